Source: an optimization exercise on an open RTL-to-GDS flow (aim: small area, a short achievable clock period and few clock cycles per item). Production flows keep margins and buffers that such runs may drop.
RTL that was checked went through simulation tests only; none was proved equivalent to the original.
Runs are listed by start time; runs that overlapped did not see each other's results, and the first one shown may already differ from the original design.
The series may have gaps, and a smaller design here may also do less where the tests do not look.
Function not checked in runs 9, 10, 18 to 20, 27, 29 and 32: the RTL went through the layout flow alone.
Power figures rest on the tool's default switching activity, not on a simulated workload.

==> flow/design.v <==
package preprocess_pkg;
    localparam int unsigned NUM_ENTRY_DEFAULT = 36;
    localparam int unsigned WW_DEFAULT        = 5;
    localparam int unsigned OW_DEFAULT        = 6;
    typedef enum logic {
        IDLE = 1'b0,
        SCAN = 1'b1
    } state_t;
endpackage
module first_one_finder #(
    parameter int unsigned N  = 36,
    parameter int unsigned IW = $clog2(N)
) (
    input  logic [N-1:0]  vec,
    output logic [IW-1:0] idx,
    output logic          found
);
    always_comb begin
        idx   = '0;
        found = 1'b0;
        for (int i = N - 1; i >= 0; i--) begin
            if (vec[i]) begin
                idx   = IW'(i);
                found = 1'b1;
            end
        end
    end
endmodule
module filter_compactor #(
    parameter  int unsigned NUM_ENTRY = preprocess_pkg::NUM_ENTRY_DEFAULT,
    parameter  int unsigned WW        = preprocess_pkg::WW_DEFAULT,
    parameter  int unsigned OW        = preprocess_pkg::OW_DEFAULT,
    localparam int unsigned IW        = $clog2(NUM_ENTRY),
    localparam int unsigned CW        = $clog2(NUM_ENTRY + 1)
) (
    input  logic                    clk,
    input  logic                    reset,
    input  logic                    in_valid,
    output logic                    in_ready,
    input  logic [NUM_ENTRY-1:0]    in_bit,
    input  logic [NUM_ENTRY*WW-1:0] in_weight,
    input  logic [NUM_ENTRY*OW-1:0] in_out,
    input  logic [NUM_ENTRY-1:0]    in_drop,
    output logic                    out_valid,
    input  logic                    out_ready,
    output logic                    out_bit,
    output logic [WW-1:0]           out_weight,
    output logic [OW-1:0]           out_out,
    output logic [IW-1:0]           out_index,
    output logic                    out_last,
    output logic [CW-1:0]           kept_count,
    output logic                    frame_empty
);
    preprocess_pkg::state_t  state;
    logic [NUM_ENTRY-1:0]    mask;
    logic [NUM_ENTRY-1:0]    bit_q;
    logic [NUM_ENTRY*WW-1:0] weight_q;
    logic [NUM_ENTRY*OW-1:0] out_q;
    logic [IW-1:0]           idx;
    logic [NUM_ENTRY-1:0]    keep_vec;
    logic [NUM_ENTRY-1:0]    rest_mask;
    logic [NUM_ENTRY-1:0]    find_vec;
    logic [IW-1:0]           find_idx;
    logic                    find_ok;
    logic                    find_single;
    logic [CW-1:0]           kept_c;
    always_comb begin
        keep_vec    = ~in_drop;
        rest_mask   = mask & ~(NUM_ENTRY'(1) << idx);
        find_vec    = (state == preprocess_pkg::IDLE) ? keep_vec : rest_mask;
        find_single = (find_vec & (find_vec - NUM_ENTRY'(1))) == '0;
        kept_c      = '0;
        for (int i = 0; i < NUM_ENTRY; i++) begin
            kept_c = kept_c + CW'(keep_vec[i]);
        end
    end
    first_one_finder #(
        .N  (NUM_ENTRY),
        .IW (IW)
    ) u_finder (
        .vec   (find_vec),
        .idx   (find_idx),
        .found (find_ok)
    );
    always_ff @(posedge clk or posedge reset) begin
        if (reset) begin
            state       <= preprocess_pkg::IDLE;
            idx         <= '0;
            mask        <= '0;
            bit_q       <= '0;
            weight_q    <= '0;
            out_q       <= '0;
            kept_count  <= '0;
            frame_empty <= 1'b0;
            in_ready    <= 1'b1;
            out_valid   <= 1'b0;
            out_last    <= 1'b0;
            out_bit     <= 1'b0;
            out_weight  <= '0;
            out_out     <= '0;
            out_index   <= '0;
        end else begin
            frame_empty <= 1'b0;
            case (state)
                preprocess_pkg::IDLE: begin
                    if (in_valid) begin
                        bit_q      <= in_bit;
                        weight_q   <= in_weight;
                        out_q      <= in_out;
                        mask       <= keep_vec;
                        kept_count <= kept_c;
                        idx        <= find_idx;
                        if (find_ok) begin
                            state      <= preprocess_pkg::SCAN;
                            in_ready   <= 1'b0;
                            out_valid  <= 1'b1;
                            out_last   <= find_single;
                            out_index  <= find_idx;
                            out_bit    <= in_bit[find_idx];
                            out_weight <= in_weight[find_idx*WW +: WW];
                            out_out    <= in_out[find_idx*OW +: OW];
                        end else begin
                            frame_empty <= 1'b1;
                        end
                    end
                end
                preprocess_pkg::SCAN: begin
                    if (out_ready) begin
                        mask <= rest_mask;
                        if (out_last) begin
                            state     <= preprocess_pkg::IDLE;
                            in_ready  <= 1'b1;
                            out_valid <= 1'b0;
                            out_last  <= 1'b0;
                        end else begin
                            idx        <= find_idx;
                            out_last   <= find_single;
                            out_index  <= find_idx;
                            out_bit    <= bit_q[find_idx];
                            out_weight <= weight_q[find_idx*WW +: WW];
                            out_out    <= out_q[find_idx*OW +: OW];
                        end
                    end
                end
                default: state <= preprocess_pkg::IDLE;
            endcase
        end
    end
endmodule
==> flow/run.sh <==
#!/bin/bash
# synth_recipe.tcl (not shown) runs the flow's synth.tcl, then flattens the netlist and writes it again
# the make line also repeats each setting of config.mk as NAME=value (left out here)
make -C /OpenROAD-flow-scripts/flow DESIGN_CONFIG=/design/flow/config.mk WORK_HOME=/design/flow/orfs CLKGATE_MAP_FILE= SYNTH_SCRIPT=/design/flow/synth_recipe.tcl finish
==> flow/config.mk <==
export PLATFORM = sky130hd
export DESIGN_NAME = filter_compactor
export DESIGN_NICKNAME = filter_compactor
export VERILOG_FILES = /design/flow/design.v
export SDC_FILE = /design/flow/constraint.sdc
export NUM_CORES = 4
export LEC_CHECK = 0
export CAP_MARGIN = 20
export CORE_MARGIN = 2
export CORE_UTILIZATION = 40
export SLEW_MARGIN = 20
==> flow/constraint.sdc <==
create_clock -name core_clock -period 6.0 [get_ports {clk}]
set_input_delay 1.2000 -clock core_clock [delete_from_list [all_inputs] [get_ports {clk}]]
set_output_delay 1.2000 -clock core_clock [all_outputs]
set_load 0.01 [all_outputs]
==> summary.txt, run 1 <==
- Result of the run: finished clean
* Post-CTS setup buffers: 0
* Count of distinct cell types in the synthesized netlist: 101
- Critical Path RT: between 6 and 7 ns
* Setup TNS: 0 ns
- Walking the worst path, the cells encountered are clkdlybuf4s50_1 > fa_1 > inv_1 > fa_1 > fa_1 > fa_1 > fa_1 > fa_1 > ha_1 > inv_1 > fa_1 > inv_1 > a21o_1 > a21oi_1 > xor2_1 > o21ai_0.
- The worst setup path is captured at a flop.
- Worst rel slew slack: about a quarter
- Shortest clock period the worst path allows after layout: 5.47 ns
- For this run, the total global-route usage over all layers was measured as 32.1%.
- Final routed DRC violation total: 0
* Maximum clock skew at final layout: a little over 0.03 ns
- Cell repeated most along the worst path: sky130_fd_sc_hd__fa_1
* Pin slew with the least headroom to its limit: approximately 1.1 ns
- The initialized floorplan defines around 100 standard-cell rows.
- Clock-pin slew reported for the worst setup and hold paths after clock tree synthesis: around 0.060 ns
* Chip Width: roughly 280 µm
* Mean Syn Cell Area: between 7 and 8 µm²
- Initial core utilization: about two fifths
- Number of warnings issued by yosys: 2
* I/O pin total: 500
- The worst path uses 91.2% of the clock period.
- Root cell of the clock tree: sky130_fd_sc_hd__clkbuf_16
- Number of H-tree levels: 2
* Total design power: 20.5 mW
- Max-cap violation count: 0
- Vias after detailed routing: roughly 31000
- Area of the core: about 77000 µm²
* Number of clock sinks: 503
- CP startpoint kind: input pin
- Setup violations remaining at the end of the flow were counted as 0.
- Total power per unit cell area: 515 nW/µm²
- Delay of the slowest cell on the worst path: between 0.5 and 0.6 ns
- After synthesis the netlist holds a flip-flop and latch count of slightly above 500.
- Count of nets left with antenna violations after detail routing: 0
- TritonCTS created 60 clock buffers.
- On the critical path, the stage with the largest delay is an instance of sky130_fd_sc_hd__fa_1.
* HPWL Detailed: approximately 92000 µm
* Input/output buffers: 499
- Clock latency on the worst-skew pair, taken at its later pin, is about 0.66 ns.
* Static leakage: between 15 and 20 nW
- TritonCTS built the clock tree.
* Hold buffer count at CTS: 0
- Dividing the detail-routed wire length by the instance count gives between 20 and 25 µm.
- Number of antenna violations at the first check in global routing: 35
- Register area share after synthesis: between 40 and 50%
* Dominant delay contributor by cell family on the critical path: adder cells
- Met2 track utilization from global routing: between 50 and 60%
- RSZ-0062 raised after global routing: no
- The number of global-route vias before repair came to between 30000 and 40000.
* Hold Violations, Final: 0
* Layer with the highest usage: met2
- Count of cells resized by post-cts repair: 0
- Number of nets in the finished design: between 4000 and 5000
- The final max-slew violation count came to 0.
* Data arrival time of the critical path: roughly 6 ns
* Max VDD drop: around 0.43 mV
- Met1 Use GR: 42.7%
- Fill cells in the final layout number 7474.
- Compared with the post-synthesis result, the final layout area differs by 27.5%.
* Number of enable-type register cells in the synthesized netlist: 0
* Maximum buffer depth of the clock tree: 3
- Of all nets on the critical path, the largest fanout is 2.
- For this run, asynchronously set or reset flops after synthesis account for between 90% and 100%.
- For this run, the leading register cell type out of synthesis is sky130_fd_sc_hd__dfrtp_1.
* Met3 Usage GRT: around 7.3%
* Global-route wire length before repair: 197000 µm
* Die footprint: roughly 80000 µm²
* Die span in y: between 200 and 300 µm
- The number of buffers and inverters on the critical path is 4.
- In this run the cell area of the synthesized design comes to ~31000 µm².
- After detailed routing, the number of vias per cell comes to about 5.8.
- Summed over all layers, the routed wires come to 131000 µm.
* Highest clock rate: about 180 MHz
- The total overflow left after global routing is 0.
* Post-Synthesis Net Count: 4458
* Pin count of the biggest net entering global routing: 194
- Iteration-0 DRC Markers: roughly 3400
- The critical path in this run is classified as input pin to flop.
* Proportion of layout cells with a drive suffix above 1: a little under a tenth
* Weighted congestion at the end of routability-driven global placement: 0.930
* Type of the worst min-delay path: flop to flop
* Gate count after technology mapping: roughly 4000
* Drt first pass iters: 7
## final timing paths
| kind | from | end | slack [ns] | depth (start not counted) |
|---|---|---|---|---|
| setup / recovery | in_drop[29] | kept_count[4]$_DFFE_PP0P_ | 0.53 | 16 |
| hold / removal | out_q[200]$_DFFE_PP0P_ | out_q[200]$_DFFE_PP0P_ | 0.47 | 2 |
| setup reg to reg | state$_DFF_PP0_ | out_weight[3]$_DFFE_PP0P_ | 0.75 | 14 |
| hold reg to reg | out_q[200]$_DFFE_PP0P_ | out_q[200]$_DFFE_PP0P_ | 0.47 | 2 |
| max in group asynchronous | reset | weight_q[85]$_DFFE_PP0P_ | 3.71 | 3 |
| min in group asynchronous | reset | out_q[203]$_DFFE_PP0P_ | 1.06 | 2 |
## worst register-to-register path, delay by kind of cell (launching register included)
family / cells / cell delay (ns)
AOI/OAI and AO/OA: 6 / 1.27
buffers and inverters: 3 / 0.67
DFF: 1 / 0.85
and+or+nand+nor: 5 / 2.35
## final cells by class
cell class                 count  area [µm²]  share of cell area (%)
timing repair buffer         637        6260                    15.7
clock inverter                22         204                   0.512
tap                         1040        1300                    3.27
multi-input combinational   3060       17200                    43.2
clock buffer                  88        1840                    4.62
antenna                       19        47.5                   0.119
inverter                     100         384                   0.964
sequential                   503       12600                    31.6
## power by group
part | switching (mW) | internal, mW | leakage, nW
combinational | 7.02 | 4.62 | 10.8
clock | 1.59 | 2.24 | 1.02
sequential | 0.679 | 4.38 | 6.31
## through the flow
stage          instances  hold WS, ns  util, %  setup slack [ns]  instance area [µm²]
2_1_floorplan       3950        0.440        -             -2.03                31300
5_1_grt             5465        0.483     51.4             0.304                39800
6_report            5469        0.468     51.4             0.531                39800
3_5_place_dp        5340        0.459     48.7           -0.0743                37800
3_3_place_gp        5340        0.452     48.7           -0.0852                37800
4_1_cts             5450        0.473     51.4             0.556                39800
## synth_stat cells (25+ instances only)
cell type / number / area share (%)
sky130_fd_sc_hd__nand2_1: 1552 / 19
sky130_fd_sc_hd__dfrtp_1: 502 / 40
sky130_fd_sc_hd__clkbuf_1: 197 / 2.4
sky130_fd_sc_hd__nor2_1: 195 / 2.3
sky130_fd_sc_hd__o21ai_0: 161 / 2.6
sky130_fd_sc_hd__a21oi_1: 126 / 2.0
sky130_fd_sc_hd__o22ai_1: 126 / 2.5
sky130_fd_sc_hd__mux2i_1: 100 / 3.2
sky130_fd_sc_hd__inv_1: 99 / 1.2
sky130_fd_sc_hd__nand3_1: 89 / 1.4
sky130_fd_sc_hd__buf_2: 59 / 0.94
sky130_fd_sc_hd__mux4_2: 55 / 4.0
sky130_fd_sc_hd__mux2_2: 48 / 1.7
sky130_fd_sc_hd__o211ai_1: 48 / 1.2
sky130_fd_sc_hd__nor3_1: 46 / 0.74
sky130_fd_sc_hd__o221ai_1: 40 / 1.1
sky130_fd_sc_hd__a211oi_1: 28 / 0.67
sky130_fd_sc_hd__fa_1: 28 / 1.8
sky130_fd_sc_hd__a31oi_1: 26 / 0.52
sky130_fd_sc_hd__and3_1: 25 / 0.50
sky130_fd_sc_hd__nor2b_1: 25 / 0.50
## cell usage in the layout (no fill, tap or decap), drive strengths merged, types with 12 or more instances in the layout
| master | netlist | routed |
|---|---|---|
| o221ai | 40 | 40 |
| nand3 | 89 | 89 |
| clkdlybuf4s50 | 0 | 497 |
| o22ai | 126 | 126 |
| o211ai | 50 | 50 |
| nor3 | 47 | 47 |
| a31oi | 26 | 26 |
| buf | 90 | 140 |
| nand2b | 19 | 19 |
| diode | 0 | 19 |
| dfrtp | 502 | 502 |
| nand2 | 1553 | 1553 |
| nand4 | 14 | 14 |
| mux2 | 48 | 48 |
| nor4 | 15 | 15 |
| a22oi | 14 | 14 |
| and3 | 25 | 25 |
| a21oi | 127 | 127 |
| inv | 100 | 99 |
| nor2b | 25 | 25 |
| mux4 | 55 | 55 |
| fa | 28 | 28 |
| nor2 | 197 | 197 |
| o21ai | 170 | 170 |
| clkbuf | 197 | 88 |
| or3 | 20 | 20 |
| a211o | 12 | 12 |
| mux2i | 100 | 100 |
| o32ai | 13 | 13 |
| a211oi | 29 | 29 |
| o31ai | 19 | 19 |
| clkinv | 0 | 16 |
## flip-flops by register name, indices dropped and copies added, names as in the netlist, 5 cells and up
signal      cells
idx             6
out_out         6
kept_count      6
bit_q          36
out_weight      5
out_index       6
out_q         216
mask           36
weight_q      180
## metal layers
layer	vias to the layer above	wire length (µm)
met1	15200	53300
met2	1537	60200
li1	14400	-
met4	34	5490
met5	-	213
met3	281	12200
## cells by family after synthesis
family | count (synthesis) | share of synthesized area, %
XOR/XNOR | 3 | 0.0841
buffers and inverters | 387 | 5.11
adder cells (fa/ha/maj) | 38 | 2.18
AND/OR/NAND/NOR | 2066 | 27.4
multiplexers | 203 | 8.90
AO/OA/AOI/OAI | 750 | 16.1
flip-flops | 503 | 40.3
Testbench counts, summed over its fixed seeds: cycles 30,700, items 29,100.
==> run 2: changes to the inputs <==
==> flow/design.v (replaced) <==
package preprocess_pkg;
    localparam int unsigned NUM_ENTRY_DEFAULT = 36;
    localparam int unsigned WW_DEFAULT        = 5;
    localparam int unsigned OW_DEFAULT        = 6;
    typedef enum logic {
        IDLE = 1'b0,
        SCAN = 1'b1
    } state_t;
endpackage
module first_one_finder #(
    parameter int unsigned N = 36
) (
    input  logic [N-1:0] vec,
    output logic [N-1:0] first,
    output logic [N-1:0] rest,
    output logic         le1
);
    localparam int unsigned LG = (N > 1) ? $clog2(N) : 1;
    logic [LG:0][N-1:0] pre;
    logic [N-1:0]       below;   
    always_comb begin
        pre[0] = vec;
        for (int k = 0; k < LG; k++) begin
            for (int i = 0; i < N; i++) begin
                if (i >= (1 << k)) pre[k+1][i] = pre[k][i] | pre[k][i-(1<<k)];
                else               pre[k+1][i] = pre[k][i];
            end
        end
        below = {pre[LG][N-2:0], 1'b0};
        first = vec & ~below;
        rest  = vec & below;
        le1   = ~|rest;
    end
endmodule
module filter_compactor #(
    parameter  int unsigned NUM_ENTRY = preprocess_pkg::NUM_ENTRY_DEFAULT,
    parameter  int unsigned WW        = preprocess_pkg::WW_DEFAULT,
    parameter  int unsigned OW        = preprocess_pkg::OW_DEFAULT,
    localparam int unsigned IW        = $clog2(NUM_ENTRY),
    localparam int unsigned CW        = $clog2(NUM_ENTRY + 1)
) (
    input  logic                    clk,
    input  logic                    reset,
    input  logic                    in_valid,
    output logic                    in_ready,
    input  logic [NUM_ENTRY-1:0]    in_bit,
    input  logic [NUM_ENTRY*WW-1:0] in_weight,
    input  logic [NUM_ENTRY*OW-1:0] in_out,
    input  logic [NUM_ENTRY-1:0]    in_drop,
    output logic                    out_valid,
    input  logic                    out_ready,
    output logic                    out_bit,
    output logic [WW-1:0]           out_weight,
    output logic [OW-1:0]           out_out,
    output logic [IW-1:0]           out_index,
    output logic                    out_last,
    output logic [CW-1:0]           kept_count,
    output logic                    frame_empty
);
    localparam int unsigned DW = 1 + WW + OW;               
    localparam int unsigned GS = 6;                         
    localparam int unsigned NG = (NUM_ENTRY + GS - 1) / GS;
    localparam int unsigned GW = $clog2(GS + 1);
    logic [NUM_ENTRY-1:0]   keep;
    logic [NG-1:0][GW-1:0]  grp_d, grp_q;
    logic [IW-1:0]          fidx_d, fidx_q;
    logic                   all_drop;
    always_comb begin
        keep     = ~in_drop;
        all_drop = &in_drop;
        for (int g = 0; g < NG; g++) begin
            grp_d[g] = '0;
            for (int j = 0; j < GS; j++) begin
                if (g * GS + j < NUM_ENTRY) grp_d[g] = grp_d[g] + GW'(keep[g*GS+j]);
            end
        end
        fidx_d = '0;
        for (int i = NUM_ENTRY - 1; i >= 0; i--) begin
            if (keep[i]) fidx_d = IW'(i);
        end
    end
    always_ff @(posedge clk) begin
        grp_q  <= grp_d;
        fidx_q <= fidx_d;
    end
    logic [CW-1:0]        cnt_pre;
    logic                 empty_pre;
    logic                 single_pre;
    logic [NUM_ENTRY-1:0] fdec;
    logic [NG-1:0]        grp_lsb;
    logic                 grp_big;
    logic                 grp_two;
    always_comb begin
        cnt_pre = '0;
        grp_big = 1'b0;
        grp_two = 1'b0;
        for (int g = 0; g < NG; g++) begin
            cnt_pre    = cnt_pre + CW'(grp_q[g]);
            grp_lsb[g] = grp_q[g][0];
            grp_big    = grp_big | (|grp_q[g][GW-1:1]);
        end
        for (int g = 0; g < NG; g++) begin
            for (int h = g + 1; h < NG; h++) begin
                grp_two = grp_two | (grp_lsb[g] & grp_lsb[h]);
            end
        end
        empty_pre  = ~grp_big & ~|grp_lsb;
        single_pre = ~grp_big & ~grp_two & |grp_lsb;
        for (int i = 0; i < NUM_ENTRY; i++) begin
            fdec[i] = (fidx_q == IW'(i));
        end
    end
    logic [NUM_ENTRY-1:0]        bit_q,    bit_d;
    logic [NUM_ENTRY*WW-1:0]     weight_q, weight_d;
    logic [NUM_ENTRY*OW-1:0]     out_q,    out_d;
    logic [NUM_ENTRY-1:0]        mask;
    logic                        mask_zero;    
    logic [NUM_ENTRY-1:0] low, rest;
    logic                 le1;
    first_one_finder #(
        .N (NUM_ENTRY)
    ) u_finder (
        .vec   (mask),
        .first (low),
        .rest  (rest),
        .le1   (le1)
    );
    always_comb begin
        bit_d    = mask_zero ? in_bit    : bit_q;
        weight_d = mask_zero ? in_weight : weight_q;
        out_d    = mask_zero ? in_out    : out_q;
    end
    always_ff @(posedge clk) begin
        bit_q    <= bit_d;
        weight_q <= weight_d;
        out_q    <= out_d;
    end
    logic                 acc, acc_full, adv;
    logic [NUM_ENTRY-1:0] sel;
    logic [DW-1:0]        nxt_data;
    logic [IW-1:0]        low_idx, nxt_idx;
    logic                 nxt_last;
    logic [NUM_ENTRY-1:0] mask_d;
    logic                 mask_zero_d;
    always_comb begin
        acc      = in_valid & in_ready;
        acc_full = acc & mask_zero;
        adv      = out_ready | ~out_valid;
        sel = low | (fdec & {NUM_ENTRY{mask_zero}});
        nxt_data = '0;
        for (int i = 0; i < NUM_ENTRY; i++) begin
            nxt_data = nxt_data | ({DW{sel[i]}} &
                       {bit_d[i], weight_d[i*WW +: WW], out_d[i*OW +: OW]});
        end
        low_idx = '0;
        for (int i = 0; i < NUM_ENTRY; i++) begin
            low_idx = low_idx | (low[i] ? IW'(i) : IW'(0));
        end
        nxt_idx  = mask_zero ? fidx_q : low_idx;
        nxt_last = mask_zero ? single_pre : le1;
        mask_d = ({NUM_ENTRY{acc_full}} & keep & ~({NUM_ENTRY{adv}} & fdec)) |
                 (mask & (rest | {NUM_ENTRY{~adv}}));
        mask_zero_d = acc_full ? (empty_pre | (adv & single_pre))
                               : (mask_zero | (adv & le1));
    end
    always_ff @(posedge clk or posedge reset) begin
        if (reset) begin
            mask        <= '0;
            mask_zero   <= 1'b1;
            in_ready    <= 1'b0;
            out_valid   <= 1'b0;
            kept_count  <= '0;
            frame_empty <= 1'b0;
        end else begin
            mask        <= mask_d;
            mask_zero   <= mask_zero_d;
            in_ready    <= in_valid & ~acc & (mask_zero_d | all_drop);
            if (adv) out_valid <= mask_zero ? (acc_full & ~empty_pre) : 1'b1;
            if (acc) kept_count <= cnt_pre;
            frame_empty <= acc & empty_pre;
        end
    end
    always_ff @(posedge clk) begin
        if (adv) begin
            {out_bit, out_weight, out_out} <= nxt_data;
            out_index <= nxt_idx;
            out_last  <= nxt_last;
        end
    end
endmodule
==> summary.txt, run 2 <==
* Count of cells resized by post-cts repair: 0 (unchanged)
- The critical path required time was 6.36 ns (-0.19 ns).
- Post-CTS setup buffers: 0 (unchanged)
- The root buffer cell chosen for the clock tree is sky130_fd_sc_hd__clkbuf_16.
- The critical path starts at mask_zero$_DFF_PP1_.
- Number of clock sinks: 521 (+3.6%)
- The total of endpoints with negative setup slack in the final report is 0 (unchanged).
- Reg-to-Reg End: out_bit$_DFFE_PP_
- The power per unit of standard cell area was 570 nW/µm² (+11%).
- The first-pass detailed-route iteration total was 6 (-1).
* Pin count of the biggest net entering global routing: 134 (-31%)
* Die footprint: 59300 µm² (-26%)
- Input/output buffers: 499 (unchanged)
- The clock latency on the worst-skew pair came to 0.64 ns (-0.02 ns).
- Gate count after technology mapping: 2109 (-47%)
- The all-layer global routing usage is 32.5% (+0.45 points).
* Post-Synthesis Net Count: 2629 (-41%)
* I/O pin total: 500 (unchanged)
- HPWL Detailed: 77700 µm (-16%)
- The cell leakage power came to 12.1 nW (-33%).
- Max FFs per register: 216 (unchanged)
- The number of filler instances in the final layout came to 4968 (-34%).
- The number of global-route vias before repair is 19600 (-36%).
* Count of nets left with antenna violations after detail routing: 0 (unchanged)
- Area of the core: 56500 µm² (-27%)
* Hold buffer count at CTS: 0 (unchanged)
- The reg-to-reg setup timing slack was 1.40 ns (+0.65 ns).
- Detailed-route vias per instance: 5.71 (-0.86%)
* Die span in y: 243 µm (-14%)
* Pin slew with the least headroom to its limit: 1.20 ns (+0.0953 ns)
- Maximum buffer depth of the clock tree: 3 (unchanged)
- The average cell area after synthesis is 10.9 µm² (+37%).
* Number of cells on the worst reg-to-reg path: 7 (-7)
- Hold Violations, Final: 0 (unchanged)
- By startpoint and endpoint, the worst setup path is classified as flop to flop.
- The sequential share of the synthesized area came to 47.3% (+7.0 points).
* Initial core utilization: 40.6% (+0.25 points)
* Layout Cell Area excl Fill: 30900 µm² (-23%)
* Most frequent cell after synthesis: sky130_fd_sc_hd__dfxtp_1
* Register Area: 10900 µm² (-14%)
* Flip-flop and latch count after synthesis: 521 (+3.6%)
- Weighted congestion at the end of routability-driven global placement: 0.943 (+1.4%)
- out_q holds more flip-flops than any other register.
* Clock-pin slew reported for the worst setup and hold paths after clock tree synthesis: 0.06 ns (about the same)
- The maximum fanout count along the critical path was 72 (+70).
- The sum of overflow across all layers after global routing came to 0 (unchanged).
- By area the synthesized netlist is led by sky130_fd_sc_hd__dfxtp_1 40%, sky130_fd_sc_hd__mux2_2 20%, sky130_fd_sc_hd__dfrtp_1 4.9%.
- Relative area change from synthesis to final layout: 34.5%
- Worst rel slew slack: 18.7% (-7.5 points)
* Ranking of synthesized cells by instance count: 456 x sky130_fd_sc_hd__dfxtp_1, 401 x sky130_fd_sc_hd__mux2_2, 123 x sky130_fd_sc_hd__nand2_1
* Site Rows: 87 (-15%)
- Final worst setup slack: 1.40 ns (+0.864 ns)
* Dpl cells: 3300 (-38%)
* Average wire length per cell after detail routing: 29.3 µm (+22%)
* Max-cap violation count: 0 (unchanged)
- Cell repeated most along the worst path: sky130_fd_sc_hd__nand4_1
- Total design power: 17.6 mW (-14%)
- The share of the cycle needed by the critical path after routing came to 76.7% (-14 points).
* Worst Hold Margin: 0.459 ns (-0.00929 ns)
- Main synth FF type: sky130_fd_sc_hd__dfxtp_1
* Pins Over Slew Limit: 0 (unchanged)
- Result of the run: finished clean
* RSZ-0062 raised after global routing: no
- The x dimension of the die came to 243 µm (-14%).
- The worst slack after detailed placement is 1.44 ns (+1.52 ns).
- The total number of nets in the final design was 3121 (-36%).
- Data arrival time of the critical path: 4.97 ns (-1.05 ns)
* Shortest clock period the worst path allows after layout: 4.60 ns (-0.864 ns)
* Number of enable-type register cells in the synthesized netlist: 19 (+19)
- The DRC violation count after routing came to 0 (unchanged).
* Delay of the slowest cell on the worst path: 1.19 ns (+0.62 ns)
- Setup TNS: 0 ns (unchanged)
- Proportion of layout cells with a drive suffix above 1: 21.7% (+13 points)
- The vias after detailed routing is 19500 (-38%).
* Hold path startpoint: out_q[192]$_DFF_P_
- The number of distinct standard cells referenced by the synthesized netlist came to 86 (-15%).
* Worst reg2reg startpoint: mask_zero$_DFF_PP1_
* Post-layout utilization of the core: 54.6% (+3.2 points)
- The largest registers in the layout are out_q: 216 flops, weight_q: 180 flops.
- The number of DRC violations after detailed-routing iteration 0 was 2053 (-40%).
- Most used cells in the layout excluding fill and tap cells: 499 x sky130_fd_sc_hd__clkdlybuf4s50_1, 456 x sky130_fd_sc_hd__dfxtp_1, 401 x sky130_fd_sc_hd__mux2_2
- Cell area after synthesis: 22900 µm² (-27%)
- The area of placed instances is 28900 µm² (-24%).
- Highest clock rate: 217 MHz (+19%)
- Worst setup path end: out_bit$_DFFE_PP_
* Max VDD drop: 0.280 mV (-35%)
- The total wire length after detailed routing was 100000 µm (-24%).
* Non-filler cells in the finished layout: 3416 (-38%)
- Post-synth top area cell: sky130_fd_sc_hd__dfxtp_1
* Number of warnings issued by yosys: 2 (unchanged)
- Clock tree from TritonCTS: done
* Cell with the largest stage delay on the worst path: sky130_fd_sc_hd__dfstp_4
- CP startpoint kind: flop
- Number of buffers inserted during clock tree synthesis: 55 (-8.3%)
- Walking the worst path, the cells encountered are buf_4 > mux2_2 > a222oi_1 > nand4_1 > a221oi_1 > nand4_1 > or4b_2.
- Global-route wire length before repair: 140000 µm (-29%)
- The worst hold path belongs to the class flop to flop.
* Footprint of the multi-input gates: 11300 µm² (-34%)
- The initial antenna violation count was 16 (-54%).
* Setup crit end kind: flop
- The maximum clock skew at final layout was 0.0439 ns (+0.0137 ns).
- The async set-reset flop share out of synthesis came to 8.83% (-91 points).
* Area fraction of the dominant cell type after synthesis: 39.8% (-0.39 points)
- The H-tree depth came to 2 (unchanged).
- Most common cell after layout, fill and taps aside: sky130_fd_sc_hd__clkdlybuf4s50_1
## run 2: worst min-delay path by stage
| stage | endpoint | slack (ns) | cells after the start |
|---|---|---|---|
| 2_1_floorplan | weight_q[12]$_DFF_P_ | 0.42 | 2 |
| 3_3_place_gp | weight_q[155]$_DFF_P_ | 0.43 | 2 |
| 3_5_place_dp | weight_q[164]$_DFF_P_ | 0.44 | 2 |
| 4_1_cts | out_q[192]$_DFF_P_ | 0.46 | 2 |
| 5_1_grt | weight_q[155]$_DFF_P_ | 0.48 | 2 |
| 6_report | out_q[192]$_DFF_P_ | 0.46 | 2 |
## run 2: layer usage
layer / track usage [%] / vias up / part of all wire, %
met5: 0 / - / 0.068
li1: - / 8798 / -
met4: 10.6 / 12 / 3.2
met2: 56.7 / 835 / 49
met1: 40.6 / 9686 / 40
met3: 5.61 / 158 / 7.3
## run 2: final cells by class
cell class | instances | share of cell area, %
clock buffer | 86 | 5.60
multi-input combinational | 1373 | 36.6
clock inverter | 17 | 0.673
antenna | 13 | 0.105
sequential | 521 | 35.2
inverter | 98 | 1.19
timing repair buffer | 552 | 17.6
tap | 756 | 3.07
## run 2: worst max-delay path: cells and delay by family, from the launching register on
family / cells / cell delay [ns]
AOI/OAI and AO/OA: 2 / 0.93
buffers and inverters: 1 / 0.58
DFF: 1 / 1.19
muxes: 1 / 0.48
and+or+nand+nor: 3 / 1.05
## run 2: cells by family after synthesis
kind of cell | count (synthesis) | synth area share, %
adder cells (fa/ha/maj) | 49 | 3.64
AO/OA/AOI/OAI | 397 | 12.9
AND/OR/NAND/NOR | 493 | 11.2
buffers and inverters | 215 | 3.78
multiplexers | 433 | 21.1
flip-flops | 521 | 47.3
XOR/XNOR | 1 | 0.0382
## run 2: power by group
group          internal, mW  total, mW  leakage (nW)  switching (mW)
Clock                  2.12       3.60         0.957            1.48
Sequential             5.36       6.11          4.65           0.751
Combinational          3.47       7.89          6.53            4.42
Testbench counts for the RTL of run 2, summed over its fixed seeds: cycles 29,203, items 29,100.
==> run 3: changes to the inputs <==
--- a/flow/config.mk
+++ b/flow/config.mk
@@ -7,5 +7,7 @@
 export LEC_CHECK = 0
+export ABC_CLOCK_PERIOD_IN_PS = 2400
 export CAP_MARGIN = 20
 export CORE_MARGIN = 2
-export CORE_UTILIZATION = 40
+export CORE_UTILIZATION = 55
+export SETUP_SLACK_MARGIN = 3.6
 export SLEW_MARGIN = 20
==> summary.txt, run 3 <==
* Critical Path RT: 6.36 ns (about the same)
- The multi-input logic area is 12600 µm² (+11%).
- Weighted congestion at the end of routability-driven global placement: 1.02 (+8.0%)
- Count of nets left with antenna violations after detail routing: 0 (unchanged)
- The maximum root-to-sink buffer count came to 3 (unchanged).
- Final worst setup slack: 2.52 ns (+1.13 ns)
- Proportion of layout cells with a drive suffix above 1: 33.6% (+12 points)
- The number of hold-slack violations in the final timing report is 0 (unchanged).
* HPWL Detailed: 68500 µm (-12%)
- The count of mapped cells out of synthesis came to 2109 (unchanged).
* Post-synth top area cell: sky130_fd_sc_hd__dfxtp_1
- Max VDD drop: 0.350 mV (+25%)
* Main synth FF type: sky130_fd_sc_hd__dfxtp_1
- Dpl cells: 3063 (-7.2%)
* Max-cap violation count: 0 (unchanged)
- The final setup TNS was 0 ns (unchanged).
* Max FFs per register: 216 (unchanged)
- The area growth from synthesis to layout is 46.6%.
- The x dimension of the die is 208 µm (-14%).
- The number of DRC violations after detailed-routing iteration 0 was 2613 (+27%).
- Worst Hold Margin: 0.468 ns (+0.00912 ns)
* Total wirelength of the detailed-routed design: 105000 µm (+4.5%)
- The post-CTS clock slew at the launch and capture registers of the worst setup and hold paths was 0.06 ns (about the same).
- The net count after synthesis was 2629 (unchanged).
- Via count of the first global-routing pass: 22300 (+14%)
- Fillers: 2300 (-54%)
- The worst-margin pin slew came to 0.967 ns (-0.235 ns).
* Global-route wire length before repair: 145000 µm (+4.3%)
- The number of warnings printed during yosys synthesis came to 2 (unchanged).
- The flop and latch count out of synthesis was 521 (unchanged).
- Setup repair after global routing could not meet its margin everywhere.
- Number of nets in the finished design: 3257 (+4.4%)
* Remaining global-route overflow: 0 (unchanged)
* Mean Syn Cell Area: 10.9 µm² (unchanged)
- The count of flip-flops with a built-in enable after synthesis was 19 (unchanged).
- The sequential share of the synthesized area was 47.3% (unchanged).
* Highest clock rate: 288 MHz (+32%)
* Most frequent cell after synthesis: sky130_fd_sc_hd__dfxtp_1
* Detailed-route vias per instance: 6.66 (+17%)
- The largest net degree at the start of global routing was 47 (-65%).
- The minimum clock period after layout is 3.48 ns (-1.13 ns).
* Vias after detailed routing: 22200 (+14%)
- Final cycle utilization of the critical path: 57.9% (-19 points)
- Delay of the slowest cell on the worst path: 0.75 ns (-0.44 ns)
- Die footprint: 43400 µm² (-27%)
* Dominant delay contributor by cell family on the critical path: simple AND/OR/NAND/NOR gates
- Root cell of the clock tree: sky130_fd_sc_hd__clkbuf_16
* Cell repeated most along the worst path: sky130_fd_sc_hd__nand4_1
* Final routed DRC violation total: 0 (unchanged)
- Count of distinct cell types in the synthesized netlist: 86 (unchanged)
* Global Route Usage Sum: 45.5% (+13 points)
- Most common cell after layout, fill and taps aside: sky130_fd_sc_hd__dfxtp_1
* Number of clock sinks: 521 (unchanged)
- The largest registers in the layout are out_q: 216 flops, weight_q: 180 flops.
- Drt first pass iters: 8 (+2)
- The total chip power is 20.6 mW (+17%).
- In the layout the commonest cells are 447 x sky130_fd_sc_hd__dfxtp_1, 437 x sky130_fd_sc_hd__clkdlybuf4s50_1, 377 x sky130_fd_sc_hd__mux2_2.
* Type of the worst min-delay path: flop to flop
- The effective utilization at floorplan was 55.9% (+15 points).
- Data arrival time of the critical path: 3.83 ns (-1.14 ns)
- Average wire length per cell after detail routing: 31.4 µm (+7.2%)
- The combined buffer and inverter count along the critical path was 1 (unchanged).
- Area fraction of the dominant cell type after synthesis: 39.8% (unchanged)
- Non-filler cells in the finished layout: 3330 (-2.5%)
* Cell breakdown of the critical path: buf_4 > nor2b_1 > nand2_2 > o22ai_2 > a222oi_1 > nand4_1 > nor4_4 > nand4_1
- The total of endpoints with negative setup slack in the final report is 0 (unchanged).
- Number of H-tree levels: 2 (unchanged)
* Cell with the largest stage delay on the worst path: sky130_fd_sc_hd__a222oi_1
- The async set-reset flop share out of synthesis came to 8.83% (unchanged).
* Total power per unit cell area: 611 nW/µm² (+7.2%)
* Setup crit end kind: flop
* Maximum fanout along the worst path: 17 (-76%)
* Register Area: 10900 µm² (+0.35%)
* Number of buffers inserted during clock tree synthesis: 53 (-3.6%)
- Type of the worst setup path: flop to flop
- The worst setup path is launched from a flop.
- After synthesis, the most frequently instantiated cells are 456 x sky130_fd_sc_hd__dfxtp_1, 401 x sky130_fd_sc_hd__mux2_2, 123 x sky130_fd_sc_hd__nand2_1.
* Register containing the most flip-flops in the final layout: out_q
- The cell leakage power is 13.5 nW (+12%).
* Cell area after synthesis: 22900 µm² (unchanged)
- Number of antenna violations at the first check in global routing: 22 (+6)
- Die span in y: 208 µm (-14%)
- The number of placement rows is 74 (-15%).
- The total of buffers placed on input and output ports was 499 (unchanged).
- The worst max-slew margin expressed relative to the limit was 35.4% (+17 points).
- The clock latency on the worst-skew pair is 0.63 ns (about the same).
- Result of the run: finished clean
- TritonCTS built the clock tree.
* Post-placement worst setup slack: 1.25 ns (-0.190 ns)
* Maximum clock skew at final layout: 0.0425 ns (-0.00139 ns)
- Area contributors post-synth: sky130_fd_sc_hd__dfxtp_1 40%, sky130_fd_sc_hd__mux2_2 20%, sky130_fd_sc_hd__dfrtp_1 4.9%
- Area of the core: 41000 µm² (-27%)
* Pins Over Slew Limit: 0 (unchanged)
- I/O pin total: 500 (unchanged)
[run 3: worst register-to-register path, stage by stage, from the launching register on]
cell and delay [ns]:
sky130_fd_sc_hd__dfxtp_1 0.32, sky130_fd_sc_hd__buf_4 0.28, sky130_fd_sc_hd__nor2b_1 0.15, sky130_fd_sc_hd__nand2_2 0.30, sky130_fd_sc_hd__o22ai_2 0.41, sky130_fd_sc_hd__a222oi_1 0.76, sky130_fd_sc_hd__nand4_1 0.50, sky130_fd_sc_hd__nor4_4 0.38
sky130_fd_sc_hd__nand4_1 0.15
[run 3: metal layers]
metal | vias to the layer above | share of wire, % | global-route usage [%]
li1 | 9086 | - | -
met1 | 10700 | 34 | 53.0
met2 | 1807 | 45 | 73.2
met3 | 567 | 11 | 11.0
met4 | 4 | 9.1 | 33.4
met5 | - | 0.026 | 0
[run 3: final cells by class]
type                    count  share of cell area, %
diodes                     19                  0.141
flip-flops and latches    521                   32.4
clock inverters            13                  0.566
inverters                  98                   1.11
multi-input cells        1374                   37.3
repair buffers            689                   21.7
clock buffers              84                   4.74
well taps                 532                   1.98
[run 3: per-stage QoR]
stage / utilization, % / instance area (µm²)
2_1_floorplan: - / 23400
3_3_place_gp: 70.0 / 28700
5_1_grt: 81.9 / 33600
6_report: 82.0 / 33600
3_5_place_dp: 70.0 / 28700
4_1_cts: 80.0 / 32800
[run 3: cell families after synthesis]
kind of cell	synth area share [%]
compound gates	12.9
fa+ha+maj	3.64
flops	47.3
simple gates	11.2
xor+xnor	0.0382
mux	21.1
buf+inv	3.78
[run 3: power breakdown]
part | internal, mW | leakage (nW) | total, mW | switching (mW)
Combinational | 5.14 | 8.04 | 10.9 | 5.79
Sequential | 5.38 | 4.62 | 6.21 | 0.832
Clock | 1.96 | 0.869 | 3.41 | 1.45
Total | 12.5 | 13.5 | 20.6 | 8.07
[run 3: worst paths after layout]
path / slack [ns] / to / from / depth (start not counted)
setup / recovery: 2.52 / out_weight[3]$_DFFE_PP_ / fidx_q[1]$_SDFF_PP0_ / 8
hold / removal: 0.47 / out_q[192]$_DFF_P_ / out_q[192]$_DFF_P_ / 2
setup reg to reg: 2.52 / out_weight[3]$_DFFE_PP_ / fidx_q[1]$_SDFF_PP0_ / 8
hold reg to reg: 0.47 / out_q[192]$_DFF_P_ / out_q[192]$_DFF_P_ / 2
max in group asynchronous: 4.43 / mask[27]$_DFF_PP0_ / reset / 3
min in group asynchronous: 1.06 / mask[19]$_DFF_PP0_ / reset / 3
[run 3: timing repair]
action,4_1_cts,5_1_grt
setup endpoints to repair,425,70
pin swaps,92,57
hold buffers,0,0
gates resized for setup,497,90
setup buffers,101,25
cloned,19,6
==> run 4: changes to the inputs <==
--- a/flow/config.mk
+++ b/flow/config.mk
@@ -7,3 +7,2 @@
 export LEC_CHECK = 0
-export ABC_CLOCK_PERIOD_IN_PS = 2400
 export CAP_MARGIN = 20
==> summary.txt, run 4 <==
- The final max-slew violation count was 0 (unchanged).
* Highest clock rate: 288 MHz (unchanged)
- The final setup TNS was 0 ns (unchanged).
* CP startpoint kind: flop
- The number of buffers added by the clock tree synthesis step was 53 (unchanged).
* Die footprint: 43400 µm² (unchanged)
- Area after DPL: 28700 µm² (unchanged)
- Number of cells on the worst reg-to-reg path: 8 (unchanged)
* Post-synth top area cell: sky130_fd_sc_hd__dfxtp_1
- Chip Width: 208 µm (unchanged)
- The number of distinct standard cells referenced by the synthesized netlist was 86 (unchanged).
- Number of warnings issued by yosys: 2 (unchanged)
* Area contributors post-synth: sky130_fd_sc_hd__dfxtp_1 40%, sky130_fd_sc_hd__mux2_2 20%, sky130_fd_sc_hd__dfrtp_1 4.9%
- Max VDD drop: 0.350 mV (unchanged)
- The vias after detailed routing was 22200 (unchanged).
- The per-cell routed wire length came to 31.4 µm (unchanged).
- Skew-Pair Late Insertion Delay: 0.63 ns (about the same)
- Total wirelength of the detailed-routed design: 105000 µm (unchanged)
* Result of the run: finished clean
* Largest registers: out_q: 216 flops, weight_q: 180 flops
* Site Rows: 74 (unchanged)
- Post-placement worst setup slack: 1.25 ns (unchanged)
* Root cell of the clock tree: sky130_fd_sc_hd__clkbuf_16
- I/O pin total: 500 (unchanged)
* Weighted congestion at the end of routability-driven global placement: 1.02 (unchanged)
- Via count of the first global-routing pass: 22300 (unchanged)
- Register containing the most flip-flops in the final layout: out_q
- The minimum clock period after layout was 3.48 ns (unchanged).
- Worst rel slew slack: 35.4% (unchanged)
* Clock tree from TritonCTS: done
- Number of nets in the finished design: 3257 (unchanged)
- Data arrival time of the critical path: 3.83 ns (about the same)
* Hold Violations, Final: 0 (unchanged)
- Type of the worst min-delay path: flop to flop
- Type of the worst setup path: flop to flop
- The power per unit of standard cell area is 611 nW/µm² (unchanged).
- The net count after synthesis is 2629 (unchanged).
- Leaving out fill and tap cells, the most frequent cell in the layout is sky130_fd_sc_hd__dfxtp_1.
* Number of antenna violations at the first check in global routing: 22 (unchanged)
- The largest net degree at the start of global routing is 47 (unchanged).
- Clock-pin slew reported for the worst setup and hold paths after clock tree synthesis: 0.06 ns (about the same)
- The combined area of all synthesized cells is 22900 µm² (unchanged).
- Final routed DRC violation total: 0 (unchanged)
- Detailed-route vias per instance: 6.66 (unchanged)
* Number of enable-type register cells in the synthesized netlist: 19 (unchanged)
- The area of all placed cells without fillers was 33600 µm² (unchanged).
* Maximum fanout along the worst path: 17 (unchanged)
- The average cell area after synthesis is 10.9 µm² (unchanged).
- Setup crit end kind: flop
- Main synth FF type: sky130_fd_sc_hd__dfxtp_1
- Pin slew with the least headroom to its limit: 0.967 ns (unchanged)
- RSZ-0062 raised after global routing: yes
- Drt first pass iters: 8 (unchanged)
- Max-cap violation count: 0 (unchanged)
- Global-route wire length before repair: 145000 µm (unchanged)
- The sum of overflow across all layers after global routing was 0 (unchanged).
* Flip-flop and latch count after synthesis: 521 (unchanged)
* Area of the core: 41000 µm² (unchanged)
- Number of clock sinks: 521 (unchanged)
* Hold buffer count at CTS: 0 (unchanged)
* Count of nets left with antenna violations after detail routing: 0 (unchanged)
- The layout cell share with drive strength beyond 1 was 33.6% (unchanged).
* Gate count after technology mapping: 2109 (unchanged)
- Most used cells in the layout excluding fill and tap cells: 447 x sky130_fd_sc_hd__dfxtp_1, 437 x sky130_fd_sc_hd__clkdlybuf4s50_1, 377 x sky130_fd_sc_hd__mux2_2
- Number of H-tree levels: 2 (unchanged)
- Final worst setup slack: 2.52 ns (unchanged)
- The flip-flop count of the largest register, all copies and words added was 216 (unchanged).
- The number of DRC violations after detailed-routing iteration 0 is 2613 (unchanged).
* Maximum buffer depth of the clock tree: 3 (unchanged)
- The relative area change from synthesis to final layout was 46.6% (unchanged).
- The cell leakage power came to 13.5 nW (unchanged).
- Critical Path RT: 6.36 ns (about the same)
* Register-to-register setup slack: 2.52 ns (about the same)
- Input/output buffers: 499 (unchanged)
- Final cycle utilization of the critical path: 57.9% (unchanged)
* Initial core utilization: 55.9% (unchanged)
- Ranking of synthesized cells by instance count: 456 x sky130_fd_sc_hd__dfxtp_1, 401 x sky130_fd_sc_hd__mux2_2, 123 x sky130_fd_sc_hd__nand2_1
- Async SR Flop Fraction: 8.83% (unchanged)
- The half-perimeter wire length after placement is 68500 µm (unchanged).
* Maximum clock skew at final layout: 0.0425 ns (unchanged)
- The worst hold path stage count was 2 (unchanged).
- The vertical extent of the die is 208 µm (unchanged).
- Number of setup violations in the final report: 0 (unchanged)
* Register area share after synthesis: 47.3% (unchanged)
- The proportion of netlist area held by the largest area contributor came to 39.8% (unchanged).
- In the post-synthesis netlist, the cell with the most instances is sky130_fd_sc_hd__dfxtp_1.
* Global Route Usage Sum: 45.5% (unchanged)
-- run 4: cell counts after synthesis --
Identical to the previous run, type by type.
-- run 4: metal layers --
| metal | vias to the layer above | global-route usage, % | part of all wire, % |
|---|---|---|---|
| met1 | 10700 | 53.0 | 34 |
| li1 | 9086 | - | - |
| met3 | 567 | 11.0 | 11 |
| met2 | 1807 | 73.2 | 45 |
| met4 | 4 | 33.4 | 9.1 |
| met5 | - | 0 | 0.026 |
-- run 4: cells by family after synthesis --
kind of cell / synth area share (%)
AND/OR/NAND/NOR: 11.2
multiplexers: 21.1
AO/OA/AOI/OAI: 12.9
flip-flops: 47.3
adder cells (fa/ha/maj): 3.64
XOR/XNOR: 0.0382
buffers and inverters: 3.78
-- run 4: report_power, final --
group | internal, mW | switching (mW) | total [mW]
Clock | 1.96 | 1.45 | 3.41
Combinational | 5.14 | 5.79 | 10.9
Sequential | 5.38 | 0.832 | 6.21
-- run 4: path summary, 6_finish.rpt --
path	start	end
min in group asynchronous	reset	mask[19]$_DFF_PP0_
max in group asynchronous	reset	mask[27]$_DFF_PP0_
min	out_q[192]$_DFF_P_	out_q[192]$_DFF_P_
max reg2reg	fidx_q[1]$_SDFF_PP0_	out_weight[3]$_DFFE_PP_
min reg2reg	out_q[192]$_DFF_P_	out_q[192]$_DFF_P_
max	fidx_q[1]$_SDFF_PP0_	out_weight[3]$_DFFE_PP_
-- run 4: metrics by stage --
step	hold WS, ns	util [%]	power, mW	std cells
6_report	0.468	82.0	20.6	3330
5_1_grt	0.485	81.9	21.1	3329
4_1_cts	0.459	80.0	19.2	3280
3_5_place_dp	0.442	70.0	13.9	3063
3_3_place_gp	0.428	70.0	13.7	3063
2_1_floorplan	0.417	-	11.4	2109
-- run 4: repair_timing --
item,4_1_cts,5_1_grt
setup buffers,101,25
gates cloned,19,6
resized for setup,497,90
pin swaps,92,57
endpoints found under the setup margin,425,70
-- run 4: critical path, stage by stage (launching register included) --
cell and delay, ns:
sky130_fd_sc_hd__dfxtp_1 0.32, sky130_fd_sc_hd__buf_4 0.28, sky130_fd_sc_hd__nor2b_1 0.14, sky130_fd_sc_hd__nand2_2 0.30
sky130_fd_sc_hd__o22ai_2 0.41, sky130_fd_sc_hd__a222oi_1 0.75, sky130_fd_sc_hd__nand4_1 0.49, sky130_fd_sc_hd__nor4_4 0.38
sky130_fd_sc_hd__nand4_1 0.15
-- run 4: cell type report --
type / instances / area, µm²
Clock inverter: 13 / 190
Timing Repair Buffer: 689 / 7300
Clock buffer: 84 / 1590
Tap cell: 532 / 666
Antenna cell: 19 / 47.5
Sequential cell: 521 / 10900
Multi-Input combinational cell: 1374 / 12600
Inverter: 98 / 372
Fill cell: 2300 / 7400
==> run 5: changes to the inputs <==
--- a/flow/config.mk
+++ b/flow/config.mk
@@ -10,2 +10,3 @@
 export CORE_UTILIZATION = 55
+export CTS_BUF_LIST = sky130_fd_sc_hd__clkbuf_4 sky130_fd_sc_hd__clkbuf_8
 export SETUP_SLACK_MARGIN = 3.6
==> summary.txt, run 5 <==
* Die footprint: 43400 µm² (unchanged)
* Area fraction of the dominant cell type after synthesis: 39.8% (unchanged)
- Die span in y: 208 µm (unchanged)
- The flow ran to the end and the layout has no timing, DRC or antenna violations.
* Most used cells in the layout excluding fill and tap cells: 447 x sky130_fd_sc_hd__dfxtp_1, 440 x sky130_fd_sc_hd__clkdlybuf4s50_1, 382 x sky130_fd_sc_hd__mux2_2
- Post-placement worst setup slack: 1.25 ns (unchanged)
* I/O pin total: 500 (unchanged)
- The effective utilization at floorplan came to 55.9% (unchanged).
- The worst setup path is captured at a flop.
- Pin count of the biggest net entering global routing: 47 (unchanged)
- Weighted congestion at the end of routability-driven global placement: 1.02 (unchanged)
- The data arrival time at the worst-slack endpoint came to 3.86 ns (+0.03 ns).
* Area of the core: 41000 µm² (unchanged)
- The cell leakage power came to 13.5 nW (about the same).
- Largest registers: out_q: 216 flops, weight_q: 180 flops
* Register containing the most flip-flops in the final layout: out_q
- The worst setup slack after layout came to 2.55 ns (+0.0280 ns).
* CP startpoint kind: flop
* RSZ-0062 raised after global routing: yes
- Type of the worst min-delay path: flop to flop
* Critical Path RT: 6.41 ns (+0.05 ns)
- Clock-pin slew reported for the worst setup and hold paths after clock tree synthesis: 0.06 ns (about the same)
- Total wirelength of the detailed-routed design: 104000 µm (-0.19%)
- Most frequent cell after synthesis: sky130_fd_sc_hd__dfxtp_1
- Maximum buffer depth of the clock tree: 3 (unchanged)
- Most common cell after layout, fill and taps aside: sky130_fd_sc_hd__dfxtp_1
- In the synthesized netlist, the cells that appear most often are 456 x sky130_fd_sc_hd__dfxtp_1, 401 x sky130_fd_sc_hd__mux2_2, 123 x sky130_fd_sc_hd__nand2_1.
- Iteration-0 DRC Markers: 2742 (+4.9%)
* Register Area: 10900 µm² (about the same)
- Area after DPL: 28700 µm² (unchanged)
- Flip-flop and latch count after synthesis: 521 (unchanged)
- Number of warnings issued by yosys: 2 (unchanged)
- TritonCTS built the clock tree.
- The number of placement rows is 74 (unchanged).
- Number of nets in the finished design: 3279 (+0.68%)
* Pins Over Slew Limit: 0 (unchanged)
- The setup path with the least slack is of type flop to flop.
* Max FFs per register: 216 (unchanged)
- Shortest clock period the worst path allows after layout: 3.45 ns (-0.0280 ns)
- Global Route Usage Sum: 44.3% (-1.2 points)
- Worst rel slew slack: 34.1% (-1.3 points)
- Root cell of the clock tree: sky130_fd_sc_hd__clkbuf_8
- The x dimension of the die was 208 µm (unchanged).
- Final routed DRC violation total: 0 (unchanged)
- Highest clock rate: 290 MHz (+0.81%)
- Relative area change from synthesis to final layout: 45.5%
- The power per unit of standard cell area was 607 nW/µm² (-0.81%).
- The number of buffers added by the clock tree synthesis step was 83 (+57%).
- Async SR Flop Fraction: 8.83% (unchanged)
- Register area share after synthesis: 47.3% (unchanged)
- Input/output buffers: 499 (unchanged)
- The area of all placed cells without fillers was 33400 µm² (-0.70%).
- Area contributors post-synth: sky130_fd_sc_hd__dfxtp_1 40%, sky130_fd_sc_hd__mux2_2 20%, sky130_fd_sc_hd__dfrtp_1 4.9%
- The routed via count divided by cell count came to 6.61 (-0.82%).
- Number of clock sinks: 521 (unchanged)
- Drt first pass iters: 11 (+3)
* Mean Syn Cell Area: 10.9 µm² (unchanged)
* Final cycle utilization of the critical path: 57.5% (-0.47 points)
- Setup TNS: 0 ns (unchanged)
- The maximum fanout count along the critical path came to 13 (-4).
- Global-route wire length before repair: 142000 µm (-2.7%)
* Average wire length per cell after detail routing: 30.9 µm (-1.6%)
- The number of filler instances in the final layout came to 2363 (+2.7%).
- The worst IR drop on VDD is 0.312 mV (-11%).
- Number of H-tree levels: 3 (+1)
* Number of antenna violations at the first check in global routing: 24 (+9.1%)
- Count of nets left with antenna violations after detail routing: 0 (unchanged)
- Number of instances on the worst hold path: 2 (unchanged)
* Number of setup violations in the final report: 0 (unchanged)
* Proportion of layout cells with a drive suffix above 1: 35.1% (+1.5 points)
- Vias after detailed routing: 22300 (+0.61%)
* Maximum clock skew at final layout: 0.0439 ns (+0.00135 ns)
- Gate count after technology mapping: 2109 (unchanged)
- Number of enable-type register cells in the synthesized netlist: 19 (unchanged)
- The net count after synthesis came to 2629 (unchanged).
* Hold Violations, Final: 0 (unchanged)
- Hold buffer count at CTS: 0 (unchanged)
- For this run, the leading register cell type out of synthesis is sky130_fd_sc_hd__dfxtp_1.
- Pin slew with the least headroom to its limit: 0.989 ns (+0.0222 ns)
* Remaining global-route overflow: 0 (unchanged)
* Number of cells on the worst reg-to-reg path: 7 (-1)
- Skew-Pair Late Insertion Delay: 0.71 ns (+0.08 ns)
- The multi-input logic area was 12400 µm² (-0.83%).
* HPWL Detailed: 68500 µm (unchanged)
- Count of distinct cell types in the synthesized netlist: 86 (unchanged)
- Cell area after synthesis: 22900 µm² (unchanged)
- The number of global-route vias before repair came to 22000 (-1.4%).
- The count of maximum capacitance violations is 0 (unchanged).
- Of all cell types, the one taking the most synthesized area is sky130_fd_sc_hd__dfxtp_1.
==> run 5: path summary, 6_finish.rpt <==
path / startpoint / endpoint / slack [ns]
worst max-delay path: mask_zero$_DFF_PP1_ / out_weight[3]$_DFFE_PP_ / 2.55
worst min-delay path: out_q[26]$_DFF_P_ / out_q[26]$_DFF_P_ / 0.47
worst max register to register: mask_zero$_DFF_PP1_ / out_weight[3]$_DFFE_PP_ / 2.55
worst min register to register: out_q[26]$_DFF_P_ / out_q[26]$_DFF_P_ / 0.47
max in group asynchronous: reset / mask[4]$_DFF_PP0_ / 4.49
min in group asynchronous: reset / mask[30]$_DFF_PP0_ / 1.00
==> run 5: kinds of logic after synthesis <==
kind of cell    synth area share, %
xor+xnor                     0.0382
buf+inv                        3.78
compound gates                 12.9
flops                          47.3
mux                            21.1
simple gates                   11.2
fa+ha+maj                      3.64
==> run 5: area by class of cell <==
type,count,share of cell area [%]
Antenna cell,20,0.150
Clock buffer,136,4.95
Clock inverter,16,0.409
Inverter,98,1.10
Multi-Input combinational cell,1373,37.3
Sequential cell,521,32.6
Tap cell,532,1.99
Timing Repair Buffer,682,21.5
==> run 5: per-layer routing <==
| metal | vias up | global-route usage (%) | part of all wire, % |
|---|---|---|---|
| met5 | - | 0 | 0.11 |
| met4 | 14 | 31.9 | 8.2 |
| met3 | 541 | 11.2 | 12 |
| met2 | 1840 | 72.2 | 46 |
| met1 | 10800 | 50.8 | 34 |
| li1 | 9155 | - | - |
==> run 5: power by group <==
group / total [mW] / internal, mW / switching, mW
combinational: 10.8 / 5.05 / 5.70
sequential: 6.19 / 5.38 / 0.816
clock: 3.29 / 1.79 / 1.50
total: 20.2 / 12.2 / 8.02
==> run 5: through the flow <==
stage | util [%] | power (mW) | std cells | hold WS, ns
4_1_cts | 78.3 | 18.6 | 3306 | 0.459
5_1_grt | 81.4 | 20.8 | 3375 | 0.484
3_5_place_dp | 70.0 | 13.9 | 3063 | 0.442
3_3_place_gp | 70.0 | 13.7 | 3063 | 0.428
6_report | 81.4 | 20.2 | 3378 | 0.468
2_1_floorplan | - | 11.4 | 2109 | 0.417
==> run 5: worst max-delay path, cell delays in order (launching register included) <==
cell	delay (ns)
sky130_fd_sc_hd__dfstp_4	0.53
sky130_fd_sc_hd__or3b_4	0.40
sky130_fd_sc_hd__o21bai_2	0.23
sky130_fd_sc_hd__buf_4	0.27
sky130_fd_sc_hd__a222oi_1	0.75
sky130_fd_sc_hd__nand4_1	0.50
sky130_fd_sc_hd__nor4_4	0.33
sky130_fd_sc_hd__nand4_1	0.13
==> run 5: repair_timing <==
| action | in CTS | in global routing |
|---|---|---|
| gates resized for setup | 398 | 128 |
| setup buffers | 77 | 38 |
| pin swaps | 54 | 74 |
| endpoints found under the setup margin | 396 | 87 |
| gates cloned | 14 | 14 |
==> run 6: changes to the inputs <==
==> flow/flow/run.sh (new file) <==
#!/bin/bash
# Layout flow: the standard ORFS flow (standard.sh) unchanged, except that
# the port buffers are the smallest buffer cell (buf_1) instead of the cell
# buffer_ports picks by default. Every input and output still gets a buffer.
# The full output of the flow goes to standard.log in the work folder; ORFS
# keeps each step's own log under orfs/logs/.
set -euo pipefail
bash standard.sh finish "BUFFER_PORTS_ARGS=-buffer_cell sky130_fd_sc_hd__buf_1" > standard.log 2>&1
==> flow/standard.sh (new file) <==
#!/bin/bash
# synth_recipe.tcl (not shown) runs the flow's synth.tcl, then flattens the netlist and writes it again
# the make line also repeats each setting of config.mk as NAME=value (left out here)
make -C /OpenROAD-flow-scripts/flow DESIGN_CONFIG=/design/flow/config.mk WORK_HOME=/design/flow/orfs CLKGATE_MAP_FILE= SYNTH_SCRIPT=/design/flow/synth_recipe.tcl "${@:-finish}"
--- a/flow/config.mk
+++ b/flow/config.mk
@@ -10,3 +10,2 @@
 export CORE_UTILIZATION = 55
-export CTS_BUF_LIST = sky130_fd_sc_hd__clkbuf_4 sky130_fd_sc_hd__clkbuf_8
 export SETUP_SLACK_MARGIN = 3.6
removed: flow/run.sh
==> summary.txt, run 6 <==
- The worst register-to-register path ends at out_out[2]$_DFFE_PP_.
* Sequential group share of total power: 30.3% (-0.3 points)
- The total wire length after detailed routing came to 101000 µm (-3.6%).
- Vias after detailed routing: 21500 (-3.7%)
- TritonCTS built the clock tree.
* Largest registers: out_q: 216 flops, weight_q: 180 flops
* Maximum buffer depth of the clock tree: 3 (unchanged)
* Maximum fanout along the worst path: 12 (-1)
- Proportion of total power due to net switching: 39.3% (-0.33 points)
* Pin slew with the least headroom to its limit: 0.998 ns (+0.00940 ns)
- The top cell types in the final layout, fill and taps aside, are 474 x sky130_fd_sc_hd__buf_1, 447 x sky130_fd_sc_hd__dfxtp_1, 381 x sky130_fd_sc_hd__mux2_2.
- Mean Syn Cell Area: 10.9 µm² (unchanged)
* Shortest clock period the worst path allows after layout: 3.45 ns (+0.00635 ns)
* Clock Power Share: 17.1% (+0.8 points)
- Clock-pin slew reported for the worst setup and hold paths after clock tree synthesis: 0.07 ns (about the same)
- The async set-reset flop share out of synthesis came to 8.83% (unchanged).
* Main synth FF type: sky130_fd_sc_hd__dfxtp_1
- STA classifies the critical path startpoint as a flop.
* Number of nets in the finished design: 3271 (-0.24%)
- Number of enable-type register cells in the synthesized netlist: 19 (unchanged)
- The initial antenna violation count came to 10 (-58%).
* Area contributors post-synth: sky130_fd_sc_hd__dfxtp_1 40%, sky130_fd_sc_hd__mux2_2 20%, sky130_fd_sc_hd__dfrtp_1 4.9%
- The all-layer global routing usage was 43.6% (-0.62 points).
* Final cycle utilization of the critical path: 57.6% (+0.11 points)
* Number of clock sinks: 521 (unchanged)
- Number of buffers inserted during clock tree synthesis: 52 (-37%)
- The worst IR drop on VDD was 0.386 mV (+23%).
- Non-filler cells in the finished layout: 3331 (-1.4%)
- Most frequent cell after synthesis: sky130_fd_sc_hd__dfxtp_1
- Highest clock rate: 290 MHz (-0.18%)
- Root cell of the clock tree: sky130_fd_sc_hd__clkbuf_16
- The vertical extent of the die was 208 µm (unchanged).
* Fillers: 2856 (+21%)
- The half-perimeter wire length after placement is 69500 µm (+1.5%).
- I/O pin total: 500 (unchanged)
* Critical Path RT: 6.38 ns (-0.03 ns)
- Flip-flop and latch count after synthesis: 521 (unchanged)
- Most common cell after layout, fill and taps aside: sky130_fd_sc_hd__buf_1
* Setup crit end kind: flop
- Relative area change from synthesis to final layout: 34.8%
* Switching power: 7.99 mW (-0.38%)
- Register area share after synthesis: 47.3% (unchanged)
- Post-Synthesis Net Count: 2629 (unchanged)
* Weighted congestion at the end of routability-driven global placement: 0.989 (-2.9%)
- Counting instances in the post-synthesis netlist gives the leading cell types as 456 x sky130_fd_sc_hd__dfxtp_1, 401 x sky130_fd_sc_hd__mux2_2, 123 x sky130_fd_sc_hd__nand2_1.
* Detailed-route vias per instance: 6.46 (-2.3%)
* Total design power: 20.3 mW (+0.44%)
- The worst setup path is of the flop to flop kind.
* Power share of the combinational group: 52.5% (-0.6 points)
- Input/output buffers: 499 (unchanged)
- The number of placement rows came to 74 (unchanged).
- Pins Over Slew Limit: 0 (unchanged)
- The largest net degree at the start of global routing is 53 (+13%).
- The number of hold-slack violations in the final timing report was 0 (unchanged).
* Number of setup violations in the final report: 0 (unchanged)
* Register containing the most flip-flops in the final layout: out_q
* Dpl cells: 3066 (+0.098%)
- Static leakage: 12.3 nW (-9.3%)
- The reg-to-reg setup timing slack was 2.55 ns (about the same).
* Hold worst-path end: weight_q[14]$_DFF_P_
* Gate count after technology mapping: 2109 (unchanged)
- Result of the run: finished clean
* Count of nets left with antenna violations after detail routing: 0 (unchanged)
- The maximum clock skew at final layout came to 0.0385 ns (-0.00536 ns).
* Chip Width: 208 µm (unchanged)
- Number of instances on the worst hold path: 2 (unchanged)
* Final routed DRC violation total: 0 (unchanged)
- Area fraction of the dominant cell type after synthesis: 39.8% (unchanged)
- The tightest min-delay check is of the flop to flop type.
- Number of cells on the worst reg-to-reg path: 9 (+2)
- The number of DRC violations after detailed-routing iteration 0 was 2579 (-5.9%).
- Count of distinct cell types in the synthesized netlist: 86 (unchanged)
* Via count of the first global-routing pass: 21200 (-3.4%)
- The effective utilization at floorplan came to 55.9% (unchanged).
* Worst rel slew slack: 33.2% (-0.87 points)
- RSZ-0062 raised after global routing: yes
* Proportion of layout cells with a drive suffix above 1: 33.2% (-1.9 points)
- The H-tree depth was 2 (-1).
- Area of the core: 41000 µm² (unchanged)
- Data arrival time of the critical path: 3.83 ns (-0.03 ns)
* Max-cap violation count: 0 (unchanged)
* Total power per unit cell area: 658 nW/µm² (+8.4%)
- Post-synth top area cell: sky130_fd_sc_hd__dfxtp_1
- Global-route wire length before repair: 139000 µm (-1.7%)
- The internal power summed over all cells came to 12.3 mW (+0.98%).
* Hold path startpoint: weight_q[14]$_DFF_P_
- Average wire length per cell after detail routing: 30.2 µm (-2.3%)
- The first-pass detailed-route iteration total is 8 (-3).
- In this run the critical register-to-register path is launched from mask_zero$_DFF_PP1_.
- Skew-Pair Late Insertion Delay: 0.63 ns (-0.08 ns)
- Number of warnings issued by yosys: 2 (unchanged)
- The flip-flop count of the largest register, all copies and words added is 216 (unchanged).
* Die footprint: 43400 µm² (unchanged)
- Remaining global-route overflow: 0 (unchanged)
- The combined area of all synthesized cells was 22900 µm² (unchanged).
- Setup TNS: 0 ns (unchanged)
## run 6: logic make-up (layout without fill, tap and decap cells)
group                      count (synthesis)  after routing  share of synthesized area [%]
adders and majority gates                 49             49                           3.64
AOI/OAI and AO/OA                        397            397                           12.9
muxes                                    433            433                           21.1
xor gates and xnor gates                   1              1                         0.0382
buffers and inverters                    215            899                           3.78
and+or+nand+nor                          493            493                           11.2
other                                      0              6                              0
DFF                                      521            521                           47.3
## run 6: per-stage QoR
step                      utilization, %  setup WS, ns  hold WS [ns]  area (µm²)
after floorplan                        -          2.78         0.417       23400
after global routing                75.4          2.55         0.474       30900
after global placement              62.4          1.78         0.429       25600
after CTS                           72.5          2.59         0.451       29700
after detailed placement            62.4          1.75         0.436       25600
final                               75.4          2.55         0.456       30900
## run 6: timing repair
| action | 4_1_cts | 5_1_grt |
|---|---|---|
| resized for setup | 276 | 128 |
| setup endpoints to repair | 199 | 60 |
| hold buffers | 0 | 0 |
| setup buffers | 95 | 42 |
| gates cloned | 15 | 11 |
| pin swaps | 81 | 76 |
## run 6: worst max-delay path by stage
stage,end,from
finish,out_out[2]$_DFFE_PP_,mask_zero$_DFF_PP1_
global route,out_bit$_DFFE_PP_,fidx_q[3]$_SDFF_PP0_
CTS,out_out[2]$_DFFE_PP_,mask_zero$_DFF_PP1_
detailed placement,out_weight[1]$_DFFE_PP_,mask_zero$_DFF_PP1_
global placement,out_weight[1]$_DFFE_PP_,mask_zero$_DFF_PP1_
floorplan,out_out[2]$_DFFE_PP_,in_out[32]
## run 6: final cells by class
class | count | area, µm² | share of cell area, %
antenna | 6 | 15.0 | 0.0486
clock buffer | 86 | 1760 | 5.68
clock inverter | 10 | 115 | 0.372
inverter | 98 | 368 | 1.19
multi-input combinational | 1373 | 12500 | 40.4
sequential | 521 | 10900 | 35.2
tap | 532 | 666 | 2.15
timing repair buffer | 705 | 4610 | 14.9
## run 6: power by group through the flow
stage / logic (mW) / clock network, mW / registers [mW]
4_1_cts: 9.40 / 3.47 / 6.08
6_report: 10.7 / 3.49 / 6.17
3_3_place_gp: 7.49 / 0 / 6.10
3_5_place_dp: 7.59 / 0 / 6.19
5_1_grt: 11.0 / 3.62 / 6.29
2_1_floorplan: 5.54 / 0 / 5.84
## run 6: critical path, cell delays in order, from the launching register on
cell                        delay, ns
sky130_fd_sc_hd__dfstp_4         0.52
sky130_fd_sc_hd__buf_4           0.17
sky130_fd_sc_hd__or3b_4          0.34
sky130_fd_sc_hd__o2bb2ai_1       0.16
sky130_fd_sc_hd__buf_6           0.21
sky130_fd_sc_hd__a22oi_2         0.20
sky130_fd_sc_hd__o211ai_1        0.17
sky130_fd_sc_hd__or4_4           0.49
sky130_fd_sc_hd__or4_4           0.57
sky130_fd_sc_hd__a2111o_1        0.37
## run 6: metal layers
layer	part of all wire [%]	global-route usage, %
met1	36	51.6
met3	10	10.2
met2	46	73.4
met5	0.057	0
met4	7.8	24.3
==> run 7: changes to the inputs <==
==> flow/design.v (replaced) <==
package preprocess_pkg;
    localparam int unsigned NUM_ENTRY_DEFAULT = 36;
    localparam int unsigned WW_DEFAULT        = 5;
    localparam int unsigned OW_DEFAULT        = 6;
    typedef enum logic {
        IDLE = 1'b0,
        SCAN = 1'b1
    } state_t;
endpackage
module first_one_finder #(
    parameter int unsigned N = 36
) (
    input  logic [N-1:0] vec,
    output logic [N-1:0] first,
    output logic [N-1:0] rest,
    output logic         le1
);
    localparam int unsigned LG = (N > 1) ? $clog2(N) : 1;
    logic [LG:0][N-1:0] pre;
    logic [N-1:0]       below;   
    always_comb begin
        pre[0] = vec;
        for (int k = 0; k < LG; k++) begin
            for (int i = 0; i < N; i++) begin
                if (i >= (1 << k)) pre[k+1][i] = pre[k][i] | pre[k][i-(1<<k)];
                else               pre[k+1][i] = pre[k][i];
            end
        end
        below = {pre[LG][N-2:0], 1'b0};
        first = vec & ~below;
        rest  = vec & below;
        le1   = ~|rest;
    end
endmodule
module filter_compactor #(
    parameter  int unsigned NUM_ENTRY = preprocess_pkg::NUM_ENTRY_DEFAULT,
    parameter  int unsigned WW        = preprocess_pkg::WW_DEFAULT,
    parameter  int unsigned OW        = preprocess_pkg::OW_DEFAULT,
    localparam int unsigned IW        = $clog2(NUM_ENTRY),
    localparam int unsigned CW        = $clog2(NUM_ENTRY + 1)
) (
    input  logic                    clk,
    input  logic                    reset,
    input  logic                    in_valid,
    output logic                    in_ready,
    input  logic [NUM_ENTRY-1:0]    in_bit,
    input  logic [NUM_ENTRY*WW-1:0] in_weight,
    input  logic [NUM_ENTRY*OW-1:0] in_out,
    input  logic [NUM_ENTRY-1:0]    in_drop,
    output logic                    out_valid,
    input  logic                    out_ready,
    output logic                    out_bit,
    output logic [WW-1:0]           out_weight,
    output logic [OW-1:0]           out_out,
    output logic [IW-1:0]           out_index,
    output logic                    out_last,
    output logic [CW-1:0]           kept_count,
    output logic                    frame_empty
);
    localparam int unsigned DW = 1 + WW + OW;               
    localparam int unsigned EW = DW + IW + 1;               
    localparam int unsigned GS = 6;                         
    localparam int unsigned NG = (NUM_ENTRY + GS - 1) / GS;
    localparam int unsigned GW = $clog2(GS + 1);
    logic [NUM_ENTRY-1:0]  keep;
    logic                  all_drop;
    logic [NG-1:0][GW-1:0] grp_d, grp_q;
    logic [CW-1:0]         cnt_pre;
    always_comb begin
        keep     = ~in_drop;
        all_drop = &in_drop;
        for (int g = 0; g < NG; g++) begin
            grp_d[g] = '0;
            for (int j = 0; j < GS; j++) begin
                if (g * GS + j < NUM_ENTRY) grp_d[g] = grp_d[g] + GW'(keep[g*GS+j]);
            end
        end
        cnt_pre = '0;
        for (int g = 0; g < NG; g++) begin
            cnt_pre = cnt_pre + CW'(grp_q[g]);
        end
    end
    always_ff @(posedge clk) begin
        grp_q <= grp_d;
    end
    logic [NUM_ENTRY-1:0]    bit_q;
    logic [NUM_ENTRY*WW-1:0] weight_q;
    logic [NUM_ENTRY*OW-1:0] out_q;
    logic [NUM_ENTRY-1:0]    sel_q;        
    logic [NUM_ENTRY-1:0]    mask;         
    logic                    pend;         
    logic                    mask_zero;    
    logic                    ld;           
    logic [NUM_ENTRY-1:0] in_first, in_rest;
    logic                 in_le1;
    logic [NUM_ENTRY-1:0] m_first, m_rest;
    logic                 m_le1;
    first_one_finder #(.N(NUM_ENTRY)) u_in_finder (
        .vec(keep), .first(in_first), .rest(in_rest), .le1(in_le1)
    );
    first_one_finder #(.N(NUM_ENTRY)) u_mask_finder (
        .vec(mask), .first(m_first), .rest(m_rest), .le1(m_le1)
    );
    always_ff @(posedge clk) begin
        if (ld) begin
            bit_q    <= in_bit;
            weight_q <= in_weight;
            out_q    <= in_out;
        end
    end
    logic          sv;                     
    logic [EW-1:0] skid;
    logic          push;                   
    logic [EW-1:0] pushed;
    logic [DW-1:0] p_data;
    logic [IW-1:0] p_idx;
    logic          out_free;               
    always_comb begin
        push     = pend & ~sv;
        out_free = ~out_valid | out_ready;
        p_data   = '0;
        p_idx    = '0;
        for (int i = 0; i < NUM_ENTRY; i++) begin
            p_data = p_data | ({DW{sel_q[i]}} &
                     {bit_q[i], weight_q[i*WW +: WW], out_q[i*OW +: OW]});
            p_idx  = p_idx | (sel_q[i] ? IW'(i) : IW'(0));
        end
        pushed = {p_data, p_idx, mask_zero};
    end
    always_ff @(posedge clk) begin
        if (out_free) begin
            {out_bit, out_weight, out_out, out_index, out_last} <= sv ? skid : pushed;
        end
        if (push & ~out_free) begin
            skid <= pushed;
        end
    end
    logic acc, acc_full;
    logic pend_d, mask_zero_d, sv_d, ld_d;
    always_comb begin
        acc      = in_valid & in_ready;
        acc_full = acc & ld;
        sv_d = sv ? ~out_free : (push & ~out_free);
        if (acc_full) begin
            pend_d      = ~all_drop;
            mask_zero_d = in_le1;
        end else if (push) begin
            pend_d      = ~mask_zero;
            mask_zero_d = m_le1;
        end else begin
            pend_d      = pend;
            mask_zero_d = mask_zero;
        end
        ld_d = ~pend_d | (~sv_d & mask_zero_d);
    end
    always_ff @(posedge clk) begin
        if (acc_full) begin
            sel_q <= in_first;
            mask  <= in_rest;
        end else if (push) begin
            sel_q <= m_first;
            mask  <= m_rest;
        end
        mask_zero <= mask_zero_d;
    end
    always_ff @(posedge clk or posedge reset) begin
        if (reset) begin
            pend        <= 1'b0;
            sv          <= 1'b0;
            ld          <= 1'b1;
            in_ready    <= 1'b0;
            out_valid   <= 1'b0;
            kept_count  <= '0;
            frame_empty <= 1'b0;
        end else begin
            pend        <= pend_d;
            sv          <= sv_d;
            ld          <= ld_d;
            in_ready    <= in_valid & ~acc & (ld_d | all_drop);
            if (out_free) out_valid <= sv | push;
            if (acc) kept_count <= cnt_pre;
            frame_empty <= acc & all_drop;
        end
    end
endmodule
==> summary.txt, run 7 <==
- The average cell area after synthesis was 15.6 µm² (+43%).
- The async set-reset flop share out of synthesis is 2.10% (-6.7 points).
- Skew-Pair Late Insertion Delay: 0.62 ns (about the same)
- Worst rel slew slack: 48.0% (+15 points)
- Number of clock sinks: 572 (+9.8%)
- The wire length of the first global-routing pass is 119000 µm (-14%).
- Initial core utilization: 56.0% (+0.066 points)
- Fillers: 2724 (-4.6%)
- Drt first pass iters: 7 (-1)
* Setup TNS: 0 ns (unchanged)
- The sum of overflow across all layers after global routing is 0 (unchanged).
- Worst Hold Margin: 0.477 ns (+0.0209 ns)
- Number of setup violations in the final report: 0 (unchanged)
- Pin slew with the least headroom to its limit: 0.779 ns (-0.219 ns)
- The share of the cycle needed by the critical path after routing came to 47.1% (-10 points).
- The vertical extent of the die was 209 µm (+0.17%).
* CP Launch Point: grp_q[2]$_DFF_P_
* Reg-to-Reg End: kept_count[3]$_DFFE_PP0P_
- Via count of the first global-routing pass: 17200 (-19%)
- Register-to-register setup slack: 3.17 ns (+0.63 ns)
* Result of the run: finished clean
- Average wire length per cell after detail routing: 31.3 µm (+3.4%)
- The largest registers in the layout are out_q: 216 flops, weight_q: 180 flops.
* Area contributors post-synth: sky130_fd_sc_hd__edfxtp_1 71%, sky130_fd_sc_hd__a22oi_1 4.7%, sky130_fd_sc_hd__fa_1 2.6%
* Number of nets in the finished design: 2663 (-19%)
* Maximum fanout along the worst path: 2 (-10)
* Pins Over Slew Limit: 0 (unchanged)
- The total of buffers placed on input and output ports is 499 (unchanged).
- Number of H-tree levels: 2 (unchanged)
* CP startpoint kind: flop
- Total design power: 15.5 mW (-24%)
- Register containing the most flip-flops in the final layout: out_q
- Iteration-0 DRC Markers: 2553 (-1.0%)
* Clock tree from TritonCTS: done
* Power share of the combinational group: 32.6% (-20 points)
- Detailed-route vias per instance: 6.49 (+0.49%)
- Worst setup path end: kept_count[3]$_DFFE_PP0P_
* Main synth FF type: sky130_fd_sc_hd__edfxtp_1
* Proportion of layout cells with a drive suffix above 1: 21.5% (-12 points)
* Type of the worst min-delay path: flop to flop
- Number of cells on the worst reg-to-reg path: 9 (unchanged)
- By startpoint and endpoint, the worst setup path is classified as flop to flop.
- Shortest clock period the worst path allows after layout: 2.83 ns (-0.627 ns)
- Area fraction of the dominant cell type after synthesis: 70.6% (+31 points)
- Relative area change from synthesis to final layout: 31.2%
- Total power per unit cell area: 513 nW/µm² (-22%)
- The flip-flop count of the largest register, all copies and words added was 216 (unchanged).
* Post-Synthesis Net Count: 1997 (-24%)
- sky130_fd_sc_hd__edfxtp_1 takes more of the synthesized area than any other cell.
* Total wirelength of the detailed-routed design: 85800 µm (-15%)
* Chip Width: 209 µm (+0.17%)
* Count of distinct cell types in the synthesized netlist: 63 (-27%)
- The share of power burned in registers was 44.0% (+14 points).
- Global Route Usage Sum: 38.8% (-4.9 points)
* Number of enable-type register cells in the synthesized netlist: 541 (+522)
- The number of warnings printed during yosys synthesis is 2 (unchanged).
- The DRC violation count after routing came to 0 (unchanged).
* Max VDD drop: 0.448 mV (+16%)
- Hold Violations, Final: 0 (unchanged)
* Area of the core: 41100 µm² (+0.23%)
* Number of buffers inserted during clock tree synthesis: 58 (+12%)
- Highest clock rate: 354 MHz (+22%)
- Static leakage: 10.5 nW (-15%)
* Count of nets left with antenna violations after detail routing: 0 (unchanged)
- The switching power was 5.46 mW (-32%).
* Vias after detailed routing: 17800 (-17%)
* Data arrival time of the critical path: 3.30 ns (-0.53 ns)
* Root cell of the clock tree: sky130_fd_sc_hd__clkbuf_16
- Most frequent cell after synthesis: sky130_fd_sc_hd__edfxtp_1
- Gate count after technology mapping: 1478 (-30%)
* Internal power contribution: 10.0 mW (-19%)
- Maximum clock skew at final layout: 0.0155 ns (-0.0230 ns)
- Die footprint: 43500 µm² (+0.34%)
- The sequential share of the synthesized area is 73.6% (+26 points).
- Setup crit end kind: flop
- Worst reg2reg startpoint: grp_q[2]$_DFF_P_
- Most common cell after layout, fill and taps aside: sky130_fd_sc_hd__edfxtp_1
- Site Rows: 74 (unchanged)
- I/O pin total: 500 (unchanged)
* Maximum buffer depth of the clock tree: 3 (unchanged)
- Proportion of total power due to net switching: 35.2% (-4.0 points)
* Cell area after synthesis: 23000 µm² (+0.34%)
* Max-cap violation count: 0 (unchanged)
- The flop and latch count out of synthesis came to 572 (+9.8%).
* Pin count of the biggest net entering global routing: 100 (+89%)
- RSZ-0062 raised after global routing: yes
- The half-perimeter wire length after placement came to 58100 µm (-16%).
- The initial antenna violation count came to 23 (+13).
- By count the netlist is led by 541 x sky130_fd_sc_hd__edfxtp_1, 144 x sky130_fd_sc_hd__a22oi_1, 78 x sky130_fd_sc_hd__nand2_1, 78 x sky130_fd_sc_hd__nand4_1.
- Clock-pin slew reported for the worst setup and hold paths after clock tree synthesis: 0.06 ns (about the same)
- Clock Power Share: 23.5% (+6.4 points)
- The routability congestion estimate came to 0.923 (-6.6%).
* Most used cells in the layout excluding fill and tap cells: 541 x sky130_fd_sc_hd__edfxtp_1, 455 x sky130_fd_sc_hd__buf_1, 143 x sky130_fd_sc_hd__a22oi_1
- The critical path required time was 6.48 ns (+0.10 ns).
## run 7: layout make-up
class | count | area [µm²] | share of cell area (%)
diodes | 24 | 60.1 | 0.199
clock buffers | 71 | 1510 | 5.00
clock inverters | 36 | 374 | 1.24
inverters | 58 | 218 | 0.721
multi-input cells | 782 | 6600 | 21.9
flip-flops and latches | 572 | 16900 | 56.1
well taps | 532 | 666 | 2.20
repair buffers | 672 | 3830 | 12.7
## run 7: how the worst min path moves through the flow
stage / cells past startpoint / slack, ns / start / endpoint
final: 0 / 0.48 / mask_zero$_DFF_P_ / skid[0]$_DFFE_PP_
after global placement: 0 / 0.44 / mask_zero$_DFF_P_ / skid[0]$_DFFE_PP_
after detailed placement: 0 / 0.46 / mask_zero$_DFF_P_ / skid[0]$_DFFE_PP_
after global routing: 0 / 0.50 / mask_zero$_DFF_P_ / skid[0]$_DFFE_PP_
after floorplan: 0 / 0.42 / mask_zero$_DFF_P_ / skid[0]$_DFFE_PP_
after CTS: 0 / 0.48 / mask_zero$_DFF_P_ / skid[0]$_DFFE_PP_
## run 7: kinds of logic after synthesis
logic type	share of synthesized area [%]
flops	73.6
fa+ha+maj	3.58
simple gates	8.29
buf+inv	2.08
compound gates	11.5
mux	0.979
xor+xnor	0.0381
## run 7: layer usage
layer	vias to the layer above	wire (µm)	global-route usage [%]
li1	7394	-	-
met1	8837	29600	48.9
met2	1307	41200	64.1
met3	271	10600	10.2
met4	14	4360	16.2
met5	-	96	0
## run 7: worst max-delay path, stage by stage (launching register included)
cell and delay, ns:
sky130_fd_sc_hd__dfxtp_2 0.33, sky130_fd_sc_hd__fa_1 0.54, sky130_fd_sc_hd__inv_2 0.04, sky130_fd_sc_hd__fa_1 0.54, sky130_fd_sc_hd__fa_1 0.42, sky130_fd_sc_hd__inv_2 0.08
sky130_fd_sc_hd__ha_4 0.13, sky130_fd_sc_hd__inv_2 0.03, sky130_fd_sc_hd__fa_2 0.52, sky130_fd_sc_hd__o21ai_1 0.06
## run 7: power by group through the flow
stage / clock [mW] / sequential [mW] / combinational (mW)
2_1_floorplan: 0 / 7.09 / 1.88
3_3_place_gp: 0 / 6.96 / 3.63
3_5_place_dp: 0 / 7.00 / 3.71
4_1_cts: 3.65 / 6.74 / 4.67
5_1_grt: 3.80 / 6.89 / 5.29
6_report: 3.63 / 6.81 / 5.04
## run 7: per-stage QoR
stage / cell area (µm²) / util (%) / instances / setup slack [ns]
floorplan: 23300 / - / 1478 / 1.00
global placement: 25800 / 62.7 / 2480 / 1.83
detailed placement: 25800 / 62.7 / 2481 / 1.73
CTS: 29600 / 71.9 / 2695 / 3.15
global route: 30200 / 73.4 / 2735 / 3.07
finish: 30200 / 73.5 / 2747 / 3.17
## run 7: what timing repair did
item                       in CTS  in global routing
hold buffers                    0                  0
gates resized for setup       256                 87
pin swaps                      83                 51
setup buffers                 104                 28
setup endpoints to repair     457                137
gates cloned                    3                  0
Testbench counts for the RTL of run 7, summed over its fixed seeds: cycles 29,211, items 29,100.
==> run 8: changes to the inputs <==
--- a/flow/config.mk
+++ b/flow/config.mk
@@ -10,2 +10,3 @@
 export CORE_UTILIZATION = 55
+export CTS_BUF_LIST = sky130_fd_sc_hd__clkbuf_8
 export SETUP_SLACK_MARGIN = 3.6
==> summary.txt, run 8 <==
- The net count after synthesis is 1997 (unchanged).
- Switching power: 5.40 mW (-0.97%)
- Number of antenna violations at the first check in global routing: 21 (-8.7%)
* Hold Violations, Final: 0 (unchanged)
- The number of filler instances in the final layout came to 2840 (+4.3%).
- The first-pass detailed-route iteration total is 8 (+1).
- The cell leakage power was 10.4 nW (-0.56%).
* Count of nets left with antenna violations after detail routing: 0 (unchanged)
- The worst-margin pin slew is 0.740 ns (-0.0396 ns).
- RSZ-0062 raised after global routing: yes
* Number of enable-type register cells in the synthesized netlist: 541 (unchanged)
* Cell area after synthesis: 23000 µm² (unchanged)
* Total wirelength of the detailed-routed design: 85600 µm (-0.31%)
- Input/output buffers: 499 (unchanged)
- The count of mapped cells out of synthesis came to 1478 (unchanged).
- Highest clock rate: 350 MHz (-0.93%)
* Post-synthesis compound-gate area fraction: 11.5% (unchanged)
- Ranking of synthesized cells by instance count: 541 x sky130_fd_sc_hd__edfxtp_1, 144 x sky130_fd_sc_hd__a22oi_1, 78 x sky130_fd_sc_hd__nand2_1, 78 x sky130_fd_sc_hd__nand4_1
* Clock Power Share: 20.8% (-2.7 points)
- The wire length of the first global-routing pass is 118000 µm (-1.4%).
* Mean Syn Cell Area: 15.6 µm² (unchanged)
- The share of the cycle needed by the critical path after routing came to 47.6% (+0.44 points).
- Via count of the first global-routing pass: 17200 (-0.12%)
- Max VDD drop: 0.608 mV (+36%)
* Adder-cell share of the synthesized area: 3.58% (unchanged)
- Clock-pin slew reported for the worst setup and hold paths after clock tree synthesis: 0.06 ns (about the same)
* Power share of the combinational group: 33.6% (+1.0 points)
- By area, the combinational part of the netlist is dominated by compound AO/OA/AOI/OAI gates.
- STA classifies the critical path endpoint as a flop.
- The final max-slew violation count came to 0 (unchanged).
* Die span in y: 209 µm (unchanged)
* Most used cells in the layout excluding fill and tap cells: 541 x sky130_fd_sc_hd__edfxtp_1, 442 x sky130_fd_sc_hd__buf_1, 141 x sky130_fd_sc_hd__a22oi_1
* Flip-flop and latch count after synthesis: 572 (unchanged)
* Maximum buffer depth of the clock tree: 3 (unchanged)
- Vias after detailed routing: 17800 (unchanged)
- The async set-reset flop share out of synthesis is 2.10% (unchanged).
* HPWL Detailed: 58100 µm (unchanged)
- The per-cell routed wire length is 30.6 µm (-1.9%).
- The flip-flop count of the largest register, all copies and words added came to 216 (unchanged).
- M1 WL: 29200 µm (-1.2%)
- Die footprint: 43500 µm² (unchanged)
* Clock tree from TritonCTS: done
* Total power per unit cell area: 501 nW/µm² (-2.3%)
* Sequential group share of total power: 45.7% (+1.7 points)
- The worst max-slew margin expressed relative to the limit was 50.7% (+2.6 points).
- The detailed router used layers up to and including met5.
- The internal power summed over all cells is 9.42 mW (-6.1%).
* Remaining global-route overflow: 0 (unchanged)
- The maximum fanout count along the critical path is 8 (+6).
- The x dimension of the die is 209 µm (unchanged).
* Maximum clock skew at final layout: 0.0305 ns (+0.0150 ns)
- Simple-gate share of the synthesized area: 8.29% (unchanged)
* Root cell of the clock tree: sky130_fd_sc_hd__clkbuf_8
- Detailed route wirelength on metal2: 42100 µm (+2.2%)
- Proportion of total power due to net switching: 36.5% (+1.2 points)
- The total number of nets in the final design is 2685 (+0.83%).
- The DRC violation count after routing came to 0 (unchanged).
- Area after DPL: 25800 µm² (unchanged)
* Global Route Usage Sum: 38.5% (-0.26 points)
- The routability congestion estimate is 0.923 (unchanged).
* Relative area change from synthesis to final layout: 28.6%
- The core outline area was 41100 µm² (unchanged).
- The number of buffers added by the clock tree synthesis step is 93 (+60%).
- Register containing the most flip-flops in the final layout: out_q
- Post-synthesis mux area share: 0.979% (unchanged)
* Most frequent cell after synthesis: sky130_fd_sc_hd__edfxtp_1
- Post-synth top area cell: sky130_fd_sc_hd__edfxtp_1
- Proportion of layout cells with a drive suffix above 1: 21.3% (-0.20 points)
* Number of clock sinks: 572 (unchanged)
- The routed wire length on met3 was 10500 µm (-0.38%).
- The number of placement rows came to 74 (unchanged).
- The clock latency on the worst-skew pair is 0.70 ns (+0.08 ns).
- The area of all placed cells without fillers is 29600 µm² (-2.0%).
* Most common cell after layout, fill and taps aside: sky130_fd_sc_hd__edfxtp_1
- Number of H-tree levels: 3 (+1)
- Detailed-route vias per instance: 6.38 (-1.6%)
- Pin count of the biggest net entering global routing: 100 (unchanged)
- Type of the worst setup path: input pin to flop
- Setup TNS: 0 ns (unchanged)
- Xor and xnor fraction of the mapped netlist area: 0.0381% (unchanged)
- Count of distinct cell types in the synthesized netlist: 63 (unchanged)
* Result of the run: finished clean
- Initial core utilization: 56.0% (unchanged)
* Main synth FF type: sky130_fd_sc_hd__edfxtp_1
- Number of setup violations in the final report: 0 (unchanged)
- I/O pin total: 500 (unchanged)
- Data arrival time of the critical path: 3.46 ns (+0.16 ns)
- The count of maximum capacitance violations was 0 (unchanged).
- Type of the worst min-delay path: flop to flop
- Iteration-0 DRC Markers: 2525 (-1.1%)
- Area fraction of the dominant cell type after synthesis: 70.6% (unchanged)
- Critical Path RT: 6.60 ns (+0.12 ns)
* Area contributors post-synth: sky130_fd_sc_hd__edfxtp_1 71%, sky130_fd_sc_hd__a22oi_1 4.7%, sky130_fd_sc_hd__fa_1 2.6%
- Shortest clock period the worst path allows after layout: 2.85 ns (+0.0266 ns)
- The largest registers in the layout are out_q: 216 flops, weight_q: 180 flops.
- The number of warnings printed during yosys synthesis was 2 (unchanged).
- STA classifies the critical path startpoint as an input pin.
* Register area share after synthesis: 73.6% (unchanged)
run 8: cell counts after synthesis:
No cell type changed its count.
run 8: timing repair:
| item | CTS | global route |
|---|---|---|
| endpoints found under the setup margin | 487 | 168 |
| cloned | 2 | 0 |
| setup buffers | 69 | 51 |
| gates resized for setup | 195 | 103 |
| pin swaps | 58 | 59 |
| hold buffers | 0 | 0 |
run 8: final timing paths:
| kind | startpoint | depth (start not counted) | endpoint | slack, ns |
|---|---|---|---|---|
| max | in_drop[20] | 10 | in_ready$_DFF_PP0_ | 3.15 |
| min | mask_zero$_DFF_P_ | 0 | skid[0]$_DFFE_PP_ | 0.47 |
| max reg2reg | grp_q[2]$_DFF_P_ | 9 | kept_count[3]$_DFFE_PP0P_ | 3.16 |
| min reg2reg | mask_zero$_DFF_P_ | 0 | skid[0]$_DFFE_PP_ | 0.47 |
| max in group asynchronous | reset | 2 | sv$_DFF_PP0_ | 5.01 |
| min in group asynchronous | reset | 2 | frame_empty$_DFF_PP0_ | 0.56 |
run 8: power groups by stage:
| stage | clock network, mW | logic, mW | registers, mW |
|---|---|---|---|
| 3_3_place_gp | 0 | 3.63 | 6.96 |
| 4_1_cts | 3.10 | 4.48 | 6.76 |
| 2_1_floorplan | 0 | 1.88 | 7.09 |
| 5_1_grt | 3.26 | 5.23 | 6.86 |
| 3_5_place_dp | 0 | 3.71 | 7.00 |
| 6_report | 3.08 | 4.97 | 6.77 |
run 8: cell type report:
| cell class | instances | area, µm² | area share [%] |
|---|---|---|---|
| diodes | 21 | 52.6 | 0.178 |
| clock buffers | 95 | 1310 | 4.42 |
| flip-flops and latches | 572 | 16900 | 57.2 |
| multi-input cells | 782 | 6410 | 21.7 |
| well taps | 532 | 666 | 2.25 |
| inverters | 58 | 218 | 0.736 |
| repair buffers | 659 | 3660 | 12.4 |
| clock inverters | 74 | 349 | 1.18 |
run 8: cells by family after synthesis:
group,count (synthesis)
fa+ha+maj,48
buf+inv,125
mux,20
xor+xnor,1
flops,572
compound gates,349
simple gates,363
run 8: metrics by stage:
stage	power (mW)	hold WS (ns)	instances	worst slack (ns)	util, %
floorplan	8.96	0.423	1478	1.00	-
global placement	10.6	0.444	2480	1.83	62.7
detailed placement	10.7	0.463	2481	1.73	62.7
CTS	14.3	0.481	2721	3.13	70.0
global route	15.3	0.496	2785	3.08	72.0
finish	14.8	0.475	2793	3.15	72.0
run 8: routing by layer:
layer / up-vias / GRT usage (%)
met3: 219 / 11.3
met1: 8830 / 47.6
met2: 1319 / 64.1
met5: - / 0
li1: 7443 / -
met4: 12 / 15.3
run 8: worst max-delay path, cell delays in order:
cell and delay (ns):
sky130_fd_sc_hd__buf_2 0.19, sky130_fd_sc_hd__nand4_1 0.29, sky130_fd_sc_hd__buf_4 0.25, sky130_fd_sc_hd__nor2_1 0.24
sky130_fd_sc_hd__a21oi_1 0.17, sky130_fd_sc_hd__nor4_2 0.36, sky130_fd_sc_hd__nand3_2 0.15, sky130_fd_sc_hd__nor4_4 0.37
sky130_fd_sc_hd__o31ai_2 0.13, sky130_fd_sc_hd__a21oi_2 0.11
==> run 9: changes to the inputs <==
--- a/flow/design.v
+++ b/flow/design.v
@@ -61,9 +61,15 @@
     localparam int unsigned EW = DW + IW + 1;               
-    localparam int unsigned GS = 6;                         
-    localparam int unsigned NG = (NUM_ENTRY + GS - 1) / GS;
-    localparam int unsigned GW = $clog2(GS + 1);
+    localparam int unsigned GA  = 4;
+    localparam int unsigned NA  = (NUM_ENTRY + GA - 1) / GA;   
+    localparam int unsigned AW  = $clog2(GA + 1);
+    localparam int unsigned GB  = 3;
+    localparam int unsigned NB  = (NA + GB - 1) / GB;          
+    localparam int unsigned BW  = $clog2(GA * GB + 1);
     logic [NUM_ENTRY-1:0]  keep;
     logic                  all_drop;
-    logic [NG-1:0][GW-1:0] grp_d, grp_q;
-    logic [CW-1:0]         cnt_pre;
+    logic [NA-1:0][AW-1:0] cnt_a_d, cnt_a;
+    logic [NB-1:0][BW-1:0] cnt_b_d, cnt_b;
+    logic [CW-1:0]         cnt_c_d, cnt_c;
+    logic                  cnt_le1;        
+    logic [1:0]            held;           
     always_comb begin
@@ -71,15 +77,24 @@
         all_drop = &in_drop;
-        for (int g = 0; g < NG; g++) begin
-            grp_d[g] = '0;
-            for (int j = 0; j < GS; j++) begin
-                if (g * GS + j < NUM_ENTRY) grp_d[g] = grp_d[g] + GW'(keep[g*GS+j]);
+        for (int g = 0; g < NA; g++) begin
+            cnt_a_d[g] = '0;
+            for (int j = 0; j < GA; j++) begin
+                if (g * GA + j < NUM_ENTRY) cnt_a_d[g] = cnt_a_d[g] + AW'(keep[g*GA+j]);
             end
         end
-        cnt_pre = '0;
-        for (int g = 0; g < NG; g++) begin
-            cnt_pre = cnt_pre + CW'(grp_q[g]);
-        end
-    end
-    always_ff @(posedge clk) begin
-        grp_q <= grp_d;
+        for (int g = 0; g < NB; g++) begin
+            cnt_b_d[g] = '0;
+            for (int j = 0; j < GB; j++) begin
+                if (g * GB + j < NA) cnt_b_d[g] = cnt_b_d[g] + BW'(cnt_a[g*GB+j]);
+            end
+        end
+        cnt_c_d = '0;
+        for (int g = 0; g < NB; g++) begin
+            cnt_c_d = cnt_c_d + CW'(cnt_b[g]);
+        end
+        cnt_le1 = ~|cnt_c[CW-1:1];
+    end
+    always_ff @(posedge clk) begin
+        cnt_a <= cnt_a_d;
+        cnt_b <= cnt_b_d;
+        cnt_c <= cnt_c_d;
     end
@@ -94,3 +109,2 @@
     logic [NUM_ENTRY-1:0] in_first, in_rest;
-    logic                 in_le1;
     logic [NUM_ENTRY-1:0] m_first, m_rest;
@@ -98,3 +112,3 @@
     first_one_finder #(.N(NUM_ENTRY)) u_in_finder (
-        .vec(keep), .first(in_first), .rest(in_rest), .le1(in_le1)
+        .vec(keep), .first(in_first), .rest(in_rest), .le1()
     );
@@ -145,3 +159,3 @@
             pend_d      = ~all_drop;
-            mask_zero_d = in_le1;
+            mask_zero_d = cnt_le1;
         end else if (push) begin
@@ -171,2 +185,3 @@
             in_ready    <= 1'b0;
+            held        <= '0;
             out_valid   <= 1'b0;
@@ -178,5 +193,6 @@
             ld          <= ld_d;
-            in_ready    <= in_valid & ~acc & (ld_d | all_drop);
+            held        <= (in_valid & ~acc) ? ((held == 2'd3) ? 2'd3 : held + 2'd1) : 2'd0;
+            in_ready    <= in_valid & ~acc & ((held >= 2'd2 & ld_d) | all_drop);
             if (out_free) out_valid <= sv | push;
-            if (acc) kept_count <= cnt_pre;
+            if (acc) kept_count <= all_drop ? '0 : cnt_c;
             frame_empty <= acc & all_drop;
--- a/flow/config.mk
+++ b/flow/config.mk
@@ -10,3 +10,2 @@
 export CORE_UTILIZATION = 55
-export CTS_BUF_LIST = sky130_fd_sc_hd__clkbuf_8
 export SETUP_SLACK_MARGIN = 3.6
==> summary.txt, run 9 <==
- Area fraction of the dominant cell type after synthesis: 68.8% (-1.8 points)
- Vias after detailed routing: 17300 (-3.0%)
* I/O pin total: 500 (unchanged)
- Final cycle utilization of the critical path: 48.8% (+1.2 points)
* Met1 Use GR: 46.9% (-0.74 points)
- The per-cell routed wire length came to 31.0 µm (+1.2%).
- Number of setup violations in the final report: 0 (unchanged)
- Detailed-route vias per instance: 6.31 (-1.2%)
- Chip Width: 211 µm (+1.3%)
- Async SR Flop Fraction: 2.33% (+0.23 points)
- The flip-flop count of the largest register, all copies and words added is 216 (unchanged).
* Cell area after synthesis: 23600 µm² (+2.6%)
- The final cell utilization of the core was 71.8% (-0.17 points).
* Final worst setup slack: 3.07 ns (-0.0730 ns)
- The count of maximum capacitance violations is 0 (unchanged).
- Drt first pass iters: 6 (-2)
* Result of the run: finished clean
- Register containing the most flip-flops in the final layout: out_q
* Number of H-tree levels: 2 (-1)
- The cell sitting at the root of the clock tree is a sky130_fd_sc_hd__clkbuf_16.
- The cell leakage power came to 10.8 nW (+3.8%).
- The count of mapped cells out of synthesis was 1493 (+1.0%).
- Critical Path RT: 6.50 ns (-0.10 ns)
- Register area share after synthesis: 74.2% (+0.61 points)
- The path class of the tightest hold or removal check is flop to flop.
* Hold Violations, Final: 0 (unchanged)
- The clock latency on the worst-skew pair came to 0.63 ns (-0.07 ns).
* Met2 track utilization from global routing: 57.9% (-6.3 points)
- Input/output buffers: 499 (unchanged)
* Data arrival time of the critical path: 3.43 ns (-0.03 ns)
- Worst rel slew slack: 23.3% (-27 points)
- The all-layer global routing usage was 37.0% (-1.5 points).
- Dominant delay contributor by cell family on the critical path: compound AO/OA/AOI/OAI gates
- The routability congestion estimate was 0.908 (-1.7%).
- Met3 Usage GRT: 11.4% (+0.068 points)
- Largest registers: out_q: 216 flops, weight_q: 180 flops
- The number of routed nets with antenna violations was 0 (unchanged).
- Leaving out fill and tap cells, the most frequent cell in the layout is sky130_fd_sc_hd__edfxtp_1.
- The initial antenna violation count came to 21 (unchanged).
- The core outline area was 42100 µm² (+2.5%).
- The post-CTS clock slew at the launch and capture registers of the worst setup and hold paths is 0.06 ns (about the same).
- Number of enable-type register cells in the synthesized netlist: 541 (unchanged)
- Cell with the largest stage delay on the worst path: sky130_fd_sc_hd__edfxtp_1
- Ranked by total cell area, the synthesized netlist is headed by sky130_fd_sc_hd__edfxtp_1 69%, sky130_fd_sc_hd__a22oi_1 4.6%, sky130_fd_sc_hd__dfxtp_1 3.9%.
* Number of buffers inserted during clock tree synthesis: 59 (-37%)
- The maximum clock skew at final layout was 0.0271 ns (-0.00344 ns).
* Type of the worst setup path: flop to flop
- TritonCTS built the clock tree.
- The number of global-route vias before repair came to 16800 (-2.3%).
- The net count after synthesis came to 2026 (+1.5%).
- The delay of the slowest cell on the worst path came to 0.47 ns (+0.10 ns).
- Mean Syn Cell Area: 15.8 µm² (+1.6%)
- HPWL Detailed: 57800 µm (-0.56%)
* Die footprint: 44600 µm² (+2.6%)
* Remaining global-route overflow: 0 (unchanged)
* Count of distinct cell types in the synthesized netlist: 62 (-1.6%)
- The most common cell in the synthesized netlist is sky130_fd_sc_hd__edfxtp_1.
- The final hold slack was 0.447 ns (-0.0276 ns).
- The minimum clock period after layout came to 2.93 ns (+0.0730 ns).
* Post-synth top area cell: sky130_fd_sc_hd__edfxtp_1
- Number of nets in the finished design: 2672 (-0.48%)
- The worst-margin pin slew was 1.15 ns (+0.411 ns).
- Buffer and inverter count on the worst path: 1 (-1)
* Flip-flop and latch count after synthesis: 601 (+5.1%)
* Global-route wire length before repair: 114000 µm (-2.9%)
- Setup repair after global routing could not meet its margin everywhere.
- The final max-slew violation count came to 0 (unchanged).
* Total design power: 14.5 mW (-2.4%)
- The effective utilization at floorplan was 56.1% (+0.076 points).
* Iteration-0 DRC Markers: 2289 (-9.3%)
- The power per unit of standard cell area came to 478 nW/µm² (-4.5%).
- Maximum buffer depth of the clock tree: 3 (unchanged)
* Layer with the highest usage: met2
- Highest clock rate: 342 MHz (-2.5%)
* Maximum fanout along the worst path: 6 (-2)
* Proportion of layout cells with a drive suffix above 1: 19.3% (-1.9 points)
- Site Rows: 75 (+1.4%)
- CP startpoint kind: flop
- After synthesis, the most frequently instantiated cells are 541 x sky130_fd_sc_hd__edfxtp_1, 144 x sky130_fd_sc_hd__a22oi_1, 84 x sky130_fd_sc_hd__inv_1.
- Final routed DRC violation total: 0 (unchanged)
- Number of clock sinks: 601 (+5.1%)
* Hold buffer count at CTS: 0 (unchanged)
- Number of warnings issued by yosys: 2 (unchanged)
- Max VDD drop: 0.404 mV (-34%)
- Total wirelength of the detailed-routed design: 85000 µm (-0.65%)
* Relative area change from synthesis to final layout: 28.1%
* Main synth FF type: sky130_fd_sc_hd__edfxtp_1
- The final setup TNS came to 0 ns (unchanged).
- Die span in y: 211 µm (+1.3%)
* Cell breakdown of the critical path: nor4_4 > buf_4 > nand4b_4 > o21ai_1 > o2111ai_2 > nor4_2 > nand4_1 > o31a_1 > o41ai_2
- Most used cells in the layout excluding fill and tap cells: 541 x sky130_fd_sc_hd__edfxtp_1, 467 x sky130_fd_sc_hd__buf_1, 143 x sky130_fd_sc_hd__a22oi_1
- Setup crit end kind: flop
- The largest net degree at the start of global routing is 205 (+110%).
- Post-placement worst setup slack: 1.56 ns (-0.165 ns)
[run 9: changes by cell type after synthesis, moves of 7 or more]
cell and delta:
sky130_fd_sc_hd__nor2_1 -10, sky130_fd_sc_hd__o21ai_0 -9, sky130_fd_sc_hd__nand4_1 -16, sky130_fd_sc_hd__inv_1 +26, sky130_fd_sc_hd__dfxtp_1 +27, sky130_fd_sc_hd__nand2_1 -13, sky130_fd_sc_hd__nand3_1 +10, sky130_fd_sc_hd__ha_1 +18
sky130_fd_sc_hd__o41ai_1 -7
[run 9: report_power, final]
group | total (mW) | internal (mW) | switching (mW)
registers | 6.84 | 6.18 | 0.662
logic | 3.88 | 1.33 | 2.55
clock network | 3.75 | 2.14 | 1.61
[run 9: layout make-up]
type	count	area, µm²
timing repair buffer	645	3330
clock buffer	82	1730
inverter	84	318
antenna	14	35.0
clock inverter	28	251
sequential	601	17500
tap	539	674
multi-input combinational	748	6400
fill	2879	11900
[run 9: metrics by stage]
stage	instance area (µm²)	cells
after floorplan	23800	1493
after global routing	30300	2737
after global placement	26300	2500
final	30300	2741
after CTS	29800	2708
after detailed placement	26300	2501
[run 9: worst paths after layout]
check	startpoint	to	slack (ns)	depth (start not counted)
max	mask[4]$_DFFE_PP_	in_ready$_DFF_PP0_	3.07	9
min	held[0]$_DFF_PP0_	held[0]$_DFF_PP0_	0.45	1
max reg2reg	mask[4]$_DFFE_PP_	in_ready$_DFF_PP0_	3.07	9
min reg2reg	held[0]$_DFF_PP0_	held[0]$_DFF_PP0_	0.45	1
max in group asynchronous	reset	sv$_DFF_PP0_	4.99	2
min in group asynchronous	reset	kept_count[3]$_DFFE_PP0P_	0.61	2
[run 9: worst register-to-register path, delay by kind of cell (launching register included)]
kind,cells,cell delay [ns]
AO/OA/AOI/OAI,4,1.15
AND/OR/NAND/NOR,4,0.99
flip-flops,1,0.47
buffers and inverters,1,0.19
[run 9: routing by layer]
metal	vias up	wire, µm	part of all wire, %
met5	-	117	0.14
met4	18	4440	5.2
met3	220	9890	12
met2	1135	40300	47
met1	8592	30300	36
li1	7320	-	-
[run 9: timing repair]
item                                    in CTS  in global routing
resized for setup                          184                 70
setup buffers                               97                 16
gates cloned                                 0                  3
endpoints found under the setup margin     300                329
pin swaps                                   57                 42
[run 9: kinds of logic (layout without fill, tap and decap cells)]
family          after synthesis  count (layout)  synth area share, %
xor+xnor                      5               5                0.185
buf+inv                     147             839                 2.42
simple gates                334             337                 7.74
compound gates              327             327                 10.6
mux                          18              18                0.858
fa+ha+maj                    61              61                 4.06
flops                       601             601                 74.2
other cells                   0              14                    0
==> run 10: changes to the inputs <==
--- a/flow/config.mk
+++ b/flow/config.mk
@@ -10,2 +10,3 @@
 export CORE_UTILIZATION = 55
+export CTS_BUF_LIST = sky130_fd_sc_hd__clkbuf_4
 export SETUP_SLACK_MARGIN = 3.6
==> summary.txt, run 10 <==
- Post-Synthesis Net Count: 2026 (unchanged)
- The share of power burned in registers is 47.5% (+0.3 points).
* Skew-Pair Late Insertion Delay: 1.04 ns (+0.41 ns)
- Global Route Usage Sum: 38.2% (+1.2 points)
- Power share of the combinational group: 27.4% (+0.6 points)
- The worst max-slew margin expressed relative to the limit came to 19.6% (-3.7 points).
* Main synth FF type: sky130_fd_sc_hd__edfxtp_1
- The minimum clock period after layout is 2.94 ns (+0.00894 ns).
- The worst setup path is captured at a flop.
- Number of antenna violations at the first check in global routing: 22 (+4.8%)
- CP startpoint kind: flop
- The wire length of the first global-routing pass was 117000 µm (+2.8%).
- Setup repair after global routing could not meet its margin everywhere.
- The number of buffers added by the clock tree synthesis step was 154 (+160%).
- Drt first pass iters: 7 (+1)
* Proportion of layout cells with a drive suffix above 1: 22.7% (+3.3 points)
* Flip-flop and latch count after synthesis: 601 (unchanged)
- Count of distinct cell types in the synthesized netlist: 62 (unchanged)
- The vertical extent of the die is 211 µm (unchanged).
- Cell area after synthesis: 23600 µm² (unchanged)
* Remaining global-route overflow: 0 (unchanged)
- The count of maximum capacitance violations is 0 (unchanged).
- The number of placement rows came to 75 (unchanged).
* Register containing the most flip-flops in the final layout: out_q
- Vias after detailed routing: 18000 (+4.2%)
- Cell with the largest stage delay on the worst path: sky130_fd_sc_hd__or4_4
* Maximum buffer depth of the clock tree: 3 (unchanged)
- The x dimension of the die is 211 µm (unchanged).
- The share of total power consumed by net switching is 34.2% (+0.85 points).
- The largest net degree at the start of global routing is 205 (unchanged).
- Pins Over Slew Limit: 0 (unchanged)
* Root cell of the clock tree: sky130_fd_sc_hd__clkbuf_4
* Ranking of synthesized cells by instance count: 541 x sky130_fd_sc_hd__edfxtp_1, 144 x sky130_fd_sc_hd__a22oi_1, 84 x sky130_fd_sc_hd__inv_1
* Final cycle utilization of the critical path: 48.9% (+0.15 points)
* Fillers: 2971 (+3.2%)
* Clock-pin slew reported for the worst setup and hold paths after clock tree synthesis: 0.07 ns (about the same)
- Dominant combinational cell family by area after synthesis: compound AO/OA/AOI/OAI gates
- The data arrival time at the worst-slack endpoint is 3.82 ns (+0.39 ns).
- Most frequent cell after synthesis: sky130_fd_sc_hd__edfxtp_1
- The simple-gate portion of the synthesized area came to 7.74% (unchanged).
* Clock Power Share: 25.1% (-0.8 points)
- Delay of the slowest cell on the worst path: 0.60 ns (+0.13 ns)
- Post-layout utilization of the core: 71.2% (-0.61 points)
* Detailed-route vias per instance: 6.23 (-1.2%)
- Input/output buffers: 499 (unchanged)
- Relative to the synthesized area, the layout overhead comes to 27.0%.
- The overall die area is 44600 µm² (unchanged).
* Number of cells on the worst reg-to-reg path: 8 (-1)
* Type of the worst min-delay path: input pin to asynchronous set/reset pin
- HPWL Detailed: 57800 µm (unchanged)
- Count of nets left with antenna violations after detail routing: 0 (unchanged)
* Reg-to-Reg End: in_ready$_DFF_PP0_
* Worst reg2reg startpoint: mask[3]$_DFFE_PP_
- The average cell area after synthesis was 15.8 µm² (unchanged).
* Number of enable-type register cells in the synthesized netlist: 541 (unchanged)
- The mux share of post-synthesis cell area was 0.858% (unchanged).
- The library cell used most frequently in the layout, excluding fill and tap cells, is sky130_fd_sc_hd__edfxtp_1.
- The fraction of the mapped netlist area in adder cells is 4.06% (unchanged).
- The total number of nets in the final design was 2763 (+3.4%).
- The routability congestion estimate came to 0.908 (unchanged).
- Leaving out fill and tap cells, the most frequent cells in the layout are 541 x sky130_fd_sc_hd__edfxtp_1, 470 x sky130_fd_sc_hd__buf_1, 222 x sky130_fd_sc_hd__clkbuf_4.
- The DRC violation count after routing is 0 (unchanged).
- In the final layout, the registers with the most flip-flops are out_q: 216 flops, weight_q: 180 flops.
- Average wire length per cell after detail routing: 29.7 µm (-4.3%)
- Number of warnings issued by yosys: 2 (unchanged)
- Register area share after synthesis: 74.2% (unchanged)
* Number of H-tree levels: 4 (+2)
- I/O pin total: 500 (unchanged)
- Traced cell by cell, the critical path runs through nor4_4 > buf_6 > nand4b_4 > or4_4 > o31ai_1 > nand4_1 > o31a_1 > o41ai_2.
- The total wire length after detailed routing came to 85800 µm (+0.97%).
* Maximum clock skew at final layout: 0.0541 ns (+0.0270 ns)
* Number of clock sinks: 601 (unchanged)
- The cell leakage power is 10.9 nW (+0.96%).
- The worst setup path is of the flop to flop kind.
* Total power per unit cell area: 479 nW/µm² (+0.27%)
- The number of buffers inserted for hold repair after clock tree synthesis is 0 (unchanged).
- The worst IR drop on VDD came to 0.400 mV (-1.0%).
* Highest clock rate: 341 MHz (-0.30%)
* Xor and xnor fraction of the mapped netlist area: 0.185% (unchanged)
- The proportion of netlist area held by the largest area contributor came to 68.8% (unchanged).
- Of all cell types, the one taking the most synthesized area is sky130_fd_sc_hd__edfxtp_1.
- The count of mapped cells out of synthesis was 1493 (unchanged).
- The fraction of the mapped netlist area in compound gates was 10.6% (unchanged).
- The flow ran to the end and the layout has no timing, DRC or antenna violations.
- The maximum fanout count along the critical path was 6 (unchanged).
- Area contributors post-synth: sky130_fd_sc_hd__edfxtp_1 69%, sky130_fd_sc_hd__a22oi_1 4.6%, sky130_fd_sc_hd__dfxtp_1 3.9%
- The number of global-route vias before repair was 17700 (+5.0%).
* Number of setup violations in the final report: 0 (unchanged)
* Internal power contribution: 9.47 mW (-1.9%)
* Iteration-0 DRC Markers: 2015 (-12%)
- Initial core utilization: 56.1% (unchanged)
* Switching power: 4.92 mW (+2.0%)
- Pin slew with the least headroom to its limit: 1.21 ns (+0.0550 ns)
- Clock tree from TritonCTS: done
- Async SR Flop Fraction: 2.33% (unchanged)
- The flip-flop count of the largest register, all copies and words added came to 216 (unchanged).
- Area of the core: 42100 µm² (unchanged)
- The critical path required time is 6.88 ns (+0.38 ns).
- Hold Violations, Final: 0 (unchanged)
- The final setup TNS came to 0 ns (unchanged).
* Register-to-register setup slack: 3.06 ns (about the same)
[run 10: cell counts after synthesis]
No cell type changed its count.
[run 10: what timing repair did]
| action | in CTS | in global routing |
|---|---|---|
| resized for setup | 133 | 47 |
| pin swaps | 42 | 25 |
| setup buffers | 86 | 25 |
| gates cloned | 1 | 0 |
| endpoints found under the setup margin | 366 | 136 |
[run 10: power groups by stage]
stage          clock, mW  combinational, mW  sequential, mW
2_1_floorplan          0               1.50            7.11
3_3_place_gp           0               2.89            7.04
3_5_place_dp           0               2.98            7.08
4_1_cts             3.65               3.72            6.79
5_1_grt             3.87               4.14            6.92
6_report            3.61               3.95            6.83
[run 10: metrics by stage]
step	instance area, µm²	hold WS (ns)	std cells	setup slack [ns]	power, mW
finish	30000	0.218	2891	3.06	14.4
floorplan	23800	0.420	1493	1.26	8.61
CTS	29600	0.157	2851	3.07	14.2
global placement	26300	0.434	2500	1.78	9.93
detailed placement	26300	0.438	2501	1.56	10.1
global route	30000	0.237	2887	3.02	14.9
[run 10: area by class of cell]
class	instances	area, µm²	share of cell area (%)
diodes	15	37.5	0.125
clock buffers	222	1670	5.55
clock inverters	41	320	1.07
inverters	84	315	1.05
multi-input cells	746	6190	20.6
flip-flops and latches	601	17500	58.4
well taps	539	674	2.25
repair buffers	643	3280	10.9
[run 10: worst max path at each step]
stage                                      start                 end  slack [ns]  cells past startpoint
final                          mask[3]$_DFFE_PP_  in_ready$_DFF_PP0_        3.06                      8
after global routing           mask[4]$_DFFE_PP_  in_ready$_DFF_PP0_        3.02                      9
after CTS                 out_index[2]$_DFFE_PN_        out_index[2]        3.07                      1
after detailed placement             in_drop[20]  mask[35]$_DFFE_PP_        1.56                      9
after global placement               in_drop[20]  mask[35]$_DFFE_PP_        1.78                      9
after floorplan                     ld$_DFF_PP1_  mask[10]$_DFFE_PP_        1.26                      4
[run 10: cells by family (layout without fill, tap and decap cells)]
logic type                 count (synthesis)  in the layout
and+or+nand+nor                          334            335
other                                      0             15
adders and majority gates                 61             61
AOI/OAI and AO/OA                        327            327
DFF                                      601            601
buffers and inverters                    147            990
xor gates and xnor gates                   5              5
muxes                                     18             18
[run 10: critical path: cells and delay by family, from the launching register on]
kind | cells | cell delay, ns
flip-flops | 1 | 0.46
AO/OA/AOI/OAI | 3 | 0.90
AND/OR/NAND/NOR | 4 | 1.27
buffers and inverters | 1 | 0.17
[run 10: per-layer routing]
layer / share of wire (%) / vias to the layer above / global-route usage [%]
li1: - / 7595 / -
met1: 36 / 8891 / 48.5
met2: 48 / 1294 / 60.0
met3: 12 / 219 / 12.5
met4: 4.3 / 16 / 18.2
met5: 0.12 / - / 0
==> run 11: changes to the inputs <==
==> flow/design.v: back to that of run 7 <==
==> summary.txt, run 11 <==
* Die footprint: 43500 µm² (-2.5%)
* Relative area change from synthesis to final layout: 28.5%
- The async set-reset flop share out of synthesis was 2.10% (-0.23 points).
- Cell breakdown of the critical path: fa_1 > inv_2 > fa_1 > fa_1 > inv_2 > ha_4 > inv_2 > fa_2 > o21ai_2
- Skew-Pair Late Insertion Delay: 0.99 ns (-0.05 ns)
- Most used cells in the layout excluding fill and tap cells: 541 x sky130_fd_sc_hd__edfxtp_1, 456 x sky130_fd_sc_hd__buf_1, 235 x sky130_fd_sc_hd__clkbuf_4
- Detailed route wirelength on metal2: 41500 µm (+1.2%)
- Result of the run: finished clean
- In this run the critical register-to-register path is launched from grp_q[14]$_DFF_P_.
* Critical Path RT: 6.82 ns (-0.06 ns)
- The sum of overflow across all layers after global routing came to 0 (unchanged).
- The number of buffers added by the clock tree synthesis step came to 149 (-3.2%).
- Number of cells on the worst reg-to-reg path: 9 (+1)
* Site Rows: 74 (-1.3%)
- Number of antenna violations at the first check in global routing: 24 (+9.1%)
- Setup repair after global routing could not meet its margin everywhere.
- The worst setup slack after layout was 3.17 ns (+0.101 ns).
* Root cell of the clock tree: sky130_fd_sc_hd__clkbuf_4
- The combined area of all synthesized cells was 23000 µm² (-2.6%).
* Area of the core: 41100 µm² (-2.4%)
- sky130_fd_sc_hd__edfxtp_1 is the most common cell in the netlist.
- Shortest clock period the worst path allows after layout: 2.83 ns (-0.101 ns)
- Largest registers: out_q: 216 flops, weight_q: 180 flops
- Vias after detailed routing: 18300 (+1.6%)
- The sum of routed wire segments on met1 is 29600 µm (-2.8%).
* Flip-flop and latch count after synthesis: 572 (-4.8%)
- The path class of the tightest hold or removal check is input pin to asynchronous set/reset pin.
* Drt first pass iters: 8 (+1)
- The post-CTS clock slew at the launch and capture registers of the worst setup and hold paths was 0.07 ns (about the same).
* Pins Over Slew Limit: 0 (unchanged)
- Hold Violations, Final: 0 (unchanged)
- Area fraction of the dominant cell type after synthesis: 70.6% (+1.8 points)
- The number of routed nets with antenna violations is 0 (unchanged).
* Weighted congestion at the end of routability-driven global placement: 0.923 (+1.7%)
* Buffer and inverter count on the worst path: 3 (+2)
- Chip Width: 209 µm (-1.3%)
* Maximum clock skew at final layout: 0.0599 ns (+0.00583 ns)
- Dominant delay contributor by cell family on the critical path: adder cells
- The delay of the slowest cell on the worst path came to 0.55 ns (-0.05 ns).
- The worst IR drop on VDD is 0.489 mV (+22%).
* Reg-to-Reg End: kept_count[3]$_DFFE_PP0P_
- The total of buffers placed on input and output ports is 499 (unchanged).
* Pin slew with the least headroom to its limit: 0.816 ns (-0.390 ns)
- Setup crit end kind: flop
* Worst Hold Margin: 0.284 ns (+0.0657 ns)
- Global Route Usage Sum: 39.1% (+0.87 points)
- The sequential share of the synthesized area was 73.6% (-0.61 points).
- Post-synth top area cell: sky130_fd_sc_hd__edfxtp_1
- The final cell utilization of the core came to 72.0% (+0.75 points).
- The number of global-route vias before repair came to 17800 (+0.90%).
- Average wire length per cell after detail routing: 29.9 µm (+0.75%)
- Die span in y: 209 µm (-1.3%)
- Number of clock sinks: 572 (-4.8%)
* Number of nets in the finished design: 2732 (-1.1%)
- Fillers: 2918 (-1.8%)
- Worst rel slew slack: 45.6% (+26 points)
* Number of enable-type register cells in the synthesized netlist: 541 (unchanged)
* Clock tree from TritonCTS: done
* Type of the worst setup path: flop to flop
- Leaving out fill and tap cells, the most frequent cell in the layout is sky130_fd_sc_hd__edfxtp_1.
- The reg-to-reg setup timing slack was 3.17 ns (+0.10 ns).
* Maximum fanout along the worst path: 2 (-4)
- The largest net degree at the start of global routing was 198 (-3.4%).
- Post-placement worst setup slack: 1.73 ns (+0.165 ns)
* Number of H-tree levels: 4 (unchanged)
- Gate count after technology mapping: 1478 (-1.0%)
- In the post-synthesis netlist, the biggest area contributors are sky130_fd_sc_hd__edfxtp_1 71%, sky130_fd_sc_hd__a22oi_1 4.7%, sky130_fd_sc_hd__fa_1 2.6%.
- The data arrival time at the worst-slack endpoint is 3.65 ns (-0.17 ns).
* Hold buffer count at CTS: 0 (unchanged)
- For this run, the leading register cell type out of synthesis is sky130_fd_sc_hd__edfxtp_1.
- HPWL Detailed: 58100 µm (+0.56%)
- Total design power: 15.2 mW (+5.3%)
* CP startpoint kind: flop
* Initial core utilization: 56.0% (-0.076 points)
* I/O pin total: 500 (unchanged)
* Final routed DRC violation total: 0 (unchanged)
- Ranked by flip-flop count, first place goes to out_q.
* Post-Synthesis Net Count: 1997 (-1.4%)
* Max-cap violation count: 0 (unchanged)
- Static leakage: 10.4 nW (-4.5%)
- Proportion of layout cells with a drive suffix above 1: 24.6% (+2.0 points)
- The register cell area after layout came to 16900 µm² (-3.3%).
- Detailed-route vias per instance: 6.35 (+2.0%)
* Number of warnings issued by yosys: 2 (unchanged)
- The share of the cycle needed by the critical path after routing was 47.2% (-1.7 points).
* Routed met3 length: 10700 µm (+1.3%)
- Total power per unit cell area: 512 nW/µm² (+6.8%)
- The flip-flop count of the largest register, all copies and words added was 216 (unchanged).
- Highest clock rate: 353 MHz (+3.6%)
- Count of distinct cell types in the synthesized netlist: 63 (+1.6%)
* Iteration-0 DRC Markers: 2496 (+24%)
- Ranking of synthesized cells by instance count: 541 x sky130_fd_sc_hd__edfxtp_1, 144 x sky130_fd_sc_hd__a22oi_1, 78 x sky130_fd_sc_hd__nand2_1, 78 x sky130_fd_sc_hd__nand4_1
- The multi-input logic area came to 6330 µm² (+2.3%).
* Highest routed layer: met5
* Setup TNS: 0 ns (unchanged)
* Total wirelength of the detailed-routed design: 86200 µm (+0.40%)
* Mean Syn Cell Area: 15.6 µm² (-1.6%)
* Maximum buffer depth of the clock tree: 3 (unchanged)
- Number of setup violations in the final report: 0 (unchanged)
- The wire length of the first global-routing pass is 119000 µm (+1.3%).
* Cell with the largest stage delay on the worst path: sky130_fd_sc_hd__fa_1
[run 11: changes by cell type after synthesis, moves of 9 or more]
| cell | before | now |
|---|---|---|
| sky130_fd_sc_hd__nand4_1 | 62 | 78 |
| sky130_fd_sc_hd__o21ai_0 | 29 | 38 |
| sky130_fd_sc_hd__ha_1 | 35 | 17 |
| sky130_fd_sc_hd__inv_1 | 84 | 58 |
| sky130_fd_sc_hd__nand2_1 | 65 | 78 |
| sky130_fd_sc_hd__nand3_1 | 58 | 48 |
| sky130_fd_sc_hd__nor2_1 | 41 | 51 |
| sky130_fd_sc_hd__dfxtp_1 | 46 | 19 |
[run 11: power breakdown]
group	switching (mW)	total, mW	internal (mW)
Clock	1.60	3.41	1.81
Combinational	3.19	4.97	1.78
Sequential	0.681	6.77	6.09
Total	5.47	15.2	9.68
[run 11: worst max path at each step]
stage | startpoint | endpoint | slack, ns | depth (start not counted)
floorplan | ld$_DFF_PP1_ | mask[10]$_DFFE_PP_ | 1.00 | 4
finish | grp_q[14]$_DFF_P_ | kept_count[3]$_DFFE_PP0P_ | 3.17 | 9
CTS | out_bit$_DFFE_PN_ | out_bit | 3.13 | 1
global placement | in_drop[0] | in_ready$_DFF_PP0_ | 1.83 | 10
global route | grp_q[17]$_DFF_P_ | kept_count[4]$_DFFE_PP0P_ | 3.07 | 10
detailed placement | in_drop[0] | in_ready$_DFF_PP0_ | 1.73 | 10
[run 11: timing repair]
item | CTS | global route
gates cloned | 3 | 1
resized for setup | 130 | 80
setup buffers | 74 | 35
setup endpoints to repair | 387 | 242
pin swaps | 43 | 38
[run 11: through the flow]
stage / instance area [µm²] / std cells
2_1_floorplan: 23300 / 1478
3_3_place_gp: 25800 / 2480
3_5_place_dp: 25800 / 2481
4_1_cts: 28900 / 2817
5_1_grt: 29600 / 2870
6_report: 29600 / 2881
[run 11: cells by family after synthesis]
family | synth area share [%]
DFF | 73.6
and+or+nand+nor | 8.29
AOI/OAI and AO/OA | 11.5
buffers and inverters | 2.08
adders and majority gates | 3.58
muxes | 0.979
xor gates and xnor gates | 0.0381
[run 11: layout make-up]
class | count | area share [%]
inverter | 58 | 0.736
clock inverter | 24 | 0.431
antenna | 28 | 0.237
clock buffer | 235 | 5.96
tap | 532 | 2.25
multi-input combinational | 783 | 21.4
sequential | 572 | 57.3
timing repair buffer | 649 | 11.7
[run 11: metal layers]
metal / GRT usage (%) / up-vias
met3: 12.2 / 250
met5: 0 / -
met1: 47.7 / 9028
met2: 63.6 / 1392
met4: 19.2 / 10
li1: - / 7628
Testbench counts for the RTL of run 11, summed over its fixed seeds: cycles 29,211, items 29,100.
==> run 12: changes to the inputs <==
--- a/flow/config.mk
+++ b/flow/config.mk
@@ -11,3 +11,3 @@
 export CTS_BUF_LIST = sky130_fd_sc_hd__clkbuf_4
-export SETUP_SLACK_MARGIN = 3.6
+export SETUP_SLACK_MARGIN = 3.2
 export SLEW_MARGIN = 20
==> summary.txt, run 12 <==
- The flow ran to the end and the layout has no timing, DRC or antenna violations.
* Number of warnings issued by yosys: 2 (unchanged)
* Xor and xnor fraction of the mapped netlist area: 0.0381% (unchanged)
- Layer with the highest usage: met2
- Worst rel slew slack: 28.0% (-18 points)
- HPWL Detailed: 58600 µm (+0.78%)
- Vias after detailed routing: 17900 (-2.0%)
* Mean Syn Cell Area: 15.6 µm² (unchanged)
- Number of cells on the worst reg-to-reg path: 9 (unchanged)
- Global-route wire length before repair: 119000 µm (-0.31%)
* Most frequent cell after synthesis: sky130_fd_sc_hd__edfxtp_1
- Cell area after synthesis: 23000 µm² (unchanged)
- Maximum clock skew at final layout: 0.0525 ns (-0.00742 ns)
- The cell family contributing the most delay on the critical path is adder cells.
* Max FFs per register: 216 (unchanged)
- Cell with the largest stage delay on the worst path: sky130_fd_sc_hd__fa_1
- The met3 track demand over resource in global routing was 12.5% (+0.39 points).
* Average wire length per cell after detail routing: 30.3 µm (+1.4%)
- The first-pass detailed-route iteration total was 8 (unchanged).
- The largest registers in the layout are out_q: 216 flops, weight_q: 180 flops.
* Number of enable-type register cells in the synthesized netlist: 541 (unchanged)
- Setup TNS: 0 ns (unchanged)
* Die span in y: 209 µm (unchanged)
- Static leakage: 9.79 nW (-6.0%)
- Number of nets in the finished design: 2668 (-2.3%)
* Post-synth top area cell: sky130_fd_sc_hd__edfxtp_1
* Skew-Pair Late Insertion Delay: 0.98 ns (about the same)
- Root cell of the clock tree: sky130_fd_sc_hd__clkbuf_4
* Register-to-register setup slack: 3.14 ns (-0.03 ns)
- Async SR Flop Fraction: 2.10% (unchanged)
- Maximum buffer depth of the clock tree: 3 (unchanged)
- Chip Width: 209 µm (unchanged)
* Total wirelength of the detailed-routed design: 85300 µm (-1.0%)
- Post-Synthesis Net Count: 1997 (unchanged)
* Type of the worst setup path: flop to flop
* Max-cap violation count: 0 (unchanged)
* Hold buffer count at CTS: 0 (unchanged)
- The fraction of the mapped netlist area in adder cells came to 3.58% (unchanged).
* CP startpoint kind: flop
- Number of antenna violations at the first check in global routing: 24 (unchanged)
- The total of buffers placed on input and output ports came to 499 (unchanged).
- I/O pin total: 500 (unchanged)
- Count of nets left with antenna violations after detail routing: 0 (unchanged)
* Cell breakdown of the critical path: fa_1 > inv_2 > fa_1 > fa_1 > inv_1 > ha_2 > inv_2 > fa_2 > o21ai_1
- The data arrival time at the worst-slack endpoint came to 3.67 ns (+0.02 ns).
- The number of global-route vias before repair is 17400 (-2.3%).
- The number of sinks on the clock net came to 572 (unchanged).
- Sorting the synthesized cells by area gives the leading types as sky130_fd_sc_hd__edfxtp_1 71%, sky130_fd_sc_hd__a22oi_1 4.7%, sky130_fd_sc_hd__fa_1 2.6%.
- Relative area change from synthesis to final layout: 23.6%
- The mux share of post-synthesis cell area is 0.979% (unchanged).
- The endpoint identified for the worst register-to-register timing path is kept_count[3]$_DFFE_PP0P_.
* Delay of the slowest cell on the worst path: 0.56 ns (about the same)
- Iteration-0 DRC Markers: 2663 (+6.7%)
- The library cell used most frequently in the layout, excluding fill and tap cells, is sky130_fd_sc_hd__edfxtp_1.
- Register containing the most flip-flops in the final layout: out_q
- Type of the worst min-delay path: input pin to asynchronous set/reset pin
- Register Area: 16900 µm² (about the same)
- For this run, the leading register cell type out of synthesis is sky130_fd_sc_hd__edfxtp_1.
- The sum of overflow across all layers after global routing was 0 (unchanged).
* Flip-flop and latch count after synthesis: 572 (unchanged)
- Most used cells in the layout excluding fill and tap cells: 541 x sky130_fd_sc_hd__edfxtp_1, 486 x sky130_fd_sc_hd__buf_1, 224 x sky130_fd_sc_hd__clkbuf_4
- The worst setup slack after layout is 3.14 ns (-0.0258 ns).
* Area of the core: 41100 µm² (unchanged)
- The post-CTS clock slew at the launch and capture registers of the worst setup and hold paths is 0.06 ns (about the same).
* Critical Path RT: 6.81 ns (about the same)
- Post-synthesis compound-gate area fraction: 11.5% (unchanged)
* Ranking of synthesized cells by instance count: 541 x sky130_fd_sc_hd__edfxtp_1, 144 x sky130_fd_sc_hd__a22oi_1, 78 x sky130_fd_sc_hd__nand2_1, 78 x sky130_fd_sc_hd__nand4_1
* Number of H-tree levels: 4 (unchanged)
- RSZ-0062 raised after global routing: yes
- The met1 layer usage reported by global route came to 47.8% (+0.099 points).
- Global Route Usage Sum: 39.1% (about the same)
- The simple-gate portion of the synthesized area was 8.29% (unchanged).
- The minimum clock period after layout came to 2.86 ns (+0.0258 ns).
- Highest clock rate: 350 MHz (-0.90%)
- Die footprint: 43500 µm² (unchanged)
- Gate count after technology mapping: 1478 (unchanged)
- The maximum fanout count along the critical path was 2 (unchanged).
* Number of setup violations in the final report: 0 (unchanged)
* Number of buffers inserted during clock tree synthesis: 148 (-0.67%)
- The combined buffer and inverter count along the critical path came to 3 (unchanged).
- Setup crit end kind: flop
* Pin slew with the least headroom to its limit: 1.08 ns (+0.264 ns)
- The number of filler instances in the final layout came to 3017 (+3.4%).
- Pins Over Slew Limit: 0 (unchanged)
* Post-placement worst setup slack: 1.79 ns (+0.0597 ns)
* Initial core utilization: 56.0% (unchanged)
- Worst reg2reg startpoint: grp_q[8]$_DFF_P_
* Hold Violations, Final: 0 (unchanged)
- Pin count of the biggest net entering global routing: 197 (-0.51%)
* Site Rows: 74 (unchanged)
* Met2 track utilization from global routing: 63.6% (about the same)
- The layout cell share with drive strength beyond 1 is 19.4% (-5.3 points).
- Weighted congestion at the end of routability-driven global placement: 0.917 (-0.69%)
- Count of distinct cell types in the synthesized netlist: 63 (unchanged)
- Final cycle utilization of the critical path: 47.7% (+0.43 points)
* Clock tree from TritonCTS: done
- The worst IR drop on VDD is 0.497 mV (+1.7%).
- After synthesis, the largest family of logic cells by area is compound AO/OA/AOI/OAI gates.
* Footprint of the multi-input gates: 6020 µm² (-4.9%)
* Total power per unit cell area: 508 nW/µm² (-0.81%)
* Register area share after synthesis: 73.6% (unchanged)
- Counting stages on the worst path, the most repeated cell is sky130_fd_sc_hd__fa_1.
- The DRC violation count after routing came to 0 (unchanged).
- Area fraction of the dominant cell type after synthesis: 70.6% (unchanged)
* Detailed-route vias per instance: 6.38 (+0.39%)
[run 12: timing repair]
action,in CTS,in global routing
setup endpoints to repair,259,13
gates resized for setup,64,21
cloned,2,0
pin swaps,18,6
setup buffers,34,13
hold endpoints to repair,0,0
[run 12: cells by family (layout without fill, tap and decap cells)]
| kind of cell | after synthesis | in the layout |
|---|---|---|
| and+or+nand+nor | 363 | 363 |
| buffers and inverters | 125 | 902 |
| muxes | 20 | 20 |
| AOI/OAI and AO/OA | 349 | 349 |
| xor gates and xnor gates | 1 | 1 |
| other | 0 | 25 |
| adders and majority gates | 48 | 48 |
| DFF | 572 | 572 |
[run 12: through the flow]
step | hold slack [ns] | instances | cell area, µm² | total power, mW | utilization (%)
after global routing | 0.301 | 2803 | 28400 | 15.0 | 69.2
after CTS | 0.258 | 2773 | 28100 | 14.3 | 68.4
after detailed placement | 0.453 | 2481 | 25700 | 10.6 | 62.5
after global placement | 0.452 | 2481 | 25700 | 10.5 | 62.5
after floorplan | 0.423 | 1478 | 23200 | 8.89 | -
final | 0.336 | 2812 | 28500 | 14.5 | 69.2
[run 12: report_power, final]
group	switching [mW]	internal [mW]
sequential	0.735	6.09
combinational	2.87	1.34
clock	1.60	1.82
[run 12: worst register-to-register path: stages, from the launching register on]
cell	delay, ns
sky130_fd_sc_hd__dfxtp_2	0.32
sky130_fd_sc_hd__fa_1	0.54
sky130_fd_sc_hd__inv_2	0.04
sky130_fd_sc_hd__fa_1	0.56
sky130_fd_sc_hd__fa_1	0.42
sky130_fd_sc_hd__inv_1	0.07
sky130_fd_sc_hd__ha_2	0.18
sky130_fd_sc_hd__inv_2	0.04
sky130_fd_sc_hd__fa_2	0.51
sky130_fd_sc_hd__o21ai_1	0.05
[run 12: how the worst max path moves through the flow]
stage                              startpoint                         to  slack [ns]  cells past startpoint
after floorplan                  ld$_DFF_PP1_         mask[10]$_DFFE_PP_        1.00                      4
after global placement             in_drop[0]         in_ready$_DFF_PP0_        1.88                     10
after detailed placement           in_drop[0]         in_ready$_DFF_PP0_        1.79                     10
after CTS                 sel_q[14]$_DFFE_PP_    out_weight[1]$_DFFE_PN_        3.08                      7
after global routing         grp_q[8]$_DFF_P_  kept_count[4]$_DFFE_PP0P_        3.03                     10
final                        grp_q[8]$_DFF_P_  kept_count[3]$_DFFE_PP0P_        3.14                      9
[run 12: final cells by class]
| cell class | count | share of cell area, % |
|---|---|---|
| sequential | 572 | 59.5 |
| timing repair buffer | 588 | 9.33 |
| clock buffer | 224 | 5.91 |
| clock inverter | 32 | 0.743 |
| multi-input combinational | 781 | 21.2 |
| tap | 532 | 2.34 |
| antenna | 25 | 0.220 |
| inverter | 58 | 0.765 |
[run 12: routing by layer]
metal	share of wire, %	vias to the layer above
met2	49	1349
met4	4.3	14
met1	35	8877
li1	-	7493
met3	12	206
met5	0.10	-
==> run 13: changes to the inputs <==
--- a/flow/design.v
+++ b/flow/design.v
@@ -61,9 +61,15 @@
     localparam int unsigned EW = DW + IW + 1;               
-    localparam int unsigned GS = 6;                         
-    localparam int unsigned NG = (NUM_ENTRY + GS - 1) / GS;
-    localparam int unsigned GW = $clog2(GS + 1);
+    localparam int unsigned GA  = 4;
+    localparam int unsigned NA  = (NUM_ENTRY + GA - 1) / GA;   
+    localparam int unsigned AW  = $clog2(GA + 1);
+    localparam int unsigned GB  = 3;
+    localparam int unsigned NB  = (NA + GB - 1) / GB;          
+    localparam int unsigned BW  = $clog2(GA * GB + 1);
     logic [NUM_ENTRY-1:0]  keep;
     logic                  all_drop;
-    logic [NG-1:0][GW-1:0] grp_d, grp_q;
-    logic [CW-1:0]         cnt_pre;
+    logic [NA-1:0][AW-1:0] cnt_a_d, cnt_a;
+    logic [NB-1:0][BW-1:0] cnt_b_d, cnt_b;
+    logic [CW-1:0]         cnt_c_d, cnt_c;
+    logic                  cnt_le1;        
+    logic [1:0]            held;           
     always_comb begin
@@ -71,15 +77,24 @@
         all_drop = &in_drop;
-        for (int g = 0; g < NG; g++) begin
-            grp_d[g] = '0;
-            for (int j = 0; j < GS; j++) begin
-                if (g * GS + j < NUM_ENTRY) grp_d[g] = grp_d[g] + GW'(keep[g*GS+j]);
+        for (int g = 0; g < NA; g++) begin
+            cnt_a_d[g] = '0;
+            for (int j = 0; j < GA; j++) begin
+                if (g * GA + j < NUM_ENTRY) cnt_a_d[g] = cnt_a_d[g] + AW'(keep[g*GA+j]);
             end
         end
-        cnt_pre = '0;
-        for (int g = 0; g < NG; g++) begin
-            cnt_pre = cnt_pre + CW'(grp_q[g]);
-        end
-    end
-    always_ff @(posedge clk) begin
-        grp_q <= grp_d;
+        for (int g = 0; g < NB; g++) begin
+            cnt_b_d[g] = '0;
+            for (int j = 0; j < GB; j++) begin
+                if (g * GB + j < NA) cnt_b_d[g] = cnt_b_d[g] + BW'(cnt_a[g*GB+j]);
+            end
+        end
+        cnt_c_d = '0;
+        for (int g = 0; g < NB; g++) begin
+            cnt_c_d = cnt_c_d + CW'(cnt_b[g]);
+        end
+        cnt_le1 = ~|cnt_c[CW-1:1];
+    end
+    always_ff @(posedge clk) begin
+        cnt_a <= cnt_a_d;
+        cnt_b <= cnt_b_d;
+        cnt_c <= cnt_c_d;
     end
@@ -92,12 +107,14 @@
     logic                    mask_zero;    
+    logic [CW-1:0]           rem;          
     logic                    ld;           
-    logic [NUM_ENTRY-1:0] in_first, in_rest;
-    logic                 in_le1;
+    logic [NUM_ENTRY-1:0] in_first, first_pre;
     logic [NUM_ENTRY-1:0] m_first, m_rest;
-    logic                 m_le1;
     first_one_finder #(.N(NUM_ENTRY)) u_in_finder (
-        .vec(keep), .first(in_first), .rest(in_rest), .le1(in_le1)
+        .vec(keep), .first(in_first), .rest(), .le1()
     );
+    always_ff @(posedge clk) begin
+        first_pre <= in_first;
+    end
     first_one_finder #(.N(NUM_ENTRY)) u_mask_finder (
-        .vec(mask), .first(m_first), .rest(m_rest), .le1(m_le1)
+        .vec(mask), .first(m_first), .rest(m_rest), .le1()
     );
@@ -139,2 +156,3 @@
     logic pend_d, mask_zero_d, sv_d, ld_d;
+    logic [CW-1:0] rem_d;
     always_comb begin
@@ -145,8 +163,11 @@
             pend_d      = ~all_drop;
-            mask_zero_d = in_le1;
+            rem_d       = cnt_c - CW'(1);
+            mask_zero_d = cnt_le1;
         end else if (push) begin
             pend_d      = ~mask_zero;
-            mask_zero_d = m_le1;
+            rem_d       = rem - CW'(1);
+            mask_zero_d = (rem == CW'(1));
         end else begin
             pend_d      = pend;
+            rem_d       = rem;
             mask_zero_d = mask_zero;
@@ -157,4 +178,4 @@
         if (acc_full) begin
-            sel_q <= in_first;
-            mask  <= in_rest;
+            sel_q <= first_pre;
+            mask  <= keep & ~first_pre;
         end else if (push) begin
@@ -164,2 +185,3 @@
         mask_zero <= mask_zero_d;
+        rem       <= rem_d;
     end
@@ -171,2 +193,3 @@
             in_ready    <= 1'b0;
+            held        <= '0;
             out_valid   <= 1'b0;
@@ -178,5 +201,6 @@
             ld          <= ld_d;
-            in_ready    <= in_valid & ~acc & (ld_d | all_drop);
+            held        <= (in_valid & ~acc) ? ((held == 2'd3) ? 2'd3 : held + 2'd1) : 2'd0;
+            in_ready    <= in_valid & ~acc & ((held >= 2'd2 & ld_d) | all_drop);
             if (out_free) out_valid <= sv | push;
-            if (acc) kept_count <= cnt_pre;
+            if (acc) kept_count <= all_drop ? '0 : cnt_c;
             frame_empty <= acc & all_drop;
--- a/flow/config.mk
+++ b/flow/config.mk
@@ -11,3 +11,3 @@
 export CTS_BUF_LIST = sky130_fd_sc_hd__clkbuf_4
-export SETUP_SLACK_MARGIN = 3.2
+export SETUP_SLACK_MARGIN = 3.6
 export SLEW_MARGIN = 20
==> summary.txt, run 13 <==
- The flow ran to the end and the layout has no timing, DRC or antenna violations.
- Total wirelength of the detailed-routed design: 81700 µm (-4.3%)
* Detailed-route vias per instance: 6.01 (-5.8%)
* Area of the core: 44200 µm² (+7.6%)
- The half-perimeter wire length after placement was 56600 µm (-3.4%).
* Max FFs per register: 216 (unchanged)
* Drt first pass iters: 9 (+1)
- Broken down by cell family, the worst path's largest delay share belongs to flip-flops.
- The total of endpoints with negative setup slack in the final report was 0 (unchanged).
* Worst Hold Margin: 0.223 ns (-0.113 ns)
- Area fraction of the dominant cell type after synthesis: 66.8% (-3.7 points)
- Shortest clock period the worst path allows after layout: 2.78 ns (-0.0787 ns)
* Area after DPL: 27300 µm² (+6.3%)
* Post-placement worst setup slack: 2.72 ns (+0.936 ns)
- The number of DRC violations after detailed-routing iteration 0 was 2500 (-6.1%).
- The number of distinct standard cells referenced by the synthesized netlist came to 53 (-16%).
- The area of all placed cells without fillers was 29700 µm² (+4.4%).
- From synthesis to final layout, the design area changed by 20.7%.
- Global Route Usage Sum: 35.1% (-4.0 points)
- Proportion of total power due to net switching: 33.2% (-2.8 points)
* Mean Syn Cell Area: 15.5 µm² (-0.69%)
* Number of nets in the finished design: 2772 (+3.9%)
- Non-filler cells in the finished layout: 2954 (+5.0%)
- Number of warnings issued by yosys: 2 (unchanged)
- The async set-reset flop share out of synthesis came to 2.17% (+0.076 points).
- Cell area after synthesis: 24600 µm² (+7.0%)
* Post-layout utilization of the core: 67.2% (-2.0 points)
- Post-synth top area cell: sky130_fd_sc_hd__edfxtp_1
* Cell breakdown of the critical path: buf_6
* Die span in y: 216 µm (+3.4%)
* Internal power contribution: 9.32 mW (+0.74%)
- The number of buffers inserted for hold repair after clock tree synthesis was 0 (unchanged).
- Setup repair after global routing could not meet its margin everywhere.
- The maximum clock skew at final layout is 0.0360 ns (-0.0165 ns).
* Setup crit end kind: output pin
- The routability congestion estimate was 0.913 (-0.40%).
* Gate count after technology mapping: 1592 (+7.7%)
* Most used cells in the layout excluding fill and tap cells: 548 x sky130_fd_sc_hd__edfxtp_1, 471 x sky130_fd_sc_hd__buf_1, 240 x sky130_fd_sc_hd__clkbuf_4
* Clock tree from TritonCTS: done
- Critical Path RT: 4.80 ns (-2.01 ns)
- Register containing the most flip-flops in the final layout: out_q
* Max VDD drop: 0.438 mV (-12%)
* Post-Synthesis Net Count: 2127 (+6.5%)
- Register area share after synthesis: 74.9% (+1.4 points)
* Via count of the first global-routing pass: 17400 (-0.063%)
- The number of placement rows was 77 (+4.1%).
- Reg-to-Reg End: out_index[3]$_DFFE_PN_
* Number of cells on the worst reg-to-reg path: 4 (-5)
- The data arrival time at the worst-slack endpoint was 1.58 ns (-2.09 ns).
- The sum of overflow across all layers after global routing came to 0 (unchanged).
* Clock-pin slew reported for the worst setup and hold paths after clock tree synthesis: 0.07 ns (about the same)
- The final setup TNS came to 0 ns (unchanged).
* Root cell of the clock tree: sky130_fd_sc_hd__clkbuf_4
* Pin count of the biggest net entering global routing: 83 (-58%)
- I/O pin total: 500 (unchanged)
- The clock latency on the worst-skew pair was 1.03 ns (+0.05 ns).
- The worst-margin pin slew is 1.23 ns (+0.147 ns).
* Input/output buffers: 499 (unchanged)
- Number of buffers inserted during clock tree synthesis: 162 (+9.5%)
* Delay of the slowest cell on the worst path: 0.44 ns (-0.12 ns)
- Average wire length per cell after detail routing: 27.6 µm (-8.9%)
- The cell leakage power was 10.4 nW (+6.1%).
- Global-route wire length before repair: 114000 µm (-3.7%)
* Area contributors post-synth: sky130_fd_sc_hd__edfxtp_1 67%, sky130_fd_sc_hd__dfxtp_1 6.7%, sky130_fd_sc_hd__a22oi_1 6.6%
- Largest registers: out_q: 216 flops, weight_q: 180 flops
- Number of antenna violations at the first check in global routing: 12 (-50%)
* Most frequent cell after synthesis: sky130_fd_sc_hd__edfxtp_1
- The count of flip-flops with a built-in enable after synthesis is 548 (+1.3%).
- Ranking of synthesized cells by instance count: 548 x sky130_fd_sc_hd__edfxtp_1, 216 x sky130_fd_sc_hd__a22oi_1, 91 x sky130_fd_sc_hd__nand2_1
- The number of placed instances, taps included was 2650 (+6.8%).
- The fraction of power consumed by the clock network is 26.0% (+2.3 points).
- The achievable frequency is 360 MHz (+2.8%).
* Initial core utilization: 55.7% (-0.31 points)
* Most common cell after layout, fill and taps aside: sky130_fd_sc_hd__edfxtp_1
* Pins Over Slew Limit: 0 (unchanged)
- The vias after detailed routing is 17700 (-1.1%).
- Final worst setup slack: 3.22 ns (+0.0787 ns)
* CP startpoint kind: flop
- The number of sinks on the clock net was 644 (+13%).
* Main synth FF type: sky130_fd_sc_hd__edfxtp_1
- Type of the worst setup path: flop to output pin
- Die footprint: 46500 µm² (+6.8%)
- The DRC violation count after routing is 0 (unchanged).
* Chip Width: 216 µm (+3.4%)
- Worst reg2reg startpoint: sel_q[30]$_DFFE_PP_
* Total design power: 14.0 mW (-3.4%)
- The maximum root-to-sink buffer count is 3 (unchanged).
- The combined buffer and inverter count along the critical path is 1 (-2).
* Maximum fanout along the worst path: 3 (+1)
- For this design, the slowest cell found on the critical path is sky130_fd_sc_hd__dfrtp_2.
* Proportion of layout cells with a drive suffix above 1: 15.4% (-4.0 points)
- The switching power was 4.64 mW (-11%).
* Flip-flop and latch count after synthesis: 644 (+13%)
- Sequential group share of total power: 52.2% (+5.0 points)
- Max-cap violation count: 0 (unchanged)
* Hold Violations, Final: 0 (unchanged)
* Final cycle utilization of the critical path: 46.4% (-1.3 points)
- Total power per unit cell area: 470 nW/µm² (-7.5%)
- The combinational group share of total power was 21.7% (-7.4 points).
* Count of nets left with antenna violations after detail routing: 0 (unchanged)
- In this run the worst hold path is classified as input pin to asynchronous set/reset pin.
- The worst max-slew margin expressed relative to the limit was 18.3% (-9.8 points).
- The reg-to-reg setup timing slack was 3.61 ns (+0.47 ns).
- Number of H-tree levels: 4 (unchanged)
-- run 13: layout make-up --
| class | instances | area, µm² |
|---|---|---|
| Antenna cell | 17 | 42.5 |
| Clock buffer | 240 | 1800 |
| Clock inverter | 32 | 174 |
| Fill cell | 3338 | 14500 |
| Inverter | 81 | 304 |
| Multi-Input combinational cell | 809 | 5750 |
| Sequential cell | 644 | 18500 |
| Tap cell | 592 | 741 |
| Timing Repair Buffer | 539 | 2440 |
-- run 13: what timing repair did --
| action | in CTS | in global routing |
|---|---|---|
| endpoints found under the setup margin | 535 | 54 |
| pin swaps | 2 | 3 |
| resized for setup | 47 | 29 |
| gates cloned | 1 | 0 |
| setup buffers | 4 | 9 |
-- run 13: routing by layer --
metal | up-vias | GRT usage (%) | wire length (µm)
met5 | - | 0 | 13
met4 | 2 | 15.3 | 2990
met3 | 190 | 11.2 | 9440
met2 | 1181 | 57.5 | 40200
met1 | 8692 | 43.0 | 29100
li1 | 7684 | - | -
-- run 13: worst max path at each step --
stage	from	end	slack, ns	cells after the start
after global placement	ld$_DFF_PP1_	weight_q[126]$_DFFE_PP_	2.78	2
after floorplan	ld$_DFF_PP1_	mask[0]$_SDFFCE_PN0P_	0.99	4
after detailed placement	ld$_DFF_PP1_	weight_q[1]$_DFFE_PP_	2.72	2
final	in_ready$_DFF_PP0_	in_ready	3.22	1
after CTS	in_ready$_DFF_PP0_	in_ready	3.13	1
after global routing	in_ready$_DFF_PP0_	in_ready	3.14	1
-- run 13: cells by family after synthesis --
logic type                 count (synthesis)  share of synthesized area, %
AOI/OAI and AO/OA                        327                          9.77
xor gates and xnor gates                  13                         0.462
adders and majority gates                 63                          3.99
buffers and inverters                    139                          2.13
DFF                                      644                          74.9
muxes                                      9                         0.396
and+or+nand+nor                          397                          8.31
-- run 13: power by group through the flow --
stage / sequential [mW] / combinational [mW] / clock, mW
global route: 7.36 / 3.30 / 3.91
global placement: 7.39 / 2.72 / 0
finish: 7.29 / 3.03 / 3.63
floorplan: 7.28 / 1.53 / 0
CTS: 7.29 / 2.93 / 3.69
detailed placement: 7.43 / 2.78 / 0
Testbench counts for the RTL of run 13, summed over its fixed seeds: cycles 29,489, items 29,100.
==> run 14: changes to the inputs <==
--- a/flow/config.mk
+++ b/flow/config.mk
@@ -10,3 +10,3 @@
 export CORE_UTILIZATION = 55
-export CTS_BUF_LIST = sky130_fd_sc_hd__clkbuf_4
+export CTS_BUF_LIST = sky130_fd_sc_hd__clkbuf_8 sky130_fd_sc_hd__clkbuf_16
 export SETUP_SLACK_MARGIN = 3.6
==> summary.txt, run 14 <==
- The run finished with no timing, DRC or antenna violations.
- Data arrival time of the critical path: 2.78 ns (+1.20 ns)
- The achievable frequency was 411 MHz (+14%).
- Leaving out fill and tap cells, the most frequent cells in the layout are 548 x sky130_fd_sc_hd__edfxtp_1, 489 x sky130_fd_sc_hd__buf_1, 216 x sky130_fd_sc_hd__a22oi_1.
* Vias after detailed routing: 17100 (-3.4%)
* Simple-gate share of the synthesized area: 8.31% (unchanged)
* Final worst setup slack: 3.56 ns (+0.346 ns)
- Via count of the first global-routing pass: 16700 (-4.2%)
* Relative area change from synthesis to final layout: 21.2%
- Die footprint: 46500 µm² (unchanged)
- Setup TNS: 0 ns (unchanged)
- Footprint of the multi-input gates: 5750 µm² (about the same)
- Number of antenna violations at the first check in global routing: 12 (unchanged)
- Shortest clock period the worst path allows after layout: 2.44 ns (-0.346 ns)
* Maximum buffer depth of the clock tree: 3 (unchanged)
- The fraction of the mapped netlist area in adder cells is 3.99% (unchanged).
* Maximum clock skew at final layout: 0.0155 ns (-0.0205 ns)
- Number of H-tree levels: 3 (-1)
* Total design power: 14.5 mW (+3.6%)
* Detailed-route vias per instance: 6.11 (+1.7%)
* Number of clock sinks: 644 (unchanged)
* Post-synthesis mux area share: 0.396% (unchanged)
- Pin slew with the least headroom to its limit: 1.23 ns (+0.00337 ns)
- The count of mapped cells out of synthesis came to 1592 (unchanged).
- Layout Cell Area excl Fill: 29800 µm² (+0.45%)
- The top-level I/O count was 500 (unchanged).
- Final routed DRC violation total: 0 (unchanged)
- The final standard cell count with taps included and fillers excluded is 2806 (-5.0%).
- The count of maximum capacitance violations was 0 (unchanged).
* Number of cells on the worst reg-to-reg path: 4 (unchanged)
- The signal on the critical path passes through buf_1 > and3_2 > buf_8 > nor4_4 > nand4_1 > o31a_1.
* Register area share after synthesis: 74.9% (unchanged)
- Static leakage: 10.3 nW (-1.1%)
* Hold buffer count at CTS: 0 (unchanged)
* Pins Over Slew Limit: 0 (unchanged)
- Area contributors post-synth: sky130_fd_sc_hd__edfxtp_1 67%, sky130_fd_sc_hd__dfxtp_1 6.7%, sky130_fd_sc_hd__a22oi_1 6.6%
* Ranking of synthesized cells by instance count: 548 x sky130_fd_sc_hd__edfxtp_1, 216 x sky130_fd_sc_hd__a22oi_1, 91 x sky130_fd_sc_hd__nand2_1
* Most frequent cell after synthesis: sky130_fd_sc_hd__edfxtp_1
- Area after DPL: 27300 µm² (unchanged)
- The layout cell share with drive strength beyond 1 was 8.31% (-7.1 points).
- Dominant delay contributor by cell family on the critical path: simple AND/OR/NAND/NOR gates
- RSZ-0062 raised after global routing: yes
- The worst max-slew margin expressed relative to the limit was 18.0% (-0.22 points).
* Global-route wire length before repair: 113000 µm (-1.1%)
* Register Area: 18500 µm² (unchanged)
- Chip Width: 216 µm (unchanged)
* Type of the worst setup path: input pin to flop
* Fillers: 3293 (-1.3%)
* Root cell of the clock tree: sky130_fd_sc_hd__clkbuf_16
- For this run, the leading register cell type out of synthesis is sky130_fd_sc_hd__edfxtp_1.
* Number of buffers inserted during clock tree synthesis: 69 (-57%)
- The cell depth of the worst setup path came to 6 (+5).
* Dpl cells: 2650 (unchanged)
- Hold Violations, Final: 0 (unchanged)
* Iteration-0 DRC Markers: 2427 (-2.9%)
- The post-CTS clock slew at the launch and capture registers of the worst setup and hold paths is 0.06 ns (about the same).
- Post-synthesis compound-gate area fraction: 9.77% (unchanged)
* Critical Path RT: 6.34 ns (+1.54 ns)
* Delay of the slowest cell on the worst path: 0.34 ns (-0.10 ns)
- The worst setup path is launched from an input pin.
- Maximum fanout along the worst path: 37 (+34)
- Xor and xnor fraction of the mapped netlist area: 0.462% (unchanged)
- Total power per unit cell area: 485 nW/µm² (+3.2%)
- For this design, the slowest cell found on the critical path is sky130_fd_sc_hd__o31a_1.
- The vertical extent of the die was 216 µm (unchanged).
- Remaining global-route overflow: 0 (unchanged)
* Area fraction of the dominant cell type after synthesis: 66.8% (unchanged)
- Count of distinct cell types in the synthesized netlist: 53 (unchanged)
* Setup crit end kind: flop
- The per-cell routed wire length is 28.8 µm (+4.3%).
- The register with the most flip-flops in the final layout is out_q.
* Area of the core: 44200 µm² (unchanged)
- Dominant combinational cell family by area after synthesis: compound AO/OA/AOI/OAI gates
- Number of warnings issued by yosys: 2 (unchanged)
* Input/output buffers: 499 (unchanged)
- HPWL Detailed: 56600 µm (unchanged)
- Max FFs per register: 216 (unchanged)
* Number of instances on the worst hold path: 1
* Post-placement worst setup slack: 2.72 ns (unchanged)
- Mean Syn Cell Area: 15.5 µm² (unchanged)
- The clock latency on the worst-skew pair came to 0.59 ns (-0.44 ns).
- The routability congestion estimate came to 0.913 (unchanged).
- The final hold slack came to 0.449 ns (+0.227 ns).
- The worst hold path belongs to the class flop to flop.
* Max VDD drop: 0.431 mV (-1.5%)
- Register-to-register setup slack: 3.64 ns (+0.03 ns)
- The total of endpoints with negative setup slack in the final report came to 0 (unchanged).
- The net count after synthesis is 2127 (unchanged).
- The effective utilization at floorplan is 55.7% (unchanged).
- Final cycle utilization of the critical path: 40.6% (-5.8 points)
- The combined area of all synthesized cells was 24600 µm² (unchanged).
* Drt first pass iters: 5 (-4)
- Clock tree from TritonCTS: done
- Post-layout utilization of the core: 67.5% (+0.30 points)
- Number of nets in the finished design: 2684 (-3.2%)
* Pin count of the biggest net entering global routing: 83 (unchanged)
* Buffer and inverter count on the worst path: 2 (+1)
- The total wire length after detailed routing came to 80900 µm (-0.89%).
- Most common cell after layout, fill and taps aside: sky130_fd_sc_hd__edfxtp_1
- Post-synth top area cell: sky130_fd_sc_hd__edfxtp_1
- Site Rows: 77 (unchanged)
* Largest registers: out_q: 216 flops, weight_q: 180 flops
- Count of nets left with antenna violations after detail routing: 0 (unchanged)
- The async set-reset flop share out of synthesis was 2.17% (unchanged).
- Number of enable-type register cells in the synthesized netlist: 548 (unchanged)
- The flop and latch count out of synthesis came to 644 (unchanged).
* Global Route Usage Sum: 34.5% (-0.62 points)
## run 14: cell count changes in the layout (fill, tap and decap cells not counted), sizes merged
cell and delta:
diode -5, clkbuf -163, inv +9, bufinv +2
clkinv +2, buf +7
## run 14: metal layers
layer | vias up | part of all wire, % | global-route usage [%] | wire (µm)
met4 | 2 | 3.9 | 13.2 | 3130
met2 | 1042 | 50 | 57.5 | 40200
met1 | 8533 | 36 | 43.7 | 29200
met3 | 167 | 10 | 8.63 | 8380
met5 | - | 0.016 | 0 | 13
li1 | 7405 | - | - | -
## run 14: final timing paths
| path | start | to |
|---|---|---|
| worst min-delay path | held[0]$_DFF_PP0_ | held[0]$_DFF_PP0_ |
| worst max register to register | mask[20]$_DFFE_PP_ | mask[35]$_DFFE_PP_ |
| worst min register to register | held[0]$_DFF_PP0_ | held[0]$_DFF_PP0_ |
| worst max-delay path | in_valid | mask[35]$_DFFE_PP_ |
| max in group asynchronous | reset | in_ready$_DFF_PP0_ |
| min in group asynchronous | reset | kept_count[0]$_DFFE_PP0P_ |
## run 14: kinds of logic (layout without fill, tap and decap cells)
| kind of cell | after synthesis | count (layout) |
|---|---|---|
| mux | 9 | 9 |
| flops | 644 | 644 |
| simple gates | 397 | 397 |
| xor+xnor | 13 | 13 |
| other cells | 0 | 12 |
| buf+inv | 139 | 749 |
| fa+ha+maj | 63 | 63 |
| compound gates | 327 | 327 |
## run 14: final cells by class
type,count,share of cell area (%)
clock inverters,45,0.964
multi-input cells,809,19.3
diodes,12,0.101
repair buffers,544,7.84
clock buffers,79,6.47
well taps,592,2.48
flip-flops and latches,644,61.8
inverters,81,1.02
## run 14: power breakdown
part	leakage, nW	total [mW]	internal, mW	switching [mW]
clock	1.17	4.16	2.46	1.70
combinational	3.12	3.01	1.02	1.99
sequential	5.98	7.30	6.39	0.906
## run 14: what timing repair did
action                     in CTS  in global routing
setup buffers                   8                 11
setup endpoints to repair     533                263
cloned                          1                  0
pin swaps                       3                  5
gates resized for setup        13                 15
## run 14: worst reg2reg max path: cells and delay by family, from the launching register on
family / cells / cell delay, ns
flops: 1 / 0.41
simple gates: 3 / 1.34
compound gates: 1 / 0.34
==> run 15: changes to the inputs <==
--- a/flow/config.mk
+++ b/flow/config.mk
@@ -10,3 +10,2 @@
 export CORE_UTILIZATION = 55
-export CTS_BUF_LIST = sky130_fd_sc_hd__clkbuf_8 sky130_fd_sc_hd__clkbuf_16
 export SETUP_SLACK_MARGIN = 3.6
==> summary.txt, run 15 <==
* Result of the run: finished clean
* Area contributors post-synth: sky130_fd_sc_hd__edfxtp_1 67%, sky130_fd_sc_hd__dfxtp_1 6.7%, sky130_fd_sc_hd__a22oi_1 6.6%
* Vias after detailed routing: 17300 (+0.62%)
- The number of buffers added by the clock tree synthesis step came to 69 (unchanged).
* Fillers: 3300 (+0.21%)
- Count of nets left with antenna violations after detail routing: 0 (unchanged)
- In this run the critical register-to-register path is launched from ld$_DFF_PP1_.
- The first-pass detailed-route iteration total was 5 (unchanged).
* Max VDD drop: 0.431 mV (-0.14%)
- The number of hold-slack violations in the final timing report is 0 (unchanged).
* Number of H-tree levels: 3 (unchanged)
- The worst slack after detailed placement was 2.72 ns (unchanged).
* Count of distinct cell types in the synthesized netlist: 53 (unchanged)
- Maximum clock skew at final layout: 0.0142 ns (-0.00125 ns)
* Iteration-0 DRC Markers: 2569 (+5.9%)
- Chip Width: 216 µm (unchanged)
- The area of all placed cells without fillers came to 29800 µm² (about the same).
* Number of enable-type register cells in the synthesized netlist: 548 (unchanged)
- Delay of the slowest cell on the worst path: 0.35 ns (about the same)
* Most frequent cell after synthesis: sky130_fd_sc_hd__edfxtp_1
* Shortest clock period the worst path allows after layout: 2.45 ns (+0.0171 ns)
* Total wirelength of the detailed-routed design: 81000 µm (about the same)
- Register containing the most flip-flops in the final layout: out_q
- Type of the worst min-delay path: flop to flop
- In this design, the largest share of critical-path delay is due to simple AND/OR/NAND/NOR gates.
- Register area share after synthesis: 74.9% (unchanged)
- The worst hold path terminates at held[0]$_DFF_PP0_.
- The clock latency on the worst-skew pair was 0.59 ns (about the same).
* Number of setup violations in the final report: 0 (unchanged)
- The data arrival time at the worst-slack endpoint came to 2.79 ns (about the same).
- Max-cap violation count: 0 (unchanged)
* Worst rel slew slack: 16.5% (-1.5 points)
- Largest registers: out_q: 216 flops, weight_q: 180 flops
- The worst setup path is captured at a flop.
- The final max-slew violation count was 0 (unchanged).
* Static leakage: 10.2 nW (-0.82%)
- Main synth FF type: sky130_fd_sc_hd__edfxtp_1
- HPWL Detailed: 56600 µm (unchanged)
* Max FFs per register: 216 (unchanged)
* Maximum buffer depth of the clock tree: 3 (unchanged)
- The worst-margin pin slew was 1.25 ns (+0.0224 ns).
- Cell with the largest stage delay on the worst path: sky130_fd_sc_hd__o31a_1
- Mean Syn Cell Area: 15.5 µm² (unchanged)
- Number of instances on the worst hold path: 1 (unchanged)
- Remaining global-route overflow: 0 (unchanged)
* Reg-to-Reg End: pend$_DFF_PP0_
- Post-synth top area cell: sky130_fd_sc_hd__edfxtp_1
- Most common cell after layout, fill and taps aside: sky130_fd_sc_hd__edfxtp_1
* Root cell of the clock tree: sky130_fd_sc_hd__clkbuf_16
- Critical Path RT: 6.34 ns (about the same)
* Area of the core: 44200 µm² (unchanged)
* Dpl cells: 2650 (unchanged)
* Final cycle utilization of the critical path: 40.9% (+0.29 points)
* Setup TNS: 0 ns (unchanged)
* Gate count after technology mapping: 1592 (unchanged)
* CP startpoint kind: input pin
- Site Rows: 77 (unchanged)
* Die span in y: 216 µm (unchanged)
- The critical path is of the input pin to flop type.
* RSZ-0062 raised after global routing: yes
* Clock tree from TritonCTS: done
- Most used cells in the layout excluding fill and tap cells: 548 x sky130_fd_sc_hd__edfxtp_1, 489 x sky130_fd_sc_hd__buf_1, 216 x sky130_fd_sc_hd__a22oi_1
- Final routed DRC violation total: 0 (unchanged)
* Via count of the first global-routing pass: 16700 (+0.14%)
- Final worst setup slack: 3.55 ns (-0.0171 ns)
* Average wire length per cell after detail routing: 28.9 µm (about the same)
- Cell area after synthesis: 24600 µm² (unchanged)
* Proportion of layout cells with a drive suffix above 1: 8.31% (unchanged)
- The combined buffer and inverter count along the critical path is 2 (unchanged).
- The initial antenna violation count was 11 (-1).
- The async set-reset flop share out of synthesis came to 2.17% (unchanged).
* Pin count of the biggest net entering global routing: 83 (unchanged)
- The wire length of the first global-routing pass was 113000 µm (about the same).
- The achievable frequency was 408 MHz (-0.70%).
- Number of clock sinks: 644 (unchanged)
- Input/output buffers: 499 (unchanged)
* Maximum fanout along the worst path: 37 (unchanged)
- The final standard cell count with taps included and fillers excluded is 2805 (-0.036%).
- Detailed-route vias per instance: 6.15 (+0.65%)
- Initial core utilization: 55.7% (unchanged)
* Die footprint: 46500 µm² (unchanged)
* Area after DPL: 27300 µm² (unchanged)
- Hold path startpoint: held[0]$_DFF_PP0_
* Total power per unit cell area: 486 nW/µm² (+0.19%)
- Relative area change from synthesis to final layout: 21.1% (about the same)
- Clock-pin slew reported for the worst setup and hold paths after clock tree synthesis: 0.06 ns (about the same)
- The routability congestion estimate came to 0.913 (unchanged).
- The number of warnings printed during yosys synthesis was 2 (unchanged).
- Area fraction of the dominant cell type after synthesis: 66.8% (unchanged)
* Number of cells on the worst reg-to-reg path: 5 (+1)
- The total number of nets in the final design was 2684 (unchanged).
* I/O pin total: 500 (unchanged)
* Post-Synthesis Net Count: 2127 (unchanged)
- Global Route Usage Sum: 34.5% (about the same)
- Register-to-register setup slack: 3.58 ns (-0.06 ns)
- Cell breakdown of the critical path: buf_1 > and3_2 > buf_8 > nor4_2 > nand4_1 > o31a_1
- Ranking of synthesized cells by instance count: 548 x sky130_fd_sc_hd__edfxtp_1, 216 x sky130_fd_sc_hd__a22oi_1, 91 x sky130_fd_sc_hd__nand2_1
- The flop and latch count out of synthesis came to 644 (unchanged).
[run 15: cell counts after synthesis]
No cell type changed its count.
[run 15: repair_timing]
action | 4_1_cts | 5_1_grt
resized for setup | 17 | 6
hold buffers | 0 | 0
endpoints found under the setup margin | 533 | 115
cloned | 1 | 0
pin swaps | 3 | 4
setup buffers | 8 | 11
[run 15: cells by family (layout without fill, tap and decap cells)]
logic type | count (synthesis) | after routing | share of synthesized area (%)
flops | 644 | 644 | 74.9
simple gates | 397 | 397 | 8.31
compound gates | 327 | 327 | 9.77
buf+inv | 139 | 749 | 2.13
fa+ha+maj | 63 | 63 | 3.99
xor+xnor | 13 | 13 | 0.462
mux | 9 | 9 | 0.396
other cells | 0 | 11 | 0
[run 15: final cells by class]
cell class,count,area [µm²],area share [%]
inverters,81,304,1.02
diodes,11,27.5,0.0923
clock inverters,25,213,0.713
multi-input cells,809,5730,19.2
flip-flops and latches,644,18500,61.9
clock buffers,99,2010,6.73
well taps,592,741,2.48
repair buffers,544,2340,7.85
[run 15: power breakdown]
part           leakage, nW  internal (mW)  total (mW)  switching [mW]
clock network         1.09           2.49        4.18            1.69
registers             5.98           6.39        7.29           0.901
logic                 3.12           1.02        3.01            1.99
[run 15: worst max-delay path by stage]
stage,startpoint,to,slack (ns),cells after the start
floorplan,ld$_DFF_PP1_,mask[0]$_SDFFCE_PN0P_,0.99,4
global placement,ld$_DFF_PP1_,weight_q[126]$_DFFE_PP_,2.78,2
detailed placement,ld$_DFF_PP1_,weight_q[1]$_DFFE_PP_,2.72,2
CTS,mask[10]$_DFFE_PP_,sel_q[24]$_DFFE_PP_,3.60,4
global route,ld$_DFF_PP1_,pend$_DFF_PP0_,3.49,5
finish,in_valid,mask[35]$_DFFE_PP_,3.55,6
[run 15: per-layer routing]
metal / GRT usage, % / vias up / wire length (µm)
li1: - / 7399 / -
met1: 43.7 / 8624 / 29100
met2: 57.6 / 1058 / 40000
met3: 8.61 / 172 / 8710
met4: 13.2 / 2 / 3150
met5: 0 / - / 13
[run 15: metrics by stage]
stage          util [%]  hold WS [ns]  power, mW
2_1_floorplan         -         0.420       8.81
3_3_place_gp       61.7         0.433       10.1
3_5_place_dp       61.7         0.444       10.2
4_1_cts            67.1         0.453       14.4
5_1_grt            67.4         0.477       15.0
6_report           67.4         0.451       14.5
==> run 16: changes to the inputs <==
--- a/flow/config.mk
+++ b/flow/config.mk
@@ -10,2 +10,4 @@
 export CORE_UTILIZATION = 55
+export CTS_CLUSTER_DIAMETER = 100
+export CTS_CLUSTER_SIZE = 30
 export SETUP_SLACK_MARGIN = 3.6
==> summary.txt, run 16 <==
- Number of enable-type register cells in the synthesized netlist: 548 (unchanged)
* Number of setup violations in the final report: 0 (unchanged)
* Input/output buffers: 499 (unchanged)
* Area of the core: 44200 µm² (unchanged)
* Global Route Usage Sum: 33.6% (-0.90 points)
- Die span in y: 216 µm (unchanged)
* I/O pin total: 500 (unchanged)
- Total design power: 12.4 mW (-14%)
* Post-layout utilization of the core: 64.0% (-3.4 points)
* Non-filler cells in the finished layout: 2715 (-3.2%)
- The flip-flop count of the largest register, all copies and words added came to 216 (unchanged).
- The initial antenna violation count was 13 (+2).
* Critical Path RT: 4.80 ns (-1.54 ns)
* Data arrival time of the critical path: 1.21 ns (-1.58 ns)
- The minimum clock period after layout came to 2.41 ns (-0.0477 ns).
* Area contributors post-synth: sky130_fd_sc_hd__edfxtp_1 67%, sky130_fd_sc_hd__dfxtp_1 6.7%, sky130_fd_sc_hd__a22oi_1 6.6%
* Setup crit end kind: output pin
- The number of distinct standard cells referenced by the synthesized netlist came to 53 (unchanged).
* Flip-flop and latch count after synthesis: 644 (unchanged)
- Cell area after synthesis: 24600 µm² (unchanged)
- The number of sinks on the clock net came to 644 (unchanged).
- The delay of the slowest cell on the worst path came to 0.46 ns (+0.11 ns).
- Dpl cells: 2650 (unchanged)
- The worst max-slew margin expressed relative to the limit is 20.5% (+3.9 points).
- The worst-margin pin slew is 1.19 ns (-0.0592 ns).
* Most frequent cell after synthesis: sky130_fd_sc_hd__edfxtp_1
- Buffer and inverter count on the worst path: 1 (-1)
* Chip Width: 216 µm (unchanged)
* Average wire length per cell after detail routing: 29.4 µm (+1.7%)
- CP startpoint kind: flop
- Final routed DRC violation total: 0 (unchanged)
- Type of the worst setup path: flop to output pin
- The sum of overflow across all layers after global routing came to 0 (unchanged).
- Cell breakdown of the critical path: buf_6
* Register containing the most flip-flops in the final layout: out_q
- The largest total area in the synthesized netlist belongs to sky130_fd_sc_hd__edfxtp_1.
- The number of global-route vias before repair is 16200 (-3.2%).
- The proportion of netlist area held by the largest area contributor came to 66.8% (unchanged).
- Drt first pass iters: 6 (+1)
- The effective utilization at floorplan was 55.7% (unchanged).
- Final cycle utilization of the critical path: 40.1% (-0.80 points)
- The async set-reset flop share out of synthesis came to 2.17% (unchanged).
* Maximum fanout along the worst path: 3 (-92%)
- The overall die area came to 46500 µm² (unchanged).
* Count of nets left with antenna violations after detail routing: 0 (unchanged)
- The number of DRC violations after detailed-routing iteration 0 came to 2338 (-9.0%).
- The clock latency on the worst-skew pair is 0.61 ns (+0.02 ns).
- Relative area change from synthesis to final layout: 15.0%
* Total wirelength of the detailed-routed design: 79700 µm (-1.6%)
- Type of the worst min-delay path: flop to flop
- Proportion of layout cells with a drive suffix above 1: 6.15% (-2.2 points)
* Ranking of synthesized cells by instance count: 548 x sky130_fd_sc_hd__edfxtp_1, 216 x sky130_fd_sc_hd__a22oi_1, 91 x sky130_fd_sc_hd__nand2_1
- The largest registers in the layout are out_q: 216 flops, weight_q: 180 flops.
* Register area share after synthesis: 74.9% (unchanged)
- Detailed-route vias per instance: 6.17 (+0.32%)
- Hold Violations, Final: 0 (unchanged)
* Global-route wire length before repair: 111000 µm (-2.1%)
- Weighted congestion at the end of routability-driven global placement: 0.913 (unchanged)
- Most used cells in the layout excluding fill and tap cells: 548 x sky130_fd_sc_hd__edfxtp_1, 479 x sky130_fd_sc_hd__buf_1, 216 x sky130_fd_sc_hd__a22oi_1
- The reg-to-reg setup timing slack was 3.64 ns (+0.06 ns).
* Gate count after technology mapping: 1592 (unchanged)
* Clock-pin slew reported for the worst setup and hold paths after clock tree synthesis: 0.11 ns (+0.05 ns)
- The largest individual stage delay along the critical path comes from the cell sky130_fd_sc_hd__dfrtp_2.
* Number of warnings issued by yosys: 2 (unchanged)
* RSZ-0062 raised after global routing: yes
- Setup TNS: 0 ns (unchanged)
- CTS placed an instance of sky130_fd_sc_hd__clkbuf_16 at the clock tree root.
- Clock tree from TritonCTS: done
* Static leakage: 9.45 nW (-7.2%)
- In the synthesized netlist the dominant register cell turns out to be sky130_fd_sc_hd__edfxtp_1.
- The largest net degree at the start of global routing came to 83 (unchanged).
- The average cell area after synthesis was 15.5 µm² (unchanged).
- Site Rows: 77 (unchanged)
* Post-Synthesis Net Count: 2127 (unchanged)
- Maximum clock skew at final layout: 0.0164 ns (+0.00212 ns)
* Result of the run: finished clean
- The library cell used most frequently in the layout, excluding fill and tap cells, is sky130_fd_sc_hd__edfxtp_1.
- The final max-slew violation count came to 0 (unchanged).
- The kind of cell with the highest combined delay along the critical path is flip-flops.
* Vias after detailed routing: 16800 (-2.9%)
* Hold buffer count at CTS: 0 (unchanged)
* Number of nets in the finished design: 2639 (-1.7%)
* Total power per unit cell area: 437 nW/µm² (-9.9%)
- The half-perimeter wire length after placement was 56600 µm (unchanged).
* Highest clock rate: 416 MHz (+2.0%)
- The worst IR drop on VDD was 0.427 mV (-0.95%).
* Max-cap violation count: 0 (unchanged)
* Maximum buffer depth of the clock tree: 3 (unchanged)
* Number of H-tree levels: 1 (-2)
* Number of buffers inserted during clock tree synthesis: 25 (-64%)
[run 16: cell count changes in the layout (fill, tap and decap cells not counted), sizes merged]
| cell | delta |
|---|---|
| bufinv | -4 |
| diode | -1 |
| clkbuf | -64 |
| buf | -2 |
| clkinv | -19 |
[run 16: worst paths after layout]
check	from	end	depth (start not counted)
setup / recovery	in_ready$_DFF_PP0_	in_ready	1
hold / removal	held[0]$_DFF_PP0_	held[0]$_DFF_PP0_	1
hold reg to reg	held[0]$_DFF_PP0_	held[0]$_DFF_PP0_	1
setup reg to reg	sel_q[3]$_DFFE_PP_	out_index[0]$_DFFE_PN_	4
max in group asynchronous	reset	in_ready$_DFF_PP0_	2
min in group asynchronous	reset	kept_count[1]$_DFFE_PP0P_	2
[run 16: cell type report]
class,count,area [µm²]
well taps,592,741
multi-input cells,809,5740
fillers,3408,15900
repair buffers,543,2370
diodes,10,25.0
clock buffers,34,659
flip-flops and latches,644,18500
inverters,81,304
clock inverters,2,20.0
[run 16: what timing repair did]
item                                   CTS  global route
setup buffers                            9             8
setup endpoints to repair              534           257
resized for setup                       24            19
cloned                                   1             0
endpoints found under the hold margin    0             0
pin swaps                                3             4
[run 16: kinds of logic (layout without fill, tap and decap cells)]
logic type               count (synthesis)  in the layout  synth area share [%]
AO/OA/AOI/OAI                          327            327                  9.77
buffers and inverters                  139            660                  2.13
flip-flops                             644            644                  74.9
adder cells (fa/ha/maj)                 63             63                  3.99
XOR/XNOR                                13             13                 0.462
AND/OR/NAND/NOR                        397            397                  8.31
other                                    0             10                     0
multiplexers                             9              9                 0.396
[run 16: metal layers]
layer / vias up / global-route usage (%) / part of all wire, %
met3: 140 / 7.03 / 9.9
met4: 6 / 11.2 / 3.7
met5: - / 0 / 0.046
met1: 8413 / 43.0 / 37
met2: 938 / 57.4 / 50
li1: 7257 / - / -
[run 16: where the power goes]
group | internal [mW] | switching [mW]
registers | 6.37 | 0.895
logic | 1.02 | 2.00
clock network | 0.784 | 1.32
total | 8.18 | 4.21
[run 16: stage by stage]
step	area, µm²	hold WS, ns	setup WS, ns
finish	28300	0.459	3.59
global route	28300	0.486	3.58
CTS	28100	0.461	3.58
detailed placement	27300	0.444	2.72
global placement	27300	0.433	2.78
floorplan	24800	0.420	0.985
==> run 17: changes to the inputs <==
--- a/flow/config.mk
+++ b/flow/config.mk
@@ -9,4 +9,3 @@
 export CORE_MARGIN = 2
-export CORE_UTILIZATION = 55
-export CTS_CLUSTER_DIAMETER = 100
+export CORE_UTILIZATION = 65
 export CTS_CLUSTER_SIZE = 30
==> summary.txt, run 17 <==
* Fillers: 2312 (-32%)
* Largest registers: out_q: 216 flops, weight_q: 180 flops
- Maximum clock skew at final layout: 0.0137 ns (-0.00264 ns)
- Vias after detailed routing: 17300 (+3.5%)
- Proportion of layout cells with a drive suffix above 1: 7.96% (+1.8 points)
* Max FFs per register: 216 (unchanged)
- Leaving out fill and tap cells, the most frequent cell in the layout is sky130_fd_sc_hd__edfxtp_1.
- The per-cell routed wire length is 29.1 µm (-0.91%).
* Worst rel slew slack: 17.9% (-2.6 points)
- Type of the worst min-delay path: flop to flop
* Setup crit end kind: flop
- The number of hold-slack violations in the final timing report was 0 (unchanged).
* Max VDD drop: 0.467 mV (+9.5%)
- Root cell of the clock tree: sky130_fd_sc_hd__clkbuf_16
- The critical path is of the flop to flop type.
- Async SR Flop Fraction: 2.17% (unchanged)
- Among all flip-flop cells after synthesis, the most frequent one is sky130_fd_sc_hd__edfxtp_1.
- Of all cell types, the one taking the most synthesized area is sky130_fd_sc_hd__edfxtp_1.
- Die span in y: 199 µm (-7.9%)
- Number of antenna violations at the first check in global routing: 29 (+16)
- RSZ-0062 raised after global routing: yes
* Pins Over Slew Limit: 0 (unchanged)
* Clock-pin slew reported for the worst setup and hold paths after clock tree synthesis: 0.06 ns (-0.05 ns)
* Post-Synthesis Net Count: 2127 (unchanged)
* Delay of the slowest cell on the worst path: 0.80 ns (+0.34 ns)
* Pin count of the biggest net entering global routing: 93 (+12%)
- Final cycle utilization of the critical path: 40.1% (about the same)
- Yosys instantiated no cell more often than sky130_fd_sc_hd__edfxtp_1.
- Number of nets in the finished design: 2667 (+1.1%)
* Area fraction of the dominant cell type after synthesis: 66.8% (unchanged)
- HPWL Detailed: 54200 µm (-4.3%)
* Cell breakdown of the critical path: a22oi_1 > nand4_1 > nor2_1 > a41oi_1
- Cell area after synthesis: 24600 µm² (unchanged)
- Static leakage: 9.96 nW (+5.4%)
- Critical Path RT: 6.31 ns (+1.51 ns)
- The sum of overflow across all layers after global routing was 0 (unchanged).
- The number of DRC violations after detailed-routing iteration 0 is 2059 (-12%).
- Result of the run: finished clean
- Total wirelength of the detailed-routed design: 78900 µm (-0.94%)
- The flop and latch count out of synthesis is 644 (unchanged).
- Skew-Pair Late Insertion Delay: 0.63 ns (+0.02 ns)
* Input/output buffers: 499 (unchanged)
- Detailed-route vias per instance: 6.39 (+3.5%)
- Mean Syn Cell Area: 15.5 µm² (unchanged)
* Chip Width: 199 µm (-7.9%)
* Data arrival time of the critical path: 2.71 ns (+1.50 ns)
- The effective utilization at floorplan was 65.7% (+10 points).
* Most used cells in the layout excluding fill and tap cells: 548 x sky130_fd_sc_hd__edfxtp_1, 478 x sky130_fd_sc_hd__buf_1, 216 x sky130_fd_sc_hd__a22oi_1
- Maximum fanout along the worst path: 13 (+10)
- Number of buffers inserted during clock tree synthesis: 61 (+140%)
- The first-pass detailed-route iteration total is 6 (unchanged).
- Worst Hold Margin: 0.472 ns (+0.0137 ns)
- The number of global-route vias before repair was 16600 (+2.7%).
- Area of the core: 37500 µm² (-15%)
- Gate count after technology mapping: 1592 (unchanged)
- Highest clock rate: 416 MHz (about the same)
- Count of distinct cell types in the synthesized netlist: 53 (unchanged)
* Shortest clock period the worst path allows after layout: 2.41 ns (+0.000170 ns)
* Number of warnings issued by yosys: 2 (unchanged)
- The commonest cells after synthesis are 548 x sky130_fd_sc_hd__edfxtp_1, 216 x sky130_fd_sc_hd__a22oi_1, 91 x sky130_fd_sc_hd__nand2_1.
- The maximum root-to-sink buffer count came to 3 (unchanged).
- Die footprint: 39400 µm² (-15%)
* Buffer and inverter count on the worst path: 0 (-1)
- For this design, the slowest cell found on the critical path is sky130_fd_sc_hd__edfxtp_1.
- Global Route Usage Sum: 39.4% (+5.9 points)
- The total chip power is 13.8 mW (+11%).
* I/O pin total: 500 (unchanged)
- Final routed DRC violation total: 0 (unchanged)
* CP startpoint kind: flop
- Site Rows: 71 (-7.8%)
- The cell family contributing the most delay on the critical path is flip-flops.
- The H-tree depth is 2 (+1).
- The count of maximum capacitance violations came to 0 (unchanged).
- The wire length of the first global-routing pass came to 109000 µm (-2.0%).
* Relative area change from synthesis to final layout: 19.2%
- The power per unit of standard cell area is 470 nW/µm² (+7.5%).
* Register area share after synthesis: 74.9% (unchanged)
* Number of setup violations in the final report: 0 (unchanged)
* Number of clock sinks: 644 (unchanged)
* Register containing the most flip-flops in the final layout: out_q
* Pin slew with the least headroom to its limit: 1.23 ns (+0.0384 ns)
- Clock tree from TritonCTS: done
- Setup TNS: 0 ns (unchanged)
* Weighted congestion at the end of routability-driven global placement: 0.901 (-1.3%)
- Area contributors post-synth: sky130_fd_sc_hd__edfxtp_1 67%, sky130_fd_sc_hd__dfxtp_1 6.7%, sky130_fd_sc_hd__a22oi_1 6.6%
* Count of nets left with antenna violations after detail routing: 0 (unchanged)
* Number of enable-type register cells in the synthesized netlist: 548 (unchanged)
## run 17: worst register-to-register path, stage by stage (launching register included)
cell and delay (ns):
sky130_fd_sc_hd__edfxtp_1 0.80, sky130_fd_sc_hd__a22oi_1 0.42, sky130_fd_sc_hd__nand4_1 0.25, sky130_fd_sc_hd__nor2_1 0.44, sky130_fd_sc_hd__a41oi_1 0.18
## run 17: layout make-up
| type | instances | area [µm²] | area share [%] |
|---|---|---|---|
| Sequential cell | 644 | 18500 | 62.9 |
| Tap cell | 511 | 639 | 2.18 |
| Antenna cell | 30 | 75.1 | 0.256 |
| Timing Repair Buffer | 535 | 2360 | 8.03 |
| Multi-Input combinational cell | 809 | 5780 | 19.7 |
| Clock buffer | 87 | 1640 | 5.60 |
| Inverter | 81 | 304 | 1.04 |
| Clock inverter | 17 | 85.1 | 0.290 |
## run 17: through the flow
step | util, % | std cells | setup slack, ns | area, µm²
after detailed placement | 72.4 | 2559 | 2.68 | 27100
after CTS | 77.5 | 2672 | 3.55 | 29100
after global routing | 78.2 | 2706 | 3.57 | 29300
final | 78.3 | 2714 | 3.59 | 29300
after global placement | 72.4 | 2559 | 2.78 | 27100
after floorplan | - | 1592 | 0.985 | 24800
## run 17: final timing paths
check / start / to / slack, ns / cells past startpoint
worst min-delay path: held[0]$_DFF_PP0_ / held[0]$_DFF_PP0_ / 0.47 / 1
worst max register to register: sel_q[20]$_DFFE_PP_ / out_out[0]$_DFFE_PN_ / 3.59 / 4
worst max-delay path: sel_q[20]$_DFFE_PP_ / out_out[0]$_DFFE_PN_ / 3.59 / 4
max in group asynchronous: reset / in_ready$_DFF_PP0_ / 4.93 / 2
min in group asynchronous: reset / kept_count[1]$_DFFE_PP0P_ / 0.63 / 2
worst min register to register: held[0]$_DFF_PP0_ / held[0]$_DFF_PP0_ / 0.47 / 1
## run 17: cell families after synthesis
| logic type | count (synthesis) | synth area share [%] |
|---|---|---|
| buffers and inverters | 139 | 2.13 |
| adders and majority gates | 63 | 3.99 |
| DFF | 644 | 74.9 |
| xor gates and xnor gates | 13 | 0.462 |
| AOI/OAI and AO/OA | 327 | 9.77 |
| muxes | 9 | 0.396 |
| and+or+nand+nor | 397 | 8.31 |
## run 17: where the power goes
group          switching [mW]  total, mW  leakage [nW]  internal, mW
combinational            1.90       2.93          3.13          1.03
clock                    1.60       3.48         0.844          1.89
sequential              0.997       7.39          5.98          6.39
## run 17: metal layers
layer	track usage, %	wire [µm]	up-vias
met2	63.9	38100	1268
met3	10.3	10200	254
met5	0	43	-
met1	48.1	26000	8430
li1	-	-	7378
met4	23.3	4610	8
## run 17: what timing repair did
| item | CTS | global route |
|---|---|---|
| pin swaps | 2 | 3 |
| endpoints found under the setup margin | 523 | 126 |
| endpoints found under the hold margin | 0 | 0 |
| cloned | 2 | 0 |
| gates resized for setup | 25 | 23 |
| hold buffers | 0 | 0 |
| setup buffers | 7 | 12 |
==> run 18: changes to the inputs <==
--- a/flow/design.v
+++ b/flow/design.v
@@ -74,2 +74,3 @@
     logic [1:0]            held;           
+    logic                  drop_pre;       
     always_comb begin
@@ -96,2 +97,3 @@
     always_ff @(posedge clk) begin
+        drop_pre <= all_drop;
         cnt_a <= cnt_a_d;
@@ -162,3 +164,3 @@
         if (acc_full) begin
-            pend_d      = ~all_drop;
+            pend_d      = ~drop_pre;
             rem_d       = cnt_c - CW'(1);
@@ -177,3 +179,3 @@
     always_ff @(posedge clk) begin
-        if (acc_full) begin
+        if (ld) begin
             sel_q <= first_pre;
@@ -204,4 +206,4 @@
             if (out_free) out_valid <= sv | push;
-            if (acc) kept_count <= all_drop ? '0 : cnt_c;
-            frame_empty <= acc & all_drop;
+            if (acc) kept_count <= drop_pre ? '0 : cnt_c;
+            frame_empty <= acc & drop_pre;
         end
--- a/flow/config.mk
+++ b/flow/config.mk
@@ -10,2 +10,3 @@
 export CORE_UTILIZATION = 65
+export CTS_CLUSTER_DIAMETER = 100
 export CTS_CLUSTER_SIZE = 30
==> summary.txt, run 18 <==
- The vias after detailed routing is 16800 (-3.1%).
* Weighted congestion at the end of routability-driven global placement: 0.916 (+1.6%)
- The wire length of the first global-routing pass is 103000 µm (-5.0%).
- Clock-pin slew reported for the worst setup and hold paths after clock tree synthesis: 0.12 ns (+0.06 ns)
- Setup crit end kind: output pin
- The cell family contributing the most delay on the critical path is flip-flops.
- Count of nets left with antenna violations after detail routing: 0 (unchanged)
- The register with the most flip-flops in the final layout is out_q.
- Result of the run: finished clean
- TritonCTS built the clock tree.
* Pin slew with the least headroom to its limit: 1.15 ns (-0.0843 ns)
- The minimum clock period after layout was 2.45 ns (+0.0484 ns).
* Mean Syn Cell Area: 15.2 µm² (-1.7%)
- The async set-reset flop share out of synthesis came to 2.17% (-0.0034 points).
- The total number of nets in the final design came to 2695 (+1.0%).
- The sequential share of the synthesized area is 74.4% (-0.57 points).
- Number of setup violations in the final report: 0 (unchanged)
* Input/output buffers: 499 (unchanged)
- Pins Over Slew Limit: 0 (unchanged)
- Initial core utilization: 65.9% (+0.26 points)
- Among all flip-flop cells after synthesis, the most frequent one is sky130_fd_sc_hd__edfxtp_1.
- The routed via count divided by cell count came to 6.23 (-2.5%).
- Delay of the slowest cell on the worst path: 0.49 ns (-0.31 ns)
* Drt first pass iters: 6 (unchanged)
- Number of buffers inserted during clock tree synthesis: 25 (-59%)
- Die footprint: 39800 µm² (+0.85%)
* Total power per unit cell area: 472 nW/µm² (+0.39%)
* Max VDD drop: 0.351 mV (-25%)
* Average wire length per cell after detail routing: 27.8 µm (-4.4%)
- Post-layout utilization of the core: 75.8% (-2.5 points)
- Site Rows: 71 (unchanged)
- Yosys instantiated no cell more often than sky130_fd_sc_hd__edfxtp_1.
- The largest individual stage delay along the critical path comes from the cell sky130_fd_sc_hd__edfxtp_1.
* Global Route Usage Sum: 37.0% (-2.4 points)
* CP startpoint kind: flop
- The combined area of all synthesized cells is 24800 µm² (+0.87%).
- Number of antenna violations at the first check in global routing: 12 (-59%)
* HPWL Detailed: 53000 µm (-2.2%)
- RSZ-0062 raised after global routing: yes
- Type of the worst min-delay path: flop to flop
* Setup TNS: 0 ns (unchanged)
- Root cell of the clock tree: sky130_fd_sc_hd__clkbuf_16
- The H-tree depth is 1 (-1).
* Hold Violations, Final: 0 (unchanged)
- Max FFs per register: 216 (unchanged)
* Cell breakdown of the critical path: buf_6
- The vertical extent of the die came to 199 µm (+0.43%).
- The data arrival time at the worst-slack endpoint is 1.25 ns (-1.46 ns).
- By startpoint and endpoint, the worst setup path is classified as flop to output pin.
- Post-Synthesis Net Count: 2169 (+2.0%)
- The share of the cycle needed by the critical path after routing came to 40.9% (+0.81 points).
* Area fraction of the dominant cell type after synthesis: 66.3% (-0.58 points)
- The largest registers in the layout are out_q: 216 flops, weight_q: 180 flops.
- Max-cap violation count: 0 (unchanged)
- The maximum fanout count along the critical path came to 1 (-12).
* Maximum clock skew at final layout: 0.0241 ns (+0.0104 ns)
- The number of global-route vias before repair came to 16100 (-3.3%).
- From synthesis to final layout, the design area changed by 15.0%.
- The cell leakage power is 10.0 nW (+0.53%).
- The number of filler instances in the final layout was 2453 (+6.1%).
* Proportion of layout cells with a drive suffix above 1: 6.11% (-1.9 points)
* Number of warnings issued by yosys: 2 (unchanged)
- Flip-flop and latch count after synthesis: 645 (+0.16%)
* Most used cells in the layout excluding fill and tap cells: 548 x sky130_fd_sc_hd__edfxtp_1, 484 x sky130_fd_sc_hd__buf_1, 216 x sky130_fd_sc_hd__a22oi_1
- The total wire length after detailed routing is 75000 µm (-5.0%).
* Maximum buffer depth of the clock tree: 3 (unchanged)
* Critical Path RT: 4.80 ns (-1.51 ns)
- Leaving out fill and tap cells, the most frequent cell in the layout is sky130_fd_sc_hd__edfxtp_1.
- The achievable frequency was 408 MHz (-2.0%).
* Number of clock sinks: 645 (+0.16%)
- The worst max-slew margin expressed relative to the limit is 23.6% (+5.6 points).
- Skew-Pair Late Insertion Delay: 0.60 ns (-0.03 ns)
- Area contributors post-synth: sky130_fd_sc_hd__edfxtp_1 66%, sky130_fd_sc_hd__dfxtp_1 6.7%, sky130_fd_sc_hd__a22oi_1 6.5%
- The reg-to-reg setup timing slack came to 3.57 ns (-0.02 ns).
* Chip Width: 199 µm (+0.43%)
- The largest total area in the synthesized netlist belongs to sky130_fd_sc_hd__edfxtp_1.
* Number of enable-type register cells in the synthesized netlist: 548 (unchanged)
- The core outline area was 37700 µm² (+0.47%).
* Hold buffer count at CTS: 0 (unchanged)
- Pin count of the biggest net entering global routing: 103 (+11%)
- Ranking of synthesized cells by instance count: 548 x sky130_fd_sc_hd__edfxtp_1, 216 x sky130_fd_sc_hd__a22oi_1, 102 x sky130_fd_sc_hd__nor2_1
* Iteration-0 DRC Markers: 1842 (-11%)
* Count of distinct cell types in the synthesized netlist: 53 (unchanged)
- The sum of overflow across all layers after global routing is 0 (unchanged).
- The top-level I/O count is 500 (unchanged).
* Buffer and inverter count on the worst path: 1 (+1)
* Final routed DRC violation total: 0 (unchanged)
* Gate count after technology mapping: 1634 (+2.6%)
run 18: cell count changes after synthesis, sizes merged, moves of 10 or more:
| cell | change |
|---|---|
| o21ai | +32 |
| nor2 | +23 |
| nor3 | -19 |
| nand2b | +18 |
| o32ai | -14 |
| a21oi | -10 |
| a31o | -10 |
| nor4 | +10 |
run 18: timing repair:
item                                    in CTS  in global routing
endpoints found under the setup margin     529                 79
gates cloned                                 0                  0
setup buffers                               12                 21
resized for setup                           24                 14
pin swaps                                    2                  4
run 18: cell type report:
cell class                      instances  area [µm²]  area share (%)
Sequential cell                       645       18500            64.7
Tap cell                              511         639            2.24
Clock buffer                           44         697            2.44
Antenna cell                            9        22.5          0.0789
Inverter                               90         338            1.18
Multi-Input combinational cell        841        5900            20.7
Clock inverter                          1        16.3          0.0570
Timing Repair Buffer                  557        2460            8.62
run 18: per-stage QoR:
| stage | cell area [µm²] | hold WS [ns] | cells | setup slack (ns) | power [mW] |
|---|---|---|---|---|---|
| after floorplan | 24900 | 0.420 | 1634 | 1.31 | 9.41 |
| final | 28500 | 0.473 | 2698 | 3.55 | 13.5 |
| after CTS | 28300 | 0.468 | 2667 | 3.54 | 13.3 |
| after detailed placement | 27300 | 0.453 | 2610 | 2.44 | 11.1 |
| after global routing | 28500 | 0.492 | 2697 | 3.53 | 14.0 |
| after global placement | 27300 | 0.433 | 2610 | 2.55 | 11.0 |
run 18: per-layer routing:
layer | up-vias | global-route usage (%) | routed length [µm]
met2 | 1051 | 59.3 | 36100
li1 | 7404 | - | -
met5 | - | 0 | 59
met1 | 8183 | 48.2 | 25600
met4 | 8 | 16.1 | 3400
met3 | 159 | 9.79 | 9870
run 18: cell families (layout without fill, tap and decap cells):
family / count (synthesis) / after routing / share of synthesized area (%)
other cells: 0 / 9 / 0
buf+inv: 148 / 692 / 2.24
flops: 645 / 645 / 74.4
fa+ha+maj: 63 / 63 / 3.96
simple gates: 419 / 419 / 8.71
xor+xnor: 13 / 13 / 0.459
mux: 17 / 17 / 0.715
compound gates: 329 / 329 / 9.54
run 18: report_power, final:
part           switching (mW)  leakage (nW)  total [mW]  internal [mW]
combinational            2.64          3.30        3.92           1.28
clock                    1.30         0.338        2.11          0.810
sequential              0.937          6.37        7.45           6.51
total                    4.88          10.0        13.5           8.60
run 18: path summary, 6_finish.rpt:
check | end | start | cells after the start
max | out_index[2] | out_index[2]$_DFFE_PN_ | 1
min | held[0]$_DFF_PP0_ | held[0]$_DFF_PP0_ | 1
max reg2reg | out_out[0]$_DFFE_PN_ | sel_q[35]$_DFFE_PP_ | 4
min reg2reg | held[0]$_DFF_PP0_ | held[0]$_DFF_PP0_ | 1
max in group asynchronous | in_ready$_DFF_PP0_ | reset | 2
min in group asynchronous | out_valid$_DFFE_PP0N_ | reset | 2
==> run 19: changes to the inputs <==
--- a/flow/design.v
+++ b/flow/design.v
@@ -148,6 +148,11 @@
     end
-    always_ff @(posedge clk) begin
-        if (out_free) begin
-            {out_bit, out_weight, out_out, out_index, out_last} <= sv ? skid : pushed;
-        end
+    logic [EW-1:0] out_cur, out_nxt;
+    always_comb begin
+        out_cur = {out_bit, out_weight, out_out, out_index, out_last};
+        out_nxt = ({EW{out_free &  sv}} & skid) |
+                  ({EW{out_free & ~sv}} & pushed) |
+                  ({EW{~out_free}}      & out_cur);
+    end
+    always_ff @(posedge clk) begin
+        {out_bit, out_weight, out_out, out_index, out_last} <= out_nxt;
         if (push & ~out_free) begin
@@ -179,9 +184,8 @@
     always_ff @(posedge clk) begin
-        if (ld) begin
-            sel_q <= first_pre;
-            mask  <= keep & ~first_pre;
-        end else if (push) begin
-            sel_q <= m_first;
-            mask  <= m_rest;
-        end
+        sel_q <= ({NUM_ENTRY{ld}}          & first_pre) |
+                 ({NUM_ENTRY{~ld &  push}} & m_first) |
+                 ({NUM_ENTRY{~ld & ~push}} & sel_q);
+        mask  <= ({NUM_ENTRY{ld}}          & keep & ~first_pre) |
+                 ({NUM_ENTRY{~ld &  push}} & m_rest) |
+                 ({NUM_ENTRY{~ld & ~push}} & mask);
         mask_zero <= mask_zero_d;
--- a/flow/config.mk
+++ b/flow/config.mk
@@ -12,3 +12,3 @@
 export CTS_CLUSTER_SIZE = 30
-export SETUP_SLACK_MARGIN = 3.6
+export SETUP_SLACK_MARGIN = 3.7
 export SLEW_MARGIN = 20
==> summary.txt, run 19 <==
* Register area share after synthesis: 72.3% (-2.1 points)
* Buffer and inverter count on the worst path: 1 (unchanged)
* Final routed DRC violation total: 0 (unchanged)
- RSZ-0062 raised after global routing: yes
- The share of the cycle needed by the critical path after routing is 39.4% (-1.5 points).
- The per-cell routed wire length came to 28.7 µm (+3.2%).
* Area fraction of the dominant cell type after synthesis: 56.5% (-9.8 points)
- Die span in y: 197 µm (-1.1%)
- The critical path goes through buf_6.
- Number of enable-type register cells in the synthesized netlist: 457 (-17%)
- The post-CTS clock slew at the launch and capture registers of the worst setup and hold paths was 0.12 ns (about the same).
* Worst Hold Margin: 0.452 ns (-0.0209 ns)
- The number of filler instances in the final layout was 2372 (-3.3%).
- The most used flip-flop cell after synthesis is sky130_fd_sc_hd__edfxtp_1.
* Static leakage: 10.1 nW (+1.3%)
- The library cell used most frequently in the layout, excluding fill and tap cells, is sky130_fd_sc_hd__buf_1.
* Total power per unit cell area: 432 nW/µm² (-8.6%)
- The total wire length after detailed routing was 76900 µm (+2.5%).
- Number of H-tree levels: 1 (unchanged)
* Worst rel slew slack: 16.5% (-7.1 points)
* Mean Syn Cell Area: 14.5 µm² (-4.3%)
* Count of distinct cell types in the synthesized netlist: 62 (+17%)
* I/O pin total: 500 (unchanged)
* Weighted congestion at the end of routability-driven global placement: 0.913 (-0.37%)
* Pin count of the biggest net entering global routing: 170 (+65%)
* Global Route Usage Sum: 39.0% (+2.0 points)
- The area of all placed cells without fillers was 28100 µm² (-1.6%).
* Max-cap violation count: 0 (unchanged)
- Number of clock sinks: 645 (unchanged)
- TritonCTS built the clock tree.
- The sum of overflow across all layers after global routing was 0 (unchanged).
- The register with the most flip-flops in the final layout is out_q.
* Largest registers: out_q: 216 flops, weight_q: 180 flops
- Maximum buffer depth of the clock tree: 3 (unchanged)
- The net count after synthesis is 2205 (+1.7%).
- The count of mapped cells out of synthesis is 1670 (+2.2%).
* Dpl cells: 2602 (-0.31%)
- The routed via count divided by cell count came to 6.53 (+4.9%).
* Vias after detailed routing: 17500 (+4.2%)
- The number of warnings printed during yosys synthesis was 2 (unchanged).
* Area after DPL: 26900 µm² (-1.6%)
- Maximum clock skew at final layout: 0.0225 ns (-0.00168 ns)
- The total number of nets in the final design was 2710 (+0.56%).
* HPWL Detailed: 55100 µm (+4.0%)
- The flip-flop count of the largest register, all copies and words added was 216 (unchanged).
- Cell with the largest stage delay on the worst path: sky130_fd_sc_hd__dfrtp_2
- Number of antenna violations at the first check in global routing: 14 (+2)
- Input/output buffers: 499 (unchanged)
- The number of placement rows came to 70 (-1.4%).
- The overall die area is 38900 µm² (-2.1%).
* Number of buffers inserted during clock tree synthesis: 25 (unchanged)
- The number of DRC violations after detailed-routing iteration 0 was 2176 (+18%).
* Area contributors post-synth: sky130_fd_sc_hd__edfxtp_1 56%, sky130_fd_sc_hd__dfxtp_1 14%, sky130_fd_sc_hd__a22oi_1 4.6%
- Pins Over Slew Limit: 0 (unchanged)
* Root cell of the clock tree: sky130_fd_sc_hd__clkbuf_16
- The first-pass detailed-route iteration total came to 6 (unchanged).
- The combined area of all synthesized cells came to 24300 µm² (-2.2%).
* Non-filler cells in the finished layout: 2680 (-0.67%)
* Number of setup violations in the final report: 0 (unchanged)
* Async SR Flop Fraction: 2.17% (unchanged)
* Delay of the slowest cell on the worst path: 0.45 ns (-0.04 ns)
* Shortest clock period the worst path allows after layout: 2.36 ns (-0.0902 ns)
- Compared with the post-synthesis result, the final layout area differs by 15.7%.
- Post-synth top area cell: sky130_fd_sc_hd__edfxtp_1
- The critical path required time was 4.80 ns (about the same).
* Type of the worst min-delay path: flop to flop
* Flip-flop and latch count after synthesis: 645 (unchanged)
- The number of hold-slack violations in the final timing report is 0 (unchanged).
- Highest clock rate: 423 MHz (+3.8%)
* Via count of the first global-routing pass: 16700 (+4.0%)
- Dominant delay contributor by cell family on the critical path: flip-flops
- STA classifies the critical path endpoint as an output pin.
- STA classifies the critical path startpoint as a flop.
- Most frequent cell after synthesis: sky130_fd_sc_hd__edfxtp_1
- Area of the core: 36700 µm² (-2.6%)
- After synthesis, the most frequently instantiated cells are 457 x sky130_fd_sc_hd__edfxtp_1, 174 x sky130_fd_sc_hd__dfxtp_1, 149 x sky130_fd_sc_hd__a22oi_1.
- Most used cells in the layout excluding fill and tap cells: 469 x sky130_fd_sc_hd__buf_1, 457 x sky130_fd_sc_hd__edfxtp_1, 153 x sky130_fd_sc_hd__dfxtp_1
- The layout cell share with drive strength beyond 1 came to 8.80% (+2.7 points).
- The worst IR drop on VDD is 0.376 mV (+7.1%).
- Chip Width: 197 µm (-1.1%)
- Type of the worst setup path: flop to output pin
- The worst-margin pin slew is 1.25 ns (+0.105 ns).
- The run finished with no timing, DRC or antenna violations.
* Setup TNS: 0 ns (unchanged)
- Maximum fanout along the worst path: 2 (+1)
* Skew-Pair Late Insertion Delay: 0.60 ns (about the same)
- Data arrival time of the critical path: 1.16 ns (-0.09 ns)
- The wire length of the first global-routing pass is 108000 µm (+4.4%).
- The number of routed nets with antenna violations was 0 (unchanged).
- The effective utilization at floorplan came to 66.2% (+0.26 points).
[run 19: cell type report]
class | count | area, µm² | area share, %
antenna | 19 | 47.5 | 0.169
inverter | 88 | 332 | 1.18
timing repair buffer | 549 | 2440 | 8.69
clock buffer | 43 | 693 | 2.47
multi-input combinational | 866 | 6380 | 22.7
tap | 468 | 586 | 2.08
sequential | 645 | 17600 | 62.6
clock inverter | 2 | 25.0 | 0.0890
[run 19: per-layer routing]
layer	track usage, %	up-vias	wire [µm]
met3	8.71	221	10100
met2	63.8	1288	37300
met5	0	-	20
met1	51.8	8479	26200
li1	-	7513	-
met4	14.2	4	3290
[run 19: metrics by stage]
stage | setup WS [ns] | power [mW] | utilization (%)
floorplan | 1.77 | 8.53 | -
global placement | 2.89 | 9.69 | 73.3
detailed placement | 2.78 | 9.81 | 73.3
CTS | 3.63 | 11.9 | 75.9
global route | 3.61 | 12.6 | 76.5
finish | 3.64 | 12.1 | 76.6
[run 19: final timing paths]
check,startpoint,end,slack (ns),cells after the start
max in group asynchronous,reset,sv$_DFF_PP0_,4.93,2
worst min-delay path,first_pre[8]$_DFF_P_,mask[8]$_DFF_P_,0.45,1
worst max register to register,sel_q[9]$_DFF_P_,skid[18]$_DFFE_PP_,3.71,4
worst max-delay path,in_ready$_DFF_PP0_,in_ready,3.64,1
worst min register to register,first_pre[8]$_DFF_P_,mask[8]$_DFF_P_,0.45,1
min in group asynchronous,reset,in_ready$_DFF_PP0_,0.63,2
[run 19: kinds of logic after synthesis]
| kind of cell | Yosys count | share of synthesized area [%] |
|---|---|---|
| flops | 645 | 72.3 |
| mux | 8 | 0.330 |
| compound gates | 387 | 11.7 |
| xor+xnor | 13 | 0.469 |
| simple gates | 394 | 8.70 |
| fa+ha+maj | 63 | 4.05 |
| buf+inv | 160 | 2.51 |
[run 19: power by group]
part           switching, mW  leakage, nW  internal [mW]
combinational           1.98         3.48           1.11
clock                   1.30        0.341          0.810
sequential             0.715         6.32           6.22
total                   3.99         10.1           8.14
[run 19: what timing repair did]
action	CTS	global route
hold buffers	0	0
cloned	1	0
pin swaps	3	6
setup buffers	8	5
hold endpoints to repair	0	0
setup endpoints to repair	189	75
gates resized for setup	54	58
==> run 20: changes to the inputs <==
--- a/flow/config.mk
+++ b/flow/config.mk
@@ -9,6 +9,6 @@
 export CORE_MARGIN = 2
-export CORE_UTILIZATION = 65
+export CORE_UTILIZATION = 55
 export CTS_CLUSTER_DIAMETER = 100
 export CTS_CLUSTER_SIZE = 30
-export SETUP_SLACK_MARGIN = 3.7
+export SETUP_SLACK_MARGIN = 3.6
 export SLEW_MARGIN = 20
==> summary.txt, run 20 <==
- Buffer and inverter count on the worst path: 1 (unchanged)
- The share of power burned in registers came to 57.0% (-0.2 points).
* Post-synth top area cell: sky130_fd_sc_hd__edfxtp_1
- Area of the core: 43400 µm² (+18%)
- Number of clock sinks: 645 (unchanged)
* Worst reg2reg startpoint: sel_q[27]$_DFF_P_
- The tree is rooted in a sky130_fd_sc_hd__clkbuf_16.
- The startpoint identified for the worst hold timing path is first_pre[5]$_DFF_P_.
- Initial core utilization: 56.0% (-10 points)
* Global-route wire length before repair: 113000 µm (+4.7%)
- Result of the run: finished clean
* Setup crit end kind: output pin
* Cell area after synthesis: 24300 µm² (unchanged)
* Dominant delay contributor by cell family on the critical path: flip-flops
* Maximum fanout along the worst path: 2 (unchanged)
- Site Rows: 76 (+8.6%)
- Crit path depth: 1 (unchanged)
- Fillers: 3372 (+42%)
- Maximum clock skew at final layout: 0.0301 ns (+0.00768 ns)
- Maximum buffer depth of the clock tree: 3 (unchanged)
- The critical path required time was 4.80 ns (about the same).
- The total number of nets in the final design came to 2704 (-0.22%).
- Worst rel slew slack: 16.6% (+0.11 points)
* Most frequent cell after synthesis: sky130_fd_sc_hd__edfxtp_1
* Total power per unit cell area: 430 nW/µm² (-0.33%)
* RSZ-0062 raised after global routing: yes
- Tracing the worst setup path back leads to its startpoint at in_ready$_DFF_PP0_.
- I/O pin total: 500 (unchanged)
- The async set-reset flop share out of synthesis was 2.17% (unchanged).
- The count of flip-flops with a built-in enable after synthesis was 457 (unchanged).
* Setup TNS: 0 ns (unchanged)
* Area fraction of the dominant cell type after synthesis: 56.5% (unchanged)
* Number of setup violations in the final report: 0 (unchanged)
- Pin count of the biggest net entering global routing: 189 (+11%)
* Ranking of synthesized cells by instance count: 457 x sky130_fd_sc_hd__edfxtp_1, 174 x sky130_fd_sc_hd__dfxtp_1, 149 x sky130_fd_sc_hd__a22oi_1
- Type of the worst min-delay path: flop to flop
- The internal power summed over all cells is 8.07 mW (-0.94%).
- Die span in y: 214 µm (+8.5%)
- The area of placed instances is 27000 µm² (+0.47%).
- Clock tree from TritonCTS: done
- Most used cells in the layout excluding fill and tap cells: 482 x sky130_fd_sc_hd__buf_1, 457 x sky130_fd_sc_hd__edfxtp_1, 173 x sky130_fd_sc_hd__dfxtp_1
* Register area share after synthesis: 72.3% (unchanged)
* Highest clock rate: 418 MHz (-1.3%)
- Average wire length per cell after detail routing: 28.3 µm (-1.3%)
* Via count of the first global-routing pass: 16900 (+1.4%)
- Layout Cell Area excl Fill: 28000 µm² (-0.32%)
- Power share of the combinational group: 25.3% (-0.2 points)
* Total design power: 12.1 mW (-0.65%)
- Clock Power Share: 17.7% (+0.3 points)
- Largest registers: out_q: 216 flops, weight_q: 180 flops
- The vias after detailed routing came to 17100 (-2.1%).
* Global Route Usage Sum: 33.9% (-5.1 points)
* Post-Synthesis Net Count: 2205 (unchanged)
- The worst-margin pin slew came to 1.25 ns (+0.0000749 ns).
- Number of buffers inserted during clock tree synthesis: 25 (unchanged)
- The initial antenna violation count came to 15 (+1).
* HPWL Detailed: 56300 µm (+2.2%)
- Proportion of layout cells with a drive suffix above 1: 6.58% (-2.2 points)
* Switching power: 3.98 mW (about the same)
- The count of maximum capacitance violations came to 0 (unchanged).
- The reg-to-reg setup timing slack came to 3.61 ns (-0.10 ns).
* Final routed DRC violation total: 0 (unchanged)
* Gate count after technology mapping: 1670 (unchanged)
- Reg-to-Reg End: skid[10]$_DFFE_PP_
* Number of H-tree levels: 1 (unchanged)
* Max VDD drop: 0.286 mV (-24%)
- Type of the worst setup path: flop to output pin
* Max FFs per register: 216 (unchanged)
* Cell with the largest stage delay on the worst path: sky130_fd_sc_hd__dfrtp_2
- Delay of the slowest cell on the worst path: 0.46 ns (about the same)
- Cell breakdown of the critical path: buf_6
* Shortest clock period the worst path allows after layout: 2.39 ns (+0.0313 ns)
* Mean Syn Cell Area: 14.5 µm² (unchanged)
- The library cell used most frequently in the layout, excluding fill and tap cells, is sky130_fd_sc_hd__buf_1.
* Die footprint: 45900 µm² (+18%)
* Skew-Pair Late Insertion Delay: 0.62 ns (+0.02 ns)
- Pins Over Slew Limit: 0 (unchanged)
* Count of nets left with antenna violations after detail routing: 0 (unchanged)
- The sum of overflow across all layers after global routing was 0 (unchanged).
* Hold Violations, Final: 0 (unchanged)
- The total wire length after detailed routing was 78900 µm (+2.6%).
- Register containing the most flip-flops in the final layout: out_q
- Number of warnings issued by yosys: 2 (unchanged)
* Worst setup path end: in_ready
* Input/output buffers: 499 (unchanged)
- The x dimension of the die was 214 µm (+8.5%).
- The data arrival time at the worst-slack endpoint came to 1.19 ns (+0.03 ns).
* Main synth FF type: sky130_fd_sc_hd__edfxtp_1
- The flop and latch count out of synthesis was 645 (unchanged).
- Count of distinct cell types in the synthesized netlist: 62 (unchanged)
- Proportion of total power due to net switching: 33.1% (+0.20 points)
- Number of cells on the worst reg-to-reg path: 4 (unchanged)
- The number of DRC violations after detailed-routing iteration 0 was 2020 (-7.2%).
- Yosys attributes the largest share of cell area to sky130_fd_sc_hd__edfxtp_1 56%, sky130_fd_sc_hd__dfxtp_1 14%, sky130_fd_sc_hd__a22oi_1 4.6%.
* Weighted congestion at the end of routability-driven global placement: 0.933 (+2.3%)
- Final cycle utilization of the critical path: 39.9% (+0.52 points)
- The worst setup path is launched from a flop.
- Compared with the post-synthesis result, the final layout area differs by 15.3%.
- The routed via count divided by cell count came to 6.16 (-5.8%).
- The first-pass detailed-route iteration total came to 6 (unchanged).
- Clock-pin slew reported for the worst setup and hold paths after clock tree synthesis: 0.12 ns (about the same)
- The cell leakage power was 10.1 nW (-0.89%).
==> run 20: cell types whose count changed in the layout (fill, tap and decap cells not counted), moves of 6 or more <==
cell / before / now
sky130_fd_sc_hd__buf_1: 469 / 482
sky130_fd_sc_hd__buf_4: 45 / 39
sky130_fd_sc_hd__buf_6: 15 / 1
sky130_fd_sc_hd__dfxtp_1: 153 / 173
sky130_fd_sc_hd__dfxtp_2: 21 / 1
sky130_fd_sc_hd__diode_2: 19 / 11
==> run 20: logic make-up after synthesis <==
| family | Yosys count | synth area share, % |
|---|---|---|
| DFF | 645 | 72.3 |
| and+or+nand+nor | 394 | 8.70 |
| AOI/OAI and AO/OA | 387 | 11.7 |
| buffers and inverters | 160 | 2.51 |
| adders and majority gates | 63 | 4.05 |
| xor gates and xnor gates | 13 | 0.469 |
| muxes | 8 | 0.330 |
==> run 20: layout make-up <==
class	instances	area [µm²]	share of cell area, %
clock inverter	3	28.8	0.103
clock buffer	43	693	2.47
inverter	88	335	1.20
antenna	11	27.5	0.0983
timing repair buffer	543	2330	8.30
multi-input combinational	866	6300	22.5
sequential	645	17600	62.7
tap	585	732	2.61
==> run 20: how the worst min path moves through the flow <==
stage	end	cells after the start	slack [ns]
after floorplan	mask[1]$_DFF_P_	1	0.41
after global placement	held[0]$_DFF_PP0_	1	0.43
after detailed placement	mask[6]$_DFF_P_	1	0.44
after CTS	mask[5]$_DFF_P_	1	0.46
after global routing	mask[5]$_DFF_P_	1	0.48
final	mask[5]$_DFF_P_	1	0.46
==> run 20: timing repair <==
item                       4_1_cts  5_1_grt
gates cloned                     2        1
pin swaps                        3        1
hold buffers                     0        0
gates resized for setup         15       28
setup buffers                    4        1
setup endpoints to repair      146       42
==> run 20: power groups by stage <==
stage | Combinational (mW) | Clock [mW] | Sequential [mW]
after global routing | 3.31 | 2.29 | 6.98
final | 3.05 | 2.13 | 6.87
after CTS | 2.96 | 2.14 | 6.85
after detailed placement | 2.90 | 0 | 6.96
after floorplan | 1.57 | 0 | 6.96
after global placement | 2.86 | 0 | 6.91
==> run 20: metal layers <==
metal  vias to the layer above  wire [µm]  track usage [%]  part of all wire (%)
met5                         -         65                0                 0.082
met4                        10       2330             9.17                   2.9
met3                       135       7890             6.23                    10
met2                      1011      38400             56.4                    49
met1                      8492      30200             46.1                    38
li1                       7488          -                -                     -
==> run 20: per-stage QoR <==
| step | instances | utilization (%) | worst slack, ns | hold WS, ns |
|---|---|---|---|---|
| 2_1_floorplan | 1670 | - | 1.77 | 0.411 |
| 3_3_place_gp | 2719 | 62.3 | 2.92 | 0.434 |
| 3_5_place_dp | 2719 | 62.3 | 2.84 | 0.442 |
| 4_1_cts | 2771 | 64.3 | 3.58 | 0.456 |
| 5_1_grt | 2781 | 64.6 | 3.58 | 0.476 |
| 6_report | 2784 | 64.6 | 3.61 | 0.456 |
==> run 21: changes to the inputs <==
--- a/flow/design.v
+++ b/flow/design.v
@@ -71,5 +71,7 @@
     logic [NB-1:0][BW-1:0] cnt_b_d, cnt_b;
-    logic [CW-1:0]         cnt_c_d, cnt_c;
+    logic [CW-1:0]         cnt;            
     logic                  cnt_le1;        
-    logic [1:0]            held;           
+    logic [NB-1:0]         b_lsb;
+    logic                  b_big, b_two;
+    logic                  held;           
     logic                  drop_pre;       
@@ -90,7 +92,16 @@
         end
-        cnt_c_d = '0;
+        cnt   = '0;
+        b_big = 1'b0;
+        b_two = 1'b0;
         for (int g = 0; g < NB; g++) begin
-            cnt_c_d = cnt_c_d + CW'(cnt_b[g]);
-        end
-        cnt_le1 = ~|cnt_c[CW-1:1];
+            cnt      = cnt + CW'(cnt_b[g]);
+            b_lsb[g] = cnt_b[g][0];
+            b_big    = b_big | (|cnt_b[g][BW-1:1]);
+        end
+        for (int g = 0; g < NB; g++) begin
+            for (int h = g + 1; h < NB; h++) begin
+                b_two = b_two | (b_lsb[g] & b_lsb[h]);
+            end
+        end
+        cnt_le1 = ~b_big & ~b_two;
     end
@@ -100,3 +111,2 @@
         cnt_b <= cnt_b_d;
-        cnt_c <= cnt_c_d;
     end
@@ -157,5 +167,4 @@
         {out_bit, out_weight, out_out, out_index, out_last} <= out_nxt;
-        if (push & ~out_free) begin
-            skid <= pushed;
-        end
+        skid <= ({EW{push & ~out_free}}    & pushed) |
+                ({EW{~(push & ~out_free)}} & skid);
     end
@@ -170,3 +179,3 @@
             pend_d      = ~drop_pre;
-            rem_d       = cnt_c - CW'(1);
+            rem_d       = cnt;
             mask_zero_d = cnt_le1;
@@ -175,3 +184,3 @@
             rem_d       = rem - CW'(1);
-            mask_zero_d = (rem == CW'(1));
+            mask_zero_d = (rem == CW'(2));
         end else begin
@@ -199,3 +208,3 @@
             in_ready    <= 1'b0;
-            held        <= '0;
+            held        <= 1'b0;
             out_valid   <= 1'b0;
@@ -207,6 +216,6 @@
             ld          <= ld_d;
-            held        <= (in_valid & ~acc) ? ((held == 2'd3) ? 2'd3 : held + 2'd1) : 2'd0;
-            in_ready    <= in_valid & ~acc & ((held >= 2'd2 & ld_d) | all_drop);
+            held        <= in_valid & ~acc;
+            in_ready    <= in_valid & ~acc & ((held & ld_d) | all_drop);
             if (out_free) out_valid <= sv | push;
-            if (acc) kept_count <= drop_pre ? '0 : cnt_c;
+            if (acc) kept_count <= drop_pre ? '0 : cnt;
             frame_empty <= acc & drop_pre;
==> summary.txt, run 21 <==
* Highest clock rate: 422 MHz (+1.0%)
- The x dimension of the die is 213 µm (-0.39%).
- Number of setup violations in the final report: 0 (unchanged)
- Final cycle utilization of the critical path: 39.5% (-0.40 points)
- The worst-margin pin slew is 1.27 ns (+0.0228 ns).
* Area contributors post-synth: sky130_fd_sc_hd__edfxtp_1 57%, sky130_fd_sc_hd__dfxtp_1 14%, sky130_fd_sc_hd__a22oi_1 6.9%
- Remaining global-route overflow: 0 (unchanged)
* I/O pin total: 500 (unchanged)
- Setup repair after global routing could not meet its margin everywhere.
* Static leakage: 9.98 nW (-0.77%)
- Global Route Usage Sum: 33.9% (about the same)
- Total power per unit cell area: 405 nW/µm² (-6.0%)
- HPWL Detailed: 57400 µm (+2.0%)
* Largest registers: out_q: 216 flops, weight_q: 180 flops
- The commonest cells after synthesis are 457 x sky130_fd_sc_hd__edfxtp_1, 221 x sky130_fd_sc_hd__a22oi_1, 168 x sky130_fd_sc_hd__dfxtp_1.
- The overall die area came to 45500 µm² (-0.77%).
* Initial core utilization: 55.8% (-0.20 points)
- Number of H-tree levels: 1 (unchanged)
* Detailed-route vias per instance: 6.06 (-1.6%)
* Data arrival time of the critical path: 2.73 ns (+1.54 ns)
- The combined area of all synthesized cells is 24100 µm² (-0.79%).
- Area fraction of the dominant cell type after synthesis: 56.9% (+0.45 points)
- The largest net degree at the start of global routing is 192 (+1.6%).
- The initial antenna violation count was 16 (+1).
- Setup crit end kind: flop
- The flop and latch count out of synthesis was 638 (-1.1%).
* Async SR Flop Fraction: 2.04% (-0.13 points)
* Maximum fanout along the worst path: 9 (+7)
- Number of enable-type register cells in the synthesized netlist: 457 (unchanged)
- The number of placement rows is 76 (unchanged).
- Proportion of layout cells with a drive suffix above 1: 6.81% (+0.23 points)
- Max VDD drop: 0.262 mV (-8.2%)
- Type of the worst min-delay path: flop to flop
* Area of the core: 43200 µm² (-0.44%)
- Leaving out fill and tap cells, the most frequent cell in the layout is sky130_fd_sc_hd__buf_1.
- The critical path required time came to 6.36 ns (+1.56 ns).
- The vertical extent of the die came to 213 µm (-0.39%).
* Vias after detailed routing: 17000 (-0.67%)
- The post-CTS clock slew at the launch and capture registers of the worst setup and hold paths came to 0.12 ns (about the same).
* Hold buffer count at CTS: 0 (unchanged)
* Weighted congestion at the end of routability-driven global placement: 0.916 (-1.9%)
- The total wire length after detailed routing was 79000 µm (+0.19%).
- Gate count after technology mapping: 1694 (+1.4%)
* Worst Hold Margin: 0.452 ns (-0.00355 ns)
- The average cell area after synthesis came to 14.2 µm² (-2.2%).
* Skew-Pair Late Insertion Delay: 0.63 ns (about the same)
* Relative area change from synthesis to final layout: 15.5%
- Shortest clock period the worst path allows after layout: 2.37 ns (-0.0239 ns)
* Via count of the first global-routing pass: 16500 (-2.3%)
- The DRC violation count after routing came to 0 (unchanged).
- Pins Over Slew Limit: 0 (unchanged)
- The top cell types in the final layout, fill and taps aside, are 480 x sky130_fd_sc_hd__buf_1, 457 x sky130_fd_sc_hd__edfxtp_1, 221 x sky130_fd_sc_hd__a22oi_1.
- The number of DRC violations after detailed-routing iteration 0 was 2055 (+1.7%).
- Type of the worst setup path: flop to flop
- The per-cell routed wire length came to 28.1 µm (-0.77%).
* Post-synth top area cell: sky130_fd_sc_hd__edfxtp_1
* Setup TNS: 0 ns (unchanged)
- The flip-flop count of the largest register, all copies and words added came to 216 (unchanged).
* Maximum clock skew at final layout: 0.0309 ns (+0.000731 ns)
* Drt first pass iters: 6 (unchanged)
* Most frequent cell after synthesis: sky130_fd_sc_hd__edfxtp_1
- TritonCTS built the clock tree.
* Count of nets left with antenna violations after detail routing: 0 (unchanged)
* Register area share after synthesis: 72.3% (about the same)
- In the synthesized netlist the dominant register cell turns out to be sky130_fd_sc_hd__edfxtp_1.
- The maximum root-to-sink buffer count was 3 (unchanged).
* Number of clock sinks: 638 (-1.1%)
* Number of warnings issued by yosys: 2 (unchanged)
* Root cell of the clock tree: sky130_fd_sc_hd__clkbuf_16
- The total number of nets in the final design is 2732 (+1.0%).
- Result of the run: finished clean
- Register containing the most flip-flops in the final layout: out_q
- The count of maximum capacitance violations came to 0 (unchanged).
- STA classifies the critical path startpoint as a flop.
* Hold Violations, Final: 0 (unchanged)
- Worst rel slew slack: 15.0% (-1.5 points)
- The number of distinct standard cells referenced by the synthesized netlist is 55 (-11%).
- The total of buffers placed on input and output ports is 499 (unchanged).
- Global-route wire length before repair: 109000 µm (-3.5%)
* Post-Synthesis Net Count: 2228 (+1.0%)
- Number of buffers inserted during clock tree synthesis: 25 (unchanged)
## run 21: changes by cell type after synthesis, sizes merged, moves of 8 or more
| cell | delta |
|---|---|
| a21oi | +15 |
| a221oi | -36 |
| a22o | -35 |
| a22oi | +72 |
| a31oi | -14 |
| and3 | -17 |
| nand2 | +34 |
| nor3 | -13 |
| nor4 | +22 |
| o21ai | +8 |
## run 21: power breakdown
part	switching (mW)	internal [mW]	total [mW]
clock network	1.33	0.813	2.15
registers	0.511	5.89	6.40
logic	1.82	0.900	2.72
## run 21: layout make-up
cell class	count	area [µm²]
antenna	10	25.0
clock buffer	43	693
clock inverter	2	38.8
fill	3433	15300
inverter	80	304
multi-input combinational	901	6260
sequential	638	17400
tap	585	732
timing repair buffer	551	2360
timing repair inverter	1	5.00
## run 21: cell families after synthesis
| family | share of synthesized area [%] |
|---|---|
| fa+ha+maj | 4.03 |
| mux | 0.249 |
| buf+inv | 2.42 |
| xor+xnor | 0.327 |
| flops | 72.3 |
| simple gates | 9.13 |
| compound gates | 11.6 |
## run 21: worst paths after layout
path	start	to	slack, ns	depth (start not counted)
setup / recovery	sel_q[0]$_DFF_P_	flop	3.63	5
hold / removal	first_pre[31]$_DFF_P_	mask[31]$_DFF_P_	0.45	1
setup reg to reg	sel_q[0]$_DFF_P_	flop	3.63	5
hold reg to reg	first_pre[31]$_DFF_P_	mask[31]$_DFF_P_	0.45	1
max in group asynchronous	reset	ld$_DFF_PP1_	5.06	2
min in group asynchronous	reset	kept_count[1]$_DFFE_PP0P_	0.58	2
## run 21: per-stage QoR
step / total power [mW] / setup slack (ns) / cells / util [%] / area [µm²]
after floorplan: 8.02 / 1.40 / 1694 / - / 24300
after global placement: 9.01 / 2.88 / 2747 / 62.2 / 26800
after global routing: 11.7 / 3.59 / 2808 / 64.5 / 27800
after CTS: 11.2 / 3.58 / 2798 / 64.1 / 27700
after detailed placement: 9.09 / 2.81 / 2747 / 62.2 / 26800
final: 11.3 / 3.63 / 2811 / 64.5 / 27800
## run 21: timing repair
item / 4_1_cts / 5_1_grt
endpoints found under the setup margin: 220 / 190
cloned: 1 / 0
pin swaps: 2 / 2
gates resized for setup: 28 / 20
endpoints found under the hold margin: 0 / 0
setup buffers: 5 / 3
## run 21: metal layers
| layer | track usage [%] | vias up | part of all wire, % |
|---|---|---|---|
| li1 | - | 7555 | - |
| met1 | 44.6 | 8383 | 38 |
| met2 | 57.1 | 929 | 49 |
| met3 | 7.37 | 140 | 9.9 |
| met4 | 9.17 | 14 | 3.1 |
| met5 | 0 | - | 0.12 |
## run 21: worst max-delay path, stage by stage (launching register included)
cell                      delay (ns)
sky130_fd_sc_hd__dfxtp_1        0.50
sky130_fd_sc_hd__buf_4          0.30
sky130_fd_sc_hd__a22oi_1        0.49
sky130_fd_sc_hd__nand4_1        0.20
sky130_fd_sc_hd__nor4_1         0.50
sky130_fd_sc_hd__nand2_1        0.11
Testbench counts for the RTL of run 21, summed over its fixed seeds: cycles 29,335, items 29,100.
==> run 22: changes to the inputs <==
--- a/flow/config.mk
+++ b/flow/config.mk
@@ -9,6 +9,6 @@
 export CORE_MARGIN = 2
-export CORE_UTILIZATION = 55
+export CORE_UTILIZATION = 65
 export CTS_CLUSTER_DIAMETER = 100
 export CTS_CLUSTER_SIZE = 30
-export SETUP_SLACK_MARGIN = 3.6
+export SETUP_SLACK_MARGIN = 3.7
 export SLEW_MARGIN = 20
==> summary.txt, run 22 <==
* Global Route Usage Sum: 39.1% (+5.2 points)
- Type of the worst setup path: flop to output pin
- CTS placed an instance of sky130_fd_sc_hd__clkbuf_16 at the clock tree root.
- HPWL Detailed: 55000 µm (-4.2%)
- The wire length of the first global-routing pass was 108000 µm (-1.2%).
- Data arrival time of the critical path: 1.14 ns (-1.59 ns)
* Type of the worst min-delay path: flop to flop
- Mean Syn Cell Area: 14.2 µm² (unchanged)
- Remaining global-route overflow: 0 (unchanged)
- Final cycle utilization of the critical path: 39.1% (-0.46 points)
- The total chip power came to 11.4 mW (+1.0%).
- Area of the core: 36500 µm² (-15%)
- Cell breakdown of the critical path: clkbuf_2
* Xor and xnor fraction of the mapped netlist area: 0.327% (unchanged)
- Ranking of synthesized cells by instance count: 457 x sky130_fd_sc_hd__edfxtp_1, 221 x sky130_fd_sc_hd__a22oi_1, 168 x sky130_fd_sc_hd__dfxtp_1
* Setup TNS: 0 ns (unchanged)
- Number of H-tree levels: 1 (unchanged)
- Simple-gate share of the synthesized area: 9.13% (unchanged)
- Via count of the first global-routing pass: 16800 (+1.6%)
* Number of setup violations in the final report: 0 (unchanged)
- The initial antenna violation count came to 17 (+1).
- Maximum clock skew at final layout: 0.0247 ns (-0.00619 ns)
- Maximum fanout along the worst path: 2 (-7)
- Dominant combinational cell family by area after synthesis: compound AO/OA/AOI/OAI gates
* Count of distinct cell types in the synthesized netlist: 55 (unchanged)
- Area contributors post-synth: sky130_fd_sc_hd__edfxtp_1 57%, sky130_fd_sc_hd__dfxtp_1 14%, sky130_fd_sc_hd__a22oi_1 6.9%
- Number of nets in the finished design: 2741 (+0.33%)
- Max-cap violation count: 0 (unchanged)
* Skew-Pair Late Insertion Delay: 0.60 ns (-0.03 ns)
* RSZ-0062 raised after global routing: yes
- The sequential share of the synthesized area was 72.3% (unchanged).
* Number of enable-type register cells in the synthesized netlist: 457 (unchanged)
- The synthesized design spends more area on one cell type than any other, namely sky130_fd_sc_hd__edfxtp_1.
- Detailed-route vias per instance: 6.44 (+6.4%)
- Post-synthesis mux area share: 0.249% (unchanged)
- TritonCTS built the clock tree.
- Non-filler cells in the finished layout: 2713 (-3.5%)
* Hold Violations, Final: 0 (unchanged)
* Static leakage: 10.2 nW (+1.8%)
- The async set-reset flop share out of synthesis is 2.04% (unchanged).
* Dpl cells: 2626 (-4.4%)
- out_q holds more flip-flops than any other register.
* Most common cell after layout, fill and taps aside: sky130_fd_sc_hd__buf_1
- The DRC violation count after routing is 0 (unchanged).
* Average wire length per cell after detail routing: 28.4 µm (+1.1%)
* Pin slew with the least headroom to its limit: 1.12 ns (-0.157 ns)
* Initial core utilization: 66.0% (+10 points)
- Dominant delay contributor by cell family on the critical path: flip-flops
- Total wirelength of the detailed-routed design: 77100 µm (-2.4%)
- Input/output buffers: 499 (unchanged)
- The worst max-slew margin expressed relative to the limit was 25.4% (+10 points).
- I/O pin total: 500 (unchanged)
* Buffer and inverter count on the worst path: 1 (unchanged)
- The top cell types in the final layout, fill and taps aside, are 472 x sky130_fd_sc_hd__buf_1, 457 x sky130_fd_sc_hd__edfxtp_1, 221 x sky130_fd_sc_hd__a22oi_1.
* Max VDD drop: 0.347 mV (+32%)
- Largest registers: out_q: 216 flops, weight_q: 180 flops
* Count of nets left with antenna violations after detail routing: 0 (unchanged)
- Vias after detailed routing: 17500 (+2.7%)
- Relative to the synthesized area, the layout overhead comes to 16.1%.
* Number of buffers inserted during clock tree synthesis: 25 (unchanged)
- Among all stages on the critical path, the largest delay is contributed by sky130_fd_sc_hd__dfrtp_1.
- CP startpoint kind: flop
- Number of clock sinks: 638 (unchanged)
- The power per unit of standard cell area came to 406 nW/µm² (+0.45%).
- Gate count after technology mapping: 1694 (unchanged)
- Flip-flop and latch count after synthesis: 638 (unchanged)
* Iteration-0 DRC Markers: 2023 (-1.6%)
* Adder-cell share of the synthesized area: 4.03% (unchanged)
- Number of warnings issued by yosys: 2 (unchanged)
- The number of filler instances in the final layout is 2308 (-33%).
- Cell area after synthesis: 24100 µm² (unchanged)
- The first-pass detailed-route iteration total came to 8 (+2).
- The final max-slew violation count is 0 (unchanged).
- Setup crit end kind: output pin
* Die span in y: 197 µm (-7.9%)
- By instance count, the leading cell after synthesis is sky130_fd_sc_hd__edfxtp_1.
- Highest clock rate: 427 MHz (+1.2%)
* Area fraction of the dominant cell type after synthesis: 56.9% (unchanged)
- Critical Path RT: 4.80 ns (-1.56 ns)
- Proportion of layout cells with a drive suffix above 1: 8.54% (+1.7 points)
- Die footprint: 38600 µm² (-15%)
- Site Rows: 70 (-7.9%)
* Max FFs per register: 216 (unchanged)
- Clock-pin slew reported for the worst setup and hold paths after clock tree synthesis: 0.12 ns (about the same)
* Delay of the slowest cell on the worst path: 0.41 ns (-0.09 ns)
* Post-Synthesis Net Count: 2228 (unchanged)
- Weighted congestion at the end of routability-driven global placement: 0.959 (+4.7%)
- Post-layout utilization of the core: 76.6% (+12 points)
* Pin count of the biggest net entering global routing: 192 (unchanged)
- Post-synthesis compound-gate area fraction: 11.6% (unchanged)
- The minimum clock period after layout came to 2.34 ns (-0.0273 ns).
* Main synth FF type: sky130_fd_sc_hd__edfxtp_1
- Result of the run: finished clean
- The x dimension of the die was 197 µm (-7.9%).
- The maximum root-to-sink buffer count came to 3 (unchanged).
## run 22: stage by stage
| stage | setup WS [ns] | hold WS (ns) | instance area [µm²] |
|---|---|---|---|
| CTS | 3.65 | 0.454 | 27700 |
| floorplan | 1.40 | 0.411 | 24300 |
| finish | 3.66 | 0.453 | 28000 |
| detailed placement | 2.95 | 0.441 | 26700 |
| global route | 3.61 | 0.471 | 28000 |
| global placement | 3.09 | 0.430 | 26700 |
## run 22: cells by family after synthesis
logic type      count (synthesis)
flops                         638
simple gates                  424
compound gates                400
buf+inv                       155
fa+ha+maj                      62
xor+xnor                        9
mux                             6
## run 22: path summary, 6_finish.rpt
kind / slack [ns] / to / from / cells past startpoint
setup / recovery: 3.66 / in_ready / in_ready$_DFF_PP0_ / 1
hold / removal: 0.45 / mask[7]$_DFF_P_ / first_pre[7]$_DFF_P_ / 1
setup reg to reg: 3.66 / mask[17]$_DFF_P_ / sv$_DFF_PP0_ / 5
hold reg to reg: 0.45 / mask[7]$_DFF_P_ / first_pre[7]$_DFF_P_ / 1
max in group asynchronous: 5.04 / ld$_DFF_PP1_ / reset / 2
min in group asynchronous: 0.60 / out_valid$_DFFE_PP0N_ / reset / 2
## run 22: cell type report
type,count,area [µm²],area share [%]
antenna,19,47.5,0.170
clock buffer,44,697,2.49
clock inverter,2,38.8,0.139
inverter,80,300,1.07
multi-input combinational,901,6300,22.5
sequential,638,17400,62.3
tap,468,586,2.09
timing repair buffer,561,2570,9.19
## run 22: routing by layer
layer	wire length (µm)	vias to the layer above	track usage, %
met5	51	-	0
met4	3810	8	17.3
met3	9410	222	9.51
met2	37300	1197	64.5
met1	26600	8474	49.7
li1	-	7578	-
## run 22: timing repair
action / 4_1_cts / 5_1_grt
setup endpoints to repair: 172 / 298
gates cloned: 0 / 1
setup buffers: 11 / 10
resized for setup: 59 / 56
pin swaps: 3 / 5
endpoints found under the hold margin: 0 / 0
hold buffers: 0 / 0
## run 22: power breakdown
group / switching (mW) / leakage, nW / internal, mW
Sequential: 0.586 / 6.23 / 5.89
Clock: 1.30 / 0.347 / 0.815
Combinational: 1.78 / 3.58 / 1.01
==> run 23: changes to the inputs <==
--- a/flow/config.mk
+++ b/flow/config.mk
@@ -12,3 +12,3 @@
 export CTS_CLUSTER_SIZE = 30
-export SETUP_SLACK_MARGIN = 3.7
+export SETUP_SLACK_MARGIN = 3.9
 export SLEW_MARGIN = 20
==> summary.txt, run 23 <==
- The clock latency on the worst-skew pair was 0.60 ns (about the same).
- Clock tree from TritonCTS: done
- The number of global-route vias before repair was 17400 (+3.4%).
* Pin count of the biggest net entering global routing: 170 (-11%)
- The top-level I/O count was 500 (unchanged).
* Max VDD drop: 0.374 mV (+7.8%)
* Critical Path RT: 4.80 ns (about the same)
* Number of cells on the worst reg-to-reg path: 5 (unchanged)
- For hold timing, the worst endpoint is mask[16]$_DFF_P_.
- Final cycle utilization of the critical path: 38.8% (-0.23 points)
- The async set-reset flop share out of synthesis is 2.04% (unchanged).
- Most used cells in the layout excluding fill and tap cells: 457 x sky130_fd_sc_hd__edfxtp_1, 453 x sky130_fd_sc_hd__buf_1, 221 x sky130_fd_sc_hd__a22oi_1
- Most common cell after layout, fill and taps aside: sky130_fd_sc_hd__edfxtp_1
* Flip-flop and latch count after synthesis: 638 (unchanged)
- The worst setup path is captured at an output pin.
* Input/output buffers: 499 (unchanged)
* Weighted congestion at the end of routability-driven global placement: 0.917 (-4.4%)
- The final setup TNS came to 0 ns (unchanged).
* Max FFs per register: 216 (unchanged)
- CP startpoint kind: flop
- The initial antenna violation count is 13 (-4).
- The run finished with no timing, DRC or antenna violations.
* Number of buffers inserted during clock tree synthesis: 25 (unchanged)
* Data arrival time of the critical path: 1.13 ns (about the same)
- Maximum clock skew at final layout: 0.0266 ns (+0.00197 ns)
- In this run the clock root is driven by a sky130_fd_sc_hd__clkbuf_16.
* RSZ-0062 raised after global routing: yes
* Area fraction of the dominant cell type after synthesis: 56.9% (unchanged)
- The fraction of power consumed by the clock network was 18.0% (-0.6 points).
- The maximum root-to-sink buffer count came to 3 (unchanged).
- The effective utilization at floorplan came to 66.0% (unchanged).
* Sequential group share of total power: 55.7% (-1.2 points)
- The number of warnings printed during yosys synthesis came to 2 (unchanged).
- Hold Violations, Final: 0 (unchanged)
* Crit path depth: 1 (unchanged)
- Die span in y: 197 µm (unchanged)
- Cell area after synthesis: 24100 µm² (unchanged)
* Gate count after technology mapping: 1694 (unchanged)
* Total design power: 11.6 mW (+2.4%)
- The worst register-to-register path ends at sel_q[21]$_DFF_P_.
* Highest clock rate: 429 MHz (+0.60%)
- The worst max-slew margin expressed relative to the limit was 28.0% (+2.6 points).
* Largest registers: out_q: 216 flops, weight_q: 180 flops
- The per-cell routed wire length is 28.9 µm (+1.5%).
- Area of the core: 36500 µm² (unchanged)
- Global-route wire length before repair: 109000 µm (+1.2%)
- Chip Width: 197 µm (unchanged)
* Pin slew with the least headroom to its limit: 1.08 ns (-0.0392 ns)
- Count of distinct cell types in the synthesized netlist: 55 (unchanged)
- Maximum fanout along the worst path: 2 (unchanged)
- Cell with the largest stage delay on the worst path: sky130_fd_sc_hd__dfrtp_1
- Register containing the most flip-flops in the final layout: out_q
* Final routed DRC violation total: 0 (unchanged)
- Worst reg2reg startpoint: sv$_DFF_PP0_
- The cell leakage power is 10.4 nW (+2.2%).
* Detailed-route vias per instance: 6.47 (+0.48%)
- Total wirelength of the detailed-routed design: 78500 µm (+1.7%)
* Number of nets in the finished design: 2755 (+0.51%)
- The number of sinks on the clock net came to 638 (unchanged).
- Type of the worst setup path: flop to output pin
- HPWL Detailed: 55000 µm (-0.13%)
- The number of DRC violations after detailed-routing iteration 0 is 1993 (-1.5%).
* Hold path startpoint: first_pre[16]$_DFF_P_
* Site Rows: 70 (unchanged)
- Shortest clock period the worst path allows after layout: 2.33 ns (-0.0139 ns)
- The total of endpoints with negative setup slack in the final report came to 0 (unchanged).
* Count of nets left with antenna violations after detail routing: 0 (unchanged)
* Relative area change from synthesis to final layout: 18.8%
* Proportion of layout cells with a drive suffix above 1: 13.9% (+5.4 points)
- The worst hold path stage count is 1 (unchanged).
- The post-CTS clock slew at the launch and capture registers of the worst setup and hold paths was 0.12 ns (about the same).
- Type of the worst min-delay path: flop to flop
- Internal power contribution: 7.86 mW (+1.8%)
* Post-Synthesis Net Count: 2228 (unchanged)
- The all-layer global routing usage came to 39.4% (+0.30 points).
- Total power per unit cell area: 407 nW/µm² (+0.11%)
* Register-to-register setup slack: 3.76 ns (+0.10 ns)
- The combined buffer and inverter count along the critical path was 1 (unchanged).
* Cell breakdown of the critical path: clkbuf_2
- The count of flip-flops with a built-in enable after synthesis is 457 (unchanged).
- sky130_fd_sc_hd__edfxtp_1 takes more of the synthesized area than any other cell.
- In the post-synthesis netlist, the cell with the most instances is sky130_fd_sc_hd__edfxtp_1.
* Area contributors post-synth: sky130_fd_sc_hd__edfxtp_1 57%, sky130_fd_sc_hd__dfxtp_1 14%, sky130_fd_sc_hd__a22oi_1 6.9%
- Proportion of total power due to net switching: 32.5% (+0.36 points)
* Dominant delay contributor by cell family on the critical path: flip-flops
* Die footprint: 38600 µm² (unchanged)
- The commonest cells after synthesis are 457 x sky130_fd_sc_hd__edfxtp_1, 221 x sky130_fd_sc_hd__a22oi_1, 168 x sky130_fd_sc_hd__dfxtp_1.
- The H-tree depth was 1 (unchanged).
* Switching power: 3.79 mW (+3.5%)
- Vias after detailed routing: 17600 (+0.74%)
- Main synth FF type: sky130_fd_sc_hd__edfxtp_1
* Remaining global-route overflow: 0 (unchanged)
* Mean Syn Cell Area: 14.2 µm² (unchanged)
- Max-cap violation count: 0 (unchanged)
- The final max-slew violation count is 0 (unchanged).
* Register area share after synthesis: 72.3% (unchanged)
- The first-pass detailed-route iteration total is 6 (-2).
* Power share of the combinational group: 26.2% (+1.7 points)
- The delay of the slowest cell on the worst path is 0.41 ns (about the same).
* Post-layout utilization of the core: 78.4% (+1.7 points)
## run 23: cell count changes in the layout (fill, tap and decap cells not counted), sizes merged
| cell | previous run | this run |
|---|---|---|
| clkbuf | 53 | 63 |
| buf | 552 | 553 |
| diode | 19 | 13 |
| nand2b | 14 | 15 |
| bufbuf | 0 | 1 |
## run 23: layout make-up
cell class              count  area [µm²]
flip-flops and latches    638       17500
multi-input cells         902        6650
fillers                  2224        7900
repair buffers            574        2780
diodes                     13        32.5
clock inverters             2        38.8
clock buffers              43         693
inverters                  80         373
well taps                 468         586
## run 23: kinds of logic (layout without fill, tap and decap cells)
group | Yosys count | in the layout | synth area share [%]
other cells | 0 | 13 | 0
xor+xnor | 9 | 9 | 0.327
fa+ha+maj | 62 | 62 | 4.03
mux | 6 | 6 | 0.249
buf+inv | 155 | 699 | 2.42
simple gates | 424 | 425 | 9.13
flops | 638 | 638 | 72.3
compound gates | 400 | 400 | 11.6
## run 23: how the worst max path moves through the flow
stage               slack [ns]                      start                    end
global route              3.63      out_valid$_DFFE_PP0N_              out_valid
finish                    3.67      out_valid$_DFFE_PP0N_              out_valid
global placement          3.02                 in_drop[5]     in_ready$_DFF_PP0_
CTS                       3.65  kept_count[3]$_DFFE_PP0P_          kept_count[3]
detailed placement        2.99                 in_drop[9]  first_pre[29]$_DFF_P_
floorplan                 1.40               ld$_DFF_PP1_     in_ready$_DFF_PP0_
## run 23: power groups by stage
stage | logic, mW | registers, mW | clock network (mW)
floorplan | 1.42 | 6.62 | 0
global placement | 2.44 | 6.50 | 0
detailed placement | 2.52 | 6.54 | 0
CTS | 2.80 | 6.46 | 2.10
global route | 3.26 | 6.55 | 2.23
finish | 3.06 | 6.49 | 2.10
## run 23: through the flow
stage | area [µm²] | worst slack [ns] | std cells | hold slack (ns)
3_5_place_dp | 26800 | 2.99 | 2623 | 0.434
3_3_place_gp | 26800 | 3.02 | 2623 | 0.435
5_1_grt | 28600 | 3.63 | 2717 | 0.461
6_report | 28600 | 3.67 | 2720 | 0.448
4_1_cts | 28200 | 3.65 | 2691 | 0.448
2_1_floorplan | 24500 | 1.40 | 1694 | 0.411
## run 23: what timing repair did
item	4_1_cts	5_1_grt
hold buffers	0	0
gates resized for setup	142	80
setup endpoints to repair	561	288
cloned	1	2
pin swaps	27	36
setup buffers	22	14
## run 23: layer usage
layer	share of wire (%)	global-route usage [%]
met1	33	48.9
met2	48	65.7
met3	13	9.77
met4	5.4	18.2
met5	0.057	0
==> run 24: changes to the inputs <==
--- a/flow/config.mk
+++ b/flow/config.mk
@@ -9,6 +9,6 @@
 export CORE_MARGIN = 2
-export CORE_UTILIZATION = 65
+export CORE_UTILIZATION = 72
 export CTS_CLUSTER_DIAMETER = 100
 export CTS_CLUSTER_SIZE = 30
-export SETUP_SLACK_MARGIN = 3.9
+export SETUP_SLACK_MARGIN = 3.7
 export SLEW_MARGIN = 20
==> summary.txt, run 24 <==
- Detailed-route vias per instance: 6.83 (+5.5%)
* Count of nets left with antenna violations after detail routing: 0 (unchanged)
- The number of buffers added by the clock tree synthesis step is 25 (unchanged).
- Most frequent cell after synthesis: sky130_fd_sc_hd__edfxtp_1
- The sequential share of the synthesized area came to 72.3% (unchanged).
* Relative area change from synthesis to final layout: 15.6%
- The half-perimeter wire length after placement was 55900 µm (+1.7%).
* Via count of the first global-routing pass: 17900 (+3.1%)
* Hold Violations, Final: 0 (unchanged)
- I/O pin total: 500 (unchanged)
* Async SR Flop Fraction: 2.04% (unchanged)
- Cell area after synthesis: 24100 µm² (unchanged)
- The total of buffers placed on input and output ports was 499 (unchanged).
- Main synth FF type: sky130_fd_sc_hd__edfxtp_1
- The number of warnings printed during yosys synthesis came to 2 (unchanged).
- Data arrival time of the critical path: 1.14 ns (about the same)
- Total wirelength of the detailed-routed design: 80400 µm (+2.5%)
- Register containing the most flip-flops in the final layout: out_q
- The flip-flop count of the largest register, all copies and words added is 216 (unchanged).
- Type of the worst setup path: flop to output pin
- The number of DRC violations after detailed-routing iteration 0 was 3054 (+53%).
- The count of mapped cells out of synthesis came to 1694 (unchanged).
- Shortest clock period the worst path allows after layout: 2.34 ns (+0.00756 ns)
- Die span in y: 187 µm (-4.9%)
* Area contributors post-synth: sky130_fd_sc_hd__edfxtp_1 57%, sky130_fd_sc_hd__dfxtp_1 14%, sky130_fd_sc_hd__a22oi_1 6.9%
* Die footprint: 34900 µm² (-9.5%)
* Post-synth top area cell: sky130_fd_sc_hd__edfxtp_1
* Hold buffer count at CTS: 0 (unchanged)
* Final routed DRC violation total: 0 (unchanged)
- The net count after synthesis is 2228 (unchanged).
- After synthesis, the most frequently instantiated cells are 457 x sky130_fd_sc_hd__edfxtp_1, 221 x sky130_fd_sc_hd__a22oi_1, 168 x sky130_fd_sc_hd__dfxtp_1.
- CP startpoint kind: flop
- The achievable frequency was 428 MHz (-0.32%).
* Maximum buffer depth of the clock tree: 3 (unchanged)
- The count of maximum capacitance violations was 0 (unchanged).
- Static leakage: 10.1 nW (-2.7%)
* Total power per unit cell area: 412 nW/µm² (+1.2%)
- Weighted congestion at the end of routability-driven global placement: 0.947 (+3.3%)
- The worst-margin pin slew is 1.22 ns (+0.146 ns).
* RSZ-0062 raised after global routing: yes
- Site Rows: 66 (-5.7%)
- The H-tree depth was 1 (unchanged).
* Area fraction of the dominant cell type after synthesis: 56.9% (unchanged)
* Setup crit end kind: output pin
* Number of enable-type register cells in the synthesized netlist: 457 (unchanged)
- The number of sinks on the clock net is 638 (unchanged).
- The number of distinct standard cells referenced by the synthesized netlist is 55 (unchanged).
* Pin count of the biggest net entering global routing: 213 (+25%)
* Most used cells in the layout excluding fill and tap cells: 469 x sky130_fd_sc_hd__buf_1, 457 x sky130_fd_sc_hd__edfxtp_1, 220 x sky130_fd_sc_hd__a22oi_1
- The largest registers in the layout are out_q: 216 flops, weight_q: 180 flops.
- Number of nets in the finished design: 2733 (-0.80%)
- Chip Width: 187 µm (-4.9%)
- The worst hold path belongs to the class flop to flop.
- The run finished with no timing, DRC or antenna violations.
- Clock tree from TritonCTS: done
- The final setup TNS was 0 ns (unchanged).
* Cell with the largest stage delay on the worst path: sky130_fd_sc_hd__dfrtp_1
- The initial antenna violation count came to 19 (+6).
- The core outline area was 32800 µm² (-10%).
- The critical path required time came to 4.80 ns (about the same).
- Max VDD drop: 0.367 mV (-1.8%)
- The signal on the critical path passes through clkbuf_2.
* Mean Syn Cell Area: 14.2 µm² (unchanged)
- Average wire length per cell after detail routing: 30.0 µm (+4.1%)
* Flip-flop and latch count after synthesis: 638 (unchanged)
* Maximum fanout along the worst path: 2 (unchanged)
* Global Route Usage Sum: 44.6% (+5.3 points)
- Most common cell after layout, fill and taps aside: sky130_fd_sc_hd__buf_1
- The share of the cycle needed by the critical path after routing is 39.0% (+0.13 points).
- The effective utilization at floorplan was 73.5% (+7.5 points).
- Proportion of layout cells with a drive suffix above 1: 8.48% (-5.4 points)
* Remaining global-route overflow: 0 (unchanged)
* Clock-pin slew reported for the worst setup and hold paths after clock tree synthesis: 0.12 ns (about the same)
* Maximum clock skew at final layout: 0.0410 ns (+0.0144 ns)
* Total design power: 11.5 mW (-1.5%)
* Number of setup violations in the final report: 0 (unchanged)
* Dominant delay contributor by cell family on the critical path: flip-flops
- The final max-slew violation count was 0 (unchanged).
- Root cell of the clock tree: sky130_fd_sc_hd__clkbuf_16
- Buffer and inverter count on the worst path: 1 (unchanged)
- The wire length of the first global-routing pass was 113000 µm (+3.5%).
- Worst rel slew slack: 18.3% (-9.8 points)
- Vias after detailed routing: 18300 (+3.9%)
- Skew-Pair Late Insertion Delay: 0.61 ns (about the same)
- The first-pass detailed-route iteration total is 6 (unchanged).
- The delay of the slowest cell on the worst path came to 0.42 ns (about the same).
[run 24: power by group]
group          internal, mW  total [mW]  switching, mW
clock                 0.814        2.12           1.31
combinational         0.984        2.82           1.83
sequential             5.91        6.53          0.616
total                  7.71        11.5           3.76
[run 24: kinds of logic after synthesis]
| logic type | count (synthesis) | share of synthesized area (%) |
|---|---|---|
| adder cells (fa/ha/maj) | 62 | 4.03 |
| multiplexers | 6 | 0.249 |
| AO/OA/AOI/OAI | 400 | 11.6 |
| AND/OR/NAND/NOR | 424 | 9.13 |
| buffers and inverters | 155 | 2.42 |
| flip-flops | 638 | 72.3 |
| XOR/XNOR | 9 | 0.327 |
[run 24: worst reg2reg max path: cells and delay by family (launching register included)]
kind	cells	cell delay (ns)
compound gates	2	0.28
flops	1	0.53
buf+inv	1	0.18
simple gates	2	1.21
[run 24: worst paths after layout]
kind / startpoint / endpoint / slack [ns] / cells past startpoint
worst max register to register: sv$_DFF_PP0_ / mask[18]$_DFF_P_ / 3.67 / 5
worst min register to register: first_pre[12]$_DFF_P_ / mask[12]$_DFF_P_ / 0.46 / 1
worst min-delay path: first_pre[12]$_DFF_P_ / mask[12]$_DFF_P_ / 0.46 / 1
min in group asynchronous: reset / out_valid$_DFFE_PP0N_ / 0.60 / 2
max in group asynchronous: reset / sv$_DFF_PP0_ / 5.01 / 2
worst max-delay path: kept_count[3]$_DFFE_PP0P_ / kept_count[3] / 3.66 / 1
[run 24: repair_timing]
item / 4_1_cts / 5_1_grt
setup buffers: 12 / 12
gates resized for setup: 66 / 47
pin swaps: 4 / 7
endpoints found under the setup margin: 134 / 67
gates cloned: 0 / 1
[run 24: metrics by stage]
stage / util (%) / hold slack (ns) / cell area (µm²) / setup slack [ns] / instances
3_5_place_dp: 81.0 / 0.443 / 26600 / 2.86 / 2589
5_1_grt: 84.9 / 0.467 / 27800 / 3.59 / 2679
3_3_place_gp: 81.0 / 0.434 / 26600 / 2.93 / 2589
2_1_floorplan: - / 0.411 / 24300 / 1.40 / 1694
6_report: 84.9 / 0.458 / 27800 / 3.66 / 2679
4_1_cts: 84.1 / 0.451 / 27600 / 3.67 / 2647
[run 24: area by class of cell]
cell class | count | area (µm²)
clock inverters | 2 | 38.8
diodes | 19 | 47.5
inverters | 80 | 300
fillers | 1639 | 4940
multi-input cells | 901 | 6310
repair buffers | 553 | 2450
flip-flops and latches | 638 | 17400
clock buffers | 44 | 697
well taps | 442 | 553
[run 24: routing by layer]
metal | vias up | GRT usage, % | wire length, µm
met1 | 8566 | 53.2 | 24600
met2 | 1793 | 72.0 | 37700
met5 | - | 0 | 0
met3 | 370 | 12.9 | 11900
li1 | 7560 | - | -
met4 | 0 | 28.6 | 6280
==> run 25: changes to the inputs <==
--- a/flow/config.mk
+++ b/flow/config.mk
@@ -7,5 +7,5 @@
 export LEC_CHECK = 0
-export CAP_MARGIN = 20
+export CAP_MARGIN = 5
 export CORE_MARGIN = 2
-export CORE_UTILIZATION = 72
+export CORE_UTILIZATION = 65
 export CTS_CLUSTER_DIAMETER = 100
@@ -13,2 +13,2 @@
 export SETUP_SLACK_MARGIN = 3.7
-export SLEW_MARGIN = 20
+export SLEW_MARGIN = 5
==> summary.txt, run 25 <==
- Cell area after synthesis: 24100 µm² (unchanged)
* Most frequent cell after synthesis: sky130_fd_sc_hd__edfxtp_1
* Setup TNS: 0 ns (unchanged)
* Number of H-tree levels: 1 (unchanged)
- Vias after detailed routing: 17500 (-4.2%)
- The share of power burned in registers came to 56.9% (about the same).
- Initial core utilization: 66.0% (-7.5 points)
- The total of endpoints with negative setup slack in the final report is 0 (unchanged).
- Delay of the slowest cell on the worst path: 0.42 ns (about the same)
* Register containing the most flip-flops in the final layout: out_q
- The final cell utilization of the core came to 76.6% (-8.3 points).
- From synthesis to final layout, the design area changed by 16.1%.
- The internal power summed over all cells is 7.71 mW (about the same).
* Non-filler cells in the finished layout: 2712 (+1.2%)
* Pins Over Slew Limit: 0 (unchanged)
- The total number of nets in the final design is 2741 (+0.29%).
- The flip-flop count of the largest register, all copies and words added is 216 (unchanged).
- Via count of the first global-routing pass: 16800 (-6.2%)
* RSZ-0062 raised after global routing: yes
- met2 is the most crowded layer.
- Global-route wire length before repair: 108000 µm (-4.5%)
- Root cell of the clock tree: sky130_fd_sc_hd__clkbuf_16
- The number of distinct standard cells referenced by the synthesized netlist came to 55 (unchanged).
* Clock tree from TritonCTS: done
- Site Rows: 70 (+6.1%)
- The combined buffer and inverter count along the critical path is 1 (unchanged).
* Final routed DRC violation total: 0 (unchanged)
- The number of placed instances, taps included came to 2626 (+1.4%).
- Dominant delay contributor by cell family on the critical path: flip-flops
- The run finished with no timing, DRC or antenna violations.
- The path class of the tightest hold or removal check is flop to flop.
- Register area share after synthesis: 72.3% (unchanged)
* Met1 Use GR: 49.7% (-3.5 points)
* Post-placement worst setup slack: 2.95 ns (+0.0917 ns)
* Data arrival time of the critical path: 1.15 ns (about the same)
- Static leakage: 10.2 nW (+0.65%)
- The top-level I/O count came to 500 (unchanged).
- Post-synth top area cell: sky130_fd_sc_hd__edfxtp_1
- The number of filler instances in the final layout was 2315 (+41%).
- Pin count of the biggest net entering global routing: 192 (-9.9%)
- The maximum root-to-sink buffer count came to 3 (unchanged).
- Worst rel slew slack: 10.5% (-7.8 points)
* Switching power: 3.67 mW (-2.2%)
- Maximum clock skew at final layout: 0.0228 ns (-0.0182 ns)
- Iteration-0 DRC Markers: 2138 (-30%)
- Post-Synthesis Net Count: 2228 (unchanged)
- Cell with the largest stage delay on the worst path: sky130_fd_sc_hd__dfrtp_1
- Highest clock rate: 425 MHz (-0.68%)
* Input/output buffers: 499 (unchanged)
- The flop and latch count out of synthesis was 638 (unchanged).
- Mean Syn Cell Area: 14.2 µm² (unchanged)
- The worst setup path is captured at an output pin.
* Largest registers: out_q: 216 flops, weight_q: 180 flops
- The met3 track demand over resource in global routing was 9.51% (-3.3 points).
- The total wire length after detailed routing is 77300 µm (-3.9%).
* Most common cell after layout, fill and taps aside: sky130_fd_sc_hd__buf_1
- CP startpoint kind: flop
- Number of clock sinks: 638 (unchanged)
- The initial antenna violation count was 17 (-2).
- The setup path with the least slack is of type flop to output pin.
- The routed via count divided by cell count was 6.46 (-5.4%).
- The total chip power is 11.4 mW (-0.68%).
* Max-cap violation count: 0 (unchanged)
- Area of the core: 36500 µm² (+11%)
- The library cells used most frequently in the layout, excluding fill and tap cells, are 472 x sky130_fd_sc_hd__buf_1, 457 x sky130_fd_sc_hd__edfxtp_1, 221 x sky130_fd_sc_hd__a22oi_1.
- The worst IR drop on VDD is 0.350 mV (-4.6%).
* Critical Path RT: 4.80 ns (about the same)
- Proportion of layout cells with a drive suffix above 1: 8.54% (+0.059 points)
- Average wire length per cell after detail routing: 28.5 µm (-5.1%)
* Clock Power Share: 18.6% (about the same)
- Global Route Usage Sum: 39.1% (-5.6 points)
* Number of enable-type register cells in the synthesized netlist: 457 (unchanged)
- The maximum fanout count along the critical path came to 2 (unchanged).
- The worst setup slack after layout is 3.65 ns (-0.0160 ns).
- The count of mapped cells out of synthesis came to 1694 (unchanged).
- The combinational group share of total power came to 24.5% (about the same).
- Async SR Flop Fraction: 2.04% (unchanged)
* Number of buffers inserted during clock tree synthesis: 25 (unchanged)
- Skew-Pair Late Insertion Delay: 0.60 ns (about the same)
- Die footprint: 38600 µm² (+11%)
* Die span in y: 197 µm (+5.1%)
- The x dimension of the die is 197 µm (+5.1%).
* Remaining global-route overflow: 0 (unchanged)
- The met2 track utilization from global routing is 64.5% (-7.5 points).
- Pin slew with the least headroom to its limit: 1.34 ns (+0.117 ns)
- Area fraction of the dominant cell type after synthesis: 56.9% (unchanged)
- Shortest clock period the worst path allows after layout: 2.35 ns (+0.0160 ns)
* Drt first pass iters: 6 (unchanged)
- The number of hold-slack violations in the final timing report was 0 (unchanged).
- Final cycle utilization of the critical path: 39.2% (+0.27 points)
* Main synth FF type: sky130_fd_sc_hd__edfxtp_1
- HPWL Detailed: 55000 µm (-1.6%)
- The post-CTS clock slew at the launch and capture registers of the worst setup and hold paths was 0.12 ns (about the same).
* Count of nets left with antenna violations after detail routing: 0 (unchanged)
- The routability congestion estimate is 0.959 (+1.2%).
- By count the netlist is led by 457 x sky130_fd_sc_hd__edfxtp_1, 221 x sky130_fd_sc_hd__a22oi_1, 168 x sky130_fd_sc_hd__dfxtp_1.
- Cell breakdown of the critical path: clkbuf_2
- By area the synthesized netlist is led by sky130_fd_sc_hd__edfxtp_1 57%, sky130_fd_sc_hd__dfxtp_1 14%, sky130_fd_sc_hd__a22oi_1 6.9%.
- Number of warnings issued by yosys: 2 (unchanged)
- Proportion of total power due to net switching: 32.3% (-0.51 points)
- The power per unit of standard cell area is 407 nW/µm² (-1.2%).
-- run 25: changes by cell type in the layout (fill, tap and decap cells not counted), moves of 2 or more --
cell	previous run	this run
sky130_fd_sc_hd__buf_6	16	22
sky130_fd_sc_hd__dfxtp_1	145	149
sky130_fd_sc_hd__dfxtp_2	23	19
sky130_fd_sc_hd__buf_1	469	472
sky130_fd_sc_hd__clkbuf_2	11	8
sky130_fd_sc_hd__buf_2	2	0
sky130_fd_sc_hd__buf_4	52	54
sky130_fd_sc_hd__nor3_2	1	3
-- run 25: what timing repair did --
action,4_1_cts,5_1_grt
endpoints found under the setup margin,173,299
hold buffers,0,0
gates cloned,0,1
gates resized for setup,59,57
hold endpoints to repair,0,0
setup buffers,11,10
pin swaps,3,5
-- run 25: through the flow --
| stage | area [µm²] | hold slack (ns) |
|---|---|---|
| after floorplan | 24300 | 0.411 |
| after global placement | 26700 | 0.430 |
| after detailed placement | 26700 | 0.441 |
| after CTS | 27600 | 0.454 |
| after global routing | 28000 | 0.471 |
| final | 28000 | 0.458 |
-- run 25: layout make-up --
class	instances	area, µm²	share of cell area, %
clock buffer	44	697	2.49
inverter	80	300	1.07
timing repair buffer	561	2570	9.19
clock inverter	2	38.8	0.139
multi-input combinational	901	6310	22.5
sequential	638	17400	62.3
tap	468	586	2.09
antenna	18	45.0	0.161
-- run 25: cells by family after synthesis --
group	synth area share, %
flops	72.3
simple gates	9.13
compound gates	11.6
buf+inv	2.42
fa+ha+maj	4.03
xor+xnor	0.327
mux	0.249
-- run 25: path summary, 6_finish.rpt --
check | start | endpoint | slack (ns) | depth (start not counted)
min in group asynchronous | reset | frame_empty$_DFF_PP0_ | 0.60 | 2
max reg2reg | sv$_DFF_PP0_ | mask[17]$_DFF_P_ | 3.67 | 5
max | in_ready$_DFF_PP0_ | in_ready | 3.65 | 1
max in group asynchronous | reset | ld$_DFF_PP1_ | 5.04 | 2
min | first_pre[7]$_DFF_P_ | mask[7]$_DFF_P_ | 0.46 | 1
min reg2reg | first_pre[7]$_DFF_P_ | mask[7]$_DFF_P_ | 0.46 | 1
-- run 25: metal layers --
| metal | wire, µm | share of wire (%) |
|---|---|---|
| met3 | 9530 | 12 |
| met1 | 26600 | 34 |
| met5 | 37 | 0.048 |
| met2 | 37200 | 48 |
| met4 | 3940 | 5.1 |
-- run 25: power groups by stage --
stage / sequential, mW / clock, mW / combinational, mW
3_3_place_gp: 6.50 / 0 / 2.44
5_1_grt: 6.54 / 2.26 / 3.03
2_1_floorplan: 6.61 / 0 / 1.41
4_1_cts: 6.44 / 2.11 / 2.62
3_5_place_dp: 6.54 / 0 / 2.52
6_report: 6.48 / 2.12 / 2.79
==> run 26: changes to the inputs <==
--- a/flow/config.mk
+++ b/flow/config.mk
@@ -7,3 +7,4 @@
 export LEC_CHECK = 0
-export CAP_MARGIN = 5
+export ABC_AREA = 1
+export CAP_MARGIN = 20
 export CORE_MARGIN = 2
@@ -13,2 +14,2 @@
 export SETUP_SLACK_MARGIN = 3.7
-export SLEW_MARGIN = 5
+export SLEW_MARGIN = 20
==> summary.txt, run 26 <==
- Result of the run: finished clean
- Pin slew with the least headroom to its limit: 1.20 ns (-0.143 ns)
- Main synth FF type: sky130_fd_sc_hd__edfxtp_1
- Count of distinct cell types in the synthesized netlist: 49 (-11%)
- The number of placed instances, taps included is 3214 (+22%).
- The number of placement rows was 72 (+2.9%).
- After synthesis, the cell types taking the most area are sky130_fd_sc_hd__edfxtp_1 55%, sky130_fd_sc_hd__dfxtp_1 13%, sky130_fd_sc_hd__nand2_1 11%.
- The number of warnings printed during yosys synthesis came to 2 (unchanged).
* Type of the worst setup path: flop to output pin
* Most used cells in the layout excluding fill and tap cells: 737 x sky130_fd_sc_hd__nand2_1, 471 x sky130_fd_sc_hd__buf_1, 457 x sky130_fd_sc_hd__edfxtp_1
- Vias after detailed routing: 19000 (+8.6%)
* Iteration-0 DRC Markers: 2199 (+2.9%)
* Dominant delay contributor by cell family on the critical path: flip-flops
- Delay of the slowest cell on the worst path: 0.45 ns (+0.03 ns)
- Setup repair after global routing could not meet its margin everywhere.
- Post-placement worst setup slack: 3.10 ns (+0.148 ns)
- Data arrival time of the critical path: 1.16 ns (about the same)
- The per-cell routed wire length was 24.0 µm (-16%).
* Most common cell after layout, fill and taps aside: sky130_fd_sc_hd__nand2_1
* Number of nets in the finished design: 3263 (+19%)
- Hold path startpoint: first_pre[23]$_DFF_P_
* Weighted congestion at the end of routability-driven global placement: 0.960 (+0.13%)
- The H-tree depth is 1 (unchanged).
- The total of endpoints with negative setup slack in the final report is 0 (unchanged).
- Hold Violations, Final: 0 (unchanged)
- Detailed-route vias per instance: 5.79 (-10%)
- Count of nets left with antenna violations after detail routing: 0 (unchanged)
- Async SR Flop Fraction: 2.04% (unchanged)
- The final max-slew violation count is 0 (unchanged).
- Setup TNS: 0 ns (unchanged)
- Final worst setup slack: 3.64 ns (-0.0102 ns)
- Remaining global-route overflow: 0 (unchanged)
- Max VDD drop: 0.377 mV (+7.8%)
* Area of the core: 38400 µm² (+5.1%)
- The layout cell share with drive strength beyond 1 came to 6.04% (-2.5 points).
- The wire length of the first global-routing pass came to 114000 µm (+5.9%).
- The power per unit of standard cell area was 432 nW/µm² (+6.3%).
- Hold worst-path end: mask[23]$_DFF_P_
- In this run the critical register-to-register path is captured at out_q[78]$_DFFE_PP_.
* Cell area after synthesis: 25100 µm² (+4.3%)
- The effective utilization at floorplan came to 65.5% (-0.51 points).
* Skew-Pair Late Insertion Delay: 0.61 ns (about the same)
- The number of buffers added by the clock tree synthesis step is 25 (unchanged).
* Non-filler cells in the finished layout: 3287 (+21%)
* Number of instances on the worst hold path: 1 (unchanged)
* Register area share after synthesis: 69.3% (-3.0 points)
- The flip-flop count of the largest register, all copies and words added was 216 (unchanged).
- Cell breakdown of the critical path: buf_6
- In the post-synthesis netlist, the cell with the most instances is sky130_fd_sc_hd__nand2_1.
* Register-to-register setup slack: 3.74 ns (+0.07 ns)
- The logic depth of the worst register-to-register path came to 1 (-4).
- Worst rel slew slack: 20.1% (+9.6 points)
- Highest clock rate: 423 MHz (-0.43%)
- The count of maximum capacitance violations was 0 (unchanged).
- The all-layer global routing usage is 38.9% (-0.18 points).
- The proportion of netlist area held by the largest area contributor came to 54.6% (-2.3 points).
- Clock tree from TritonCTS: done
- The maximum clock skew at final layout was 0.0228 ns (+0.0000200 ns).
- Die span in y: 201 µm (+2.1%)
- Post-Synthesis Net Count: 2766 (+24%)
- In this run the critical register-to-register path is launched from ld$_DFF_PP1_.
- Final cycle utilization of the critical path: 39.4% (+0.17 points)
- Buffer and inverter count on the worst path: 1 (unchanged)
- Chip Width: 201 µm (+2.1%)
* Relative area change from synthesis to final layout: 14.2%
- STA classifies the critical path startpoint as a flop.
- I/O pin total: 500 (unchanged)
- STA classifies the critical path endpoint as an output pin.
- Number of clock sinks: 638 (unchanged)
- The count of mapped cells out of synthesis is 2232 (+32%).
- The half-perimeter wire length after placement came to 58700 µm (+6.7%).
* Final routed DRC violation total: 0 (unchanged)
* Ranking of synthesized cells by instance count: 739 x sky130_fd_sc_hd__nand2_1, 457 x sky130_fd_sc_hd__edfxtp_1, 183 x sky130_fd_sc_hd__inv_1
* Type of the worst min-delay path: flop to flop
- Shortest clock period the worst path allows after layout: 2.36 ns (+0.0102 ns)
- The flop and latch count out of synthesis came to 638 (unchanged).
- The count of flip-flops with a built-in enable after synthesis is 457 (unchanged).
- The cell depth of the worst setup path is 1 (unchanged).
- Drt first pass iters: 5 (-1)
- Cell with the largest stage delay on the worst path: sky130_fd_sc_hd__dfrtp_2
* Via count of the first global-routing pass: 18700 (+11%)
* Largest registers: out_q: 216 flops, weight_q: 180 flops
* Post-synth top area cell: sky130_fd_sc_hd__edfxtp_1
- Number of antenna violations at the first check in global routing: 21 (+4)
* Register containing the most flip-flops in the final layout: out_q
- The total wire length after detailed routing was 78800 µm (+2.0%).
- The maximum fanout count along the critical path is 2 (unchanged).
- The total of buffers placed on input and output ports is 499 (unchanged).
- Critical Path RT: 4.80 ns (about the same)
- The maximum root-to-sink buffer count came to 3 (unchanged).
- Clock-pin slew reported for the worst setup and hold paths after clock tree synthesis: 0.11 ns (about the same)
* Static leakage: 11.0 nW (+8.3%)
* Die footprint: 40200 µm² (+4.2%)
- The tree is rooted in a sky130_fd_sc_hd__clkbuf_16.
- Mean Syn Cell Area: 11.3 µm² (-21%)
- Pin count of the biggest net entering global routing: 188 (-2.1%)
## run 26: cell types whose count changed after synthesis, sizes merged, moves of 12 or more
cell | previous run | this run
clkbuf | 73 | 31
a21oi | 42 | 7
nand4 | 46 | 84
buf | 2 | 32
nand2 | 135 | 746
o21ai | 61 | 33
o211ai | 4 | 16
inv | 80 | 191
nor4 | 61 | 15
nor2 | 46 | 165
nand3 | 25 | 105
a22oi | 221 | 5
nand2b | 14 | 0
## run 26: how the worst max path moves through the flow
stage	start	endpoint	slack, ns
2_1_floorplan	ld$_DFF_PP1_	in_ready$_DFF_PP0_	1.71
3_3_place_gp	out_ready	out_bit$_DFF_P_	3.13
3_5_place_dp	out_ready	out_bit$_DFF_P_	3.10
4_1_cts	in_ready$_DFF_PP0_	in_ready	3.62
5_1_grt	in_ready$_DFF_PP0_	in_ready	3.61
6_report	in_ready$_DFF_PP0_	in_ready	3.64
## run 26: cells by family (layout without fill, tap and decap cells)
group           after synthesis  in the layout  share of synthesized area [%]
xor+xnor                      8              8                          0.279
fa+ha+maj                    62             62                           3.86
simple gates               1171           1171                           19.9
other cells                   0             21                              0
mux                           1              1                         0.0398
buf+inv                     254            770                           3.95
compound gates               98             98                           2.62
flops                       638            638                           69.3
## run 26: layout make-up
class | instances | area [µm²]
Antenna cell | 21 | 52.6
Clock buffer | 44 | 697
Clock inverter | 2 | 38.8
Fill cell | 2708 | 9680
Inverter | 191 | 719
Multi-Input combinational cell | 1340 | 6790
Sequential cell | 638 | 17400
Tap cell | 518 | 648
Timing Repair Buffer | 533 | 2310
## run 26: power by group
group	total, mW	switching, mW	internal, mW	leakage (nW)
Clock	2.12	1.30	0.816	0.347
Combinational	3.26	2.29	0.975	4.56
Sequential	7.03	0.684	6.35	6.10
## run 26: repair_timing
action | in CTS | in global routing
setup buffers | 3 | 3
endpoints found under the setup margin | 177 | 126
gates resized for setup | 54 | 38
hold buffers | 0 | 0
## run 26: per-layer routing
layer	GRT usage [%]	vias up	part of all wire (%)
met5	0	-	0.065
li1	-	8543	-
met3	7.32	229	11
met2	64.2	1207	48
met4	17.6	8	5.0
met1	50.7	9043	36
## run 26: stage by stage
| stage | power, mW | hold slack [ns] | utilization, % | cell area, µm² |
|---|---|---|---|---|
| after floorplan | 8.92 | 0.411 | - | 25200 |
| after global placement | 10.0 | 0.428 | 72.1 | 27700 |
| after detailed placement | 10.1 | 0.430 | 72.1 | 27700 |
| after CTS | 12.2 | 0.446 | 74.3 | 28500 |
| after global routing | 13.0 | 0.478 | 74.7 | 28700 |
| final | 12.4 | 0.442 | 74.8 | 28700 |
==> run 27: changes to the inputs <==
--- a/flow/design.v
+++ b/flow/design.v
@@ -61,3 +61,3 @@
     localparam int unsigned EW = DW + IW + 1;               
-    localparam int unsigned GA  = 4;
+    localparam int unsigned GA  = 6;
     localparam int unsigned NA  = (NUM_ENTRY + GA - 1) / GA;   
--- a/flow/config.mk
+++ b/flow/config.mk
@@ -7,3 +7,2 @@
 export LEC_CHECK = 0
-export ABC_AREA = 1
 export CAP_MARGIN = 20
@@ -13,2 +12,3 @@
 export CTS_CLUSTER_SIZE = 30
+export PLACE_DENSITY = 0.75
 export SETUP_SLACK_MARGIN = 3.7
==> summary.txt, run 27 <==
* Final cycle utilization of the critical path: 41.9% (+2.5 points)
* Pins Over Slew Limit: 0 (unchanged)
- In this design, the largest share of critical-path delay is due to adder cells.
- The number of buffers inserted for hold repair after clock tree synthesis came to 0 (unchanged).
* Max FFs per register: 216 (unchanged)
- Clock tree synthesis selected as its root buffer the cell sky130_fd_sc_hd__clkbuf_16.
* Vias after detailed routing: 17100 (-10%)
* Cell breakdown of the critical path: buf_8 > fa_1 > fa_1 > inv_1 > ha_2 > fa_2
- Post-placement worst setup slack: 2.71 ns (-0.383 ns)
- Post-synth top area cell: sky130_fd_sc_hd__edfxtp_1
- Relative area change from synthesis to final layout: 16.6%
- Skew-Pair Late Insertion Delay: 0.58 ns (-0.03 ns)
* Iteration-0 DRC Markers: 2142 (-2.6%)
- The maximum fanout count along the critical path was 2 (unchanged).
- Hold worst-path end: mask[5]$_DFF_P_
- Number of enable-type register cells in the synthesized netlist: 457 (unchanged)
- The core outline area is 35700 µm² (-7.1%).
- The final setup TNS is 0 ns (unchanged).
- Main synth FF type: sky130_fd_sc_hd__edfxtp_1
* CP startpoint kind: input pin
- The number of global-route vias before repair came to 16800 (-9.9%).
* Most used cells in the layout excluding fill and tap cells: 457 x sky130_fd_sc_hd__edfxtp_1, 449 x sky130_fd_sc_hd__buf_1, 222 x sky130_fd_sc_hd__a22oi_1
* Input/output buffers: 499 (unchanged)
- HPWL Detailed: 54900 µm (-6.6%)
- The combined area of all synthesized cells is 23600 µm² (-6.1%).
- Max-cap violation count: 0 (unchanged)
- The number of warnings printed during yosys synthesis came to 2 (unchanged).
- Pin count of the biggest net entering global routing: 188 (unchanged)
* Number of buffers inserted during clock tree synthesis: 24 (-4.0%)
- Drt first pass iters: 8 (+3)
- Number of cells on the worst reg-to-reg path: 6 (+5)
* Detailed-route vias per instance: 6.47 (+12%)
- In this run the critical register-to-register path is captured at mask[31]$_DFF_P_.
* Average wire length per cell after detail routing: 29.0 µm (+21%)
- Setup repair after global routing could not meet its margin everywhere.
- The worst max-slew margin expressed relative to the limit came to 17.8% (-2.3 points).
* Setup crit end kind: flop
- The number of sinks on the clock net was 627 (-1.7%).
- Maximum buffer depth of the clock tree: 3 (unchanged)
* Global-route wire length before repair: 107000 µm (-6.3%)
* Chip Width: 194 µm (-3.1%)
* Ranking of synthesized cells by instance count: 457 x sky130_fd_sc_hd__edfxtp_1, 222 x sky130_fd_sc_hd__a22oi_1, 157 x sky130_fd_sc_hd__dfxtp_1
- The net count after synthesis is 2154 (-22%).
- TritonCTS built the clock tree.
* Die span in y: 194 µm (-3.1%)
- Crit path depth: 6 (+5)
* Static leakage: 9.63 nW (-12%)
- Hold path startpoint: first_pre[5]$_DFF_P_
* Data arrival time of the critical path: 3.03 ns (+1.87 ns)
- Cell with the largest stage delay on the worst path: sky130_fd_sc_hd__fa_1
- Highest clock rate: 398 MHz (-6.0%)
* Delay of the slowest cell on the worst path: 0.52 ns (+0.07 ns)
* Register area share after synthesis: 72.9% (+3.6 points)
* Total power per unit cell area: 470 nW/µm² (+8.7%)
- The worst-margin pin slew came to 1.23 ns (+0.0339 ns).
* Async SR Flop Fraction: 2.07% (+0.036 points)
- Flip-flop and latch count after synthesis: 627 (-1.7%)
* Gate count after technology mapping: 1631 (-27%)
* Register containing the most flip-flops in the final layout: out_q
- The combined buffer and inverter count along the critical path is 2 (+1).
- Most frequent cell after synthesis: sky130_fd_sc_hd__edfxtp_1
- Number of H-tree levels: 1 (unchanged)
* Max VDD drop: 0.308 mV (-18%)
* Type of the worst min-delay path: flop to flop
- Among the stages of the critical path, the cell type that occurs most often is sky130_fd_sc_hd__fa_1.
* Worst reg2reg startpoint: mask[21]$_DFF_P_
- The layout cell share with drive strength beyond 1 was 9.67% (+3.6 points).
- Die footprint: 37800 µm² (-6.0%)
* Mean Syn Cell Area: 14.5 µm² (+28%)
- The total number of nets in the final design came to 2666 (-18%).
* Largest registers: out_q: 216 flops, weight_q: 180 flops
* Type of the worst setup path: input pin to flop
* Final routed DRC violation total: 0 (unchanged)
- The library cell used most frequently in the layout, excluding fill and tap cells, is sky130_fd_sc_hd__edfxtp_1.
* Number of instances on the worst hold path: 1 (unchanged)
* Number of antenna violations at the first check in global routing: 20 (-4.8%)
* Weighted congestion at the end of routability-driven global placement: 0.916 (-4.6%)
- The total of endpoints with negative setup slack in the final report was 0 (unchanged).
* Count of distinct cell types in the synthesized netlist: 59 (+20%)
* Initial core utilization: 66.1% (+0.67 points)
* Area fraction of the dominant cell type after synthesis: 58.2% (+3.6 points)
- Total wirelength of the detailed-routed design: 76400 µm (-3.0%)
* Site Rows: 69 (-4.2%)
* Shortest clock period the worst path allows after layout: 2.51 ns (+0.151 ns)
- Clock-pin slew reported for the worst setup and hold paths after clock tree synthesis: 0.11 ns (about the same)
* Register-to-register setup slack: 3.51 ns (-0.23 ns)
- Final worst setup slack: 3.49 ns (-0.151 ns)
- Count of nets left with antenna violations after detail routing: 0 (unchanged)
* Remaining global-route overflow: 0 (unchanged)
* Hold Violations, Final: 0 (unchanged)
* Maximum clock skew at final layout: 0.0131 ns (-0.00973 ns)
- Critical Path RT: 6.52 ns (+1.72 ns)
- Global Route Usage Sum: 39.3% (+0.38 points)
- The top-level I/O count was 500 (unchanged).
- Result of the run: finished clean
* Area contributors post-synth: sky130_fd_sc_hd__edfxtp_1 58%, sky130_fd_sc_hd__dfxtp_1 13%, sky130_fd_sc_hd__a22oi_1 7.1%
-- run 27: cells by family (layout without fill, tap and decap cells) --
logic type | count (synthesis) | count (layout) | share of synthesized area (%)
other | 0 | 13 | 0
xor gates and xnor gates | 9 | 9 | 0.334
buffers and inverters | 148 | 678 | 2.36
adders and majority gates | 51 | 51 | 3.57
and+or+nand+nor | 397 | 397 | 9.03
DFF | 627 | 627 | 72.9
AOI/OAI and AO/OA | 391 | 391 | 11.5
muxes | 8 | 8 | 0.345
-- run 27: cell type report --
cell class                 instances  area (µm²)
tap                              461         577
inverter                          77         289
antenna                           13        32.5
multi-input combinational        856        6070
sequential                       627       17200
timing repair buffer             557        2620
clock buffer                      43         693
fill                            2236        8150
clock inverter                     1        5.00
-- run 27: timing repair --
item	4_1_cts	5_1_grt
setup buffers	18	8
pin swaps	19	4
gates cloned	0	0
setup endpoints to repair	484	296
hold endpoints to repair	0	0
resized for setup	114	54
-- run 27: metal layers --
layer	track usage (%)	wire, µm
met3	10.6	10000
met2	64.7	36800
met4	18.1	3980
met1	48.9	25600
met5	0	70
-- run 27: worst max path at each step --
stage	start	slack, ns	endpoint
6_report	in_drop[33]	3.49	cnt_a[16]$_DFF_P_
5_1_grt	mask[21]$_DFF_P_	3.45	mask[33]$_DFF_P_
4_1_cts	in_drop[33]	3.50	cnt_a[16]$_DFF_P_
3_5_place_dp	in_drop[0]	2.71	cnt_a[1]$_DFF_P_
3_3_place_gp	in_drop[0]	2.76	cnt_a[1]$_DFF_P_
2_1_floorplan	ld$_DFF_PP1_	1.69	in_ready$_DFF_PP0_
-- run 27: report_power, final --
part | switching (mW) | internal (mW)
Sequential | 0.946 | 6.33
Clock | 1.24 | 0.798
Combinational | 2.36 | 1.24
Total | 4.55 | 8.37
-- run 27: through the flow --
step	hold slack, ns	cell area, µm²	power [mW]	instances	util (%)
after global placement	0.431	26100	10.4	2552	73.2
final	0.461	27500	12.9	2635	77.1
after CTS	0.461	27200	12.6	2614	76.4
after floorplan	0.407	23700	9.09	1631	-
after global routing	0.476	27500	13.4	2635	77.1
after detailed placement	0.446	26100	10.6	2552	73.2
==> run 28: changes to the inputs <==
--- a/flow/design.v
+++ b/flow/design.v
@@ -61,3 +61,3 @@
     localparam int unsigned EW = DW + IW + 1;               
-    localparam int unsigned GA  = 6;
+    localparam int unsigned GA  = 4;
     localparam int unsigned NA  = (NUM_ENTRY + GA - 1) / GA;   
==> summary.txt, run 28 <==
- The flow ran to the end and the layout has no timing, DRC or antenna violations.
* Count of distinct cell types in the synthesized netlist: 55 (-6.8%)
- Number of H-tree levels: 1 (unchanged)
* Hold path startpoint: first_pre[11]$_DFF_P_
- Switching power: 3.67 mW (-19%)
- The total chip power came to 11.4 mW (-12%).
- Most frequent cell after synthesis: sky130_fd_sc_hd__edfxtp_1
- Flip-flop and latch count after synthesis: 638 (+1.8%)
- The total of endpoints with negative setup slack in the final report is 0 (unchanged).
- The vertical extent of the die was 197 µm (+1.1%).
- The flip-flop count of the largest register, all copies and words added came to 216 (unchanged).
- The logic depth of the worst register-to-register path was 6 (unchanged).
- Post-Synthesis Net Count: 2228 (+3.4%)
- Clock-pin slew reported for the worst setup and hold paths after clock tree synthesis: 0.11 ns (about the same)
* HPWL Detailed: 55500 µm (+1.1%)
* Main synth FF type: sky130_fd_sc_hd__edfxtp_1
- The vias after detailed routing came to 17600 (+3.4%).
- The number of global-route vias before repair came to 17000 (+0.99%).
* CP startpoint kind: flop
- Pin slew with the least headroom to its limit: 1.21 ns (-0.0261 ns)
- The number of routed nets with antenna violations was 0 (unchanged).
* Buffer and inverter count on the worst path: 1 (-1)
- Proportion of total power due to net switching: 32.3% (-2.9 points)
* Ranking of synthesized cells by instance count: 457 x sky130_fd_sc_hd__edfxtp_1, 221 x sky130_fd_sc_hd__a22oi_1, 168 x sky130_fd_sc_hd__dfxtp_1
* Type of the worst setup path: flop to output pin
* Number of enable-type register cells in the synthesized netlist: 457 (unchanged)
* Maximum fanout along the worst path: 2 (unchanged)
- Detailed route wirelength on metal2: 36600 µm (-0.34%)
- Static leakage: 10.2 nW (+5.5%)
- The number of warnings printed during yosys synthesis came to 2 (unchanged).
* Site Rows: 70 (+1.4%)
* Maximum buffer depth of the clock tree: 3 (unchanged)
* Hold Violations, Final: 0 (unchanged)
- The data arrival time at the worst-slack endpoint was 1.15 ns (-1.88 ns).
- Cell breakdown of the critical path: clkbuf_2
- Critical Path RT: 4.80 ns (-1.72 ns)
* Proportion of layout cells with a drive suffix above 1: 8.60% (-1.1 points)
* Post-synth top area cell: sky130_fd_sc_hd__edfxtp_1
* Chip Width: 197 µm (+1.1%)
- The worst hold path stage count came to 1 (unchanged).
- The per-cell routed wire length was 28.7 µm (-0.92%).
* Type of the worst min-delay path: flop to flop
* Highest clock rate: 425 MHz (+6.9%)
- The root buffer cell chosen for the clock tree is sky130_fd_sc_hd__clkbuf_16.
- The minimum clock period after layout came to 2.35 ns (-0.161 ns).
- The worst setup path is captured at an output pin.
- The synthesized-area fraction occupied by xor and xnor cells came to 0.327% (-0.0072 points).
* Dominant delay contributor by cell family on the critical path: flip-flops
- The reg-to-reg setup timing slack was 3.68 ns (+0.17 ns).
* Total power per unit cell area: 406 nW/µm² (-14%)
- The average cell area after synthesis was 14.2 µm² (-1.6%).
- Routed met3 length: 10200 µm (+2.4%)
- The wire length of the first global-routing pass is 108000 µm (+1.1%).
- The startpoint identified for the worst register-to-register timing path is sv$_DFF_PP0_.
* Detailed-route vias per instance: 6.53 (+0.85%)
* Reg-to-Reg End: sel_q[32]$_DFF_P_
- Setup TNS: 0 ns (unchanged)
- Non-filler cells in the finished layout: 2701 (+2.5%)
- The async set-reset flop share out of synthesis was 2.04% (-0.036 points).
- Cell with the largest stage delay on the worst path: sky130_fd_sc_hd__dfrtp_1
* RSZ-0062 raised after global routing: yes
- The total of buffers placed on input and output ports came to 499 (unchanged).
- Area contributors post-synth: sky130_fd_sc_hd__edfxtp_1 57%, sky130_fd_sc_hd__dfxtp_1 14%, sky130_fd_sc_hd__a22oi_1 6.9%
* Hold worst-path end: mask[11]$_DFF_P_
* Global Route Usage Sum: 39.2% (about the same)
- Final cycle utilization of the critical path: 39.2% (-2.7 points)
- The worst IR drop on VDD is 0.297 mV (-3.7%).
* Cell area after synthesis: 24100 µm² (+2.2%)
- In the layout the commonest cells are 469 x sky130_fd_sc_hd__buf_1, 457 x sky130_fd_sc_hd__edfxtp_1, 221 x sky130_fd_sc_hd__a22oi_1.
- In this run the top signal layer used is met5.
* Skew-Pair Late Insertion Delay: 0.60 ns (+0.02 ns)
* Adder-cell share of the synthesized area: 4.03% (+0.46 points)
* Number of buffers inserted during clock tree synthesis: 25 (+4.2%)
- The simple-gate portion of the synthesized area was 9.13% (+0.097 points).
- Area of the core: 36500 µm² (+2.4%)
- The overall die area came to 38600 µm² (+2.2%).
- Fillers: 2356 (+5.4%)
* Largest registers: out_q: 216 flops, weight_q: 180 flops
* Register containing the most flip-flops in the final layout: out_q
- The fraction of power consumed by the clock network is 18.6% (+2.8 points).
* Clock tree from TritonCTS: done
- Most common cell after layout, fill and taps aside: sky130_fd_sc_hd__buf_1
- Dominant combinational cell family by area after synthesis: compound AO/OA/AOI/OAI gates
- Area fraction of the dominant cell type after synthesis: 56.9% (-1.3 points)
* Sequential group share of total power: 56.9% (+0.6 points)
- The total number of nets in the final design was 2738 (+2.7%).
* Remaining global-route overflow: 0 (unchanged)
- The sequential share of the synthesized area is 72.3% (-0.65 points).
- Relative area change from synthesis to final layout: 16.2%
- M1 WL: 26700 µm (+4.3%)
- Power share of the combinational group: 24.5% (-3.4 points)
- Drt first pass iters: 6 (-2)
- The top-level I/O count was 500 (unchanged).
- Dpl cells: 2622 (+2.7%)
- Worst rel slew slack: 19.5% (+1.7 points)
- Number of clock sinks: 638 (+1.8%)
- The mux share of post-synthesis cell area was 0.249% (-0.096 points).
- Initial core utilization: 66.0% (-0.15 points)
* Pins Over Slew Limit: 0 (unchanged)
* Hold buffer count at CTS: 0 (unchanged)
- Maximum clock skew at final layout: 0.0336 ns (+0.0205 ns)
* Total wirelength of the detailed-routed design: 77600 µm (+1.6%)
- Internal power contribution: 7.70 mW (-8.0%)
- The delay of the slowest cell on the worst path came to 0.42 ns (-0.10 ns).
- Max-cap violation count: 0 (unchanged)
- Gate count after technology mapping: 1694 (+3.9%)
- Pin count of the biggest net entering global routing: 237 (+26%)
- Final routed DRC violation total: 0 (unchanged)
* Number of antenna violations at the first check in global routing: 9 (-55%)
* Iteration-0 DRC Markers: 2011 (-6.1%)
- Post-synthesis compound-gate area fraction: 11.6% (+0.14 points)
- The routability congestion estimate came to 0.959 (+4.8%).
==> run 28: per-stage QoR <==
stage	utilization (%)	instance area (µm²)	setup WS, ns	hold slack [ns]
3_3_place_gp	73.0	26600	2.87	0.438
5_1_grt	76.6	28000	3.57	0.480
3_5_place_dp	73.0	26600	2.80	0.444
4_1_cts	75.9	27700	3.64	0.458
6_report	76.7	28000	3.65	0.454
2_1_floorplan	-	24300	1.40	0.411
==> run 28: area by class of cell <==
type	instances	area, µm²	area share, %
antenna	11	27.5	0.0983
clock buffer	44	697	2.49
clock inverter	1	30.0	0.107
inverter	80	304	1.09
multi-input combinational	901	6340	22.6
sequential	638	17400	62.3
tap	468	586	2.09
timing repair buffer	558	2570	9.19
==> run 28: power by group through the flow <==
stage	clock (mW)	combinational [mW]	sequential (mW)
final	2.11	2.79	6.48
after global routing	2.24	3.00	6.54
after global placement	0	2.41	6.52
after detailed placement	0	2.47	6.57
after CTS	2.10	2.65	6.43
after floorplan	0	1.41	6.61
==> run 28: worst max-delay path by stage <==
stage,from,end,slack (ns),cells after the start
after global placement,out_ready,out_bit$_DFF_P_,2.87,5
after CTS,in_ready$_DFF_PP0_,in_ready,3.64,1
final,in_ready$_DFF_PP0_,in_ready,3.65,1
after floorplan,ld$_DFF_PP1_,in_ready$_DFF_PP0_,1.40,4
after global routing,sv$_DFF_PP0_,sel_q[30]$_DFF_P_,3.57,6
after detailed placement,out_ready,out_bit$_DFF_P_,2.80,5
==> run 28: repair_timing <==
action                                  CTS  global route
endpoints found under the setup margin  437           241
gates cloned                              1             2
setup buffers                            12             7
gates resized for setup                  62            44
pin swaps                                 5             7
==> run 28: kinds of logic (layout without fill, tap and decap cells) <==
group	count (synthesis)	in the layout
compound gates	400	400
xor+xnor	9	9
fa+ha+maj	62	62
buf+inv	155	683
flops	638	638
mux	6	6
other cells	0	11
simple gates	424	424
==> run 28: routing by layer <==
layer / vias up / track usage, %
met3: 264 / 9.79
li1: 7569 / -
met4: 4 / 17.2
met2: 1342 / 63.9
met1: 8447 / 50.6
met5: - / 0.511
Testbench counts for the RTL of run 28, summed over its fixed seeds: cycles 29,335, items 29,100.
==> run 29: changes to the inputs <==
--- a/flow/design.v
+++ b/flow/design.v
@@ -167,4 +167,6 @@
         {out_bit, out_weight, out_out, out_index, out_last} <= out_nxt;
-        skid <= ({EW{push & ~out_free}}    & pushed) |
-                ({EW{~(push & ~out_free)}} & skid);
+        skid <= ({EW{push & ~out_free}} & pushed) |
+                ({EW{sv & ~out_free}}   & skid) |
+                ({EW{~push & ~sv & ~out_free}} & skid) |
+                ({EW{out_free & sv}}    & skid);
     end
==> summary.txt, run 29 <==
- The x dimension of the die came to 197 µm (about the same).
- The cell leakage power came to 10.1 nW (-0.51%).
- The worst hold path stage count came to 2 (+1).
- The most used flip-flop cell after synthesis is sky130_fd_sc_hd__edfxtp_1.
- Relative to the synthesized area, the layout overhead comes to 15.6%.
* Pins Over Slew Limit: 0 (unchanged)
* Hold Violations, Final: 0 (unchanged)
* Dominant delay contributor by cell family on the critical path: flip-flops
- The initial antenna violation count is 16 (+7).
* Mean Syn Cell Area: 14.0 µm² (-1.5%)
- Highest clock rate: 422 MHz (-0.77%)
* Result of the run: finished clean
* Number of setup violations in the final report: 0 (unchanged)
- Via count of the first global-routing pass: 17200 (+1.4%)
- Total wirelength of the detailed-routed design: 78200 µm (+0.82%)
* Post-synth top area cell: sky130_fd_sc_hd__edfxtp_1
- Global-route wire length before repair: 109000 µm (+1.1%)
- Met2 track utilization from global routing: 63.2% (-0.67 points)
- Vias after detailed routing: 17700 (+0.54%)
* Ranking of synthesized cells by instance count: 438 x sky130_fd_sc_hd__edfxtp_1, 222 x sky130_fd_sc_hd__a22oi_1, 187 x sky130_fd_sc_hd__dfxtp_1
- The worst register-to-register path ends at weight_q[19]$_DFFE_PP_.
- Count of nets left with antenna violations after detail routing: 0 (unchanged)
* Number of enable-type register cells in the synthesized netlist: 438 (-4.2%)
* Total power per unit cell area: 429 nW/µm² (+5.5%)
- Average wire length per cell after detail routing: 28.7 µm (about the same)
* Area after DPL: 26700 µm² (about the same)
* Hold worst-path end: skid[2]$_DFF_P_
* Maximum fanout along the worst path: 2 (unchanged)
- Met1 Use GR: 50.0% (-0.53 points)
* Initial core utilization: 65.9% (-0.12 points)
- Iteration-0 DRC Markers: 2390 (+19%)
- After global routing, the most crowded layer is met2.
* Clock-pin slew reported for the worst setup and hold paths after clock tree synthesis: 0.12 ns (about the same)
- Remaining global-route overflow: 0 (unchanged)
- Largest registers: out_q: 216 flops, weight_q: 180 flops
- In this run the critical register-to-register path is launched from ld$_DFF_PP1_.
* Max-cap violation count: 0 (unchanged)
- The final standard cell count with taps included and fillers excluded is 2723 (+0.81%).
* Number of nets in the finished design: 2754 (+0.58%)
- The sequential share of the synthesized area is 71.4% (-0.83 points).
* Final routed DRC violation total: 0 (unchanged)
* HPWL Detailed: 56700 µm (+2.2%)
- The logic depth of the worst register-to-register path came to 1 (-5).
* Maximum clock skew at final layout: 0.0435 ns (+0.00988 ns)
- The worst IR drop on VDD came to 0.334 mV (+12%).
* Proportion of layout cells with a drive suffix above 1: 7.77% (-0.82 points)
- The number of placed instances, taps included came to 2648 (+0.99%).
- The critical path required time came to 4.80 ns (about the same).
- The flop and latch count out of synthesis was 638 (unchanged).
- The tightest min-delay check is of the flop to flop type.
- The top-level I/O count is 500 (unchanged).
* Post-placement worst setup slack: 3.00 ns (+0.198 ns)
- The data arrival time at the worst-slack endpoint came to 1.17 ns (+0.02 ns).
- Most used cells in the layout excluding fill and tap cells: 467 x sky130_fd_sc_hd__buf_1, 438 x sky130_fd_sc_hd__edfxtp_1, 222 x sky130_fd_sc_hd__a22oi_1
- The critical path is of the flop to output pin type.
- Number of H-tree levels: 1 (unchanged)
- Cell with the largest stage delay on the worst path: sky130_fd_sc_hd__dfrtp_2
- Pin slew with the least headroom to its limit: 1.22 ns (+0.0141 ns)
- Die footprint: 38600 µm² (about the same)
- Pin count of the biggest net entering global routing: 200 (-16%)
- Number of warnings issued by yosys: 2 (unchanged)
* Cell breakdown of the critical path: buf_6
- The worst setup slack after layout was 3.63 ns (-0.0184 ns).
- Setup crit end kind: output pin
- After synthesis, the cell types taking the most area are sky130_fd_sc_hd__edfxtp_1 55%, sky130_fd_sc_hd__dfxtp_1 16%, sky130_fd_sc_hd__a22oi_1 6.9%.
- The register cell area after layout is 17300 µm² (-1.1%).
- Area of the core: 36600 µm² (+0.24%)
- Drt first pass iters: 6 (unchanged)
- The number of filler instances in the final layout was 2424 (+2.9%).
- Max FFs per register: 216 (unchanged)
* CP startpoint kind: flop
- The multi-input logic area is 6470 µm² (+2.2%).
* Count of distinct cell types in the synthesized netlist: 59 (+7.3%)
* Worst rel slew slack: 18.6% (-0.94 points)
* Input/output buffers: 499 (unchanged)
* Hold buffer count at CTS: 0 (unchanged)
- RSZ-0062 raised after global routing: yes
* Most frequent cell after synthesis: sky130_fd_sc_hd__edfxtp_1
- The routability congestion estimate is 0.937 (-2.3%).
* Setup TNS: 0 ns (unchanged)
- The reg-to-reg setup timing slack came to 3.72 ns (+0.04 ns).
* Number of buffers inserted during clock tree synthesis: 25 (unchanged)
* Worst Hold Margin: 0.460 ns (+0.00512 ns)
- The area of all placed cells without fillers is 27900 µm² (-0.48%).
- The minimum clock period after layout came to 2.37 ns (+0.0184 ns).
- The met3 track demand over resource in global routing was 10.7% (+0.96 points).
- Site Rows: 70 (unchanged)
- Async SR Flop Fraction: 2.04% (unchanged)
- Total design power: 11.9 mW (+5.0%)
* Cell area after synthesis: 24100 µm² (about the same)
- The clock latency on the worst-skew pair came to 0.61 ns (about the same).
- The library cell used most frequently in the layout, excluding fill and tap cells, is sky130_fd_sc_hd__buf_1.
- The all-layer global routing usage is 39.4% (+0.21 points).
- The proportion of netlist area held by the largest area contributor is 54.6% (-2.4 points).
* Clock tree from TritonCTS: done
- The share of the cycle needed by the critical path after routing came to 39.5% (+0.31 points).
* Post-layout utilization of the core: 76.1% (-0.55 points)
* Post-Synthesis Net Count: 2254 (+1.2%)
* Buffer and inverter count on the worst path: 1 (unchanged)
* Gate count after technology mapping: 1720 (+1.5%)
- In this run the most critical hold path is launched from skid[2]$_DFF_P_.
- The routed via count divided by cell count was 6.51 (-0.27%).
- Number of clock sinks: 638 (unchanged)
- Counting flops per register, the top entry is out_q.
- Maximum buffer depth of the clock tree: 3 (unchanged)
- The delay of the slowest cell on the worst path was 0.45 ns (+0.03 ns).
- Clock tree synthesis selected as its root buffer the cell sky130_fd_sc_hd__clkbuf_16.
- Die span in y: 197 µm (about the same)
-- run 29: cell types whose count changed after synthesis, moves of 7 or more --
cell	delta
sky130_fd_sc_hd__dfxtp_1	+19
sky130_fd_sc_hd__edfxtp_1	-19
sky130_fd_sc_hd__nor3_1	+14
sky130_fd_sc_hd__nor4_1	-13
sky130_fd_sc_hd__o211ai_1	+9
sky130_fd_sc_hd__inv_1	-8
sky130_fd_sc_hd__nor2_1	+7
sky130_fd_sc_hd__o31ai_1	+7
-- run 29: what timing repair did --
item                       CTS  global route
gates cloned                 0             2
setup endpoints to repair  470           173
resized for setup           53            45
setup buffers                5             6
pin swaps                    0             5
-- run 29: power breakdown --
group / leakage (nW) / internal, mW / switching [mW]
Clock: 0.342 / 0.813 / 1.31
Combinational: 3.57 / 1.04 / 2.08
Sequential: 6.21 / 6.05 / 0.652
Total: 10.1 / 7.90 / 4.04
-- run 29: metal layers --
| metal | share of wire (%) | up-vias |
|---|---|---|
| li1 | - | 7670 |
| met5 | 0.041 | - |
| met4 | 6.0 | 4 |
| met2 | 47 | 1233 |
| met3 | 12 | 246 |
| met1 | 35 | 8569 |
-- run 29: area by class of cell --
type	count	area share, %
tap	468	2.10
sequential	638	61.9
clock inverter	1	0.108
inverter	73	0.983
timing repair buffer	549	8.99
multi-input combinational	933	23.2
antenna	17	0.153
clock buffer	44	2.50
-- run 29: cell families (layout without fill, tap and decap cells) --
logic type / count (synthesis) / in the layout / share of synthesized area [%]
AOI/OAI and AO/OA: 426 / 426 / 12.4
xor gates and xnor gates: 9 / 9 / 0.327
adders and majority gates: 62 / 62 / 4.03
buffers and inverters: 149 / 667 / 2.35
DFF: 638 / 638 / 71.4
muxes: 5 / 5 / 0.208
other: 0 / 17 / 0
and+or+nand+nor: 431 / 431 / 9.30
-- run 29: how the worst max path moves through the flow --
stage | startpoint | endpoint | slack [ns] | cells past startpoint
2_1_floorplan | ld$_DFF_PP1_ | rem[0]$_DFFE_PP_ | 1.66 | 4
3_3_place_gp | in_drop[0] | drop_pre$_DFF_P_ | 3.12 | 6
3_5_place_dp | in_drop[0] | drop_pre$_DFF_P_ | 3.00 | 6
4_1_cts | ld$_DFF_PP1_ | sel_q[25]$_DFF_P_ | 3.55 | 4
5_1_grt | in_ready$_DFF_PP0_ | in_ready | 3.60 | 1
6_report | in_ready$_DFF_PP0_ | in_ready | 3.63 | 1
==> run 30: changes to the inputs <==
--- a/flow/design.v
+++ b/flow/design.v
@@ -167,6 +167,4 @@
         {out_bit, out_weight, out_out, out_index, out_last} <= out_nxt;
-        skid <= ({EW{push & ~out_free}} & pushed) |
-                ({EW{sv & ~out_free}}   & skid) |
-                ({EW{~push & ~sv & ~out_free}} & skid) |
-                ({EW{out_free & sv}}    & skid);
+        skid <= ({EW{push & ~out_free}}    & pushed) |
+                ({EW{~(push & ~out_free)}} & skid);
     end
--- a/flow/config.mk
+++ b/flow/config.mk
@@ -9,6 +9,6 @@
 export CORE_MARGIN = 2
-export CORE_UTILIZATION = 65
+export CORE_UTILIZATION = 72
 export CTS_CLUSTER_DIAMETER = 100
 export CTS_CLUSTER_SIZE = 30
-export PLACE_DENSITY = 0.75
+export PLACE_DENSITY = 0.8
 export SETUP_SLACK_MARGIN = 3.7
==> summary.txt, run 30 <==
* RSZ-0062 raised after global routing: yes
* Setup crit end kind: flop
* Area contributors post-synth: sky130_fd_sc_hd__edfxtp_1 57%, sky130_fd_sc_hd__dfxtp_1 14%, sky130_fd_sc_hd__a22oi_1 6.9%
* Total wirelength of the detailed-routed design: 79100 µm (+1.1%)
- Most common cell after layout, fill and taps aside: sky130_fd_sc_hd__buf_1
- The final standard cell count with taps included and fillers excluded was 2695 (-1.0%).
- Pin slew with the least headroom to its limit: 1.35 ns (+0.126 ns)
- In this run the critical register-to-register path is launched from sel_q[33]$_DFF_P_.
- The critical path required time came to 6.32 ns (+1.52 ns).
- Register area share after synthesis: 72.3% (+0.83 points)
* Ranking of synthesized cells by instance count: 457 x sky130_fd_sc_hd__edfxtp_1, 221 x sky130_fd_sc_hd__a22oi_1, 168 x sky130_fd_sc_hd__dfxtp_1
- Root cell of the clock tree: sky130_fd_sc_hd__clkbuf_16
* Proportion of layout cells with a drive suffix above 1: 9.01% (+1.2 points)
* Hold buffer count at CTS: 0 (unchanged)
- Detailed-route vias per instance: 6.77 (+4.1%)
* Pins Over Slew Limit: 0 (unchanged)
* Cell with the largest stage delay on the worst path: sky130_fd_sc_hd__nor4_2
- Maximum clock skew at final layout: 0.0409 ns (-0.00259 ns)
- The number of DRC violations after detailed-routing iteration 0 is 3054 (+28%).
* Number of buffers inserted during clock tree synthesis: 25 (unchanged)
- Number of clock sinks: 638 (unchanged)
* Cell repeated most along the worst path: sky130_fd_sc_hd__nand2_1
- The critical path is of the flop to flop type.
- The power per unit of standard cell area is 409 nW/µm² (-4.6%).
- The core outline area was 32800 µm² (-10%).
- The clock latency on the worst-skew pair is 0.61 ns (about the same).
- The flop and latch count out of synthesis came to 638 (unchanged).
- The total of endpoints with negative setup slack in the final report came to 0 (unchanged).
- Cell breakdown of the critical path: buf_4 > a22oi_1 > nand2_1 > nor4_2 > nand2_1
- The total number of nets in the final design is 2746 (-0.29%).
- Post-placement worst setup slack: 2.83 ns (-0.167 ns)
- The number of global-route vias before repair came to 17800 (+3.5%).
* Count of nets left with antenna violations after detail routing: 0 (unchanged)
- Number of enable-type register cells in the synthesized netlist: 457 (+4.3%)
- The maximum fanout count along the critical path came to 13 (+11).
- Final cycle utilization of the critical path: 40.3% (+0.77 points)
* Async SR Flop Fraction: 2.04% (unchanged)
- I/O pin total: 500 (unchanged)
- The post-CTS clock slew at the launch and capture registers of the worst setup and hold paths came to 0.11 ns (about the same).
- From synthesis to final layout, the design area changed by 16.2%.
- The per-cell routed wire length is 29.3 µm (+2.2%).
- The reg-to-reg setup timing slack came to 3.58 ns (-0.14 ns).
- Remaining global-route overflow: 0 (unchanged)
* Vias after detailed routing: 18300 (+3.0%)
- The worst hold path begins at first_pre[12]$_DFF_P_.
* Worst rel slew slack: 10.2% (-8.4 points)
- The largest net degree at the start of global routing is 159 (-21%).
* Hold worst-path end: mask[12]$_DFF_P_
* Area fraction of the dominant cell type after synthesis: 56.9% (+2.4 points)
- The overall die area was 34900 µm² (-9.6%).
- Most used cells in the layout excluding fill and tap cells: 471 x sky130_fd_sc_hd__buf_1, 457 x sky130_fd_sc_hd__edfxtp_1, 221 x sky130_fd_sc_hd__a22oi_1
* Chip Width: 187 µm (-4.9%)
- The number of warnings printed during yosys synthesis was 2 (unchanged).
- Number of instances on the worst hold path: 1 (-1)
- The minimum clock period after layout is 2.42 ns (+0.0461 ns).
- Drt first pass iters: 8 (+2)
- Counting flops per register, the top entry is out_q.
- Die span in y: 187 µm (-4.9%)
* Highest clock rate: 414 MHz (-1.9%)
* Number of H-tree levels: 1 (unchanged)
* Max FFs per register: 216 (unchanged)
* Global Route Usage Sum: 44.0% (+4.6 points)
* Number of cells on the worst reg-to-reg path: 5 (+4)
- Initial core utilization: 73.5% (+7.6 points)
* Clock tree from TritonCTS: done
- Dominant delay contributor by cell family on the critical path: simple AND/OR/NAND/NOR gates
* Count of distinct cell types in the synthesized netlist: 55 (-6.8%)
- Final worst setup slack: 3.58 ns (-0.0461 ns)
- The biggest area contributor in the post-synthesis netlist is sky130_fd_sc_hd__edfxtp_1.
* Buffer and inverter count on the worst path: 1 (unchanged)
- Maximum buffer depth of the clock tree: 3 (unchanged)
* Dpl cells: 2595 (-2.0%)
* Cell area after synthesis: 24100 µm² (about the same)
- The routability congestion estimate is 0.966 (+3.0%).
* Mean Syn Cell Area: 14.2 µm² (+1.5%)
* Max VDD drop: 0.362 mV (+8.5%)
* Worst Hold Margin: 0.455 ns (-0.00460 ns)
- The net count after synthesis was 2228 (-1.2%).
- Among all flip-flop cells after synthesis, the most frequent one is sky130_fd_sc_hd__edfxtp_1.
- HPWL Detailed: 55800 µm (-1.6%)
- Static leakage: 10.2 nW (+0.67%)
- Global-route wire length before repair: 111000 µm (+2.1%)
- Result of the run: finished clean
- The initial antenna violation count came to 26 (+10).
- In the final layout, the registers with the most flip-flops are out_q: 216 flops, weight_q: 180 flops.
- Most frequent cell after synthesis: sky130_fd_sc_hd__edfxtp_1
- The data arrival time at the worst-slack endpoint came to 2.73 ns (+1.56 ns).
- The worst setup path is launched from a flop.
* Max-cap violation count: 0 (unchanged)
- The delay of the slowest cell on the worst path came to 0.72 ns (+0.27 ns).
- The DRC violation count after routing is 0 (unchanged).
* Site Rows: 66 (-5.7%)
- Gate count after technology mapping: 1694 (-1.5%)
- The final setup TNS is 0 ns (unchanged).
- Hold Violations, Final: 0 (unchanged)
- The total of buffers placed on input and output ports is 499 (unchanged).
- The path class of the tightest hold or removal check is flop to flop.
==> run 30: stage by stage <==
step / utilization [%] / area, µm² / power, mW
finish: 85.4 / 28000 / 11.5
global route: 85.4 / 28000 / 11.8
CTS: 84.0 / 27600 / 11.2
detailed placement: 81.1 / 26600 / 9.06
global placement: 81.1 / 26600 / 8.91
floorplan: - / 24300 / 8.02
==> run 30: timing repair <==
action | in CTS | in global routing
gates resized for setup | 50 | 55
endpoints found under the setup margin | 478 | 112
setup buffers | 10 | 20
cloned | 0 | 1
pin swaps | 3 | 13
==> run 30: power by group <==
part / internal [mW] / switching [mW] / total [mW]
Combinational: 0.994 / 1.85 / 2.84
Sequential: 5.90 / 0.606 / 6.50
Clock: 0.815 / 1.29 / 2.11
==> run 30: worst max-delay path by stage <==
stage                                      from                    end  cells past startpoint
final                         sel_q[33]$_DFF_P_                   flop                      5
after global routing      out_valid$_DFFE_PP0N_              out_valid                      1
after CTS                    in_ready$_DFF_PP0_               in_ready                      1
after detailed placement             in_drop[6]  first_pre[27]$_DFF_P_                      5
after global placement                out_ready        out_bit$_DFF_P_                      5
after floorplan                    ld$_DFF_PP1_     in_ready$_DFF_PP0_                      4
==> run 30: cells by family after synthesis <==
| logic type | count (synthesis) | share of synthesized area, % |
|---|---|---|
| AOI/OAI and AO/OA | 400 | 11.6 |
| xor gates and xnor gates | 9 | 0.327 |
| adders and majority gates | 62 | 4.03 |
| buffers and inverters | 155 | 2.42 |
| DFF | 638 | 72.3 |
| muxes | 6 | 0.249 |
| and+or+nand+nor | 424 | 9.13 |
==> run 30: cell type report <==
| cell class | count | area, µm² |
|---|---|---|
| Timing Repair Buffer | 566 | 2560 |
| Inverter | 80 | 300 |
| Clock inverter | 2 | 38.8 |
| Antenna cell | 22 | 55.1 |
| Sequential cell | 638 | 17400 |
| Tap cell | 442 | 553 |
| Fill cell | 1625 | 4790 |
| Multi-Input combinational cell | 901 | 6350 |
| Clock buffer | 44 | 697 |
==> run 30: worst reg2reg max path: cells and delay by family, from the launching register on <==
family | cells | cell delay [ns]
simple gates | 3 | 0.96
flops | 1 | 0.42
compound gates | 1 | 0.50
buf+inv | 1 | 0.28
==> run 30: metal layers <==
metal / global-route usage (%) / vias to the layer above / part of all wire, %
met4: 26.2 / 10 / 7.1
met3: 11.0 / 358 / 15
li1: - / 7591 / -
met5: 0 / - / 0.087
met2: 71.6 / 1702 / 47
met1: 54.0 / 8596 / 31
Testbench counts for the RTL of run 30, summed over its fixed seeds: cycles 29,335, items 29,100.
==> run 31: changes to the inputs <==
--- a/flow/design.v
+++ b/flow/design.v
@@ -167,4 +167,6 @@
         {out_bit, out_weight, out_out, out_index, out_last} <= out_nxt;
-        skid <= ({EW{push & ~out_free}}    & pushed) |
-                ({EW{~(push & ~out_free)}} & skid);
+        skid <= ({EW{push & ~out_free}} & pushed) |
+                ({EW{sv & ~out_free}}   & skid) |
+                ({EW{~push & ~sv & ~out_free}} & skid) |
+                ({EW{out_free & sv}}    & skid);
     end
@@ -207,7 +209,3 @@
             ld          <= 1'b1;
-            in_ready    <= 1'b0;
             held        <= 1'b0;
-            out_valid   <= 1'b0;
-            kept_count  <= '0;
-            frame_empty <= 1'b0;
         end else begin
@@ -217,2 +215,11 @@
             held        <= in_valid & ~acc;
+        end
+    end
+    always_ff @(posedge clk) begin
+        if (reset) begin
+            in_ready    <= 1'b0;
+            out_valid   <= 1'b0;
+            kept_count  <= '0;
+            frame_empty <= 1'b0;
+        end else begin
             in_ready    <= in_valid & ~acc & ((held & ld_d) | all_drop);
--- a/flow/config.mk
+++ b/flow/config.mk
@@ -9,6 +9,6 @@
 export CORE_MARGIN = 2
-export CORE_UTILIZATION = 72
+export CORE_UTILIZATION = 65
 export CTS_CLUSTER_DIAMETER = 100
 export CTS_CLUSTER_SIZE = 30
-export PLACE_DENSITY = 0.8
+export PLACE_DENSITY = 0.75
 export SETUP_SLACK_MARGIN = 3.7
==> summary.txt, run 31 <==
* Max FFs per register: 216 (unchanged)
* Post-synth top area cell: sky130_fd_sc_hd__edfxtp_1
- Detailed-route vias per instance: 6.63 (-2.1%)
- Most frequent cell after synthesis: sky130_fd_sc_hd__edfxtp_1
- Worst rel slew slack: 19.2% (+9.1 points)
- Setup repair after global routing could not meet its margin everywhere.
- The cell leakage power came to 10.1 nW (-1.1%).
* Total design power: 11.9 mW (+4.2%)
- The cell sitting at the root of the clock tree is a sky130_fd_sc_hd__clkbuf_16.
- Mean Syn Cell Area: 13.9 µm² (-2.5%)
- The count of maximum capacitance violations came to 0 (unchanged).
- Area of the core: 36600 µm² (+12%)
* Crit path depth: 1 (-4)
* Critical Path RT: 4.80 ns (-1.52 ns)
- The wire length of the first global-routing pass is 111000 µm (-0.49%).
- The half-perimeter wire length after placement came to 56400 µm (+1.1%).
* Maximum clock skew at final layout: 0.0513 ns (+0.0104 ns)
- The data arrival time at the worst-slack endpoint was 1.11 ns (-1.62 ns).
* Async SR Flop Fraction: 0.627% (-1.4 points)
* Clock-pin slew reported for the worst setup and hold paths after clock tree synthesis: 0.12 ns (about the same)
* Reg-to-Reg End: mask[13]$_DFF_P_
- The total wire length after detailed routing was 78900 µm (-0.22%).
- The sequential share of the synthesized area came to 71.1% (-1.2 points).
* Number of cells on the worst reg-to-reg path: 4 (-1)
- The flow ran to the end and the layout has no timing, DRC or antenna violations.
* Worst Hold Margin: 0.458 ns (+0.00307 ns)
- Drt first pass iters: 6 (-2)
- Pins Over Slew Limit: 0 (unchanged)
- The startpoint identified for the worst register-to-register timing path is mask[2]$_DFF_P_.
- The number of sinks on the clock net is 638 (unchanged).
- The clock latency on the worst-skew pair came to 0.62 ns (about the same).
- In this run the worst hold path is classified as flop to flop.
- STA classifies the critical path startpoint as a flop.
- The total number of nets in the final design came to 2770 (+0.87%).
* Post-Synthesis Net Count: 2277 (+2.2%)
- The delay of the slowest cell on the worst path was 0.37 ns (-0.35 ns).
* Cell with the largest stage delay on the worst path: sky130_fd_sc_hd__dfxtp_4
- The vias after detailed routing was 18100 (-0.93%).
* Cell breakdown of the critical path: buf_6
- The count of mapped cells out of synthesis came to 1743 (+2.9%).
* Number of buffers inserted during clock tree synthesis: 25 (unchanged)
* Ranking of synthesized cells by instance count: 438 x sky130_fd_sc_hd__edfxtp_1, 223 x sky130_fd_sc_hd__a22oi_1, 196 x sky130_fd_sc_hd__dfxtp_1
* Most used cells in the layout excluding fill and tap cells: 470 x sky130_fd_sc_hd__buf_1, 438 x sky130_fd_sc_hd__edfxtp_1, 223 x sky130_fd_sc_hd__a22oi_1
- In this run the worst setup path begins at out_valid$_SDFFE_PP0N_.
* Max VDD drop: 0.336 mV (-7.2%)
* Clock tree from TritonCTS: done
* Initial core utilization: 66.0% (-7.5 points)
- Counting flops per register, the top entry is out_q.
* Relative area change from synthesis to final layout: 15.0%
* Flip-flop and latch count after synthesis: 638 (unchanged)
- The maximum fanout count along the critical path was 3 (-10).
- The per-cell routed wire length came to 28.9 µm (-1.4%).
- Via count of the first global-routing pass: 17400 (-2.1%)
- The initial antenna violation count came to 6 (-77%).
- Buffer and inverter count on the worst path: 1 (unchanged)
* Setup TNS: 0 ns (unchanged)
- Proportion of layout cells with a drive suffix above 1: 7.58% (-1.4 points)
- Maximum buffer depth of the clock tree: 3 (unchanged)
- Site Rows: 70 (+6.1%)
- Ranked by total cell area, the synthesized netlist is headed by sky130_fd_sc_hd__edfxtp_1 54%, sky130_fd_sc_hd__dfxtp_1 16%, sky130_fd_sc_hd__a22oi_1 6.9%.
- The routability congestion estimate was 0.930 (-3.8%).
* Number of enable-type register cells in the synthesized netlist: 438 (-4.2%)
- Pin count of the biggest net entering global routing: 218 (+37%)
* Final cycle utilization of the critical path: 38.5% (-1.8 points)
- Non-filler cells in the finished layout: 2727 (+1.2%)
- Largest registers: out_q: 216 flops, weight_q: 180 flops
- Shortest clock period the worst path allows after layout: 2.31 ns (-0.111 ns)
* Setup crit end kind: output pin
- Main synth FF type: sky130_fd_sc_hd__edfxtp_1
- The power per unit of standard cell area came to 429 nW/µm² (+5.0%).
- The number of placed instances, taps included was 2666 (+2.7%).
- Chip Width: 197 µm (+5.3%)
- Number of H-tree levels: 1 (unchanged)
- The overall die area came to 38700 µm² (+11%).
- The number of DRC violations after detailed-routing iteration 0 came to 2343 (-23%).
* Dominant delay contributor by cell family on the critical path: flip-flops
- Hold buffer count at CTS: 0 (unchanged)
- Following the worst setup path forward leads to its endpoint at out_valid.
- Number of warnings issued by yosys: 2 (unchanged)
- The library cell used most frequently in the layout, excluding fill and tap cells, is sky130_fd_sc_hd__buf_1.
- The number of hold-slack violations in the final timing report came to 0 (unchanged).
- Die span in y: 197 µm (+5.3%)
- The DRC violation count after routing is 0 (unchanged).
- Highest clock rate: 433 MHz (+4.8%)
- Pin slew with the least headroom to its limit: 1.21 ns (-0.134 ns)
- Cell area after synthesis: 24200 µm² (+0.28%)
* Register-to-register setup slack: 3.73 ns (+0.15 ns)
- Count of distinct cell types in the synthesized netlist: 65 (+18%)
* Number of setup violations in the final report: 0 (unchanged)
- Area fraction of the dominant cell type after synthesis: 54.4% (-2.5 points)
- I/O pin total: 500 (unchanged)
- Remaining global-route overflow: 0 (unchanged)
- Type of the worst setup path: flop to output pin
- Input/output buffers: 499 (unchanged)
* Count of nets left with antenna violations after detail routing: 0 (unchanged)
- Global Route Usage Sum: 40.1% (-3.9 points)
## run 31: cell count changes in the layout (fill, tap and decap cells not counted), sizes merged, moves of 8 or more
cell    delta
nand2b     -8
buf       -13
nor3       +8
or3       +14
dfrtp      -9
nand3b    -11
diode     -18
edfxtp    -19
clkbuf     -8
a21oi     +17
dfxtp     +28
## run 31: worst min path at each step
stage | endpoint | slack, ns | start | cells past startpoint
global placement | skid[2]$_DFF_P_ | 0.43 | skid[2]$_DFF_P_ | 2
detailed placement | mask[2]$_DFF_P_ | 0.44 | first_pre[2]$_DFF_P_ | 1
floorplan | mask[1]$_DFF_P_ | 0.41 | first_pre[1]$_DFF_P_ | 1
global route | mask[2]$_DFF_P_ | 0.47 | first_pre[2]$_DFF_P_ | 1
finish | mask[2]$_DFF_P_ | 0.46 | first_pre[2]$_DFF_P_ | 1
CTS | mask[2]$_DFF_P_ | 0.45 | first_pre[2]$_DFF_P_ | 1
## run 31: what timing repair did
item,in CTS,in global routing
gates cloned,0,0
endpoints found under the setup margin,541,76
gates resized for setup,100,20
setup buffers,4,7
pin swaps,1,3
## run 31: final cells by class
class                   instances  area [µm²]
well taps                     468         586
fillers                      2431        8810
clock inverters                 2        38.8
multi-input cells             948        6480
diodes                          4        10.0
inverters                      78         300
clock buffers                  44         697
flip-flops and latches        638       17200
repair buffers                545        2460
## run 31: per-layer routing
layer	global-route usage (%)	part of all wire [%]	vias up
met3	11.0	13	243
met1	50.2	34	8803
li1	-	-	7704
met5	0	0.070	-
met2	65.7	48	1329
met4	18.4	5.2	8
## run 31: cell families (layout without fill, tap and decap cells)
logic type	count (synthesis)	count (layout)	synth area share (%)
DFF	638	638	71.1
and+or+nand+nor	446	446	9.67
AOI/OAI and AO/OA	429	429	12.3
buffers and inverters	157	669	2.54
adders and majority gates	62	62	4.02
xor gates and xnor gates	9	9	0.326
muxes	2	2	0.0828
other	0	4	0
## run 31: power breakdown
| group | total [mW] | switching [mW] | internal, mW |
|---|---|---|---|
| clock network | 2.13 | 1.31 | 0.814 |
| logic | 3.04 | 1.97 | 1.07 |
| registers | 6.77 | 0.675 | 6.10 |
## run 31: per-stage QoR
step	worst slack [ns]	area, µm²	utilization [%]
floorplan	1.83	24300	-
global route	3.67	27800	75.9
CTS	3.64	27700	75.6
finish	3.69	27800	75.9
detailed placement	2.40	26600	72.8
global placement	2.63	26600	72.8
Testbench counts for the RTL of run 31, summed over its fixed seeds: cycles 29,335, items 29,100.
==> run 32: changes to the inputs <==
--- a/flow/design.v
+++ b/flow/design.v
@@ -167,6 +167,5 @@
         {out_bit, out_weight, out_out, out_index, out_last} <= out_nxt;
-        skid <= ({EW{push & ~out_free}} & pushed) |
-                ({EW{sv & ~out_free}}   & skid) |
-                ({EW{~push & ~sv & ~out_free}} & skid) |
-                ({EW{out_free & sv}}    & skid);
+        skid <= ({EW{push}}       & pushed) |
+                ({EW{~push &  sv}} & skid) |
+                ({EW{~push & ~sv}} & skid);
     end
==> summary.txt, run 32 <==
* Register containing the most flip-flops in the final layout: out_q
- The number of distinct standard cells referenced by the synthesized netlist was 60 (-7.7%).
- Traced cell by cell, the critical path runs through a22oi_1 > nand4_1 > nor3_1 > a21oi_1.
- The proportion of netlist area held by the largest area contributor was 54.8% (+0.32 points).
- Largest registers: out_q: 216 flops, weight_q: 180 flops
- Reg-to-Reg End: skid[12]$_DFF_P_
- Worst rel slew slack: 17.7% (-1.6 points)
* Most frequent cell after synthesis: sky130_fd_sc_hd__edfxtp_1
- The first-pass detailed-route iteration total was 6 (unchanged).
- The total of buffers placed on input and output ports was 499 (unchanged).
* Max VDD drop: 0.289 mV (-14%)
* Hold worst-path end: skid[2]$_DFF_P_
- The startpoint identified for the worst hold timing path is skid[2]$_DFF_P_.
- Die footprint: 38500 µm² (-0.58%)
- Proportion of layout cells with a drive suffix above 1: 8.07% (+0.49 points)
* Number of cells on the worst reg-to-reg path: 4 (unchanged)
* Type of the worst min-delay path: flop to flop
* Critical Path RT: 6.44 ns (+1.64 ns)
- The clock latency on the worst-skew pair is 0.60 ns (-0.02 ns).
- Register area share after synthesis: 71.5% (+0.42 points)
* Maximum buffer depth of the clock tree: 3 (unchanged)
- Number of enable-type register cells in the synthesized netlist: 438 (unchanged)
* Number of antenna violations at the first check in global routing: 16 (+10)
- The total of endpoints with negative setup slack in the final report came to 0 (unchanged).
- The achievable frequency came to 430 MHz (-0.83%).
* Initial core utilization: 65.8% (-0.23 points)
- The flow ran to the end and the layout has no timing, DRC or antenna violations.
- Gate count after technology mapping: 1734 (-0.52%)
* Setup TNS: 0 ns (unchanged)
- The worst setup path is of the flop to flop kind.
- The half-perimeter wire length after placement is 56800 µm (+0.68%).
* Layout Cell Area excl Fill: 27800 µm² (+0.17%)
* Area after DPL: 26600 µm² (-0.17%)
* Ranking of synthesized cells by instance count: 438 x sky130_fd_sc_hd__edfxtp_1, 223 x sky130_fd_sc_hd__a22oi_1, 196 x sky130_fd_sc_hd__dfxtp_1
* Area contributors post-synth: sky130_fd_sc_hd__edfxtp_1 55%, sky130_fd_sc_hd__dfxtp_1 16%, sky130_fd_sc_hd__a22oi_1 7.0%
- The minimum clock period after layout is 2.33 ns (+0.0193 ns).
- Relative area change from synthesis to final layout: 15.9%
* Vias after detailed routing: 18000 (-0.25%)
- Leaving out fill and tap cells, the most frequent cell in the layout is sky130_fd_sc_hd__buf_1.
* Pins Over Slew Limit: 0 (unchanged)
* Cell area after synthesis: 24000 µm² (-0.59%)
- The average cell area after synthesis came to 13.9 µm² (about the same).
- The maximum clock skew at final layout came to 0.0266 ns (-0.0247 ns).
- The number of routed nets with antenna violations came to 0 (unchanged).
* Number of clock sinks: 638 (unchanged)
* Remaining global-route overflow: 0 (unchanged)
- Total wirelength of the detailed-routed design: 79700 µm (+0.99%)
- Hold buffer count at CTS: 0 (unchanged)
* Clock tree from TritonCTS: done
- The number of buffers added by the clock tree synthesis step came to 25 (unchanged).
- STA classifies the critical path endpoint as a flop.
- Static leakage: 10.2 nW (+0.97%)
* Number of H-tree levels: 1 (unchanged)
* Post-Synthesis Net Count: 2268 (-0.40%)
* Cell with the largest stage delay on the worst path: sky130_fd_sc_hd__dfxtp_1
* Area of the core: 36500 µm² (-0.24%)
- Global-route wire length before repair: 112000 µm (+0.84%)
- Most used cells in the layout excluding fill and tap cells: 469 x sky130_fd_sc_hd__buf_1, 438 x sky130_fd_sc_hd__edfxtp_1, 223 x sky130_fd_sc_hd__a22oi_1
- RSZ-0062 raised after global routing: yes
* Chip Width: 196 µm (-0.29%)
* I/O pin total: 500 (unchanged)
- Main synth FF type: sky130_fd_sc_hd__edfxtp_1
* Clock-pin slew reported for the worst setup and hold paths after clock tree synthesis: 0.12 ns (about the same)
* Flip-flop and latch count after synthesis: 638 (unchanged)
* Iteration-0 DRC Markers: 2477 (+5.7%)
- Maximum fanout along the worst path: 15 (+12)
- The worst-margin pin slew was 1.23 ns (+0.0217 ns).
- The vertical extent of the die came to 196 µm (-0.29%).
- Hold Violations, Final: 0 (unchanged)
- The number of global-route vias before repair was 17500 (+0.32%).
* Data arrival time of the critical path: 2.77 ns (+1.66 ns)
- The largest total area in the synthesized netlist belongs to sky130_fd_sc_hd__edfxtp_1.
- STA classifies the critical path startpoint as a flop.
* Max FFs per register: 216 (unchanged)
* Final routed DRC violation total: 0 (unchanged)
* Delay of the slowest cell on the worst path: 0.74 ns (+0.37 ns)
- Root cell of the clock tree: sky130_fd_sc_hd__clkbuf_16
- Number of warnings issued by yosys: 2 (unchanged)
- Final cycle utilization of the critical path: 38.8% (+0.32 points)
- The count of maximum capacitance violations was 0 (unchanged).
- Async SR Flop Fraction: 0.627% (unchanged)
- The per-cell routed wire length is 29.1 µm (+0.55%).
- The largest net degree at the start of global routing came to 101 (-54%).
* Weighted congestion at the end of routability-driven global placement: 0.937 (+0.75%)
- In this run the critical register-to-register path is launched from sel_q[20]$_DFF_P_.
* Number of instances on the worst hold path: 2 (+1)
* Number of nets in the finished design: 2771 (+0.036%)
- Register-to-register setup slack: 3.67 ns (-0.06 ns)
* Global Route Usage Sum: 40.7% (+0.63 points)
- Total power per unit cell area: 427 nW/µm² (-0.69%)
- The routed via count divided by cell count came to 6.59 (-0.69%).
- The number of placement rows was 70 (unchanged).
[run 32: cell count changes in the layout (fill, tap and decap cells not counted), moves of 8 or more]
cell                       before  now
sky130_fd_sc_hd__buf_4         42   56
sky130_fd_sc_hd__buf_6         23    2
sky130_fd_sc_hd__diode_2        4   16
sky130_fd_sc_hd__nand2_1      131  123
sky130_fd_sc_hd__nand3b_1       2   14
sky130_fd_sc_hd__nor2_1        50   62
sky130_fd_sc_hd__o21ai_0       63   53
sky130_fd_sc_hd__o21ai_1        2   20
sky130_fd_sc_hd__or3_1         22   11
[run 32: timing repair]
action                                  4_1_cts  5_1_grt
endpoints found under the setup margin      485      135
pin swaps                                     4        4
resized for setup                            58       37
setup buffers                                 8        6
gates cloned                                  2        1
[run 32: layout make-up]
cell class / instances / area (µm²)
flip-flops and latches: 638 / 17200
fillers: 2389 / 8680
multi-input cells: 939 / 6450
repair buffers: 554 / 2520
clock buffers: 43 / 693
well taps: 468 / 586
inverters: 79 / 302
diodes: 16 / 40.0
clock inverters: 2 / 38.8
[run 32: how the worst max path moves through the flow]
stage / from / end / slack (ns) / cells past startpoint
global placement: ld$_DFF_PP1_ / out_q[52]$_DFFE_PP_ / 2.73 / 2
CTS: kept_count[0]$_SDFFE_PP0P_ / kept_count[0] / 3.70 / 1
detailed placement: ld$_DFF_PP1_ / mask[1]$_DFF_P_ / 2.62 / 3
global route: in_drop[13] / first_pre[34]$_DFF_P_ / 3.60 / 7
finish: sel_q[20]$_DFF_P_ / skid[12]$_DFF_P_ / 3.67 / 4
floorplan: ld$_DFF_PP1_ / mask[25]$_DFF_P_ / 1.71 / 5
[run 32: where the power goes]
group	leakage, nW	internal, mW	total [mW]	switching, mW
registers	6.20	6.12	6.83	0.705
clock network	0.345	0.812	2.11	1.30
logic	3.61	1.03	2.94	1.91
[run 32: metal layers]
layer	GRT usage, %	part of all wire (%)
met1	53.6	34
met2	64.6	47
met3	8.80	13
met4	21.0	5.8
met5	0	0.034
[run 32: kinds of logic (layout without fill, tap and decap cells)]
logic type,Yosys count,after routing,synth area share [%]
xor gates and xnor gates,9,9,0.328
other,0,16,0
DFF,638,638,71.5
adders and majority gates,62,62,4.04
and+or+nand+nor,437,437,9.36
buffers and inverters,157,678,2.51
muxes,3,3,0.125
AOI/OAI and AO/OA,428,428,12.1
[run 32: per-stage QoR]
stage | power, mW | worst slack [ns] | instances | hold slack [ns] | util [%]
after floorplan | 8.34 | 1.71 | 1734 | 0.411 | -
after global placement | 9.41 | 2.73 | 2661 | 0.427 | 72.8
after detailed placement | 9.56 | 2.62 | 2661 | 0.431 | 72.8
after CTS | 11.7 | 3.70 | 2716 | 0.448 | 75.7
after global routing | 12.3 | 3.60 | 2737 | 0.465 | 76.2
final | 11.9 | 3.67 | 2739 | 0.447 | 76.2
[run 32: worst max-delay path, delay by kind of cell (launching register included)]
family / cells / cell delay, ns
AND/OR/NAND/NOR: 2 / 0.84
flip-flops: 1 / 0.74
AO/OA/AOI/OAI: 2 / 0.58

==> port drivers added, routing unchanged <==
In the flow no input, the clock included, has a driving cell. The finished layouts below were timed again as built, in two steps.
Step 1: set_driving_cell puts a clkbuf_16 on clk and a buf_2 on each other input, an assumption about the parent block.
Step 2 moves the port delays by t, midway between the first and last clock arrival at a register: inputs arrive t later, outputs are due t later. That takes back most of the time a late clock gives input paths.
a / b / c = ideal / step 1 / step 2; a / b = the first two.
run	t, ns	setup slack, ns	worst setup path after step 2	cell pins on the clock port's net
run 1	0.706	0.531 / 0.566 / -0.139	input to register	1
run 2	0.671	1.395 / 1.395 / 1.266	input to register	1
run 3	0.672	2.524 / 2.524 / 2.015	input to register	1
run 4	0.672	2.524 / 2.524 / 2.015	input to register	1
run 5	0.744	2.552 / 2.552 / 1.994	input to register	1
run 6	0.672	2.546 / 2.546 / 2.285	input to register	1
run 7	0.671	3.173 / 3.173 / 2.620	input to register	1
run 8	0.742	3.147 / 3.164 / 2.437	input to register	1
run 9	0.680	3.074 / 3.074 / 2.485	input to register	1
run 10	1.071	3.065 / 3.065 / 2.446	input to register	1
run 11	1.018	3.166 / 3.162 / 2.317	input to register	1
run 12	1.007	3.140 / 3.140 / 2.171	input to register	1
run 13	1.066	3.219 / 3.160 / 2.924	input to register	1
run 14	0.649	3.564 / 3.564 / 2.953	input to register	1
run 15	0.646	3.547 / 3.568 / 2.938	input to register	1
run 16	0.663	3.595 / 3.532 / 2.986	input to register	1
run 17	0.676	3.595 / 3.551 / 3.011	input to register	1
run 18	0.651	3.546 / 3.487 / 3.101	input to register	1
run 19	0.641	3.637 / 3.584 / 3.169	input to register	1
run 20	0.666	3.605 / 3.546 / 3.104	input to register	1
run 21	0.665	3.629 / 3.580 / 3.141	input to register	1
run 22	0.645	3.656 / 3.602 / 3.141	input to register	1
run 23	0.645	3.670 / 3.615 / 3.284	input to register	1
run 24	0.643	3.663 / 3.607 / 3.106	input to register	1
run 25	0.649	3.647 / 3.590 / 3.140	input to register	1
run 26	0.643	3.637 / 3.583 / 3.308	input to register	1
run 27	0.629	3.485 / 3.504 / 2.874	input to register	1
run 28	0.641	3.647 / 3.589 / 3.215	input to register	1
run 29	0.638	3.628 / 3.577 / 3.135	input to register	1
run 30	0.637	3.582 / 3.582 / 3.175	input to register	1
run 31	0.655	3.693 / 3.633 / 3.088	input to register	1
run 32	0.644	3.673 / 3.661 / 3.098	input to register	1
Met with ideal ports but missed after step 2: setup timing in run 1. For run 12, which loses most, drivers alone change the setup slack by 0.000 ns; drivers and shift together by -0.969 ns.
